Context: an optimization exercise on an open-source flow, tuned for small area, a short achievable clock period and few clock cycles per item. The choices shown serve that exercise and are no tape-out recipe.
Where RTL was checked, it was by simulation tests only, not by an equivalence proof against the original.
Order is by start time. A run may have started before the one above it ended, and the first run may already hold edits.
Not every run is shown, and edits may drop behaviour that the tests do not exercise.
Function not checked in runs 3, 7 to 9, 13, 15 and 16: the RTL went through the layout flow alone.

==> flow/design.v <==
package dsp_mac_pkg;
  localparam logic [1:0] MUL   = 2'b00;
  localparam logic [1:0] MAC   = 2'b01;
  localparam logic [1:0] MSUB  = 2'b10;
  localparam logic [1:0] ACC_C = 2'b11;
  localparam int SAT_MAX_W = 128;
  typedef struct packed {
    logic [1:0] mode;
    logic       carryin;
    logic       pre_sel;
    logic       pre_sub;
    logic       last;
  } beat_ctrl_t;
  function automatic logic [SAT_MAX_W-1:0] sat_limit(input int unsigned width,
                                                     input logic negative);
    logic [SAT_MAX_W-1:0] msb;
    msb = SAT_MAX_W'(1) << (width - 1);
    sat_limit = negative ? msb : msb - SAT_MAX_W'(1);
  endfunction
  function automatic bit widths_ok(input int a_w, input int b_w, input int p_w);
    widths_ok = p_w >= a_w + b_w + 1;
  endfunction
endpackage
module dsp_mac_postadd
#(
  parameter int P_W      = 48,
  parameter bit SATURATE = 1'b0
) (
  input  logic           clk,
  input  logic           rst_n,
  input  logic           adv,
  input  logic           beat_valid,
  input  logic [1:0]     mode,
  input  logic           carryin,
  input  logic           last,
  input  logic [P_W-1:0] m,
  input  logic [P_W-1:0] c,
  output logic [P_W-1:0] p,
  output logic           carryout,
  output logic           ovf,
  output logic           out_valid,
  output logic           out_last
);
  localparam logic [P_W-1:0] SAT_MAX = P_W'(dsp_mac_pkg::sat_limit(P_W, 1'b0));
  localparam logic [P_W-1:0] SAT_MIN = P_W'(dsp_mac_pkg::sat_limit(P_W, 1'b1));
  logic [P_W-1:0] acc_reg;
  logic           sticky_reg;
  logic [P_W-1:0] op1, op2, res;
  logic [P_W:0]   sum;
  logic           cin, is_acc, ovf_now, ovf_tot;
  always_comb begin
    is_acc = (mode == dsp_mac_pkg::MAC) || (mode == dsp_mac_pkg::ACC_C);
    op1    = is_acc ? acc_reg : c;
    case (mode)
      dsp_mac_pkg::MUL, dsp_mac_pkg::MAC: op2 = m;
      dsp_mac_pkg::MSUB:     op2 = ~m;
      default:  op2 = c;
    endcase
    cin     = (mode == dsp_mac_pkg::MSUB) ? !carryin : carryin;
    sum     = {1'b0, op1} + {1'b0, op2} + {{P_W{1'b0}}, cin};
    ovf_now = (op1[P_W-1] == op2[P_W-1]) && (sum[P_W-1] != op1[P_W-1]);
    res     = sum[P_W-1:0];
    if (SATURATE && ovf_now) begin
      res = op1[P_W-1] ? SAT_MIN : SAT_MAX;
    end
    ovf_tot = ovf_now | (is_acc & sticky_reg);
  end
  always_ff @(posedge clk or negedge rst_n) begin
    if (!rst_n) begin
      acc_reg    <= '0;
      sticky_reg <= 1'b0;
      p          <= '0;
      carryout   <= 1'b0;
      ovf        <= 1'b0;
      out_valid  <= 1'b0;
      out_last   <= 1'b0;
    end else if (adv) begin
      out_valid <= 1'b0;
      if (beat_valid) begin
        if (is_acc && !last) begin
          acc_reg    <= res;
          sticky_reg <= ovf_tot;
        end else begin
          out_valid <= 1'b1;
          p         <= res;
          carryout  <= sum[P_W];
          ovf       <= ovf_tot;
          out_last  <= last;
          if (is_acc) begin
            acc_reg    <= '0;
            sticky_reg <= 1'b0;
          end
        end
      end
    end
  end
endmodule
module dsp_mac_pipe
#(
  parameter int A_W      = 18,
  parameter int B_W      = 18,
  parameter int P_W      = 48,
  parameter bit SATURATE = 1'b0
) (
  input  logic           clk,
  input  logic           rst_n,
  input  logic [A_W-1:0] a,
  input  logic [B_W-1:0] b,
  input  logic [B_W-1:0] d,
  input  logic [P_W-1:0] c,
  input  logic           carryin,
  input  logic           pre_sel,
  input  logic           pre_sub,
  input  logic [1:0]     mode,
  input  logic           in_valid,
  input  logic           in_last,
  output logic           in_ready,
  output logic [P_W-1:0] p,
  output logic           carryout,
  output logic           ovf,
  output logic           out_valid,
  output logic           out_last,
  input  logic           out_ready
);
  localparam int XW = B_W + 1;
  localparam int MW = A_W + B_W + 1;
  if (!dsp_mac_pkg::widths_ok(A_W, B_W, P_W)) begin : g_width_check
    $error("dsp_mac_pipe: P_W must be at least A_W+B_W+1");
  end
  logic run_reg;
  logic adv;
  assign adv      = !out_valid | out_ready;
  assign in_ready = run_reg & adv;
  logic signed [A_W-1:0] a1_reg, a2_reg;
  logic signed [B_W-1:0] b1_reg, d1_reg;
  logic signed [XW-1:0]  x2_reg, pre_sum, x_sel;
  logic signed [MW-1:0]  prod;
  logic signed [P_W-1:0] m3_reg;
  logic [2:0][P_W-1:0]           c_reg;
  logic [2:0][5:0]               ctrl_reg;
  logic [2:0]                    valid_reg;
  logic       s1_pre_sel, s1_pre_sub, s3_carryin, s3_last;
  logic [1:0] s3_mode;
  assign s1_pre_sel = ctrl_reg[0][2];
  assign s1_pre_sub = ctrl_reg[0][1];
  assign s3_mode    = ctrl_reg[2][5:4];
  assign s3_carryin = ctrl_reg[2][3];
  assign s3_last    = ctrl_reg[2][0];
  genvar gi;
  for (gi = 0; gi < 3; gi++) begin : g_side
    logic [P_W-1:0] c_src;
    logic [5:0]     ctrl_src;
    logic           valid_src;
    if (gi == 0) begin : g_head
      assign c_src     = c;
      assign ctrl_src  = {mode, carryin, pre_sel, pre_sub, in_last};
      assign valid_src = in_valid & in_ready;
    end else begin : g_tail
      assign c_src     = c_reg[gi-1];
      assign ctrl_src  = ctrl_reg[gi-1];
      assign valid_src = valid_reg[gi-1];
    end
    always_ff @(posedge clk or negedge rst_n) begin
      if (!rst_n) begin
        c_reg[gi]     <= '0;
        ctrl_reg[gi]  <= '0;
        valid_reg[gi] <= 1'b0;
      end else if (adv) begin
        c_reg[gi]     <= c_src;
        ctrl_reg[gi]  <= ctrl_src;
        valid_reg[gi] <= valid_src;
      end
    end
  end
  always_comb begin
    pre_sum = s1_pre_sub ? (XW'(d1_reg) - XW'(b1_reg))
                                  : (XW'(d1_reg) + XW'(b1_reg));
    x_sel   = s1_pre_sel ? pre_sum : XW'(b1_reg);
  end
  assign prod = MW'(a2_reg) * MW'(x2_reg);
  always_ff @(posedge clk or negedge rst_n) begin
    if (!rst_n) begin
      run_reg <= 1'b0;
      a1_reg  <= '0;
      b1_reg  <= '0;
      d1_reg  <= '0;
      a2_reg  <= '0;
      x2_reg  <= '0;
      m3_reg  <= '0;
    end else begin
      run_reg <= 1'b1;
      if (adv) begin
        a1_reg <= a;
        b1_reg <= b;
        d1_reg <= d;
        a2_reg <= a1_reg;
        x2_reg <= x_sel;
        m3_reg <= P_W'(prod);
      end
    end
  end
  dsp_mac_postadd #(
    .P_W      (P_W),
    .SATURATE (SATURATE)
  ) u_postadd (
    .clk        (clk),
    .rst_n      (rst_n),
    .adv        (adv),
    .beat_valid (valid_reg[2]),
    .mode       (s3_mode),
    .carryin    (s3_carryin),
    .last       (s3_last),
    .m          (m3_reg),
    .c          (c_reg[2]),
    .p          (p),
    .carryout   (carryout),
    .ovf        (ovf),
    .out_valid  (out_valid),
    .out_last   (out_last)
  );
endmodule
==> flow/run.sh <==
#!/bin/bash
# synth_recipe.tcl (not shown) runs the flow's synth.tcl, then flattens the netlist and writes it again
# the make line also repeats each setting of config.mk as NAME=value (left out here)
make -C /OpenROAD-flow-scripts/flow DESIGN_CONFIG=/design/flow/config.mk WORK_HOME=/design/flow/orfs CLKGATE_MAP_FILE= SYNTH_SCRIPT=/design/flow/synth_recipe.tcl finish
==> flow/config.mk <==
export PLATFORM = sky130hd
export DESIGN_NAME = dsp_mac_pipe
export DESIGN_NICKNAME = dsp_mac_pipe
export VERILOG_FILES = /design/flow/design.v
export SDC_FILE = /design/flow/constraint.sdc
export NUM_CORES = 4
export LEC_CHECK = 0
export CAP_MARGIN = 20
export CORE_MARGIN = 2
export CORE_UTILIZATION = 40
export SLEW_MARGIN = 20
==> flow/constraint.sdc <==
create_clock -name core_clock -period 7.0 [get_ports {clk}]
set_input_delay 1.4000 -clock core_clock [delete_from_list [all_inputs] [get_ports {clk}]]
set_output_delay 1.4000 -clock core_clock [all_outputs]
set_load 0.01 [all_outputs]
==> results of run 1 <==
[worst max-delay path by stage]
stage / to / slack, ps
final: m3_reg[34] / 310
after global routing: m3_reg[34] / 4
after floorplan: m3_reg[36] / 520
after CTS: m3_reg[35] / 230
after global placement: m3_reg[34] / 290
after detailed placement: m3_reg[35] / 260
[stage by stage]
| stage | cells | setup WS, ps | instance area [µm²] | utilization | hold WS (ps) |
|---|---|---|---|---|---|
| after global placement | 4742 | 293 | 35100 | 0.437 | 451 |
| after floorplan | 3657 | 524 | 32400 | - | 439 |
| after global routing | 4831 | 4.34 | 36800 | 0.458 | 486 |
| final | 4832 | 307 | 36800 | 0.458 | 464 |
| after CTS | 4830 | 227 | 36800 | 0.458 | 469 |
| after detailed placement | 4742 | 262 | 35100 | 0.437 | 455 |
[layer usage]
metal	wire, µm	vias up	track usage	share of wire
met5	0	-	0	0
met4	1900	0	0.0514	0.024
met3	3100	115	0.0227	0.039
met2	38200	457	0.331	0.47
met1	37300	12000	0.283	0.46
li1	-	11600	-	-
[cells by family after synthesis]
kind of cell             count (synthesis)  share of synthesized area
flip-flops                             391                      0.302
multiplexers                           114                     0.0377
AO/OA/AOI/OAI                          492                     0.0942
adder cells (fa/ha/maj)                509                      0.278
AND/OR/NAND/NOR                       1382                      0.182
buffers and inverters                  656                     0.0761
other                                    1                   0.000116
XOR/XNOR                               112                     0.0303
[final cells by class]
class                   instances  area share
well taps                    1060      0.0361
clock inverters                19     0.00684
repair buffers                219      0.0570
flip-flops and latches        391       0.267
inverters                     462      0.0473
clock buffers                  69      0.0380
multi-input cells            2610       0.548
diodes                          2    0.000136
[what timing repair did]
action | 4_1_cts | 5_1_grt
resized for setup | 0 | 14
setup buffers | 0 | 0
setup endpoints to repair | 0 | 5
[layout by cell type (no fill, tap or decap), drive strengths merged, types with 16 or more instances in the layout]
| cell | instances |
|---|---|
| clkbuf | 69 |
| a22o | 43 |
| a21o | 38 |
| a21oi | 134 |
| xor2 | 34 |
| nor2 | 88 |
| inv | 468 |
| xnor2 | 78 |
| o21ai | 163 |
| fa | 348 |
| ha | 161 |
| buf | 56 |
| clkdlybuf4s50 | 163 |
| mux2i | 53 |
| and2 | 182 |
| nand3 | 18 |
| nand2 | 1011 |
| dfrtp | 391 |
| o21a | 18 |
| mux2 | 61 |
| nand4 | 16 |
[worst reg2reg max path: cells and delay by family, from the launching register on]
kind            cells  cell delay (ps)
flops               1              610
buf+inv             5              570
fa+ha+maj           7             3440
xor+xnor            1              140
simple gates        2              200
compound gates      8             1570
==> summary.txt, run 1 <==
GRT Overall Usage -> 0.201
min-delay worst type -> register to register
number of fill cells in the layout -> 7876
Worst Path Required -> 7450 ps
Hold Crit Start -> c_reg[90]
WL/cell -> 16.6 µm
number of port buffers -> 164
register area share after synthesis -> 0.302
Crit. path cell count -> 23
Setup TNS Final -> 0 ps
Setup crit start -> a2_reg[10]
Via density -> 5.00
Setup Viol. Count Final -> 0
pins over their slew limit -> 0
Buf/Inv on CP -> 5
first-pass GRT wire length -> 134000 µm
vias in the first global route -> 24800
DRC -> 0
Reg2Reg Launch Point -> a2_reg[10]
post-route ant nets -> 0
Mapped Nets -> 4278
Post-Syn Instances -> 3657
RSZ-0062 raised after global routing -> no
core area -> 80300 µm²
Ys Warns -> 2
top cell type's share of synthesized area -> 0.302
Clock Skew -> 43.0 ps
critical path class -> register to register
Main synth FF type -> dfrtp_1
Sink Count -> 391
drt pass-1 iters -> 7
vias -> 24200
CTS clk-pin slew, worst paths -> 70 ps
die area -> 83200 µm²
final wirelength -> 80400 µm
Synth area leaders -> dfrtp_1 (30%), fa_1 (22%), nand2_1 (12%)
fmax -> 149 MHz
Starting Density -> 0.403
Tmin final -> 6690 ps
hold depth -> 2
critical-path cell list -> buf_4 -> nand2_1 -> fa_1 -> inv_1 -> fa_1 -> fa_1 -> fa_1 -> fa_1 -> inv_1 -> fa_1 -> inv_1 -> ha_1 -> nand2_1 -> o22ai_1 -> o21ai_0 -> a21oi_1 -> o41ai_1 -> buf_4 -> o21ai_1 -> a21oi_1 -> o21ai_0 -> xnor2_1 -> a21oi_1
FF-to-FF End -> m3_reg[34]
share of cells above drive strength 1 -> 0.0618
Root Driver -> clkbuf_16
Num CTS Buffers -> 47
Post-synth EDFFs -> 0
CP Capture Type -> register
largest delay contributor family on the critical path -> adder cells
Max-Cap Viols -> 0
# nets final -> 4352
number of core rows -> 104
period utilization -> 0.956
CP max stage delay -> 610 ps
max FFs per register -> 144
CP max-delay cell -> dfrtp_1
gpl congestion -> 0.887
Worst EP arrival -> 7140 ps
syn_area_per_cell -> 8.85 µm²
1st-iter DRT viols -> 1469
initial antenna violation count -> 2
Slew HR -> 0.326
area of the multi-input gates -> 20200 µm²
count of cell types in the netlist -> 71
Top cell by count, worst path -> fa_1
placed wire-length estimate -> 60800 µm
cell with the most instances after synthesis -> nand2_1
IO Pins -> 165
largest net degree at the start of global routing -> 212
H-tree levels -> 2
area grow syn2layout -> 13.6%
CTS tree -> built
Max Root-Sink Buffers -> 3
hold_buf cts -> 0
GRT overflow -> 0
startpoint types -> register
status -> finished clean
Die Y -> 288 µm
Hold Crit Endpoint -> c_reg[90]
Slew @ Worst Pin -> 1010 ps
Cell Area, Synth -> 32400 µm²
Synth area leader -> dfrtp_1
Synth Register Bits -> 391
clock latency on the worst-skew pair -> 610 ps
hold violation count in the final report -> 0
Die W -> 288 µm
most frequent cells after synthesis -> nand2_1 (1011), inv_1 (461), dfrtp_1 (391), fa_1 (348), and2_1 (182)
register area -> 9800 µm²
Async S/R FF share, synth -> 1.00
R2R cell count -> 23
r2r setup slk -> 310 ps
Max Fanout on Critical Path -> 11
Testbench counts, summed over its fixed seeds: cycles 24,032, items 24,000.
Power of run 1 is left out: the tool's default activity adds up to more than one toggle a clock period on the data nets, which glitch-free logic cannot reach.
==> run 2: changes to the inputs <==
--- a/flow/design.v
+++ b/flow/design.v
@@ -123,99 +123,961 @@
   input  logic           out_ready
 );
-  localparam int XW = B_W + 1;
-  localparam int MW = A_W + B_W + 1;
   if (!dsp_mac_pkg::widths_ok(A_W, B_W, P_W)) begin : g_width_check
     $error("dsp_mac_pipe: P_W must be at least A_W+B_W+1");
   end
-  logic run_reg;
   logic adv;
   assign adv      = !out_valid | out_ready;
-  assign in_ready = run_reg & adv;
-  logic signed [A_W-1:0] a1_reg, a2_reg;
-  logic signed [B_W-1:0] b1_reg, d1_reg;
-  logic signed [XW-1:0]  x2_reg, pre_sum, x_sel;
-  logic signed [MW-1:0]  prod;
-  logic signed [P_W-1:0] m3_reg;
-  logic [2:0][P_W-1:0]           c_reg;
-  logic [2:0][5:0]               ctrl_reg;
-  logic [2:0]                    valid_reg;
-  logic       s1_pre_sel, s1_pre_sub, s3_carryin, s3_last;
-  logic [1:0] s3_mode;
-  assign s1_pre_sel = ctrl_reg[0][2];
-  assign s1_pre_sub = ctrl_reg[0][1];
-  assign s3_mode    = ctrl_reg[2][5:4];
-  assign s3_carryin = ctrl_reg[2][3];
-  assign s3_last    = ctrl_reg[2][0];
-  genvar gi;
-  for (gi = 0; gi < 3; gi++) begin : g_side
-    logic [P_W-1:0] c_src;
-    logic [5:0]     ctrl_src;
-    logic           valid_src;
-    if (gi == 0) begin : g_head
-      assign c_src     = c;
-      assign ctrl_src  = {mode, carryin, pre_sel, pre_sub, in_last};
-      assign valid_src = in_valid & in_ready;
-    end else begin : g_tail
-      assign c_src     = c_reg[gi-1];
-      assign ctrl_src  = ctrl_reg[gi-1];
-      assign valid_src = valid_reg[gi-1];
-    end
-    always_ff @(posedge clk or negedge rst_n) begin
-      if (!rst_n) begin
-        c_reg[gi]     <= '0;
-        ctrl_reg[gi]  <= '0;
-        valid_reg[gi] <= 1'b0;
-      end else if (adv) begin
-        c_reg[gi]     <= c_src;
-        ctrl_reg[gi]  <= ctrl_src;
-        valid_reg[gi] <= valid_src;
-      end
+  assign in_ready = adv;
+  logic        psub;
+  logic [18:0] dd, bx;
+  logic [19:0] xs;
+  assign psub = pre_sel & pre_sub;
+  assign dd   = pre_sel ? {d[17], d} : 19'd0;
+  assign bx   = {b[17], b} ^ {19{psub}};
+  assign xs   = {dd, 1'b1} + {bx, psub};
+  logic        v1_reg, ci1_reg, last1_reg;
+  logic [1:0]  mode1_reg;
+  logic [17:0] a1_reg;
+  logic [18:0] x1_reg;
+  logic [47:0] c1_reg;
+  always_ff @(posedge clk or negedge rst_n) begin
+    if (!rst_n) v1_reg <= 1'b0;
+    else if (adv) v1_reg <= in_valid;
+  end
+  always_ff @(posedge clk) begin
+    if (adv) begin
+      a1_reg    <= a;
+      x1_reg    <= xs[19:1];
+      c1_reg    <= (mode == dsp_mac_pkg::MAC) ? 48'd0 : c;
+      mode1_reg <= mode;
+      ci1_reg   <= carryin;
+      last1_reg <= in_last;
     end
   end
-  always_comb begin
-    pre_sum = s1_pre_sub ? (XW'(d1_reg) - XW'(b1_reg))
-                                  : (XW'(d1_reg) + XW'(b1_reg));
-    x_sel   = s1_pre_sel ? pre_sum : XW'(b1_reg);
+  logic is_acc, accc, msub, ms, ci, produce;
+  logic live_reg, sticky_reg;
+  logic [47:0] acc_reg;
+  assign is_acc  = mode1_reg[0];
+  assign accc    = mode1_reg[0] & mode1_reg[1];
+  assign msub    = mode1_reg[1] & !mode1_reg[0];
+  assign ms      = msub;
+  assign ci      = ci1_reg;
+  assign produce = !is_acc | last1_reg;
+  logic [18:0] ae;
+  logic [8:0]  bone, btwo, bneg;
+  assign ae = {a1_reg, 1'b0};
+  genvar gi, gj;
+  for (gi = 0; gi < 9; gi++) begin : g_enc
+    logic h, m, l;
+    assign h = ae[2*gi+2];
+    assign m = ae[2*gi+1];
+    assign l = ae[2*gi];
+    assign bone[gi] = !accc & (m ^ l);
+    assign btwo[gi] = !accc & ((h & !m & !l) | (!h & m & l));
+    assign bneg[gi] = !accc & (h ^ msub);
   end
-  assign prod = MW'(a2_reg) * MW'(x2_reg);
+  logic [18:0]      x;
+  logic [20:0]      xe;
+  logic [8:0][19:0] ppm;
+  logic [8:0]       ppsm;
+  assign x  = x1_reg;
+  assign xe = {x[18], x, 1'b0};    
+  for (gi = 0; gi < 9; gi++) begin : g_row
+    for (gj = 0; gj < 20; gj++) begin : g_bit
+      assign ppm[gi][gj] = ((bone[gi] & xe[gj+1]) | (btwo[gi] & xe[gj])) ^ bneg[gi];
+    end
+    assign ppsm[gi] = !(((bone[gi] | btwo[gi]) & x[18]) ^ bneg[gi]);
+  end
+  logic [47:0] accv;
+  logic [46:0] crow, arow;
+  logic        crow_ns, arow_ns;
+  assign accv    = (is_acc & live_reg) ? acc_reg : 48'd0;
+  assign crow    = c1_reg[46:0];
+  assign crow_ns = !c1_reg[47];
+  assign arow    = accv[46:0];
+  assign arow_ns = !accv[47];
+  logic [48:0] krow, sum0, sum1, r;
+  assign krow[0] = ci ? (ms ? 1'b1 : 1'b1) : 1'b0;
+  assign krow[1] = ci ? (ms ? 1'b1 : 1'b0) : 1'b0;
+  assign krow[2] = ci ? (ms ? 1'b1 : 1'b0) : 1'b0;
+  assign krow[3] = ci ? (ms ? 1'b1 : 1'b0) : 1'b0;
+  assign krow[4] = ci ? (ms ? 1'b1 : 1'b0) : 1'b0;
+  assign krow[5] = ci ? (ms ? 1'b1 : 1'b0) : 1'b0;
+  assign krow[6] = ci ? (ms ? 1'b1 : 1'b0) : 1'b0;
+  assign krow[7] = ci ? (ms ? 1'b1 : 1'b0) : 1'b0;
+  assign krow[8] = ci ? (ms ? 1'b1 : 1'b0) : 1'b0;
+  assign krow[9] = ci ? (ms ? 1'b1 : 1'b0) : 1'b0;
+  assign krow[10] = ci ? (ms ? 1'b1 : 1'b0) : 1'b0;
+  assign krow[11] = ci ? (ms ? 1'b1 : 1'b0) : 1'b0;
+  assign krow[12] = ci ? (ms ? 1'b1 : 1'b0) : 1'b0;
+  assign krow[13] = ci ? (ms ? 1'b1 : 1'b0) : 1'b0;
+  assign krow[14] = ci ? (ms ? 1'b1 : 1'b0) : 1'b0;
+  assign krow[15] = ci ? (ms ? 1'b1 : 1'b0) : 1'b0;
+  assign krow[16] = ci ? (ms ? 1'b1 : 1'b0) : 1'b0;
+  assign krow[17] = ci ? (ms ? 1'b1 : 1'b0) : 1'b0;
+  assign krow[18] = ci ? (ms ? 1'b1 : 1'b0) : 1'b0;
+  assign krow[19] = ci ? (ms ? 1'b1 : 1'b0) : 1'b0;
+  assign krow[20] = ci ? (ms ? 1'b0 : 1'b1) : 1'b1;
+  logic hs0, hc0;
+  logic hs1, hc1;
+  logic fs0, fc0;
+  logic hs2, hc2;
+  logic fs1, fc1;
+  logic hs3, hc3;
+  logic fs2, fc2;
+  logic fs3, fc3;
+  logic hs4, hc4;
+  logic fs4, fc4;
+  logic fs5, fc5;
+  logic hs5, hc5;
+  logic fs6, fc6;
+  logic fs7, fc7;
+  logic fs8, fc8;
+  logic hs6, hc6;
+  logic fs9, fc9;
+  logic fs10, fc10;
+  logic fs11, fc11;
+  logic hs7, hc7;
+  logic fs12, fc12;
+  logic fs13, fc13;
+  logic fs14, fc14;
+  logic hs8, hc8;
+  logic fs15, fc15;
+  logic fs16, fc16;
+  logic fs17, fc17;
+  logic hs9, hc9;
+  logic fs18, fc18;
+  logic fs19, fc19;
+  logic fs20, fc20;
+  logic hs10, hc10;
+  logic fs21, fc21;
+  logic fs22, fc22;
+  logic fs23, fc23;
+  logic fs24, fc24;
+  logic fs25, fc25;
+  logic fs26, fc26;
+  logic hs11, hc11;
+  logic fs27, fc27;
+  logic hs12, hc12;
+  logic hs13, hc13;
+  logic hs14, hc14;
+  logic fs28, fc28;
+  logic hs15, hc15;
+  logic fs29, fc29;
+  logic hs16, hc16;
+  logic fs30, fc30;
+  logic fs31, fc31;
+  logic hs17, hc17;
+  logic fs32, fc32;
+  logic fs33, fc33;
+  logic hs18, hc18;
+  logic fs34, fc34;
+  logic fs35, fc35;
+  logic fs36, fc36;
+  logic fs37, fc37;
+  logic fs38, fc38;
+  logic fs39, fc39;
+  logic fs40, fc40;
+  logic fs41, fc41;
+  logic fs42, fc42;
+  logic fs43, fc43;
+  logic fs44, fc44;
+  logic fs45, fc45;
+  logic fs46, fc46;
+  logic fs47, fc47;
+  logic fs48, fc48;
+  logic fs49, fc49;
+  logic fs50, fc50;
+  logic fs51, fc51;
+  logic fs52, fc52;
+  logic fs53, fc53;
+  logic fs54, fc54;
+  logic fs55, fc55;
+  logic fs56, fc56;
+  logic fs57, fc57;
+  logic fs58, fc58;
+  logic fs59, fc59;
+  logic fs60, fc60;
+  logic fs61, fc61;
+  logic fs62, fc62;
+  logic fs63, fc63;
+  logic fs64, fc64;
+  logic fs65, fc65;
+  logic fs66, fc66;
+  logic fs67, fc67;
+  logic fs68, fc68;
+  logic fs69, fc69;
+  logic fs70, fc70;
+  logic fs71, fc71;
+  logic fs72, fc72;
+  logic fs73, fc73;
+  logic fs74, fc74;
+  logic fs75, fc75;
+  logic fs76, fc76;
+  logic fs77, fc77;
+  logic fs78, fc78;
+  logic fs79, fc79;
+  logic fs80, fc80;
+  logic fs81, fc81;
+  logic fs82, fc82;
+  logic fs83, fc83;
+  logic fs84, fc84;
+  logic fs85, fc85;
+  logic fs86, fc86;
+  logic hs19, hc19;
+  logic fs87, fc87;
+  logic fs88, fc88;
+  logic fs89, fc89;
+  logic hs20, hc20;
+  logic fs90, fc90;
+  logic hs21, hc21;
+  logic hs22, hc22;
+  logic hs23, hc23;
+  logic fs91, fc91;
+  logic hs24, hc24;
+  logic fs92, fc92;
+  logic hs25, hc25;
+  logic fs93, fc93;
+  logic fs94, fc94;
+  logic fs95, fc95;
+  logic fs96, fc96;
+  logic fs97, fc97;
+  logic fs98, fc98;
+  logic fs99, fc99;
+  logic fs100, fc100;
+  logic fs101, fc101;
+  logic fs102, fc102;
+  logic fs103, fc103;
+  logic fs104, fc104;
+  logic fs105, fc105;
+  logic fs106, fc106;
+  logic fs107, fc107;
+  logic fs108, fc108;
+  logic fs109, fc109;
+  logic fs110, fc110;
+  logic fs111, fc111;
+  logic fs112, fc112;
+  logic fs113, fc113;
+  logic fs114, fc114;
+  logic fs115, fc115;
+  logic fs116, fc116;
+  logic fs117, fc117;
+  logic fs118, fc118;
+  logic fs119, fc119;
+  logic fs120, fc120;
+  logic fs121, fc121;
+  logic fs122, fc122;
+  logic fs123, fc123;
+  logic fs124, fc124;
+  logic fs125, fc125;
+  logic fs126, fc126;
+  logic fs127, fc127;
+  logic fs128, fc128;
+  logic fs129, fc129;
+  logic fs130, fc130;
+  logic fs131, fc131;
+  logic fs132, fc132;
+  logic fs133, fc133;
+  logic fs134, fc134;
+  logic fs135, fc135;
+  logic fs136, fc136;
+  logic fs137, fc137;
+  logic fs138, fc138;
+  logic fs139, fc139;
+  logic fs140, fc140;
+  logic fs141, fc141;
+  logic fs142, fc142;
+  logic fs143, fc143;
+  logic fs144, fc144;
+  logic fs145, fc145;
+  logic fs146, fc146;
+  logic fs147, fc147;
+  logic fs148, fc148;
+  logic fs149, fc149;
+  logic fs150, fc150;
+  logic fs151, fc151;
+  logic hs26, hc26;
+  logic fs152, fc152;
+  logic hs27, hc27;
+  logic hs28, hc28;
+  logic fs153, fc153;
+  logic fs154, fc154;
+  logic fs155, fc155;
+  logic fs156, fc156;
+  logic fs157, fc157;
+  logic fs158, fc158;
+  logic fs159, fc159;
+  logic fs160, fc160;
+  logic fs161, fc161;
+  logic fs162, fc162;
+  logic fs163, fc163;
+  logic fs164, fc164;
+  logic fs165, fc165;
+  logic fs166, fc166;
+  logic fs167, fc167;
+  logic fs168, fc168;
+  logic fs169, fc169;
+  logic fs170, fc170;
+  logic fs171, fc171;
+  logic fs172, fc172;
+  logic fs173, fc173;
+  logic fs174, fc174;
+  logic fs175, fc175;
+  logic fs176, fc176;
+  logic fs177, fc177;
+  logic fs178, fc178;
+  logic fs179, fc179;
+  logic fs180, fc180;
+  logic fs181, fc181;
+  logic fs182, fc182;
+  logic fs183, fc183;
+  logic fs184, fc184;
+  logic fs185, fc185;
+  logic fs186, fc186;
+  logic fs187, fc187;
+  logic fs188, fc188;
+  logic hs29, hc29;
+  logic hs30, hc30;
+  logic hs31, hc31;
+  logic hs32, hc32;
+  logic hs33, hc33;
+  logic hs34, hc34;
+  logic hs35, hc35;
+  logic hs36, hc36;
+  logic hs37, hc37;
+  logic hs38, hc38;
+  logic hs39, hc39;
+  logic hs40, hc40;
+  logic fs189, fc189;
+  logic fs190, fc190;
+  logic fs191, fc191;
+  logic fs192, fc192;
+  logic fs193, fc193;
+  logic fs194, fc194;
+  logic fs195, fc195;
+  logic fs196, fc196;
+  logic fs197, fc197;
+  logic fs198, fc198;
+  logic fs199, fc199;
+  logic fs200, fc200;
+  logic fs201, fc201;
+  logic fs202, fc202;
+  logic fs203, fc203;
+  logic fs204, fc204;
+  logic fs205, fc205;
+  logic fs206, fc206;
+  logic fs207, fc207;
+  logic fs208, fc208;
+  logic fs209, fc209;
+  logic fs210, fc210;
+  logic fs211, fc211;
+  logic fs212, fc212;
+  logic fs213, fc213;
+  logic fs214, fc214;
+  logic fs215, fc215;
+  logic fs216, fc216;
+  logic fs217, fc217;
+  logic fs218, fc218;
+  logic fs219, fc219;
+  logic fs220, fc220;
+  logic fs221, fc221;
+  logic fs222, fc222;
+  logic fs223, fc223;
+  logic fs224, fc224;
+  logic fs225, fc225;
+  logic fs226, fc226;
+  logic fs227, fc227;
+  logic fs228, fc228;
+  logic fs229, fc229;
+  logic fs230, fc230;
+  logic fs231, fc231;
+  logic fs232, fc232;
+  logic fs233, fc233;
+  logic fs234, fc234;
+  logic fs235, fc235;
+  assign hs0 = krow[10] ^ crow[10];
+  assign hc0 = krow[10] & crow[10];
+  assign hs1 = krow[11] ^ crow[11];
+  assign hc1 = krow[11] & crow[11];
+  assign fs0 = krow[12] ^ crow[12] ^ arow[12];
+  assign fc0 = (krow[12] & crow[12]) | (krow[12] & arow[12]) | (crow[12] & arow[12]);
+  assign hs2 = bneg[6] ^ ppm[0][12];
+  assign hc2 = bneg[6] & ppm[0][12];
+  assign fs1 = krow[13] ^ crow[13] ^ arow[13];
+  assign fc1 = (krow[13] & crow[13]) | (krow[13] & arow[13]) | (crow[13] & arow[13]);
+  assign hs3 = ppm[0][13] ^ ppm[1][11];
+  assign hc3 = ppm[0][13] & ppm[1][11];
+  assign fs2 = krow[14] ^ crow[14] ^ arow[14];
+  assign fc2 = (krow[14] & crow[14]) | (krow[14] & arow[14]) | (crow[14] & arow[14]);
+  assign fs3 = bneg[7] ^ ppm[0][14] ^ ppm[1][12];
+  assign fc3 = (bneg[7] & ppm[0][14]) | (bneg[7] & ppm[1][12]) | (ppm[0][14] & ppm[1][12]);
+  assign hs4 = ppm[2][10] ^ ppm[3][8];
+  assign hc4 = ppm[2][10] & ppm[3][8];
+  assign fs4 = krow[15] ^ crow[15] ^ arow[15];
+  assign fc4 = (krow[15] & crow[15]) | (krow[15] & arow[15]) | (crow[15] & arow[15]);
+  assign fs5 = ppm[0][15] ^ ppm[1][13] ^ ppm[2][11];
+  assign fc5 = (ppm[0][15] & ppm[1][13]) | (ppm[0][15] & ppm[2][11]) | (ppm[1][13] & ppm[2][11]);
+  assign hs5 = ppm[3][9] ^ ppm[4][7];
+  assign hc5 = ppm[3][9] & ppm[4][7];
+  assign fs6 = krow[16] ^ crow[16] ^ arow[16];
+  assign fc6 = (krow[16] & crow[16]) | (krow[16] & arow[16]) | (crow[16] & arow[16]);
+  assign fs7 = bneg[8] ^ ppm[0][16] ^ ppm[1][14];
+  assign fc7 = (bneg[8] & ppm[0][16]) | (bneg[8] & ppm[1][14]) | (ppm[0][16] & ppm[1][14]);
+  assign fs8 = ppm[2][12] ^ ppm[3][10] ^ ppm[4][8];
+  assign fc8 = (ppm[2][12] & ppm[3][10]) | (ppm[2][12] & ppm[4][8]) | (ppm[3][10] & ppm[4][8]);
+  assign hs6 = ppm[5][6] ^ ppm[6][4];
+  assign hc6 = ppm[5][6] & ppm[6][4];
+  assign fs9 = krow[17] ^ crow[17] ^ arow[17];
+  assign fc9 = (krow[17] & crow[17]) | (krow[17] & arow[17]) | (crow[17] & arow[17]);
+  assign fs10 = ppm[0][17] ^ ppm[1][15] ^ ppm[2][13];
+  assign fc10 = (ppm[0][17] & ppm[1][15]) | (ppm[0][17] & ppm[2][13]) | (ppm[1][15] & ppm[2][13]);
+  assign fs11 = ppm[3][11] ^ ppm[4][9] ^ ppm[5][7];
+  assign fc11 = (ppm[3][11] & ppm[4][9]) | (ppm[3][11] & ppm[5][7]) | (ppm[4][9] & ppm[5][7]);
+  assign hs7 = ppm[6][5] ^ ppm[7][3];
+  assign hc7 = ppm[6][5] & ppm[7][3];
+  assign fs12 = krow[18] ^ crow[18] ^ arow[18];
+  assign fc12 = (krow[18] & crow[18]) | (krow[18] & arow[18]) | (crow[18] & arow[18]);
+  assign fs13 = ppm[0][18] ^ ppm[1][16] ^ ppm[2][14];
+  assign fc13 = (ppm[0][18] & ppm[1][16]) | (ppm[0][18] & ppm[2][14]) | (ppm[1][16] & ppm[2][14]);
+  assign fs14 = ppm[3][12] ^ ppm[4][10] ^ ppm[5][8];
+  assign fc14 = (ppm[3][12] & ppm[4][10]) | (ppm[3][12] & ppm[5][8]) | (ppm[4][10] & ppm[5][8]);
+  assign hs8 = ppm[6][6] ^ ppm[7][4];
+  assign hc8 = ppm[6][6] & ppm[7][4];
+  assign fs15 = krow[19] ^ crow[19] ^ arow[19];
+  assign fc15 = (krow[19] & crow[19]) | (krow[19] & arow[19]) | (crow[19] & arow[19]);
+  assign fs16 = ppm[0][19] ^ ppm[1][17] ^ ppm[2][15];
+  assign fc16 = (ppm[0][19] & ppm[1][17]) | (ppm[0][19] & ppm[2][15]) | (ppm[1][17] & ppm[2][15]);
+  assign fs17 = ppm[3][13] ^ ppm[4][11] ^ ppm[5][9];
+  assign fc17 = (ppm[3][13] & ppm[4][11]) | (ppm[3][13] & ppm[5][9]) | (ppm[4][11] & ppm[5][9]);
+  assign hs9 = ppm[6][7] ^ ppm[7][5];
+  assign hc9 = ppm[6][7] & ppm[7][5];
+  assign fs18 = krow[20] ^ crow[20] ^ arow[20];
+  assign fc18 = (krow[20] & crow[20]) | (krow[20] & arow[20]) | (crow[20] & arow[20]);
+  assign fs19 = ppsm[0] ^ ppm[1][18] ^ ppm[2][16];
+  assign fc19 = (ppsm[0] & ppm[1][18]) | (ppsm[0] & ppm[2][16]) | (ppm[1][18] & ppm[2][16]);
+  assign fs20 = ppm[3][14] ^ ppm[4][12] ^ ppm[5][10];
+  assign fc20 = (ppm[3][14] & ppm[4][12]) | (ppm[3][14] & ppm[5][10]) | (ppm[4][12] & ppm[5][10]);
+  assign hs10 = ppm[6][8] ^ ppm[7][6];
+  assign hc10 = ppm[6][8] & ppm[7][6];
+  assign fs21 = 1'b1 ^ crow[21] ^ arow[21];
+  assign fc21 = (1'b1 & crow[21]) | (1'b1 & arow[21]) | (crow[21] & arow[21]);
+  assign fs22 = ppm[1][19] ^ ppm[2][17] ^ ppm[3][15];
+  assign fc22 = (ppm[1][19] & ppm[2][17]) | (ppm[1][19] & ppm[3][15]) | (ppm[2][17] & ppm[3][15]);
+  assign fs23 = ppm[4][13] ^ ppm[5][11] ^ ppm[6][9];
+  assign fc23 = (ppm[4][13] & ppm[5][11]) | (ppm[4][13] & ppm[6][9]) | (ppm[5][11] & ppm[6][9]);
+  assign fs24 = crow[22] ^ arow[22] ^ ppsm[1];
+  assign fc24 = (crow[22] & arow[22]) | (crow[22] & ppsm[1]) | (arow[22] & ppsm[1]);
+  assign fs25 = ppm[2][18] ^ ppm[3][16] ^ ppm[4][14];
+  assign fc25 = (ppm[2][18] & ppm[3][16]) | (ppm[2][18] & ppm[4][14]) | (ppm[3][16] & ppm[4][14]);
+  assign fs26 = 1'b1 ^ crow[23] ^ arow[23];
+  assign fc26 = (1'b1 & crow[23]) | (1'b1 & arow[23]) | (crow[23] & arow[23]);
+  assign hs11 = ppm[2][19] ^ ppm[3][17];
+  assign hc11 = ppm[2][19] & ppm[3][17];
+  assign fs27 = crow[24] ^ arow[24] ^ ppsm[2];
+  assign fc27 = (crow[24] & arow[24]) | (crow[24] & ppsm[2]) | (arow[24] & ppsm[2]);
+  assign hs12 = 1'b1 ^ crow[25];
+  assign hc12 = 1'b1 & crow[25];
+  assign hs13 = krow[4] ^ crow[4];
+  assign hc13 = krow[4] & crow[4];
+  assign hs14 = krow[5] ^ crow[5];
+  assign hc14 = krow[5] & crow[5];
+  assign fs28 = krow[6] ^ crow[6] ^ arow[6];
+  assign fc28 = (krow[6] & crow[6]) | (krow[6] & arow[6]) | (crow[6] & arow[6]);
+  assign hs15 = bneg[3] ^ ppm[0][6];
+  assign hc15 = bneg[3] & ppm[0][6];
+  assign fs29 = krow[7] ^ crow[7] ^ arow[7];
+  assign fc29 = (krow[7] & crow[7]) | (krow[7] & arow[7]) | (crow[7] & arow[7]);
+  assign hs16 = ppm[0][7] ^ ppm[1][5];
+  assign hc16 = ppm[0][7] & ppm[1][5];
+  assign fs30 = krow[8] ^ crow[8] ^ arow[8];
+  assign fc30 = (krow[8] & crow[8]) | (krow[8] & arow[8]) | (crow[8] & arow[8]);
+  assign fs31 = bneg[4] ^ ppm[0][8] ^ ppm[1][6];
+  assign fc31 = (bneg[4] & ppm[0][8]) | (bneg[4] & ppm[1][6]) | (ppm[0][8] & ppm[1][6]);
+  assign hs17 = ppm[2][4] ^ ppm[3][2];
+  assign hc17 = ppm[2][4] & ppm[3][2];
+  assign fs32 = krow[9] ^ crow[9] ^ arow[9];
+  assign fc32 = (krow[9] & crow[9]) | (krow[9] & arow[9]) | (crow[9] & arow[9]);
+  assign fs33 = ppm[0][9] ^ ppm[1][7] ^ ppm[2][5];
+  assign fc33 = (ppm[0][9] & ppm[1][7]) | (ppm[0][9] & ppm[2][5]) | (ppm[1][7] & ppm[2][5]);
+  assign hs18 = ppm[3][3] ^ ppm[4][1];
+  assign hc18 = ppm[3][3] & ppm[4][1];
+  assign fs34 = arow[10] ^ bneg[5] ^ hs0;
+  assign fc34 = (arow[10] & bneg[5]) | (arow[10] & hs0) | (bneg[5] & hs0);
+  assign fs35 = ppm[0][10] ^ ppm[1][8] ^ ppm[2][6];
+  assign fc35 = (ppm[0][10] & ppm[1][8]) | (ppm[0][10] & ppm[2][6]) | (ppm[1][8] & ppm[2][6]);
+  assign fs36 = ppm[3][4] ^ ppm[4][2] ^ ppm[5][0];
+  assign fc36 = (ppm[3][4] & ppm[4][2]) | (ppm[3][4] & ppm[5][0]) | (ppm[4][2] & ppm[5][0]);
+  assign fs37 = arow[11] ^ hc0 ^ hs1;
+  assign fc37 = (arow[11] & hc0) | (arow[11] & hs1) | (hc0 & hs1);
+  assign fs38 = ppm[0][11] ^ ppm[1][9] ^ ppm[2][7];
+  assign fc38 = (ppm[0][11] & ppm[1][9]) | (ppm[0][11] & ppm[2][7]) | (ppm[1][9] & ppm[2][7]);
+  assign fs39 = ppm[3][5] ^ ppm[4][3] ^ ppm[5][1];
+  assign fc39 = (ppm[3][5] & ppm[4][3]) | (ppm[3][5] & ppm[5][1]) | (ppm[4][3] & ppm[5][1]);
+  assign fs40 = hc1 ^ fs0 ^ ppm[1][10];
+  assign fc40 = (hc1 & fs0) | (hc1 & ppm[1][10]) | (fs0 & ppm[1][10]);
+  assign fs41 = ppm[2][8] ^ ppm[3][6] ^ ppm[4][4];
+  assign fc41 = (ppm[2][8] & ppm[3][6]) | (ppm[2][8] & ppm[4][4]) | (ppm[3][6] & ppm[4][4]);
+  assign fs42 = ppm[5][2] ^ ppm[6][0] ^ hs2;
+  assign fc42 = (ppm[5][2] & ppm[6][0]) | (ppm[5][2] & hs2) | (ppm[6][0] & hs2);
+  assign fs43 = fc0 ^ fs1 ^ ppm[2][9];
+  assign fc43 = (fc0 & fs1) | (fc0 & ppm[2][9]) | (fs1 & ppm[2][9]);
+  assign fs44 = ppm[3][7] ^ ppm[4][5] ^ ppm[5][3];
+  assign fc44 = (ppm[3][7] & ppm[4][5]) | (ppm[3][7] & ppm[5][3]) | (ppm[4][5] & ppm[5][3]);
+  assign fs45 = ppm[6][1] ^ hc2 ^ hs3;
+  assign fc45 = (ppm[6][1] & hc2) | (ppm[6][1] & hs3) | (hc2 & hs3);
+  assign fs46 = fc1 ^ fs2 ^ ppm[4][6];
+  assign fc46 = (fc1 & fs2) | (fc1 & ppm[4][6]) | (fs2 & ppm[4][6]);
+  assign fs47 = ppm[5][4] ^ ppm[6][2] ^ ppm[7][0];
+  assign fc47 = (ppm[5][4] & ppm[6][2]) | (ppm[5][4] & ppm[7][0]) | (ppm[6][2] & ppm[7][0]);
+  assign fs48 = hc3 ^ hs4 ^ fs3;
+  assign fc48 = (hc3 & hs4) | (hc3 & fs3) | (hs4 & fs3);
+  assign fs49 = fc2 ^ fs4 ^ ppm[5][5];
+  assign fc49 = (fc2 & fs4) | (fc2 & ppm[5][5]) | (fs4 & ppm[5][5]);
+  assign fs50 = ppm[6][3] ^ ppm[7][1] ^ hc4;
+  assign fc50 = (ppm[6][3] & ppm[7][1]) | (ppm[6][3] & hc4) | (ppm[7][1] & hc4);
+  assign fs51 = hs5 ^ fc3 ^ fs5;
+  assign fc51 = (hs5 & fc3) | (hs5 & fs5) | (fc3 & fs5);
+  assign fs52 = fc4 ^ fs6 ^ ppm[7][2];
+  assign fc52 = (fc4 & fs6) | (fc4 & ppm[7][2]) | (fs6 & ppm[7][2]);
+  assign fs53 = ppm[8][0] ^ hc5 ^ hs6;
+  assign fc53 = (ppm[8][0] & hc5) | (ppm[8][0] & hs6) | (hc5 & hs6);
+  assign fs54 = fc5 ^ fs7 ^ fs8;
+  assign fc54 = (fc5 & fs7) | (fc5 & fs8) | (fs7 & fs8);
+  assign fs55 = fc6 ^ fs9 ^ ppm[8][1];
+  assign fc55 = (fc6 & fs9) | (fc6 & ppm[8][1]) | (fs9 & ppm[8][1]);
+  assign fs56 = hc6 ^ hs7 ^ fc7;
+  assign fc56 = (hc6 & hs7) | (hc6 & fc7) | (hs7 & fc7);
+  assign fs57 = fc8 ^ fs10 ^ fs11;
+  assign fc57 = (fc8 & fs10) | (fc8 & fs11) | (fs10 & fs11);
+  assign fs58 = fc9 ^ fs12 ^ ppm[8][2];
+  assign fc58 = (fc9 & fs12) | (fc9 & ppm[8][2]) | (fs12 & ppm[8][2]);
+  assign fs59 = hc7 ^ hs8 ^ fc10;
+  assign fc59 = (hc7 & hs8) | (hc7 & fc10) | (hs8 & fc10);
+  assign fs60 = fc11 ^ fs13 ^ fs14;
+  assign fc60 = (fc11 & fs13) | (fc11 & fs14) | (fs13 & fs14);
+  assign fs61 = fc12 ^ fs15 ^ ppm[8][3];
+  assign fc61 = (fc12 & fs15) | (fc12 & ppm[8][3]) | (fs15 & ppm[8][3]);
+  assign fs62 = hc8 ^ hs9 ^ fc13;
+  assign fc62 = (hc8 & hs9) | (hc8 & fc13) | (hs9 & fc13);
+  assign fs63 = fc14 ^ fs16 ^ fs17;
+  assign fc63 = (fc14 & fs16) | (fc14 & fs17) | (fs16 & fs17);
+  assign fs64 = fc15 ^ fs18 ^ ppm[8][4];
+  assign fc64 = (fc15 & fs18) | (fc15 & ppm[8][4]) | (fs18 & ppm[8][4]);
+  assign fs65 = hc9 ^ hs10 ^ fc16;
+  assign fc65 = (hc9 & hs10) | (hc9 & fc16) | (hs10 & fc16);
+  assign fs66 = fc17 ^ fs19 ^ fs20;
+  assign fc66 = (fc17 & fs19) | (fc17 & fs20) | (fs19 & fs20);
+  assign fs67 = fc18 ^ fs21 ^ ppm[7][7];
+  assign fc67 = (fc18 & fs21) | (fc18 & ppm[7][7]) | (fs21 & ppm[7][7]);
+  assign fs68 = ppm[8][5] ^ hc10 ^ fc19;
+  assign fc68 = (ppm[8][5] & hc10) | (ppm[8][5] & fc19) | (hc10 & fc19);
+  assign fs69 = fc20 ^ fs22 ^ fs23;
+  assign fc69 = (fc20 & fs22) | (fc20 & fs23) | (fs22 & fs23);
+  assign fs70 = fc21 ^ ppm[5][12] ^ ppm[6][10];
+  assign fc70 = (fc21 & ppm[5][12]) | (fc21 & ppm[6][10]) | (ppm[5][12] & ppm[6][10]);
+  assign fs71 = ppm[7][8] ^ ppm[8][6] ^ fc22;
+  assign fc71 = (ppm[7][8] & ppm[8][6]) | (ppm[7][8] & fc22) | (ppm[8][6] & fc22);
+  assign fs72 = fc23 ^ fs24 ^ fs25;
+  assign fc72 = (fc23 & fs24) | (fc23 & fs25) | (fs24 & fs25);
+  assign fs73 = fs26 ^ ppm[4][15] ^ ppm[5][13];
+  assign fc73 = (fs26 & ppm[4][15]) | (fs26 & ppm[5][13]) | (ppm[4][15] & ppm[5][13]);
+  assign fs74 = ppm[6][11] ^ ppm[7][9] ^ ppm[8][7];
+  assign fc74 = (ppm[6][11] & ppm[7][9]) | (ppm[6][11] & ppm[8][7]) | (ppm[7][9] & ppm[8][7]);
+  assign fs75 = hs11 ^ fc24 ^ fc25;
+  assign fc75 = (hs11 & fc24) | (hs11 & fc25) | (fc24 & fc25);
+  assign fs76 = fc26 ^ ppm[3][18] ^ ppm[4][16];
+  assign fc76 = (fc26 & ppm[3][18]) | (fc26 & ppm[4][16]) | (ppm[3][18] & ppm[4][16]);
+  assign fs77 = ppm[5][14] ^ ppm[6][12] ^ ppm[7][10];
+  assign fc77 = (ppm[5][14] & ppm[6][12]) | (ppm[5][14] & ppm[7][10]) | (ppm[6][12] & ppm[7][10]);
+  assign fs78 = ppm[8][8] ^ hc11 ^ fs27;
+  assign fc78 = (ppm[8][8] & hc11) | (ppm[8][8] & fs27) | (hc11 & fs27);
+  assign fs79 = arow[25] ^ hs12 ^ ppm[3][19];
+  assign fc79 = (arow[25] & hs12) | (arow[25] & ppm[3][19]) | (hs12 & ppm[3][19]);
+  assign fs80 = ppm[4][17] ^ ppm[5][15] ^ ppm[6][13];
+  assign fc80 = (ppm[4][17] & ppm[5][15]) | (ppm[4][17] & ppm[6][13]) | (ppm[5][15] & ppm[6][13]);
+  assign fs81 = ppm[7][11] ^ ppm[8][9] ^ fc27;
+  assign fc81 = (ppm[7][11] & ppm[8][9]) | (ppm[7][11] & fc27) | (ppm[8][9] & fc27);
+  assign fs82 = crow[26] ^ arow[26] ^ hc12;
+  assign fc82 = (crow[26] & arow[26]) | (crow[26] & hc12) | (arow[26] & hc12);
+  assign fs83 = ppsm[3] ^ ppm[4][18] ^ ppm[5][16];
+  assign fc83 = (ppsm[3] & ppm[4][18]) | (ppsm[3] & ppm[5][16]) | (ppm[4][18] & ppm[5][16]);
+  assign fs84 = ppm[6][14] ^ ppm[7][12] ^ ppm[8][10];
+  assign fc84 = (ppm[6][14] & ppm[7][12]) | (ppm[6][14] & ppm[8][10]) | (ppm[7][12] & ppm[8][10]);
+  assign fs85 = 1'b1 ^ crow[27] ^ arow[27];
+  assign fc85 = (1'b1 & crow[27]) | (1'b1 & arow[27]) | (crow[27] & arow[27]);
+  assign fs86 = ppm[4][19] ^ ppm[5][17] ^ ppm[6][15];
+  assign fc86 = (ppm[4][19] & ppm[5][17]) | (ppm[4][19] & ppm[6][15]) | (ppm[5][17] & ppm[6][15]);
+  assign hs19 = ppm[7][13] ^ ppm[8][11];
+  assign hc19 = ppm[7][13] & ppm[8][11];
+  assign fs87 = crow[28] ^ arow[28] ^ ppsm[4];
+  assign fc87 = (crow[28] & arow[28]) | (crow[28] & ppsm[4]) | (arow[28] & ppsm[4]);
+  assign fs88 = ppm[5][18] ^ ppm[6][16] ^ ppm[7][14];
+  assign fc88 = (ppm[5][18] & ppm[6][16]) | (ppm[5][18] & ppm[7][14]) | (ppm[6][16] & ppm[7][14]);
+  assign fs89 = 1'b1 ^ crow[29] ^ arow[29];
+  assign fc89 = (1'b1 & crow[29]) | (1'b1 & arow[29]) | (crow[29] & arow[29]);
+  assign hs20 = ppm[5][19] ^ ppm[6][17];
+  assign hc20 = ppm[5][19] & ppm[6][17];
+  assign fs90 = crow[30] ^ arow[30] ^ ppsm[5];
+  assign fc90 = (crow[30] & arow[30]) | (crow[30] & ppsm[5]) | (arow[30] & ppsm[5]);
+  assign hs21 = 1'b1 ^ crow[31];
+  assign hc21 = 1'b1 & crow[31];
+  assign hs22 = krow[0] ^ crow[0];
+  assign hc22 = krow[0] & crow[0];
+  assign hs23 = krow[1] ^ crow[1];
+  assign hc23 = krow[1] & crow[1];
+  assign fs91 = krow[2] ^ crow[2] ^ arow[2];
+  assign fc91 = (krow[2] & crow[2]) | (krow[2] & arow[2]) | (crow[2] & arow[2]);
+  assign hs24 = bneg[1] ^ ppm[0][2];
+  assign hc24 = bneg[1] & ppm[0][2];
+  assign fs92 = krow[3] ^ crow[3] ^ arow[3];
+  assign fc92 = (krow[3] & crow[3]) | (krow[3] & arow[3]) | (crow[3] & arow[3]);
+  assign hs25 = ppm[0][3] ^ ppm[1][1];
+  assign hc25 = ppm[0][3] & ppm[1][1];
+  assign fs93 = arow[4] ^ bneg[2] ^ hs13;
+  assign fc93 = (arow[4] & bneg[2]) | (arow[4] & hs13) | (bneg[2] & hs13);
+  assign fs94 = ppm[0][4] ^ ppm[1][2] ^ ppm[2][0];
+  assign fc94 = (ppm[0][4] & ppm[1][2]) | (ppm[0][4] & ppm[2][0]) | (ppm[1][2] & ppm[2][0]);
+  assign fs95 = arow[5] ^ hc13 ^ hs14;
+  assign fc95 = (arow[5] & hc13) | (arow[5] & hs14) | (hc13 & hs14);
+  assign fs96 = ppm[0][5] ^ ppm[1][3] ^ ppm[2][1];
+  assign fc96 = (ppm[0][5] & ppm[1][3]) | (ppm[0][5] & ppm[2][1]) | (ppm[1][3] & ppm[2][1]);
+  assign fs97 = hc14 ^ fs28 ^ ppm[1][4];
+  assign fc97 = (hc14 & fs28) | (hc14 & ppm[1][4]) | (fs28 & ppm[1][4]);
+  assign fs98 = ppm[2][2] ^ ppm[3][0] ^ hs15;
+  assign fc98 = (ppm[2][2] & ppm[3][0]) | (ppm[2][2] & hs15) | (ppm[3][0] & hs15);
+  assign fs99 = fc28 ^ fs29 ^ ppm[2][3];
+  assign fc99 = (fc28 & fs29) | (fc28 & ppm[2][3]) | (fs29 & ppm[2][3]);
+  assign fs100 = ppm[3][1] ^ hc15 ^ hs16;
+  assign fc100 = (ppm[3][1] & hc15) | (ppm[3][1] & hs16) | (hc15 & hs16);
+  assign fs101 = fc29 ^ fs30 ^ ppm[4][0];
+  assign fc101 = (fc29 & fs30) | (fc29 & ppm[4][0]) | (fs30 & ppm[4][0]);
+  assign fs102 = hc16 ^ hs17 ^ fs31;
+  assign fc102 = (hc16 & hs17) | (hc16 & fs31) | (hs17 & fs31);
+  assign fs103 = fc30 ^ fs32 ^ hc17;
+  assign fc103 = (fc30 & fs32) | (fc30 & hc17) | (fs32 & hc17);
+  assign fs104 = hs18 ^ fc31 ^ fs33;
+  assign fc104 = (hs18 & fc31) | (hs18 & fs33) | (fc31 & fs33);
+  assign fs105 = fc32 ^ fs34 ^ hc18;
+  assign fc105 = (fc32 & fs34) | (fc32 & hc18) | (fs34 & hc18);
+  assign fs106 = fc33 ^ fs35 ^ fs36;
+  assign fc106 = (fc33 & fs35) | (fc33 & fs36) | (fs35 & fs36);
+  assign fs107 = fc34 ^ fs37 ^ fc35;
+  assign fc107 = (fc34 & fs37) | (fc34 & fc35) | (fs37 & fc35);
+  assign fs108 = fc36 ^ fs38 ^ fs39;
+  assign fc108 = (fc36 & fs38) | (fc36 & fs39) | (fs38 & fs39);
+  assign fs109 = fc37 ^ fc38 ^ fc39;
+  assign fc109 = (fc37 & fc38) | (fc37 & fc39) | (fc38 & fc39);
+  assign fs110 = fs40 ^ fs41 ^ fs42;
+  assign fc110 = (fs40 & fs41) | (fs40 & fs42) | (fs41 & fs42);
+  assign fs111 = fc40 ^ fc41 ^ fs43;
+  assign fc111 = (fc40 & fc41) | (fc40 & fs43) | (fc41 & fs43);
+  assign fs112 = fs44 ^ fc42 ^ fs45;
+  assign fc112 = (fs44 & fc42) | (fs44 & fs45) | (fc42 & fs45);
+  assign fs113 = fc43 ^ fc44 ^ fs46;
+  assign fc113 = (fc43 & fc44) | (fc43 & fs46) | (fc44 & fs46);
+  assign fs114 = fs47 ^ fc45 ^ fs48;
+  assign fc114 = (fs47 & fc45) | (fs47 & fs48) | (fc45 & fs48);
+  assign fs115 = fc46 ^ fc47 ^ fs49;
+  assign fc115 = (fc46 & fc47) | (fc46 & fs49) | (fc47 & fs49);
+  assign fs116 = fs50 ^ fc48 ^ fs51;
+  assign fc116 = (fs50 & fc48) | (fs50 & fs51) | (fc48 & fs51);
+  assign fs117 = fc49 ^ fs52 ^ fc50;
+  assign fc117 = (fc49 & fs52) | (fc49 & fc50) | (fs52 & fc50);
+  assign fs118 = fs53 ^ fc51 ^ fs54;
+  assign fc118 = (fs53 & fc51) | (fs53 & fs54) | (fc51 & fs54);
+  assign fs119 = fc52 ^ fs55 ^ fc53;
+  assign fc119 = (fc52 & fs55) | (fc52 & fc53) | (fs55 & fc53);
+  assign fs120 = fs56 ^ fc54 ^ fs57;
+  assign fc120 = (fs56 & fc54) | (fs56 & fs57) | (fc54 & fs57);
+  assign fs121 = fc55 ^ fs58 ^ fc56;
+  assign fc121 = (fc55 & fs58) | (fc55 & fc56) | (fs58 & fc56);
+  assign fs122 = fs59 ^ fc57 ^ fs60;
+  assign fc122 = (fs59 & fc57) | (fs59 & fs60) | (fc57 & fs60);
+  assign fs123 = fc58 ^ fs61 ^ fc59;
+  assign fc123 = (fc58 & fs61) | (fc58 & fc59) | (fs61 & fc59);
+  assign fs124 = fs62 ^ fc60 ^ fs63;
+  assign fc124 = (fs62 & fc60) | (fs62 & fs63) | (fc60 & fs63);
+  assign fs125 = fc61 ^ fs64 ^ fc62;
+  assign fc125 = (fc61 & fs64) | (fc61 & fc62) | (fs64 & fc62);
+  assign fs126 = fs65 ^ fc63 ^ fs66;
+  assign fc126 = (fs65 & fc63) | (fs65 & fs66) | (fc63 & fs66);
+  assign fs127 = fc64 ^ fs67 ^ fc65;
+  assign fc127 = (fc64 & fs67) | (fc64 & fc65) | (fs67 & fc65);
+  assign fs128 = fs68 ^ fc66 ^ fs69;
+  assign fc128 = (fs68 & fc66) | (fs68 & fs69) | (fc66 & fs69);
+  assign fs129 = fc67 ^ fs70 ^ fc68;
+  assign fc129 = (fc67 & fs70) | (fc67 & fc68) | (fs70 & fc68);
+  assign fs130 = fs71 ^ fc69 ^ fs72;
+  assign fc130 = (fs71 & fc69) | (fs71 & fs72) | (fc69 & fs72);
+  assign fs131 = fc70 ^ fs73 ^ fs74;
+  assign fc131 = (fc70 & fs73) | (fc70 & fs74) | (fs73 & fs74);
+  assign fs132 = fc71 ^ fs75 ^ fc72;
+  assign fc132 = (fc71 & fs75) | (fc71 & fc72) | (fs75 & fc72);
+  assign fs133 = fc73 ^ fc74 ^ fs76;
+  assign fc133 = (fc73 & fc74) | (fc73 & fs76) | (fc74 & fs76);
+  assign fs134 = fs77 ^ fc75 ^ fs78;
+  assign fc134 = (fs77 & fc75) | (fs77 & fs78) | (fc75 & fs78);
+  assign fs135 = fc76 ^ fc77 ^ fs79;
+  assign fc135 = (fc76 & fc77) | (fc76 & fs79) | (fc77 & fs79);
+  assign fs136 = fs80 ^ fs81 ^ fc78;
+  assign fc136 = (fs80 & fs81) | (fs80 & fc78) | (fs81 & fc78);
+  assign fs137 = fs82 ^ fc79 ^ fc80;
+  assign fc137 = (fs82 & fc79) | (fs82 & fc80) | (fc79 & fc80);
+  assign fs138 = fs83 ^ fs84 ^ fc81;
+  assign fc138 = (fs83 & fs84) | (fs83 & fc81) | (fs84 & fc81);
+  assign fs139 = fs85 ^ fc82 ^ hs19;
+  assign fc139 = (fs85 & fc82) | (fs85 & hs19) | (fc82 & hs19);
+  assign fs140 = fc83 ^ fc84 ^ fs86;
+  assign fc140 = (fc83 & fc84) | (fc83 & fs86) | (fc84 & fs86);
+  assign fs141 = fc85 ^ ppm[8][12] ^ hc19;
+  assign fc141 = (fc85 & ppm[8][12]) | (fc85 & hc19) | (ppm[8][12] & hc19);
+  assign fs142 = fc86 ^ fs87 ^ fs88;
+  assign fc142 = (fc86 & fs87) | (fc86 & fs88) | (fs87 & fs88);
+  assign fs143 = fs89 ^ ppm[7][15] ^ ppm[8][13];
+  assign fc143 = (fs89 & ppm[7][15]) | (fs89 & ppm[8][13]) | (ppm[7][15] & ppm[8][13]);
+  assign fs144 = hs20 ^ fc87 ^ fc88;
+  assign fc144 = (hs20 & fc87) | (hs20 & fc88) | (fc87 & fc88);
+  assign fs145 = fc89 ^ ppm[6][18] ^ ppm[7][16];
+  assign fc145 = (fc89 & ppm[6][18]) | (fc89 & ppm[7][16]) | (ppm[6][18] & ppm[7][16]);
+  assign fs146 = ppm[8][14] ^ hc20 ^ fs90;
+  assign fc146 = (ppm[8][14] & hc20) | (ppm[8][14] & fs90) | (hc20 & fs90);
+  assign fs147 = arow[31] ^ hs21 ^ ppm[6][19];
+  assign fc147 = (arow[31] & hs21) | (arow[31] & ppm[6][19]) | (hs21 & ppm[6][19]);
+  assign fs148 = ppm[7][17] ^ ppm[8][15] ^ fc90;
+  assign fc148 = (ppm[7][17] & ppm[8][15]) | (ppm[7][17] & fc90) | (ppm[8][15] & fc90);
+  assign fs149 = crow[32] ^ arow[32] ^ hc21;
+  assign fc149 = (crow[32] & arow[32]) | (crow[32] & hc21) | (arow[32] & hc21);
+  assign fs150 = ppsm[6] ^ ppm[7][18] ^ ppm[8][16];
+  assign fc150 = (ppsm[6] & ppm[7][18]) | (ppsm[6] & ppm[8][16]) | (ppm[7][18] & ppm[8][16]);
+  assign fs151 = 1'b1 ^ crow[33] ^ arow[33];
+  assign fc151 = (1'b1 & crow[33]) | (1'b1 & arow[33]) | (crow[33] & arow[33]);
+  assign hs26 = ppm[7][19] ^ ppm[8][17];
+  assign hc26 = ppm[7][19] & ppm[8][17];
+  assign fs152 = crow[34] ^ arow[34] ^ ppsm[7];
+  assign fc152 = (crow[34] & arow[34]) | (crow[34] & ppsm[7]) | (arow[34] & ppsm[7]);
+  assign hs27 = 1'b1 ^ crow[35];
+  assign hc27 = 1'b1 & crow[35];
+  assign hs28 = arow[0] ^ bneg[0];
+  assign hc28 = arow[0] & bneg[0];
+  assign fs153 = arow[1] ^ hc22 ^ hs23;
+  assign fc153 = (arow[1] & hc22) | (arow[1] & hs23) | (hc22 & hs23);
+  assign fs154 = hc23 ^ fs91 ^ ppm[1][0];
+  assign fc154 = (hc23 & fs91) | (hc23 & ppm[1][0]) | (fs91 & ppm[1][0]);
+  assign fs155 = fc91 ^ fs92 ^ hc24;
+  assign fc155 = (fc91 & fs92) | (fc91 & hc24) | (fs92 & hc24);
+  assign fs156 = fc92 ^ fs93 ^ hc25;
+  assign fc156 = (fc92 & fs93) | (fc92 & hc25) | (fs93 & hc25);
+  assign fs157 = fc93 ^ fs95 ^ fc94;
+  assign fc157 = (fc93 & fs95) | (fc93 & fc94) | (fs95 & fc94);
+  assign fs158 = fc95 ^ fc96 ^ fs97;
+  assign fc158 = (fc95 & fc96) | (fc95 & fs97) | (fc96 & fs97);
+  assign fs159 = fc97 ^ fs99 ^ fc98;
+  assign fc159 = (fc97 & fs99) | (fc97 & fc98) | (fs99 & fc98);
+  assign fs160 = fc99 ^ fs101 ^ fc100;
+  assign fc160 = (fc99 & fs101) | (fc99 & fc100) | (fs101 & fc100);
+  assign fs161 = fc101 ^ fs103 ^ fc102;
+  assign fc161 = (fc101 & fs103) | (fc101 & fc102) | (fs103 & fc102);
+  assign fs162 = fc103 ^ fs105 ^ fc104;
+  assign fc162 = (fc103 & fs105) | (fc103 & fc104) | (fs105 & fc104);
+  assign fs163 = fc105 ^ fs107 ^ fc106;
+  assign fc163 = (fc105 & fs107) | (fc105 & fc106) | (fs107 & fc106);
+  assign fs164 = fc107 ^ fs109 ^ fc108;
+  assign fc164 = (fc107 & fs109) | (fc107 & fc108) | (fs109 & fc108);
+  assign fs165 = fc109 ^ fs111 ^ fc110;
+  assign fc165 = (fc109 & fs111) | (fc109 & fc110) | (fs111 & fc110);
+  assign fs166 = fc111 ^ fs113 ^ fc112;
+  assign fc166 = (fc111 & fs113) | (fc111 & fc112) | (fs113 & fc112);
+  assign fs167 = fc113 ^ fs115 ^ fc114;
+  assign fc167 = (fc113 & fs115) | (fc113 & fc114) | (fs115 & fc114);
+  assign fs168 = fc115 ^ fs117 ^ fc116;
+  assign fc168 = (fc115 & fs117) | (fc115 & fc116) | (fs117 & fc116);
+  assign fs169 = fc117 ^ fs119 ^ fc118;
+  assign fc169 = (fc117 & fs119) | (fc117 & fc118) | (fs119 & fc118);
+  assign fs170 = fc119 ^ fs121 ^ fc120;
+  assign fc170 = (fc119 & fs121) | (fc119 & fc120) | (fs121 & fc120);
+  assign fs171 = fc121 ^ fs123 ^ fc122;
+  assign fc171 = (fc121 & fs123) | (fc121 & fc122) | (fs123 & fc122);
+  assign fs172 = fc123 ^ fs125 ^ fc124;
+  assign fc172 = (fc123 & fs125) | (fc123 & fc124) | (fs125 & fc124);
+  assign fs173 = fc125 ^ fs127 ^ fc126;
+  assign fc173 = (fc125 & fs127) | (fc125 & fc126) | (fs127 & fc126);
+  assign fs174 = fc127 ^ fs129 ^ fc128;
+  assign fc174 = (fc127 & fs129) | (fc127 & fc128) | (fs129 & fc128);
+  assign fs175 = fs131 ^ fc129 ^ fc130;
+  assign fc175 = (fs131 & fc129) | (fs131 & fc130) | (fc129 & fc130);
+  assign fs176 = fc131 ^ fs133 ^ fc132;
+  assign fc176 = (fc131 & fs133) | (fc131 & fc132) | (fs133 & fc132);
+  assign fs177 = fc133 ^ fs135 ^ fc134;
+  assign fc177 = (fc133 & fs135) | (fc133 & fc134) | (fs135 & fc134);
+  assign fs178 = fs137 ^ fc135 ^ fc136;
+  assign fc178 = (fs137 & fc135) | (fs137 & fc136) | (fc135 & fc136);
+  assign fs179 = fs139 ^ fc137 ^ fs140;
+  assign fc179 = (fs139 & fc137) | (fs139 & fs140) | (fc137 & fs140);
+  assign fs180 = fc139 ^ fs141 ^ fc140;
+  assign fc180 = (fc139 & fs141) | (fc139 & fc140) | (fs141 & fc140);
+  assign fs181 = fs143 ^ fc141 ^ fs144;
+  assign fc181 = (fs143 & fc141) | (fs143 & fs144) | (fc141 & fs144);
+  assign fs182 = fc143 ^ fs145 ^ fc144;
+  assign fc182 = (fc143 & fs145) | (fc143 & fc144) | (fs145 & fc144);
+  assign fs183 = fc145 ^ fs147 ^ fs148;
+  assign fc183 = (fc145 & fs147) | (fc145 & fs148) | (fs147 & fs148);
+  assign fs184 = fs149 ^ fc147 ^ fs150;
+  assign fc184 = (fs149 & fc147) | (fs149 & fs150) | (fc147 & fs150);
+  assign fs185 = fs151 ^ fc149 ^ hs26;
+  assign fc185 = (fs151 & fc149) | (fs151 & hs26) | (fc149 & hs26);
+  assign fs186 = fc151 ^ ppm[8][18] ^ hc26;
+  assign fc186 = (fc151 & ppm[8][18]) | (fc151 & hc26) | (ppm[8][18] & hc26);
+  assign fs187 = arow[35] ^ hs27 ^ ppm[8][19];
+  assign fc187 = (arow[35] & hs27) | (arow[35] & ppm[8][19]) | (hs27 & ppm[8][19]);
+  assign fs188 = crow[36] ^ arow[36] ^ hc27;
+  assign fc188 = (crow[36] & arow[36]) | (crow[36] & hc27) | (arow[36] & hc27);
+  assign hs29 = 1'b1 ^ crow[37];
+  assign hc29 = 1'b1 & crow[37];
+  assign hs30 = 1'b1 ^ crow[38];
+  assign hc30 = 1'b1 & crow[38];
+  assign hs31 = 1'b1 ^ crow[39];
+  assign hc31 = 1'b1 & crow[39];
+  assign hs32 = 1'b1 ^ crow[40];
+  assign hc32 = 1'b1 & crow[40];
+  assign hs33 = 1'b1 ^ crow[41];
+  assign hc33 = 1'b1 & crow[41];
+  assign hs34 = 1'b1 ^ crow[42];
+  assign hc34 = 1'b1 & crow[42];
+  assign hs35 = 1'b1 ^ crow[43];
+  assign hc35 = 1'b1 & crow[43];
+  assign hs36 = 1'b1 ^ crow[44];
+  assign hc36 = 1'b1 & crow[44];
+  assign hs37 = 1'b1 ^ crow[45];
+  assign hc37 = 1'b1 & crow[45];
+  assign hs38 = 1'b1 ^ crow[46];
+  assign hc38 = 1'b1 & crow[46];
+  assign hs39 = 1'b1 ^ crow_ns;
+  assign hc39 = 1'b1 & crow_ns;
+  assign hs40 = hs22 ^ hs28;
+  assign hc40 = hs22 & hs28;
+  assign fs189 = hc28 ^ ppm[0][1] ^ fs153;
+  assign fc189 = (hc28 & ppm[0][1]) | (hc28 & fs153) | (ppm[0][1] & fs153);
+  assign fs190 = fc153 ^ hs24 ^ fs154;
+  assign fc190 = (fc153 & hs24) | (fc153 & fs154) | (hs24 & fs154);
+  assign fs191 = hs25 ^ fc154 ^ fs155;
+  assign fc191 = (hs25 & fc154) | (hs25 & fs155) | (fc154 & fs155);
+  assign fs192 = fs94 ^ fc155 ^ fs156;
+  assign fc192 = (fs94 & fc155) | (fs94 & fs156) | (fc155 & fs156);
+  assign fs193 = fs96 ^ fc156 ^ fs157;
+  assign fc193 = (fs96 & fc156) | (fs96 & fs157) | (fc156 & fs157);
+  assign fs194 = fs98 ^ fc157 ^ fs158;
+  assign fc194 = (fs98 & fc157) | (fs98 & fs158) | (fc157 & fs158);
+  assign fs195 = fs100 ^ fc158 ^ fs159;
+  assign fc195 = (fs100 & fc158) | (fs100 & fs159) | (fc158 & fs159);
+  assign fs196 = fs102 ^ fc159 ^ fs160;
+  assign fc196 = (fs102 & fc159) | (fs102 & fs160) | (fc159 & fs160);
+  assign fs197 = fs104 ^ fc160 ^ fs161;
+  assign fc197 = (fs104 & fc160) | (fs104 & fs161) | (fc160 & fs161);
+  assign fs198 = fs106 ^ fc161 ^ fs162;
+  assign fc198 = (fs106 & fc161) | (fs106 & fs162) | (fc161 & fs162);
+  assign fs199 = fs108 ^ fc162 ^ fs163;
+  assign fc199 = (fs108 & fc162) | (fs108 & fs163) | (fc162 & fs163);
+  assign fs200 = fs110 ^ fc163 ^ fs164;
+  assign fc200 = (fs110 & fc163) | (fs110 & fs164) | (fc163 & fs164);
+  assign fs201 = fs112 ^ fc164 ^ fs165;
+  assign fc201 = (fs112 & fc164) | (fs112 & fs165) | (fc164 & fs165);
+  assign fs202 = fs114 ^ fc165 ^ fs166;
+  assign fc202 = (fs114 & fc165) | (fs114 & fs166) | (fc165 & fs166);
+  assign fs203 = fs116 ^ fc166 ^ fs167;
+  assign fc203 = (fs116 & fc166) | (fs116 & fs167) | (fc166 & fs167);
+  assign fs204 = fs118 ^ fc167 ^ fs168;
+  assign fc204 = (fs118 & fc167) | (fs118 & fs168) | (fc167 & fs168);
+  assign fs205 = fs120 ^ fc168 ^ fs169;
+  assign fc205 = (fs120 & fc168) | (fs120 & fs169) | (fc168 & fs169);
+  assign fs206 = fs122 ^ fc169 ^ fs170;
+  assign fc206 = (fs122 & fc169) | (fs122 & fs170) | (fc169 & fs170);
+  assign fs207 = fs124 ^ fc170 ^ fs171;
+  assign fc207 = (fs124 & fc170) | (fs124 & fs171) | (fc170 & fs171);
+  assign fs208 = fs126 ^ fc171 ^ fs172;
+  assign fc208 = (fs126 & fc171) | (fs126 & fs172) | (fc171 & fs172);
+  assign fs209 = fs128 ^ fc172 ^ fs173;
+  assign fc209 = (fs128 & fc172) | (fs128 & fs173) | (fc172 & fs173);
+  assign fs210 = fs130 ^ fc173 ^ fs174;
+  assign fc210 = (fs130 & fc173) | (fs130 & fs174) | (fc173 & fs174);
+  assign fs211 = fs132 ^ fc174 ^ fs175;
+  assign fc211 = (fs132 & fc174) | (fs132 & fs175) | (fc174 & fs175);
+  assign fs212 = fs134 ^ fc175 ^ fs176;
+  assign fc212 = (fs134 & fc175) | (fs134 & fs176) | (fc175 & fs176);
+  assign fs213 = fs136 ^ fc176 ^ fs177;
+  assign fc213 = (fs136 & fc176) | (fs136 & fs177) | (fc176 & fs177);
+  assign fs214 = fs138 ^ fc177 ^ fs178;
+  assign fc214 = (fs138 & fc177) | (fs138 & fs178) | (fc177 & fs178);
+  assign fs215 = fc138 ^ fs179 ^ fc178;
+  assign fc215 = (fc138 & fs179) | (fc138 & fc178) | (fs179 & fc178);
+  assign fs216 = fs142 ^ fc179 ^ fs180;
+  assign fc216 = (fs142 & fc179) | (fs142 & fs180) | (fc179 & fs180);
+  assign fs217 = fc142 ^ fc180 ^ fs181;
+  assign fc217 = (fc142 & fc180) | (fc142 & fs181) | (fc180 & fs181);
+  assign fs218 = fs146 ^ fc181 ^ fs182;
+  assign fc218 = (fs146 & fc181) | (fs146 & fs182) | (fc181 & fs182);
+  assign fs219 = fc146 ^ fc182 ^ fs183;
+  assign fc219 = (fc146 & fc182) | (fc146 & fs183) | (fc182 & fs183);
+  assign fs220 = fc148 ^ fs184 ^ fc183;
+  assign fc220 = (fc148 & fs184) | (fc148 & fc183) | (fs184 & fc183);
+  assign fs221 = fc150 ^ fs185 ^ fc184;
+  assign fc221 = (fc150 & fs185) | (fc150 & fc184) | (fs185 & fc184);
+  assign fs222 = fs152 ^ fc185 ^ fs186;
+  assign fc222 = (fs152 & fc185) | (fs152 & fs186) | (fc185 & fs186);
+  assign fs223 = fc152 ^ fs187 ^ fc186;
+  assign fc223 = (fc152 & fs187) | (fc152 & fc186) | (fs187 & fc186);
+  assign fs224 = ppsm[8] ^ fs188 ^ fc187;
+  assign fc224 = (ppsm[8] & fs188) | (ppsm[8] & fc187) | (fs188 & fc187);
+  assign fs225 = arow[37] ^ hs29 ^ fc188;
+  assign fc225 = (arow[37] & hs29) | (arow[37] & fc188) | (hs29 & fc188);
+  assign fs226 = arow[38] ^ hc29 ^ hs30;
+  assign fc226 = (arow[38] & hc29) | (arow[38] & hs30) | (hc29 & hs30);
+  assign fs227 = arow[39] ^ hc30 ^ hs31;
+  assign fc227 = (arow[39] & hc30) | (arow[39] & hs31) | (hc30 & hs31);
+  assign fs228 = arow[40] ^ hc31 ^ hs32;
+  assign fc228 = (arow[40] & hc31) | (arow[40] & hs32) | (hc31 & hs32);
+  assign fs229 = arow[41] ^ hc32 ^ hs33;
+  assign fc229 = (arow[41] & hc32) | (arow[41] & hs33) | (hc32 & hs33);
+  assign fs230 = arow[42] ^ hc33 ^ hs34;
+  assign fc230 = (arow[42] & hc33) | (arow[42] & hs34) | (hc33 & hs34);
+  assign fs231 = arow[43] ^ hc34 ^ hs35;
+  assign fc231 = (arow[43] & hc34) | (arow[43] & hs35) | (hc34 & hs35);
+  assign fs232 = arow[44] ^ hc35 ^ hs36;
+  assign fc232 = (arow[44] & hc35) | (arow[44] & hs36) | (hc35 & hs36);
+  assign fs233 = arow[45] ^ hc36 ^ hs37;
+  assign fc233 = (arow[45] & hc36) | (arow[45] & hs37) | (hc36 & hs37);
+  assign fs234 = arow[46] ^ hc37 ^ hs38;
+  assign fc234 = (arow[46] & hc37) | (arow[46] & hs38) | (hc37 & hs38);
+  assign fs235 = arow_ns ^ hc38 ^ hs39;
+  assign fc235 = (arow_ns & hc38) | (arow_ns & hs39) | (hc38 & hs39);
+  assign sum0 = {hc39, fc234, fc233, fc232, fc231, fc230, fc229, fc228, fc227, fc226, fs226, fs225, fs224, fc222, fs222, fs221, fc219, fc218, fc217, fc216, fs216, fc214, fc213, fc212, fc211, fc210, fc209, fc208, fc207, fc206, fc205, fc204, fc203, fc202, fc201, fc200, fc199, fc198, fc197, fc196, fc195, fc194, fc193, fc192, fc191, fc190, fc189, hc40, ppm[0][0]};
+  assign sum1 = {fc235, fs235, fs234, fs233, fs232, fs231, fs230, fs229, fs228, fs227, fc225, fc224, fc223, fs223, fc221, fc220, fs220, fs219, fs218, fs217, fc215, fs215, fs214, fs213, fs212, fs211, fs210, fs209, fs208, fs207, fs206, fs205, fs204, fs203, fs202, fs201, fs200, fs199, fs198, fs197, fs196, fs195, fs194, fs193, fs192, fs191, fs190, fs189, hs40};
+  assign r = sum0 + sum1;
+  logic msign, op1_47, op2_47, ovf_now, ovf_tot, cy_now;
+  assign msign   = (a1_reg[17] ^ x[18]) & (|a1_reg) & (|x);
+  assign op1_47  = is_acc ? accv[47] : c1_reg[47];
+  assign op2_47  = accc ? c1_reg[47] : (msign ^ msub);
+  assign cy_now  = r[48] ^ op1_47 ^ op2_47;
+  assign ovf_now = r[48] ^ r[47];
+  assign ovf_tot = ovf_now | (is_acc & live_reg & sticky_reg);
   always_ff @(posedge clk or negedge rst_n) begin
     if (!rst_n) begin
-      run_reg <= 1'b0;
-      a1_reg  <= '0;
-      b1_reg  <= '0;
-      d1_reg  <= '0;
-      a2_reg  <= '0;
-      x2_reg  <= '0;
-      m3_reg  <= '0;
-    end else begin
-      run_reg <= 1'b1;
-      if (adv) begin
-        a1_reg <= a;
-        b1_reg <= b;
-        d1_reg <= d;
-        a2_reg <= a1_reg;
-        x2_reg <= x_sel;
-        m3_reg <= P_W'(prod);
+      out_valid <= 1'b0;
+      live_reg  <= 1'b0;
+    end else if (adv) begin
+      out_valid <= v1_reg & produce;
+      if (v1_reg & is_acc) live_reg <= !last1_reg;
+    end
+  end
+  always_ff @(posedge clk) begin
+    if (adv) begin
+      p        <= r[47:0];
+      carryout <= cy_now;
+      ovf      <= ovf_tot;
+      out_last <= last1_reg;
+      if (v1_reg & is_acc & !last1_reg) begin
+        acc_reg    <= r[47:0];
+        sticky_reg <= ovf_tot;
       end
     end
   end
-  dsp_mac_postadd #(
-    .P_W      (P_W),
-    .SATURATE (SATURATE)
-  ) u_postadd (
-    .clk        (clk),
-    .rst_n      (rst_n),
-    .adv        (adv),
-    .beat_valid (valid_reg[2]),
-    .mode       (s3_mode),
-    .carryin    (s3_carryin),
-    .last       (s3_last),
-    .m          (m3_reg),
-    .c          (c_reg[2]),
-    .p          (p),
-    .carryout   (carryout),
-    .ovf        (ovf),
-    .out_valid  (out_valid),
-    .out_last   (out_last)
-  );
 endmodule
==> summary.txt, run 2 <==
Root Driver -> clkbuf_16
first-pass GRT wire length -> 92800 µm (-31%)
GRT overflow -> 0 (unchanged)
drt pass-1 iters -> 5 (-2)
hold violation count in the final report -> 0 (unchanged)
gpl congestion -> 0.919 (+3.6%)
share of cells above drive strength 1 -> 0.0709 (+0.00911)
Max Root-Sink Buffers -> 2 (-1)
min-delay worst type -> register to register
Top cell by count, worst path -> fa_1
Tmin final -> 6650 ps (-41.3 ps)
startpoint types -> register
Setup Viol. Count Final -> 0 (unchanged)
Synth Register Bits -> 192 (-51%)
Mapped Nets -> 2496 (-42%)
IO Pins -> 165 (unchanged)
Setup crit start -> mode1_reg[1]
top cell type's share of synthesized area -> 0.277 (-0.0256)
Hold Crit Start -> sticky_reg
period utilization -> 0.950 (-0.00590)
placed wire-length estimate -> 45300 µm (-25%)
hold_buf cts -> 0 (unchanged)
number of core rows -> 82 (-21%)
CP max-delay cell -> fa_1
Ant. Diodes -> 0 (-2)
most frequent cells in the layout -> inv_1 (297), fa_1 (228), edfxtp_1 (189)
Synth area leaders -> edfxtp_1 (28%), fa_1 (22%), xnor2_1 (6.5%)
core area -> 50400 µm² (-37%)
Via density -> 5.36 (+7.2%)
Clock Skew -> 14.9 ps (-28.1 ps)
count of cell types in the netlist -> 68 (-4.2%)
cell with the most instances after synthesis -> inv_1
number of port buffers -> 164 (unchanged)
DRC -> 0 (unchanged)
Num CTS Buffers -> 17 (-64%)
Post-synth EDFFs -> 189 (+189)
Slew HR -> 0.305 (-0.0212)
Slew @ Worst Pin -> 1040 ps (+35.5 ps)
1st-iter DRT viols -> 1101 (-25%)
CTS clk-pin slew, worst paths -> 80 ps (about the same)
clock latency on the worst-skew pair -> 510 ps (-100 ps)
Ys Warns -> 1 (-1)
CP max stage delay -> 570 ps (-40 ps)
Max-Cap Viols -> 0 (unchanged)
pins over their slew limit -> 0 (unchanged)
most frequent cells after synthesis -> inv_1 (297), fa_1 (228), edfxtp_1 (189), xnor2_1 (153), a22oi_1 (147)
CTS tree -> built
Async S/R FF share, synth -> 0.0156 (-0.984)
syn_area_per_cell -> 9.99 µm² (+13%)
CP Capture Type -> register
Setup TNS Final -> 0 ps (unchanged)
area grow syn2layout -> 16.0%
critical path class -> register to register
# nets final -> 2629 (-40%)
WL/cell -> 20.2 µm (+21%)
GRT Overall Usage -> 0.229 (+0.0278)
vias -> 15400 (-36%)
largest net degree at the start of global routing -> 65 (-69%)
Die W -> 230 µm (-20%)
critical-path cell list -> buf_4 -> buf_4 -> mux2i_2 -> buf_6 -> xor2_1 -> fa_1 -> inv_1 -> fa_1 -> inv_1 -> fa_1 -> inv_1 -> fa_1 -> fa_1 -> ha_1 -> nand2_1 -> o21ai_0 -> nor2_1 -> a31oi_1 -> a21oi_1 -> o211ai_2 -> xor2_1 -> xnor2_1 -> nand2_1
Worst Path Required -> 7260 ps (-190 ps)
RSZ-0062 raised after global routing -> no
Worst EP arrival -> 6910 ps (-230 ps)
post-route ant nets -> 0 (unchanged)
initial antenna violation count -> 0 (-2)
vias in the first global route -> 16500 (-34%)
fmax -> 150 MHz (+0.62%)
Cell Area, Synth -> 20500 µm² (-37%)
Synth area leader -> edfxtp_1
Max Fanout on Critical Path -> 20 (+9)
die area -> 53100 µm² (-36%)
status -> finished clean
Reg2Reg Launch Point -> mode1_reg[1]
H-tree levels -> 4 (+2)
r2r setup slk -> 350 ps (+40 ps)
final wirelength -> 58000 µm (-28%)
Post-Syn Instances -> 2054 (-44%)
register area share after synthesis -> 0.280 (-0.0220)
Main synth FF type -> edfxtp_1
most common cell after layout, fill and taps aside -> inv_1
Starting Density -> 0.407 (+0.00407)
Die Y -> 230 µm (-20%)
Sink Count -> 192 (-51%)
-- run 2: cell count changes in the layout (fill, tap and decap cells not counted), moves of 59 or more --
cell | before | now
fa_1 | 347 | 228
dfrtp_1 | 378 | 3
mux2_2 | 60 | 1
edfxtp_1 | 0 | 189
o21ai_0 | 158 | 59
nand2_1 | 1011 | 116
xnor2_1 | 78 | 153
and2_1 | 182 | 74
xor2_1 | 34 | 102
a22oi_1 | 1 | 147
inv_1 | 461 | 297
ha_1 | 160 | 101
-- run 2: final cells by class --
class,count,area [µm²]
flip-flops and latches,192,5750
clock inverters,15,166
well taps,672,841
inverters,297,1110
repair buffers,248,2290
fillers,4813,26600
multi-input cells,1431,13200
clock buffers,17,425
-- run 2: critical path, delay by kind of cell, from the launching register on --
family                   cells  cell delay, ps
adder cells (fa/ha/maj)      6            2790
AO/OA/AOI/OAI                4            1060
buffers and inverters        6             930
XOR/XNOR                     3             520
flip-flops                   1             470
AND/OR/NAND/NOR              3             340
multiplexers                 1             260
-- run 2: worst paths after layout --
kind / cells after the start / to
max in group asynchronous: 1 / live_reg
worst min register to register: 2 / ovf
worst min-delay path: 2 / ovf
worst max-delay path: 23 / sticky_reg
worst max register to register: 23 / sticky_reg
min in group asynchronous: 1 / v1_reg
-- run 2: metrics by stage --
stage / std cells / hold slack, ps / cell area [µm²] / utilization / worst slack [ps]
after floorplan: 2054 / 445 / 20500 / - / 496
after global placement: 2839 / 525 / 23100 / 0.460 / 374
after detailed placement: 2839 / 540 / 23100 / 0.460 / 255
after CTS: 2871 / 559 / 23700 / 0.471 / 224
after global routing: 2872 / 579 / 23800 / 0.472 / 6.94
final: 2872 / 551 / 23800 / 0.472 / 348
-- run 2: per-layer routing --
| layer | up-vias | routed length (µm) | global-route usage |
|---|---|---|---|
| met5 | - | 0 | 0 |
| met4 | 0 | 1930 | 0.0911 |
| met3 | 66 | 2530 | 0.0358 |
| met2 | 429 | 29400 | 0.398 |
| met1 | 7715 | 24100 | 0.284 |
| li1 | 7193 | - | - |
-- run 2: cell families after synthesis --
| kind of cell | count (synthesis) | synth area share |
|---|---|---|
| simple gates | 369 | 0.0911 |
| mux | 11 | 0.00549 |
| flops | 192 | 0.280 |
| buf+inv | 431 | 0.0797 |
| xor+xnor | 256 | 0.109 |
| fa+ha+maj | 330 | 0.285 |
| compound gates | 465 | 0.149 |
-- run 2: repair_timing --
action | CTS | global route
resized for setup | 0 | 14
setup buffers | 0 | 1
setup endpoints to repair | 0 | 26
Testbench counts for the RTL of run 2, summed over its fixed seeds: cycles 24,016, items 24,000.
Power of run 2 is left out for the same reason.
==> run 3: changes to the inputs <==
--- a/flow/design.v
+++ b/flow/design.v
@@ -141,18 +141,11 @@
   logic [18:0] x1_reg;
   logic [47:0] c1_reg;
-  always_ff @(posedge clk or negedge rst_n) begin
-    if (!rst_n) v1_reg <= 1'b0;
-    else if (adv) v1_reg <= in_valid;
-  end
-  always_ff @(posedge clk) begin
-    if (adv) begin
-      a1_reg    <= a;
-      x1_reg    <= xs[19:1];
-      c1_reg    <= (mode == dsp_mac_pkg::MAC) ? 48'd0 : c;
-      mode1_reg <= mode;
-      ci1_reg   <= carryin;
-      last1_reg <= in_last;
-    end
-  end
+  assign v1_reg    = in_valid;
+  assign a1_reg    = a;
+  assign x1_reg    = xs[19:1];
+  assign c1_reg    = (mode == dsp_mac_pkg::MAC) ? 48'd0 : c;
+  assign mode1_reg = mode;
+  assign ci1_reg   = carryin;
+  assign last1_reg = in_last;
   logic is_acc, accc, msub, ms, ci, produce;
   logic live_reg, sticky_reg;
==> summary.txt, run 3 <==
status -> failed layout checks
Failing Checks -> setup timing
Post-synth EDFFs -> 100 (-47%)
CP max-delay cell -> fa_1
die area -> 45200 µm² (-15%)
H-tree levels -> 3 (-1)
clock latency on the worst-skew pair -> 370 ps (-140 ps)
CTS tree -> built
WL/cell -> 19.4 µm (-3.6%)
share of cells above drive strength 1 -> 0.329 (+0.258)
1st-iter DRT viols -> 941 (-15%)
Post-Syn Instances -> 1894 (-7.8%)
r2r setup slk -> 1000 ps (+650 ps)
Hold Crit Start -> sticky_reg
area grow syn2layout -> 47.5%
placed wire-length estimate -> 46700 µm (+3.0%)
Mapped Nets -> 2336 (-6.4%)
first-pass GRT wire length -> 92400 µm (-0.45%)
gpl congestion -> 0.905 (-1.5%)
hold violation count in the final report -> 0 (unchanged)
register area share after synthesis -> 0.175 (-0.105)
Max Fanout on Critical Path -> 5 (-75%)
syn_area_per_cell -> 9.20 µm² (-7.9%)
most common cell after layout, fill and taps aside -> buf_4
final wirelength -> 59000 µm (+1.8%)
pins over their slew limit -> 0 (unchanged)
Slew @ Worst Pin -> 823 ps (-220 ps)
Worst EP arrival -> 8720 ps (+1810 ps)
vias in the first global route -> 17200 (+4.2%)
drt pass-1 iters -> 5 (unchanged)
Sink Count -> 102 (-47%)
Top cell by count, worst path -> a21o_1
# nets final -> 2886 (+9.8%)
Num CTS Buffers -> 9 (-8)
Max-Cap Viols -> 0 (unchanged)
critical path class -> input pin to register
Clock Skew -> 13.7 ps (-1.20 ps)
CP max stage delay -> 560 ps (about the same)
DP Worst Slack -> -2660 ps (-2910 ps)
count of cell types in the netlist -> 71 (+4.4%)
Ant. Diodes -> 0 (unchanged)
Main synth FF type -> edfxtp_1
CP Capture Type -> register
most frequent cells after synthesis -> inv_1 (259), fa_1 (232), o22ai_1 (150), xnor2_1 (147), nand2_1 (135)
Root Driver -> clkbuf_16
Via density -> 5.29 (-1.4%)
CTS clk-pin slew, worst paths -> 80 ps (about the same)
RSZ-0062 raised after global routing -> yes
fmax -> 116 MHz (-23%)
Setup Viol. Count Final -> 75 (+75)
top cell type's share of synthesized area -> 0.267 (-0.0101)
Worst Path Required -> 7110 ps (-150 ps)
Cell Area, Synth -> 17400 µm² (-15%)
GRT overflow -> 0 (unchanged)
Synth area leaders -> fa_1 (27%), edfxtp_1 (17%), xnor2_1 (7.4%)
IO Pins -> 165 (unchanged)
Tmin final -> 8620 ps (+1960 ps)
Die W -> 213 µm (-7.7%)
Reg2Reg Launch Point -> live_reg
most frequent cells in the layout -> buf_4 (432), inv_1 (237), fa_1 (212)
Synth area leader -> fa_1
Placed Area -> 23100 µm² (about the same)
core area -> 43100 µm² (-14%)
Slew HR -> 0.452 (+0.147)
Setup TNS Final -> -81050 ps (-81050 ps)
Die Y -> 213 µm (-7.7%)
post-route ant nets -> 0 (unchanged)
number of port buffers -> 164 (unchanged)
Synth Register Bits -> 102 (-47%)
Ys Warns -> 1 (unchanged)
Async S/R FF share, synth -> 0.0196 (+0.00398)
startpoint types -> input pin
final worst setup slack -> -1620 ps (-1960 ps)
cell with the most instances after synthesis -> inv_1
GRT Overall Usage -> 0.264 (+0.0358)
vias -> 16000 (+4.2%)
final std cell area, no fill -> 25700 µm² (+8.0%)
initial antenna violation count -> 0 (unchanged)
largest net degree at the start of global routing -> 29 (-55%)
Max Root-Sink Buffers -> 2 (unchanged)
min-delay worst type -> register to register
Starting Density -> 0.404 (-0.00272)
Setup crit start -> pre_sel
period utilization -> 1.23 (+0.280)
number of core rows -> 76 (-7.3%)
DRC -> 0 (unchanged)
==> run 3: cell types whose count changed in the layout (fill, tap and decap cells not counted), sizes merged, moves of 22 or more <==
cell and change:
clkdlybuf4s50 -22, buf +415, a22oi -147, inv -45, and2 -39, o22ai +142, a21oi -48, edfxtp -89
==> run 3: layer usage <==
layer | up-vias | part of all wire | wire, µm | global-route usage
li1 | 7470 | - | - | -
met3 | 86 | 0.039 | 2290 | 0.0224
met2 | 423 | 0.52 | 30700 | 0.475
met1 | 8067 | 0.41 | 24400 | 0.340
met4 | 0 | 0.027 | 1610 | 0.0745
met5 | - | 0 | 0 | 0
==> run 3: final timing paths <==
kind / to / depth (start not counted)
setup / recovery: p[46] / 34
hold / removal: sticky_reg / 2
hold reg to reg: sticky_reg / 2
max in group asynchronous: out_valid / 1
setup reg to reg: p[41] / 23
min in group asynchronous: live_reg / 1
==> run 3: area by class of cell <==
cell class	instances	area, µm²
tap	585	732
timing repair buffer	660	5790
clock buffer	9	225
sequential	102	3050
inverter	260	976
clock inverter	6	38.8
fill	3674	17400
multi-input combinational	1411	14900
==> run 3: cell families after synthesis <==
kind of cell / share of synthesized area
adders and majority gates: 0.337
buffers and inverters: 0.0830
DFF: 0.175
and+or+nand+nor: 0.107
xor gates and xnor gates: 0.130
muxes: 0.00690
AOI/OAI and AO/OA: 0.161
==> run 3: per-stage QoR <==
| step | hold slack [ps] | cells | utilization |
|---|---|---|---|
| floorplan | 501 | 1894 | - |
| global placement | 528 | 2948 | 0.537 |
| detailed placement | 583 | 2948 | 0.537 |
| CTS | 603 | 3009 | 0.577 |
| global route | 625 | 3033 | 0.596 |
| finish | 600 | 3033 | 0.596 |
==> run 3: critical path, delay by kind of cell <==
family	cells	cell delay, ps
adder cells (fa/ha/maj)	7	2900
AO/OA/AOI/OAI	15	2940
AND/OR/NAND/NOR	3	430
XOR/XNOR	3	470
buffers and inverters	6	570
==> run 3: what timing repair did <==
action / 4_1_cts / 5_1_grt
pin swaps: 115 / 77
cloned: 3 / 0
endpoints found under the setup margin: 85 / 79
resized for setup: 267 / 142
hold buffers: 0 / 0
endpoints found under the hold margin: 0 / 0
setup buffers: 69 / 40
Power of run 3 is left out for the same reason.
==> run 4: changes to the inputs <==
--- a/flow/design.v
+++ b/flow/design.v
@@ -141,11 +141,18 @@
   logic [18:0] x1_reg;
   logic [47:0] c1_reg;
-  assign v1_reg    = in_valid;
-  assign a1_reg    = a;
-  assign x1_reg    = xs[19:1];
-  assign c1_reg    = (mode == dsp_mac_pkg::MAC) ? 48'd0 : c;
-  assign mode1_reg = mode;
-  assign ci1_reg   = carryin;
-  assign last1_reg = in_last;
+  always_ff @(posedge clk or negedge rst_n) begin
+    if (!rst_n) v1_reg <= 1'b0;
+    else if (adv) v1_reg <= in_valid;
+  end
+  always_ff @(posedge clk) begin
+    if (adv) begin
+      a1_reg    <= a;
+      x1_reg    <= xs[19:1];
+      c1_reg    <= (mode == dsp_mac_pkg::MAC) ? 48'd0 : c;
+      mode1_reg <= mode;
+      ci1_reg   <= carryin;
+      last1_reg <= in_last;
+    end
+  end
   logic is_acc, accc, msub, ms, ci, produce;
   logic live_reg, sticky_reg;
--- a/flow/config.mk
+++ b/flow/config.mk
@@ -9,3 +9,4 @@
 export CORE_MARGIN = 2
 export CORE_UTILIZATION = 40
+export SETUP_SLACK_MARGIN = 1.2
 export SLEW_MARGIN = 20
==> summary.txt, run 4 <==
critical path class -> register to register
CP Capture Type -> register
Via density -> 5.40 (+2.1%)
first-pass GRT wire length -> 100000 µm (+8.5%)
Slew HR -> 0.348 (-0.104)
Post-synth EDFFs -> 189 (+89%)
register area -> 5750 µm² (+88%)
fmax -> 159 MHz (+37%)
Most Crowded Layer GR -> met2
die area -> 53100 µm² (+17%)
hold violation count in the final report -> 0 (unchanged)
gpl congestion -> 0.906 (+0.18%)
post-route ant nets -> 0 (unchanged)
Main synth FF type -> edfxtp_1
Synth area leaders -> edfxtp_1 (28%), fa_1 (22%), xnor2_1 (6.5%)
routing usage on met2 -> 0.422 (-0.0537)
GRT overflow -> 0 (unchanged)
most common cell after layout, fill and taps aside -> inv_1
Clock Skew -> 16.0 ps (+2.34 ps)
Synth area leader -> edfxtp_1
Starting Density -> 0.407 (+0.00272)
Num CTS Buffers -> 17 (+8)
Ys Warns -> 1 (unchanged)
register area share after synthesis -> 0.280 (+0.105)
Cell Area, Synth -> 20500 µm² (+18%)
WL/cell -> 20.7 µm (+6.3%)
hold_buf cts -> 0 (unchanged)
CTS tree -> built
Reg2Reg Launch Point -> mode1_reg[1]
CTS clk-pin slew, worst paths -> 80 ps (about the same)
Hold Crit Start -> v1_reg
Root Driver -> clkbuf_16
Sink Count -> 192 (+88%)
count of cell types in the netlist -> 68 (-4.2%)
Setup TNS Final -> 0 ps (+81050 ps)
Ant. Diodes -> 0 (unchanged)
Max-Cap Viols -> 0 (unchanged)
most frequent cells in the layout -> inv_1 (272), buf_4 (233), fa_1 (199)
number of port buffers -> 164 (unchanged)
most frequent cells after synthesis -> inv_1 (297), fa_1 (228), edfxtp_1 (189), xnor2_1 (153), a22oi_1 (147)
vias -> 16800 (+4.7%)
status -> finished clean
area grow syn2layout -> 35.2%
largest net degree at the start of global routing -> 61 (+110%)
Worst Path Required -> 7240 ps (+130 ps)
IO Pins -> 165 (unchanged)
syn_area_per_cell -> 9.99 µm² (+8.6%)
share of cells above drive strength 1 -> 0.251 (-0.0779)
clock latency on the worst-skew pair -> 510 ps (+140 ps)
Post-Syn Instances -> 2054 (+8.4%)
number of fill cells in the layout -> 4393 (+20%)
Max Fanout on Critical Path -> 8 (+3)
pins over their slew limit -> 0 (unchanged)
drt pass-1 iters -> 6 (+1)
Synth Register Bits -> 192 (+88%)
min-delay worst type -> register to register
1st-iter DRT viols -> 1138 (+21%)
period utilization -> 0.898 (-0.332)
placed wire-length estimate -> 46100 µm (-1.2%)
core area -> 50400 µm² (+17%)
Async S/R FF share, synth -> 0.0156 (-0.00398)
GRT Overall Usage -> 0.247 (-0.0175)
Tmin final -> 6290 ps (-2330 ps)
Setup crit start -> mode1_reg[1]
# nets final -> 2868 (-0.62%)
RSZ-0062 raised after global routing -> yes
Worst EP arrival -> 6530 ps (-2190 ps)
Max Root-Sink Buffers -> 2 (unchanged)
cell with the most instances after synthesis -> inv_1
startpoint types -> register
r2r setup slk -> 710 ps (-290 ps)
GR met1 Demand/Resource -> 0.320 (-0.0203)
area of the multi-input gates -> 14700 µm² (-1.5%)
initial antenna violation count -> 1 (+1)
top cell type's share of synthesized area -> 0.277 (+0.0101)
Slew @ Worst Pin -> 976 ps (+153 ps)
vias in the first global route -> 17700 (+2.8%)
Die Y -> 230 µm (+8.3%)
global routing usage on met3 -> 0.0340 (+0.0116)
Die W -> 230 µm (+8.3%)
number of core rows -> 82 (+7.9%)
H-tree levels -> 4 (+1)
final wirelength -> 64300 µm (+9.1%)
DRC -> 0 (unchanged)
Mapped Nets -> 2496 (+6.8%)
Setup Viol. Count Final -> 0 (-100%)
## run 4: changes by cell type after synthesis, sizes merged, moves of 11 or more
cell,delta
a22oi,+147
a21oi,+48
a21o,-13
inv,+38
and2,+39
nand2,-19
nand3,+11
o22ai,-142
edfxtp,+89
nor2,-17
## run 4: area by class of cell
cell class	count	area share
Multi-Input combinational cell	1432	0.529
Sequential cell	192	0.207
Timing Repair Buffer	486	0.171
Inverter	297	0.0404
Tap cell	672	0.0303
Clock buffer	17	0.0153
Clock inverter	15	0.00695
## run 4: cell families after synthesis
family / share of synthesized area
adders and majority gates: 0.285
DFF: 0.280
buffers and inverters: 0.0797
muxes: 0.00549
xor gates and xnor gates: 0.109
AOI/OAI and AO/OA: 0.149
and+or+nand+nor: 0.0911
## run 4: worst max-delay path, cell delays in order, from the launching register on
cell and delay [ps]:
edfxtp_1 440, buf_6 160, and2_4 230, nor2_4 230, buf_12 140, buf_6 90, a22oi_1 80, xnor2_1 240
fa_2 490, fa_1 520, inv_1 60, fa_1 350, inv_1 70, fa_1 430, fa_2 450, ha_4 320
buf_4 120, nand2_1 100, o21ai_1 270, a21oi_2 120, nor2_2 210, nor3_4 80, o31ai_4 260, a21o_1 260
a31oi_2 130, xnor2_1 170
## run 4: what timing repair did
action	4_1_cts	5_1_grt
endpoints found under the setup margin	69	66
cloned	6	1
setup buffers	150	41
pin swaps	71	78
gates resized for setup	195	99
## run 4: routing by layer
metal,wire [µm],vias up
met5,0,-
met4,1970,0
met3,3000,103
met2,32000,523
met1,27400,8496
li1,-,7680
## run 4: through the flow
stage / hold WS, ps / setup WS, ps / utilization / cells / instance area (µm²)
finish: 548 / 711 / 0.550 / 3111 / 27700
global placement: 521 / 343 / 0.475 / 2881 / 23900
floorplan: 466 / 1040 / - / 2054 / 21100
CTS: 552 / 821 / 0.534 / 3069 / 26900
detailed placement: 532 / 324 / 0.475 / 2881 / 23900
global route: 565 / 496 / 0.550 / 3111 / 27700
## run 4: worst paths after layout
kind / depth (start not counted) / end
min in group asynchronous: 1 / out_valid
hold reg to reg: 1 / v1_reg
setup reg to reg: 25 / acc_reg[42]
setup / recovery: 25 / acc_reg[42]
hold / removal: 1 / v1_reg
max in group asynchronous: 1 / live_reg
Testbench counts for the RTL of run 4, summed over its fixed seeds: cycles 24,016, items 24,000.
Power of run 4 is left out for the same reason.
==> run 5: changes to the inputs <==
--- a/flow/config.mk
+++ b/flow/config.mk
@@ -9,4 +9,4 @@
 export CORE_MARGIN = 2
 export CORE_UTILIZATION = 40
-export SETUP_SLACK_MARGIN = 1.2
+export SETUP_SLACK_MARGIN = 0.6
 export SLEW_MARGIN = 20
==> summary.txt, run 5 <==
Reg2Reg Launch Point -> mode1_reg[0]
R2R cell count -> 25 (unchanged)
cell with the most instances after synthesis -> inv_1
number of port buffers -> 164 (unchanged)
Hold Crit Start -> v1_reg
Tmin final -> 6270 ps (-23.3 ps)
most frequent cells in the layout -> inv_1 (291), fa_1 (220), edfxtp_1 (189)
r2r setup slk -> 730 ps (+20 ps)
DRC -> 0 (unchanged)
Worst EP arrival -> 6540 ps (about the same)
Die W -> 230 µm (unchanged)
fmax -> 160 MHz (+0.37%)
gpl congestion -> 0.923 (+1.8%)
Num CTS Buffers -> 17 (unchanged)
Post-synth EDFFs -> 189 (unchanged)
min-delay worst type -> register to register
hold_buf cts -> 0 (unchanged)
critical path class -> register to register
Post-Syn Instances -> 2054 (unchanged)
pins over their slew limit -> 0 (unchanged)
Slew HR -> 0.412 (+0.0638)
# nets final -> 2686 (-6.3%)
Mapped Nets -> 2496 (unchanged)
Synth Register Bits -> 192 (unchanged)
period utilization -> 0.895 (-0.00333)
first-pass GRT wire length -> 94100 µm (-6.1%)
Synth area leaders -> edfxtp_1 (28%), fa_1 (22%), xnor2_1 (6.5%)
routing usage on met2 -> 0.403 (-0.0186)
vias -> 16000 (-4.9%)
GR met1 Demand/Resource -> 0.293 (-0.0267)
IO Pins -> 165 (unchanged)
post-route ant nets -> 0 (unchanged)
status -> finished clean
RSZ-0062 raised after global routing -> yes
global routing usage on met3 -> 0.0341 (+0.000124)
Synth area leader -> edfxtp_1
count of cell types in the netlist -> 68 (unchanged)
Max Root-Sink Buffers -> 2 (unchanged)
register area share after synthesis -> 0.280 (unchanged)
hold violation count in the final report -> 0 (unchanged)
WL/cell -> 20.6 µm (-0.37%)
Cell Area, Synth -> 20500 µm² (unchanged)
GRT Overall Usage -> 0.232 (-0.0154)
Via density -> 5.46 (+1.0%)
Die Y -> 230 µm (unchanged)
Max Fanout on Critical Path -> 18 (+10)
share of cells above drive strength 1 -> 0.136 (-0.114)
most frequent cells after synthesis -> inv_1 (297), fa_1 (228), edfxtp_1 (189), xnor2_1 (153), a22oi_1 (147)
placed wire-length estimate -> 45900 µm (-0.54%)
Most Crowded Layer GR -> met2
H-tree levels -> 4 (unchanged)
most common cell after layout, fill and taps aside -> inv_1
die area -> 53100 µm² (unchanged)
Main synth FF type -> edfxtp_1
Setup TNS Final -> 0 ps (unchanged)
final wirelength -> 60300 µm (-6.2%)
top cell type's share of synthesized area -> 0.277 (unchanged)
CP Capture Type -> register
Slew @ Worst Pin -> 882 ps (-93.3 ps)
FF-to-FF End -> sticky_reg
Starting Density -> 0.407 (unchanged)
Clock Skew -> 17.2 ps (+1.15 ps)
CTS clk-pin slew, worst paths -> 90 ps (about the same)
Hold Crit Endpoint -> out_valid
largest net degree at the start of global routing -> 67 (+9.8%)
startpoint types -> register
clock latency on the worst-skew pair -> 510 ps (about the same)
Ant. Diodes -> 0 (unchanged)
CTS tree -> built
drt pass-1 iters -> 7 (+1)
Worst Path Required -> 7270 ps (+30 ps)
area grow syn2layout -> 21.9%
vias in the first global route -> 16600 (-6.1%)
Setup Viol. Count Final -> 0 (unchanged)
number of core rows -> 82 (unchanged)
Ys Warns -> 1 (unchanged)
Root Driver -> clkbuf_16
core area -> 50400 µm² (unchanged)
Async S/R FF share, synth -> 0.0156 (unchanged)
syn_area_per_cell -> 9.99 µm² (unchanged)
hold depth -> 2 (+1)
Max-Cap Viols -> 0 (unchanged)
initial antenna violation count -> 0 (-1)
1st-iter DRT viols -> 1352 (+19%)
GRT overflow -> 0 (unchanged)
Sink Count -> 192 (unchanged)
run 5: changes by cell type in the layout (fill, tap and decap cells not counted), moves of 10 or more:
| cell | before | now |
|---|---|---|
| inv_1 | 272 | 291 |
| buf_12 | 24 | 8 |
| inv_2 | 23 | 6 |
| fa_1 | 199 | 220 |
| fa_2 | 29 | 8 |
| a22oi_2 | 18 | 2 |
| buf_4 | 233 | 112 |
| xor2_2 | 13 | 3 |
| buf_6 | 55 | 18 |
| xnor2_1 | 136 | 149 |
| a22oi_1 | 129 | 145 |
| xor2_1 | 88 | 100 |
run 5: what timing repair did:
action | 4_1_cts | 5_1_grt
pin swaps | 7 | 56
hold endpoints to repair | 0 | 0
resized for setup | 45 | 131
cloned | 0 | 4
setup endpoints to repair | 39 | 53
setup buffers | 16 | 38
run 5: layout make-up:
class | count | area [µm²]
Timing Repair Buffer | 305 | 2910
Multi-Input combinational cell | 1431 | 13800
Clock inverter | 15 | 180
Clock buffer | 17 | 425
Sequential cell | 192 | 5750
Tap cell | 672 | 841
Fill cell | 4604 | 25400
Inverter | 297 | 1110
run 5: stage by stage:
step	hold slack, ps	instance area, µm²	util	std cells	worst slack [ps]
6_report	556	25000	0.496	2929	735
5_1_grt	605	25000	0.496	2929	467
4_1_cts	550	24100	0.478	2887	606
3_5_place_dp	529	23200	0.460	2839	282
3_3_place_gp	523	23200	0.460	2839	388
2_1_floorplan	445	20500	-	2054	610
run 5: cell families (layout without fill, tap and decap cells):
logic type	after synthesis	after routing	synth area share
and+or+nand+nor	369	369	0.0911
DFF	192	192	0.280
adders and majority gates	330	330	0.285
muxes	11	11	0.00549
AOI/OAI and AO/OA	465	465	0.149
buffers and inverters	431	634	0.0797
xor gates and xnor gates	256	256	0.109
run 5: metal layers:
metal | part of all wire | vias up
li1 | - | 7318
met1 | 0.41 | 8018
met2 | 0.51 | 550
met3 | 0.057 | 94
met4 | 0.029 | 0
met5 | 0 | -
run 5: worst max-delay path, cell delays in order (launching register included):
cell	delay, ps
edfxtp_1	470
buf_6	160
buf_12	150
nor2b_4	160
a21oi_2	100
buf_6	150
a21oi_2	160
a21oi_2	90
fa_2	560
inv_1	60
fa_2	610
inv_2	50
fa_2	330
inv_2	60
fa_1	430
fa_1	520
ha_4	350
nand2_4	70
o211ai_1	310
a41oi_2	220
a31oi_4	250
a21oi_2	100
o211ai_2	250
xor2_2	190
xnor2_1	130
nand2_1	80
run 5: worst max path at each step:
| stage | startpoint | end | slack [ps] | depth (start not counted) |
|---|---|---|---|---|
| after floorplan | mode1_reg[1] | acc_reg[46] | 610 | 26 |
| after global placement | mode1_reg[1] | acc_reg[44] | 390 | 23 |
| after detailed placement | mode1_reg[1] | p[42] | 280 | 23 |
| after CTS | mode1_reg[1] | p[34] | 610 | 25 |
| after global routing | a1_reg[3] | p[42] | 470 | 24 |
| final | mode1_reg[0] | sticky_reg | 730 | 25 |
Power of run 5 is left out for the same reason.
==> run 6: changes to the inputs <==
--- a/flow/config.mk
+++ b/flow/config.mk
@@ -6,7 +6,7 @@
 export NUM_CORES = 4
 export LEC_CHECK = 0
+export ABC_CLOCK_PERIOD_IN_PS = 2000
 export CAP_MARGIN = 20
 export CORE_MARGIN = 2
 export CORE_UTILIZATION = 40
-export SETUP_SLACK_MARGIN = 0.6
 export SLEW_MARGIN = 20
==> summary.txt, run 6 <==
number of port buffers -> 164 (unchanged)
Top cell by count, worst path -> fa_1
Post-synth EDFFs -> 189 (unchanged)
register area -> 5750 µm² (unchanged)
final wirelength -> 58000 µm (-3.9%)
register area share after synthesis -> 0.280 (unchanged)
Max-Cap Viols -> 0 (unchanged)
vias -> 15400 (-3.6%)
Worst Path Required -> 7260 ps (about the same)
Tmin final -> 6650 ps (+386 ps)
Num CTS Buffers -> 17 (unchanged)
die area -> 53100 µm² (unchanged)
most common cell after layout, fill and taps aside -> inv_1
pins over their slew limit -> 0 (unchanged)
CP max stage delay -> 570 ps (-40 ps)
Via density -> 5.36 (-1.7%)
critical path class -> register to register
Post-Syn Instances -> 2054 (unchanged)
Ys Warns -> 1 (unchanged)
first-pass GRT wire length -> 92800 µm (-1.4%)
Die W -> 230 µm (unchanged)
most frequent cells in the layout -> inv_1 (297), fa_1 (228), edfxtp_1 (189)
count of cell types in the netlist -> 68 (unchanged)
CP Capture Type -> register
fmax -> 150 MHz (-5.8%)
# nets final -> 2629 (-2.1%)
Synth area leader -> edfxtp_1
Hold Crit Start -> sticky_reg
Sink Count -> 192 (unchanged)
H-tree levels -> 4 (unchanged)
GRT Overall Usage -> 0.229 (-0.00297)
Slew @ Worst Pin -> 1040 ps (+160 ps)
gpl congestion -> 0.919 (-0.42%)
min-delay worst type -> register to register
initial antenna violation count -> 0 (unchanged)
CTS clk-pin slew, worst paths -> 80 ps (about the same)
Mapped Nets -> 2496 (unchanged)
FF-to-FF End -> sticky_reg
CTS tree -> built
critical-path cell list -> buf_4 -> buf_4 -> mux2i_2 -> buf_6 -> xor2_1 -> fa_1 -> inv_1 -> fa_1 -> inv_1 -> fa_1 -> inv_1 -> fa_1 -> fa_1 -> ha_1 -> nand2_1 -> o21ai_0 -> nor2_1 -> a31oi_1 -> a21oi_1 -> o211ai_2 -> xor2_1 -> xnor2_1 -> nand2_1
1st-iter DRT viols -> 1101 (-19%)
placed wire-length estimate -> 45300 µm (-1.2%)
top cell type's share of synthesized area -> 0.277 (unchanged)
Synth area leaders -> edfxtp_1 (28%), fa_1 (22%), xnor2_1 (6.5%)
RSZ-0062 raised after global routing -> no
vias in the first global route -> 16500 (-0.61%)
Cell Area, Synth -> 20500 µm² (unchanged)
largest family of logic cells by synthesized area -> adder cells
clock latency on the worst-skew pair -> 510 ps (about the same)
number of fill cells in the layout -> 4813 (+4.5%)
DRC -> 0 (unchanged)
Setup Viol. Count Final -> 0 (unchanged)
IO Pins -> 165 (unchanged)
Setup TNS Final -> 0 ps (unchanged)
compound-cell area share of the yosys netlist -> 0.149 (unchanged)
drt pass-1 iters -> 5 (-2)
period utilization -> 0.950 (+0.0552)
Max Root-Sink Buffers -> 2 (unchanged)
Worst EP arrival -> 6910 ps (+370 ps)
Hold Crit Endpoint -> ovf
hold_buf cts -> 0 (unchanged)
mux contribution to synthesized area -> 0.00549 (unchanged)
Simple-Gate Fraction of Synth Area -> 0.0911 (unchanged)
Slew HR -> 0.305 (-0.107)
Setup crit start -> mode1_reg[1]
Adder-Cell Fraction of Synth Area -> 0.285 (unchanged)
r2r setup slk -> 350 ps (-390 ps)
Async S/R FF share, synth -> 0.0156 (unchanged)
R2R cell count -> 23 (-8.0%)
share of cells above drive strength 1 -> 0.0709 (-0.0656)
Die Y -> 230 µm (unchanged)
GRT overflow -> 0 (unchanged)
hold depth -> 2 (unchanged)
syn_area_per_cell -> 9.99 µm² (unchanged)
post-synthesis xor/xnor area fraction -> 0.109 (unchanged)
Synth Register Bits -> 192 (unchanged)
Clock Skew -> 14.9 ps (-2.29 ps)
Ant. Diodes -> 0 (unchanged)
Starting Density -> 0.407 (unchanged)
WL/cell -> 20.2 µm (-2.0%)
cell with the most instances after synthesis -> inv_1
core area -> 50400 µm² (unchanged)
post-route ant nets -> 0 (unchanged)
Root Driver -> clkbuf_16
Reg2Reg Launch Point -> mode1_reg[1]
CP max-delay cell -> fa_1
Main synth FF type -> edfxtp_1
area grow syn2layout -> 16.0%
largest net degree at the start of global routing -> 65 (-3.0%)
Max Fanout on Critical Path -> 20 (+2)
area of the multi-input gates -> 13200 µm² (-4.2%)
hold violation count in the final report -> 0 (unchanged)
number of core rows -> 82 (unchanged)
most frequent cells after synthesis -> inv_1 (297), fa_1 (228), edfxtp_1 (189), xnor2_1 (153), a22oi_1 (147)
startpoint types -> register
status -> finished clean
[run 6: final cells by class]
class,count,area share
Clock buffer,17,0.0179
Sequential cell,192,0.242
Inverter,297,0.0469
Clock inverter,15,0.00699
Tap cell,672,0.0353
Timing Repair Buffer,248,0.0964
Multi-Input combinational cell,1431,0.555
[run 6: logic make-up (layout without fill, tap and decap cells)]
group | after synthesis | count (layout)
adder cells (fa/ha/maj) | 330 | 330
buffers and inverters | 431 | 577
XOR/XNOR | 256 | 256
flip-flops | 192 | 192
AND/OR/NAND/NOR | 369 | 369
multiplexers | 11 | 11
AO/OA/AOI/OAI | 465 | 465
[run 6: through the flow]
| step | util | instance area [µm²] | setup slack, ps | hold WS, ps | cells |
|---|---|---|---|---|---|
| 2_1_floorplan | - | 20500 | 496 | 445 | 2054 |
| 4_1_cts | 0.471 | 23700 | 224 | 559 | 2871 |
| 3_5_place_dp | 0.460 | 23100 | 255 | 540 | 2839 |
| 5_1_grt | 0.472 | 23800 | 6.94 | 579 | 2872 |
| 6_report | 0.472 | 23800 | 348 | 551 | 2872 |
| 3_3_place_gp | 0.460 | 23100 | 374 | 525 | 2839 |
[run 6: layer usage]
layer  vias up  GRT usage  share of wire
met1      7715      0.284           0.42
met4         0     0.0911          0.033
met3        66     0.0358          0.044
met5         -          0              0
li1       7193          -              -
met2       429      0.398           0.51
[run 6: worst max-delay path by stage]
stage | endpoint | slack [ps]
finish | sticky_reg | 350
global placement | acc_reg[46] | 370
global route | ovf | 7
floorplan | acc_reg[46] | 500
detailed placement | acc_reg[46] | 260
CTS | p[42] | 220
[run 6: timing repair]
item	4_1_cts	5_1_grt
setup endpoints to repair	0	26
resized for setup	0	14
setup buffers	0	1
[run 6: worst max-delay path: cells and delay by family (launching register included)]
| family | cells | cell delay, ps |
|---|---|---|
| adder cells (fa/ha/maj) | 6 | 2790 |
| AO/OA/AOI/OAI | 4 | 1060 |
| buffers and inverters | 6 | 930 |
| XOR/XNOR | 3 | 520 |
| flip-flops | 1 | 470 |
| AND/OR/NAND/NOR | 3 | 340 |
| multiplexers | 1 | 260 |
Power of run 6 is left out for the same reason.
==> run 7: changes to the inputs <==
==> flow/design.v (replaced) <==
package dsp_mac_pkg;
  localparam logic [1:0] MUL   = 2'b00;
  localparam logic [1:0] MAC   = 2'b01;
  localparam logic [1:0] MSUB  = 2'b10;
  localparam logic [1:0] ACC_C = 2'b11;
  localparam int SAT_MAX_W = 128;
  typedef struct packed {
    logic [1:0] mode;
    logic       carryin;
    logic       pre_sel;
    logic       pre_sub;
    logic       last;
  } beat_ctrl_t;
  function automatic logic [SAT_MAX_W-1:0] sat_limit(input int unsigned width,
                                                     input logic negative);
    logic [SAT_MAX_W-1:0] msb;
    msb = SAT_MAX_W'(1) << (width - 1);
    sat_limit = negative ? msb : msb - SAT_MAX_W'(1);
  endfunction
  function automatic bit widths_ok(input int a_w, input int b_w, input int p_w);
    widths_ok = p_w >= a_w + b_w + 1;
  endfunction
endpackage
module dsp_mac_postadd
#(
  parameter int P_W      = 48,
  parameter bit SATURATE = 1'b0
) (
  input  logic           clk,
  input  logic           rst_n,
  input  logic           adv,
  input  logic           beat_valid,
  input  logic [1:0]     mode,
  input  logic           carryin,
  input  logic           last,
  input  logic [P_W-1:0] m,
  input  logic [P_W-1:0] c,
  output logic [P_W-1:0] p,
  output logic           carryout,
  output logic           ovf,
  output logic           out_valid,
  output logic           out_last
);
  localparam logic [P_W-1:0] SAT_MAX = P_W'(dsp_mac_pkg::sat_limit(P_W, 1'b0));
  localparam logic [P_W-1:0] SAT_MIN = P_W'(dsp_mac_pkg::sat_limit(P_W, 1'b1));
  logic [P_W-1:0] acc_reg;
  logic           sticky_reg;
  logic [P_W-1:0] op1, op2, res;
  logic [P_W:0]   sum;
  logic           cin, is_acc, ovf_now, ovf_tot;
  always_comb begin
    is_acc = (mode == dsp_mac_pkg::MAC) || (mode == dsp_mac_pkg::ACC_C);
    op1    = is_acc ? acc_reg : c;
    case (mode)
      dsp_mac_pkg::MUL, dsp_mac_pkg::MAC: op2 = m;
      dsp_mac_pkg::MSUB:     op2 = ~m;
      default:  op2 = c;
    endcase
    cin     = (mode == dsp_mac_pkg::MSUB) ? !carryin : carryin;
    sum     = {1'b0, op1} + {1'b0, op2} + {{P_W{1'b0}}, cin};
    ovf_now = (op1[P_W-1] == op2[P_W-1]) && (sum[P_W-1] != op1[P_W-1]);
    res     = sum[P_W-1:0];
    if (SATURATE && ovf_now) begin
      res = op1[P_W-1] ? SAT_MIN : SAT_MAX;
    end
    ovf_tot = ovf_now | (is_acc & sticky_reg);
  end
  always_ff @(posedge clk or negedge rst_n) begin
    if (!rst_n) begin
      acc_reg    <= '0;
      sticky_reg <= 1'b0;
      p          <= '0;
      carryout   <= 1'b0;
      ovf        <= 1'b0;
      out_valid  <= 1'b0;
      out_last   <= 1'b0;
    end else if (adv) begin
      out_valid <= 1'b0;
      if (beat_valid) begin
        if (is_acc && !last) begin
          acc_reg    <= res;
          sticky_reg <= ovf_tot;
        end else begin
          out_valid <= 1'b1;
          p         <= res;
          carryout  <= sum[P_W];
          ovf       <= ovf_tot;
          out_last  <= last;
          if (is_acc) begin
            acc_reg    <= '0;
            sticky_reg <= 1'b0;
          end
        end
      end
    end
  end
endmodule
module dsp_mac_pipe
#(
  parameter int A_W      = 18,
  parameter int B_W      = 18,
  parameter int P_W      = 48,
  parameter bit SATURATE = 1'b0
) (
  input  logic           clk,
  input  logic           rst_n,
  input  logic [A_W-1:0] a,
  input  logic [B_W-1:0] b,
  input  logic [B_W-1:0] d,
  input  logic [P_W-1:0] c,
  input  logic           carryin,
  input  logic           pre_sel,
  input  logic           pre_sub,
  input  logic [1:0]     mode,
  input  logic           in_valid,
  input  logic           in_last,
  output logic           in_ready,
  output logic [P_W-1:0] p,
  output logic           carryout,
  output logic           ovf,
  output logic           out_valid,
  output logic           out_last,
  input  logic           out_ready
);
  if (!dsp_mac_pkg::widths_ok(A_W, B_W, P_W)) begin : g_width_check
    $error("dsp_mac_pipe: P_W must be at least A_W+B_W+1");
  end
  logic adv;
  assign adv      = !out_valid | out_ready;
  assign in_ready = adv;
  logic is_acc, accc, msub;
  assign is_acc = mode[0];
  assign accc   = mode[0] & mode[1];
  assign msub   = mode[1] & !mode[0];
  logic        psub;
  logic [18:0] dd, bx, x;
  logic [19:0] xs;
  assign psub = pre_sel & pre_sub;
  assign dd   = pre_sel ? {d[17], d} : 19'd0;
  assign bx   = {b[17], b} ^ {19{psub}};
  assign xs   = {dd, 1'b1} + {bx, psub};
  assign x    = xs[19:1];
  logic [18:0] ae;
  logic [8:0]  bone, btwo, bneg;
  assign ae = {a, 1'b0};
  genvar gi, gj;
  for (gi = 0; gi < 9; gi++) begin : g_enc
    logic h, m, l;
    assign h = ae[2*gi+2];
    assign m = ae[2*gi+1];
    assign l = ae[2*gi];
    assign bone[gi] = !accc & (m ^ l);
    assign btwo[gi] = !accc & ((h & !m & !l) | (!h & m & l));
    assign bneg[gi] = !accc & (h ^ msub);
  end
  logic msign, op2_47, s12;
  assign msign  = (a[17] ^ x[18]) & (|a) & (|x);
  assign op2_47 = accc ? c[47] : (msign ^ msub);
  assign s12    = op2_47 ^ (!is_acc & c[47]);
  logic        v1_reg, isacc1_reg, last1_reg, s121_reg, ci1_reg, ms1_reg;
  logic [8:0]  one1_reg, two1_reg, neg1_reg;
  logic [18:0] x1_reg;
  logic [47:0] c1_reg;
  always_ff @(posedge clk or negedge rst_n) begin
    if (!rst_n) v1_reg <= 1'b0;
    else if (adv) v1_reg <= in_valid;
  end
  always_ff @(posedge clk) begin
    if (adv) begin
      one1_reg   <= bone;
      two1_reg   <= btwo;
      neg1_reg   <= bneg;
      x1_reg     <= x;
      c1_reg     <= (mode == dsp_mac_pkg::MAC) ? 48'd0 : c;
      isacc1_reg <= is_acc;
      last1_reg  <= in_last;
      s121_reg   <= s12;
      ci1_reg    <= carryin;
      ms1_reg    <= msub;
    end
  end
  logic [20:0]      xe1;
  logic [8:0][19:0] ppb;
  logic [8:0]       ppsb;
  assign xe1 = {x1_reg[18], x1_reg, 1'b0};    
  for (gi = 0; gi < 9; gi++) begin : g_row
    for (gj = 0; gj < 20; gj++) begin : g_bit
      assign ppb[gi][gj] = ((one1_reg[gi] & xe1[gj+1]) | (two1_reg[gi] & xe1[gj])) ^ neg1_reg[gi];
    end
    assign ppsb[gi] = !(((one1_reg[gi] | two1_reg[gi]) & x1_reg[18]) ^ neg1_reg[gi]);
  end
  logic        c1_ns;
  assign c1_ns = !c1_reg[47];
  logic [48:0] krow, sum0, sum1;
  assign krow[0] = ci1_reg ? (ms1_reg ? 1'b1 : 1'b1) : 1'b0;
  assign krow[1] = ci1_reg ? (ms1_reg ? 1'b1 : 1'b0) : 1'b0;
  assign krow[2] = ci1_reg ? (ms1_reg ? 1'b1 : 1'b0) : 1'b0;
  assign krow[3] = ci1_reg ? (ms1_reg ? 1'b1 : 1'b0) : 1'b0;
  assign krow[4] = ci1_reg ? (ms1_reg ? 1'b1 : 1'b0) : 1'b0;
  assign krow[5] = ci1_reg ? (ms1_reg ? 1'b1 : 1'b0) : 1'b0;
  assign krow[6] = ci1_reg ? (ms1_reg ? 1'b1 : 1'b0) : 1'b0;
  assign krow[7] = ci1_reg ? (ms1_reg ? 1'b1 : 1'b0) : 1'b0;
  assign krow[8] = ci1_reg ? (ms1_reg ? 1'b1 : 1'b0) : 1'b0;
  assign krow[9] = ci1_reg ? (ms1_reg ? 1'b1 : 1'b0) : 1'b0;
  assign krow[10] = ci1_reg ? (ms1_reg ? 1'b1 : 1'b0) : 1'b0;
  assign krow[11] = ci1_reg ? (ms1_reg ? 1'b1 : 1'b0) : 1'b0;
  assign krow[12] = ci1_reg ? (ms1_reg ? 1'b1 : 1'b0) : 1'b0;
  assign krow[13] = ci1_reg ? (ms1_reg ? 1'b1 : 1'b0) : 1'b0;
  assign krow[14] = ci1_reg ? (ms1_reg ? 1'b1 : 1'b0) : 1'b0;
  assign krow[15] = ci1_reg ? (ms1_reg ? 1'b1 : 1'b0) : 1'b0;
  assign krow[16] = ci1_reg ? (ms1_reg ? 1'b1 : 1'b0) : 1'b0;
  assign krow[17] = ci1_reg ? (ms1_reg ? 1'b1 : 1'b0) : 1'b0;
  assign krow[18] = ci1_reg ? (ms1_reg ? 1'b1 : 1'b0) : 1'b0;
  assign krow[19] = ci1_reg ? (ms1_reg ? 1'b1 : 1'b0) : 1'b0;
  assign krow[20] = ci1_reg ? (ms1_reg ? 1'b0 : 1'b1) : 1'b1;
  logic bs0, bc0;
  logic bs1, bc1;
  logic bs2, bc2;
  logic bs3, bc3;
  logic bs4, bc4;
  logic bs5, bc5;
  logic bs6, bc6;
  logic bs7, bc7;
  logic bs8, bc8;
  logic bs9, bc9;
  logic bs10, bc10;
  logic bs11, bc11;
  logic bs12, bc12;
  logic bs13, bc13;
  logic bs14, bc14;
  logic bs15, bc15;
  logic bs16, bc16;
  logic bs17, bc17;
  logic bs18, bc18;
  logic bs19, bc19;
  logic bs20, bc20;
  logic bs21, bc21;
  logic bs22, bc22;
  logic bs23, bc23;
  logic bs24, bc24;
  logic bs25, bc25;
  logic bs26, bc26;
  logic bs27, bc27;
  logic bs28, bc28;
  logic bs29, bc29;
  logic bs30, bc30;
  logic bs31, bc31;
  logic bs32, bc32;
  logic bs33, bc33;
  logic bs34, bc34;
  logic bs35, bc35;
  logic bs36, bc36;
  logic bs37, bc37;
  logic bs38, bc38;
  logic bs39, bc39;
  logic bs40, bc40;
  logic bs41, bc41;
  logic bs42, bc42;
  logic bs43, bc43;
  logic bs44, bc44;
  logic bs45, bc45;
  logic bs46, bc46;
  logic bs47, bc47;
  logic bs48, bc48;
  logic bs49, bc49;
  logic bs50, bc50;
  logic bs51, bc51;
  logic bs52, bc52;
  logic bs53, bc53;
  logic bs54, bc54;
  logic bs55, bc55;
  logic bs56, bc56;
  logic bs57, bc57;
  logic bs58, bc58;
  logic bs59, bc59;
  logic bs60, bc60;
  logic bs61, bc61;
  logic bs62, bc62;
  logic bs63, bc63;
  logic bs64, bc64;
  logic bs65, bc65;
  logic bs66, bc66;
  logic bs67, bc67;
  logic bs68, bc68;
  logic bs69, bc69;
  logic bs70, bc70;
  logic bs71, bc71;
  logic bs72, bc72;
  logic bs73, bc73;
  logic bs74, bc74;
  logic bs75, bc75;
  logic bs76, bc76;
  logic bs77, bc77;
  logic bs78, bc78;
  logic bs79, bc79;
  logic bs80, bc80;
  logic bs81, bc81;
  logic bs82, bc82;
  logic bs83, bc83;
  logic bs84, bc84;
  logic bs85, bc85;
  logic bs86, bc86;
  logic bs87, bc87;
  logic bs88, bc88;
  logic bs89, bc89;
  logic bs90, bc90;
  logic bs91, bc91;
  logic bs92, bc92;
  logic bs93, bc93;
  logic bs94, bc94;
  logic bs95, bc95;
  logic bs96, bc96;
  logic bs97, bc97;
  logic bs98, bc98;
  logic bs99, bc99;
  logic bs100, bc100;
  logic bs101, bc101;
  logic bs102, bc102;
  logic bs103, bc103;
  logic bs104, bc104;
  logic bs105, bc105;
  logic bs106, bc106;
  logic bs107, bc107;
  logic bs108, bc108;
  logic bs109, bc109;
  logic bs110, bc110;
  logic bs111, bc111;
  logic bs112, bc112;
  logic bs113, bc113;
  logic bs114, bc114;
  logic bs115, bc115;
  logic bs116, bc116;
  logic bs117, bc117;
  logic bs118, bc118;
  logic bs119, bc119;
  logic bs120, bc120;
  logic bs121, bc121;
  logic bs122, bc122;
  logic bs123, bc123;
  logic bs124, bc124;
  logic bs125, bc125;
  logic bs126, bc126;
  logic bs127, bc127;
  logic bs128, bc128;
  logic bs129, bc129;
  logic bs130, bc130;
  logic bs131, bc131;
  logic bs132, bc132;
  logic bs133, bc133;
  logic bs134, bc134;
  logic bs135, bc135;
  logic bs136, bc136;
  logic bs137, bc137;
  logic bs138, bc138;
  logic bs139, bc139;
  logic bs140, bc140;
  logic bs141, bc141;
  logic bs142, bc142;
  logic bs143, bc143;
  logic bs144, bc144;
  logic bs145, bc145;
  logic bs146, bc146;
  logic bs147, bc147;
  logic bs148, bc148;
  logic bs149, bc149;
  logic bs150, bc150;
  logic bs151, bc151;
  logic bs152, bc152;
  logic bs153, bc153;
  logic bs154, bc154;
  logic bs155, bc155;
  logic bs156, bc156;
  logic bs157, bc157;
  logic bs158, bc158;
  logic bs159, bc159;
  logic bs160, bc160;
  logic bs161, bc161;
  logic bs162, bc162;
  logic bs163, bc163;
  logic bs164, bc164;
  logic bs165, bc165;
  logic bs166, bc166;
  logic bs167, bc167;
  logic bs168, bc168;
  logic bs169, bc169;
  logic bs170, bc170;
  logic bs171, bc171;
  logic bs172, bc172;
  logic bs173, bc173;
  logic bs174, bc174;
  logic bs175, bc175;
  logic bs176, bc176;
  logic bs177, bc177;
  logic bs178, bc178;
  logic bs179, bc179;
  logic bs180, bc180;
  logic bs181, bc181;
  logic bs182, bc182;
  logic bs183, bc183;
  logic bs184, bc184;
  logic bs185, bc185;
  logic bs186, bc186;
  logic bs187, bc187;
  logic bs188, bc188;
  logic bs189, bc189;
  logic bs190, bc190;
  logic bs191, bc191;
  logic bs192, bc192;
  logic bs193, bc193;
  logic bs194, bc194;
  logic bs195, bc195;
  logic bs196, bc196;
  logic bs197, bc197;
  logic bs198, bc198;
  logic bs199, bc199;
  logic bs200, bc200;
  logic bs201, bc201;
  logic bs202, bc202;
  logic bs203, bc203;
  logic bs204, bc204;
  logic bs205, bc205;
  logic bs206, bc206;
  logic bs207, bc207;
  logic bs208, bc208;
  logic bs209, bc209;
  logic bs210, bc210;
  logic bs211, bc211;
  logic bs212, bc212;
  logic bs213, bc213;
  logic bs214, bc214;
  logic bs215, bc215;
  logic bs216, bc216;
  logic bs217, bc217;
  logic bs218, bc218;
  logic bs219, bc219;
  logic bs220, bc220;
  logic bs221, bc221;
  logic bs222, bc222;
  logic bs223, bc223;
  logic bs224, bc224;
  logic bs225, bc225;
  logic bs226, bc226;
  logic bs227, bc227;
  assign bs0 = neg1_reg[6] ^ c1_reg[12];
  assign bc0 = neg1_reg[6] & c1_reg[12];
  assign bs1 = c1_reg[13] ^ krow[13];
  assign bc1 = c1_reg[13] & krow[13];
  assign bs2 = neg1_reg[7] ^ c1_reg[14] ^ krow[14];
  assign bc2 = (neg1_reg[7] & c1_reg[14]) | (neg1_reg[7] & krow[14]) | (c1_reg[14] & krow[14]);
  assign bs3 = ppb[0][14] ^ ppb[1][12];
  assign bc3 = ppb[0][14] & ppb[1][12];
  assign bs4 = c1_reg[15] ^ krow[15] ^ ppb[0][15];
  assign bc4 = (c1_reg[15] & krow[15]) | (c1_reg[15] & ppb[0][15]) | (krow[15] & ppb[0][15]);
  assign bs5 = ppb[1][13] ^ ppb[2][11];
  assign bc5 = ppb[1][13] & ppb[2][11];
  assign bs6 = neg1_reg[8] ^ c1_reg[16] ^ krow[16];
  assign bc6 = (neg1_reg[8] & c1_reg[16]) | (neg1_reg[8] & krow[16]) | (c1_reg[16] & krow[16]);
  assign bs7 = ppb[0][16] ^ ppb[1][14] ^ ppb[2][12];
  assign bc7 = (ppb[0][16] & ppb[1][14]) | (ppb[0][16] & ppb[2][12]) | (ppb[1][14] & ppb[2][12]);
  assign bs8 = ppb[3][10] ^ ppb[4][8];
  assign bc8 = ppb[3][10] & ppb[4][8];
  assign bs9 = c1_reg[17] ^ krow[17] ^ ppb[0][17];
  assign bc9 = (c1_reg[17] & krow[17]) | (c1_reg[17] & ppb[0][17]) | (krow[17] & ppb[0][17]);
  assign bs10 = ppb[1][15] ^ ppb[2][13] ^ ppb[3][11];
  assign bc10 = (ppb[1][15] & ppb[2][13]) | (ppb[1][15] & ppb[3][11]) | (ppb[2][13] & ppb[3][11]);
  assign bs11 = ppb[4][9] ^ ppb[5][7];
  assign bc11 = ppb[4][9] & ppb[5][7];
  assign bs12 = c1_reg[18] ^ krow[18] ^ ppb[0][18];
  assign bc12 = (c1_reg[18] & krow[18]) | (c1_reg[18] & ppb[0][18]) | (krow[18] & ppb[0][18]);
  assign bs13 = ppb[1][16] ^ ppb[2][14] ^ ppb[3][12];
  assign bc13 = (ppb[1][16] & ppb[2][14]) | (ppb[1][16] & ppb[3][12]) | (ppb[2][14] & ppb[3][12]);
  assign bs14 = ppb[4][10] ^ ppb[5][8];
  assign bc14 = ppb[4][10] & ppb[5][8];
  assign bs15 = c1_reg[19] ^ krow[19] ^ ppb[0][19];
  assign bc15 = (c1_reg[19] & krow[19]) | (c1_reg[19] & ppb[0][19]) | (krow[19] & ppb[0][19]);
  assign bs16 = ppb[1][17] ^ ppb[2][15] ^ ppb[3][13];
  assign bc16 = (ppb[1][17] & ppb[2][15]) | (ppb[1][17] & ppb[3][13]) | (ppb[2][15] & ppb[3][13]);
  assign bs17 = ppb[4][11] ^ ppb[5][9];
  assign bc17 = ppb[4][11] & ppb[5][9];
  assign bs18 = c1_reg[20] ^ krow[20] ^ ppsb[0];
  assign bc18 = (c1_reg[20] & krow[20]) | (c1_reg[20] & ppsb[0]) | (krow[20] & ppsb[0]);
  assign bs19 = ppb[1][18] ^ ppb[2][16] ^ ppb[3][14];
  assign bc19 = (ppb[1][18] & ppb[2][16]) | (ppb[1][18] & ppb[3][14]) | (ppb[2][16] & ppb[3][14]);
  assign bs20 = ppb[4][12] ^ ppb[5][10];
  assign bc20 = ppb[4][12] & ppb[5][10];
  assign bs21 = 1'b1 ^ c1_reg[21] ^ ppb[1][19];
  assign bc21 = (1'b1 & c1_reg[21]) | (1'b1 & ppb[1][19]) | (c1_reg[21] & ppb[1][19]);
  assign bs22 = ppb[2][17] ^ ppb[3][15] ^ ppb[4][13];
  assign bc22 = (ppb[2][17] & ppb[3][15]) | (ppb[2][17] & ppb[4][13]) | (ppb[3][15] & ppb[4][13]);
  assign bs23 = c1_reg[22] ^ ppsb[1] ^ ppb[2][18];
  assign bc23 = (c1_reg[22] & ppsb[1]) | (c1_reg[22] & ppb[2][18]) | (ppsb[1] & ppb[2][18]);
  assign bs24 = 1'b1 ^ c1_reg[23];
  assign bc24 = 1'b1 & c1_reg[23];
  assign bs25 = neg1_reg[3] ^ c1_reg[6];
  assign bc25 = neg1_reg[3] & c1_reg[6];
  assign bs26 = c1_reg[7] ^ krow[7];
  assign bc26 = c1_reg[7] & krow[7];
  assign bs27 = neg1_reg[4] ^ c1_reg[8] ^ krow[8];
  assign bc27 = (neg1_reg[4] & c1_reg[8]) | (neg1_reg[4] & krow[8]) | (c1_reg[8] & krow[8]);
  assign bs28 = ppb[0][8] ^ ppb[1][6];
  assign bc28 = ppb[0][8] & ppb[1][6];
  assign bs29 = c1_reg[9] ^ krow[9] ^ ppb[0][9];
  assign bc29 = (c1_reg[9] & krow[9]) | (c1_reg[9] & ppb[0][9]) | (krow[9] & ppb[0][9]);
  assign bs30 = ppb[1][7] ^ ppb[2][5];
  assign bc30 = ppb[1][7] & ppb[2][5];
  assign bs31 = neg1_reg[5] ^ c1_reg[10] ^ krow[10];
  assign bc31 = (neg1_reg[5] & c1_reg[10]) | (neg1_reg[5] & krow[10]) | (c1_reg[10] & krow[10]);
  assign bs32 = ppb[0][10] ^ ppb[1][8] ^ ppb[2][6];
  assign bc32 = (ppb[0][10] & ppb[1][8]) | (ppb[0][10] & ppb[2][6]) | (ppb[1][8] & ppb[2][6]);
  assign bs33 = ppb[3][4] ^ ppb[4][2];
  assign bc33 = ppb[3][4] & ppb[4][2];
  assign bs34 = c1_reg[11] ^ krow[11] ^ ppb[0][11];
  assign bc34 = (c1_reg[11] & krow[11]) | (c1_reg[11] & ppb[0][11]) | (krow[11] & ppb[0][11]);
  assign bs35 = ppb[1][9] ^ ppb[2][7] ^ ppb[3][5];
  assign bc35 = (ppb[1][9] & ppb[2][7]) | (ppb[1][9] & ppb[3][5]) | (ppb[2][7] & ppb[3][5]);
  assign bs36 = ppb[4][3] ^ ppb[5][1];
  assign bc36 = ppb[4][3] & ppb[5][1];
  assign bs37 = krow[12] ^ bs0 ^ ppb[0][12];
  assign bc37 = (krow[12] & bs0) | (krow[12] & ppb[0][12]) | (bs0 & ppb[0][12]);
  assign bs38 = ppb[1][10] ^ ppb[2][8] ^ ppb[3][6];
  assign bc38 = (ppb[1][10] & ppb[2][8]) | (ppb[1][10] & ppb[3][6]) | (ppb[2][8] & ppb[3][6]);
  assign bs39 = ppb[4][4] ^ ppb[5][2] ^ ppb[6][0];
  assign bc39 = (ppb[4][4] & ppb[5][2]) | (ppb[4][4] & ppb[6][0]) | (ppb[5][2] & ppb[6][0]);
  assign bs40 = bc0 ^ bs1 ^ ppb[0][13];
  assign bc40 = (bc0 & bs1) | (bc0 & ppb[0][13]) | (bs1 & ppb[0][13]);
  assign bs41 = ppb[1][11] ^ ppb[2][9] ^ ppb[3][7];
  assign bc41 = (ppb[1][11] & ppb[2][9]) | (ppb[1][11] & ppb[3][7]) | (ppb[2][9] & ppb[3][7]);
  assign bs42 = ppb[4][5] ^ ppb[5][3] ^ ppb[6][1];
  assign bc42 = (ppb[4][5] & ppb[5][3]) | (ppb[4][5] & ppb[6][1]) | (ppb[5][3] & ppb[6][1]);
  assign bs43 = bc1 ^ bs2 ^ ppb[2][10];
  assign bc43 = (bc1 & bs2) | (bc1 & ppb[2][10]) | (bs2 & ppb[2][10]);
  assign bs44 = ppb[3][8] ^ ppb[4][6] ^ ppb[5][4];
  assign bc44 = (ppb[3][8] & ppb[4][6]) | (ppb[3][8] & ppb[5][4]) | (ppb[4][6] & ppb[5][4]);
  assign bs45 = ppb[6][2] ^ ppb[7][0] ^ bs3;
  assign bc45 = (ppb[6][2] & ppb[7][0]) | (ppb[6][2] & bs3) | (ppb[7][0] & bs3);
  assign bs46 = bc2 ^ ppb[3][9] ^ ppb[4][7];
  assign bc46 = (bc2 & ppb[3][9]) | (bc2 & ppb[4][7]) | (ppb[3][9] & ppb[4][7]);
  assign bs47 = ppb[5][5] ^ ppb[6][3] ^ ppb[7][1];
  assign bc47 = (ppb[5][5] & ppb[6][3]) | (ppb[5][5] & ppb[7][1]) | (ppb[6][3] & ppb[7][1]);
  assign bs48 = bc3 ^ bs5 ^ bs4;
  assign bc48 = (bc3 & bs5) | (bc3 & bs4) | (bs5 & bs4);
  assign bs49 = bs6 ^ ppb[5][6] ^ ppb[6][4];
  assign bc49 = (bs6 & ppb[5][6]) | (bs6 & ppb[6][4]) | (ppb[5][6] & ppb[6][4]);
  assign bs50 = ppb[7][2] ^ ppb[8][0] ^ bc5;
  assign bc50 = (ppb[7][2] & ppb[8][0]) | (ppb[7][2] & bc5) | (ppb[8][0] & bc5);
  assign bs51 = bs8 ^ bc4 ^ bs7;
  assign bc51 = (bs8 & bc4) | (bs8 & bs7) | (bc4 & bs7);
  assign bs52 = bc6 ^ ppb[6][5] ^ ppb[7][3];
  assign bc52 = (bc6 & ppb[6][5]) | (bc6 & ppb[7][3]) | (ppb[6][5] & ppb[7][3]);
  assign bs53 = ppb[8][1] ^ bc8 ^ bs11;
  assign bc53 = (ppb[8][1] & bc8) | (ppb[8][1] & bs11) | (bc8 & bs11);
  assign bs54 = bc7 ^ bs9 ^ bs10;
  assign bc54 = (bc7 & bs9) | (bc7 & bs10) | (bs9 & bs10);
  assign bs55 = ppb[6][6] ^ ppb[7][4] ^ ppb[8][2];
  assign bc55 = (ppb[6][6] & ppb[7][4]) | (ppb[6][6] & ppb[8][2]) | (ppb[7][4] & ppb[8][2]);
  assign bs56 = bc11 ^ bs14 ^ bc9;
  assign bc56 = (bc11 & bs14) | (bc11 & bc9) | (bs14 & bc9);
  assign bs57 = bc10 ^ bs12 ^ bs13;
  assign bc57 = (bc10 & bs12) | (bc10 & bs13) | (bs12 & bs13);
  assign bs58 = ppb[6][7] ^ ppb[7][5] ^ ppb[8][3];
  assign bc58 = (ppb[6][7] & ppb[7][5]) | (ppb[6][7] & ppb[8][3]) | (ppb[7][5] & ppb[8][3]);
  assign bs59 = bc14 ^ bs17 ^ bc12;
  assign bc59 = (bc14 & bs17) | (bc14 & bc12) | (bs17 & bc12);
  assign bs60 = bc13 ^ bs15 ^ bs16;
  assign bc60 = (bc13 & bs15) | (bc13 & bs16) | (bs15 & bs16);
  assign bs61 = ppb[6][8] ^ ppb[7][6] ^ ppb[8][4];
  assign bc61 = (ppb[6][8] & ppb[7][6]) | (ppb[6][8] & ppb[8][4]) | (ppb[7][6] & ppb[8][4]);
  assign bs62 = bc17 ^ bs20 ^ bc15;
  assign bc62 = (bc17 & bs20) | (bc17 & bc15) | (bs20 & bc15);
  assign bs63 = bc16 ^ bs18 ^ bs19;
  assign bc63 = (bc16 & bs18) | (bc16 & bs19) | (bs18 & bs19);
  assign bs64 = ppb[5][11] ^ ppb[6][9] ^ ppb[7][7];
  assign bc64 = (ppb[5][11] & ppb[6][9]) | (ppb[5][11] & ppb[7][7]) | (ppb[6][9] & ppb[7][7]);
  assign bs65 = ppb[8][5] ^ bc20 ^ bc18;
  assign bc65 = (ppb[8][5] & bc20) | (ppb[8][5] & bc18) | (bc20 & bc18);
  assign bs66 = bc19 ^ bs21 ^ bs22;
  assign bc66 = (bc19 & bs21) | (bc19 & bs22) | (bs21 & bs22);
  assign bs67 = ppb[3][16] ^ ppb[4][14] ^ ppb[5][12];
  assign bc67 = (ppb[3][16] & ppb[4][14]) | (ppb[3][16] & ppb[5][12]) | (ppb[4][14] & ppb[5][12]);
  assign bs68 = ppb[6][10] ^ ppb[7][8] ^ ppb[8][6];
  assign bc68 = (ppb[6][10] & ppb[7][8]) | (ppb[6][10] & ppb[8][6]) | (ppb[7][8] & ppb[8][6]);
  assign bs69 = bc21 ^ bc22 ^ bs23;
  assign bc69 = (bc21 & bc22) | (bc21 & bs23) | (bc22 & bs23);
  assign bs70 = bs24 ^ ppb[2][19] ^ ppb[3][17];
  assign bc70 = (bs24 & ppb[2][19]) | (bs24 & ppb[3][17]) | (ppb[2][19] & ppb[3][17]);
  assign bs71 = ppb[4][15] ^ ppb[5][13] ^ ppb[6][11];
  assign bc71 = (ppb[4][15] & ppb[5][13]) | (ppb[4][15] & ppb[6][11]) | (ppb[5][13] & ppb[6][11]);
  assign bs72 = ppb[7][9] ^ ppb[8][7] ^ bc23;
  assign bc72 = (ppb[7][9] & ppb[8][7]) | (ppb[7][9] & bc23) | (ppb[8][7] & bc23);
  assign bs73 = c1_reg[24] ^ bc24 ^ ppsb[2];
  assign bc73 = (c1_reg[24] & bc24) | (c1_reg[24] & ppsb[2]) | (bc24 & ppsb[2]);
  assign bs74 = ppb[3][18] ^ ppb[4][16] ^ ppb[5][14];
  assign bc74 = (ppb[3][18] & ppb[4][16]) | (ppb[3][18] & ppb[5][14]) | (ppb[4][16] & ppb[5][14]);
  assign bs75 = ppb[6][12] ^ ppb[7][10] ^ ppb[8][8];
  assign bc75 = (ppb[6][12] & ppb[7][10]) | (ppb[6][12] & ppb[8][8]) | (ppb[7][10] & ppb[8][8]);
  assign bs76 = 1'b1 ^ c1_reg[25] ^ ppb[3][19];
  assign bc76 = (1'b1 & c1_reg[25]) | (1'b1 & ppb[3][19]) | (c1_reg[25] & ppb[3][19]);
  assign bs77 = ppb[4][17] ^ ppb[5][15] ^ ppb[6][13];
  assign bc77 = (ppb[4][17] & ppb[5][15]) | (ppb[4][17] & ppb[6][13]) | (ppb[5][15] & ppb[6][13]);
  assign bs78 = ppb[7][11] ^ ppb[8][9];
  assign bc78 = ppb[7][11] & ppb[8][9];
  assign bs79 = c1_reg[26] ^ ppsb[3] ^ ppb[4][18];
  assign bc79 = (c1_reg[26] & ppsb[3]) | (c1_reg[26] & ppb[4][18]) | (ppsb[3] & ppb[4][18]);
  assign bs80 = ppb[5][16] ^ ppb[6][14] ^ ppb[7][12];
  assign bc80 = (ppb[5][16] & ppb[6][14]) | (ppb[5][16] & ppb[7][12]) | (ppb[6][14] & ppb[7][12]);
  assign bs81 = 1'b1 ^ c1_reg[27] ^ ppb[4][19];
  assign bc81 = (1'b1 & c1_reg[27]) | (1'b1 & ppb[4][19]) | (c1_reg[27] & ppb[4][19]);
  assign bs82 = ppb[5][17] ^ ppb[6][15];
  assign bc82 = ppb[5][17] & ppb[6][15];
  assign bs83 = c1_reg[28] ^ ppsb[4] ^ ppb[5][18];
  assign bc83 = (c1_reg[28] & ppsb[4]) | (c1_reg[28] & ppb[5][18]) | (ppsb[4] & ppb[5][18]);
  assign bs84 = 1'b1 ^ c1_reg[29];
  assign bc84 = 1'b1 & c1_reg[29];
  assign bs85 = neg1_reg[1] ^ c1_reg[2];
  assign bc85 = neg1_reg[1] & c1_reg[2];
  assign bs86 = c1_reg[3] ^ krow[3];
  assign bc86 = c1_reg[3] & krow[3];
  assign bs87 = neg1_reg[2] ^ c1_reg[4] ^ krow[4];
  assign bc87 = (neg1_reg[2] & c1_reg[4]) | (neg1_reg[2] & krow[4]) | (c1_reg[4] & krow[4]);
  assign bs88 = ppb[0][4] ^ ppb[1][2];
  assign bc88 = ppb[0][4] & ppb[1][2];
  assign bs89 = c1_reg[5] ^ krow[5] ^ ppb[0][5];
  assign bc89 = (c1_reg[5] & krow[5]) | (c1_reg[5] & ppb[0][5]) | (krow[5] & ppb[0][5]);
  assign bs90 = ppb[1][3] ^ ppb[2][1];
  assign bc90 = ppb[1][3] & ppb[2][1];
  assign bs91 = krow[6] ^ bs25 ^ ppb[0][6];
  assign bc91 = (krow[6] & bs25) | (krow[6] & ppb[0][6]) | (bs25 & ppb[0][6]);
  assign bs92 = ppb[1][4] ^ ppb[2][2] ^ ppb[3][0];
  assign bc92 = (ppb[1][4] & ppb[2][2]) | (ppb[1][4] & ppb[3][0]) | (ppb[2][2] & ppb[3][0]);
  assign bs93 = bc25 ^ bs26 ^ ppb[0][7];
  assign bc93 = (bc25 & bs26) | (bc25 & ppb[0][7]) | (bs26 & ppb[0][7]);
  assign bs94 = ppb[1][5] ^ ppb[2][3] ^ ppb[3][1];
  assign bc94 = (ppb[1][5] & ppb[2][3]) | (ppb[1][5] & ppb[3][1]) | (ppb[2][3] & ppb[3][1]);
  assign bs95 = bc26 ^ bs27 ^ ppb[2][4];
  assign bc95 = (bc26 & bs27) | (bc26 & ppb[2][4]) | (bs27 & ppb[2][4]);
  assign bs96 = ppb[3][2] ^ ppb[4][0] ^ bs28;
  assign bc96 = (ppb[3][2] & ppb[4][0]) | (ppb[3][2] & bs28) | (ppb[4][0] & bs28);
  assign bs97 = bc27 ^ ppb[3][3] ^ ppb[4][1];
  assign bc97 = (bc27 & ppb[3][3]) | (bc27 & ppb[4][1]) | (ppb[3][3] & ppb[4][1]);
  assign bs98 = bc28 ^ bs30 ^ bs29;
  assign bc98 = (bc28 & bs30) | (bc28 & bs29) | (bs30 & bs29);
  assign bs99 = bs31 ^ ppb[5][0] ^ bc30;
  assign bc99 = (bs31 & ppb[5][0]) | (bs31 & bc30) | (ppb[5][0] & bc30);
  assign bs100 = bs33 ^ bc29 ^ bs32;
  assign bc100 = (bs33 & bc29) | (bs33 & bs32) | (bc29 & bs32);
  assign bs101 = bc31 ^ bc33 ^ bs36;
  assign bc101 = (bc31 & bc33) | (bc31 & bs36) | (bc33 & bs36);
  assign bs102 = bc32 ^ bs34 ^ bs35;
  assign bc102 = (bc32 & bs34) | (bc32 & bs35) | (bs34 & bs35);
  assign bs103 = bc36 ^ bc34 ^ bc35;
  assign bc103 = (bc36 & bc34) | (bc36 & bc35) | (bc34 & bc35);
  assign bs104 = bs37 ^ bs38 ^ bs39;
  assign bc104 = (bs37 & bs38) | (bs37 & bs39) | (bs38 & bs39);
  assign bs105 = bc37 ^ bc38 ^ bc39;
  assign bc105 = (bc37 & bc38) | (bc37 & bc39) | (bc38 & bc39);
  assign bs106 = bs40 ^ bs41 ^ bs42;
  assign bc106 = (bs40 & bs41) | (bs40 & bs42) | (bs41 & bs42);
  assign bs107 = bc40 ^ bc41 ^ bc42;
  assign bc107 = (bc40 & bc41) | (bc40 & bc42) | (bc41 & bc42);
  assign bs108 = bs43 ^ bs44 ^ bs45;
  assign bc108 = (bs43 & bs44) | (bs43 & bs45) | (bs44 & bs45);
  assign bs109 = bc43 ^ bc44 ^ bs46;
  assign bc109 = (bc43 & bc44) | (bc43 & bs46) | (bc44 & bs46);
  assign bs110 = bs47 ^ bc45 ^ bs48;
  assign bc110 = (bs47 & bc45) | (bs47 & bs48) | (bc45 & bs48);
  assign bs111 = bc46 ^ bc47 ^ bs49;
  assign bc111 = (bc46 & bc47) | (bc46 & bs49) | (bc47 & bs49);
  assign bs112 = bs50 ^ bc48 ^ bs51;
  assign bc112 = (bs50 & bc48) | (bs50 & bs51) | (bc48 & bs51);
  assign bs113 = bc49 ^ bs52 ^ bc50;
  assign bc113 = (bc49 & bs52) | (bc49 & bc50) | (bs52 & bc50);
  assign bs114 = bs53 ^ bc51 ^ bs54;
  assign bc114 = (bs53 & bc51) | (bs53 & bs54) | (bc51 & bs54);
  assign bs115 = bc52 ^ bs55 ^ bc53;
  assign bc115 = (bc52 & bs55) | (bc52 & bc53) | (bs55 & bc53);
  assign bs116 = bs56 ^ bc54 ^ bs57;
  assign bc116 = (bs56 & bc54) | (bs56 & bs57) | (bc54 & bs57);
  assign bs117 = bc55 ^ bs58 ^ bc56;
  assign bc117 = (bc55 & bs58) | (bc55 & bc56) | (bs58 & bc56);
  assign bs118 = bs59 ^ bc57 ^ bs60;
  assign bc118 = (bs59 & bc57) | (bs59 & bs60) | (bc57 & bs60);
  assign bs119 = bc58 ^ bs61 ^ bc59;
  assign bc119 = (bc58 & bs61) | (bc58 & bc59) | (bs61 & bc59);
  assign bs120 = bs62 ^ bc60 ^ bs63;
  assign bc120 = (bs62 & bc60) | (bs62 & bs63) | (bc60 & bs63);
  assign bs121 = bc61 ^ bs64 ^ bc62;
  assign bc121 = (bc61 & bs64) | (bc61 & bc62) | (bs64 & bc62);
  assign bs122 = bs65 ^ bc63 ^ bs66;
  assign bc122 = (bs65 & bc63) | (bs65 & bs66) | (bc63 & bs66);
  assign bs123 = bc64 ^ bs67 ^ bs68;
  assign bc123 = (bc64 & bs67) | (bc64 & bs68) | (bs67 & bs68);
  assign bs124 = bc65 ^ bc66 ^ bs69;
  assign bc124 = (bc65 & bc66) | (bc65 & bs69) | (bc66 & bs69);
  assign bs125 = bc67 ^ bc68 ^ bs70;
  assign bc125 = (bc67 & bc68) | (bc67 & bs70) | (bc68 & bs70);
  assign bs126 = bs71 ^ bs72 ^ bc69;
  assign bc126 = (bs71 & bs72) | (bs71 & bc69) | (bs72 & bc69);
  assign bs127 = bc70 ^ bc71 ^ bs73;
  assign bc127 = (bc70 & bc71) | (bc70 & bs73) | (bc71 & bs73);
  assign bs128 = bs74 ^ bs75 ^ bc72;
  assign bc128 = (bs74 & bs75) | (bs74 & bc72) | (bs75 & bc72);
  assign bs129 = bs78 ^ bc73 ^ bc74;
  assign bc129 = (bs78 & bc73) | (bs78 & bc74) | (bc73 & bc74);
  assign bs130 = bc75 ^ bs76 ^ bs77;
  assign bc130 = (bc75 & bs76) | (bc75 & bs77) | (bs76 & bs77);
  assign bs131 = ppb[8][10] ^ bc78 ^ bc76;
  assign bc131 = (ppb[8][10] & bc78) | (ppb[8][10] & bc76) | (bc78 & bc76);
  assign bs132 = bc77 ^ bs79 ^ bs80;
  assign bc132 = (bc77 & bs79) | (bc77 & bs80) | (bs79 & bs80);
  assign bs133 = ppb[7][13] ^ ppb[8][11] ^ bs82;
  assign bc133 = (ppb[7][13] & ppb[8][11]) | (ppb[7][13] & bs82) | (ppb[8][11] & bs82);
  assign bs134 = bc79 ^ bc80 ^ bs81;
  assign bc134 = (bc79 & bc80) | (bc79 & bs81) | (bc80 & bs81);
  assign bs135 = ppb[6][16] ^ ppb[7][14] ^ ppb[8][12];
  assign bc135 = (ppb[6][16] & ppb[7][14]) | (ppb[6][16] & ppb[8][12]) | (ppb[7][14] & ppb[8][12]);
  assign bs136 = bc82 ^ bc81 ^ bs83;
  assign bc136 = (bc82 & bc81) | (bc82 & bs83) | (bc81 & bs83);
  assign bs137 = bs84 ^ ppb[5][19] ^ ppb[6][17];
  assign bc137 = (bs84 & ppb[5][19]) | (bs84 & ppb[6][17]) | (ppb[5][19] & ppb[6][17]);
  assign bs138 = ppb[7][15] ^ ppb[8][13] ^ bc83;
  assign bc138 = (ppb[7][15] & ppb[8][13]) | (ppb[7][15] & bc83) | (ppb[8][13] & bc83);
  assign bs139 = c1_reg[30] ^ bc84 ^ ppsb[5];
  assign bc139 = (c1_reg[30] & bc84) | (c1_reg[30] & ppsb[5]) | (bc84 & ppsb[5]);
  assign bs140 = ppb[6][18] ^ ppb[7][16] ^ ppb[8][14];
  assign bc140 = (ppb[6][18] & ppb[7][16]) | (ppb[6][18] & ppb[8][14]) | (ppb[7][16] & ppb[8][14]);
  assign bs141 = 1'b1 ^ c1_reg[31] ^ ppb[6][19];
  assign bc141 = (1'b1 & c1_reg[31]) | (1'b1 & ppb[6][19]) | (c1_reg[31] & ppb[6][19]);
  assign bs142 = ppb[7][17] ^ ppb[8][15];
  assign bc142 = ppb[7][17] & ppb[8][15];
  assign bs143 = c1_reg[32] ^ ppsb[6] ^ ppb[7][18];
  assign bc143 = (c1_reg[32] & ppsb[6]) | (c1_reg[32] & ppb[7][18]) | (ppsb[6] & ppb[7][18]);
  assign bs144 = 1'b1 ^ c1_reg[33];
  assign bc144 = 1'b1 & c1_reg[33];
  assign bs145 = neg1_reg[0] ^ c1_reg[0];
  assign bc145 = neg1_reg[0] & c1_reg[0];
  assign bs146 = c1_reg[1] ^ krow[1];
  assign bc146 = c1_reg[1] & krow[1];
  assign bs147 = krow[2] ^ bs85 ^ ppb[0][2];
  assign bc147 = (krow[2] & bs85) | (krow[2] & ppb[0][2]) | (bs85 & ppb[0][2]);
  assign bs148 = bc85 ^ bs86 ^ ppb[0][3];
  assign bc148 = (bc85 & bs86) | (bc85 & ppb[0][3]) | (bs86 & ppb[0][3]);
  assign bs149 = bc86 ^ bs87 ^ ppb[2][0];
  assign bc149 = (bc86 & bs87) | (bc86 & ppb[2][0]) | (bs87 & ppb[2][0]);
  assign bs150 = bc87 ^ bc88 ^ bs90;
  assign bc150 = (bc87 & bc88) | (bc87 & bs90) | (bc88 & bs90);
  assign bs151 = bc90 ^ bc89 ^ bs91;
  assign bc151 = (bc90 & bc89) | (bc90 & bs91) | (bc89 & bs91);
  assign bs152 = bc91 ^ bc92 ^ bs93;
  assign bc152 = (bc91 & bc92) | (bc91 & bs93) | (bc92 & bs93);
  assign bs153 = bc93 ^ bc94 ^ bs95;
  assign bc153 = (bc93 & bc94) | (bc93 & bs95) | (bc94 & bs95);
  assign bs154 = bc95 ^ bs97 ^ bc96;
  assign bc154 = (bc95 & bs97) | (bc95 & bc96) | (bs97 & bc96);
  assign bs155 = bc97 ^ bs99 ^ bc98;
  assign bc155 = (bc97 & bs99) | (bc97 & bc98) | (bs99 & bc98);
  assign bs156 = bc99 ^ bs101 ^ bc100;
  assign bc156 = (bc99 & bs101) | (bc99 & bc100) | (bs101 & bc100);
  assign bs157 = bc101 ^ bs103 ^ bc102;
  assign bc157 = (bc101 & bs103) | (bc101 & bc102) | (bs103 & bc102);
  assign bs158 = bc103 ^ bs105 ^ bc104;
  assign bc158 = (bc103 & bs105) | (bc103 & bc104) | (bs105 & bc104);
  assign bs159 = bc105 ^ bs107 ^ bc106;
  assign bc159 = (bc105 & bs107) | (bc105 & bc106) | (bs107 & bc106);
  assign bs160 = bc107 ^ bs109 ^ bc108;
  assign bc160 = (bc107 & bs109) | (bc107 & bc108) | (bs109 & bc108);
  assign bs161 = bc109 ^ bs111 ^ bc110;
  assign bc161 = (bc109 & bs111) | (bc109 & bc110) | (bs111 & bc110);
  assign bs162 = bc111 ^ bs113 ^ bc112;
  assign bc162 = (bc111 & bs113) | (bc111 & bc112) | (bs113 & bc112);
  assign bs163 = bc113 ^ bs115 ^ bc114;
  assign bc163 = (bc113 & bs115) | (bc113 & bc114) | (bs115 & bc114);
  assign bs164 = bc115 ^ bs117 ^ bc116;
  assign bc164 = (bc115 & bs117) | (bc115 & bc116) | (bs117 & bc116);
  assign bs165 = bc117 ^ bs119 ^ bc118;
  assign bc165 = (bc117 & bs119) | (bc117 & bc118) | (bs119 & bc118);
  assign bs166 = bc119 ^ bs121 ^ bc120;
  assign bc166 = (bc119 & bs121) | (bc119 & bc120) | (bs121 & bc120);
  assign bs167 = bs123 ^ bc121 ^ bc122;
  assign bc167 = (bs123 & bc121) | (bs123 & bc122) | (bc121 & bc122);
  assign bs168 = bc123 ^ bs125 ^ bc124;
  assign bc168 = (bc123 & bs125) | (bc123 & bc124) | (bs125 & bc124);
  assign bs169 = bc125 ^ bs127 ^ bc126;
  assign bc169 = (bc125 & bs127) | (bc125 & bc126) | (bs127 & bc126);
  assign bs170 = bs129 ^ bc127 ^ bs130;
  assign bc170 = (bs129 & bc127) | (bs129 & bs130) | (bc127 & bs130);
  assign bs171 = bc129 ^ bs131 ^ bc130;
  assign bc171 = (bc129 & bs131) | (bc129 & bc130) | (bs131 & bc130);
  assign bs172 = bs133 ^ bc131 ^ bc132;
  assign bc172 = (bs133 & bc131) | (bs133 & bc132) | (bc131 & bc132);
  assign bs173 = bs135 ^ bc133 ^ bc134;
  assign bc173 = (bs135 & bc133) | (bs135 & bc134) | (bc133 & bc134);
  assign bs174 = bc135 ^ bs137 ^ bs138;
  assign bc174 = (bc135 & bs137) | (bc135 & bs138) | (bs137 & bs138);
  assign bs175 = bc137 ^ bs139 ^ bs140;
  assign bc175 = (bc137 & bs139) | (bc137 & bs140) | (bs139 & bs140);
  assign bs176 = bs142 ^ bc139 ^ bc140;
  assign bc176 = (bs142 & bc139) | (bs142 & bc140) | (bc139 & bc140);
  assign bs177 = ppb[8][16] ^ bc142 ^ bc141;
  assign bc177 = (ppb[8][16] & bc142) | (ppb[8][16] & bc141) | (bc142 & bc141);
  assign bs178 = bs144 ^ ppb[7][19] ^ ppb[8][17];
  assign bc178 = (bs144 & ppb[7][19]) | (bs144 & ppb[8][17]) | (ppb[7][19] & ppb[8][17]);
  assign bs179 = c1_reg[34] ^ bc144 ^ ppsb[7];
  assign bc179 = (c1_reg[34] & bc144) | (c1_reg[34] & ppsb[7]) | (bc144 & ppsb[7]);
  assign bs180 = 1'b1 ^ c1_reg[35];
  assign bc180 = 1'b1 & c1_reg[35];
  assign bs181 = krow[0] ^ bs145;
  assign bc181 = krow[0] & bs145;
  assign bs182 = bc145 ^ bs146 ^ ppb[0][1];
  assign bc182 = (bc145 & bs146) | (bc145 & ppb[0][1]) | (bs146 & ppb[0][1]);
  assign bs183 = bc146 ^ ppb[1][0] ^ bs147;
  assign bc183 = (bc146 & ppb[1][0]) | (bc146 & bs147) | (ppb[1][0] & bs147);
  assign bs184 = ppb[1][1] ^ bc147 ^ bs148;
  assign bc184 = (ppb[1][1] & bc147) | (ppb[1][1] & bs148) | (bc147 & bs148);
  assign bs185 = bs88 ^ bc148 ^ bs149;
  assign bc185 = (bs88 & bc148) | (bs88 & bs149) | (bc148 & bs149);
  assign bs186 = bc149 ^ bs89 ^ bs150;
  assign bc186 = (bc149 & bs89) | (bc149 & bs150) | (bs89 & bs150);
  assign bs187 = bs92 ^ bc150 ^ bs151;
  assign bc187 = (bs92 & bc150) | (bs92 & bs151) | (bc150 & bs151);
  assign bs188 = bs94 ^ bc151 ^ bs152;
  assign bc188 = (bs94 & bc151) | (bs94 & bs152) | (bc151 & bs152);
  assign bs189 = bs96 ^ bc152 ^ bs153;
  assign bc189 = (bs96 & bc152) | (bs96 & bs153) | (bc152 & bs153);
  assign bs190 = bc153 ^ bs98 ^ bs154;
  assign bc190 = (bc153 & bs98) | (bc153 & bs154) | (bs98 & bs154);
  assign bs191 = bs100 ^ bc154 ^ bs155;
  assign bc191 = (bs100 & bc154) | (bs100 & bs155) | (bc154 & bs155);
  assign bs192 = bs102 ^ bc155 ^ bs156;
  assign bc192 = (bs102 & bc155) | (bs102 & bs156) | (bc155 & bs156);
  assign bs193 = bs104 ^ bc156 ^ bs157;
  assign bc193 = (bs104 & bc156) | (bs104 & bs157) | (bc156 & bs157);
  assign bs194 = bs106 ^ bc157 ^ bs158;
  assign bc194 = (bs106 & bc157) | (bs106 & bs158) | (bc157 & bs158);
  assign bs195 = bs108 ^ bc158 ^ bs159;
  assign bc195 = (bs108 & bc158) | (bs108 & bs159) | (bc158 & bs159);
  assign bs196 = bc159 ^ bs110 ^ bs160;
  assign bc196 = (bc159 & bs110) | (bc159 & bs160) | (bs110 & bs160);
  assign bs197 = bs112 ^ bc160 ^ bs161;
  assign bc197 = (bs112 & bc160) | (bs112 & bs161) | (bc160 & bs161);
  assign bs198 = bs114 ^ bc161 ^ bs162;
  assign bc198 = (bs114 & bc161) | (bs114 & bs162) | (bc161 & bs162);
  assign bs199 = bs116 ^ bc162 ^ bs163;
  assign bc199 = (bs116 & bc162) | (bs116 & bs163) | (bc162 & bs163);
  assign bs200 = bs118 ^ bc163 ^ bs164;
  assign bc200 = (bs118 & bc163) | (bs118 & bs164) | (bc163 & bs164);
  assign bs201 = bs120 ^ bc164 ^ bs165;
  assign bc201 = (bs120 & bc164) | (bs120 & bs165) | (bc164 & bs165);
  assign bs202 = bs122 ^ bc165 ^ bs166;
  assign bc202 = (bs122 & bc165) | (bs122 & bs166) | (bc165 & bs166);
  assign bs203 = bs124 ^ bc166 ^ bs167;
  assign bc203 = (bs124 & bc166) | (bs124 & bs167) | (bc166 & bs167);
  assign bs204 = bs126 ^ bc167 ^ bs168;
  assign bc204 = (bs126 & bc167) | (bs126 & bs168) | (bc167 & bs168);
  assign bs205 = bs128 ^ bc168 ^ bs169;
  assign bc205 = (bs128 & bc168) | (bs128 & bs169) | (bc168 & bs169);
  assign bs206 = bc128 ^ bs170 ^ bc169;
  assign bc206 = (bc128 & bs170) | (bc128 & bc169) | (bs170 & bc169);
  assign bs207 = bs132 ^ bc170 ^ bs171;
  assign bc207 = (bs132 & bc170) | (bs132 & bs171) | (bc170 & bs171);
  assign bs208 = bs134 ^ bc171 ^ bs172;
  assign bc208 = (bs134 & bc171) | (bs134 & bs172) | (bc171 & bs172);
  assign bs209 = bs136 ^ bc172 ^ bs173;
  assign bc209 = (bs136 & bc172) | (bs136 & bs173) | (bc172 & bs173);
  assign bs210 = bc136 ^ bc173 ^ bs174;
  assign bc210 = (bc136 & bc173) | (bc136 & bs174) | (bc173 & bs174);
  assign bs211 = bc138 ^ bs175 ^ bc174;
  assign bc211 = (bc138 & bs175) | (bc138 & bc174) | (bs175 & bc174);
  assign bs212 = bs141 ^ bs176 ^ bc175;
  assign bc212 = (bs141 & bs176) | (bs141 & bc175) | (bs176 & bc175);
  assign bs213 = bs143 ^ bc176 ^ bs177;
  assign bc213 = (bs143 & bc176) | (bs143 & bs177) | (bc176 & bs177);
  assign bs214 = bc143 ^ bs178 ^ bc177;
  assign bc214 = (bc143 & bs178) | (bc143 & bc177) | (bs178 & bc177);
  assign bs215 = ppb[8][18] ^ bc178 ^ bs179;
  assign bc215 = (ppb[8][18] & bc178) | (ppb[8][18] & bs179) | (bc178 & bs179);
  assign bs216 = bs180 ^ ppb[8][19] ^ bc179;
  assign bc216 = (bs180 & ppb[8][19]) | (bs180 & bc179) | (ppb[8][19] & bc179);
  assign bs217 = c1_reg[36] ^ bc180 ^ ppsb[8];
  assign bc217 = (c1_reg[36] & bc180) | (c1_reg[36] & ppsb[8]) | (bc180 & ppsb[8]);
  assign bs218 = 1'b1 ^ c1_reg[37];
  assign bc218 = 1'b1 & c1_reg[37];
  assign bs219 = 1'b1 ^ c1_reg[38];
  assign bc219 = 1'b1 & c1_reg[38];
  assign bs220 = 1'b1 ^ c1_reg[39];
  assign bc220 = 1'b1 & c1_reg[39];
  assign bs221 = 1'b1 ^ c1_reg[40];
  assign bc221 = 1'b1 & c1_reg[40];
  assign bs222 = 1'b1 ^ c1_reg[41];
  assign bc222 = 1'b1 & c1_reg[41];
  assign bs223 = 1'b1 ^ c1_reg[42];
  assign bc223 = 1'b1 & c1_reg[42];
  assign bs224 = 1'b1 ^ c1_reg[43];
  assign bc224 = 1'b1 & c1_reg[43];
  assign bs225 = 1'b1 ^ c1_reg[44];
  assign bc225 = 1'b1 & c1_reg[44];
  assign bs226 = 1'b1 ^ c1_reg[45];
  assign bc226 = 1'b1 & c1_reg[45];
  assign bs227 = 1'b1 ^ c1_reg[46];
  assign bc227 = 1'b1 & c1_reg[46];
  assign sum0 = {1'b1, c1_ns, bc226, bc225, bc224, bc223, bc222, bc221, bc220, bc219, bc218, bs218, bs217, bs216, bs215, bc213, bc212, bs212, bc210, bc209, bc208, bc207, bs207, bc205, bc204, bc203, bc202, bc201, bc200, bc199, bc198, bc197, bc196, bc195, bc194, bc193, bc192, bc191, bc190, bc189, bc188, bc187, bc186, bc185, bc184, bc183, bc182, bc181, bs181};
  assign sum1 = {1'b0, bc227, bs227, bs226, bs225, bs224, bs223, bs222, bs221, bs220, bs219, bc217, bc216, bc215, bc214, bs214, bs213, bc211, bs211, bs210, bs209, bs208, bc206, bs206, bs205, bs204, bs203, bs202, bs201, bs200, bs199, bs198, bs197, bs196, bs195, bs194, bs193, bs192, bs191, bs190, bs189, bs188, bs187, bs186, bs185, bs184, bs183, bs182, ppb[0][0]};
  logic        v2_reg, isacc2_reg, last2_reg, s122_reg;
  logic [48:0] v2val_reg;
  always_ff @(posedge clk or negedge rst_n) begin
    if (!rst_n) v2_reg <= 1'b0;
    else if (adv) v2_reg <= v1_reg;
  end
  always_ff @(posedge clk) begin
    if (adv) begin
      v2val_reg  <= sum0 + sum1;
      isacc2_reg <= isacc1_reg;
      last2_reg  <= last1_reg;
      s122_reg   <= s121_reg;
    end
  end
  logic        live_reg, sticky_reg;
  logic [47:0] acc_reg, accv;
  logic [48:0] r;
  logic        ovf_now;
  assign accv      = (isacc2_reg & live_reg) ? acc_reg : 48'd0;
  assign r         = v2val_reg + {accv[47], accv};
  assign ovf_now   = r[48] ^ r[47];
  assign out_valid = v2_reg & (!isacc2_reg | last2_reg);
  assign p         = r[47:0];
  assign carryout  = r[48] ^ s122_reg ^ accv[47];
  assign ovf       = ovf_now | (isacc2_reg & live_reg & sticky_reg);
  assign out_last  = last2_reg;
  always_ff @(posedge clk or negedge rst_n) begin
    if (!rst_n) live_reg <= 1'b0;
    else if (adv & v2_reg & isacc2_reg) live_reg <= !last2_reg;
  end
  always_ff @(posedge clk) begin
    if (adv & v2_reg & isacc2_reg & !last2_reg) begin
      acc_reg    <= r[47:0];
      sticky_reg <= ovf;
    end
  end
endmodule
--- a/flow/config.mk
+++ b/flow/config.mk
@@ -6,5 +6,4 @@
 export NUM_CORES = 4
 export LEC_CHECK = 0
-export ABC_CLOCK_PERIOD_IN_PS = 2000
 export CAP_MARGIN = 20
 export CORE_MARGIN = 2
==> summary.txt, run 7 <==
status -> finished clean
Cell Area, Synth -> 22300 µm² (+8.6%)
Synth area leader -> edfxtp_1
Tmin final -> 6600 ps (-47.4 ps)
CP Capture Type -> output port
number of core rows -> 86 (+4.9%)
share of cells above drive strength 1 -> 0.0589 (-0.0120)
register area share after synthesis -> 0.273 (-0.00735)
Synth area leaders -> edfxtp_1 (27%), fa_1 (16%), xnor2_1 (8.6%)
Max Root-Sink Buffers -> 3 (+1)
RSZ-0062 raised after global routing -> no
Main synth FF type -> edfxtp_1
DP Cell Count -> 3161 (+11%)
initial antenna violation count -> 2 (+2)
Async S/R FF share, synth -> 0.0148 (-0.000847)
Sink Count -> 203 (+5.7%)
min-delay worst type -> register to register
gpl congestion -> 0.914 (-0.58%)
drt pass-1 iters -> 5 (unchanged)
count of cell types in the netlist -> 67 (-1.5%)
H-tree levels -> 1 (-3)
WL/cell -> 19.1 µm (-5.1%)
hold depth -> 0 (-2)
R2R cell count -> 23 (unchanged)
hold violation count in the final report -> 0 (unchanged)
post-route ant nets -> 0 (unchanged)
most frequent cells in the layout -> inv_1 (303), xnor2_1 (218), edfxtp_1 (200)
post-route insts no fill -> 3210 (+12%)
GRT overflow -> 0 (unchanged)
CTS clk-pin slew, worst paths -> 60 ps (-20 ps)
Slew @ Worst Pin -> 931 ps (-112 ps)
vias -> 17100 (+11%)
period utilization -> 0.943 (-0.00677)
most frequent cells after synthesis -> inv_1 (303), xnor2_1 (218), edfxtp_1 (200), fa_1 (183), a22oi_1 (165)
final core occ -> 0.468 (-0.00406)
Ant. Diodes -> 0 (unchanged)
hold_ws -> 434 ps (-116 ps)
Worst Path Required -> 5600 ps (-1660 ps)
cell with the most instances after synthesis -> inv_1
syn_area_per_cell -> 9.60 µm² (-3.9%)
Ys Warns -> 1 (unchanged)
DR top layer -> met4
metal2 WL -> 28000 µm (-4.8%)
final wirelength -> 61500 µm (+6.0%)
Max Fanout on Critical Path -> 16 (-20%)
max FFs per register -> 49
core area -> 55100 µm² (+9.4%)
DRC -> 0 (unchanged)
Slew HR -> 0.379 (+0.0745)
most common cell after layout, fill and taps aside -> inv_1
Root Driver -> clkbuf_16
Die W -> 240 µm (+4.1%)
first-pass GRT wire length -> 96800 µm (+4.3%)
critical path class -> register to output port
Die Y -> 240 µm (+4.1%)
top cell type's share of synthesized area -> 0.270 (-0.00706)
die area -> 57600 µm² (+8.4%)
met3 WL -> 3540 µm (+40%)
Via density -> 5.32 (-0.72%)
Setup Viol. Count Final -> 0 (unchanged)
number of port buffers -> 164 (unchanged)
# nets final -> 2887 (+9.8%)
area grow syn2layout -> 15.8%
Num CTS Buffers -> 26 (+9)
pins over their slew limit -> 0 (unchanged)
1st-iter DRT viols -> 1224 (+11%)
Synth Register Bits -> 203 (+5.7%)
Post-Syn Instances -> 2320 (+13%)
clock latency on the worst-skew pair -> 560 ps (+50 ps)
vias in the first global route -> 17500 (+6.1%)
largest net degree at the start of global routing -> 124 (+91%)
Setup TNS Final -> 0 ps (unchanged)
WL met1 -> 28300 µm (+17%)
IO Pins -> 165 (unchanged)
Post-synth EDFFs -> 200 (+5.8%)
Mapped Nets -> 2762 (+11%)
startpoint types -> register
Starting Density -> 0.404 (-0.00288)
Max-Cap Viols -> 0 (unchanged)
CTS tree -> built
GRT Overall Usage -> 0.214 (-0.0149)
fmax -> 151 MHz (+0.72%)
placed wire-length estimate -> 48300 µm (+6.5%)
Worst EP arrival -> 5200 ps (-1710 ps)
Clock Skew -> 14.8 ps (-0.0978 ps)
[run 7: layout make-up]
| cell class | instances | area [µm²] |
|---|---|---|
| fill | 5317 | 29300 |
| multi-input combinational | 1660 | 14500 |
| sequential | 203 | 6080 |
| timing repair buffer | 249 | 2300 |
| inverter | 305 | 1140 |
| tap | 748 | 936 |
| clock buffer | 29 | 683 |
| clock inverter | 16 | 165 |
[run 7: layer usage]
layer	GRT usage	vias to the layer above
met5	0	-
met4	0.0621	0
met3	0.0254	99
met2	0.348	559
met1	0.299	8232
li1	-	8201
[run 7: cells by family after synthesis]
kind of cell | Yosys count | share of synthesized area
AO/OA/AOI/OAI | 549 | 0.164
XOR/XNOR | 317 | 0.125
adder cells (fa/ha/maj) | 330 | 0.247
buffers and inverters | 457 | 0.0774
flip-flops | 203 | 0.273
multiplexers | 18 | 0.00843
AND/OR/NAND/NOR | 446 | 0.106
[run 7: metrics by stage]
stage	setup slack [ps]	instance area [µm²]
CTS	147	25800
detailed placement	299	24900
global route	73.5	25800
floorplan	343	22300
finish	396	25800
global placement	354	24900
[run 7: worst max-delay path, stage by stage, from the launching register on]
cell             delay [ps]
edfxtp_1                570
buf_4                   280
and3_1                  210
ha_1                    390
a21oi_1                 330
o21bai_1                100
a21oi_1                 250
o221ai_1                230
nand4_1                 130
o21ai_0                 190
o41ai_2                 430
o21ai_0                 320
a311oi_1                410
xnor2_1                 220
clkdlybuf4s50_1         600
[run 7: final timing paths]
kind,start,end,slack [ps]
setup / recovery,isacc2_reg,p[45],400
hold / removal,last1_reg,last2_reg,430
setup reg to reg,two1_reg[0],v2val_reg[47],450
hold reg to reg,last1_reg,last2_reg,430
max in group asynchronous,rst_n,live_reg,5810
min in group asynchronous,rst_n,v1_reg,1030
[run 7: what timing repair did]
action | CTS | global route
endpoints found under the setup margin | 0 | 8
setup buffers | 0 | 4
resized for setup | 0 | 5
hold buffers | 0 | 0
Power of run 7 is left out for the same reason.
==> run 8: changes to the inputs <==
--- a/flow/design.v
+++ b/flow/design.v
@@ -901,5 +901,5 @@
   assign sum1 = {1'b0, bc227, bs227, bs226, bs225, bs224, bs223, bs222, bs221, bs220, bs219, bc217, bc216, bc215, bc214, bs214, bs213, bc211, bs211, bs210, bs209, bs208, bc206, bs206, bs205, bs204, bs203, bs202, bs201, bs200, bs199, bs198, bs197, bs196, bs195, bs194, bs193, bs192, bs191, bs190, bs189, bs188, bs187, bs186, bs185, bs184, bs183, bs182, ppb[0][0]};
   logic        v2_reg, isacc2_reg, last2_reg, s122_reg;
-  logic [48:0] v2val_reg;
+  logic [48:0] v2s_reg, v2c_reg;
   always_ff @(posedge clk or negedge rst_n) begin
     if (!rst_n) v2_reg <= 1'b0;
@@ -908,5 +908,6 @@
   always_ff @(posedge clk) begin
     if (adv) begin
-      v2val_reg  <= sum0 + sum1;
+      v2s_reg    <= sum0;
+      v2c_reg    <= sum1;
       isacc2_reg <= isacc1_reg;
       last2_reg  <= last1_reg;
@@ -919,5 +920,9 @@
   logic        ovf_now;
   assign accv      = (isacc2_reg & live_reg) ? acc_reg : 48'd0;
-  assign r         = v2val_reg + {accv[47], accv};
+  logic [48:0] a3s, a3c;
+  assign a3s       = v2s_reg ^ v2c_reg ^ {accv[47], accv};
+  assign a3c       = {(v2s_reg[47:0] & v2c_reg[47:0]) | (v2s_reg[47:0] & accv)
+                      | (v2c_reg[47:0] & accv), 1'b0};
+  assign r         = a3s + a3c;
   assign ovf_now   = r[48] ^ r[47];
   assign out_valid = v2_reg & (!isacc2_reg | last2_reg);
==> summary.txt, run 8 <==
status -> finished clean
DRC -> 0 (unchanged)
Via density -> 5.17 (-2.8%)
Max Fanout on Critical Path -> 30 (+14)
critical path class -> register to output port
CP max stage delay -> 620 ps (+20 ps)
Synth Register Bits -> 250 (+23%)
Worst Setup EP -> p[46]
Die W -> 242 µm (+0.79%)
WL met1 -> 26200 µm (-7.4%)
Async S/R FF share, synth -> 0.0120 (-0.00278)
vias in the first global route -> 16800 (-3.9%)
Setup crit start -> isacc2_reg
CTS tree -> built
Ys Warns -> 1 (unchanged)
CP max-delay cell -> clkdlybuf4s50_1
placed wire-length estimate -> 43200 µm (-11%)
initial antenna violation count -> 0 (-2)
Setup Viol. Count Final -> 0 (unchanged)
Tmin final -> 6760 ps (+156 ps)
share of cells above drive strength 1 -> 0.0506 (-0.00833)
Worst EP arrival -> 5360 ps (+160 ps)
top cell type's share of synthesized area -> 0.328 (+0.0581)
IO Pins -> 165 (unchanged)
hold_buf cts -> 0 (unchanged)
area grow syn2layout -> 14.7%
Slew HR -> 0.320 (-0.0588)
cell with the most instances after synthesis -> inv_1
CP Capture Type -> output port
R2R cell count -> 19 (-17%)
FF-to-FF End -> sticky_reg
Top cell by count, worst path -> o211ai_1
min-delay worst type -> register to register
H-tree levels -> 1 (unchanged)
pins over their slew limit -> 0 (unchanged)
DR top layer -> met4
Synth area leaders -> edfxtp_1 (33%), fa_1 (21%), inv_1 (7.3%)
final core occ -> 0.462 (-0.00594)
Max Root-Sink Buffers -> 3 (unchanged)
number of port buffers -> 164 (unchanged)
Synth area leader -> edfxtp_1
largest delay contributor family on the critical path -> compound AO/OA/AOI/OAI gates
drt pass-1 iters -> 8 (+3)
Buf/Inv on CP -> 4 (+2)
largest net degree at the start of global routing -> 78 (-37%)
number of core rows -> 87 (+1.2%)
hold violation count in the final report -> 0 (unchanged)
most frequent cells in the layout -> inv_1 (442), edfxtp_1 (247), fa_1 (234)
# nets final -> 2713 (-6.0%)
CTS clk-pin slew, worst paths -> 60 ps (about the same)
Cell Area, Synth -> 22600 µm² (+1.6%)
Crit. path cell count -> 18 (+4)
Worst Path Required -> 5600 ps (about the same)
most frequent cells after synthesis -> inv_1 (442), edfxtp_1 (247), fa_1 (234), xnor2_1 (168), a22oi_1 (162)
Slew @ Worst Pin -> 1020 ps (+88.3 ps)
1st-iter DRT viols -> 1400 (+14%)
Num CTS Buffers -> 29 (+12%)
count of cell types in the netlist -> 76 (+13%)
Main synth FF type -> edfxtp_1
post-route ant nets -> 0 (unchanged)
Reg2Reg Launch Point -> isacc2_reg
core area -> 56200 µm² (+2.0%)
Post-Syn Instances -> 2191 (-5.6%)
most common cell after layout, fill and taps aside -> inv_1
WL/cell -> 19.1 µm (-0.17%)
final wirelength -> 58300 µm (-5.1%)
first-pass GRT wire length -> 92800 µm (-4.1%)
Root Driver -> clkbuf_16
Placed Area -> 24800 µm² (-0.27%)
Starting Density -> 0.403 (-0.00133)
Setup TNS Final -> 0 ps (unchanged)
startpoint types -> register
gpl congestion -> 0.890 (-2.6%)
syn_area_per_cell -> 10.3 µm² (+7.6%)
Max-Cap Viols -> 0 (unchanged)
die area -> 58500 µm² (+1.6%)
Clock Skew -> 15.2 ps (+0.415 ps)
critical-path cell list -> and2_4 -> buf_12 -> nand2_1 -> fa_1 -> inv_1 -> ha_1 -> o211ai_1 -> o21ai_2 -> o211ai_1 -> a21oi_2 -> o211ai_1 -> a2111oi_1 -> buf_4 -> o41ai_4 -> o21bai_2 -> nor3b_1 -> nor3_1 -> clkdlybuf4s50_1
Mapped Nets -> 2631 (-4.7%)
r2r setup slk -> 2500 ps (+2050 ps)
vias -> 15800 (-7.6%)
GRT Overall Usage -> 0.198 (-0.0154)
met3 WL -> 3930 µm (+11%)
final std cell area, no fill -> 26000 µm² (+0.66%)
Die Y -> 242 µm (+0.79%)
period utilization -> 0.966 (+0.0223)
fmax -> 148 MHz (-2.3%)
GRT overflow -> 0 (unchanged)
metal2 WL -> 26200 µm (-6.3%)
Sink Count -> 250 (+23%)
Post-synth EDFFs -> 247 (+24%)
clock latency on the worst-skew pair -> 570 ps (about the same)
register area share after synthesis -> 0.331 (+0.0580)
run 8: stage by stage:
step	cells	worst slack, ps	hold WS [ps]
6_report	3051	240	430
2_1_floorplan	2191	1390	400
4_1_cts	3044	-4.82	442
3_5_place_dp	2991	205	436
3_3_place_gp	2991	368	404
5_1_grt	3050	-1.28	452
run 8: worst reg2reg max path, stage by stage (launching register included):
cell and delay, ps:
edfxtp_1 400, and2_4 180, buf_12 180, nand2_1 100, fa_1 440, inv_1 70, ha_1 200, inv_1 80
fa_1 470, nor2b_2 160, o31ai_2 90, a211oi_2 320, o211ai_1 270, a211oi_2 310, buf_4 150, o211a_1 160
o211ai_1 110, and4_1 220, a211oi_1 160, o21ba_2 200
run 8: final cells by class:
class,count,area [µm²]
fill,5358,30200
multi-input combinational,1360,13000
sequential,250,7490
timing repair buffer,189,1840
inverter,443,1660
tap,756,946
clock buffer,32,737
clock inverter,20,249
antenna,1,2.50
run 8: cell families (layout without fill, tap and decap cells):
family / count (synthesis) / count (layout) / synth area share
xor gates and xnor gates: 262 / 262 / 0.101
DFF: 250 / 250 / 0.331
other: 0 / 1 / 0
muxes: 13 / 13 / 0.00581
adders and majority gates: 328 / 328 / 0.259
and+or+nand+nor: 351 / 351 / 0.0793
AOI/OAI and AO/OA: 406 / 406 / 0.127
buffers and inverters: 581 / 684 / 0.0969
run 8: timing repair:
action / in CTS / in global routing
pin swaps: 2 / 7
endpoints found under the setup margin: 13 / 14
gates resized for setup: 10 / 14
cloned: 0 / 0
setup buffers: 1 / 6
run 8: worst min path at each step:
stage                     from          end  slack (ps)  depth (start not counted)
finish               last1_reg    last2_reg         430                          0
global route         last1_reg    last2_reg         450                          0
CTS                  last1_reg    last2_reg         440                          0
detailed placement  c1_reg[42]  v2s_reg[43]         440                          0
global placement     last1_reg    last2_reg         400                          0
floorplan           isacc1_reg   isacc2_reg         400                          0
run 8: layer usage:
layer,vias up,track usage
met1,7727,0.273
li1,7340,-
met4,0,0.0684
met3,125,0.0309
met5,-,0
met2,593,0.320
Power of run 8 is left out for the same reason.
==> run 9: changes to the inputs <==
==> flow/design.v (replaced) <==
package dsp_mac_pkg;
  localparam logic [1:0] MUL   = 2'b00;
  localparam logic [1:0] MAC   = 2'b01;
  localparam logic [1:0] MSUB  = 2'b10;
  localparam logic [1:0] ACC_C = 2'b11;
  localparam int SAT_MAX_W = 128;
  typedef struct packed {
    logic [1:0] mode;
    logic       carryin;
    logic       pre_sel;
    logic       pre_sub;
    logic       last;
  } beat_ctrl_t;
  function automatic logic [SAT_MAX_W-1:0] sat_limit(input int unsigned width,
                                                     input logic negative);
    logic [SAT_MAX_W-1:0] msb;
    msb = SAT_MAX_W'(1) << (width - 1);
    sat_limit = negative ? msb : msb - SAT_MAX_W'(1);
  endfunction
  function automatic bit widths_ok(input int a_w, input int b_w, input int p_w);
    widths_ok = p_w >= a_w + b_w + 1;
  endfunction
endpackage
module dsp_mac_postadd
#(
  parameter int P_W      = 48,
  parameter bit SATURATE = 1'b0
) (
  input  logic           clk,
  input  logic           rst_n,
  input  logic           adv,
  input  logic           beat_valid,
  input  logic [1:0]     mode,
  input  logic           carryin,
  input  logic           last,
  input  logic [P_W-1:0] m,
  input  logic [P_W-1:0] c,
  output logic [P_W-1:0] p,
  output logic           carryout,
  output logic           ovf,
  output logic           out_valid,
  output logic           out_last
);
  localparam logic [P_W-1:0] SAT_MAX = P_W'(dsp_mac_pkg::sat_limit(P_W, 1'b0));
  localparam logic [P_W-1:0] SAT_MIN = P_W'(dsp_mac_pkg::sat_limit(P_W, 1'b1));
  logic [P_W-1:0] acc_reg;
  logic           sticky_reg;
  logic [P_W-1:0] op1, op2, res;
  logic [P_W:0]   sum;
  logic           cin, is_acc, ovf_now, ovf_tot;
  always_comb begin
    is_acc = (mode == dsp_mac_pkg::MAC) || (mode == dsp_mac_pkg::ACC_C);
    op1    = is_acc ? acc_reg : c;
    case (mode)
      dsp_mac_pkg::MUL, dsp_mac_pkg::MAC: op2 = m;
      dsp_mac_pkg::MSUB:     op2 = ~m;
      default:  op2 = c;
    endcase
    cin     = (mode == dsp_mac_pkg::MSUB) ? !carryin : carryin;
    sum     = {1'b0, op1} + {1'b0, op2} + {{P_W{1'b0}}, cin};
    ovf_now = (op1[P_W-1] == op2[P_W-1]) && (sum[P_W-1] != op1[P_W-1]);
    res     = sum[P_W-1:0];
    if (SATURATE && ovf_now) begin
      res = op1[P_W-1] ? SAT_MIN : SAT_MAX;
    end
    ovf_tot = ovf_now | (is_acc & sticky_reg);
  end
  always_ff @(posedge clk or negedge rst_n) begin
    if (!rst_n) begin
      acc_reg    <= '0;
      sticky_reg <= 1'b0;
      p          <= '0;
      carryout   <= 1'b0;
      ovf        <= 1'b0;
      out_valid  <= 1'b0;
      out_last   <= 1'b0;
    end else if (adv) begin
      out_valid <= 1'b0;
      if (beat_valid) begin
        if (is_acc && !last) begin
          acc_reg    <= res;
          sticky_reg <= ovf_tot;
        end else begin
          out_valid <= 1'b1;
          p         <= res;
          carryout  <= sum[P_W];
          ovf       <= ovf_tot;
          out_last  <= last;
          if (is_acc) begin
            acc_reg    <= '0;
            sticky_reg <= 1'b0;
          end
        end
      end
    end
  end
endmodule
module dsp_mac_pipe
#(
  parameter int A_W      = 18,
  parameter int B_W      = 18,
  parameter int P_W      = 48,
  parameter bit SATURATE = 1'b0
) (
  input  logic           clk,
  input  logic           rst_n,
  input  logic [A_W-1:0] a,
  input  logic [B_W-1:0] b,
  input  logic [B_W-1:0] d,
  input  logic [P_W-1:0] c,
  input  logic           carryin,
  input  logic           pre_sel,
  input  logic           pre_sub,
  input  logic [1:0]     mode,
  input  logic           in_valid,
  input  logic           in_last,
  output logic           in_ready,
  output logic [P_W-1:0] p,
  output logic           carryout,
  output logic           ovf,
  output logic           out_valid,
  output logic           out_last,
  input  logic           out_ready
);
  if (!dsp_mac_pkg::widths_ok(A_W, B_W, P_W)) begin : g_width_check
    $error("dsp_mac_pipe: P_W must be at least A_W+B_W+1");
  end
  logic adv;
  assign adv      = !out_valid | out_ready;
  assign in_ready = adv;
  logic        psub;
  logic [18:0] dd, bx;
  logic [19:0] xs;
  assign psub = pre_sel & pre_sub;
  assign dd   = pre_sel ? {d[17], d} : 19'd0;
  assign bx   = {b[17], b} ^ {19{psub}};
  assign xs   = {dd, 1'b1} + {bx, psub};
  logic        is_acc0, accc0, msub0;
  logic [18:0] ae;
  logic [8:0]  bone, btwo, bneg;
  assign is_acc0 = mode[0];
  assign accc0   = mode[0] & mode[1];
  assign msub0   = mode[1] & !mode[0];
  assign ae      = {a, 1'b0};
  genvar gi, gj;
  for (gi = 0; gi < 9; gi++) begin : g_enc
    logic h, m, l;
    assign h = ae[2*gi+2];
    assign m = ae[2*gi+1];
    assign l = ae[2*gi];
    assign bone[gi] = !accc0 & (m ^ l);
    assign btwo[gi] = !accc0 & ((h & !m & !l) | (!h & m & l));
    assign bneg[gi] = !accc0 & (h ^ msub0);
  end
  logic        v1_reg, ci1_reg, last1_reg;
  logic [1:0]  mode1_reg;
  logic        msign1_reg;
  logic [18:0] x1_reg;
  logic [47:0] c1_reg;
  logic [8:0]  one1_reg, two1_reg, neg1_reg;
  always_ff @(posedge clk or negedge rst_n) begin
    if (!rst_n) v1_reg <= 1'b0;
    else if (adv) v1_reg <= in_valid;
  end
  always_ff @(posedge clk) begin
    if (adv) begin
      msign1_reg <= (a[17] ^ xs[19]) & (|a) & (|xs[19:1]);
      x1_reg    <= xs[19:1];
      c1_reg    <= (mode == dsp_mac_pkg::MAC) ? 48'd0 : c;
      mode1_reg <= mode;
      ci1_reg   <= carryin;
      last1_reg <= in_last;
      one1_reg  <= bone;
      two1_reg  <= btwo;
      neg1_reg  <= bneg;
    end
  end
  logic is_acc, accc, msub, ms, ci, produce;
  logic live_reg, sticky_reg;
  logic [47:0] acc_reg;
  assign is_acc  = mode1_reg[0];
  assign accc    = mode1_reg[0] & mode1_reg[1];
  assign msub    = mode1_reg[1] & !mode1_reg[0];
  assign ms      = msub;
  assign ci      = ci1_reg;
  assign produce = !is_acc | last1_reg;
  logic [18:0]      x;
  logic [20:0]      xe;
  logic [8:0][19:0] ppm;
  logic [8:0]       ppsm;
  assign x  = x1_reg;
  assign xe = {x[18], x, 1'b0};    
  for (gi = 0; gi < 9; gi++) begin : g_row
    for (gj = 0; gj < 20; gj++) begin : g_bit
      assign ppm[gi][gj] = ((one1_reg[gi] & xe[gj+1]) | (two1_reg[gi] & xe[gj])) ^ neg1_reg[gi];
    end
    assign ppsm[gi] = !(((one1_reg[gi] | two1_reg[gi]) & x[18]) ^ neg1_reg[gi]);
  end
  logic [47:0] accv;
  logic [46:0] crow, arow;
  logic        crow_ns, arow_ns;
  assign accv    = (is_acc & live_reg) ? acc_reg : 48'd0;
  assign crow    = c1_reg[46:0];
  assign crow_ns = !c1_reg[47];
  assign arow    = accv[46:0];
  assign arow_ns = !accv[47];
  logic [48:0] krow, sum0, sum1, r;
  assign krow[0] = ci ? (ms ? 1'b1 : 1'b1) : 1'b0;
  assign krow[1] = ci ? (ms ? 1'b1 : 1'b0) : 1'b0;
  assign krow[2] = ci ? (ms ? 1'b1 : 1'b0) : 1'b0;
  assign krow[3] = ci ? (ms ? 1'b1 : 1'b0) : 1'b0;
  assign krow[4] = ci ? (ms ? 1'b1 : 1'b0) : 1'b0;
  assign krow[5] = ci ? (ms ? 1'b1 : 1'b0) : 1'b0;
  assign krow[6] = ci ? (ms ? 1'b1 : 1'b0) : 1'b0;
  assign krow[7] = ci ? (ms ? 1'b1 : 1'b0) : 1'b0;
  assign krow[8] = ci ? (ms ? 1'b1 : 1'b0) : 1'b0;
  assign krow[9] = ci ? (ms ? 1'b1 : 1'b0) : 1'b0;
  assign krow[10] = ci ? (ms ? 1'b1 : 1'b0) : 1'b0;
  assign krow[11] = ci ? (ms ? 1'b1 : 1'b0) : 1'b0;
  assign krow[12] = ci ? (ms ? 1'b1 : 1'b0) : 1'b0;
  assign krow[13] = ci ? (ms ? 1'b1 : 1'b0) : 1'b0;
  assign krow[14] = ci ? (ms ? 1'b1 : 1'b0) : 1'b0;
  assign krow[15] = ci ? (ms ? 1'b1 : 1'b0) : 1'b0;
  assign krow[16] = ci ? (ms ? 1'b1 : 1'b0) : 1'b0;
  assign krow[17] = ci ? (ms ? 1'b1 : 1'b0) : 1'b0;
  assign krow[18] = ci ? (ms ? 1'b1 : 1'b0) : 1'b0;
  assign krow[19] = ci ? (ms ? 1'b1 : 1'b0) : 1'b0;
  assign krow[20] = ci ? (ms ? 1'b0 : 1'b1) : 1'b1;
  logic hs0, hc0;
  logic hs1, hc1;
  logic fs0, fc0;
  logic hs2, hc2;
  logic fs1, fc1;
  logic hs3, hc3;
  logic fs2, fc2;
  logic fs3, fc3;
  logic hs4, hc4;
  logic fs4, fc4;
  logic fs5, fc5;
  logic hs5, hc5;
  logic fs6, fc6;
  logic fs7, fc7;
  logic fs8, fc8;
  logic hs6, hc6;
  logic fs9, fc9;
  logic fs10, fc10;
  logic fs11, fc11;
  logic hs7, hc7;
  logic fs12, fc12;
  logic fs13, fc13;
  logic fs14, fc14;
  logic hs8, hc8;
  logic fs15, fc15;
  logic fs16, fc16;
  logic fs17, fc17;
  logic hs9, hc9;
  logic fs18, fc18;
  logic fs19, fc19;
  logic fs20, fc20;
  logic hs10, hc10;
  logic fs21, fc21;
  logic fs22, fc22;
  logic fs23, fc23;
  logic fs24, fc24;
  logic fs25, fc25;
  logic fs26, fc26;
  logic hs11, hc11;
  logic fs27, fc27;
  logic hs12, hc12;
  logic hs13, hc13;
  logic hs14, hc14;
  logic fs28, fc28;
  logic hs15, hc15;
  logic fs29, fc29;
  logic hs16, hc16;
  logic fs30, fc30;
  logic fs31, fc31;
  logic hs17, hc17;
  logic fs32, fc32;
  logic fs33, fc33;
  logic hs18, hc18;
  logic fs34, fc34;
  logic fs35, fc35;
  logic fs36, fc36;
  logic fs37, fc37;
  logic fs38, fc38;
  logic fs39, fc39;
  logic fs40, fc40;
  logic fs41, fc41;
  logic fs42, fc42;
  logic fs43, fc43;
  logic fs44, fc44;
  logic fs45, fc45;
  logic fs46, fc46;
  logic fs47, fc47;
  logic fs48, fc48;
  logic fs49, fc49;
  logic fs50, fc50;
  logic fs51, fc51;
  logic fs52, fc52;
  logic fs53, fc53;
  logic fs54, fc54;
  logic fs55, fc55;
  logic fs56, fc56;
  logic fs57, fc57;
  logic fs58, fc58;
  logic fs59, fc59;
  logic fs60, fc60;
  logic fs61, fc61;
  logic fs62, fc62;
  logic fs63, fc63;
  logic fs64, fc64;
  logic fs65, fc65;
  logic fs66, fc66;
  logic fs67, fc67;
  logic fs68, fc68;
  logic fs69, fc69;
  logic fs70, fc70;
  logic fs71, fc71;
  logic fs72, fc72;
  logic fs73, fc73;
  logic fs74, fc74;
  logic fs75, fc75;
  logic fs76, fc76;
  logic fs77, fc77;
  logic fs78, fc78;
  logic fs79, fc79;
  logic fs80, fc80;
  logic fs81, fc81;
  logic fs82, fc82;
  logic fs83, fc83;
  logic fs84, fc84;
  logic fs85, fc85;
  logic fs86, fc86;
  logic hs19, hc19;
  logic fs87, fc87;
  logic fs88, fc88;
  logic fs89, fc89;
  logic hs20, hc20;
  logic fs90, fc90;
  logic hs21, hc21;
  logic hs22, hc22;
  logic hs23, hc23;
  logic fs91, fc91;
  logic hs24, hc24;
  logic fs92, fc92;
  logic hs25, hc25;
  logic fs93, fc93;
  logic fs94, fc94;
  logic fs95, fc95;
  logic fs96, fc96;
  logic fs97, fc97;
  logic fs98, fc98;
  logic fs99, fc99;
  logic fs100, fc100;
  logic fs101, fc101;
  logic fs102, fc102;
  logic fs103, fc103;
  logic fs104, fc104;
  logic fs105, fc105;
  logic fs106, fc106;
  logic fs107, fc107;
  logic fs108, fc108;
  logic fs109, fc109;
  logic fs110, fc110;
  logic fs111, fc111;
  logic fs112, fc112;
  logic fs113, fc113;
  logic fs114, fc114;
  logic fs115, fc115;
  logic fs116, fc116;
  logic fs117, fc117;
  logic fs118, fc118;
  logic fs119, fc119;
  logic fs120, fc120;
  logic fs121, fc121;
  logic fs122, fc122;
  logic fs123, fc123;
  logic fs124, fc124;
  logic fs125, fc125;
  logic fs126, fc126;
  logic fs127, fc127;
  logic fs128, fc128;
  logic fs129, fc129;
  logic fs130, fc130;
  logic fs131, fc131;
  logic fs132, fc132;
  logic fs133, fc133;
  logic fs134, fc134;
  logic fs135, fc135;
  logic fs136, fc136;
  logic fs137, fc137;
  logic fs138, fc138;
  logic fs139, fc139;
  logic fs140, fc140;
  logic fs141, fc141;
  logic fs142, fc142;
  logic fs143, fc143;
  logic fs144, fc144;
  logic fs145, fc145;
  logic fs146, fc146;
  logic fs147, fc147;
  logic fs148, fc148;
  logic fs149, fc149;
  logic fs150, fc150;
  logic fs151, fc151;
  logic hs26, hc26;
  logic fs152, fc152;
  logic hs27, hc27;
  logic hs28, hc28;
  logic fs153, fc153;
  logic fs154, fc154;
  logic fs155, fc155;
  logic fs156, fc156;
  logic fs157, fc157;
  logic fs158, fc158;
  logic fs159, fc159;
  logic fs160, fc160;
  logic fs161, fc161;
  logic fs162, fc162;
  logic fs163, fc163;
  logic fs164, fc164;
  logic fs165, fc165;
  logic fs166, fc166;
  logic fs167, fc167;
  logic fs168, fc168;
  logic fs169, fc169;
  logic fs170, fc170;
  logic fs171, fc171;
  logic fs172, fc172;
  logic fs173, fc173;
  logic fs174, fc174;
  logic fs175, fc175;
  logic fs176, fc176;
  logic fs177, fc177;
  logic fs178, fc178;
  logic fs179, fc179;
  logic fs180, fc180;
  logic fs181, fc181;
  logic fs182, fc182;
  logic fs183, fc183;
  logic fs184, fc184;
  logic fs185, fc185;
  logic fs186, fc186;
  logic fs187, fc187;
  logic fs188, fc188;
  logic hs29, hc29;
  logic hs30, hc30;
  logic hs31, hc31;
  logic hs32, hc32;
  logic hs33, hc33;
  logic hs34, hc34;
  logic hs35, hc35;
  logic hs36, hc36;
  logic hs37, hc37;
  logic hs38, hc38;
  logic hs39, hc39;
  logic hs40, hc40;
  logic fs189, fc189;
  logic fs190, fc190;
  logic fs191, fc191;
  logic fs192, fc192;
  logic fs193, fc193;
  logic fs194, fc194;
  logic fs195, fc195;
  logic fs196, fc196;
  logic fs197, fc197;
  logic fs198, fc198;
  logic fs199, fc199;
  logic fs200, fc200;
  logic fs201, fc201;
  logic fs202, fc202;
  logic fs203, fc203;
  logic fs204, fc204;
  logic fs205, fc205;
  logic fs206, fc206;
  logic fs207, fc207;
  logic fs208, fc208;
  logic fs209, fc209;
  logic fs210, fc210;
  logic fs211, fc211;
  logic fs212, fc212;
  logic fs213, fc213;
  logic fs214, fc214;
  logic fs215, fc215;
  logic fs216, fc216;
  logic fs217, fc217;
  logic fs218, fc218;
  logic fs219, fc219;
  logic fs220, fc220;
  logic fs221, fc221;
  logic fs222, fc222;
  logic fs223, fc223;
  logic fs224, fc224;
  logic fs225, fc225;
  logic fs226, fc226;
  logic fs227, fc227;
  logic fs228, fc228;
  logic fs229, fc229;
  logic fs230, fc230;
  logic fs231, fc231;
  logic fs232, fc232;
  logic fs233, fc233;
  logic fs234, fc234;
  logic fs235, fc235;
  assign hs0 = krow[10] ^ crow[10];
  assign hc0 = krow[10] & crow[10];
  assign hs1 = krow[11] ^ crow[11];
  assign hc1 = krow[11] & crow[11];
  assign fs0 = krow[12] ^ crow[12] ^ arow[12];
  assign fc0 = (krow[12] & crow[12]) | (krow[12] & arow[12]) | (crow[12] & arow[12]);
  assign hs2 = neg1_reg[6] ^ ppm[0][12];
  assign hc2 = neg1_reg[6] & ppm[0][12];
  assign fs1 = krow[13] ^ crow[13] ^ arow[13];
  assign fc1 = (krow[13] & crow[13]) | (krow[13] & arow[13]) | (crow[13] & arow[13]);
  assign hs3 = ppm[0][13] ^ ppm[1][11];
  assign hc3 = ppm[0][13] & ppm[1][11];
  assign fs2 = krow[14] ^ crow[14] ^ arow[14];
  assign fc2 = (krow[14] & crow[14]) | (krow[14] & arow[14]) | (crow[14] & arow[14]);
  assign fs3 = neg1_reg[7] ^ ppm[0][14] ^ ppm[1][12];
  assign fc3 = (neg1_reg[7] & ppm[0][14]) | (neg1_reg[7] & ppm[1][12]) | (ppm[0][14] & ppm[1][12]);
  assign hs4 = ppm[2][10] ^ ppm[3][8];
  assign hc4 = ppm[2][10] & ppm[3][8];
  assign fs4 = krow[15] ^ crow[15] ^ arow[15];
  assign fc4 = (krow[15] & crow[15]) | (krow[15] & arow[15]) | (crow[15] & arow[15]);
  assign fs5 = ppm[0][15] ^ ppm[1][13] ^ ppm[2][11];
  assign fc5 = (ppm[0][15] & ppm[1][13]) | (ppm[0][15] & ppm[2][11]) | (ppm[1][13] & ppm[2][11]);
  assign hs5 = ppm[3][9] ^ ppm[4][7];
  assign hc5 = ppm[3][9] & ppm[4][7];
  assign fs6 = krow[16] ^ crow[16] ^ arow[16];
  assign fc6 = (krow[16] & crow[16]) | (krow[16] & arow[16]) | (crow[16] & arow[16]);
  assign fs7 = neg1_reg[8] ^ ppm[0][16] ^ ppm[1][14];
  assign fc7 = (neg1_reg[8] & ppm[0][16]) | (neg1_reg[8] & ppm[1][14]) | (ppm[0][16] & ppm[1][14]);
  assign fs8 = ppm[2][12] ^ ppm[3][10] ^ ppm[4][8];
  assign fc8 = (ppm[2][12] & ppm[3][10]) | (ppm[2][12] & ppm[4][8]) | (ppm[3][10] & ppm[4][8]);
  assign hs6 = ppm[5][6] ^ ppm[6][4];
  assign hc6 = ppm[5][6] & ppm[6][4];
  assign fs9 = krow[17] ^ crow[17] ^ arow[17];
  assign fc9 = (krow[17] & crow[17]) | (krow[17] & arow[17]) | (crow[17] & arow[17]);
  assign fs10 = ppm[0][17] ^ ppm[1][15] ^ ppm[2][13];
  assign fc10 = (ppm[0][17] & ppm[1][15]) | (ppm[0][17] & ppm[2][13]) | (ppm[1][15] & ppm[2][13]);
  assign fs11 = ppm[3][11] ^ ppm[4][9] ^ ppm[5][7];
  assign fc11 = (ppm[3][11] & ppm[4][9]) | (ppm[3][11] & ppm[5][7]) | (ppm[4][9] & ppm[5][7]);
  assign hs7 = ppm[6][5] ^ ppm[7][3];
  assign hc7 = ppm[6][5] & ppm[7][3];
  assign fs12 = krow[18] ^ crow[18] ^ arow[18];
  assign fc12 = (krow[18] & crow[18]) | (krow[18] & arow[18]) | (crow[18] & arow[18]);
  assign fs13 = ppm[0][18] ^ ppm[1][16] ^ ppm[2][14];
  assign fc13 = (ppm[0][18] & ppm[1][16]) | (ppm[0][18] & ppm[2][14]) | (ppm[1][16] & ppm[2][14]);
  assign fs14 = ppm[3][12] ^ ppm[4][10] ^ ppm[5][8];
  assign fc14 = (ppm[3][12] & ppm[4][10]) | (ppm[3][12] & ppm[5][8]) | (ppm[4][10] & ppm[5][8]);
  assign hs8 = ppm[6][6] ^ ppm[7][4];
  assign hc8 = ppm[6][6] & ppm[7][4];
  assign fs15 = krow[19] ^ crow[19] ^ arow[19];
  assign fc15 = (krow[19] & crow[19]) | (krow[19] & arow[19]) | (crow[19] & arow[19]);
  assign fs16 = ppm[0][19] ^ ppm[1][17] ^ ppm[2][15];
  assign fc16 = (ppm[0][19] & ppm[1][17]) | (ppm[0][19] & ppm[2][15]) | (ppm[1][17] & ppm[2][15]);
  assign fs17 = ppm[3][13] ^ ppm[4][11] ^ ppm[5][9];
  assign fc17 = (ppm[3][13] & ppm[4][11]) | (ppm[3][13] & ppm[5][9]) | (ppm[4][11] & ppm[5][9]);
  assign hs9 = ppm[6][7] ^ ppm[7][5];
  assign hc9 = ppm[6][7] & ppm[7][5];
  assign fs18 = krow[20] ^ crow[20] ^ arow[20];
  assign fc18 = (krow[20] & crow[20]) | (krow[20] & arow[20]) | (crow[20] & arow[20]);
  assign fs19 = ppsm[0] ^ ppm[1][18] ^ ppm[2][16];
  assign fc19 = (ppsm[0] & ppm[1][18]) | (ppsm[0] & ppm[2][16]) | (ppm[1][18] & ppm[2][16]);
  assign fs20 = ppm[3][14] ^ ppm[4][12] ^ ppm[5][10];
  assign fc20 = (ppm[3][14] & ppm[4][12]) | (ppm[3][14] & ppm[5][10]) | (ppm[4][12] & ppm[5][10]);
  assign hs10 = ppm[6][8] ^ ppm[7][6];
  assign hc10 = ppm[6][8] & ppm[7][6];
  assign fs21 = 1'b1 ^ crow[21] ^ arow[21];
  assign fc21 = (1'b1 & crow[21]) | (1'b1 & arow[21]) | (crow[21] & arow[21]);
  assign fs22 = ppm[1][19] ^ ppm[2][17] ^ ppm[3][15];
  assign fc22 = (ppm[1][19] & ppm[2][17]) | (ppm[1][19] & ppm[3][15]) | (ppm[2][17] & ppm[3][15]);
  assign fs23 = ppm[4][13] ^ ppm[5][11] ^ ppm[6][9];
  assign fc23 = (ppm[4][13] & ppm[5][11]) | (ppm[4][13] & ppm[6][9]) | (ppm[5][11] & ppm[6][9]);
  assign fs24 = crow[22] ^ arow[22] ^ ppsm[1];
  assign fc24 = (crow[22] & arow[22]) | (crow[22] & ppsm[1]) | (arow[22] & ppsm[1]);
  assign fs25 = ppm[2][18] ^ ppm[3][16] ^ ppm[4][14];
  assign fc25 = (ppm[2][18] & ppm[3][16]) | (ppm[2][18] & ppm[4][14]) | (ppm[3][16] & ppm[4][14]);
  assign fs26 = 1'b1 ^ crow[23] ^ arow[23];
  assign fc26 = (1'b1 & crow[23]) | (1'b1 & arow[23]) | (crow[23] & arow[23]);
  assign hs11 = ppm[2][19] ^ ppm[3][17];
  assign hc11 = ppm[2][19] & ppm[3][17];
  assign fs27 = crow[24] ^ arow[24] ^ ppsm[2];
  assign fc27 = (crow[24] & arow[24]) | (crow[24] & ppsm[2]) | (arow[24] & ppsm[2]);
  assign hs12 = 1'b1 ^ crow[25];
  assign hc12 = 1'b1 & crow[25];
  assign hs13 = krow[4] ^ crow[4];
  assign hc13 = krow[4] & crow[4];
  assign hs14 = krow[5] ^ crow[5];
  assign hc14 = krow[5] & crow[5];
  assign fs28 = krow[6] ^ crow[6] ^ arow[6];
  assign fc28 = (krow[6] & crow[6]) | (krow[6] & arow[6]) | (crow[6] & arow[6]);
  assign hs15 = neg1_reg[3] ^ ppm[0][6];
  assign hc15 = neg1_reg[3] & ppm[0][6];
  assign fs29 = krow[7] ^ crow[7] ^ arow[7];
  assign fc29 = (krow[7] & crow[7]) | (krow[7] & arow[7]) | (crow[7] & arow[7]);
  assign hs16 = ppm[0][7] ^ ppm[1][5];
  assign hc16 = ppm[0][7] & ppm[1][5];
  assign fs30 = krow[8] ^ crow[8] ^ arow[8];
  assign fc30 = (krow[8] & crow[8]) | (krow[8] & arow[8]) | (crow[8] & arow[8]);
  assign fs31 = neg1_reg[4] ^ ppm[0][8] ^ ppm[1][6];
  assign fc31 = (neg1_reg[4] & ppm[0][8]) | (neg1_reg[4] & ppm[1][6]) | (ppm[0][8] & ppm[1][6]);
  assign hs17 = ppm[2][4] ^ ppm[3][2];
  assign hc17 = ppm[2][4] & ppm[3][2];
  assign fs32 = krow[9] ^ crow[9] ^ arow[9];
  assign fc32 = (krow[9] & crow[9]) | (krow[9] & arow[9]) | (crow[9] & arow[9]);
  assign fs33 = ppm[0][9] ^ ppm[1][7] ^ ppm[2][5];
  assign fc33 = (ppm[0][9] & ppm[1][7]) | (ppm[0][9] & ppm[2][5]) | (ppm[1][7] & ppm[2][5]);
  assign hs18 = ppm[3][3] ^ ppm[4][1];
  assign hc18 = ppm[3][3] & ppm[4][1];
  assign fs34 = arow[10] ^ neg1_reg[5] ^ hs0;
  assign fc34 = (arow[10] & neg1_reg[5]) | (arow[10] & hs0) | (neg1_reg[5] & hs0);
  assign fs35 = ppm[0][10] ^ ppm[1][8] ^ ppm[2][6];
  assign fc35 = (ppm[0][10] & ppm[1][8]) | (ppm[0][10] & ppm[2][6]) | (ppm[1][8] & ppm[2][6]);
  assign fs36 = ppm[3][4] ^ ppm[4][2] ^ ppm[5][0];
  assign fc36 = (ppm[3][4] & ppm[4][2]) | (ppm[3][4] & ppm[5][0]) | (ppm[4][2] & ppm[5][0]);
  assign fs37 = arow[11] ^ hc0 ^ hs1;
  assign fc37 = (arow[11] & hc0) | (arow[11] & hs1) | (hc0 & hs1);
  assign fs38 = ppm[0][11] ^ ppm[1][9] ^ ppm[2][7];
  assign fc38 = (ppm[0][11] & ppm[1][9]) | (ppm[0][11] & ppm[2][7]) | (ppm[1][9] & ppm[2][7]);
  assign fs39 = ppm[3][5] ^ ppm[4][3] ^ ppm[5][1];
  assign fc39 = (ppm[3][5] & ppm[4][3]) | (ppm[3][5] & ppm[5][1]) | (ppm[4][3] & ppm[5][1]);
  assign fs40 = hc1 ^ fs0 ^ ppm[1][10];
  assign fc40 = (hc1 & fs0) | (hc1 & ppm[1][10]) | (fs0 & ppm[1][10]);
  assign fs41 = ppm[2][8] ^ ppm[3][6] ^ ppm[4][4];
  assign fc41 = (ppm[2][8] & ppm[3][6]) | (ppm[2][8] & ppm[4][4]) | (ppm[3][6] & ppm[4][4]);
  assign fs42 = ppm[5][2] ^ ppm[6][0] ^ hs2;
  assign fc42 = (ppm[5][2] & ppm[6][0]) | (ppm[5][2] & hs2) | (ppm[6][0] & hs2);
  assign fs43 = fc0 ^ fs1 ^ ppm[2][9];
  assign fc43 = (fc0 & fs1) | (fc0 & ppm[2][9]) | (fs1 & ppm[2][9]);
  assign fs44 = ppm[3][7] ^ ppm[4][5] ^ ppm[5][3];
  assign fc44 = (ppm[3][7] & ppm[4][5]) | (ppm[3][7] & ppm[5][3]) | (ppm[4][5] & ppm[5][3]);
  assign fs45 = ppm[6][1] ^ hc2 ^ hs3;
  assign fc45 = (ppm[6][1] & hc2) | (ppm[6][1] & hs3) | (hc2 & hs3);
  assign fs46 = fc1 ^ fs2 ^ ppm[4][6];
  assign fc46 = (fc1 & fs2) | (fc1 & ppm[4][6]) | (fs2 & ppm[4][6]);
  assign fs47 = ppm[5][4] ^ ppm[6][2] ^ ppm[7][0];
  assign fc47 = (ppm[5][4] & ppm[6][2]) | (ppm[5][4] & ppm[7][0]) | (ppm[6][2] & ppm[7][0]);
  assign fs48 = hc3 ^ hs4 ^ fs3;
  assign fc48 = (hc3 & hs4) | (hc3 & fs3) | (hs4 & fs3);
  assign fs49 = fc2 ^ fs4 ^ ppm[5][5];
  assign fc49 = (fc2 & fs4) | (fc2 & ppm[5][5]) | (fs4 & ppm[5][5]);
  assign fs50 = ppm[6][3] ^ ppm[7][1] ^ hc4;
  assign fc50 = (ppm[6][3] & ppm[7][1]) | (ppm[6][3] & hc4) | (ppm[7][1] & hc4);
  assign fs51 = hs5 ^ fc3 ^ fs5;
  assign fc51 = (hs5 & fc3) | (hs5 & fs5) | (fc3 & fs5);
  assign fs52 = fc4 ^ fs6 ^ ppm[7][2];
  assign fc52 = (fc4 & fs6) | (fc4 & ppm[7][2]) | (fs6 & ppm[7][2]);
  assign fs53 = ppm[8][0] ^ hc5 ^ hs6;
  assign fc53 = (ppm[8][0] & hc5) | (ppm[8][0] & hs6) | (hc5 & hs6);
  assign fs54 = fc5 ^ fs7 ^ fs8;
  assign fc54 = (fc5 & fs7) | (fc5 & fs8) | (fs7 & fs8);
  assign fs55 = fc6 ^ fs9 ^ ppm[8][1];
  assign fc55 = (fc6 & fs9) | (fc6 & ppm[8][1]) | (fs9 & ppm[8][1]);
  assign fs56 = hc6 ^ hs7 ^ fc7;
  assign fc56 = (hc6 & hs7) | (hc6 & fc7) | (hs7 & fc7);
  assign fs57 = fc8 ^ fs10 ^ fs11;
  assign fc57 = (fc8 & fs10) | (fc8 & fs11) | (fs10 & fs11);
  assign fs58 = fc9 ^ fs12 ^ ppm[8][2];
  assign fc58 = (fc9 & fs12) | (fc9 & ppm[8][2]) | (fs12 & ppm[8][2]);
  assign fs59 = hc7 ^ hs8 ^ fc10;
  assign fc59 = (hc7 & hs8) | (hc7 & fc10) | (hs8 & fc10);
  assign fs60 = fc11 ^ fs13 ^ fs14;
  assign fc60 = (fc11 & fs13) | (fc11 & fs14) | (fs13 & fs14);
  assign fs61 = fc12 ^ fs15 ^ ppm[8][3];
  assign fc61 = (fc12 & fs15) | (fc12 & ppm[8][3]) | (fs15 & ppm[8][3]);
  assign fs62 = hc8 ^ hs9 ^ fc13;
  assign fc62 = (hc8 & hs9) | (hc8 & fc13) | (hs9 & fc13);
  assign fs63 = fc14 ^ fs16 ^ fs17;
  assign fc63 = (fc14 & fs16) | (fc14 & fs17) | (fs16 & fs17);
  assign fs64 = fc15 ^ fs18 ^ ppm[8][4];
  assign fc64 = (fc15 & fs18) | (fc15 & ppm[8][4]) | (fs18 & ppm[8][4]);
  assign fs65 = hc9 ^ hs10 ^ fc16;
  assign fc65 = (hc9 & hs10) | (hc9 & fc16) | (hs10 & fc16);
  assign fs66 = fc17 ^ fs19 ^ fs20;
  assign fc66 = (fc17 & fs19) | (fc17 & fs20) | (fs19 & fs20);
  assign fs67 = fc18 ^ fs21 ^ ppm[7][7];
  assign fc67 = (fc18 & fs21) | (fc18 & ppm[7][7]) | (fs21 & ppm[7][7]);
  assign fs68 = ppm[8][5] ^ hc10 ^ fc19;
  assign fc68 = (ppm[8][5] & hc10) | (ppm[8][5] & fc19) | (hc10 & fc19);
  assign fs69 = fc20 ^ fs22 ^ fs23;
  assign fc69 = (fc20 & fs22) | (fc20 & fs23) | (fs22 & fs23);
  assign fs70 = fc21 ^ ppm[5][12] ^ ppm[6][10];
  assign fc70 = (fc21 & ppm[5][12]) | (fc21 & ppm[6][10]) | (ppm[5][12] & ppm[6][10]);
  assign fs71 = ppm[7][8] ^ ppm[8][6] ^ fc22;
  assign fc71 = (ppm[7][8] & ppm[8][6]) | (ppm[7][8] & fc22) | (ppm[8][6] & fc22);
  assign fs72 = fc23 ^ fs24 ^ fs25;
  assign fc72 = (fc23 & fs24) | (fc23 & fs25) | (fs24 & fs25);
  assign fs73 = fs26 ^ ppm[4][15] ^ ppm[5][13];
  assign fc73 = (fs26 & ppm[4][15]) | (fs26 & ppm[5][13]) | (ppm[4][15] & ppm[5][13]);
  assign fs74 = ppm[6][11] ^ ppm[7][9] ^ ppm[8][7];
  assign fc74 = (ppm[6][11] & ppm[7][9]) | (ppm[6][11] & ppm[8][7]) | (ppm[7][9] & ppm[8][7]);
  assign fs75 = hs11 ^ fc24 ^ fc25;
  assign fc75 = (hs11 & fc24) | (hs11 & fc25) | (fc24 & fc25);
  assign fs76 = fc26 ^ ppm[3][18] ^ ppm[4][16];
  assign fc76 = (fc26 & ppm[3][18]) | (fc26 & ppm[4][16]) | (ppm[3][18] & ppm[4][16]);
  assign fs77 = ppm[5][14] ^ ppm[6][12] ^ ppm[7][10];
  assign fc77 = (ppm[5][14] & ppm[6][12]) | (ppm[5][14] & ppm[7][10]) | (ppm[6][12] & ppm[7][10]);
  assign fs78 = ppm[8][8] ^ hc11 ^ fs27;
  assign fc78 = (ppm[8][8] & hc11) | (ppm[8][8] & fs27) | (hc11 & fs27);
  assign fs79 = arow[25] ^ hs12 ^ ppm[3][19];
  assign fc79 = (arow[25] & hs12) | (arow[25] & ppm[3][19]) | (hs12 & ppm[3][19]);
  assign fs80 = ppm[4][17] ^ ppm[5][15] ^ ppm[6][13];
  assign fc80 = (ppm[4][17] & ppm[5][15]) | (ppm[4][17] & ppm[6][13]) | (ppm[5][15] & ppm[6][13]);
  assign fs81 = ppm[7][11] ^ ppm[8][9] ^ fc27;
  assign fc81 = (ppm[7][11] & ppm[8][9]) | (ppm[7][11] & fc27) | (ppm[8][9] & fc27);
  assign fs82 = crow[26] ^ arow[26] ^ hc12;
  assign fc82 = (crow[26] & arow[26]) | (crow[26] & hc12) | (arow[26] & hc12);
  assign fs83 = ppsm[3] ^ ppm[4][18] ^ ppm[5][16];
  assign fc83 = (ppsm[3] & ppm[4][18]) | (ppsm[3] & ppm[5][16]) | (ppm[4][18] & ppm[5][16]);
  assign fs84 = ppm[6][14] ^ ppm[7][12] ^ ppm[8][10];
  assign fc84 = (ppm[6][14] & ppm[7][12]) | (ppm[6][14] & ppm[8][10]) | (ppm[7][12] & ppm[8][10]);
  assign fs85 = 1'b1 ^ crow[27] ^ arow[27];
  assign fc85 = (1'b1 & crow[27]) | (1'b1 & arow[27]) | (crow[27] & arow[27]);
  assign fs86 = ppm[4][19] ^ ppm[5][17] ^ ppm[6][15];
  assign fc86 = (ppm[4][19] & ppm[5][17]) | (ppm[4][19] & ppm[6][15]) | (ppm[5][17] & ppm[6][15]);
  assign hs19 = ppm[7][13] ^ ppm[8][11];
  assign hc19 = ppm[7][13] & ppm[8][11];
  assign fs87 = crow[28] ^ arow[28] ^ ppsm[4];
  assign fc87 = (crow[28] & arow[28]) | (crow[28] & ppsm[4]) | (arow[28] & ppsm[4]);
  assign fs88 = ppm[5][18] ^ ppm[6][16] ^ ppm[7][14];
  assign fc88 = (ppm[5][18] & ppm[6][16]) | (ppm[5][18] & ppm[7][14]) | (ppm[6][16] & ppm[7][14]);
  assign fs89 = 1'b1 ^ crow[29] ^ arow[29];
  assign fc89 = (1'b1 & crow[29]) | (1'b1 & arow[29]) | (crow[29] & arow[29]);
  assign hs20 = ppm[5][19] ^ ppm[6][17];
  assign hc20 = ppm[5][19] & ppm[6][17];
  assign fs90 = crow[30] ^ arow[30] ^ ppsm[5];
  assign fc90 = (crow[30] & arow[30]) | (crow[30] & ppsm[5]) | (arow[30] & ppsm[5]);
  assign hs21 = 1'b1 ^ crow[31];
  assign hc21 = 1'b1 & crow[31];
  assign hs22 = krow[0] ^ crow[0];
  assign hc22 = krow[0] & crow[0];
  assign hs23 = krow[1] ^ crow[1];
  assign hc23 = krow[1] & crow[1];
  assign fs91 = krow[2] ^ crow[2] ^ arow[2];
  assign fc91 = (krow[2] & crow[2]) | (krow[2] & arow[2]) | (crow[2] & arow[2]);
  assign hs24 = neg1_reg[1] ^ ppm[0][2];
  assign hc24 = neg1_reg[1] & ppm[0][2];
  assign fs92 = krow[3] ^ crow[3] ^ arow[3];
  assign fc92 = (krow[3] & crow[3]) | (krow[3] & arow[3]) | (crow[3] & arow[3]);
  assign hs25 = ppm[0][3] ^ ppm[1][1];
  assign hc25 = ppm[0][3] & ppm[1][1];
  assign fs93 = arow[4] ^ neg1_reg[2] ^ hs13;
  assign fc93 = (arow[4] & neg1_reg[2]) | (arow[4] & hs13) | (neg1_reg[2] & hs13);
  assign fs94 = ppm[0][4] ^ ppm[1][2] ^ ppm[2][0];
  assign fc94 = (ppm[0][4] & ppm[1][2]) | (ppm[0][4] & ppm[2][0]) | (ppm[1][2] & ppm[2][0]);
  assign fs95 = arow[5] ^ hc13 ^ hs14;
  assign fc95 = (arow[5] & hc13) | (arow[5] & hs14) | (hc13 & hs14);
  assign fs96 = ppm[0][5] ^ ppm[1][3] ^ ppm[2][1];
  assign fc96 = (ppm[0][5] & ppm[1][3]) | (ppm[0][5] & ppm[2][1]) | (ppm[1][3] & ppm[2][1]);
  assign fs97 = hc14 ^ fs28 ^ ppm[1][4];
  assign fc97 = (hc14 & fs28) | (hc14 & ppm[1][4]) | (fs28 & ppm[1][4]);
  assign fs98 = ppm[2][2] ^ ppm[3][0] ^ hs15;
  assign fc98 = (ppm[2][2] & ppm[3][0]) | (ppm[2][2] & hs15) | (ppm[3][0] & hs15);
  assign fs99 = fc28 ^ fs29 ^ ppm[2][3];
  assign fc99 = (fc28 & fs29) | (fc28 & ppm[2][3]) | (fs29 & ppm[2][3]);
  assign fs100 = ppm[3][1] ^ hc15 ^ hs16;
  assign fc100 = (ppm[3][1] & hc15) | (ppm[3][1] & hs16) | (hc15 & hs16);
  assign fs101 = fc29 ^ fs30 ^ ppm[4][0];
  assign fc101 = (fc29 & fs30) | (fc29 & ppm[4][0]) | (fs30 & ppm[4][0]);
  assign fs102 = hc16 ^ hs17 ^ fs31;
  assign fc102 = (hc16 & hs17) | (hc16 & fs31) | (hs17 & fs31);
  assign fs103 = fc30 ^ fs32 ^ hc17;
  assign fc103 = (fc30 & fs32) | (fc30 & hc17) | (fs32 & hc17);
  assign fs104 = hs18 ^ fc31 ^ fs33;
  assign fc104 = (hs18 & fc31) | (hs18 & fs33) | (fc31 & fs33);
  assign fs105 = fc32 ^ fs34 ^ hc18;
  assign fc105 = (fc32 & fs34) | (fc32 & hc18) | (fs34 & hc18);
  assign fs106 = fc33 ^ fs35 ^ fs36;
  assign fc106 = (fc33 & fs35) | (fc33 & fs36) | (fs35 & fs36);
  assign fs107 = fc34 ^ fs37 ^ fc35;
  assign fc107 = (fc34 & fs37) | (fc34 & fc35) | (fs37 & fc35);
  assign fs108 = fc36 ^ fs38 ^ fs39;
  assign fc108 = (fc36 & fs38) | (fc36 & fs39) | (fs38 & fs39);
  assign fs109 = fc37 ^ fc38 ^ fc39;
  assign fc109 = (fc37 & fc38) | (fc37 & fc39) | (fc38 & fc39);
  assign fs110 = fs40 ^ fs41 ^ fs42;
  assign fc110 = (fs40 & fs41) | (fs40 & fs42) | (fs41 & fs42);
  assign fs111 = fc40 ^ fc41 ^ fs43;
  assign fc111 = (fc40 & fc41) | (fc40 & fs43) | (fc41 & fs43);
  assign fs112 = fs44 ^ fc42 ^ fs45;
  assign fc112 = (fs44 & fc42) | (fs44 & fs45) | (fc42 & fs45);
  assign fs113 = fc43 ^ fc44 ^ fs46;
  assign fc113 = (fc43 & fc44) | (fc43 & fs46) | (fc44 & fs46);
  assign fs114 = fs47 ^ fc45 ^ fs48;
  assign fc114 = (fs47 & fc45) | (fs47 & fs48) | (fc45 & fs48);
  assign fs115 = fc46 ^ fc47 ^ fs49;
  assign fc115 = (fc46 & fc47) | (fc46 & fs49) | (fc47 & fs49);
  assign fs116 = fs50 ^ fc48 ^ fs51;
  assign fc116 = (fs50 & fc48) | (fs50 & fs51) | (fc48 & fs51);
  assign fs117 = fc49 ^ fs52 ^ fc50;
  assign fc117 = (fc49 & fs52) | (fc49 & fc50) | (fs52 & fc50);
  assign fs118 = fs53 ^ fc51 ^ fs54;
  assign fc118 = (fs53 & fc51) | (fs53 & fs54) | (fc51 & fs54);
  assign fs119 = fc52 ^ fs55 ^ fc53;
  assign fc119 = (fc52 & fs55) | (fc52 & fc53) | (fs55 & fc53);
  assign fs120 = fs56 ^ fc54 ^ fs57;
  assign fc120 = (fs56 & fc54) | (fs56 & fs57) | (fc54 & fs57);
  assign fs121 = fc55 ^ fs58 ^ fc56;
  assign fc121 = (fc55 & fs58) | (fc55 & fc56) | (fs58 & fc56);
  assign fs122 = fs59 ^ fc57 ^ fs60;
  assign fc122 = (fs59 & fc57) | (fs59 & fs60) | (fc57 & fs60);
  assign fs123 = fc58 ^ fs61 ^ fc59;
  assign fc123 = (fc58 & fs61) | (fc58 & fc59) | (fs61 & fc59);
  assign fs124 = fs62 ^ fc60 ^ fs63;
  assign fc124 = (fs62 & fc60) | (fs62 & fs63) | (fc60 & fs63);
  assign fs125 = fc61 ^ fs64 ^ fc62;
  assign fc125 = (fc61 & fs64) | (fc61 & fc62) | (fs64 & fc62);
  assign fs126 = fs65 ^ fc63 ^ fs66;
  assign fc126 = (fs65 & fc63) | (fs65 & fs66) | (fc63 & fs66);
  assign fs127 = fc64 ^ fs67 ^ fc65;
  assign fc127 = (fc64 & fs67) | (fc64 & fc65) | (fs67 & fc65);
  assign fs128 = fs68 ^ fc66 ^ fs69;
  assign fc128 = (fs68 & fc66) | (fs68 & fs69) | (fc66 & fs69);
  assign fs129 = fc67 ^ fs70 ^ fc68;
  assign fc129 = (fc67 & fs70) | (fc67 & fc68) | (fs70 & fc68);
  assign fs130 = fs71 ^ fc69 ^ fs72;
  assign fc130 = (fs71 & fc69) | (fs71 & fs72) | (fc69 & fs72);
  assign fs131 = fc70 ^ fs73 ^ fs74;
  assign fc131 = (fc70 & fs73) | (fc70 & fs74) | (fs73 & fs74);
  assign fs132 = fc71 ^ fs75 ^ fc72;
  assign fc132 = (fc71 & fs75) | (fc71 & fc72) | (fs75 & fc72);
  assign fs133 = fc73 ^ fc74 ^ fs76;
  assign fc133 = (fc73 & fc74) | (fc73 & fs76) | (fc74 & fs76);
  assign fs134 = fs77 ^ fc75 ^ fs78;
  assign fc134 = (fs77 & fc75) | (fs77 & fs78) | (fc75 & fs78);
  assign fs135 = fc76 ^ fc77 ^ fs79;
  assign fc135 = (fc76 & fc77) | (fc76 & fs79) | (fc77 & fs79);
  assign fs136 = fs80 ^ fs81 ^ fc78;
  assign fc136 = (fs80 & fs81) | (fs80 & fc78) | (fs81 & fc78);
  assign fs137 = fs82 ^ fc79 ^ fc80;
  assign fc137 = (fs82 & fc79) | (fs82 & fc80) | (fc79 & fc80);
  assign fs138 = fs83 ^ fs84 ^ fc81;
  assign fc138 = (fs83 & fs84) | (fs83 & fc81) | (fs84 & fc81);
  assign fs139 = fs85 ^ fc82 ^ hs19;
  assign fc139 = (fs85 & fc82) | (fs85 & hs19) | (fc82 & hs19);
  assign fs140 = fc83 ^ fc84 ^ fs86;
  assign fc140 = (fc83 & fc84) | (fc83 & fs86) | (fc84 & fs86);
  assign fs141 = fc85 ^ ppm[8][12] ^ hc19;
  assign fc141 = (fc85 & ppm[8][12]) | (fc85 & hc19) | (ppm[8][12] & hc19);
  assign fs142 = fc86 ^ fs87 ^ fs88;
  assign fc142 = (fc86 & fs87) | (fc86 & fs88) | (fs87 & fs88);
  assign fs143 = fs89 ^ ppm[7][15] ^ ppm[8][13];
  assign fc143 = (fs89 & ppm[7][15]) | (fs89 & ppm[8][13]) | (ppm[7][15] & ppm[8][13]);
  assign fs144 = hs20 ^ fc87 ^ fc88;
  assign fc144 = (hs20 & fc87) | (hs20 & fc88) | (fc87 & fc88);
  assign fs145 = fc89 ^ ppm[6][18] ^ ppm[7][16];
  assign fc145 = (fc89 & ppm[6][18]) | (fc89 & ppm[7][16]) | (ppm[6][18] & ppm[7][16]);
  assign fs146 = ppm[8][14] ^ hc20 ^ fs90;
  assign fc146 = (ppm[8][14] & hc20) | (ppm[8][14] & fs90) | (hc20 & fs90);
  assign fs147 = arow[31] ^ hs21 ^ ppm[6][19];
  assign fc147 = (arow[31] & hs21) | (arow[31] & ppm[6][19]) | (hs21 & ppm[6][19]);
  assign fs148 = ppm[7][17] ^ ppm[8][15] ^ fc90;
  assign fc148 = (ppm[7][17] & ppm[8][15]) | (ppm[7][17] & fc90) | (ppm[8][15] & fc90);
  assign fs149 = crow[32] ^ arow[32] ^ hc21;
  assign fc149 = (crow[32] & arow[32]) | (crow[32] & hc21) | (arow[32] & hc21);
  assign fs150 = ppsm[6] ^ ppm[7][18] ^ ppm[8][16];
  assign fc150 = (ppsm[6] & ppm[7][18]) | (ppsm[6] & ppm[8][16]) | (ppm[7][18] & ppm[8][16]);
  assign fs151 = 1'b1 ^ crow[33] ^ arow[33];
  assign fc151 = (1'b1 & crow[33]) | (1'b1 & arow[33]) | (crow[33] & arow[33]);
  assign hs26 = ppm[7][19] ^ ppm[8][17];
  assign hc26 = ppm[7][19] & ppm[8][17];
  assign fs152 = crow[34] ^ arow[34] ^ ppsm[7];
  assign fc152 = (crow[34] & arow[34]) | (crow[34] & ppsm[7]) | (arow[34] & ppsm[7]);
  assign hs27 = 1'b1 ^ crow[35];
  assign hc27 = 1'b1 & crow[35];
  assign hs28 = arow[0] ^ neg1_reg[0];
  assign hc28 = arow[0] & neg1_reg[0];
  assign fs153 = arow[1] ^ hc22 ^ hs23;
  assign fc153 = (arow[1] & hc22) | (arow[1] & hs23) | (hc22 & hs23);
  assign fs154 = hc23 ^ fs91 ^ ppm[1][0];
  assign fc154 = (hc23 & fs91) | (hc23 & ppm[1][0]) | (fs91 & ppm[1][0]);
  assign fs155 = fc91 ^ fs92 ^ hc24;
  assign fc155 = (fc91 & fs92) | (fc91 & hc24) | (fs92 & hc24);
  assign fs156 = fc92 ^ fs93 ^ hc25;
  assign fc156 = (fc92 & fs93) | (fc92 & hc25) | (fs93 & hc25);
  assign fs157 = fc93 ^ fs95 ^ fc94;
  assign fc157 = (fc93 & fs95) | (fc93 & fc94) | (fs95 & fc94);
  assign fs158 = fc95 ^ fc96 ^ fs97;
  assign fc158 = (fc95 & fc96) | (fc95 & fs97) | (fc96 & fs97);
  assign fs159 = fc97 ^ fs99 ^ fc98;
  assign fc159 = (fc97 & fs99) | (fc97 & fc98) | (fs99 & fc98);
  assign fs160 = fc99 ^ fs101 ^ fc100;
  assign fc160 = (fc99 & fs101) | (fc99 & fc100) | (fs101 & fc100);
  assign fs161 = fc101 ^ fs103 ^ fc102;
  assign fc161 = (fc101 & fs103) | (fc101 & fc102) | (fs103 & fc102);
  assign fs162 = fc103 ^ fs105 ^ fc104;
  assign fc162 = (fc103 & fs105) | (fc103 & fc104) | (fs105 & fc104);
  assign fs163 = fc105 ^ fs107 ^ fc106;
  assign fc163 = (fc105 & fs107) | (fc105 & fc106) | (fs107 & fc106);
  assign fs164 = fc107 ^ fs109 ^ fc108;
  assign fc164 = (fc107 & fs109) | (fc107 & fc108) | (fs109 & fc108);
  assign fs165 = fc109 ^ fs111 ^ fc110;
  assign fc165 = (fc109 & fs111) | (fc109 & fc110) | (fs111 & fc110);
  assign fs166 = fc111 ^ fs113 ^ fc112;
  assign fc166 = (fc111 & fs113) | (fc111 & fc112) | (fs113 & fc112);
  assign fs167 = fc113 ^ fs115 ^ fc114;
  assign fc167 = (fc113 & fs115) | (fc113 & fc114) | (fs115 & fc114);
  assign fs168 = fc115 ^ fs117 ^ fc116;
  assign fc168 = (fc115 & fs117) | (fc115 & fc116) | (fs117 & fc116);
  assign fs169 = fc117 ^ fs119 ^ fc118;
  assign fc169 = (fc117 & fs119) | (fc117 & fc118) | (fs119 & fc118);
  assign fs170 = fc119 ^ fs121 ^ fc120;
  assign fc170 = (fc119 & fs121) | (fc119 & fc120) | (fs121 & fc120);
  assign fs171 = fc121 ^ fs123 ^ fc122;
  assign fc171 = (fc121 & fs123) | (fc121 & fc122) | (fs123 & fc122);
  assign fs172 = fc123 ^ fs125 ^ fc124;
  assign fc172 = (fc123 & fs125) | (fc123 & fc124) | (fs125 & fc124);
  assign fs173 = fc125 ^ fs127 ^ fc126;
  assign fc173 = (fc125 & fs127) | (fc125 & fc126) | (fs127 & fc126);
  assign fs174 = fc127 ^ fs129 ^ fc128;
  assign fc174 = (fc127 & fs129) | (fc127 & fc128) | (fs129 & fc128);
  assign fs175 = fs131 ^ fc129 ^ fc130;
  assign fc175 = (fs131 & fc129) | (fs131 & fc130) | (fc129 & fc130);
  assign fs176 = fc131 ^ fs133 ^ fc132;
  assign fc176 = (fc131 & fs133) | (fc131 & fc132) | (fs133 & fc132);
  assign fs177 = fc133 ^ fs135 ^ fc134;
  assign fc177 = (fc133 & fs135) | (fc133 & fc134) | (fs135 & fc134);
  assign fs178 = fs137 ^ fc135 ^ fc136;
  assign fc178 = (fs137 & fc135) | (fs137 & fc136) | (fc135 & fc136);
  assign fs179 = fs139 ^ fc137 ^ fs140;
  assign fc179 = (fs139 & fc137) | (fs139 & fs140) | (fc137 & fs140);
  assign fs180 = fc139 ^ fs141 ^ fc140;
  assign fc180 = (fc139 & fs141) | (fc139 & fc140) | (fs141 & fc140);
  assign fs181 = fs143 ^ fc141 ^ fs144;
  assign fc181 = (fs143 & fc141) | (fs143 & fs144) | (fc141 & fs144);
  assign fs182 = fc143 ^ fs145 ^ fc144;
  assign fc182 = (fc143 & fs145) | (fc143 & fc144) | (fs145 & fc144);
  assign fs183 = fc145 ^ fs147 ^ fs148;
  assign fc183 = (fc145 & fs147) | (fc145 & fs148) | (fs147 & fs148);
  assign fs184 = fs149 ^ fc147 ^ fs150;
  assign fc184 = (fs149 & fc147) | (fs149 & fs150) | (fc147 & fs150);
  assign fs185 = fs151 ^ fc149 ^ hs26;
  assign fc185 = (fs151 & fc149) | (fs151 & hs26) | (fc149 & hs26);
  assign fs186 = fc151 ^ ppm[8][18] ^ hc26;
  assign fc186 = (fc151 & ppm[8][18]) | (fc151 & hc26) | (ppm[8][18] & hc26);
  assign fs187 = arow[35] ^ hs27 ^ ppm[8][19];
  assign fc187 = (arow[35] & hs27) | (arow[35] & ppm[8][19]) | (hs27 & ppm[8][19]);
  assign fs188 = crow[36] ^ arow[36] ^ hc27;
  assign fc188 = (crow[36] & arow[36]) | (crow[36] & hc27) | (arow[36] & hc27);
  assign hs29 = 1'b1 ^ crow[37];
  assign hc29 = 1'b1 & crow[37];
  assign hs30 = 1'b1 ^ crow[38];
  assign hc30 = 1'b1 & crow[38];
  assign hs31 = 1'b1 ^ crow[39];
  assign hc31 = 1'b1 & crow[39];
  assign hs32 = 1'b1 ^ crow[40];
  assign hc32 = 1'b1 & crow[40];
  assign hs33 = 1'b1 ^ crow[41];
  assign hc33 = 1'b1 & crow[41];
  assign hs34 = 1'b1 ^ crow[42];
  assign hc34 = 1'b1 & crow[42];
  assign hs35 = 1'b1 ^ crow[43];
  assign hc35 = 1'b1 & crow[43];
  assign hs36 = 1'b1 ^ crow[44];
  assign hc36 = 1'b1 & crow[44];
  assign hs37 = 1'b1 ^ crow[45];
  assign hc37 = 1'b1 & crow[45];
  assign hs38 = 1'b1 ^ crow[46];
  assign hc38 = 1'b1 & crow[46];
  assign hs39 = 1'b1 ^ crow_ns;
  assign hc39 = 1'b1 & crow_ns;
  assign hs40 = hs22 ^ hs28;
  assign hc40 = hs22 & hs28;
  assign fs189 = hc28 ^ ppm[0][1] ^ fs153;
  assign fc189 = (hc28 & ppm[0][1]) | (hc28 & fs153) | (ppm[0][1] & fs153);
  assign fs190 = fc153 ^ hs24 ^ fs154;
  assign fc190 = (fc153 & hs24) | (fc153 & fs154) | (hs24 & fs154);
  assign fs191 = hs25 ^ fc154 ^ fs155;
  assign fc191 = (hs25 & fc154) | (hs25 & fs155) | (fc154 & fs155);
  assign fs192 = fs94 ^ fc155 ^ fs156;
  assign fc192 = (fs94 & fc155) | (fs94 & fs156) | (fc155 & fs156);
  assign fs193 = fs96 ^ fc156 ^ fs157;
  assign fc193 = (fs96 & fc156) | (fs96 & fs157) | (fc156 & fs157);
  assign fs194 = fs98 ^ fc157 ^ fs158;
  assign fc194 = (fs98 & fc157) | (fs98 & fs158) | (fc157 & fs158);
  assign fs195 = fs100 ^ fc158 ^ fs159;
  assign fc195 = (fs100 & fc158) | (fs100 & fs159) | (fc158 & fs159);
  assign fs196 = fs102 ^ fc159 ^ fs160;
  assign fc196 = (fs102 & fc159) | (fs102 & fs160) | (fc159 & fs160);
  assign fs197 = fs104 ^ fc160 ^ fs161;
  assign fc197 = (fs104 & fc160) | (fs104 & fs161) | (fc160 & fs161);
  assign fs198 = fs106 ^ fc161 ^ fs162;
  assign fc198 = (fs106 & fc161) | (fs106 & fs162) | (fc161 & fs162);
  assign fs199 = fs108 ^ fc162 ^ fs163;
  assign fc199 = (fs108 & fc162) | (fs108 & fs163) | (fc162 & fs163);
  assign fs200 = fs110 ^ fc163 ^ fs164;
  assign fc200 = (fs110 & fc163) | (fs110 & fs164) | (fc163 & fs164);
  assign fs201 = fs112 ^ fc164 ^ fs165;
  assign fc201 = (fs112 & fc164) | (fs112 & fs165) | (fc164 & fs165);
  assign fs202 = fs114 ^ fc165 ^ fs166;
  assign fc202 = (fs114 & fc165) | (fs114 & fs166) | (fc165 & fs166);
  assign fs203 = fs116 ^ fc166 ^ fs167;
  assign fc203 = (fs116 & fc166) | (fs116 & fs167) | (fc166 & fs167);
  assign fs204 = fs118 ^ fc167 ^ fs168;
  assign fc204 = (fs118 & fc167) | (fs118 & fs168) | (fc167 & fs168);
  assign fs205 = fs120 ^ fc168 ^ fs169;
  assign fc205 = (fs120 & fc168) | (fs120 & fs169) | (fc168 & fs169);
  assign fs206 = fs122 ^ fc169 ^ fs170;
  assign fc206 = (fs122 & fc169) | (fs122 & fs170) | (fc169 & fs170);
  assign fs207 = fs124 ^ fc170 ^ fs171;
  assign fc207 = (fs124 & fc170) | (fs124 & fs171) | (fc170 & fs171);
  assign fs208 = fs126 ^ fc171 ^ fs172;
  assign fc208 = (fs126 & fc171) | (fs126 & fs172) | (fc171 & fs172);
  assign fs209 = fs128 ^ fc172 ^ fs173;
  assign fc209 = (fs128 & fc172) | (fs128 & fs173) | (fc172 & fs173);
  assign fs210 = fs130 ^ fc173 ^ fs174;
  assign fc210 = (fs130 & fc173) | (fs130 & fs174) | (fc173 & fs174);
  assign fs211 = fs132 ^ fc174 ^ fs175;
  assign fc211 = (fs132 & fc174) | (fs132 & fs175) | (fc174 & fs175);
  assign fs212 = fs134 ^ fc175 ^ fs176;
  assign fc212 = (fs134 & fc175) | (fs134 & fs176) | (fc175 & fs176);
  assign fs213 = fs136 ^ fc176 ^ fs177;
  assign fc213 = (fs136 & fc176) | (fs136 & fs177) | (fc176 & fs177);
  assign fs214 = fs138 ^ fc177 ^ fs178;
  assign fc214 = (fs138 & fc177) | (fs138 & fs178) | (fc177 & fs178);
  assign fs215 = fc138 ^ fs179 ^ fc178;
  assign fc215 = (fc138 & fs179) | (fc138 & fc178) | (fs179 & fc178);
  assign fs216 = fs142 ^ fc179 ^ fs180;
  assign fc216 = (fs142 & fc179) | (fs142 & fs180) | (fc179 & fs180);
  assign fs217 = fc142 ^ fc180 ^ fs181;
  assign fc217 = (fc142 & fc180) | (fc142 & fs181) | (fc180 & fs181);
  assign fs218 = fs146 ^ fc181 ^ fs182;
  assign fc218 = (fs146 & fc181) | (fs146 & fs182) | (fc181 & fs182);
  assign fs219 = fc146 ^ fc182 ^ fs183;
  assign fc219 = (fc146 & fc182) | (fc146 & fs183) | (fc182 & fs183);
  assign fs220 = fc148 ^ fs184 ^ fc183;
  assign fc220 = (fc148 & fs184) | (fc148 & fc183) | (fs184 & fc183);
  assign fs221 = fc150 ^ fs185 ^ fc184;
  assign fc221 = (fc150 & fs185) | (fc150 & fc184) | (fs185 & fc184);
  assign fs222 = fs152 ^ fc185 ^ fs186;
  assign fc222 = (fs152 & fc185) | (fs152 & fs186) | (fc185 & fs186);
  assign fs223 = fc152 ^ fs187 ^ fc186;
  assign fc223 = (fc152 & fs187) | (fc152 & fc186) | (fs187 & fc186);
  assign fs224 = ppsm[8] ^ fs188 ^ fc187;
  assign fc224 = (ppsm[8] & fs188) | (ppsm[8] & fc187) | (fs188 & fc187);
  assign fs225 = arow[37] ^ hs29 ^ fc188;
  assign fc225 = (arow[37] & hs29) | (arow[37] & fc188) | (hs29 & fc188);
  assign fs226 = arow[38] ^ hc29 ^ hs30;
  assign fc226 = (arow[38] & hc29) | (arow[38] & hs30) | (hc29 & hs30);
  assign fs227 = arow[39] ^ hc30 ^ hs31;
  assign fc227 = (arow[39] & hc30) | (arow[39] & hs31) | (hc30 & hs31);
  assign fs228 = arow[40] ^ hc31 ^ hs32;
  assign fc228 = (arow[40] & hc31) | (arow[40] & hs32) | (hc31 & hs32);
  assign fs229 = arow[41] ^ hc32 ^ hs33;
  assign fc229 = (arow[41] & hc32) | (arow[41] & hs33) | (hc32 & hs33);
  assign fs230 = arow[42] ^ hc33 ^ hs34;
  assign fc230 = (arow[42] & hc33) | (arow[42] & hs34) | (hc33 & hs34);
  assign fs231 = arow[43] ^ hc34 ^ hs35;
  assign fc231 = (arow[43] & hc34) | (arow[43] & hs35) | (hc34 & hs35);
  assign fs232 = arow[44] ^ hc35 ^ hs36;
  assign fc232 = (arow[44] & hc35) | (arow[44] & hs36) | (hc35 & hs36);
  assign fs233 = arow[45] ^ hc36 ^ hs37;
  assign fc233 = (arow[45] & hc36) | (arow[45] & hs37) | (hc36 & hs37);
  assign fs234 = arow[46] ^ hc37 ^ hs38;
  assign fc234 = (arow[46] & hc37) | (arow[46] & hs38) | (hc37 & hs38);
  assign fs235 = arow_ns ^ hc38 ^ hs39;
  assign fc235 = (arow_ns & hc38) | (arow_ns & hs39) | (hc38 & hs39);
  assign sum0 = {hc39, fc234, fc233, fc232, fc231, fc230, fc229, fc228, fc227, fc226, fs226, fs225, fs224, fc222, fs222, fs221, fc219, fc218, fc217, fc216, fs216, fc214, fc213, fc212, fc211, fc210, fc209, fc208, fc207, fc206, fc205, fc204, fc203, fc202, fc201, fc200, fc199, fc198, fc197, fc196, fc195, fc194, fc193, fc192, fc191, fc190, fc189, hc40, ppm[0][0]};
  assign sum1 = {fc235, fs235, fs234, fs233, fs232, fs231, fs230, fs229, fs228, fs227, fc225, fc224, fc223, fs223, fc221, fc220, fs220, fs219, fs218, fs217, fc215, fs215, fs214, fs213, fs212, fs211, fs210, fs209, fs208, fs207, fs206, fs205, fs204, fs203, fs202, fs201, fs200, fs199, fs198, fs197, fs196, fs195, fs194, fs193, fs192, fs191, fs190, fs189, hs40};
  assign r = sum0 + sum1;
  logic msign, op1_47, op2_47, ovf_now, ovf_tot, cy_now;
  assign msign   = msign1_reg;
  assign op1_47  = is_acc ? accv[47] : c1_reg[47];
  assign op2_47  = accc ? c1_reg[47] : (msign ^ msub);
  assign cy_now  = r[48] ^ op1_47 ^ op2_47;
  assign ovf_now = r[48] ^ r[47];
  assign ovf_tot = ovf_now | (is_acc & live_reg & sticky_reg);
  always_ff @(posedge clk or negedge rst_n) begin
    if (!rst_n) begin
      out_valid <= 1'b0;
      live_reg  <= 1'b0;
    end else if (adv) begin
      out_valid <= v1_reg & produce;
      if (v1_reg & is_acc) live_reg <= !last1_reg;
    end
  end
  always_ff @(posedge clk) begin
    if (adv) begin
      p        <= r[47:0];
      carryout <= cy_now;
      ovf      <= ovf_tot;
      out_last <= last1_reg;
      if (v1_reg & is_acc & !last1_reg) begin
        acc_reg    <= r[47:0];
        sticky_reg <= ovf_tot;
      end
    end
  end
endmodule
==> summary.txt, run 9 <==
status -> finished clean
Starting Density -> 0.405 (+0.00197)
Synth area leaders -> edfxtp_1 (29%), fa_1 (21%), xnor2_1 (7.5%)
Slew HR -> 0.375 (+0.0540)
most common cell after layout, fill and taps aside -> inv_1
min-delay worst type -> register to register
Num CTS Buffers -> 25 (-14%)
post-CTS setup buffer count -> 0 (-1)
area grow syn2layout -> 17.0%
CP Capture Type -> register
syn_area_per_cell -> 10.2 µm² (-1.2%)
compound-cell area share of the yosys netlist -> 0.146 (+0.0191)
Cell Area, Synth -> 20800 µm² (-8.0%)
WL/cell -> 20.3 µm (+6.3%)
Async S/R FF share, synth -> 0.0149 (+0.00285)
DP Cell Count -> 2826 (-5.5%)
Setup Viol. Count Final -> 0 (unchanged)
number of fill cells in the layout -> 4831 (-9.8%)
Max-Cap Viols -> 0 (unchanged)
post-route insts no fill -> 2872 (-5.9%)
critical path class -> register to register
Main synth FF type -> edfxtp_1
Resized Gates After CTS -> 0 (-10)
IO Pins -> 165 (unchanged)
hold_ws -> 631 ps (+201 ps)
Mapped Nets -> 2476 (-5.9%)
Synth area leader -> edfxtp_1
count of cell types in the netlist -> 73 (-3.9%)
DRC -> 0 (unchanged)
CTS clk-pin slew, worst paths -> 60 ps (about the same)
GRT overflow -> 0 (unchanged)
Sink Count -> 202 (-19%)
register area share after synthesis -> 0.291 (-0.0403)
Max Fanout on Critical Path -> 11 (-63%)
final wirelength -> 58300 µm (about the same)
drt pass-1 iters -> 5 (-3)
mux contribution to synthesized area -> 0.00733 (+0.00153)
largest family of logic cells by synthesized area -> adder cells
Via density -> 5.39 (+4.2%)
Simple-Gate Fraction of Synth Area -> 0.0874 (+0.00807)
CTS tree -> built
RSZ-0062 raised after global routing -> no
1st-iter DRT viols -> 1175 (-16%)
fmax -> 151 MHz (+2.3%)
Post-synth EDFFs -> 199 (-19%)
post-synthesis xor/xnor area fraction -> 0.120 (+0.0190)
GRT Overall Usage -> 0.221 (+0.0231)
Die W -> 232 µm (-4.0%)
vias -> 15500 (-1.9%)
Ys Warns -> 1 (unchanged)
initial antenna violation count -> 0 (unchanged)
Slew @ Worst Pin -> 938 ps (-81.1 ps)
Post-Syn Instances -> 2040 (-6.9%)
Worst Path Required -> 7280 ps (+1680 ps)
period utilization -> 0.944 (-0.0218)
gpl congestion -> 0.887 (-0.39%)
Max Root-Sink Buffers -> 3 (unchanged)
vias in the first global route -> 16000 (-4.5%)
top cell type's share of synthesized area -> 0.287 (-0.0406)
Tmin final -> 6610 ps (-152 ps)
Clock Skew -> 30.0 ps (+14.9 ps)
most frequent cells in the layout -> inv_1 (270), fa_1 (214), edfxtp_1 (199)
cell with the most instances after synthesis -> inv_1
Root Driver -> clkbuf_16
CP max-delay cell -> edfxtp_1
Worst EP arrival -> 6890 ps (+1530 ps)
Synth Register Bits -> 202 (-19%)
largest net degree at the start of global routing -> 70 (-10%)
most frequent cells after synthesis -> inv_1 (270), fa_1 (214), edfxtp_1 (199), xnor2_1 (179), a22oi_1 (163)
startpoint types -> register
post-route ant nets -> 0 (unchanged)
Setup TNS Final -> 0 ps (unchanged)
# nets final -> 2609 (-3.8%)
clock latency on the worst-skew pair -> 570 ps (about the same)
Top cell by count, worst path -> fa_1
share of cells above drive strength 1 -> 0.0693 (+0.0188)
Adder-Cell Fraction of Synth Area -> 0.272 (+0.0130)
core area -> 51400 µm² (-8.5%)
hold_buf cts -> 0 (unchanged)
placed wire-length estimate -> 46000 µm (+6.5%)
critical-path cell list -> buf_4 -> a22oi_1 -> xor2_1 -> fa_1 -> inv_1 -> fa_1 -> inv_1 -> fa_1 -> inv_1 -> fa_1 -> fa_1 -> ha_1 -> a21oi_1 -> o21bai_1 -> a21o_1 -> or4b_1 -> o21ai_1 -> buf_4 -> o31ai_1 -> buf_4 -> a41oi_1 -> xnor2_1
pins over their slew limit -> 0 (unchanged)
number of port buffers -> 164 (unchanged)
H-tree levels -> 1 (unchanged)
hold violation count in the final report -> 0 (unchanged)
die area -> 53900 µm² (-7.9%)
first-pass GRT wire length -> 91900 µm (-1.0%)
CP max stage delay -> 650 ps (+30 ps)
Die Y -> 232 µm (-4.0%)
Ant. Diodes -> 0 (-1)
number of core rows -> 83 (-4.6%)
[run 9: cell types whose count changed in the layout (fill, tap and decap cells not counted), moves of 13 or more]
cell	change
inv_1	-172
fa_1	-20
a31oi_1	+22
xor2_1	+13
buf_4	+60
ha_1	+16
edfxtp_1	-48
and3_1	+19
[run 9: cells by family after synthesis]
family,Yosys count
mux,15
simple gates,359
compound gates,438
flops,202
buf+inv,416
xor+xnor,286
fa+ha+maj,324
[run 9: area by class of cell]
cell class	count	area, µm²	area share
clock buffer	29	641	0.0263
inverter	272	1020	0.0419
sequential	202	6050	0.249
multi-input combinational	1422	13200	0.542
clock inverter	17	279	0.0115
tap	680	851	0.0349
timing repair buffer	250	2310	0.0950
[run 9: routing by layer]
layer  up-vias  track usage  part of all wire
li1       7210            -                 -
met1      7776        0.296              0.43
met2       442        0.385              0.49
met3        54       0.0246             0.052
met4         0       0.0509             0.022
met5         -            0                 0
[run 9: path summary, 6_finish.rpt]
path / startpoint / endpoint / slack (ps) / cells after the start
worst max register to register: one1_reg[4] / p[41] / 390 / 22
min in group asynchronous: rst_n / live_reg / 1040 / 1
worst max-delay path: one1_reg[4] / p[41] / 390 / 22
worst min-delay path: v1_reg / v1_reg / 630 / 1
worst min register to register: v1_reg / v1_reg / 630 / 1
max in group asynchronous: rst_n / out_valid / 5800 / 1
[run 9: stage by stage]
step,area (µm²),utilization,setup WS (ps)
6_report,24300,0.474,392
5_1_grt,24300,0.474,13.4
4_1_cts,24300,0.474,437
3_5_place_dp,23400,0.456,468
3_3_place_gp,23400,0.456,412
2_1_floorplan,20800,-,649
[run 9: worst max-delay path, delay by kind of cell (launching register included)]
| kind | cells | cell delay [ps] |
|---|---|---|
| buffers and inverters | 6 | 850 |
| AOI/OAI and AO/OA | 7 | 1340 |
| adders and majority gates | 6 | 2670 |
| xor gates and xnor gates | 2 | 310 |
| DFF | 1 | 650 |
| and+or+nand+nor | 1 | 490 |
Power of run 9 is left out for the same reason.
==> run 10: changes to the inputs <==
==> flow/design.v: back to that of run 2 <==
--- a/flow/config.mk
+++ b/flow/config.mk
@@ -6,4 +6,5 @@
 export NUM_CORES = 4
 export LEC_CHECK = 0
+export ABC_AREA = 1
 export CAP_MARGIN = 20
 export CORE_MARGIN = 2
==> summary.txt, run 10 <==
cell with the most instances after synthesis -> inv_1
Max-Cap Viols -> 0 (unchanged)
Reg2Reg Launch Point -> a1_reg[1]
largest net degree at the start of global routing -> 66 (-5.7%)
Via density -> 5.23 (-3.0%)
CTS tree -> built
clock latency on the worst-skew pair -> 510 ps (-60 ps)
most frequent cells after synthesis -> inv_1 (512), nand2_1 (370), nor2_1 (238), fa_1 (228), xor2_1 (198)
hold depth -> 2 (+1)
GRT Overall Usage -> 0.251 (+0.0291)
r2r setup slk -> 270 ps (-120 ps)
Ys Warns -> 1 (unchanged)
largest family of logic cells by synthesized area -> adder cells
Die W -> 235 µm (+1.0%)
gpl congestion -> 0.936 (+5.5%)
Synth Register Bits -> 192 (-5.0%)
most frequent cells in the layout -> inv_1 (511), nand2_1 (369), nor2_1 (236)
1st-iter DRT viols -> 1329 (+13%)
GRT overflow -> 0 (unchanged)
vias in the first global route -> 17600 (+9.6%)
compound-cell area share of the yosys netlist -> 0.0980 (-0.0477)
GR met1 Demand/Resource -> 0.347 (+0.0503)
Simple-Gate Fraction of Synth Area -> 0.134 (+0.0469)
CP Capture Type -> register
Root Driver -> clkbuf_16
Post-Syn Instances -> 2455 (+20%)
Num CTS Buffers -> 17 (-32%)
count of cell types in the netlist -> 46 (-37%)
register area share after synthesis -> 0.271 (-0.0202)
most common cell after layout, fill and taps aside -> inv_1
min-delay worst type -> register to register
final std cell area, no fill -> 24400 µm² (+0.17%)
final wirelength -> 66400 µm (+14%)
placed wire-length estimate -> 53300 µm (+16%)
first-pass GRT wire length -> 103000 µm (+12%)
Tmin final -> 6730 ps (+119 ps)
hold violation count in the final report -> 0 (unchanged)
drt pass-1 iters -> 5 (unchanged)
status -> finished clean
Synth area leaders -> edfxtp_1 (27%), fa_1 (21%), inv_1 (9.0%)
# nets final -> 3054 (+17%)
share of cells above drive strength 1 -> 0.0488 (-0.0206)
period utilization -> 0.961 (+0.0170)
area grow syn2layout -> 14.7%
Die Y -> 235 µm (+1.0%)
Clock Skew -> 14.8 ps (-15.2 ps)
Worst EP arrival -> 6990 ps (+100 ps)
Cell Area, Synth -> 21300 µm² (+2.1%)
Max Root-Sink Buffers -> 2 (-1)
pins over their slew limit -> 0 (unchanged)
Sink Count -> 192 (-5.0%)
H-tree levels -> 4 (+3)
startpoint types -> register
Ant. Diodes -> 0 (unchanged)
global routing usage on met3 -> 0.0354 (+0.0108)
Post-synth EDFFs -> 189 (-5.0%)
critical path class -> register to register
Most Crowded Layer GR -> met2
initial antenna violation count -> 0 (unchanged)
IO Pins -> 165 (unchanged)
Setup crit start -> a1_reg[1]
WL/cell -> 20.0 µm (-1.3%)
Placed Area -> 23800 µm² (+1.5%)
Max Fanout on Critical Path -> 19 (+8)
Slew HR -> 0.364 (-0.0110)
Starting Density -> 0.405 (about the same)
post-synthesis xor/xnor area fraction -> 0.108 (-0.0128)
Hold Crit Start -> live_reg
Async S/R FF share, synth -> 0.0156 (+0.000774)
fmax -> 149 MHz (-1.8%)
die area -> 55000 µm² (+2.1%)
R2R cell count -> 22 (unchanged)
Main synth FF type -> edfxtp_1
vias -> 17300 (+12%)
syn_area_per_cell -> 8.66 µm² (-15%)
Adder-Cell Fraction of Synth Area -> 0.275 (+0.00279)
Slew @ Worst Pin -> 952 ps (+14.2 ps)
Setup Viol. Count Final -> 0 (unchanged)
Hold Crit Endpoint -> live_reg
post-route ant nets -> 0 (unchanged)
FF-to-FF End -> acc_reg[25]
Synth area leader -> edfxtp_1
mux contribution to synthesized area -> 0 (-0.00733)
DRC -> 0 (unchanged)
routing usage on met2 -> 0.405 (+0.0200)
core area -> 52600 µm² (+2.2%)
number of core rows -> 84 (+1.2%)
top cell type's share of synthesized area -> 0.267 (-0.0201)
Worst Path Required -> 7260 ps (-20 ps)
number of port buffers -> 164 (unchanged)
final core occ -> 0.464 (-0.00953)
CTS clk-pin slew, worst paths -> 80 ps (+20 ps)
Mapped Nets -> 2897 (+17%)
## run 10: cell types whose count changed in the layout (fill, tap and decap cells not counted), moves of 31 or more
cell	change
nand2_1	+278
inv_1	+241
a22oi_1	-163
nor2_1	+161
o22ai_1	+158
xnor2_1	-116
xor2_1	+91
and2_1	-70
nand3_1	+39
a21o_1	-31
## run 10: per-layer routing
layer	wire length (µm)	part of all wire
met1	29700	0.45
met2	31000	0.47
met3	3770	0.057
met4	1970	0.030
met5	0	0
## run 10: worst max-delay path by stage
stage,endpoint
floorplan,acc_reg[0]
global placement,p[25]
detailed placement,p[25]
CTS,acc_reg[25]
global route,acc_reg[25]
finish,acc_reg[25]
## run 10: critical path: stages, from the launching register on
cell and delay [ps]:
edfxtp_1 530, or2_2 380, nand2_1 110, nand3_4 260, a21oi_1 260, xor2_1 340
inv_1 110, fa_1 490, inv_1 50, fa_1 490, inv_1 60, fa_1 410
inv_1 90, fa_1 420, fa_1 500, ha_1 380, nand2_1 80, nand2_1 70
a21oi_1 230, a21boi_0 400, o21ai_0 240, a21oi_2 310, xnor2_1 280
## run 10: logic make-up after synthesis
kind of cell,Yosys count
and+or+nand+nor,710
buffers and inverters,619
AOI/OAI and AO/OA,343
adders and majority gates,330
xor gates and xnor gates,261
DFF,192
## run 10: stage by stage
step / TNS (ps) / std cells / setup slack [ps] / hold slack, ps
detailed placement: 0 / 3281 / 113 / 490
finish: 0 / 3313 / 273 / 507
global route: -0.186 / 3313 / -0.186 / 545
CTS: 0 / 3313 / 74.3 / 510
floorplan: 0 / 2455 / 1190 / 453
global placement: 0 / 3281 / 68.3 / 472
## run 10: what timing repair did
| item | in CTS | in global routing |
|---|---|---|
| endpoints found under the setup margin | 0 | 17 |
| gates resized for setup | 0 | 4 |
| hold buffers | 0 | 0 |
| setup buffers | 0 | 0 |
## run 10: area by class of cell
cell class / instances / area, µm²
fill: 5150 / 28200
multi-input combinational: 1644 / 13100
sequential: 192 / 5750
timing repair buffer: 220 / 2060
inverter: 537 / 2020
tap: 688 / 861
clock buffer: 19 / 443
clock inverter: 13 / 138
Testbench counts for the RTL of run 10, summed over its fixed seeds: cycles 24,016, items 24,000.
Power of run 10 is left out for the same reason.
==> run 11: changes to the inputs <==
--- a/flow/config.mk
+++ b/flow/config.mk
@@ -6,7 +6,7 @@
 export NUM_CORES = 4
 export LEC_CHECK = 0
-export ABC_AREA = 1
 export CAP_MARGIN = 20
 export CORE_MARGIN = 2
-export CORE_UTILIZATION = 40
+export CORE_UTILIZATION = 60
+export PLACE_DENSITY = 0.75
 export SLEW_MARGIN = 20
==> summary.txt, run 11 <==
GRT Overall Usage -> 0.325 (+0.0746)
vias -> 15800 (-8.6%)
Post-Syn Instances -> 2054 (-16%)
Max Fanout on Critical Path -> 18 (-1)
register area share after synthesis -> 0.280 (+0.00987)
gpl congestion -> 0.953 (+1.8%)
Slew HR -> 0.314 (-0.0495)
hold violation count in the final report -> 0 (unchanged)
first-pass GRT wire length -> 88800 µm (-13%)
most common cell after layout, fill and taps aside -> inv_1
Sink Count -> 192 (unchanged)
Synth area leader -> edfxtp_1
H-tree levels -> 4 (unchanged)
GRT overflow -> 0 (unchanged)
Main synth FF type -> edfxtp_1
1st-iter DRT viols -> 1600 (+20%)
CTS clk-pin slew, worst paths -> 70 ps (about the same)
Clock Skew -> 23.0 ps (+8.17 ps)
Starting Density -> 0.610 (+0.206)
vias in the first global route -> 16200 (-8.0%)
status -> finished clean
Max-Cap Viols -> 0 (unchanged)
placed wire-length estimate -> 44000 µm (-18%)
core area -> 33600 µm² (-36%)
CP Capture Type -> register
syn_area_per_cell -> 9.99 µm² (+15%)
top cell type's share of synthesized area -> 0.277 (+0.00974)
Top cell by count, worst path -> fa_1
Worst EP arrival -> 6850 ps (-140 ps)
Die Y -> 189 µm (-19%)
post-route ant nets -> 0 (unchanged)
Tmin final -> 6640 ps (-91.6 ps)
number of core rows -> 67 (-20%)
count of cell types in the netlist -> 68 (+48%)
Worst Path Required -> 7210 ps (-50 ps)
cell with the most instances after synthesis -> inv_1
drt pass-1 iters -> 6 (+1)
area grow syn2layout -> 15.6%
WL/cell -> 20.8 µm (+3.9%)
min-delay worst type -> register to register
initial antenna violation count -> 0 (unchanged)
Root Driver -> clkbuf_16
Max Root-Sink Buffers -> 2 (unchanged)
CP max stage delay -> 550 ps (+20 ps)
DRC -> 0 (unchanged)
startpoint types -> register
Synth Register Bits -> 192 (unchanged)
pins over their slew limit -> 0 (unchanged)
number of port buffers -> 164 (unchanged)
period utilization -> 0.948 (-0.0131)
Cell Area, Synth -> 20500 µm² (-3.5%)
Synth area leaders -> edfxtp_1 (28%), fa_1 (22%), xnor2_1 (6.5%)
Die W -> 189 µm (-19%)
post-route insts no fill -> 2679 (-19%)
most frequent cells after synthesis -> inv_1 (297), fa_1 (228), edfxtp_1 (189), xnor2_1 (153), a22oi_1 (147)
Setup Viol. Count Final -> 0 (unchanged)
Mapped Nets -> 2496 (-14%)
fmax -> 151 MHz (+1.4%)
largest net degree at the start of global routing -> 76 (+15%)
final wirelength -> 55800 µm (-16%)
Ant. Diodes -> 0 (unchanged)
hold_buf cts -> 0 (unchanged)
# nets final -> 2660 (-13%)
clock latency on the worst-skew pair -> 480 ps (-30 ps)
Slew @ Worst Pin -> 1030 ps (+76.6 ps)
Post-synth EDFFs -> 189 (unchanged)
die area -> 35700 µm² (-35%)
CTS tree -> built
Ys Warns -> 1 (unchanged)
most frequent cells in the layout -> inv_1 (296), fa_1 (228), edfxtp_1 (189)
IO Pins -> 165 (unchanged)
Async S/R FF share, synth -> 0.0156 (unchanged)
CP max-delay cell -> fa_1
Num CTS Buffers -> 17 (unchanged)
critical path class -> register to register
share of cells above drive strength 1 -> 0.0811 (+0.0324)
DP Cell Count -> 2634 (-20%)
Via density -> 5.91 (+13%)
-- run 11: changes by cell type in the layout (fill, tap and decap cells not counted), sizes merged, moves of 35 or more --
cell / previous run / this run
nand2: 373 / 116
inv: 529 / 298
nor2: 241 / 61
o22ai: 162 / 9
a22oi: 0 / 147
xor2: 198 / 103
xnor2: 63 / 153
and2: 2 / 77
buf: 56 / 114
a21oi: 96 / 137
nand3: 57 / 22
-- run 11: through the flow --
step | hold slack [ps] | worst slack [ps] | area, µm² | TNS, ps | util
floorplan | 445 | 496 | 20500 | 0 | -
global placement | 511 | 358 | 23000 | 0 | 0.685
detailed placement | 546 | 324 | 23000 | 0 | 0.685
CTS | 562 | 298 | 23600 | 0 | 0.701
global route | 575 | -12.2 | 23700 | -24.4 | 0.705
finish | 554 | 365 | 23700 | 0 | 0.705
-- run 11: logic make-up after synthesis --
kind of cell | share of synthesized area
mux | 0.00549
buf+inv | 0.0797
xor+xnor | 0.109
simple gates | 0.0911
fa+ha+maj | 0.285
compound gates | 0.149
flops | 0.280
-- run 11: final timing paths --
| path | start | endpoint | slack [ps] | cells after the start |
|---|---|---|---|---|
| setup / recovery | a1_reg[1] | p[42] | 360 | 25 |
| hold / removal | v1_reg | v1_reg | 550 | 1 |
| setup reg to reg | a1_reg[1] | p[42] | 360 | 25 |
| hold reg to reg | v1_reg | v1_reg | 550 | 1 |
| max in group asynchronous | rst_n | out_valid | 5730 | 1 |
| min in group asynchronous | rst_n | live_reg | 1120 | 1 |
-- run 11: what timing repair did --
action | 4_1_cts | 5_1_grt
gates resized for setup | 0 | 11
setup buffers | 0 | 12
setup endpoints to repair | 0 | 18
-- run 11: metal layers --
layer  global-route usage  up-vias  wire length, µm
met5                    0        -                0
met2                0.521      660            26400
li1                     -     7253                -
met4                0.117        0             1830
met1                0.447     7822            23400
met3               0.0578       95             4130
-- run 11: cell type report --
type	instances	area, µm²
Clock inverter	14	92.6
Tap cell	448	561
Fill cell	2587	9910
Multi-Input combinational cell	1431	13200
Inverter	297	1120
Sequential cell	192	5750
Clock buffer	18	429
Timing Repair Buffer	279	2560
-- run 11: worst max-delay path: cells and delay by family (launching register included) --
kind / cells / cell delay (ps)
buf+inv: 5 / 640
fa+ha+maj: 6 / 2780
simple gates: 6 / 1100
compound gates: 6 / 990
xor+xnor: 2 / 360
flops: 1 / 510
Power of run 11 is left out for the same reason.
==> run 12: changes to the inputs <==
==> flow/flow/run.sh (new file) <==
#!/bin/bash
# Standard ORFS layout of the design, with the port buffers that placement
# inserts on every input and output taken as buf_1 instead of the default.
set -euo pipefail
bash standard.sh "BUFFER_PORTS_ARGS=-buffer_cell sky130_fd_sc_hd__buf_1" finish > orfs_make.log 2>&1
==> flow/standard.sh (new file) <==
#!/bin/bash
# synth_recipe.tcl (not shown) runs the flow's synth.tcl, then flattens the netlist and writes it again
# the make line also repeats each setting of config.mk as NAME=value (left out here)
make -C /OpenROAD-flow-scripts/flow DESIGN_CONFIG=/design/flow/config.mk WORK_HOME=/design/flow/orfs CLKGATE_MAP_FILE= SYNTH_SCRIPT=/design/flow/synth_recipe.tcl "${@:-finish}"
--- a/flow/config.mk
+++ b/flow/config.mk
@@ -8,5 +8,4 @@
 export CAP_MARGIN = 20
 export CORE_MARGIN = 2
-export CORE_UTILIZATION = 60
-export PLACE_DENSITY = 0.75
+export CORE_UTILIZATION = 40
 export SLEW_MARGIN = 20
removed: flow/run.sh
==> summary.txt, run 12 <==
GRT Overall Usage -> 0.222 (-0.103)
most frequent cells after synthesis -> inv_1 (297), fa_1 (228), edfxtp_1 (189), xnor2_1 (153), a22oi_1 (147)
Max Root-Sink Buffers -> 2 (unchanged)
number of core rows -> 82 (+22%)
hold depth -> 2 (+1)
most frequent cells in the layout -> inv_1 (297), fa_1 (228), edfxtp_1 (189)
Num CTS Buffers -> 17 (unchanged)
critical path class -> register to register
Reg2Reg Launch Point -> mode1_reg[0]
Slew @ Worst Pin -> 1000 ps (-28.5 ps)
number of port buffers -> 164 (unchanged)
share of cells above drive strength 1 -> 0.0743 (-0.00682)
Mapped Nets -> 2496 (unchanged)
final wirelength -> 57200 µm (+2.5%)
vias in the first global route -> 16200 (-0.049%)
Die Y -> 230 µm (+22%)
Main synth FF type -> edfxtp_1
DP Cell Count -> 2844 (+8.0%)
H-tree levels -> 4 (unchanged)
r2r setup slk -> 350 ps (-20 ps)
syn_area_per_cell -> 9.99 µm² (unchanged)
CTS clk-pin slew, worst paths -> 90 ps (+20 ps)
1st-iter DRT viols -> 1234 (-23%)
hold violation count in the final report -> 0 (unchanged)
WL/cell -> 19.9 µm (-4.6%)
Via density -> 5.41 (-8.4%)
Max-Cap Viols -> 0 (unchanged)
R2R cell count -> 26 (+4.0%)
Post-Syn Instances -> 2054 (unchanged)
most common cell after layout, fill and taps aside -> inv_1
# nets final -> 2636 (-0.90%)
Ys Warns -> 1 (unchanged)
drt pass-1 iters -> 6 (unchanged)
Root Driver -> clkbuf_16
placed wire-length estimate -> 44700 µm (+1.6%)
min-delay worst type -> register to register
Worst EP arrival -> 6910 ps (+60 ps)
clock latency on the worst-skew pair -> 520 ps (+40 ps)
Setup TNS Final -> 0 ps (unchanged)
area grow syn2layout -> 11.7%
CTS tree -> built
Sink Count -> 192 (unchanged)
gpl congestion -> 0.944 (-0.89%)
Post-synth EDFFs -> 189 (unchanged)
top cell type's share of synthesized area -> 0.277 (unchanged)
IO Pins -> 165 (unchanged)
RSZ-0062 raised after global routing -> no
first-pass GRT wire length -> 89900 µm (+1.2%)
die area -> 53100 µm² (+49%)
post-route insts no fill -> 2879 (+7.5%)
FF-to-FF End -> acc_reg[43]
Cell Area, Synth -> 20500 µm² (unchanged)
GRT overflow -> 0 (unchanged)
Clock Skew -> 19.1 ps (-3.93 ps)
cell with the most instances after synthesis -> inv_1
CP Capture Type -> register
Setup Viol. Count Final -> 0 (unchanged)
startpoint types -> register
initial antenna violation count -> 0 (unchanged)
largest net degree at the start of global routing -> 67 (-12%)
hold_ws -> 560 ps (+5.34 ps)
register area share after synthesis -> 0.280 (unchanged)
post-route ant nets -> 0 (unchanged)
count of cell types in the netlist -> 68 (unchanged)
Slew HR -> 0.333 (+0.0190)
DRC -> 0 (unchanged)
pins over their slew limit -> 0 (unchanged)
Hold Crit Start -> sticky_reg
status -> finished clean
Hold Crit Endpoint -> ovf
fmax -> 150 MHz (-0.30%)
Synth Register Bits -> 192 (unchanged)
Async S/R FF share, synth -> 0.0156 (unchanged)
vias -> 15600 (-1.5%)
Synth area leader -> edfxtp_1
core area -> 50400 µm² (+50%)
Placed Area -> 22200 µm² (-3.7%)
period utilization -> 0.951 (+0.00281)
Synth area leaders -> edfxtp_1 (28%), fa_1 (22%), xnor2_1 (6.5%)
Max Fanout on Critical Path -> 17 (-1)
final std cell area, no fill -> 22900 µm² (-3.4%)
Ant. Diodes -> 0 (unchanged)
Die W -> 230 µm (+22%)
Worst Path Required -> 7260 ps (+50 ps)
Starting Density -> 0.407 (-0.203)
Tmin final -> 6650 ps (+19.7 ps)
[run 12: final cells by class]
cell class                 count  area [µm²]
clock buffer                  17         425
timing repair buffer         255        1350
clock inverter                15         190
tap                          672         841
fill                        4853       27500
sequential                   192        5750
multi-input combinational   1431       13200
inverter                     297        1110
[run 12: logic make-up after synthesis]
logic type               count (synthesis)  synth area share
multiplexers                            11           0.00549
AO/OA/AOI/OAI                          465             0.149
AND/OR/NAND/NOR                        369            0.0911
XOR/XNOR                               256             0.109
adder cells (fa/ha/maj)                330             0.285
flip-flops                             192             0.280
buffers and inverters                  431            0.0797
[run 12: worst max path at each step]
stage | start | endpoint | slack, ps
after floorplan | a1_reg[9] | acc_reg[46] | 500
after global placement | mode1_reg[0] | p[43] | 390
after detailed placement | mode1_reg[0] | p[43] | 290
after CTS | mode1_reg[0] | acc_reg[42] | 260
after global routing | mode1_reg[0] | acc_reg[43] | 10
final | mode1_reg[0] | acc_reg[43] | 350
[run 12: timing repair]
action	CTS	global route
resized for setup	0	20
setup endpoints to repair	0	24
setup buffers	0	3
hold buffers	0	0
[run 12: critical path, stage by stage, from the launching register on]
cell      delay (ps)
edfxtp_1         380
buf_4            220
inv_1            110
nand2_1          100
buf_4            210
mux2i_2          140
buf_4            240
buf_6            230
xor2_1           110
fa_1             480
inv_1             50
fa_1             530
inv_1             70
fa_1             360
inv_1             80
fa_1             430
fa_1             440
ha_1             360
a21oi_1          290
o211ai_1         180
a41oi_1          250
a31oi_1          130
a21oi_1          330
and2_2           230
o21ai_2           80
a221oi_2         250
xnor2_1          110
[run 12: through the flow]
step                      setup WS (ps)   util
after detailed placement            286  0.440
after CTS                           264  0.453
final                               345  0.455
after floorplan                     496      -
after global routing               14.0  0.455
after global placement              394  0.440
[run 12: per-layer routing]
layer  wire (µm)  vias up  global-route usage
met2       28800      535               0.385
met3        2890       93              0.0341
met1       23100     7762               0.270
met5           0        -                   0
li1            -     7197                   -
met4        2400        0               0.109
Power of run 12 is left out for the same reason.
==> run 13: changes to the inputs <==
==> flow/design.v: back to that of run 7 <==
==> flow/flow/run.sh (replaced) <==
#!/bin/bash
# Standard ORFS layout with two changes:
#  - after the standard synthesis, fa_polarity.py rebuilds full adders in
#    true or complemented form (and swaps a few gates for their complement
#    cells) to drop the inverters synthesis left around them; registers and
#    all other cells are untouched;
#  - placement buffers every port with buf_1 instead of the default cell.
set -euo pipefail
R="$PWD/orfs/results/sky130hd/dsp_mac_pipe/base"
BUF="BUFFER_PORTS_ARGS=-buffer_cell sky130_fd_sc_hd__buf_1"
bash standard.sh "$BUF" synth > make_synth.log 2>&1
cp "$R/1_2_yosys.v" "$R/1_2_yosys_standard.v"
python3 flow/fa_polarity.py "$R/1_2_yosys_standard.v" "$R/1_2_yosys.v" > fa_polarity.log 2>&1
rm -f "$R/1_synth.odb" "$R/1_synth.sdc"
bash standard.sh "$BUF" finish > make_finish.log 2>&1
==> flow/flow/fa_polarity.py (new file) <==
#!/usr/bin/env python3
"""Remove inverters around full adders in a Yosys sky130 gate netlist.

A full adder is self-dual: FA(~a, ~b, ~c) = (~sum, ~cout).  Synthesis leaves
inverters between full adders wherever it picked the other polarity.  This
script collapses every inverter into a literal (signal, polarity), chooses
for each full adder whether to build it in true or complemented form, and for
some simple gates whether to use the complementary cell (xor2 <-> xnor2,
nand2 <-> and2, ...), so that the total area of the inverters still needed
plus the area those cell swaps add is smallest (greedy local search).  It
then writes the netlist back with one inverter per signal that still needs
its complement.  Registers, ports and all other cells are kept as they are.

usage: fa_polarity.py in.v out.v
"""
import random
import re
import sys
from collections import defaultdict

LIB = "sky130_fd_sc_hd__"
OUT_PINS = {"X", "Y", "Q", "Q_N", "SUM", "COUT", "HI", "LO", "GCLK"}
INV_AREA = 3.7536
# cell -> (complementary cell, its output pin, extra area of the complement)
COMPLEMENT = {
    "xor2_1": ("xnor2_1", "Y", 0.0), "xnor2_1": ("xor2_1", "X", 0.0),
    "nand2_1": ("and2_1", "X", 2.5), "and2_1": ("nand2_1", "Y", -2.5),
    "nor2_1": ("or2_1", "X", 2.5), "or2_1": ("nor2_1", "Y", -2.5),
    "nand2b_1": ("and2b_1", "X", 1.25), "and2b_1": ("nand2b_1", "Y", -1.25),
    "nor2b_1": ("or2b_1", "X", 1.25), "or2b_1": ("nor2b_1", "Y", -1.25),
    "a21oi_1": ("a21o_1", "X", 2.5), "a21o_1": ("a21oi_1", "Y", -2.5),
    "o21ai_1": ("o21a_1", "X", 2.5), "o21a_1": ("o21ai_1", "Y", -2.5),
}
AREA = {}
for k, (c, _, d) in COMPLEMENT.items():
    AREA[k] = 0.0

src = open(sys.argv[1]).read()
m = re.search(r"^module .*?;\n", src, re.S | re.M)
mod_head = src[: m.end()]
body = src[m.end():]
endpos = body.rindex("endmodule")
tail = body[endpos:]
body = body[:endpos]

cell_re = re.compile(r"^\s*(sky130_fd_sc_hd__\w+)\s+(\S+)\s*\((.*?)\);\n", re.S | re.M)
pin_re = re.compile(r"\.(\w+)\(\s*(.*?)\s*\)(?=\s*,|\s*$)", re.S)

decls = []
cells = {}
order = []
pos = 0
for cm in cell_re.finditer(body):
    decls.append(body[pos:cm.start()])
    pos = cm.end()
    typ, name, pins = cm.group(1), cm.group(2), cm.group(3)
    pd = {}
    for pm in pin_re.finditer(pins.strip()):
        pd[pm.group(1)] = pm.group(2)
    cells[name] = {"type": typ[len(LIB):], "pins": pd}
    order.append(name)
decls.append(body[pos:])
decl_text = "".join(decls)

ports = set()
for pm in re.finditer(r"^\s*(?:input|output|inout)\s+(?:\[(\d+):(\d+)\]\s+)?(\S+);", decl_text, re.M):
    if pm.group(1):
        hi, lo = int(pm.group(1)), int(pm.group(2))
        for i in range(min(hi, lo), max(hi, lo) + 1):
            ports.add(f"{pm.group(3)}[{i}]")
    ports.add(pm.group(3))

driver = {}
for name, c in cells.items():
    for pin, net in c["pins"].items():
        if pin in OUT_PINS:
            driver[net] = (name, pin)


def is_inv(name):
    return re.match(r"(inv|clkinv)_\d+$", cells[name]["type"]) is not None


def is_fa(name):
    return re.match(r"fa_\d+$", cells[name]["type"]) is not None


# inverters that can be dissolved: output not a port
dissolve = {n for n in cells if is_inv(n) and cells[n]["pins"]["Y"] not in ports}


def literal(net):
    """(source net, polarity) of a net, looking through dissolvable inverters."""
    q = 0
    while net in driver and driver[net][0] in dissolve:
        net = cells[driver[net][0]]["pins"]["A"]
        q ^= 1
    return net, q


# flippable cells: full adders (inputs and outputs complemented) and gates
# with a complementary cell (output complemented)
flip_fa = [n for n in cells if is_fa(n)
           and not any(cells[n]["pins"].get(p) in ports for p in ("SUM", "COUT"))]
flip_gate = [n for n in cells if cells[n]["type"] in COMPLEMENT and n not in dissolve
             and not any(net in ports for p, net in cells[n]["pins"].items() if p in OUT_PINS)]
x = {n: 0 for n in flip_fa + flip_gate}
isfa = set(flip_fa)

# each load pin that is not a dissolved inverter: (cell, pin, source, polarity)
loads_of = defaultdict(list)      # source net -> [(cell, pin, q)]
for name, c in cells.items():
    if name in dissolve:
        continue
    for pin, net in c["pins"].items():
        if pin in OUT_PINS:
            continue
        s, q = literal(net)
        loads_of[s].append((name, pin, q))
# port loads of a source: a port net that is driven through inverters keeps
# its inverter (not dissolved), so nothing to do here

src_flip = {}                     # source net -> flippable cell driving it
for n in x:
    for pin, net in cells[n]["pins"].items():
        if pin in OUT_PINS:
            src_flip[net] = n

touch = defaultdict(set)
for s, ls in loads_of.items():
    if s in src_flip:
        touch[src_flip[s]].add(s)
    for (c, pin, q) in ls:
        if c in isfa:
            touch[c].add(s)


def src_cost(s):
    phys = x[src_flip[s]] if s in src_flip else 0
    need = set()
    for (c, pin, q) in loads_of[s]:
        need.add(q ^ (x[c] if c in isfa else 0))
    return INV_AREA if (need - {phys}) else 0.0


def cell_cost(n):
    if n in isfa or not x[n]:
        return 0.0
    return COMPLEMENT[cells[n]["type"]][2]


def total():
    return sum(src_cost(s) for s in loads_of) + sum(cell_cost(n) for n in x)


def delta(n):
    ss = touch[n]
    before = sum(src_cost(s) for s in ss) + cell_cost(n)
    x[n] ^= 1
    after = sum(src_cost(s) for s in ss) + cell_cost(n)
    x[n] ^= 1
    return after - before


start = total()
best = dict(x)
best_cost = start
rng = random.Random(1)
cur = start
names = list(x)
for rnd in range(60):
    rng.shuffle(names)
    moved = False
    for n in names:
        d = delta(n)
        if d < -1e-9 or (d < 1e-9 and rnd < 40 and rng.random() < 0.2):
            x[n] ^= 1
            cur += d
            moved = moved or d < -1e-9
            if cur < best_cost - 1e-9:
                best_cost = cur
                best = dict(x)
    if rnd >= 40 and not moved:
        break
x = best

n_inv_before = sum(1 for n in cells if is_inv(n))

# rebuild: new cells list
new_cells = {}
new_order = []
wires_new = []
cnt = [0]


def fresh(prefix):
    cnt[0] += 1
    return f"_{prefix}{cnt[0]}_"


# physical net for each source with polarity phys; complement nets on demand
phys_net = {}
comp_net = {}
for name in order:
    c = cells[name]
    if name in dissolve:
        continue
    typ = c["type"]
    pins = dict(c["pins"])
    if name in x and x[name] and name not in isfa:
        typ, opin, _ = COMPLEMENT[typ]
        old_out = [p for p in pins if p in OUT_PINS][0]
        pins[opin] = pins.pop(old_out)
    new_cells[name] = {"type": typ, "pins": pins}
    new_order.append(name)

# source polarity after flips
def phys(s):
    return x[src_flip[s]] if s in src_flip else 0


inv_for = {}


def net_for(s, q):
    """A net carrying literal (s, q)."""
    if q == phys(s):
        return s
    if s not in inv_for:
        y = fresh("fapol")
        wires_new.append(y)
        iname = fresh("fapolinv")
        new_cells[iname] = {"type": "inv_1", "pins": {"A": s, "Y": y}}
        new_order.append(iname)
        inv_for[s] = y
    return inv_for[s]


for name in list(new_order):
    c = new_cells[name]
    if name in inv_for.values():
        continue
    for pin, net in list(c["pins"].items()):
        if pin in OUT_PINS or c["type"] == "inv_1" and name.startswith("_fapolinv"):
            continue
        s, q = literal(net)
        want = q ^ (x[name] if name in isfa else 0)
        c["pins"][pin] = net_for(s, want)

n_inv_after = sum(1 for n in new_cells if re.match(r"(inv|clkinv)_\d+$", new_cells[n]["type"]))
print(f"inverters: {n_inv_before} -> {n_inv_after}; cost {start:.1f} -> {best_cost:.1f}", file=sys.stderr)

driven = set()
used = set()
for n, c in new_cells.items():
    for p, net in c["pins"].items():
        (driven if p in OUT_PINS else used).add(net)
live = driven | used
out = [mod_head]
for line in decl_text.splitlines(keepends=True):
    wm = re.match(r"^\s*wire\s+(\S+);\s*$", line)
    if wm and wm.group(1) not in live and wm.group(1) not in ports:
        continue
    out.append(line)
for w in wires_new:
    out.append(f"  wire {w};\n")


def fmt(n):
    return n + " " if n.startswith("\\") else n


for name in new_order:
    c = new_cells[name]
    pins = ",\n".join(f"    .{p}({fmt(n)})" for p, n in c["pins"].items())
    out.append(f"  {LIB}{c['type']} {name} (\n{pins}\n  );\n")
out.append(tail)
open(sys.argv[2], "w").write("".join(out))
==> summary.txt, run 13 <==
clock latency on the worst-skew pair -> 540 ps (+20 ps)
startpoint types -> register
gpl congestion -> 0.945 (+0.12%)
number of core rows -> 85 (+3.7%)
Mapped Nets -> 2607 (+4.4%)
Max Root-Sink Buffers -> 3 (+1)
max FFs per register -> 49
number of port buffers -> 164 (unchanged)
register area -> 6080 µm² (+5.7%)
routing usage on met2 -> 0.345 (-0.0407)
CTS tree -> built
Worst EP arrival -> 6960 ps (+50 ps)
number of fill cells in the layout -> 5126 (+5.6%)
min-delay worst type -> register to register
Slew @ Worst Pin -> 980 ps (-20.1 ps)
CP Capture Type -> register
Post-Syn Instances -> 2165 (+5.4%)
period utilization -> 0.955 (+0.00399)
Setup TNS Final -> 0 ps (unchanged)
# nets final -> 2722 (+3.3%)
Slew HR -> 0.346 (+0.0134)
syn_area_per_cell -> 10.0 µm² (+0.34%)
share of cells above drive strength 1 -> 0.0570 (-0.0173)
Most Crowded Layer GR -> met2
die area -> 56100 µm² (+5.7%)
core area -> 53700 µm² (+6.6%)
Die Y -> 237 µm (+2.8%)
DRC -> 0 (unchanged)
Die W -> 237 µm (+2.8%)
Cell Area, Synth -> 21700 µm² (+5.8%)
fmax -> 150 MHz (-0.42%)
area grow syn2layout -> 11.0%
Sink Count -> 203 (+5.7%)
Root Driver -> clkbuf_16
placed wire-length estimate -> 48000 µm (+7.5%)
Clock Skew -> 14.6 ps (-4.46 ps)
post-route ant nets -> 0 (unchanged)
GRT overflow -> 0 (unchanged)
Num CTS Buffers -> 24 (+7)
vias in the first global route -> 16900 (+4.4%)
initial antenna violation count -> 1 (+1)
RSZ-0062 raised after global routing -> no
area of the multi-input gates -> 14500 µm² (+9.5%)
pins over their slew limit -> 0 (unchanged)
status -> finished clean
most frequent cells in the layout -> xnor2_1 (224), edfxtp_1 (200), fa_1 (183)
critical path class -> register to register
Via density -> 5.57 (+2.9%)
Starting Density -> 0.404 (-0.00327)
Setup Viol. Count Final -> 0 (unchanged)
CTS clk-pin slew, worst paths -> 60 ps (-30 ps)
GRT Overall Usage -> 0.213 (-0.00973)
Tmin final -> 6680 ps (+28.0 ps)
IO Pins -> 165 (unchanged)
Ant. Diodes -> 0 (unchanged)
vias -> 16700 (+7.0%)
hold violation count in the final report -> 0 (unchanged)
Max Fanout on Critical Path -> 10 (-7)
most common cell after layout, fill and taps aside -> xnor2_1
GR met1 Demand/Resource -> 0.302 (+0.0316)
Worst Path Required -> 7280 ps (+20 ps)
Max-Cap Viols -> 0 (unchanged)
WL/cell -> 20.2 µm (+1.6%)
largest net degree at the start of global routing -> 127 (+90%)
first-pass GRT wire length -> 94500 µm (+5.1%)
drt pass-1 iters -> 6 (unchanged)
global routing usage on met3 -> 0.0319 (-0.00215)
1st-iter DRT viols -> 1484 (+20%)
Ys Warns -> 1 (unchanged)
final wirelength -> 60400 µm (+5.6%)
H-tree levels -> 1 (-3)
[run 13: cell count changes in the layout (fill, tap and decap cells not counted), sizes merged, moves of 45 or more]
cell   change
ha        +45
inv      -152
xnor2     +71
fa        -45
[run 13: layer usage]
layer  up-vias  wire [µm]  share of wire
met5         -          0              0
met4         0        956          0.016
met3        63       3680          0.061
met2       511      27700           0.46
met1      8217      28000           0.46
li1       7888          -              -
[run 13: per-stage QoR]
| stage | cells | utilization | hold WS (ps) | instance area (µm²) | worst slack (ps) |
|---|---|---|---|---|---|
| after CTS | 2994 | 0.448 | 432 | 24100 | 387 |
| final | 2994 | 0.448 | 426 | 24100 | 317 |
| after detailed placement | 2950 | 0.432 | 416 | 23200 | 381 |
| after floorplan | 2165 | - | 400 | 21700 | 343 |
| after global routing | 2994 | 0.448 | 443 | 24100 | 36.3 |
| after global placement | 2950 | 0.432 | 408 | 23200 | 360 |
[run 13: worst paths after layout]
| path | start | to | slack, ps | cells past startpoint |
|---|---|---|---|---|
| min | last1_reg | last2_reg | 430 | 0 |
| max reg2reg | two1_reg[2] | v2val_reg[41] | 320 | 22 |
| min in group asynchronous | rst_n | live_reg | 640 | 1 |
| min reg2reg | last1_reg | last2_reg | 430 | 0 |
| max | two1_reg[2] | v2val_reg[41] | 320 | 22 |
| max in group asynchronous | rst_n | v1_reg | 6210 | 1 |
[run 13: area by class of cell]
type	instances	area share
Multi-Input combinational cell	1660	0.602
Timing Repair Buffer	241	0.0506
Clock buffer	33	0.0277
Clock inverter	11	0.00754
Inverter	150	0.0234
Tap cell	696	0.0362
Sequential cell	203	0.253
[run 13: what timing repair did]
| action | 4_1_cts | 5_1_grt |
|---|---|---|
| endpoints found under the setup margin | 0 | 1 |
| hold buffers | 0 | 0 |
| gates resized for setup | 0 | 1 |
| setup buffers | 0 | 0 |
| hold endpoints to repair | 0 | 0 |
[run 13: worst max-delay path, cell delays in order, from the launching register on]
cell and delay (ps):
edfxtp_1 570, a22oi_1 260, xnor2_1 170, ha_1 270, xnor2_1 340, fa_1 480, fa_1 470, fa_1 540
inv_1 60, fa_1 480, ha_1 370, a21oi_1 140, o21ai_0 90, buf_4 140, a221o_1 370, a311o_1 370
o21ai_0 190, buf_4 170, a21oi_1 100, o21ai_0 330, o21ai_0 150, a21oi_1 200, xnor2_1 120
Power of run 13 is left out for the same reason.
==> run 14: changes to the inputs <==
==> flow/design.v: back to that of run 2 <==
==> summary.txt, run 14 <==
most common cell after layout, fill and taps aside -> fa_1
Buf/Inv on CP -> 3 (unchanged)
Setup Viol. Count Final -> 0 (unchanged)
syn_area_per_cell -> 10.7 µm² (+6.5%)
IO Pins -> 165 (unchanged)
GRT Overall Usage -> 0.233 (+0.0202)
period utilization -> 0.967 (+0.0121)
Placed Area -> 21500 µm² (-7.3%)
Tmin final -> 6770 ps (+84.4 ps)
# nets final -> 2438 (-10%)
Ant. Diodes -> 0 (unchanged)
Sink Count -> 192 (-5.4%)
first-pass GRT wire length -> 90400 µm (-4.4%)
Starting Density -> 0.405 (+0.00137)
Clock Skew -> 16.6 ps (+1.99 ps)
core area -> 49000 µm² (-8.9%)
Ys Warns -> 1 (unchanged)
Root Driver -> clkbuf_16
largest delay contributor family on the critical path -> adder cells
most frequent cells in the layout -> fa_1 (228), edfxtp_1 (189), xnor2_1 (168)
status -> finished clean
hold_buf cts -> 0 (unchanged)
Reg2Reg Launch Point -> mode1_reg[1]
fmax -> 148 MHz (-1.2%)
CP max-delay cell -> fa_1
share of cells above drive strength 1 -> 0.0767 (+0.0196)
number of core rows -> 81 (-4.7%)
drt pass-1 iters -> 6 (unchanged)
CTS tree -> built
CTS clk-pin slew, worst paths -> 80 ps (+20 ps)
Max Fanout on Critical Path -> 25 (+15)
clock latency on the worst-skew pair -> 480 ps (-60 ps)
DP Cell Count -> 2638 (-11%)
critical-path cell list -> buf_4 -> nor2b_1 -> buf_4 -> nor2_1 -> a21oi_1 -> mux2i_1 -> inv_1 -> fa_1 -> fa_1 -> fa_1 -> fa_1 -> fa_1 -> ha_1 -> and2_1 -> and3_1 -> a21oi_1 -> nor2_1 -> nor3_2 -> o31ai_2 -> a21o_1 -> a21oi_1 -> xnor2_1
pins over their slew limit -> 0 (unchanged)
vias -> 14900 (-11%)
hold violation count in the final report -> 0 (unchanged)
startpoint types -> register
Cell Area, Synth -> 19800 µm² (-8.5%)
Setup TNS Final -> 0 ps (unchanged)
critical path class -> register to register
initial antenna violation count -> 2 (+1)
gpl congestion -> 0.948 (+0.32%)
Worst Path Required -> 7220 ps (-60 ps)
Max Root-Sink Buffers -> 2 (-1)
Worst EP arrival -> 6990 ps (+30 ps)
post-route insts no fill -> 2673 (-11%)
final std cell area, no fill -> 22100 µm² (-8.0%)
H-tree levels -> 4 (+3)
Post-Syn Instances -> 1859 (-14%)
post-route ant nets -> 0 (unchanged)
CP max stage delay -> 550 ps (-20 ps)
Die W -> 227 µm (-4.3%)
Top cell by count, worst path -> fa_1
GRT overflow -> 0 (unchanged)
Via density -> 5.57 (about the same)
Hold Crit Start -> v1_reg
Mapped Nets -> 2301 (-12%)
placed wire-length estimate -> 44300 µm (-7.7%)
Slew @ Worst Pin -> 1030 ps (+45.1 ps)
final wirelength -> 57300 µm (-5.2%)
Num CTS Buffers -> 17 (-29%)
Setup crit start -> mode1_reg[1]
number of port buffers -> 164 (unchanged)
min-delay worst type -> register to register
Slew HR -> 0.316 (-0.0301)
final core occ -> 0.452 (+0.00411)
number of fill cells in the layout -> 4708 (-8.2%)
1st-iter DRT viols -> 1199 (-19%)
Max-Cap Viols -> 0 (unchanged)
largest net degree at the start of global routing -> 71 (-44%)
Die Y -> 227 µm (-4.3%)
vias in the first global route -> 15900 (-5.6%)
area grow syn2layout -> 11.6%
die area -> 51400 µm² (-8.4%)
CP Capture Type -> register
DRC -> 0 (unchanged)
WL/cell -> 21.4 µm (+6.2%)
## run 14: per-layer routing
| layer | track usage | vias up | share of wire | routed length [µm] |
|---|---|---|---|---|
| li1 | - | 6809 | - | - |
| met1 | 0.292 | 7496 | 0.41 | 23300 |
| met2 | 0.396 | 469 | 0.50 | 28700 |
| met3 | 0.0327 | 115 | 0.046 | 2660 |
| met4 | 0.109 | 2 | 0.045 | 2570 |
| met5 | 0 | - | 0.00016 | 9 |
## run 14: stage by stage
step,worst slack [ps],hold slack [ps]
6_report,233,547
5_1_grt,-5.21,574
4_1_cts,294,548
3_5_place_dp,349,530
3_3_place_gp,385,527
2_1_floorplan,487,445
## run 14: repair_timing
action | CTS | global route
setup endpoints to repair | 0 | 10
setup buffers | 0 | 3
resized for setup | 0 | 3
## run 14: cell type report
type                    instances  area, µm²  share of cell area
multi-input cells            1431      13300               0.599
flip-flops and latches        192       5750               0.260
repair buffers                252       1310              0.0591
well taps                     664        831              0.0375
clock buffers                  18        429              0.0194
inverters                     102        383              0.0173
clock inverters                14        166             0.00752
## run 14: worst register-to-register path: stages (launching register included)
cell and delay [ps]:
edfxtp_1 380, buf_4 370, nor2b_1 410, buf_4 220, nor2_1 50, a21oi_1 130, mux2i_1 90, inv_1 200
fa_1 480, fa_1 550, fa_1 490, fa_1 530, fa_1 490, ha_1 310, and2_1 180, and3_1 210
a21oi_1 270, nor2_1 120, nor3_2 320, o31ai_2 150, a21o_1 230, a21oi_1 210, xnor2_1 110
## run 14: path summary, 6_finish.rpt
| path | depth (start not counted) | slack (ps) | to |
|---|---|---|---|
| worst max-delay path | 22 | 230 | p[38] |
| worst min-delay path | 2 | 550 | out_valid |
| worst max register to register | 22 | 230 | p[38] |
| worst min register to register | 2 | 550 | out_valid |
| max in group asynchronous | 1 | 6110 | live_reg |
| min in group asynchronous | 1 | 730 | v1_reg |
Testbench counts for the RTL of run 14, summed over its fixed seeds: cycles 24,016, items 24,000.
Power of run 14 is left out for the same reason.
==> run 15: changes to the inputs <==
==> flow/design.v (replaced) <==
package dsp_mac_pkg;
  localparam logic [1:0] MUL   = 2'b00;
  localparam logic [1:0] MAC   = 2'b01;
  localparam logic [1:0] MSUB  = 2'b10;
  localparam logic [1:0] ACC_C = 2'b11;
  localparam int SAT_MAX_W = 128;
  typedef struct packed {
    logic [1:0] mode;
    logic       carryin;
    logic       pre_sel;
    logic       pre_sub;
    logic       last;
  } beat_ctrl_t;
  function automatic logic [SAT_MAX_W-1:0] sat_limit(input int unsigned width,
                                                     input logic negative);
    logic [SAT_MAX_W-1:0] msb;
    msb = SAT_MAX_W'(1) << (width - 1);
    sat_limit = negative ? msb : msb - SAT_MAX_W'(1);
  endfunction
  function automatic bit widths_ok(input int a_w, input int b_w, input int p_w);
    widths_ok = p_w >= a_w + b_w + 1;
  endfunction
endpackage
module dsp_mac_postadd
#(
  parameter int P_W      = 48,
  parameter bit SATURATE = 1'b0
) (
  input  logic           clk,
  input  logic           rst_n,
  input  logic           adv,
  input  logic           beat_valid,
  input  logic [1:0]     mode,
  input  logic           carryin,
  input  logic           last,
  input  logic [P_W-1:0] m,
  input  logic [P_W-1:0] c,
  output logic [P_W-1:0] p,
  output logic           carryout,
  output logic           ovf,
  output logic           out_valid,
  output logic           out_last
);
  localparam logic [P_W-1:0] SAT_MAX = P_W'(dsp_mac_pkg::sat_limit(P_W, 1'b0));
  localparam logic [P_W-1:0] SAT_MIN = P_W'(dsp_mac_pkg::sat_limit(P_W, 1'b1));
  logic [P_W-1:0] acc_reg;
  logic           sticky_reg;
  logic [P_W-1:0] op1, op2, res;
  logic [P_W:0]   sum;
  logic           cin, is_acc, ovf_now, ovf_tot;
  always_comb begin
    is_acc = (mode == dsp_mac_pkg::MAC) || (mode == dsp_mac_pkg::ACC_C);
    op1    = is_acc ? acc_reg : c;
    case (mode)
      dsp_mac_pkg::MUL, dsp_mac_pkg::MAC: op2 = m;
      dsp_mac_pkg::MSUB:     op2 = ~m;
      default:  op2 = c;
    endcase
    cin     = (mode == dsp_mac_pkg::MSUB) ? !carryin : carryin;
    sum     = {1'b0, op1} + {1'b0, op2} + {{P_W{1'b0}}, cin};
    ovf_now = (op1[P_W-1] == op2[P_W-1]) && (sum[P_W-1] != op1[P_W-1]);
    res     = sum[P_W-1:0];
    if (SATURATE && ovf_now) begin
      res = op1[P_W-1] ? SAT_MIN : SAT_MAX;
    end
    ovf_tot = ovf_now | (is_acc & sticky_reg);
  end
  always_ff @(posedge clk or negedge rst_n) begin
    if (!rst_n) begin
      acc_reg    <= '0;
      sticky_reg <= 1'b0;
      p          <= '0;
      carryout   <= 1'b0;
      ovf        <= 1'b0;
      out_valid  <= 1'b0;
      out_last   <= 1'b0;
    end else if (adv) begin
      out_valid <= 1'b0;
      if (beat_valid) begin
        if (is_acc && !last) begin
          acc_reg    <= res;
          sticky_reg <= ovf_tot;
        end else begin
          out_valid <= 1'b1;
          p         <= res;
          carryout  <= sum[P_W];
          ovf       <= ovf_tot;
          out_last  <= last;
          if (is_acc) begin
            acc_reg    <= '0;
            sticky_reg <= 1'b0;
          end
        end
      end
    end
  end
endmodule
module dsp_mac_pipe
#(
  parameter int A_W      = 18,
  parameter int B_W      = 18,
  parameter int P_W      = 48,
  parameter bit SATURATE = 1'b0
) (
  input  logic           clk,
  input  logic           rst_n,
  input  logic [A_W-1:0] a,
  input  logic [B_W-1:0] b,
  input  logic [B_W-1:0] d,
  input  logic [P_W-1:0] c,
  input  logic           carryin,
  input  logic           pre_sel,
  input  logic           pre_sub,
  input  logic [1:0]     mode,
  input  logic           in_valid,
  input  logic           in_last,
  output logic           in_ready,
  output logic [P_W-1:0] p,
  output logic           carryout,
  output logic           ovf,
  output logic           out_valid,
  output logic           out_last,
  input  logic           out_ready
);
  if (!dsp_mac_pkg::widths_ok(A_W, B_W, P_W)) begin : g_width_check
    $error("dsp_mac_pipe: P_W must be at least A_W+B_W+1");
  end
  localparam int NS1 = 2;    
  logic adv;
  assign adv      = !out_valid | out_ready;
  assign in_ready = adv;
  logic is_acc, accc, msub;
  assign is_acc = mode[0];
  assign accc   = mode[0] & mode[1];
  assign msub   = mode[1] & !mode[0];
  logic        psub;
  logic [18:0] dd, bx, x;
  logic [19:0] xs;
  assign psub = pre_sel & pre_sub;
  assign dd   = pre_sel ? {d[17], d} : 19'd0;
  assign bx   = {b[17], b} ^ {19{psub}};
  assign xs   = {dd, 1'b1} + {bx, psub};
  assign x    = xs[19:1];
  logic [18:0] ae;
  logic [8:0]  bone, btwo, bneg;
  assign ae = {a, 1'b0};
  genvar gi, gj;
  for (gi = 0; gi < 9; gi++) begin : g_enc
    logic h, m, l;
    assign h = ae[2*gi+2];
    assign m = ae[2*gi+1];
    assign l = ae[2*gi];
    assign bone[gi] = !accc & (m ^ l);
    assign btwo[gi] = !accc & ((h & !m & !l) | (!h & m & l));
    assign bneg[gi] = !accc & (h ^ msub);
  end
  logic [20:0]          xe;
  logic [NS1-1:0][19:0] ppa;
  logic [NS1-1:0]       ppsa;
  assign xe = {x[18], x, 1'b0};    
  for (gi = 0; gi < NS1; gi++) begin : g_rowa
    for (gj = 0; gj < 20; gj++) begin : g_bit
      assign ppa[gi][gj] = ((bone[gi] & xe[gj+1]) | (btwo[gi] & xe[gj])) ^ bneg[gi];
    end
    assign ppsa[gi] = !(((bone[gi] | btwo[gi]) & x[18]) ^ bneg[gi]);
  end
  logic [47:0] ceff;
  logic        ceff_ns;
  assign ceff    = (mode == dsp_mac_pkg::MAC) ? 48'd0 : c;
  assign ceff_ns = !ceff[47];
  logic [48:0] krow, s1a, s1b, cs1;
  assign krow[0] = carryin ? (msub ? 1'b1 : 1'b1) : 1'b0;
  assign krow[1] = carryin ? (msub ? 1'b1 : 1'b0) : 1'b0;
  assign krow[2] = carryin ? (msub ? 1'b1 : 1'b0) : 1'b0;
  assign krow[3] = carryin ? (msub ? 1'b1 : 1'b0) : 1'b0;
  assign krow[4] = carryin ? (msub ? 1'b1 : 1'b0) : 1'b0;
  assign krow[5] = carryin ? (msub ? 1'b1 : 1'b0) : 1'b0;
  assign krow[6] = carryin ? (msub ? 1'b1 : 1'b0) : 1'b0;
  assign krow[7] = carryin ? (msub ? 1'b1 : 1'b0) : 1'b0;
  assign krow[8] = carryin ? (msub ? 1'b1 : 1'b0) : 1'b0;
  assign krow[9] = carryin ? (msub ? 1'b1 : 1'b0) : 1'b0;
  assign krow[10] = carryin ? (msub ? 1'b1 : 1'b0) : 1'b0;
  assign krow[11] = carryin ? (msub ? 1'b1 : 1'b0) : 1'b0;
  assign krow[12] = carryin ? (msub ? 1'b1 : 1'b0) : 1'b0;
  assign krow[13] = carryin ? (msub ? 1'b1 : 1'b0) : 1'b0;
  assign krow[14] = carryin ? (msub ? 1'b1 : 1'b0) : 1'b0;
  assign krow[15] = carryin ? (msub ? 1'b1 : 1'b0) : 1'b0;
  assign krow[16] = carryin ? (msub ? 1'b1 : 1'b0) : 1'b0;
  assign krow[17] = carryin ? (msub ? 1'b1 : 1'b0) : 1'b0;
  assign krow[18] = carryin ? (msub ? 1'b1 : 1'b0) : 1'b0;
  assign krow[19] = carryin ? (msub ? 1'b1 : 1'b0) : 1'b0;
  assign krow[20] = carryin ? (msub ? 1'b0 : 1'b1) : 1'b1;
  logic as0, ac0;
  logic as1, ac1;
  logic as2, ac2;
  logic as3, ac3;
  logic as4, ac4;
  logic as5, ac5;
  logic as6, ac6;
  logic as7, ac7;
  logic as8, ac8;
  logic as9, ac9;
  logic as10, ac10;
  logic as11, ac11;
  logic as12, ac12;
  logic as13, ac13;
  logic as14, ac14;
  logic as15, ac15;
  logic as16, ac16;
  logic as17, ac17;
  logic as18, ac18;
  logic as19, ac19;
  logic as20, ac20;
  logic as21, ac21;
  logic as22, ac22;
  logic as23, ac23;
  logic as24, ac24;
  logic as25, ac25;
  logic as26, ac26;
  logic as27, ac27;
  logic as28, ac28;
  logic as29, ac29;
  logic as30, ac30;
  logic as31, ac31;
  logic as32, ac32;
  logic as33, ac33;
  logic as34, ac34;
  logic as35, ac35;
  logic as36, ac36;
  logic as37, ac37;
  logic as38, ac38;
  logic as39, ac39;
  logic as40, ac40;
  logic as41, ac41;
  logic as42, ac42;
  logic as43, ac43;
  logic as44, ac44;
  logic as45, ac45;
  logic as46, ac46;
  logic as47, ac47;
  logic as48, ac48;
  logic as49, ac49;
  logic as50, ac50;
  logic as51, ac51;
  logic as52, ac52;
  logic as53, ac53;
  logic as54, ac54;
  logic as55, ac55;
  logic as56, ac56;
  logic as57, ac57;
  logic as58, ac58;
  logic as59, ac59;
  logic as60, ac60;
  logic as61, ac61;
  logic as62, ac62;
  logic as63, ac63;
  logic as64, ac64;
  assign as0 = ceff[2] ^ krow[2];
  assign ac0 = ceff[2] & krow[2];
  assign as1 = ceff[3] ^ krow[3];
  assign ac1 = ceff[3] & krow[3];
  assign as2 = ceff[4] ^ krow[4] ^ bneg[2];
  assign ac2 = (ceff[4] & krow[4]) | (ceff[4] & bneg[2]) | (krow[4] & bneg[2]);
  assign as3 = ceff[5] ^ krow[5];
  assign ac3 = ceff[5] & krow[5];
  assign as4 = ceff[6] ^ krow[6] ^ bneg[3];
  assign ac4 = (ceff[6] & krow[6]) | (ceff[6] & bneg[3]) | (krow[6] & bneg[3]);
  assign as5 = ceff[7] ^ krow[7];
  assign ac5 = ceff[7] & krow[7];
  assign as6 = ceff[8] ^ krow[8] ^ bneg[4];
  assign ac6 = (ceff[8] & krow[8]) | (ceff[8] & bneg[4]) | (krow[8] & bneg[4]);
  assign as7 = ceff[9] ^ krow[9];
  assign ac7 = ceff[9] & krow[9];
  assign as8 = ceff[10] ^ krow[10] ^ bneg[5];
  assign ac8 = (ceff[10] & krow[10]) | (ceff[10] & bneg[5]) | (krow[10] & bneg[5]);
  assign as9 = ceff[11] ^ krow[11];
  assign ac9 = ceff[11] & krow[11];
  assign as10 = ceff[12] ^ krow[12] ^ bneg[6];
  assign ac10 = (ceff[12] & krow[12]) | (ceff[12] & bneg[6]) | (krow[12] & bneg[6]);
  assign as11 = ceff[13] ^ krow[13];
  assign ac11 = ceff[13] & krow[13];
  assign as12 = ceff[14] ^ krow[14] ^ bneg[7];
  assign ac12 = (ceff[14] & krow[14]) | (ceff[14] & bneg[7]) | (krow[14] & bneg[7]);
  assign as13 = ceff[15] ^ krow[15];
  assign ac13 = ceff[15] & krow[15];
  assign as14 = ceff[16] ^ krow[16] ^ bneg[8];
  assign ac14 = (ceff[16] & krow[16]) | (ceff[16] & bneg[8]) | (krow[16] & bneg[8]);
  assign as15 = ceff[17] ^ krow[17];
  assign ac15 = ceff[17] & krow[17];
  assign as16 = ceff[18] ^ krow[18];
  assign ac16 = ceff[18] & krow[18];
  assign as17 = ceff[19] ^ krow[19];
  assign ac17 = ceff[19] & krow[19];
  assign as18 = ceff[20] ^ krow[20];
  assign ac18 = ceff[20] & krow[20];
  assign as19 = ceff[0] ^ krow[0];
  assign ac19 = ceff[0] & krow[0];
  assign as20 = ceff[1] ^ krow[1];
  assign ac20 = ceff[1] & krow[1];
  assign as21 = as0 ^ bneg[1] ^ ppa[0][2];
  assign ac21 = (as0 & bneg[1]) | (as0 & ppa[0][2]) | (bneg[1] & ppa[0][2]);
  assign as22 = ac0 ^ as1 ^ ppa[0][3];
  assign ac22 = (ac0 & as1) | (ac0 & ppa[0][3]) | (as1 & ppa[0][3]);
  assign as23 = ac1 ^ as2 ^ ppa[0][4];
  assign ac23 = (ac1 & as2) | (ac1 & ppa[0][4]) | (as2 & ppa[0][4]);
  assign as24 = as3 ^ ac2 ^ ppa[0][5];
  assign ac24 = (as3 & ac2) | (as3 & ppa[0][5]) | (ac2 & ppa[0][5]);
  assign as25 = ac3 ^ as4 ^ ppa[0][6];
  assign ac25 = (ac3 & as4) | (ac3 & ppa[0][6]) | (as4 & ppa[0][6]);
  assign as26 = as5 ^ ac4 ^ ppa[0][7];
  assign ac26 = (as5 & ac4) | (as5 & ppa[0][7]) | (ac4 & ppa[0][7]);
  assign as27 = ac5 ^ as6 ^ ppa[0][8];
  assign ac27 = (ac5 & as6) | (ac5 & ppa[0][8]) | (as6 & ppa[0][8]);
  assign as28 = as7 ^ ac6 ^ ppa[0][9];
  assign ac28 = (as7 & ac6) | (as7 & ppa[0][9]) | (ac6 & ppa[0][9]);
  assign as29 = ac7 ^ as8 ^ ppa[0][10];
  assign ac29 = (ac7 & as8) | (ac7 & ppa[0][10]) | (as8 & ppa[0][10]);
  assign as30 = as9 ^ ac8 ^ ppa[0][11];
  assign ac30 = (as9 & ac8) | (as9 & ppa[0][11]) | (ac8 & ppa[0][11]);
  assign as31 = ac9 ^ as10 ^ ppa[0][12];
  assign ac31 = (ac9 & as10) | (ac9 & ppa[0][12]) | (as10 & ppa[0][12]);
  assign as32 = as11 ^ ac10 ^ ppa[0][13];
  assign ac32 = (as11 & ac10) | (as11 & ppa[0][13]) | (ac10 & ppa[0][13]);
  assign as33 = ac11 ^ as12 ^ ppa[0][14];
  assign ac33 = (ac11 & as12) | (ac11 & ppa[0][14]) | (as12 & ppa[0][14]);
  assign as34 = as13 ^ ac12 ^ ppa[0][15];
  assign ac34 = (as13 & ac12) | (as13 & ppa[0][15]) | (ac12 & ppa[0][15]);
  assign as35 = ac13 ^ as14 ^ ppa[0][16];
  assign ac35 = (ac13 & as14) | (ac13 & ppa[0][16]) | (as14 & ppa[0][16]);
  assign as36 = as15 ^ ac14 ^ ppa[0][17];
  assign ac36 = (as15 & ac14) | (as15 & ppa[0][17]) | (ac14 & ppa[0][17]);
  assign as37 = ac15 ^ as16 ^ ppa[0][18];
  assign ac37 = (ac15 & as16) | (ac15 & ppa[0][18]) | (as16 & ppa[0][18]);
  assign as38 = ac16 ^ as17 ^ ppa[0][19];
  assign ac38 = (ac16 & as17) | (ac16 & ppa[0][19]) | (as17 & ppa[0][19]);
  assign as39 = ac17 ^ as18 ^ ppsa[0];
  assign ac39 = (ac17 & as18) | (ac17 & ppsa[0]) | (as18 & ppsa[0]);
  assign as40 = 1'b1 ^ ceff[21] ^ ac18;
  assign ac40 = (1'b1 & ceff[21]) | (1'b1 & ac18) | (ceff[21] & ac18);
  assign as41 = as19 ^ bneg[0];
  assign ac41 = as19 & bneg[0];
  assign as42 = ac19 ^ as20 ^ ppa[0][1];
  assign ac42 = (ac19 & as20) | (ac19 & ppa[0][1]) | (as20 & ppa[0][1]);
  assign as43 = ac20 ^ ppa[1][0] ^ as21;
  assign ac43 = (ac20 & ppa[1][0]) | (ac20 & as21) | (ppa[1][0] & as21);
  assign as44 = ppa[1][1] ^ ac21 ^ as22;
  assign ac44 = (ppa[1][1] & ac21) | (ppa[1][1] & as22) | (ac21 & as22);
  assign as45 = ppa[1][2] ^ ac22 ^ as23;
  assign ac45 = (ppa[1][2] & ac22) | (ppa[1][2] & as23) | (ac22 & as23);
  assign as46 = ppa[1][3] ^ ac23 ^ as24;
  assign ac46 = (ppa[1][3] & ac23) | (ppa[1][3] & as24) | (ac23 & as24);
  assign as47 = ppa[1][4] ^ ac24 ^ as25;
  assign ac47 = (ppa[1][4] & ac24) | (ppa[1][4] & as25) | (ac24 & as25);
  assign as48 = ppa[1][5] ^ ac25 ^ as26;
  assign ac48 = (ppa[1][5] & ac25) | (ppa[1][5] & as26) | (ac25 & as26);
  assign as49 = ppa[1][6] ^ ac26 ^ as27;
  assign ac49 = (ppa[1][6] & ac26) | (ppa[1][6] & as27) | (ac26 & as27);
  assign as50 = ppa[1][7] ^ ac27 ^ as28;
  assign ac50 = (ppa[1][7] & ac27) | (ppa[1][7] & as28) | (ac27 & as28);
  assign as51 = ppa[1][8] ^ ac28 ^ as29;
  assign ac51 = (ppa[1][8] & ac28) | (ppa[1][8] & as29) | (ac28 & as29);
  assign as52 = ppa[1][9] ^ ac29 ^ as30;
  assign ac52 = (ppa[1][9] & ac29) | (ppa[1][9] & as30) | (ac29 & as30);
  assign as53 = ppa[1][10] ^ ac30 ^ as31;
  assign ac53 = (ppa[1][10] & ac30) | (ppa[1][10] & as31) | (ac30 & as31);
  assign as54 = ppa[1][11] ^ ac31 ^ as32;
  assign ac54 = (ppa[1][11] & ac31) | (ppa[1][11] & as32) | (ac31 & as32);
  assign as55 = ppa[1][12] ^ ac32 ^ as33;
  assign ac55 = (ppa[1][12] & ac32) | (ppa[1][12] & as33) | (ac32 & as33);
  assign as56 = ppa[1][13] ^ ac33 ^ as34;
  assign ac56 = (ppa[1][13] & ac33) | (ppa[1][13] & as34) | (ac33 & as34);
  assign as57 = ppa[1][14] ^ ac34 ^ as35;
  assign ac57 = (ppa[1][14] & ac34) | (ppa[1][14] & as35) | (ac34 & as35);
  assign as58 = ppa[1][15] ^ ac35 ^ as36;
  assign ac58 = (ppa[1][15] & ac35) | (ppa[1][15] & as36) | (ac35 & as36);
  assign as59 = ppa[1][16] ^ ac36 ^ as37;
  assign ac59 = (ppa[1][16] & ac36) | (ppa[1][16] & as37) | (ac36 & as37);
  assign as60 = ppa[1][17] ^ ac37 ^ as38;
  assign ac60 = (ppa[1][17] & ac37) | (ppa[1][17] & as38) | (ac37 & as38);
  assign as61 = ppa[1][18] ^ ac38 ^ as39;
  assign ac61 = (ppa[1][18] & ac38) | (ppa[1][18] & as39) | (ac38 & as39);
  assign as62 = as40 ^ ppa[1][19] ^ ac39;
  assign ac62 = (as40 & ppa[1][19]) | (as40 & ac39) | (ppa[1][19] & ac39);
  assign as63 = ceff[22] ^ ac40 ^ ppsa[1];
  assign ac63 = (ceff[22] & ac40) | (ceff[22] & ppsa[1]) | (ac40 & ppsa[1]);
  assign as64 = 1'b1 ^ ceff[23];
  assign ac64 = 1'b1 & ceff[23];
  assign s1a = {1'b0, 1'b1, 1'b1, 1'b1, 1'b1, 1'b1, 1'b1, 1'b1, 1'b1, 1'b1, 1'b1, 1'b1, ceff[36], 1'b1, ceff[34], 1'b1, ceff[32], 1'b1, ceff[30], 1'b1, ceff[28], 1'b1, ceff[26], 1'b1, ceff[24], as64, as63, ac61, ac60, ac59, ac58, ac57, ac56, ac55, ac54, ac53, ac52, ac51, ac50, ac49, ac48, ac47, ac46, ac45, ac44, ac43, ac42, ac41, as41};
  assign s1b = {1'b0, ceff_ns, ceff[46], ceff[45], ceff[44], ceff[43], ceff[42], ceff[41], ceff[40], ceff[39], ceff[38], ceff[37], 1'b0, ceff[35], 1'b0, ceff[33], 1'b0, ceff[31], 1'b0, ceff[29], 1'b0, ceff[27], 1'b0, ceff[25], ac64, ac63, ac62, as62, as61, as60, as59, as58, as57, as56, as55, as54, as53, as52, as51, as50, as49, as48, as47, as46, as45, as44, as43, as42, ppa[0][0]};
  assign cs1 = s1a + s1b;
  logic msign, op2_47, s12;
  assign msign  = (a[17] ^ x[18]) & (|a) & (|x);
  assign op2_47 = accc ? c[47] : (msign ^ msub);
  assign s12    = op2_47 ^ (!is_acc & c[47]);
  logic              v1_reg, isacc1_reg, last1_reg, s12_reg;
  logic [8:NS1]      one1_reg, two1_reg, neg1_reg;
  logic [18:0]       x1_reg;
  logic [48:0]       cs1_reg;
  always_ff @(posedge clk or negedge rst_n) begin
    if (!rst_n) v1_reg <= 1'b0;
    else if (adv) v1_reg <= in_valid;
  end
  always_ff @(posedge clk) begin
    if (adv) begin
      one1_reg   <= bone[8:NS1];
      two1_reg   <= btwo[8:NS1];
      neg1_reg   <= bneg[8:NS1];
      x1_reg     <= x;
      cs1_reg    <= cs1;
      isacc1_reg <= is_acc;
      last1_reg  <= in_last;
      s12_reg    <= s12;
    end
  end
  logic live_reg, sticky_reg, produce;
  logic [47:0] acc_reg;
  assign produce = !isacc1_reg | last1_reg;
  logic [20:0]          xe1;
  logic [8:NS1][19:0]   ppb;
  logic [8:NS1]         ppsb;
  assign xe1 = {x1_reg[18], x1_reg, 1'b0};
  for (gi = NS1; gi < 9; gi++) begin : g_rowb
    for (gj = 0; gj < 20; gj++) begin : g_bit
      assign ppb[gi][gj] = ((one1_reg[gi] & xe1[gj+1]) | (two1_reg[gi] & xe1[gj])) ^ neg1_reg[gi];
    end
    assign ppsb[gi] = !(((one1_reg[gi] | two1_reg[gi]) & x1_reg[18]) ^ neg1_reg[gi]);
  end
  logic [47:0] accv;
  logic        acc_ns;
  assign accv   = (isacc1_reg & live_reg) ? acc_reg : 48'd0;
  assign acc_ns = !accv[47];
  logic [48:0] sum0, sum1, r;
  logic bs0, bc0;
  logic bs1, bc1;
  logic bs2, bc2;
  logic bs3, bc3;
  logic bs4, bc4;
  logic bs5, bc5;
  logic bs6, bc6;
  logic bs7, bc7;
  logic bs8, bc8;
  logic bs9, bc9;
  logic bs10, bc10;
  logic bs11, bc11;
  logic bs12, bc12;
  logic bs13, bc13;
  logic bs14, bc14;
  logic bs15, bc15;
  logic bs16, bc16;
  logic bs17, bc17;
  logic bs18, bc18;
  logic bs19, bc19;
  logic bs20, bc20;
  logic bs21, bc21;
  logic bs22, bc22;
  logic bs23, bc23;
  logic bs24, bc24;
  logic bs25, bc25;
  logic bs26, bc26;
  logic bs27, bc27;
  logic bs28, bc28;
  logic bs29, bc29;
  logic bs30, bc30;
  logic bs31, bc31;
  logic bs32, bc32;
  logic bs33, bc33;
  logic bs34, bc34;
  logic bs35, bc35;
  logic bs36, bc36;
  logic bs37, bc37;
  logic bs38, bc38;
  logic bs39, bc39;
  logic bs40, bc40;
  logic bs41, bc41;
  logic bs42, bc42;
  logic bs43, bc43;
  logic bs44, bc44;
  logic bs45, bc45;
  logic bs46, bc46;
  logic bs47, bc47;
  logic bs48, bc48;
  logic bs49, bc49;
  logic bs50, bc50;
  logic bs51, bc51;
  logic bs52, bc52;
  logic bs53, bc53;
  logic bs54, bc54;
  logic bs55, bc55;
  logic bs56, bc56;
  logic bs57, bc57;
  logic bs58, bc58;
  logic bs59, bc59;
  logic bs60, bc60;
  logic bs61, bc61;
  logic bs62, bc62;
  logic bs63, bc63;
  logic bs64, bc64;
  logic bs65, bc65;
  logic bs66, bc66;
  logic bs67, bc67;
  logic bs68, bc68;
  logic bs69, bc69;
  logic bs70, bc70;
  logic bs71, bc71;
  logic bs72, bc72;
  logic bs73, bc73;
  logic bs74, bc74;
  logic bs75, bc75;
  logic bs76, bc76;
  logic bs77, bc77;
  logic bs78, bc78;
  logic bs79, bc79;
  logic bs80, bc80;
  logic bs81, bc81;
  logic bs82, bc82;
  logic bs83, bc83;
  logic bs84, bc84;
  logic bs85, bc85;
  logic bs86, bc86;
  logic bs87, bc87;
  logic bs88, bc88;
  logic bs89, bc89;
  logic bs90, bc90;
  logic bs91, bc91;
  logic bs92, bc92;
  logic bs93, bc93;
  logic bs94, bc94;
  logic bs95, bc95;
  logic bs96, bc96;
  logic bs97, bc97;
  logic bs98, bc98;
  logic bs99, bc99;
  logic bs100, bc100;
  logic bs101, bc101;
  logic bs102, bc102;
  logic bs103, bc103;
  logic bs104, bc104;
  logic bs105, bc105;
  logic bs106, bc106;
  logic bs107, bc107;
  logic bs108, bc108;
  logic bs109, bc109;
  logic bs110, bc110;
  logic bs111, bc111;
  logic bs112, bc112;
  logic bs113, bc113;
  logic bs114, bc114;
  logic bs115, bc115;
  logic bs116, bc116;
  logic bs117, bc117;
  logic bs118, bc118;
  logic bs119, bc119;
  logic bs120, bc120;
  logic bs121, bc121;
  logic bs122, bc122;
  logic bs123, bc123;
  logic bs124, bc124;
  logic bs125, bc125;
  logic bs126, bc126;
  logic bs127, bc127;
  logic bs128, bc128;
  logic bs129, bc129;
  logic bs130, bc130;
  logic bs131, bc131;
  logic bs132, bc132;
  logic bs133, bc133;
  logic bs134, bc134;
  logic bs135, bc135;
  logic bs136, bc136;
  logic bs137, bc137;
  logic bs138, bc138;
  logic bs139, bc139;
  logic bs140, bc140;
  logic bs141, bc141;
  logic bs142, bc142;
  logic bs143, bc143;
  logic bs144, bc144;
  logic bs145, bc145;
  logic bs146, bc146;
  logic bs147, bc147;
  logic bs148, bc148;
  logic bs149, bc149;
  logic bs150, bc150;
  logic bs151, bc151;
  logic bs152, bc152;
  logic bs153, bc153;
  logic bs154, bc154;
  logic bs155, bc155;
  logic bs156, bc156;
  logic bs157, bc157;
  logic bs158, bc158;
  logic bs159, bc159;
  logic bs160, bc160;
  logic bs161, bc161;
  logic bs162, bc162;
  logic bs163, bc163;
  logic bs164, bc164;
  logic bs165, bc165;
  logic bs166, bc166;
  logic bs167, bc167;
  logic bs168, bc168;
  logic bs169, bc169;
  assign bs0 = cs1_reg[12] ^ accv[12];
  assign bc0 = cs1_reg[12] & accv[12];
  assign bs1 = cs1_reg[13] ^ accv[13] ^ ppb[2][9];
  assign bc1 = (cs1_reg[13] & accv[13]) | (cs1_reg[13] & ppb[2][9]) | (accv[13] & ppb[2][9]);
  assign bs2 = cs1_reg[14] ^ accv[14] ^ ppb[2][10];
  assign bc2 = (cs1_reg[14] & accv[14]) | (cs1_reg[14] & ppb[2][10]) | (accv[14] & ppb[2][10]);
  assign bs3 = ppb[3][8] ^ ppb[4][6];
  assign bc3 = ppb[3][8] & ppb[4][6];
  assign bs4 = cs1_reg[15] ^ accv[15] ^ ppb[2][11];
  assign bc4 = (cs1_reg[15] & accv[15]) | (cs1_reg[15] & ppb[2][11]) | (accv[15] & ppb[2][11]);
  assign bs5 = ppb[3][9] ^ ppb[4][7] ^ ppb[5][5];
  assign bc5 = (ppb[3][9] & ppb[4][7]) | (ppb[3][9] & ppb[5][5]) | (ppb[4][7] & ppb[5][5]);
  assign bs6 = cs1_reg[16] ^ accv[16] ^ ppb[2][12];
  assign bc6 = (cs1_reg[16] & accv[16]) | (cs1_reg[16] & ppb[2][12]) | (accv[16] & ppb[2][12]);
  assign bs7 = ppb[3][10] ^ ppb[4][8] ^ ppb[5][6];
  assign bc7 = (ppb[3][10] & ppb[4][8]) | (ppb[3][10] & ppb[5][6]) | (ppb[4][8] & ppb[5][6]);
  assign bs8 = ppb[6][4] ^ ppb[7][2];
  assign bc8 = ppb[6][4] & ppb[7][2];
  assign bs9 = cs1_reg[17] ^ accv[17] ^ ppb[2][13];
  assign bc9 = (cs1_reg[17] & accv[17]) | (cs1_reg[17] & ppb[2][13]) | (accv[17] & ppb[2][13]);
  assign bs10 = ppb[3][11] ^ ppb[4][9] ^ ppb[5][7];
  assign bc10 = (ppb[3][11] & ppb[4][9]) | (ppb[3][11] & ppb[5][7]) | (ppb[4][9] & ppb[5][7]);
  assign bs11 = ppb[6][5] ^ ppb[7][3] ^ ppb[8][1];
  assign bc11 = (ppb[6][5] & ppb[7][3]) | (ppb[6][5] & ppb[8][1]) | (ppb[7][3] & ppb[8][1]);
  assign bs12 = cs1_reg[18] ^ accv[18] ^ ppb[2][14];
  assign bc12 = (cs1_reg[18] & accv[18]) | (cs1_reg[18] & ppb[2][14]) | (accv[18] & ppb[2][14]);
  assign bs13 = ppb[3][12] ^ ppb[4][10] ^ ppb[5][8];
  assign bc13 = (ppb[3][12] & ppb[4][10]) | (ppb[3][12] & ppb[5][8]) | (ppb[4][10] & ppb[5][8]);
  assign bs14 = ppb[6][6] ^ ppb[7][4] ^ ppb[8][2];
  assign bc14 = (ppb[6][6] & ppb[7][4]) | (ppb[6][6] & ppb[8][2]) | (ppb[7][4] & ppb[8][2]);
  assign bs15 = cs1_reg[19] ^ accv[19] ^ ppb[2][15];
  assign bc15 = (cs1_reg[19] & accv[19]) | (cs1_reg[19] & ppb[2][15]) | (accv[19] & ppb[2][15]);
  assign bs16 = ppb[3][13] ^ ppb[4][11] ^ ppb[5][9];
  assign bc16 = (ppb[3][13] & ppb[4][11]) | (ppb[3][13] & ppb[5][9]) | (ppb[4][11] & ppb[5][9]);
  assign bs17 = ppb[6][7] ^ ppb[7][5] ^ ppb[8][3];
  assign bc17 = (ppb[6][7] & ppb[7][5]) | (ppb[6][7] & ppb[8][3]) | (ppb[7][5] & ppb[8][3]);
  assign bs18 = cs1_reg[20] ^ accv[20] ^ ppb[2][16];
  assign bc18 = (cs1_reg[20] & accv[20]) | (cs1_reg[20] & ppb[2][16]) | (accv[20] & ppb[2][16]);
  assign bs19 = ppb[3][14] ^ ppb[4][12] ^ ppb[5][10];
  assign bc19 = (ppb[3][14] & ppb[4][12]) | (ppb[3][14] & ppb[5][10]) | (ppb[4][12] & ppb[5][10]);
  assign bs20 = ppb[6][8] ^ ppb[7][6] ^ ppb[8][4];
  assign bc20 = (ppb[6][8] & ppb[7][6]) | (ppb[6][8] & ppb[8][4]) | (ppb[7][6] & ppb[8][4]);
  assign bs21 = cs1_reg[21] ^ accv[21] ^ ppb[2][17];
  assign bc21 = (cs1_reg[21] & accv[21]) | (cs1_reg[21] & ppb[2][17]) | (accv[21] & ppb[2][17]);
  assign bs22 = ppb[3][15] ^ ppb[4][13] ^ ppb[5][11];
  assign bc22 = (ppb[3][15] & ppb[4][13]) | (ppb[3][15] & ppb[5][11]) | (ppb[4][13] & ppb[5][11]);
  assign bs23 = ppb[6][9] ^ ppb[7][7] ^ ppb[8][5];
  assign bc23 = (ppb[6][9] & ppb[7][7]) | (ppb[6][9] & ppb[8][5]) | (ppb[7][7] & ppb[8][5]);
  assign bs24 = cs1_reg[22] ^ accv[22] ^ ppb[2][18];
  assign bc24 = (cs1_reg[22] & accv[22]) | (cs1_reg[22] & ppb[2][18]) | (accv[22] & ppb[2][18]);
  assign bs25 = ppb[3][16] ^ ppb[4][14] ^ ppb[5][12];
  assign bc25 = (ppb[3][16] & ppb[4][14]) | (ppb[3][16] & ppb[5][12]) | (ppb[4][14] & ppb[5][12]);
  assign bs26 = ppb[6][10] ^ ppb[7][8] ^ ppb[8][6];
  assign bc26 = (ppb[6][10] & ppb[7][8]) | (ppb[6][10] & ppb[8][6]) | (ppb[7][8] & ppb[8][6]);
  assign bs27 = cs1_reg[23] ^ accv[23] ^ ppb[2][19];
  assign bc27 = (cs1_reg[23] & accv[23]) | (cs1_reg[23] & ppb[2][19]) | (accv[23] & ppb[2][19]);
  assign bs28 = ppb[3][17] ^ ppb[4][15] ^ ppb[5][13];
  assign bc28 = (ppb[3][17] & ppb[4][15]) | (ppb[3][17] & ppb[5][13]) | (ppb[4][15] & ppb[5][13]);
  assign bs29 = ppb[6][11] ^ ppb[7][9] ^ ppb[8][7];
  assign bc29 = (ppb[6][11] & ppb[7][9]) | (ppb[6][11] & ppb[8][7]) | (ppb[7][9] & ppb[8][7]);
  assign bs30 = cs1_reg[24] ^ accv[24] ^ ppsb[2];
  assign bc30 = (cs1_reg[24] & accv[24]) | (cs1_reg[24] & ppsb[2]) | (accv[24] & ppsb[2]);
  assign bs31 = ppb[3][18] ^ ppb[4][16] ^ ppb[5][14];
  assign bc31 = (ppb[3][18] & ppb[4][16]) | (ppb[3][18] & ppb[5][14]) | (ppb[4][16] & ppb[5][14]);
  assign bs32 = ppb[6][12] ^ ppb[7][10] ^ ppb[8][8];
  assign bc32 = (ppb[6][12] & ppb[7][10]) | (ppb[6][12] & ppb[8][8]) | (ppb[7][10] & ppb[8][8]);
  assign bs33 = cs1_reg[25] ^ accv[25] ^ ppb[3][19];
  assign bc33 = (cs1_reg[25] & accv[25]) | (cs1_reg[25] & ppb[3][19]) | (accv[25] & ppb[3][19]);
  assign bs34 = ppb[4][17] ^ ppb[5][15] ^ ppb[6][13];
  assign bc34 = (ppb[4][17] & ppb[5][15]) | (ppb[4][17] & ppb[6][13]) | (ppb[5][15] & ppb[6][13]);
  assign bs35 = ppb[7][11] ^ ppb[8][9];
  assign bc35 = ppb[7][11] & ppb[8][9];
  assign bs36 = cs1_reg[26] ^ accv[26] ^ ppsb[3];
  assign bc36 = (cs1_reg[26] & accv[26]) | (cs1_reg[26] & ppsb[3]) | (accv[26] & ppsb[3]);
  assign bs37 = ppb[4][18] ^ ppb[5][16] ^ ppb[6][14];
  assign bc37 = (ppb[4][18] & ppb[5][16]) | (ppb[4][18] & ppb[6][14]) | (ppb[5][16] & ppb[6][14]);
  assign bs38 = ppb[7][12] ^ ppb[8][10];
  assign bc38 = ppb[7][12] & ppb[8][10];
  assign bs39 = cs1_reg[27] ^ accv[27] ^ ppb[4][19];
  assign bc39 = (cs1_reg[27] & accv[27]) | (cs1_reg[27] & ppb[4][19]) | (accv[27] & ppb[4][19]);
  assign bs40 = ppb[5][17] ^ ppb[6][15] ^ ppb[7][13];
  assign bc40 = (ppb[5][17] & ppb[6][15]) | (ppb[5][17] & ppb[7][13]) | (ppb[6][15] & ppb[7][13]);
  assign bs41 = cs1_reg[28] ^ accv[28] ^ ppsb[4];
  assign bc41 = (cs1_reg[28] & accv[28]) | (cs1_reg[28] & ppsb[4]) | (accv[28] & ppsb[4]);
  assign bs42 = ppb[5][18] ^ ppb[6][16];
  assign bc42 = ppb[5][18] & ppb[6][16];
  assign bs43 = cs1_reg[29] ^ accv[29] ^ ppb[5][19];
  assign bc43 = (cs1_reg[29] & accv[29]) | (cs1_reg[29] & ppb[5][19]) | (accv[29] & ppb[5][19]);
  assign bs44 = cs1_reg[30] ^ accv[30];
  assign bc44 = cs1_reg[30] & accv[30];
  assign bs45 = cs1_reg[8] ^ accv[8];
  assign bc45 = cs1_reg[8] & accv[8];
  assign bs46 = cs1_reg[9] ^ accv[9] ^ ppb[2][5];
  assign bc46 = (cs1_reg[9] & accv[9]) | (cs1_reg[9] & ppb[2][5]) | (accv[9] & ppb[2][5]);
  assign bs47 = cs1_reg[10] ^ accv[10] ^ ppb[2][6];
  assign bc47 = (cs1_reg[10] & accv[10]) | (cs1_reg[10] & ppb[2][6]) | (accv[10] & ppb[2][6]);
  assign bs48 = ppb[3][4] ^ ppb[4][2];
  assign bc48 = ppb[3][4] & ppb[4][2];
  assign bs49 = cs1_reg[11] ^ accv[11] ^ ppb[2][7];
  assign bc49 = (cs1_reg[11] & accv[11]) | (cs1_reg[11] & ppb[2][7]) | (accv[11] & ppb[2][7]);
  assign bs50 = ppb[3][5] ^ ppb[4][3] ^ ppb[5][1];
  assign bc50 = (ppb[3][5] & ppb[4][3]) | (ppb[3][5] & ppb[5][1]) | (ppb[4][3] & ppb[5][1]);
  assign bs51 = bs0 ^ ppb[2][8] ^ ppb[3][6];
  assign bc51 = (bs0 & ppb[2][8]) | (bs0 & ppb[3][6]) | (ppb[2][8] & ppb[3][6]);
  assign bs52 = ppb[4][4] ^ ppb[5][2] ^ ppb[6][0];
  assign bc52 = (ppb[4][4] & ppb[5][2]) | (ppb[4][4] & ppb[6][0]) | (ppb[5][2] & ppb[6][0]);
  assign bs53 = bc0 ^ ppb[3][7] ^ ppb[4][5];
  assign bc53 = (bc0 & ppb[3][7]) | (bc0 & ppb[4][5]) | (ppb[3][7] & ppb[4][5]);
  assign bs54 = ppb[5][3] ^ ppb[6][1] ^ bs1;
  assign bc54 = (ppb[5][3] & ppb[6][1]) | (ppb[5][3] & bs1) | (ppb[6][1] & bs1);
  assign bs55 = ppb[5][4] ^ ppb[6][2] ^ ppb[7][0];
  assign bc55 = (ppb[5][4] & ppb[6][2]) | (ppb[5][4] & ppb[7][0]) | (ppb[6][2] & ppb[7][0]);
  assign bs56 = bs3 ^ bc1 ^ bs2;
  assign bc56 = (bs3 & bc1) | (bs3 & bs2) | (bc1 & bs2);
  assign bs57 = ppb[6][3] ^ ppb[7][1] ^ bc3;
  assign bc57 = (ppb[6][3] & ppb[7][1]) | (ppb[6][3] & bc3) | (ppb[7][1] & bc3);
  assign bs58 = bc2 ^ bs4 ^ bs5;
  assign bc58 = (bc2 & bs4) | (bc2 & bs5) | (bs4 & bs5);
  assign bs59 = ppb[8][0] ^ bs8 ^ bc4;
  assign bc59 = (ppb[8][0] & bs8) | (ppb[8][0] & bc4) | (bs8 & bc4);
  assign bs60 = bc5 ^ bs6 ^ bs7;
  assign bc60 = (bc5 & bs6) | (bc5 & bs7) | (bs6 & bs7);
  assign bs61 = bc8 ^ bc6 ^ bc7;
  assign bc61 = (bc8 & bc6) | (bc8 & bc7) | (bc6 & bc7);
  assign bs62 = bs9 ^ bs10 ^ bs11;
  assign bc62 = (bs9 & bs10) | (bs9 & bs11) | (bs10 & bs11);
  assign bs63 = bc9 ^ bc10 ^ bc11;
  assign bc63 = (bc9 & bc10) | (bc9 & bc11) | (bc10 & bc11);
  assign bs64 = bs12 ^ bs13 ^ bs14;
  assign bc64 = (bs12 & bs13) | (bs12 & bs14) | (bs13 & bs14);
  assign bs65 = bc12 ^ bc13 ^ bc14;
  assign bc65 = (bc12 & bc13) | (bc12 & bc14) | (bc13 & bc14);
  assign bs66 = bs15 ^ bs16 ^ bs17;
  assign bc66 = (bs15 & bs16) | (bs15 & bs17) | (bs16 & bs17);
  assign bs67 = bc15 ^ bc16 ^ bc17;
  assign bc67 = (bc15 & bc16) | (bc15 & bc17) | (bc16 & bc17);
  assign bs68 = bs18 ^ bs19 ^ bs20;
  assign bc68 = (bs18 & bs19) | (bs18 & bs20) | (bs19 & bs20);
  assign bs69 = bc18 ^ bc19 ^ bc20;
  assign bc69 = (bc18 & bc19) | (bc18 & bc20) | (bc19 & bc20);
  assign bs70 = bs21 ^ bs22 ^ bs23;
  assign bc70 = (bs21 & bs22) | (bs21 & bs23) | (bs22 & bs23);
  assign bs71 = bc21 ^ bc22 ^ bc23;
  assign bc71 = (bc21 & bc22) | (bc21 & bc23) | (bc22 & bc23);
  assign bs72 = bs24 ^ bs25 ^ bs26;
  assign bc72 = (bs24 & bs25) | (bs24 & bs26) | (bs25 & bs26);
  assign bs73 = bc24 ^ bc25 ^ bc26;
  assign bc73 = (bc24 & bc25) | (bc24 & bc26) | (bc25 & bc26);
  assign bs74 = bs27 ^ bs28 ^ bs29;
  assign bc74 = (bs27 & bs28) | (bs27 & bs29) | (bs28 & bs29);
  assign bs75 = bc27 ^ bc28 ^ bc29;
  assign bc75 = (bc27 & bc28) | (bc27 & bc29) | (bc28 & bc29);
  assign bs76 = bs30 ^ bs31 ^ bs32;
  assign bc76 = (bs30 & bs31) | (bs30 & bs32) | (bs31 & bs32);
  assign bs77 = bs35 ^ bc30 ^ bc31;
  assign bc77 = (bs35 & bc30) | (bs35 & bc31) | (bc30 & bc31);
  assign bs78 = bc32 ^ bs33 ^ bs34;
  assign bc78 = (bc32 & bs33) | (bc32 & bs34) | (bs33 & bs34);
  assign bs79 = bc35 ^ bs38 ^ bc33;
  assign bc79 = (bc35 & bs38) | (bc35 & bc33) | (bs38 & bc33);
  assign bs80 = bc34 ^ bs36 ^ bs37;
  assign bc80 = (bc34 & bs36) | (bc34 & bs37) | (bs36 & bs37);
  assign bs81 = ppb[8][11] ^ bc38 ^ bc36;
  assign bc81 = (ppb[8][11] & bc38) | (ppb[8][11] & bc36) | (bc38 & bc36);
  assign bs82 = bc37 ^ bs39 ^ bs40;
  assign bc82 = (bc37 & bs39) | (bc37 & bs40) | (bs39 & bs40);
  assign bs83 = ppb[7][14] ^ ppb[8][12] ^ bs42;
  assign bc83 = (ppb[7][14] & ppb[8][12]) | (ppb[7][14] & bs42) | (ppb[8][12] & bs42);
  assign bs84 = bc39 ^ bc40 ^ bs41;
  assign bc84 = (bc39 & bc40) | (bc39 & bs41) | (bc40 & bs41);
  assign bs85 = ppb[6][17] ^ ppb[7][15] ^ ppb[8][13];
  assign bc85 = (ppb[6][17] & ppb[7][15]) | (ppb[6][17] & ppb[8][13]) | (ppb[7][15] & ppb[8][13]);
  assign bs86 = bc42 ^ bc41 ^ bs43;
  assign bc86 = (bc42 & bc41) | (bc42 & bs43) | (bc41 & bs43);
  assign bs87 = bs44 ^ ppsb[5] ^ ppb[6][18];
  assign bc87 = (bs44 & ppsb[5]) | (bs44 & ppb[6][18]) | (ppsb[5] & ppb[6][18]);
  assign bs88 = ppb[7][16] ^ ppb[8][14] ^ bc43;
  assign bc88 = (ppb[7][16] & ppb[8][14]) | (ppb[7][16] & bc43) | (ppb[8][14] & bc43);
  assign bs89 = cs1_reg[31] ^ accv[31] ^ bc44;
  assign bc89 = (cs1_reg[31] & accv[31]) | (cs1_reg[31] & bc44) | (accv[31] & bc44);
  assign bs90 = ppb[6][19] ^ ppb[7][17] ^ ppb[8][15];
  assign bc90 = (ppb[6][19] & ppb[7][17]) | (ppb[6][19] & ppb[8][15]) | (ppb[7][17] & ppb[8][15]);
  assign bs91 = cs1_reg[32] ^ accv[32] ^ ppsb[6];
  assign bc91 = (cs1_reg[32] & accv[32]) | (cs1_reg[32] & ppsb[6]) | (accv[32] & ppsb[6]);
  assign bs92 = ppb[7][18] ^ ppb[8][16];
  assign bc92 = ppb[7][18] & ppb[8][16];
  assign bs93 = cs1_reg[33] ^ accv[33] ^ ppb[7][19];
  assign bc93 = (cs1_reg[33] & accv[33]) | (cs1_reg[33] & ppb[7][19]) | (accv[33] & ppb[7][19]);
  assign bs94 = cs1_reg[34] ^ accv[34];
  assign bc94 = cs1_reg[34] & accv[34];
  assign bs95 = cs1_reg[6] ^ accv[6];
  assign bc95 = cs1_reg[6] & accv[6];
  assign bs96 = cs1_reg[7] ^ accv[7] ^ ppb[2][3];
  assign bc96 = (cs1_reg[7] & accv[7]) | (cs1_reg[7] & ppb[2][3]) | (accv[7] & ppb[2][3]);
  assign bs97 = bs45 ^ ppb[2][4] ^ ppb[3][2];
  assign bc97 = (bs45 & ppb[2][4]) | (bs45 & ppb[3][2]) | (ppb[2][4] & ppb[3][2]);
  assign bs98 = bc45 ^ ppb[3][3] ^ ppb[4][1];
  assign bc98 = (bc45 & ppb[3][3]) | (bc45 & ppb[4][1]) | (ppb[3][3] & ppb[4][1]);
  assign bs99 = ppb[5][0] ^ bs48 ^ bc46;
  assign bc99 = (ppb[5][0] & bs48) | (ppb[5][0] & bc46) | (bs48 & bc46);
  assign bs100 = bc48 ^ bc47 ^ bs49;
  assign bc100 = (bc48 & bc47) | (bc48 & bs49) | (bc47 & bs49);
  assign bs101 = bc49 ^ bc50 ^ bs51;
  assign bc101 = (bc49 & bc50) | (bc49 & bs51) | (bc50 & bs51);
  assign bs102 = bc51 ^ bc52 ^ bs53;
  assign bc102 = (bc51 & bc52) | (bc51 & bs53) | (bc52 & bs53);
  assign bs103 = bc53 ^ bs55 ^ bc54;
  assign bc103 = (bc53 & bs55) | (bc53 & bc54) | (bs55 & bc54);
  assign bs104 = bc55 ^ bs57 ^ bc56;
  assign bc104 = (bc55 & bs57) | (bc55 & bc56) | (bs57 & bc56);
  assign bs105 = bc57 ^ bs59 ^ bc58;
  assign bc105 = (bc57 & bs59) | (bc57 & bc58) | (bs59 & bc58);
  assign bs106 = bc59 ^ bs61 ^ bc60;
  assign bc106 = (bc59 & bs61) | (bc59 & bc60) | (bs61 & bc60);
  assign bs107 = bc61 ^ bs63 ^ bc62;
  assign bc107 = (bc61 & bs63) | (bc61 & bc62) | (bs63 & bc62);
  assign bs108 = bc63 ^ bs65 ^ bc64;
  assign bc108 = (bc63 & bs65) | (bc63 & bc64) | (bs65 & bc64);
  assign bs109 = bc65 ^ bs67 ^ bc66;
  assign bc109 = (bc65 & bs67) | (bc65 & bc66) | (bs67 & bc66);
  assign bs110 = bc67 ^ bs69 ^ bc68;
  assign bc110 = (bc67 & bs69) | (bc67 & bc68) | (bs69 & bc68);
  assign bs111 = bc69 ^ bs71 ^ bc70;
  assign bc111 = (bc69 & bs71) | (bc69 & bc70) | (bs71 & bc70);
  assign bs112 = bc71 ^ bs73 ^ bc72;
  assign bc112 = (bc71 & bs73) | (bc71 & bc72) | (bs73 & bc72);
  assign bs113 = bc73 ^ bs75 ^ bc74;
  assign bc113 = (bc73 & bs75) | (bc73 & bc74) | (bs75 & bc74);
  assign bs114 = bc75 ^ bs77 ^ bc76;
  assign bc114 = (bc75 & bs77) | (bc75 & bc76) | (bs77 & bc76);
  assign bs115 = bc77 ^ bs79 ^ bc78;
  assign bc115 = (bc77 & bs79) | (bc77 & bc78) | (bs79 & bc78);
  assign bs116 = bc79 ^ bs81 ^ bc80;
  assign bc116 = (bc79 & bs81) | (bc79 & bc80) | (bs81 & bc80);
  assign bs117 = bs83 ^ bc81 ^ bc82;
  assign bc117 = (bs83 & bc81) | (bs83 & bc82) | (bc81 & bc82);
  assign bs118 = bs85 ^ bc83 ^ bc84;
  assign bc118 = (bs85 & bc83) | (bs85 & bc84) | (bc83 & bc84);
  assign bs119 = bc85 ^ bs87 ^ bs88;
  assign bc119 = (bc85 & bs87) | (bc85 & bs88) | (bs87 & bs88);
  assign bs120 = bs89 ^ bc87 ^ bs90;
  assign bc120 = (bs89 & bc87) | (bs89 & bs90) | (bc87 & bs90);
  assign bs121 = bc89 ^ bs92 ^ bc90;
  assign bc121 = (bc89 & bs92) | (bc89 & bc90) | (bs92 & bc90);
  assign bs122 = ppb[8][17] ^ bc92 ^ bc91;
  assign bc122 = (ppb[8][17] & bc92) | (ppb[8][17] & bc91) | (bc92 & bc91);
  assign bs123 = bs94 ^ ppsb[7] ^ ppb[8][18];
  assign bc123 = (bs94 & ppsb[7]) | (bs94 & ppb[8][18]) | (ppsb[7] & ppb[8][18]);
  assign bs124 = cs1_reg[35] ^ accv[35] ^ bc94;
  assign bc124 = (cs1_reg[35] & accv[35]) | (cs1_reg[35] & bc94) | (accv[35] & bc94);
  assign bs125 = cs1_reg[36] ^ accv[36];
  assign bc125 = cs1_reg[36] & accv[36];
  assign bs126 = cs1_reg[4] ^ accv[4];
  assign bc126 = cs1_reg[4] & accv[4];
  assign bs127 = cs1_reg[5] ^ accv[5] ^ ppb[2][1];
  assign bc127 = (cs1_reg[5] & accv[5]) | (cs1_reg[5] & ppb[2][1]) | (accv[5] & ppb[2][1]);
  assign bs128 = bs95 ^ ppb[2][2] ^ ppb[3][0];
  assign bc128 = (bs95 & ppb[2][2]) | (bs95 & ppb[3][0]) | (ppb[2][2] & ppb[3][0]);
  assign bs129 = bc95 ^ ppb[3][1] ^ bs96;
  assign bc129 = (bc95 & ppb[3][1]) | (bc95 & bs96) | (ppb[3][1] & bs96);
  assign bs130 = ppb[4][0] ^ bc96 ^ bs97;
  assign bc130 = (ppb[4][0] & bc96) | (ppb[4][0] & bs97) | (bc96 & bs97);
  assign bs131 = bc97 ^ bs98 ^ bs46;
  assign bc131 = (bc97 & bs98) | (bc97 & bs46) | (bs98 & bs46);
  assign bs132 = bc98 ^ bs47 ^ bs99;
  assign bc132 = (bc98 & bs47) | (bc98 & bs99) | (bs47 & bs99);
  assign bs133 = bs50 ^ bc99 ^ bs100;
  assign bc133 = (bs50 & bc99) | (bs50 & bs100) | (bc99 & bs100);
  assign bs134 = bs52 ^ bc100 ^ bs101;
  assign bc134 = (bs52 & bc100) | (bs52 & bs101) | (bc100 & bs101);
  assign bs135 = bc101 ^ bs102 ^ bs54;
  assign bc135 = (bc101 & bs102) | (bc101 & bs54) | (bs102 & bs54);
  assign bs136 = bc102 ^ bs56 ^ bs103;
  assign bc136 = (bc102 & bs56) | (bc102 & bs103) | (bs56 & bs103);
  assign bs137 = bs58 ^ bc103 ^ bs104;
  assign bc137 = (bs58 & bc103) | (bs58 & bs104) | (bc103 & bs104);
  assign bs138 = bs60 ^ bc104 ^ bs105;
  assign bc138 = (bs60 & bc104) | (bs60 & bs105) | (bc104 & bs105);
  assign bs139 = bs62 ^ bc105 ^ bs106;
  assign bc139 = (bs62 & bc105) | (bs62 & bs106) | (bc105 & bs106);
  assign bs140 = bs64 ^ bc106 ^ bs107;
  assign bc140 = (bs64 & bc106) | (bs64 & bs107) | (bc106 & bs107);
  assign bs141 = bs66 ^ bc107 ^ bs108;
  assign bc141 = (bs66 & bc107) | (bs66 & bs108) | (bc107 & bs108);
  assign bs142 = bs68 ^ bc108 ^ bs109;
  assign bc142 = (bs68 & bc108) | (bs68 & bs109) | (bc108 & bs109);
  assign bs143 = bs70 ^ bc109 ^ bs110;
  assign bc143 = (bs70 & bc109) | (bs70 & bs110) | (bc109 & bs110);
  assign bs144 = bs72 ^ bc110 ^ bs111;
  assign bc144 = (bs72 & bc110) | (bs72 & bs111) | (bc110 & bs111);
  assign bs145 = bs74 ^ bc111 ^ bs112;
  assign bc145 = (bs74 & bc111) | (bs74 & bs112) | (bc111 & bs112);
  assign bs146 = bs76 ^ bc112 ^ bs113;
  assign bc146 = (bs76 & bc112) | (bs76 & bs113) | (bc112 & bs113);
  assign bs147 = bs78 ^ bc113 ^ bs114;
  assign bc147 = (bs78 & bc113) | (bs78 & bs114) | (bc113 & bs114);
  assign bs148 = bs80 ^ bc114 ^ bs115;
  assign bc148 = (bs80 & bc114) | (bs80 & bs115) | (bc114 & bs115);
  assign bs149 = bs82 ^ bc115 ^ bs116;
  assign bc149 = (bs82 & bc115) | (bs82 & bs116) | (bc115 & bs116);
  assign bs150 = bs84 ^ bc116 ^ bs117;
  assign bc150 = (bs84 & bc116) | (bs84 & bs117) | (bc116 & bs117);
  assign bs151 = bs86 ^ bc117 ^ bs118;
  assign bc151 = (bs86 & bc117) | (bs86 & bs118) | (bc117 & bs118);
  assign bs152 = bc86 ^ bc118 ^ bs119;
  assign bc152 = (bc86 & bc118) | (bc86 & bs119) | (bc118 & bs119);
  assign bs153 = bc88 ^ bs120 ^ bc119;
  assign bc153 = (bc88 & bs120) | (bc88 & bc119) | (bs120 & bc119);
  assign bs154 = bs91 ^ bs121 ^ bc120;
  assign bc154 = (bs91 & bs121) | (bs91 & bc120) | (bs121 & bc120);
  assign bs155 = bs93 ^ bc121 ^ bs122;
  assign bc155 = (bs93 & bc121) | (bs93 & bs122) | (bc121 & bs122);
  assign bs156 = bc93 ^ bs123 ^ bc122;
  assign bc156 = (bc93 & bs123) | (bc93 & bc122) | (bs123 & bc122);
  assign bs157 = ppb[8][19] ^ bs124 ^ bc123;
  assign bc157 = (ppb[8][19] & bs124) | (ppb[8][19] & bc123) | (bs124 & bc123);
  assign bs158 = bs125 ^ bc124 ^ ppsb[8];
  assign bc158 = (bs125 & bc124) | (bs125 & ppsb[8]) | (bc124 & ppsb[8]);
  assign bs159 = cs1_reg[37] ^ accv[37] ^ bc125;
  assign bc159 = (cs1_reg[37] & accv[37]) | (cs1_reg[37] & bc125) | (accv[37] & bc125);
  assign bs160 = cs1_reg[38] ^ accv[38];
  assign bc160 = cs1_reg[38] & accv[38];
  assign bs161 = cs1_reg[39] ^ accv[39];
  assign bc161 = cs1_reg[39] & accv[39];
  assign bs162 = cs1_reg[40] ^ accv[40];
  assign bc162 = cs1_reg[40] & accv[40];
  assign bs163 = cs1_reg[41] ^ accv[41];
  assign bc163 = cs1_reg[41] & accv[41];
  assign bs164 = cs1_reg[42] ^ accv[42];
  assign bc164 = cs1_reg[42] & accv[42];
  assign bs165 = cs1_reg[43] ^ accv[43];
  assign bc165 = cs1_reg[43] & accv[43];
  assign bs166 = cs1_reg[44] ^ accv[44];
  assign bc166 = cs1_reg[44] & accv[44];
  assign bs167 = cs1_reg[45] ^ accv[45];
  assign bc167 = cs1_reg[45] & accv[45];
  assign bs168 = cs1_reg[46] ^ accv[46];
  assign bc168 = cs1_reg[46] & accv[46];
  assign bs169 = cs1_reg[47] ^ acc_ns;
  assign bc169 = cs1_reg[47] & acc_ns;
  assign sum0 = {cs1_reg[48], bc168, bc167, bc166, bc165, bc164, bc163, bc162, bc161, bc160, bs160, bs159, bs158, bs157, bc155, bc154, bs154, bc152, bc151, bc150, bc149, bc148, bc147, bc146, bc145, bc144, bc143, bc142, bc141, bc140, bc139, bc138, bc137, bc136, bc135, bc134, bc133, bc132, bc131, bc130, bc129, bc128, bc127, bc126, bs126, cs1_reg[3], cs1_reg[2], cs1_reg[1], cs1_reg[0]};
  assign sum1 = {bc169, bs169, bs168, bs167, bs166, bs165, bs164, bs163, bs162, bs161, bc159, bc158, bc157, bc156, bs156, bs155, bc153, bs153, bs152, bs151, bs150, bs149, bs148, bs147, bs146, bs145, bs144, bs143, bs142, bs141, bs140, bs139, bs138, bs137, bs136, bs135, bs134, bs133, bs132, bs131, bs130, bs129, bs128, bs127, ppb[2][0], accv[3], accv[2], accv[1], accv[0]};
  assign r = sum0 + sum1;
  logic ovf_now, ovf_tot, cy_now;
  assign cy_now  = r[48] ^ s12_reg ^ accv[47];
  assign ovf_now = r[48] ^ r[47];
  assign ovf_tot = ovf_now | (isacc1_reg & live_reg & sticky_reg);
  always_ff @(posedge clk or negedge rst_n) begin
    if (!rst_n) begin
      out_valid <= 1'b0;
      live_reg  <= 1'b0;
    end else if (adv) begin
      out_valid <= v1_reg & produce;
      if (v1_reg & isacc1_reg) live_reg <= !last1_reg;
    end
  end
  always_ff @(posedge clk) begin
    if (adv) begin
      p        <= r[47:0];
      carryout <= cy_now;
      ovf      <= ovf_tot;
      out_last <= last1_reg;
      if (v1_reg & isacc1_reg & !last1_reg) begin
        acc_reg    <= r[47:0];
        sticky_reg <= ovf_tot;
      end
    end
  end
endmodule
==> summary.txt, run 15 <==
number of port buffers -> 164 (unchanged)
CTS clk-pin slew, worst paths -> 70 ps (about the same)
area grow syn2layout -> 20.4%
largest net degree at the start of global routing -> 68 (-4.2%)
min-delay worst type -> register to register
RSZ-0062 raised after global routing -> yes
drt pass-1 iters -> 8 (+2)
Slew HR -> 0.419 (+0.103)
1st-iter DRT viols -> 1545 (+29%)
period utilization -> 1.00 (+0.0347)
Num CTS Buffers -> 17 (unchanged)
GRT overflow -> 0 (unchanged)
startpoint types -> input pin
vias in the first global route -> 17500 (+9.7%)
placed wire-length estimate -> 49400 µm (+11%)
CP max stage delay -> 580 ps (+30 ps)
first-pass GRT wire length -> 96600 µm (+6.9%)
Mapped Nets -> 2560 (+11%)
GR met1 Demand/Resource -> 0.301 (+0.00896)
die area -> 55200 µm² (+7.4%)
number of core rows -> 84 (+3.7%)
Clock Skew -> 16.4 ps (-0.208 ps)
Setup Viol. Count Final -> 1 (+1)
R2R cell count -> 17 (-23%)
Tmin final -> 7010 ps (+243 ps)
WL/cell -> 19.6 µm (-8.6%)
status -> failed layout checks
most frequent cells in the layout -> buf_4 (258), edfxtp_1 (192), fa_1 (189)
Max-Cap Viols -> 0 (unchanged)
Die W -> 235 µm (+3.6%)
# nets final -> 2878 (+18%)
Cell Area, Synth -> 21300 µm² (+7.5%)
gpl congestion -> 0.898 (-5.2%)
core area -> 52700 µm² (+7.6%)
Slew @ Worst Pin -> 872 ps (-154 ps)
fmax -> 143 MHz (-3.5%)
H-tree levels -> 4 (unchanged)
initial antenna violation count -> 1 (-1)
Post-Syn Instances -> 2121 (+14%)
Via density -> 5.53 (-0.71%)
Sink Count -> 195 (+1.6%)
critical path class -> input pin to register
Max Root-Sink Buffers -> 2 (unchanged)
Setup crit start -> pre_sel
Ys Warns -> 1 (unchanged)
Max Fanout on Critical Path -> 5 (-80%)
syn_area_per_cell -> 10.1 µm² (-5.8%)
clock latency on the worst-skew pair -> 470 ps (about the same)
pins over their slew limit -> 0 (unchanged)
final wirelength -> 61500 µm (+7.4%)
Most Crowded Layer GR -> met2
Worst Setup EP -> cs1_reg[46]
Die Y -> 235 µm (+3.6%)
global routing usage on met3 -> 0.0298 (-0.00281)
GRT Overall Usage -> 0.220 (-0.0132)
CP Capture Type -> register
share of cells above drive strength 1 -> 0.171 (+0.0946)
IO Pins -> 165 (unchanged)
max FFs per register -> 49
Worst Path Required -> 7200 ps (-20 ps)
CP max-delay cell -> fa_1
Worst EP arrival -> 7210 ps (+220 ps)
routing usage on met2 -> 0.360 (-0.0364)
Failing Checks -> setup timing
FF-to-FF End -> p[46]
most common cell after layout, fill and taps aside -> buf_4
post-route insts no fill -> 3140 (+17%)
CTS tree -> built
Reg2Reg Launch Point -> x1_reg[18]
Root Driver -> clkbuf_16
DP Cell Count -> 3077 (+17%)
vias -> 17400 (+17%)
post-route ant nets -> 0 (unchanged)
hold violation count in the final report -> 0 (unchanged)
Starting Density -> 0.405 (about the same)
r2r setup slk -> 400 ps (+170 ps)
Top cell by count, worst path -> a21o_1
DRC -> 0 (unchanged)
Ant. Diodes -> 0 (unchanged)
final worst setup slack -> -9.88 ps (-243 ps)
[run 15: changes by cell type in the layout (fill, tap and decap cells not counted), moves of 12 or more]
cell,change
mux2i_1,+12
a21o_1,+27
nand2_1,+37
a22oi_1,-15
fa_1,-39
xor2_1,+41
nor2_1,+32
and3_1,+12
ha_1,+15
and2_1,-44
buf_4,+174
xnor2_1,-16
inv_1,+24
ha_4,+15
[run 15: cell type report]
| cell class | instances | area, µm² |
|---|---|---|
| Clock inverter | 12 | 150 |
| Multi-Input combinational cell | 1658 | 15100 |
| Timing Repair Buffer | 434 | 2740 |
| Inverter | 133 | 499 |
| Fill cell | 4782 | 27000 |
| Sequential cell | 195 | 5840 |
| Clock buffer | 20 | 437 |
| Tap cell | 688 | 861 |
[run 15: worst min path at each step]
| stage | start | end | slack [ps] | cells past startpoint |
|---|---|---|---|---|
| floorplan | last1_reg | out_last | 440 | 0 |
| finish | v1_reg | out_valid | 540 | 2 |
| global route | v1_reg | v1_reg | 570 | 1 |
| detailed placement | v1_reg | v1_reg | 520 | 1 |
| CTS | v1_reg | out_valid | 550 | 2 |
| global placement | v1_reg | v1_reg | 520 | 1 |
[run 15: per-stage QoR]
| step | hold WS (ps) | area [µm²] | setup slack (ps) | TNS (ps) | util |
|---|---|---|---|---|---|
| after floorplan | 445 | 21500 | -525 | -6070 | - |
| after global placement | 521 | 24300 | -608 | -11000 | 0.461 |
| after detailed placement | 524 | 24300 | -734 | -14190 | 0.461 |
| after CTS | 547 | 25100 | -0.394 | -0.394 | 0.477 |
| after global routing | 571 | 25700 | -177 | -1440 | 0.487 |
| final | 544 | 25700 | -9.88 | -9.88 | 0.487 |
[run 15: repair_timing]
item	CTS	global route
hold buffers	0	0
gates cloned	1	0
endpoints found under the setup margin	20	24
resized for setup	27	78
setup buffers	19	12
pin swaps	38	61
[run 15: worst max-delay path: cells and delay by family]
family                   cells  cell delay (ps)
AO/OA/AOI/OAI               18             3410
XOR/XNOR                     2              320
adder cells (fa/ha/maj)      4             1430
buffers and inverters        4              390
AND/OR/NAND/NOR              2              250
[run 15: metal layers]
layer | wire length (µm) | vias up
li1 | - | 8190
met4 | 1630 | 2
met2 | 28700 | 575
met1 | 28000 | 8498
met3 | 3210 | 103
met5 | 13 | -
Power of run 15 is left out for the same reason.
==> run 16: changes to the inputs <==
==> flow/design.v: back to that of run 9 <==
==> summary.txt, run 16 <==
status -> finished clean
die area -> 52700 µm² (-4.6%)
Mapped Nets -> 2339 (-8.6%)
most common cell after layout, fill and taps aside -> fa_1
Via density -> 5.50 (-0.55%)
H-tree levels -> 1 (-3)
RSZ-0062 raised after global routing -> no
Ys Warns -> 1 (unchanged)
number of port buffers -> 164 (unchanged)
WL/cell -> 21.0 µm (+7.3%)
area grow syn2layout -> 12.0%
hold violation count in the final report -> 0 (unchanged)
Cell Area, Synth -> 20300 µm² (-4.6%)
Die W -> 229 µm (-2.3%)
DRC -> 0 (unchanged)
Slew @ Worst Pin -> 992 ps (+121 ps)
placed wire-length estimate -> 44700 µm (-9.4%)
number of core rows -> 82 (-2.4%)
Starting Density -> 0.405 (about the same)
Worst EP arrival -> 7030 ps (-180 ps)
Max Fanout on Critical Path -> 11 (+6)
Clock Skew -> 7.78 ps (-8.61 ps)
IO Pins -> 165 (unchanged)
pins over their slew limit -> 0 (unchanged)
CP Capture Type -> register
syn_area_per_cell -> 10.7 µm² (+6.3%)
Die Y -> 229 µm (-2.3%)
most frequent cells in the layout -> fa_1 (214), edfxtp_1 (199), xnor2_1 (184)
Max-Cap Viols -> 0 (unchanged)
clock latency on the worst-skew pair -> 540 ps (+70 ps)
Setup TNS Final -> 0 ps (+9.88 ps)
Sink Count -> 202 (+3.6%)
post-route ant nets -> 0 (unchanged)
vias in the first global route -> 15500 (-11%)
period utilization -> 0.965 (-0.0361)
vias -> 15000 (-14%)
Post-Syn Instances -> 1903 (-10%)
Slew HR -> 0.338 (-0.0805)
Tmin final -> 6760 ps (-253 ps)
share of cells above drive strength 1 -> 0.0726 (-0.0987)
Setup Viol. Count Final -> 0 (-1)
GRT Overall Usage -> 0.219 (-0.00102)
CTS clk-pin slew, worst paths -> 60 ps (about the same)
Worst Path Required -> 7270 ps (+70 ps)
CTS tree -> built
startpoint types -> register
fmax -> 148 MHz (+3.7%)
hold_ws -> 555 ps (+11.6 ps)
largest net degree at the start of global routing -> 59 (-13%)
final wirelength -> 57300 µm (-6.8%)
core area -> 50200 µm² (-4.7%)
GRT overflow -> 0 (unchanged)
# nets final -> 2471 (-14%)
initial antenna violation count -> 2 (+1)
drt pass-1 iters -> 6 (-2)
1st-iter DRT viols -> 1142 (-26%)
Resized Gates After CTS -> 0 (-100%)
gpl congestion -> 0.925 (+3.0%)
critical path class -> register to register
first-pass GRT wire length -> 90200 µm (-6.7%)
Num CTS Buffers -> 25 (+8)
Max Root-Sink Buffers -> 3 (+1)
min-delay worst type -> register to register
Root Driver -> clkbuf_16
[run 16: metrics by stage]
stage	std cells	utilization	cell area [µm²]	setup WS, ps
floorplan	1903	-	20300	651
global placement	2677	0.436	21900	318
detailed placement	2677	0.436	21900	294
CTS	2722	0.453	22700	282
global route	2725	0.454	22800	9.33
finish	2726	0.454	22800	243
[run 16: area by class of cell]
class | count | area [µm²]
Clock inverter | 14 | 206
Fill cell | 4730 | 27400
Sequential cell | 202 | 6050
Multi-Input combinational cell | 1422 | 13200
Timing Repair Buffer | 249 | 1280
Tap cell | 672 | 841
Inverter | 135 | 507
Antenna cell | 1 | 2.50
Clock buffer | 31 | 668
[run 16: final timing paths]
check / startpoint / endpoint / slack, ps / cells past startpoint
min in group asynchronous: rst_n / v1_reg / 670 / 1
min: v1_reg / v1_reg / 560 / 1
max reg2reg: x1_reg[9] / p[41] / 240 / 18
max: x1_reg[9] / p[41] / 240 / 18
max in group asynchronous: rst_n / live_reg / 6150 / 1
min reg2reg: v1_reg / v1_reg / 560 / 1
[run 16: what timing repair did]
item,CTS,global route
hold buffers,0,0
setup buffers,0,2
endpoints found under the setup margin,0,2
[run 16: critical path, cell delays in order (launching register included)]
cell      delay (ps)
edfxtp_1         760
a22oi_1          220
xor2_1           230
fa_1             550
inv_1             70
fa_1             510
fa_1             480
fa_1             530
fa_1             500
ha_1             410
a211oi_1         370
nor3_1           110
o221ai_1         240
or4b_1           450
o21ai_1          260
buf_4            200
o31ai_1          170
a41oi_1          290
xnor2_1          130
[run 16: layer usage]
metal / vias up / wire length, µm / track usage
met3: 70 / 3680 / 0.0321
met4: 2 / 1250 / 0.0507
met1: 7451 / 25700 / 0.308
met5: - / 13 / 0
met2: 546 / 26700 / 0.356
li1: 6926 / - / -
Power of run 16 is left out for the same reason.

what the ideal ports hide:
How much do the figures lean on ideal ports? The routed layouts below were timed once more, with nothing changed but the port constraints. Step 1 assumes that a clkbuf_16 drives the clock port and a buf_2 every other input. Step 2 adds t to the input delays and takes it off the output delays; t is the mean of the earliest and latest rising clock arrival at the registers after step 1. Input paths then give back, and output paths get back, about the clock's delay inside the block. Slacks: ideal ports / drivers / drivers and shift; pairs: ideal ports / drivers.
| run | t, ns | slack for setup (ns) | hold slack, ns | worst register clock-pin slew, ns | worst slew at a driven data input, ns |
|---|---|---|---|---|---|
| run 1 | 0.650 | 0.307 / 0.307 / 0.307 | 0.464 / 0.464 / 0.464 | 0.07 / 0.07 | 0.08 |
| run 2 | 0.562 | 0.348 / 0.348 / 0.348 | 0.551 / 0.551 / 0.551 | 0.08 / 0.08 | 0.13 |
| run 3 | 0.405 | -1.615 / -1.642 / -2.048 | 0.600 / 0.600 / 0.600 | 0.08 / 0.08 | 0.07 |
| run 4 | 0.555 | 0.711 / 0.711 / 0.711 | 0.548 / 0.548 / 0.548 | 0.08 / 0.08 | 0.07 |
| run 5 | 0.566 | 0.735 / 0.735 / 0.735 | 0.556 / 0.556 / 0.556 | 0.09 / 0.09 | 0.12 |
| run 6 | 0.562 | 0.348 / 0.348 / 0.348 | 0.551 / 0.551 / 0.551 | 0.08 / 0.08 | 0.13 |
| run 7 | 0.613 | 0.396 / 0.337 / 0.448 | 0.434 / 0.434 / 0.434 | 0.06 / 0.06 | 0.07 |
| run 8 | 0.619 | 0.240 / 0.183 / 0.801 | 0.430 / 0.430 / 0.430 | 0.06 / 0.06 | 0.06 |
| run 9 | 0.615 | 0.392 / 0.392 / 0.392 | 0.631 / 0.631 / 0.631 | 0.06 / 0.06 | 0.07 |
| run 10 | 0.550 | 0.273 / 0.273 / 0.273 | 0.507 / 0.507 / 0.507 | 0.09 / 0.09 | 0.06 |
| run 11 | 0.522 | 0.365 / 0.365 / 0.365 | 0.554 / 0.554 / 0.554 | 0.08 / 0.08 | 0.05 |
| run 12 | 0.570 | 0.345 / 0.345 / 0.345 | 0.560 / 0.560 / 0.560 | 0.09 / 0.09 | 0.13 |
| run 13 | 0.595 | 0.317 / 0.317 / 0.317 | 0.426 / 0.426 / 0.426 | 0.06 / 0.06 | 0.08 |
| run 14 | 0.534 | 0.233 / 0.233 / 0.233 | 0.547 / 0.547 / 0.547 | 0.08 / 0.08 | 0.06 |
| run 15 | 0.521 | -0.010 / -0.016 / -0.537 | 0.544 / 0.544 / 0.544 | 0.08 / 0.08 | 0.06 |
| run 16 | 0.595 | 0.243 / 0.243 / 0.243 | 0.555 / 0.555 / 0.555 | 0.06 / 0.06 | 0.07 |
The setup slack of run 15, which loses most, moves by -0.006 ns with the drivers and by -0.527 ns with both steps.
